Source: an optimization exercise on an open RTL-to-GDS flow (aim: small area). Production flows keep margins and buffers that such runs may drop.
Where RTL was checked, it was by simulation tests only, not by an equivalence proof against the original.
The runs stand in the order in which they began. Some may have run side by side, so a run need not build on the results above it, and the first need not be the original design.
The series may have gaps, and a smaller design here may also do less where the tests do not look.
For runs 1 to 3, 7, 8, 10 and 13, only the layout was checked, not whether the RTL still works.
The clock port is modelled as an ideal driver; clocking choices that lean on that would not hold on a real chip.

**flow/run.sh**
```bash
#!/bin/bash
# synth_recipe.tcl (not shown) runs the flow's synth.tcl, then flattens the netlist and writes it again
# the make line also repeats each setting of config.mk as NAME=value (left out here)
make -C /OpenROAD-flow-scripts/flow DESIGN_CONFIG=/design/flow/config.mk WORK_HOME=/design/flow/orfs CLKGATE_MAP_FILE= SYNTH_SCRIPT=/design/flow/synth_recipe.tcl finish
```
**flow/config.mk**
```make
export PLATFORM = sky130hd
export DESIGN_NAME = ahb_convolver
export DESIGN_NICKNAME = ahb_convolver
export VERILOG_FILES = /design/flow/design.v
export SDC_FILE = /design/flow/constraint.sdc
export NUM_CORES = 4
export LEC_CHECK = 0
export CAP_MARGIN = 20
export CORE_MARGIN = 2
export CORE_UTILIZATION = 60
export SLEW_MARGIN = 20
export SYNTH_HIERARCHICAL = 1
```
**flow/constraint.sdc**
```tcl
create_clock -name core_clock -period 6.0 [get_ports {tb_clk}]
set_input_delay 1.2000 -clock core_clock [delete_from_list [all_inputs] [get_ports {tb_clk}]]
set_output_delay 1.2000 -clock core_clock [all_outputs]
set_load 0.01 [all_outputs]
```
**flow/design.v**
```verilog
`timescale 1ns/1ns
module mac_pipeline (
  input  logic [35:0] kernel,
  input  logic [35:0] samples,
  output logic [10:0] sum_n
);
  logic pp0_00;
  logic pp0_01;
  logic pp0_02;
  logic pp0_03;
  logic pp0_10;
  logic pp0_11;
  logic pp0_12;
  logic pp0_13;
  logic pp0_20;
  logic pp0_21;
  logic pp0_22;
  logic pp0_23;
  logic pp0_30;
  logic pp0_31;
  logic pp0_32;
  logic pp0_33;
  logic pp1_00;
  logic pp1_01;
  logic pp1_02;
  logic pp1_03;
  logic pp1_10;
  logic pp1_11;
  logic pp1_12;
  logic pp1_13;
  logic pp1_20;
  logic pp1_21;
  logic pp1_22;
  logic pp1_23;
  logic pp1_30;
  logic pp1_31;
  logic pp1_32;
  logic pp1_33;
  logic pp2_00;
  logic pp2_01;
  logic pp2_02;
  logic pp2_03;
  logic pp2_10;
  logic pp2_11;
  logic pp2_12;
  logic pp2_13;
  logic pp2_20;
  logic pp2_21;
  logic pp2_22;
  logic pp2_23;
  logic pp2_30;
  logic pp2_31;
  logic pp2_32;
  logic pp2_33;
  logic pp3_00;
  logic pp3_01;
  logic pp3_02;
  logic pp3_03;
  logic pp3_10;
  logic pp3_11;
  logic pp3_12;
  logic pp3_13;
  logic pp3_20;
  logic pp3_21;
  logic pp3_22;
  logic pp3_23;
  logic pp3_30;
  logic pp3_31;
  logic pp3_32;
  logic pp3_33;
  logic pp4_00;
  logic pp4_01;
  logic pp4_02;
  logic pp4_03;
  logic pp4_10;
  logic pp4_11;
  logic pp4_12;
  logic pp4_13;
  logic pp4_20;
  logic pp4_21;
  logic pp4_22;
  logic pp4_23;
  logic pp4_30;
  logic pp4_31;
  logic pp4_32;
  logic pp4_33;
  logic pp5_00;
  logic pp5_01;
  logic pp5_02;
  logic pp5_03;
  logic pp5_10;
  logic pp5_11;
  logic pp5_12;
  logic pp5_13;
  logic pp5_20;
  logic pp5_21;
  logic pp5_22;
  logic pp5_23;
  logic pp5_30;
  logic pp5_31;
  logic pp5_32;
  logic pp5_33;
  logic pp6_00;
  logic pp6_01;
  logic pp6_02;
  logic pp6_03;
  logic pp6_10;
  logic pp6_11;
  logic pp6_12;
  logic pp6_13;
  logic pp6_20;
  logic pp6_21;
  logic pp6_22;
  logic pp6_23;
  logic pp6_30;
  logic pp6_31;
  logic pp6_32;
  logic pp6_33;
  logic pp7_00;
  logic pp7_01;
  logic pp7_02;
  logic pp7_03;
  logic pp7_10;
  logic pp7_11;
  logic pp7_12;
  logic pp7_13;
  logic pp7_20;
  logic pp7_21;
  logic pp7_22;
  logic pp7_23;
  logic pp7_30;
  logic pp7_31;
  logic pp7_32;
  logic pp7_33;
  logic pp8_00;
  logic pp8_01;
  logic pp8_02;
  logic pp8_03;
  logic pp8_10;
  logic pp8_11;
  logic pp8_12;
  logic pp8_13;
  logic pp8_20;
  logic pp8_21;
  logic pp8_22;
  logic pp8_23;
  logic pp8_30;
  logic pp8_31;
  logic pp8_32;
  logic pp8_33;
  logic fs0;
  logic fc0;
  logic fs1;
  logic fc1;
  logic fs2;
  logic fc2;
  logic fs3;
  logic fc3;
  logic fs4;
  logic fc4;
  logic fs5;
  logic fc5;
  logic fs6;
  logic fc6;
  logic fs7;
  logic fc7;
  logic fs8;
  logic fc8;
  logic fs9;
  logic fc9;
  logic fs10;
  logic fc10;
  logic fs11;
  logic fc11;
  logic fs12;
  logic fc12;
  logic fs13;
  logic fc13;
  logic hs14;
  logic hc14;
  logic fs15;
  logic fc15;
  logic fs16;
  logic fc16;
  logic fs17;
  logic fc17;
  logic fs18;
  logic fc18;
  logic fs19;
  logic fc19;
  logic fs20;
  logic fc20;
  logic fs21;
  logic fc21;
  logic fs22;
  logic fc22;
  logic fs23;
  logic fc23;
  logic fs24;
  logic fc24;
  logic fs25;
  logic fc25;
  logic fs26;
  logic fc26;
  logic fs27;
  logic fc27;
  logic fs28;
  logic fc28;
  logic fs29;
  logic fc29;
  logic fs30;
  logic fc30;
  logic fs31;
  logic fc31;
  logic fs32;
  logic fc32;
  logic hs33;
  logic hc33;
  logic fs34;
  logic fc34;
  logic fs35;
  logic fc35;
  logic fs36;
  logic fc36;
  logic fs37;
  logic fc37;
  logic fs38;
  logic fc38;
  logic fs39;
  logic fc39;
  logic fs40;
  logic fc40;
  logic fs41;
  logic fc41;
  logic fs42;
  logic fc42;
  logic fs43;
  logic fc43;
  logic fs44;
  logic fc44;
  logic fs45;
  logic fc45;
  logic fs46;
  logic fc46;
  logic fs47;
  logic fc47;
  logic fs48;
  logic fc48;
  logic fs49;
  logic fc49;
  logic fs50;
  logic fc50;
  logic fs51;
  logic fc51;
  logic fs52;
  logic fc52;
  logic fs53;
  logic fc53;
  logic fs54;
  logic fc54;
  logic fs55;
  logic fc55;
  logic fs56;
  logic fc56;
  logic fs57;
  logic fc57;
  logic fs58;
  logic fc58;
  logic fs59;
  logic fc59;
  logic fs60;
  logic fc60;
  logic fs61;
  logic fc61;
  logic fs62;
  logic fc62;
  logic fs63;
  logic fc63;
  logic fs64;
  logic fc64;
  logic fs65;
  logic fc65;
  logic fs66;
  logic fc66;
  logic fs67;
  logic fc67;
  logic fs68;
  logic fc68;
  logic fs69;
  logic fc69;
  logic fs70;
  logic fc70;
  logic fs71;
  logic fc71;
  logic fs72;
  logic fc72;
  logic fs73;
  logic fc73;
  logic fs74;
  logic fc74;
  logic fs75;
  logic fc75;
  logic fs76;
  logic fc76;
  logic fs77;
  logic fc77;
  logic fs78;
  logic fc78;
  logic fs79;
  logic fc79;
  logic fs80;
  logic fc80;
  logic fs81;
  logic fc81;
  logic fs82;
  logic fc82;
  logic fs83;
  logic fc83;
  logic fs84;
  logic fc84;
  logic fs85;
  logic fc85;
  logic fs86;
  logic fc86;
  logic hs87;
  logic hc87;
  logic fs88;
  logic fc88;
  logic fs89;
  logic fc89;
  logic fs90;
  logic fc90;
  logic fs91;
  logic fc91;
  logic fs92;
  logic fc92;
  logic fs93;
  logic fc93;
  logic fs94;
  logic fc94;
  logic fs95;
  logic fc95;
  logic fs96;
  logic fc96;
  logic fs97;
  logic fc97;
  logic fs98;
  logic fc98;
  logic fs99;
  logic fc99;
  logic fs100;
  logic fc100;
  logic fs101;
  logic fc101;
  logic fs102;
  logic fc102;
  logic fs103;
  logic fc103;
  logic fs104;
  logic fc104;
  logic fs105;
  logic fc105;
  logic fs106;
  logic fc106;
  logic fs107;
  logic fc107;
  logic fs108;
  logic fc108;
  logic fs109;
  logic fc109;
  logic fs110;
  logic fc110;
  logic fs111;
  logic fc111;
  logic fs112;
  logic fc112;
  logic fs113;
  logic fc113;
  logic fs114;
  logic fc114;
  logic fs115;
  logic fc115;
  logic fs116;
  logic fc116;
  logic fs117;
  logic fc117;
  logic fs118;
  logic fc118;
  logic fs119;
  logic fc119;
  logic fs120;
  logic fc120;
  logic fs121;
  logic fc121;
  logic fs122;
  logic fc122;
  logic fs123;
  logic fc123;
  logic fs124;
  logic fc124;
  logic fs125;
  logic fc125;
  logic fs126;
  logic fc126;
  logic fs127;
  logic fc127;
  logic fs128;
  logic fc128;
  logic fs129;
  logic fc129;
  logic fs130;
  logic fc130;
  logic fs131;
  logic fc131;
  logic fs132;
  logic fc132;
  logic fs133;
  logic fc133;
  logic fs134;
  logic fc134;
  logic fs135;
  logic fc135;
  assign pp0_00 = ~(kernel[0] & samples[0]);
  assign pp0_01 = ~(kernel[0] & samples[1]);
  assign pp0_02 = ~(kernel[0] & samples[2]);
  assign pp0_03 = ~(kernel[0] & samples[3]);
  assign pp0_10 = ~(kernel[1] & samples[0]);
  assign pp0_11 = ~(kernel[1] & samples[1]);
  assign pp0_12 = ~(kernel[1] & samples[2]);
  assign pp0_13 = ~(kernel[1] & samples[3]);
  assign pp0_20 = ~(kernel[2] & samples[0]);
  assign pp0_21 = ~(kernel[2] & samples[1]);
  assign pp0_22 = ~(kernel[2] & samples[2]);
  assign pp0_23 = ~(kernel[2] & samples[3]);
  assign pp0_30 = ~(kernel[3] & samples[0]);
  assign pp0_31 = ~(kernel[3] & samples[1]);
  assign pp0_32 = ~(kernel[3] & samples[2]);
  assign pp0_33 = ~(kernel[3] & samples[3]);
  assign pp1_00 = ~(kernel[4] & samples[4]);
  assign pp1_01 = ~(kernel[4] & samples[5]);
  assign pp1_02 = ~(kernel[4] & samples[6]);
  assign pp1_03 = ~(kernel[4] & samples[7]);
  assign pp1_10 = ~(kernel[5] & samples[4]);
  assign pp1_11 = ~(kernel[5] & samples[5]);
  assign pp1_12 = ~(kernel[5] & samples[6]);
  assign pp1_13 = ~(kernel[5] & samples[7]);
  assign pp1_20 = ~(kernel[6] & samples[4]);
  assign pp1_21 = ~(kernel[6] & samples[5]);
  assign pp1_22 = ~(kernel[6] & samples[6]);
  assign pp1_23 = ~(kernel[6] & samples[7]);
  assign pp1_30 = ~(kernel[7] & samples[4]);
  assign pp1_31 = ~(kernel[7] & samples[5]);
  assign pp1_32 = ~(kernel[7] & samples[6]);
  assign pp1_33 = ~(kernel[7] & samples[7]);
  assign pp2_00 = ~(kernel[8] & samples[8]);
  assign pp2_01 = ~(kernel[8] & samples[9]);
  assign pp2_02 = ~(kernel[8] & samples[10]);
  assign pp2_03 = ~(kernel[8] & samples[11]);
  assign pp2_10 = ~(kernel[9] & samples[8]);
  assign pp2_11 = ~(kernel[9] & samples[9]);
  assign pp2_12 = ~(kernel[9] & samples[10]);
  assign pp2_13 = ~(kernel[9] & samples[11]);
  assign pp2_20 = ~(kernel[10] & samples[8]);
  assign pp2_21 = ~(kernel[10] & samples[9]);
  assign pp2_22 = ~(kernel[10] & samples[10]);
  assign pp2_23 = ~(kernel[10] & samples[11]);
  assign pp2_30 = ~(kernel[11] & samples[8]);
  assign pp2_31 = ~(kernel[11] & samples[9]);
  assign pp2_32 = ~(kernel[11] & samples[10]);
  assign pp2_33 = ~(kernel[11] & samples[11]);
  assign pp3_00 = ~(kernel[12] & samples[12]);
  assign pp3_01 = ~(kernel[12] & samples[13]);
  assign pp3_02 = ~(kernel[12] & samples[14]);
  assign pp3_03 = ~(kernel[12] & samples[15]);
  assign pp3_10 = ~(kernel[13] & samples[12]);
  assign pp3_11 = ~(kernel[13] & samples[13]);
  assign pp3_12 = ~(kernel[13] & samples[14]);
  assign pp3_13 = ~(kernel[13] & samples[15]);
  assign pp3_20 = ~(kernel[14] & samples[12]);
  assign pp3_21 = ~(kernel[14] & samples[13]);
  assign pp3_22 = ~(kernel[14] & samples[14]);
  assign pp3_23 = ~(kernel[14] & samples[15]);
  assign pp3_30 = ~(kernel[15] & samples[12]);
  assign pp3_31 = ~(kernel[15] & samples[13]);
  assign pp3_32 = ~(kernel[15] & samples[14]);
  assign pp3_33 = ~(kernel[15] & samples[15]);
  assign pp4_00 = ~(kernel[16] & samples[16]);
  assign pp4_01 = ~(kernel[16] & samples[17]);
  assign pp4_02 = ~(kernel[16] & samples[18]);
  assign pp4_03 = ~(kernel[16] & samples[19]);
  assign pp4_10 = ~(kernel[17] & samples[16]);
  assign pp4_11 = ~(kernel[17] & samples[17]);
  assign pp4_12 = ~(kernel[17] & samples[18]);
  assign pp4_13 = ~(kernel[17] & samples[19]);
  assign pp4_20 = ~(kernel[18] & samples[16]);
  assign pp4_21 = ~(kernel[18] & samples[17]);
  assign pp4_22 = ~(kernel[18] & samples[18]);
  assign pp4_23 = ~(kernel[18] & samples[19]);
  assign pp4_30 = ~(kernel[19] & samples[16]);
  assign pp4_31 = ~(kernel[19] & samples[17]);
  assign pp4_32 = ~(kernel[19] & samples[18]);
  assign pp4_33 = ~(kernel[19] & samples[19]);
  assign pp5_00 = ~(kernel[20] & samples[20]);
  assign pp5_01 = ~(kernel[20] & samples[21]);
  assign pp5_02 = ~(kernel[20] & samples[22]);
  assign pp5_03 = ~(kernel[20] & samples[23]);
  assign pp5_10 = ~(kernel[21] & samples[20]);
  assign pp5_11 = ~(kernel[21] & samples[21]);
  assign pp5_12 = ~(kernel[21] & samples[22]);
  assign pp5_13 = ~(kernel[21] & samples[23]);
  assign pp5_20 = ~(kernel[22] & samples[20]);
  assign pp5_21 = ~(kernel[22] & samples[21]);
  assign pp5_22 = ~(kernel[22] & samples[22]);
  assign pp5_23 = ~(kernel[22] & samples[23]);
  assign pp5_30 = ~(kernel[23] & samples[20]);
  assign pp5_31 = ~(kernel[23] & samples[21]);
  assign pp5_32 = ~(kernel[23] & samples[22]);
  assign pp5_33 = ~(kernel[23] & samples[23]);
  assign pp6_00 = ~(kernel[24] & samples[24]);
  assign pp6_01 = ~(kernel[24] & samples[25]);
  assign pp6_02 = ~(kernel[24] & samples[26]);
  assign pp6_03 = ~(kernel[24] & samples[27]);
  assign pp6_10 = ~(kernel[25] & samples[24]);
  assign pp6_11 = ~(kernel[25] & samples[25]);
  assign pp6_12 = ~(kernel[25] & samples[26]);
  assign pp6_13 = ~(kernel[25] & samples[27]);
  assign pp6_20 = ~(kernel[26] & samples[24]);
  assign pp6_21 = ~(kernel[26] & samples[25]);
  assign pp6_22 = ~(kernel[26] & samples[26]);
  assign pp6_23 = ~(kernel[26] & samples[27]);
  assign pp6_30 = ~(kernel[27] & samples[24]);
  assign pp6_31 = ~(kernel[27] & samples[25]);
  assign pp6_32 = ~(kernel[27] & samples[26]);
  assign pp6_33 = ~(kernel[27] & samples[27]);
  assign pp7_00 = ~(kernel[28] & samples[28]);
  assign pp7_01 = ~(kernel[28] & samples[29]);
  assign pp7_02 = ~(kernel[28] & samples[30]);
  assign pp7_03 = ~(kernel[28] & samples[31]);
  assign pp7_10 = ~(kernel[29] & samples[28]);
  assign pp7_11 = ~(kernel[29] & samples[29]);
  assign pp7_12 = ~(kernel[29] & samples[30]);
  assign pp7_13 = ~(kernel[29] & samples[31]);
  assign pp7_20 = ~(kernel[30] & samples[28]);
  assign pp7_21 = ~(kernel[30] & samples[29]);
  assign pp7_22 = ~(kernel[30] & samples[30]);
  assign pp7_23 = ~(kernel[30] & samples[31]);
  assign pp7_30 = ~(kernel[31] & samples[28]);
  assign pp7_31 = ~(kernel[31] & samples[29]);
  assign pp7_32 = ~(kernel[31] & samples[30]);
  assign pp7_33 = ~(kernel[31] & samples[31]);
  assign pp8_00 = ~(kernel[32] & samples[32]);
  assign pp8_01 = ~(kernel[32] & samples[33]);
  assign pp8_02 = ~(kernel[32] & samples[34]);
  assign pp8_03 = ~(kernel[32] & samples[35]);
  assign pp8_10 = ~(kernel[33] & samples[32]);
  assign pp8_11 = ~(kernel[33] & samples[33]);
  assign pp8_12 = ~(kernel[33] & samples[34]);
  assign pp8_13 = ~(kernel[33] & samples[35]);
  assign pp8_20 = ~(kernel[34] & samples[32]);
  assign pp8_21 = ~(kernel[34] & samples[33]);
  assign pp8_22 = ~(kernel[34] & samples[34]);
  assign pp8_23 = ~(kernel[34] & samples[35]);
  assign pp8_30 = ~(kernel[35] & samples[32]);
  assign pp8_31 = ~(kernel[35] & samples[33]);
  assign pp8_32 = ~(kernel[35] & samples[34]);
  assign pp8_33 = ~(kernel[35] & samples[35]);
  conv_fa u_fa0 (.a(pp0_00), .b(pp1_00), .c(pp2_00), .s(fs0), .co(fc0));
  conv_fa u_fa1 (.a(pp3_00), .b(pp4_00), .c(pp5_00), .s(fs1), .co(fc1));
  conv_fa u_fa2 (.a(pp6_00), .b(pp7_00), .c(pp8_00), .s(fs2), .co(fc2));
  conv_fa u_fa3 (.a(fs0), .b(fs1), .c(fs2), .s(fs3), .co(fc3));
  conv_fa u_fa4 (.a(pp0_01), .b(pp0_10), .c(pp1_01), .s(fs4), .co(fc4));
  conv_fa u_fa5 (.a(pp1_10), .b(pp2_01), .c(pp2_10), .s(fs5), .co(fc5));
  conv_fa u_fa6 (.a(pp3_01), .b(pp3_10), .c(pp4_01), .s(fs6), .co(fc6));
  conv_fa u_fa7 (.a(pp4_10), .b(pp5_01), .c(pp5_10), .s(fs7), .co(fc7));
  conv_fa u_fa8 (.a(pp6_01), .b(pp6_10), .c(pp7_01), .s(fs8), .co(fc8));
  conv_fa u_fa9 (.a(pp7_10), .b(pp8_01), .c(pp8_10), .s(fs9), .co(fc9));
  conv_fa u_fa10 (.a(fc0), .b(fc1), .c(fc2), .s(fs10), .co(fc10));
  conv_fa u_fa11 (.a(fs4), .b(fs5), .c(fs6), .s(fs11), .co(fc11));
  conv_fa u_fa12 (.a(fs7), .b(fs8), .c(fs9), .s(fs12), .co(fc12));
  conv_fa u_fa13 (.a(fc3), .b(fs10), .c(fs11), .s(fs13), .co(fc13));
  conv_hai u_ha14 (.a_n(fs12), .b_n(fs13), .s_n(hs14), .co_n(hc14));
  conv_fa u_fa15 (.a(pp0_02), .b(pp0_11), .c(pp0_20), .s(fs15), .co(fc15));
  conv_fa u_fa16 (.a(pp1_02), .b(pp1_11), .c(pp1_20), .s(fs16), .co(fc16));
  conv_fa u_fa17 (.a(pp2_02), .b(pp2_11), .c(pp2_20), .s(fs17), .co(fc17));
  conv_fa u_fa18 (.a(pp3_02), .b(pp3_11), .c(pp3_20), .s(fs18), .co(fc18));
  conv_fa u_fa19 (.a(pp4_02), .b(pp4_11), .c(pp4_20), .s(fs19), .co(fc19));
  conv_fa u_fa20 (.a(pp5_02), .b(pp5_11), .c(pp5_20), .s(fs20), .co(fc20));
  conv_fa u_fa21 (.a(pp6_02), .b(pp6_11), .c(pp6_20), .s(fs21), .co(fc21));
  conv_fa u_fa22 (.a(pp7_02), .b(pp7_11), .c(pp7_20), .s(fs22), .co(fc22));
  conv_fa u_fa23 (.a(pp8_02), .b(pp8_11), .c(pp8_20), .s(fs23), .co(fc23));
  conv_fa u_fa24 (.a(fc4), .b(fc5), .c(fc6), .s(fs24), .co(fc24));
  conv_fa u_fa25 (.a(fc7), .b(fc8), .c(fc9), .s(fs25), .co(fc25));
  conv_fa u_fa26 (.a(fs15), .b(fs16), .c(fs17), .s(fs26), .co(fc26));
  conv_fa u_fa27 (.a(fs18), .b(fs19), .c(fs20), .s(fs27), .co(fc27));
  conv_fa u_fa28 (.a(fs21), .b(fs22), .c(fs23), .s(fs28), .co(fc28));
  conv_fa u_fa29 (.a(fc10), .b(fc11), .c(fc12), .s(fs29), .co(fc29));
  conv_fa u_fa30 (.a(fs24), .b(fs25), .c(fs26), .s(fs30), .co(fc30));
  conv_fa u_fa31 (.a(fs27), .b(fs28), .c(fc13), .s(fs31), .co(fc31));
  conv_fa u_fa32 (.a(fs29), .b(fs30), .c(hc14), .s(fs32), .co(fc32));
  conv_hai u_ha33 (.a_n(fs31), .b_n(fs32), .s_n(hs33), .co_n(hc33));
  conv_fa u_fa34 (.a(pp0_03), .b(pp0_12), .c(pp0_21), .s(fs34), .co(fc34));
  conv_fa u_fa35 (.a(pp0_30), .b(pp1_03), .c(pp1_12), .s(fs35), .co(fc35));
  conv_fa u_fa36 (.a(pp1_21), .b(pp1_30), .c(pp2_03), .s(fs36), .co(fc36));
  conv_fa u_fa37 (.a(pp2_12), .b(pp2_21), .c(pp2_30), .s(fs37), .co(fc37));
  conv_fa u_fa38 (.a(pp3_03), .b(pp3_12), .c(pp3_21), .s(fs38), .co(fc38));
  conv_fa u_fa39 (.a(pp3_30), .b(pp4_03), .c(pp4_12), .s(fs39), .co(fc39));
  conv_fa u_fa40 (.a(pp4_21), .b(pp4_30), .c(pp5_03), .s(fs40), .co(fc40));
  conv_fa u_fa41 (.a(pp5_12), .b(pp5_21), .c(pp5_30), .s(fs41), .co(fc41));
  conv_fa u_fa42 (.a(pp6_03), .b(pp6_12), .c(pp6_21), .s(fs42), .co(fc42));
  conv_fa u_fa43 (.a(pp6_30), .b(pp7_03), .c(pp7_12), .s(fs43), .co(fc43));
  conv_fa u_fa44 (.a(pp7_21), .b(pp7_30), .c(pp8_03), .s(fs44), .co(fc44));
  conv_fa u_fa45 (.a(pp8_12), .b(pp8_21), .c(pp8_30), .s(fs45), .co(fc45));
  conv_fa u_fa46 (.a(fc15), .b(fc16), .c(fc17), .s(fs46), .co(fc46));
  conv_fa u_fa47 (.a(fc18), .b(fc19), .c(fc20), .s(fs47), .co(fc47));
  conv_fa u_fa48 (.a(fc21), .b(fc22), .c(fc23), .s(fs48), .co(fc48));
  conv_fa u_fa49 (.a(fs34), .b(fs35), .c(fs36), .s(fs49), .co(fc49));
  conv_fa u_fa50 (.a(fs37), .b(fs38), .c(fs39), .s(fs50), .co(fc50));
  conv_fa u_fa51 (.a(fs40), .b(fs41), .c(fs42), .s(fs51), .co(fc51));
  conv_fa u_fa52 (.a(fs43), .b(fs44), .c(fs45), .s(fs52), .co(fc52));
  conv_fa u_fa53 (.a(fc24), .b(fc25), .c(fc26), .s(fs53), .co(fc53));
  conv_fa u_fa54 (.a(fc27), .b(fc28), .c(fs46), .s(fs54), .co(fc54));
  conv_fa u_fa55 (.a(fs47), .b(fs48), .c(fs49), .s(fs55), .co(fc55));
  conv_fa u_fa56 (.a(fs50), .b(fs51), .c(fs52), .s(fs56), .co(fc56));
  conv_fa u_fa57 (.a(fc29), .b(fc30), .c(fs53), .s(fs57), .co(fc57));
  conv_fa u_fa58 (.a(fs54), .b(fs55), .c(fs56), .s(fs58), .co(fc58));
  conv_fa u_fa59 (.a(fc31), .b(fs57), .c(fs58), .s(fs59), .co(fc59));
  conv_fa u_fa60 (.a(fc32), .b(fs59), .c(hc33), .s(fs60), .co(fc60));
  conv_fa u_fa61 (.a(pp0_13), .b(pp0_22), .c(pp0_31), .s(fs61), .co(fc61));
  conv_fa u_fa62 (.a(pp1_13), .b(pp1_22), .c(pp1_31), .s(fs62), .co(fc62));
  conv_fa u_fa63 (.a(pp2_13), .b(pp2_22), .c(pp2_31), .s(fs63), .co(fc63));
  conv_fa u_fa64 (.a(pp3_13), .b(pp3_22), .c(pp3_31), .s(fs64), .co(fc64));
  conv_fa u_fa65 (.a(pp4_13), .b(pp4_22), .c(pp4_31), .s(fs65), .co(fc65));
  conv_fa u_fa66 (.a(pp5_13), .b(pp5_22), .c(pp5_31), .s(fs66), .co(fc66));
  conv_fa u_fa67 (.a(pp6_13), .b(pp6_22), .c(pp6_31), .s(fs67), .co(fc67));
  conv_fa u_fa68 (.a(pp7_13), .b(pp7_22), .c(pp7_31), .s(fs68), .co(fc68));
  conv_fa u_fa69 (.a(pp8_13), .b(pp8_22), .c(pp8_31), .s(fs69), .co(fc69));
  conv_fa u_fa70 (.a(fc34), .b(fc35), .c(fc36), .s(fs70), .co(fc70));
  conv_fa u_fa71 (.a(fc37), .b(fc38), .c(fc39), .s(fs71), .co(fc71));
  conv_fa u_fa72 (.a(fc40), .b(fc41), .c(fc42), .s(fs72), .co(fc72));
  conv_fa u_fa73 (.a(fc43), .b(fc44), .c(fc45), .s(fs73), .co(fc73));
  conv_fa u_fa74 (.a(fs61), .b(fs62), .c(fs63), .s(fs74), .co(fc74));
  conv_fa u_fa75 (.a(fs64), .b(fs65), .c(fs66), .s(fs75), .co(fc75));
  conv_fa u_fa76 (.a(fs67), .b(fs68), .c(fs69), .s(fs76), .co(fc76));
  conv_fa u_fa77 (.a(fc46), .b(fc47), .c(fc48), .s(fs77), .co(fc77));
  conv_fa u_fa78 (.a(fc49), .b(fc50), .c(fc51), .s(fs78), .co(fc78));
  conv_fa u_fa79 (.a(fc52), .b(fs70), .c(fs71), .s(fs79), .co(fc79));
  conv_fa u_fa80 (.a(fs72), .b(fs73), .c(fs74), .s(fs80), .co(fc80));
  conv_fa u_fa81 (.a(fs75), .b(fs76), .c(fc53), .s(fs81), .co(fc81));
  conv_fa u_fa82 (.a(fc54), .b(fs77), .c(fc55), .s(fs82), .co(fc82));
  conv_fa u_fa83 (.a(fc56), .b(fs78), .c(fs79), .s(fs83), .co(fc83));
  conv_fa u_fa84 (.a(fs80), .b(fs81), .c(fc57), .s(fs84), .co(fc84));
  conv_fa u_fa85 (.a(fs82), .b(fc58), .c(fs83), .s(fs85), .co(fc85));
  conv_fa u_fa86 (.a(fs84), .b(fc59), .c(fs85), .s(fs86), .co(fc86));
  conv_hai u_ha87 (.a_n(fc60), .b_n(fs86), .s_n(hs87), .co_n(hc87));
  conv_fa u_fa88 (.a(pp0_23), .b(pp0_32), .c(pp1_23), .s(fs88), .co(fc88));
  conv_fa u_fa89 (.a(pp1_32), .b(pp2_23), .c(pp2_32), .s(fs89), .co(fc89));
  conv_fa u_fa90 (.a(pp3_23), .b(pp3_32), .c(pp4_23), .s(fs90), .co(fc90));
  conv_fa u_fa91 (.a(pp4_32), .b(pp5_23), .c(pp5_32), .s(fs91), .co(fc91));
  conv_fa u_fa92 (.a(pp6_23), .b(pp6_32), .c(pp7_23), .s(fs92), .co(fc92));
  conv_fa u_fa93 (.a(pp7_32), .b(pp8_23), .c(pp8_32), .s(fs93), .co(fc93));
  conv_fa u_fa94 (.a(fc61), .b(fc62), .c(fc63), .s(fs94), .co(fc94));
  conv_fa u_fa95 (.a(fc64), .b(fc65), .c(fc66), .s(fs95), .co(fc95));
  conv_fa u_fa96 (.a(fc67), .b(fc68), .c(fc69), .s(fs96), .co(fc96));
  conv_fa u_fa97 (.a(fs88), .b(fs89), .c(fs90), .s(fs97), .co(fc97));
  conv_fa u_fa98 (.a(fs91), .b(fs92), .c(fs93), .s(fs98), .co(fc98));
  conv_fa u_fa99 (.a(fc70), .b(fc71), .c(fc72), .s(fs99), .co(fc99));
  conv_fa u_fa100 (.a(fc73), .b(fc74), .c(fc75), .s(fs100), .co(fc100));
  conv_fa u_fa101 (.a(fc76), .b(fs94), .c(fs95), .s(fs101), .co(fc101));
  conv_fa u_fa102 (.a(fs96), .b(fs97), .c(fs98), .s(fs102), .co(fc102));
  conv_fa u_fa103 (.a(fc77), .b(fc78), .c(fc79), .s(fs103), .co(fc103));
  conv_fa u_fa104 (.a(fs99), .b(fc80), .c(fs100), .s(fs104), .co(fc104));
  conv_fa u_fa105 (.a(fs101), .b(fs102), .c(fc81), .s(fs105), .co(fc105));
  conv_fa u_fa106 (.a(fc82), .b(fs103), .c(fc83), .s(fs106), .co(fc106));
  conv_fa u_fa107 (.a(fs104), .b(fs105), .c(fc84), .s(fs107), .co(fc107));
  conv_fa u_fa108 (.a(fc85), .b(fs106), .c(fs107), .s(fs108), .co(fc108));
  conv_fa u_fa109 (.a(fc86), .b(hc87), .c(fs108), .s(fs109), .co(fc109));
  conv_fa u_fa110 (.a(pp0_33), .b(pp1_33), .c(pp2_33), .s(fs110), .co(fc110));
  conv_fa u_fa111 (.a(pp3_33), .b(pp4_33), .c(pp5_33), .s(fs111), .co(fc111));
  conv_fa u_fa112 (.a(pp6_33), .b(pp7_33), .c(pp8_33), .s(fs112), .co(fc112));
  conv_fa u_fa113 (.a(fc88), .b(fc89), .c(fc90), .s(fs113), .co(fc113));
  conv_fa u_fa114 (.a(fc91), .b(fc92), .c(fc93), .s(fs114), .co(fc114));
  conv_fa u_fa115 (.a(fs110), .b(fs111), .c(fs112), .s(fs115), .co(fc115));
  conv_fa u_fa116 (.a(fc94), .b(fc95), .c(fc96), .s(fs116), .co(fc116));
  conv_fa u_fa117 (.a(fc97), .b(fc98), .c(fs113), .s(fs117), .co(fc117));
  conv_fa u_fa118 (.a(fs114), .b(fs115), .c(fc99), .s(fs118), .co(fc118));
  conv_fa u_fa119 (.a(fc100), .b(fc101), .c(fs116), .s(fs119), .co(fc119));
  conv_fa u_fa120 (.a(fc102), .b(fs117), .c(fc103), .s(fs120), .co(fc120));
  conv_fa u_fa121 (.a(fs118), .b(fs119), .c(fc104), .s(fs121), .co(fc121));
  conv_fa u_fa122 (.a(fc105), .b(fs120), .c(fc106), .s(fs122), .co(fc122));
  conv_fa u_fa123 (.a(fs121), .b(fc107), .c(fs122), .s(fs123), .co(fc123));
  conv_fa u_fa124 (.a(fc108), .b(fs123), .c(fc109), .s(fs124), .co(fc124));
  conv_fa u_fa125 (.a(fc110), .b(fc111), .c(fc112), .s(fs125), .co(fc125));
  conv_fa u_fa126 (.a(fc113), .b(fc114), .c(fc115), .s(fs126), .co(fc126));
  conv_fa u_fa127 (.a(fs125), .b(fc116), .c(fc117), .s(fs127), .co(fc127));
  conv_fa u_fa128 (.a(fs126), .b(fc118), .c(fc119), .s(fs128), .co(fc128));
  conv_fa u_fa129 (.a(fs127), .b(fc120), .c(fs128), .s(fs129), .co(fc129));
  conv_fa u_fa130 (.a(fc121), .b(fc122), .c(fs129), .s(fs130), .co(fc130));
  conv_fa u_fa131 (.a(fc123), .b(fs130), .c(fc124), .s(fs131), .co(fc131));
  conv_fa u_fa132 (.a(fc125), .b(fc126), .c(fc127), .s(fs132), .co(fc132));
  conv_fa u_fa133 (.a(fc128), .b(fs132), .c(fc129), .s(fs133), .co(fc133));
  conv_fa u_fa134 (.a(fc130), .b(fs133), .c(fc131), .s(fs134), .co(fc134));
  conv_fa u_fa135 (.a(fc132), .b(fc133), .c(fc134), .s(fs135), .co(fc135));
  assign sum_n = {fc135, fs135, fs134, fs131, fs124, fs109, hs87, fs60, hs33, hs14, fs3};
endmodule
module conv_fa (
  input  logic a,
  input  logic b,
  input  logic c,
  output logic s,
  output logic co
);
  assign s = a ^ b ^ c;
  assign co = (a & b) | (a & c) | (b & c);
endmodule
module conv_hai (
  input  logic a_n,
  input  logic b_n,
  output logic s_n,
  output logic co_n
);
  assign s_n = ~(a_n ^ b_n);
  assign co_n = a_n | b_n;
endmodule
`timescale 1ns/1ns
module ahb_convolver (
  input  logic       tb_clk,
  input  logic       reset,
  input  logic       hsel,
  input  logic [4-1:0]  haddr,
  input  logic [1:0] htrans,
  input  logic       hwrite,
  input  logic [16-1:0]  hwdata,
  output logic [16-1:0]  hrdata,
  output logic       hresp
);
  logic        accept;
  logic        addr_error;
  logic        pop;
  logic [11:0] read_mux;
  logic [11:0] rdata_q;
  logic [2:0]  wr_sel;
  logic [35:0] coeff_stage;
  logic [11:0] sample_stage;
  logic        load_coeff;
  logic        load_sample;
  logic        busy;
  logic        empty;
  logic        overflow;
  logic [10:0] rd_data;
  assign accept = hsel && htrans[1];
  always_comb begin
    case (haddr)
      4'd0, 4'd2: addr_error = hwrite;
      4'd4, 4'd6, 4'd8, 4'd10, 4'd12: addr_error = 1'b0;
      default: addr_error = 1'b1;
    endcase
  end
  assign pop = accept && !hwrite && (haddr == 4'd2);
  always_comb begin
    case (haddr[3:1])
      3'd0: read_mux = {9'd0, overflow, !empty, busy};
      3'd1: read_mux = {1'b0, rd_data};
      3'd2: read_mux = sample_stage;
      3'd3: read_mux = coeff_stage[11:0];
      3'd4: read_mux = coeff_stage[23:12];
      3'd5: read_mux = coeff_stage[35:24];
      default: read_mux = '0;
    endcase
  end
  always_ff @(posedge tb_clk) begin
    if (reset) begin
      hresp <= 1'b0;
      rdata_q <= '0;
      wr_sel <= '0;
    end else begin
      hresp <= accept && addr_error;
      rdata_q <= (accept && !hwrite && !addr_error) ? read_mux : '0;
      wr_sel <= (accept && hwrite && !addr_error) ? haddr[3:1] : 3'd0;
    end
  end
  assign hrdata = {4'd0, rdata_q};
  always_ff @(posedge tb_clk) begin
    if (reset) begin
      coeff_stage <= '0;
      sample_stage <= '0;
      load_coeff <= 1'b0;
      load_sample <= 1'b0;
    end else begin
      if (wr_sel == 3'd2) sample_stage <= hwdata[11:0];
      if (wr_sel == 3'd3) coeff_stage[11:0] <= hwdata[11:0];
      if (wr_sel == 3'd4) coeff_stage[23:12] <= hwdata[11:0];
      if (wr_sel == 3'd5) coeff_stage[35:24] <= hwdata[11:0];
      load_coeff <= (wr_sel == 3'd6) && hwdata[0];
      load_sample <= (wr_sel == 3'd6) && hwdata[1] && !hwdata[0];
    end
  end
  logic [35:0] kernel;
  logic        kernel_clear;
  logic [23:0] window;
  logic [1:0]  fill_q;
  always_ff @(posedge tb_clk) begin
    if (reset) begin
      kernel_clear <= 1'b1;
    end else if (load_coeff) begin
      kernel_clear <= 1'b0;
    end
  end
  always_ff @(posedge tb_clk) begin
    if (load_coeff) kernel <= coeff_stage;
  end
  always_ff @(posedge tb_clk) begin
    if (load_sample) window <= {sample_stage, window[23:12]};
  end
  logic [10:0] sum_n;
  logic [10:0] res_q [0:2];
  logic [2:0]  vld_q;
  logic        push;
  mac_pipeline i_mac (
    .kernel  (kernel),
    .samples ({sample_stage, window}),
    .sum_n   (sum_n)
  );
  always_ff @(posedge tb_clk) begin
    res_q[0] <= ~sum_n & {11{!kernel_clear}};
    res_q[1] <= res_q[0];
    res_q[2] <= res_q[1];
  end
  always_ff @(posedge tb_clk) begin
    if (reset) begin
      fill_q <= '0;
      vld_q <= '0;
    end else begin
      if (load_sample && !fill_q[1]) fill_q <= fill_q + 2'd1;
      vld_q <= {vld_q[1:0], load_sample && fill_q[1]};
    end
  end
  assign push = vld_q[2];
  assign busy = (|vld_q) || load_coeff || load_sample;
  logic [15:0][10:0] mem;
  logic [4:0]  wr_ptr;
  logic [4:0]  rd_ptr;
  logic        full;
  assign empty = (wr_ptr == rd_ptr);
  assign full = (wr_ptr == {~rd_ptr[4], rd_ptr[3:0]});
  always_ff @(posedge tb_clk) begin
    for (int i = 0; i < 16; i++) begin
      if (push && !full && wr_ptr[3:0] == 4'(i)) mem[i] <= res_q[2];
    end
  end
  always_ff @(posedge tb_clk) begin
    if (reset) begin
      wr_ptr <= '0;
      rd_ptr <= '0;
      overflow <= 1'b0;
    end else begin
      if (push && !full) wr_ptr <= wr_ptr + 5'd1;
      if (pop && !empty) rd_ptr <= rd_ptr + 5'd1;
      if (push && full) overflow <= 1'b1;
    end
  end
  assign rd_data = empty ? 11'd0 : mem[rd_ptr[3:0]];
endmodule
```
==> key figures, run 1 <==
Synth
  – Synth Instances: 1076
  – Largest cells by area after synthesis: edfxtp_1, fa_1, dfxtp_1
  – Yosys top cell area share: between 40 and 50%
  – Most frequent cell after synthesis: edfxtp_1
  – Most used DFF post-synth: edfxtp_1
  – Async SR Flop Fraction: 0%
  – Post-synth EDFFs: roughly 240
  – Netlist cell types: 52
  – Register area share after synthesis: roughly 58%
  – Synthesized cell area: around 16000 um2
  – Synth Register Bits: between 300 and 400
  – Syn_area_per_cell: roughly 15 um2
  – Post-synth top cells: edfxtp_1, nand2_1, fa_1
  – Yosys warning total: 8
  – Area leader, netlist: edfxtp_1

Worst setup path
  – Critical path required time: between 6 and 7 ns
  – CP cell instances: nand2_1, fa_1, fa_1, fa_2, fa_2, fa_2, fa_2, inv_2, ha_1, inv_1, fa_2, fa_2, fa_2, fa_2, fa_1, nor2_1
  – Crit. End Element: flip-flop
  – Setup CP Type: flip-flop to flip-flop
  – Arrival @ worst endpoint: roughly 6.3 ns
  – Peak per-stage delay on the critical path: around 0.61 ns
  – Crit path max-delay cell type: fa_1
  – Crit-path most repeated cell: fa_2
  – Startpoint types: flip-flop
  – Critical path fanouts, max: 4

Placement
  – Dpl ws: -0.1255 ns
  – HPWL Detailed: roughly 26 mm
  – GP Congestion: roughly 0.93
  – Dpl cell area: between 15000 and 20000 um2
  – I/O Buffers: 33

Outcome
  – Status: complete, no violations

Layout
  – Post-route cell area: approximately 18000 um2
  – Share of post-route cells with drive strength above 1: between 10% and 20%
  – NumNets Final: 1331
  – Antenna Cells: 0
  – Fill cell count: approximately 1800
  – Area Overhead vs Synth: 13.83%

Drt
  – WL per Instance: about 24 um
  – Vias post-DR: 8932
  – DRT antenna net count: 0
  – First-pass DRT Iterations: 5
  – Via-to-Cell Ratio: between 5 and 6
  – First DRT Iteration DRCs: slightly above 800
  – DRC Markers: 0
  – Routed wire length: approximately 36 mm

Run
  – Max-Cap Viols: 0

CTS
  – Clk buf depth: 3
  – CTS buffer count: 37
  – Hold_buf cts: 0
  – Root buffer cell: clkbuf_16
  – Clock-pin transition on the worst setup and hold timing paths: 0.06 ns
  – Clock Sinks: ~350
  – H-tree levels: 2
  – CTS tree: done
  – Clock latency (worst-skew pair): approximately 0.53 ns

STA
  – Slew Viols, Final: 0
  – Fmax: 0.1695 GHz
  – Slew headroom: roughly a third
  – Final Skew: 0.01375 ns
  – RSZ-0062 raised after global routing: yes
  – Least-Margin Pin Slew: a little over 1 ns
  – Final Cycle Share: a little over nine tenths
  – Final hold violation count: 0
  – Final Setup Violations: 0
  – Final min period: 5.899 ns
  – Fin worst setup slack: around 0.1 ns

GRT
  – GRT Total Usage: 27.16%
  – Initial antenna violation count: 0
  – Vias in the first global route: about 9400
  – First-pass GRT wire length: between 50 and 60 mm
  – Largest net degree at the start of global routing: 60
  – Total grt overflow: 0

Die
  – Cell Rows: 60
  – Starting Density: 60.55%
  – CORE AREA: around 27000 um2
  – DIE AREA: between 20000 and 30000 um2
  – Die H: ~170 um
  – Chip width: about 170 um
  – I/O Pins: 43

Min path
  – Min-Delay Path Class: flip-flop to flip-flop
==> area by class of cell <==
cell class / instances / area [um2] / share of cell area (%)
clock buffer: 50 / 1037 / 5.631
timing repair buffer: 105 / 865.8 / 4.700
tap: 341 / 426.7 / 2.316
clock inverter: 18 / 136.4 / 0.7404
inverter: 20 / 75.07 / 0.4076
multi-input combinational: 648 / 6464 / 35.09
sequential: 352 / 9415 / 51.11
==> worst max-delay path, delay by kind of cell (launching register included) <==
| kind | cells | cell delay, ns |
|---|---|---|
| AND/OR/NAND/NOR | 2 | 0.18 |
| flip-flops | 1 | 0.51 |
| buffers and inverters | 2 | 0.10 |
| adder cells (fa/ha/maj) | 12 | 4.97 |
==> what timing repair did <==
action / 4_1_cts / 5_1_grt
setup buffers: 6 / 8
setup endpoints to repair: 2 / 2
pin swaps: 4 / 15
gates resized for setup: 17 / 19
==> path summary, 6_finish.rpt <==
path                     from          end  slack (ns)  cells past startpoint
setup / recovery   kernel[20]  res_q[0][9]        0.10                     16
hold / removal    res_q[0][4]  res_q[1][4]        0.33                      0
setup reg to reg   kernel[20]  res_q[0][9]        0.10                     16
hold reg to reg   res_q[0][4]  res_q[1][4]        0.33                      0
==> sequential cells by signal, indices dropped and copies added, names as in the netlist <==
signal        flops
sample_stage     12
load_sample       1
hresp             1
mem             176
coeff_stage      36
fill_q            2
rdata_q          12
window           24
kernel           36
vld_q             3
kernel_clear      1
res_q            33
overflow          1
wr_sel            3
load_coeff        1
wr_ptr            5
rd_ptr            5
==> per-module statistics from Yosys, one instance, submodules excluded <==
module,cell area [um2],times used,flip-flops and latches,cells inside
conv_hai,27.53,3,0,5
conv_fa,20.02,133,0,1
mac_pipeline,623.1,1,0,155
ahb_convolver,12810,1,352,773
==> logic make-up after synthesis <==
logic type / synth area share, %
DFF: 58.15
and+or+nand+nor: 7.895
adders and majority gates: 17.07
muxes: 10.01
AOI/OAI and AO/OA: 3.626
buffers and inverters: 2.629
xor gates and xnor gates: 0.5954
other: 0.02317
==> stage by stage <==
step | std cells | utilization (%) | setup TNS [ns] | hold WS, ns
6_report | 1534 | 68.92 | 0 | 0.3257
5_1_grt | 1534 | 68.92 | -0.04406 | 0.3319
4_1_cts | 1526 | 68.51 | 0 | 0.3265
3_5_place_dp | 1452 | 63.80 | -0.1316 | 0.3121
3_3_place_gp | 1452 | 63.80 | -0.1220 | 0.3128
2_1_floorplan | 1079 | - | 0 | 0.3096
==> per-layer routing <==
metal / part of all wire (%) / wire length [um] / global-route usage [%] / vias to the layer above
met2: 44 / 16070 / 39.60 / 283
met1: 46 / 16900 / 41.94 / 4574
met4: 2.5 / 900 / 7.834 / 0
li1: - / - / - / 4010
met3: 7.1 / 2579 / 5.783 / 65
met5: 0 / 0 / 0 / -
==> cell usage in the layout, fill, tap and decap left out, drive strengths merged, types with 5 or more instances in the layout <==
cell type,instances
a21o,5
a21oi,24
a221oi,7
a22oi,29
and3,14
buf,73
clkbuf,50
clkdlybuf4s50,32
clkinv,13
dfxtp,116
edfxtp,236
fa,133
ha,8
inv,23
mux2,12
mux2i,52
mux4,42
nand2,167
nor2,84
nor2b,12
xnor2,9
Power of run 1 is not shown: the default activity estimate is doubtful for this run.
==> inputs of run 2 (changes only) <==
--- a/flow/config.mk
+++ b/flow/config.mk
@@ -9,3 +9,3 @@
 export CORE_MARGIN = 2
-export CORE_UTILIZATION = 60
+export CORE_UTILIZATION = 80
 export SLEW_MARGIN = 20
==> run 2 against run 1 <==
  * Via count up 19%
  * Core utilization up 22 points
  * Die area down 24%
  * Worst hold slack worse by 0.0018 ns
  * Area after synthesis unchanged
  * Non-clock buffer count down 7
  * Fmax down 3.6%
  * Now fails the layout checks on setup timing
  * Cell count down 5.3%
  * Critical path type unchanged
  * Synthesized cell count unchanged
==> key figures, run 2 <==
Outcome
  – Status: finished with violations (was complete, no violations)
  – Failing Checks: setup timing

Die
  – Chip width: 146.2 um (was 168.2 um)
  – Die H: 146.2 um (was 168.2 um)
  – I/O Pins: 43 (unchanged)
  – CORE AREA: 20040 um2 (was 26730 um2)
  – Cell Rows: 52 (was 60)
  – DIE AREA: 21380 um2 (was 28300 um2)
  – Starting Density: 80.75% (was 60.55%)

CTS
  – Clock latency (worst-skew pair): 0.52 ns (was 0.53 ns)
  – Clk buf depth: 3 (unchanged)
  – Clock Sinks: 352 (unchanged)
  – H-tree levels: 2 (unchanged)
  – Root buffer cell: clkbuf_16 (unchanged)
  – CTS buffer count: 35 (was 37)
  – Hold_buf cts: 0 (unchanged)
  – CTS tree: done (unchanged)
  – Clock-pin transition on the worst setup and hold timing paths: 0.07 ns (was 0.06 ns)

Layout
  – Antenna Cells: 0 (unchanged)
  – Commonest non-fill, non-tap cells in the layout: edfxtp_1, nand2_1, fa_1 (was edfxtp_1, nand2_1, dfxtp_1)
  – Largest registers: mem: 176 flops, coeff_stage: 36 flops, kernel: 36 flops (unchanged)
  – Share of post-route cells with drive strength above 1: 16.84% (was 18.36%)
  – Commonest non-fill, non-tap cell in the layout: edfxtp_1 (unchanged)
  – Reg with most FFs: mem (unchanged)
  – Area Overhead vs Synth: 12.77% (was 13.83%)
  – Max FFs per register: 176 (unchanged)
  – Fill cell count: 646 (was 1828)
  – Layout Cells excl Fill: 1452 (was 1534)
  – NumNets Final: 1322 (was 1331)

STA
  – Setup TNS: -0.1771 ns (was 0 ns)
  – RSZ-0062 raised after global routing: yes (unchanged)
  – Final Cycle Share: 102.0% (was 98.32%)
  – Final min period: 6.119 ns (was 5.899 ns)
  – Final hold slack: 0.3240 ns (was 0.3257 ns)
  – Fmax: 0.1634 GHz (was 0.1695 GHz)
  – Least-Margin Pin Slew: 0.9961 ns (was 1.021 ns)
  – Final Setup Violations: 2 (was 0)
  – Slew Viols, Final: 0 (unchanged)
  – Slew headroom: 33.50% (was 31.85%)
  – Final Skew: 0.02270 ns (was 0.01375 ns)
  – Final hold violation count: 0 (unchanged)
  – Fin worst setup slack: -0.1190 ns (was 0.1006 ns)

GRT
  – GR peak layer: met2 (was met1)
  – First-pass GRT wire length: 69.01 mm (was 56.01 mm)
  – Met2 Resource Use GR: 68.21% (was 39.60%)
  – Largest net degree at the start of global routing: 72 (was 60)
  – Total grt overflow: 0 (unchanged)
  – GRT Total Usage: 45.07% (was 27.16%)
  – GR Util met1: 59.57% (was 41.94%)
  – Met3 layer usage reported by global route: 12.78% (was 5.783%)
  – Initial antenna violation count: 2 (was 0)
  – Vias in the first global route: 10820 (was 9384)

Synth
  – Yosys top cell area share: 43.79% (unchanged)
  – Synth Instances: 1076 (unchanged)
  – Post-synth EDFFs: 236 (unchanged)
  – Register area share after synthesis: 58.15% (unchanged)
  – Netlist cell types: 52 (unchanged)
  – Largest cells by area after synthesis: edfxtp_1, fa_1, dfxtp_1 (unchanged)
  – Syn_area_per_cell: 15.04 um2 (unchanged)
  – Synthesized cell area: 16180 um2 (unchanged)
  – Async SR Flop Fraction: 0% (unchanged)
  – Most frequent cell after synthesis: edfxtp_1 (unchanged)
  – Area leader, netlist: edfxtp_1 (unchanged)
  – Post-synth top cells: edfxtp_1, nand2_1, fa_1 (unchanged)
  – Yosys warning total: 8 (unchanged)
  – Most used DFF post-synth: edfxtp_1 (unchanged)
  – Synth Register Bits: 352 (unchanged)

Worst setup path
  – Reg2reg setup slack: -0.12 ns (was 0.10 ns)
  – Reg-to-Reg Start: kernel[24] (was kernel[20])
  – Critical path required time: 6.38 ns (was 6.40 ns)
  – Setup CP Type: flip-flop to flip-flop (unchanged)
  – Critical path fanouts, max: 4 (unchanged)
  – Startpoint types: flip-flop (unchanged)
  – Crit. End Element: flip-flop (unchanged)
  – Arrival @ worst endpoint: 6.50 ns (was 6.30 ns)
  – End of the worst register-to-register path: res_q[0][9] (unchanged)
  – CP startpoint: kernel[24] (was kernel[20])
  – Crit path to: res_q[0][9] (unchanged)
  – R2R depth: 16 (unchanged)

Drt
  – Vias post-DR: 10630 (was 8932)
  – Via-to-Cell Ratio: 7.323 (was 5.823)
  – DRC Markers: 0 (unchanged)
  – First DRT Iteration DRCs: 1978 (was 807)
  – DRT antenna net count: 0 (unchanged)
  – Routed wire length: 47.79 mm (was 36.45 mm)
  – First-pass DRT Iterations: 8 (was 5)
  – WL per Instance: 32.91 um (was 23.76 um)

Placement
  – HPWL Detailed: 28.28 mm (was 25.70 mm)
  – GP Congestion: 0.9482 (was 0.9304)
  – I/O Buffers: 33 (unchanged)
  – Dpl cells: 1378 (was 1452)

Min path
  – Min-Delay Path Class: flip-flop to flip-flop (unchanged)

Run
  – Max-Cap Viols: 0 (unchanged)
run 2: critical path, cell delays in order, from the launching register on:
cell,delay [ns]
edfxtp_1,0.49
nand2_1,0.16
fa_1,0.62
fa_1,0.51
fa_1,0.45
fa_1,0.57
fa_1,0.43
fa_1,0.46
inv_1,0.08
ha_1,0.14
inv_1,0.05
fa_2,0.36
fa_2,0.35
fa_2,0.37
fa_2,0.35
fa_1,0.52
nor2_1,0.05
run 2: per-stage QoR:
stage	area (um2)	worst slack, ns	util (%)
CTS	18160	-0.04026	90.63
floorplan	16190	0.1858	-
detailed placement	16930	-0.2859	84.50
global placement	16930	-0.06687	84.50
finish	18250	-0.1190	91.07
global route	18250	-0.2399	91.07
run 2: final cells by class:
cell class	instances	area, um2	area share, %
multi-input combinational	648	6432	35.25
tap	270	337.8	1.851
sequential	352	9415	51.59
inverter	20	75.07	0.4114
clock buffer	47	993.5	5.444
clock inverter	17	177.7	0.9736
timing repair buffer	98	817.0	4.477
run 2: cell families after synthesis:
kind of cell               after synthesis  share of synthesized area (%)
adders and majority gates              141                          17.07
buffers and inverters                   79                          2.629
other                                    1                        0.02317
xor gates and xnor gates                11                         0.5954
and+or+nand+nor                        303                          7.895
DFF                                    352                          58.15
muxes                                  106                          10.01
AOI/OAI and AO/OA                       83                          3.626
run 2: Yosys stat by module (local to each module, per instance):
module | cell area [um2] | cells | flip-flops and latches | times used
mac_pipeline | 623.1 | 155 | 0 | 1
conv_hai | 27.53 | 5 | 0 | 3
ahb_convolver | 12810 | 773 | 352 | 1
conv_fa | 20.02 | 1 | 0 | 133
run 2: repair_timing:
| item | CTS | global route |
|---|---|---|
| setup endpoints to repair | 2 | 2 |
| pin swaps | 7 | 5 |
| resized for setup | 18 | 7 |
| setup buffers | 2 | 8 |
| hold endpoints to repair | 0 | 0 |
run 2: worst min-delay path by stage:
stage	start	endpoint	slack (ns)	cells after the start
4_1_cts	res_q[1][1]	res_q[2][1]	0.32	0
6_report	res_q[1][1]	res_q[2][1]	0.32	0
3_3_place_gp	res_q[0][7]	res_q[1][7]	0.31	0
2_1_floorplan	res_q[0][0]	res_q[1][0]	0.31	0
5_1_grt	res_q[1][1]	res_q[2][1]	0.33	0
3_5_place_dp	res_q[0][6]	res_q[1][6]	0.31	0
run 2: routing by layer:
layer | routed length (um) | part of all wire, % | vias to the layer above
li1 | - | - | 3986
met1 | 14710 | 31 | 5137
met2 | 21820 | 46 | 1183
met3 | 7027 | 15 | 325
met4 | 4215 | 8.8 | 2
met5 | 13 | 0.027 | -
Power of run 2 is not shown: the default activity estimate is doubtful for this run.
==> inputs of run 3 (changes only) <==
--- a/flow/design.v
+++ b/flow/design.v
@@ -1,6 +1,6 @@
 `timescale 1ns/1ns
-module mac_pipeline (
+module mac_stage1 (
   input  logic [35:0] kernel,
   input  logic [35:0] samples,
-  output logic [10:0] sum_n
+  output logic [14:0] part_n
 );
@@ -414,10 +414,2 @@
   logic fc131;
-  logic fs132;
-  logic fc132;
-  logic fs133;
-  logic fc133;
-  logic fs134;
-  logic fc134;
-  logic fs135;
-  logic fc135;
   assign pp0_00 = ~(kernel[0] & samples[0]);
@@ -650,4 +642,4 @@
   conv_fa u_fa83 (.a(fc56), .b(fs78), .c(fs79), .s(fs83), .co(fc83));
-  conv_fa u_fa84 (.a(fs80), .b(fs81), .c(fc57), .s(fs84), .co(fc84));
-  conv_fa u_fa85 (.a(fs82), .b(fc58), .c(fs83), .s(fs85), .co(fc85));
+  conv_fa u_fa84 (.a(fs80), .b(fc57), .c(fs81), .s(fs84), .co(fc84));
+  conv_fa u_fa85 (.a(fc58), .b(fs82), .c(fs83), .s(fs85), .co(fc85));
   conv_fa u_fa86 (.a(fs84), .b(fc59), .c(fs85), .s(fs86), .co(fc86));
@@ -672,4 +664,4 @@
   conv_fa u_fa105 (.a(fs101), .b(fs102), .c(fc81), .s(fs105), .co(fc105));
-  conv_fa u_fa106 (.a(fc82), .b(fs103), .c(fc83), .s(fs106), .co(fc106));
-  conv_fa u_fa107 (.a(fs104), .b(fs105), .c(fc84), .s(fs107), .co(fc107));
+  conv_fa u_fa106 (.a(fc82), .b(fc83), .c(fs103), .s(fs106), .co(fc106));
+  conv_fa u_fa107 (.a(fs104), .b(fc84), .c(fs105), .s(fs107), .co(fc107));
   conv_fa u_fa108 (.a(fc85), .b(fs106), .c(fs107), .s(fs108), .co(fc108));
@@ -687,18 +679,32 @@
   conv_fa u_fa120 (.a(fc102), .b(fs117), .c(fc103), .s(fs120), .co(fc120));
-  conv_fa u_fa121 (.a(fs118), .b(fs119), .c(fc104), .s(fs121), .co(fc121));
-  conv_fa u_fa122 (.a(fc105), .b(fs120), .c(fc106), .s(fs122), .co(fc122));
+  conv_fa u_fa121 (.a(fs118), .b(fc104), .c(fs119), .s(fs121), .co(fc121));
+  conv_fa u_fa122 (.a(fc105), .b(fc106), .c(fs120), .s(fs122), .co(fc122));
   conv_fa u_fa123 (.a(fs121), .b(fc107), .c(fs122), .s(fs123), .co(fc123));
-  conv_fa u_fa124 (.a(fc108), .b(fs123), .c(fc109), .s(fs124), .co(fc124));
-  conv_fa u_fa125 (.a(fc110), .b(fc111), .c(fc112), .s(fs125), .co(fc125));
-  conv_fa u_fa126 (.a(fc113), .b(fc114), .c(fc115), .s(fs126), .co(fc126));
-  conv_fa u_fa127 (.a(fs125), .b(fc116), .c(fc117), .s(fs127), .co(fc127));
-  conv_fa u_fa128 (.a(fs126), .b(fc118), .c(fc119), .s(fs128), .co(fc128));
-  conv_fa u_fa129 (.a(fs127), .b(fc120), .c(fs128), .s(fs129), .co(fc129));
-  conv_fa u_fa130 (.a(fc121), .b(fc122), .c(fs129), .s(fs130), .co(fc130));
-  conv_fa u_fa131 (.a(fc123), .b(fs130), .c(fc124), .s(fs131), .co(fc131));
-  conv_fa u_fa132 (.a(fc125), .b(fc126), .c(fc127), .s(fs132), .co(fc132));
-  conv_fa u_fa133 (.a(fc128), .b(fs132), .c(fc129), .s(fs133), .co(fc133));
-  conv_fa u_fa134 (.a(fc130), .b(fs133), .c(fc131), .s(fs134), .co(fc134));
-  conv_fa u_fa135 (.a(fc132), .b(fc133), .c(fc134), .s(fs135), .co(fc135));
-  assign sum_n = {fc135, fs135, fs134, fs131, fs124, fs109, hs87, fs60, hs33, hs14, fs3};
+  conv_fa u_fa124 (.a(fc110), .b(fc111), .c(fc112), .s(fs124), .co(fc124));
+  conv_fa u_fa125 (.a(fc113), .b(fc114), .c(fc115), .s(fs125), .co(fc125));
+  conv_fa u_fa126 (.a(fs124), .b(fc116), .c(fc117), .s(fs126), .co(fc126));
+  conv_fa u_fa127 (.a(fs125), .b(fc118), .c(fc119), .s(fs127), .co(fc127));
+  conv_fa u_fa128 (.a(fs126), .b(fc120), .c(fc121), .s(fs128), .co(fc128));
+  conv_fa u_fa129 (.a(fs127), .b(fc122), .c(fs128), .s(fs129), .co(fc129));
+  conv_fa u_fa130 (.a(fc124), .b(fc125), .c(fc126), .s(fs130), .co(fc130));
+  conv_fa u_fa131 (.a(fc127), .b(fs130), .c(fc128), .s(fs131), .co(fc131));
+  assign part_n = {fc131, fc130, fs131, fc129, fs129, fc123, fc109, fs123, fc108, fs109, hs87, fs60, hs33, hs14, fs3};
+endmodule
+module mac_stage2 (
+  input  logic [14:0] part_n,
+  output logic [10:0] sum_n
+);
+  logic fs132;
+  logic fc132;
+  logic fs133;
+  logic fc133;
+  logic fs134;
+  logic fc134;
+  logic fs135;
+  logic fc135;
+  conv_fa u_fa132 (.a(part_n[6]), .b(part_n[7]), .c(part_n[8]), .s(fs132), .co(fc132));
+  conv_fa u_fa133 (.a(part_n[10]), .b(part_n[9]), .c(fc132), .s(fs133), .co(fc133));
+  conv_fa u_fa134 (.a(part_n[11]), .b(part_n[12]), .c(fc133), .s(fs134), .co(fc134));
+  conv_fa u_fa135 (.a(part_n[13]), .b(part_n[14]), .c(fc134), .s(fs135), .co(fc135));
+  assign sum_n = {fc135, fs135, fs134, fs133, fs132, part_n[5], part_n[4], part_n[3], part_n[2], part_n[1], part_n[0]};
 endmodule
@@ -813,9 +819,15 @@
   end
+  logic [14:0] part_n;
+  logic [14:0] part_q;
   logic [10:0] sum_n;
-  logic [10:0] res_q [0:2];
+  logic [10:0] res_q [1:2];
   logic [2:0]  vld_q;
   logic        push;
-  mac_pipeline i_mac (
+  mac_stage1 i_mac_stage1 (
     .kernel  (kernel),
     .samples ({sample_stage, window}),
+    .part_n  (part_n)
+  );
+  mac_stage2 i_mac_stage2 (
+    .part_n  (part_q),
     .sum_n   (sum_n)
@@ -823,4 +835,4 @@
   always_ff @(posedge tb_clk) begin
-    res_q[0] <= ~sum_n & {11{!kernel_clear}};
-    res_q[1] <= res_q[0];
+    part_q <= part_n;
+    res_q[1] <= ~sum_n & {11{!kernel_clear}};
     res_q[2] <= res_q[1];
--- a/flow/config.mk
+++ b/flow/config.mk
@@ -9,3 +9,4 @@
 export CORE_MARGIN = 2
-export CORE_UTILIZATION = 80
+export CORE_UTILIZATION = 65
+export CTS_BUF_LIST = sky130_fd_sc_hd__clkbuf_4
 export SLEW_MARGIN = 20
==> run 3 against run 2 <==
  * Now clean on timing, DRC and antenna
  * Sequential share of layout area grew 1.1 points
  * Die area grew 24%
  * Count of clock-buffer cells in the layout increased by 101
==> key figures, run 3 <==
Worst setup path
  – Critical path fanouts, max: 7 (was 4)
  – Crit. End Element: flip-flop (unchanged)
  – Reg-to-Reg Start: sample_stage[2] (was kernel[24])
  – Arrival @ worst endpoint: 5.14 ns (was 6.50 ns)
  – R2R depth: 11 (was 16)
  – Setup CP Type: flip-flop to flip-flop (unchanged)
  – Crit path to: part_q[5] (was res_q[0][9])
  – End of the worst register-to-register path: part_q[5] (was res_q[0][9])
  – CP startpoint: sample_stage[2] (was kernel[24])
  – Reg2reg setup slack: 1.42 ns (was -0.12 ns)
  – Startpoint types: flip-flop (unchanged)
  – Critical path required time: 6.56 ns (was 6.38 ns)

Placement
  – GP Congestion: 0.9043 (was 0.9482)
  – HPWL Detailed: 24.59 mm (was 28.28 mm)
  – Dpl ws: 1.464 ns (was -0.2859 ns)
  – I/O Buffers: 33 (unchanged)

Layout
  – Largest registers: mem: 176 flops, coeff_stage: 36 flops, kernel: 36 flops (unchanged)
  – Share of post-route cells with drive strength above 1: 18.17% (was 16.84%)
  – Fin util: 72.10% (was 91.07%)
  – Max FFs per register: 176 (unchanged)
  – Commonest non-fill, non-tap cell in the layout: edfxtp_1 (unchanged)
  – Reg with most FFs: mem (unchanged)
  – Area Overhead vs Synth: 9.918% (was 12.77%)
  – NumNets Final: 1330 (was 1322)
  – Commonest non-fill, non-tap cells in the layout: edfxtp_1, nand2_1, clkbuf_4 (was edfxtp_1, nand2_1, fa_1)

Die
  – Chip width: 162.7 um (was 146.2 um)
  – Die H: 162.7 um (was 146.2 um)
  – Cell Rows: 58 (was 52)
  – I/O Pins: 43 (unchanged)
  – DIE AREA: 26480 um2 (was 21380 um2)
  – CORE AREA: 24960 um2 (was 20040 um2)
  – Starting Density: 65.59% (was 80.75%)

GRT
  – Vias in the first global route: 9692 (was 10820)
  – GRT Total Usage: 28.68% (was 45.07%)
  – Largest net degree at the start of global routing: 71 (was 72)
  – First-pass GRT wire length: 55.32 mm (was 69.01 mm)
  – Total grt overflow: 0 (unchanged)
  – Initial antenna violation count: 1 (was 2)

STA
  – Final min period: 4.576 ns (was 6.119 ns)
  – Slew headroom: 31.95% (was 33.50%)
  – Final Cycle Share: 76.26% (was 102.0%)
  – Setup TNS: 0 ns (was -0.1771 ns)
  – Slew Viols, Final: 0 (unchanged)
  – Final Skew: 0.06136 ns (was 0.02270 ns)
  – Final hold violation count: 0 (unchanged)
  – Least-Margin Pin Slew: 1.018 ns (was 0.9961 ns)
  – RSZ-0062 raised after global routing: no (was yes)
  – Fin worst setup slack: 1.424 ns (was -0.1190 ns)
  – Fmax: 0.2186 GHz (was 0.1634 GHz)
  – Final Setup Violations: 0 (was 2)

Drt
  – DRC Markers: 0 (unchanged)
  – Vias post-DR: 9286 (was 10630)
  – Via-to-Cell Ratio: 5.903 (was 7.323)
  – First-pass DRT Iterations: 5 (was 8)
  – First DRT Iteration DRCs: 968 (was 1978)
  – DRT antenna net count: 0 (unchanged)
  – Routed wire length: 35.90 mm (was 47.79 mm)
  – WL per Instance: 22.82 um (was 32.91 um)

Min path
  – Min-Delay Path Class: flip-flop to flip-flop (unchanged)

Outcome
  – Status: complete, no violations (was finished with violations)

Synth
  – Netlist cell types: 52 (unchanged)
  – Yosys top cell area share: 43.28% (was 43.79%)
  – Yosys warning total: 8 (unchanged)
  – Synthesized cell area: 16370 um2 (was 16180 um2)
  – Most used DFF post-synth: edfxtp_1 (unchanged)
  – Post-synth top cells: edfxtp_1, nand2_1, fa_1 (unchanged)
  – Synth Register Bits: 356 (was 352)
  – Largest cells by area after synthesis: edfxtp_1, fa_1, dfxtp_1 (unchanged)
  – Synth Instances: 1095 (was 1076)
  – Syn_area_per_cell: 14.95 um2 (was 15.04 um2)
  – Most frequent cell after synthesis: edfxtp_1 (unchanged)
  – Post-synth EDFFs: 236 (unchanged)
  – Area leader, netlist: edfxtp_1 (unchanged)
  – Register area share after synthesis: 57.95% (was 58.15%)
  – Async SR Flop Fraction: 0% (unchanged)

CTS
  – H-tree levels: 3 (was 2)
  – CTS tree: done (unchanged)
  – Root buffer cell: clkbuf_4 (was clkbuf_16)
  – Clock-pin transition on the worst setup and hold timing paths: 0.07 ns (about the same)
  – Clock latency (worst-skew pair): 0.72 ns (was 0.52 ns)
  – Post-CTS Setup Bufs: 0 (was 2)
  – Post-CTS sizing: 0 (was 18)
  – CTS buffer count: 90 (was 35)
  – Clock Sinks: 356 (was 352)
  – Clk buf depth: 3 (unchanged)
  – Hold_buf cts: 0 (unchanged)

Run
  – Max-Cap Viols: 0 (unchanged)
run 3: cell count changes in the layout (fill, tap and decap cells not counted), moves of 5 or more:
cell | previous run | this run
clkbuf_4 | 0 | 148
buf_4 | 64 | 14
clkbuf_16 | 37 | 0
fa_1 | 117 | 133
fa_2 | 16 | 0
clkinv_1 | 6 | 14
clkbuf_1 | 7 | 0
dfxtp_1 | 111 | 117
diode_2 | 0 | 5
nand2_1 | 162 | 167
nand2_2 | 5 | 0
run 3: per-module statistics from Yosys (local to each module, per instance):
module | flops+latches | copies in the design | area (um2) | cells
ahb_convolver | 356 | 1 | 12890 | 777
mac_stage1 | 0 | 1 | 653.1 | 159
mac_stage2 | 0 | 1 | 82.58 | 11
conv_hai | 0 | 3 | 27.53 | 5
conv_fa | 0 | 133 | 20.02 | 1
run 3: area by class of cell:
type,count,area (um2)
fill,1720,6965
antenna,5,12.51
clock buffer,148,1111
tap,330,412.9
clock inverter,19,88.84
timing repair buffer,47,430.4
sequential,356,9493
inverter,20,75.07
multi-input combinational,648,6375
run 3: kinds of logic after synthesis:
logic type	after synthesis	synth area share, %
xor+xnor	11	0.5884
mux	106	9.895
compound gates	83	3.584
other cells	1	0.02290
simple gates	303	7.802
fa+ha+maj	141	16.87
flops	356	57.95
buf+inv	94	3.286
run 3: critical path: stages (launching register included):
cell and delay (ns):
dfxtp_1 0.58, nand2_1 0.14, fa_1 0.48, fa_1 0.65, fa_1 0.48, fa_1 0.43
fa_1 0.50, fa_1 0.50, inv_1 0.04, ha_1 0.17, inv_1 0.07, fa_1 0.40
run 3: how the worst min path moves through the flow:
stage,start,endpoint,cells past startpoint
6_report,res_q[1][4],res_q[2][4],0
2_1_floorplan,res_q[1][0],res_q[2][0],0
3_3_place_gp,res_q[1][10],res_q[2][10],0
3_5_place_dp,res_q[1][4],res_q[2][4],0
5_1_grt,res_q[1][1],res_q[2][1],0
4_1_cts,res_q[1][4],res_q[2][4],0
run 3: stage by stage:
| stage | hold WS (ns) | instances | cell area [um2] |
|---|---|---|---|
| global placement | 0.3146 | 1401 | 16780 |
| detailed placement | 0.3161 | 1401 | 16790 |
| floorplan | 0.3096 | 1098 | 16390 |
| CTS | 0.3041 | 1568 | 17990 |
| global route | 0.3095 | 1573 | 18000 |
| finish | 0.3078 | 1573 | 18000 |
run 3: metal layers:
metal  part of all wire, %  global-route usage (%)
met2                    45                   41.28
met3                   8.5                   6.392
met4                   2.7                   10.98
met1                    44                   43.50
met5                     0                       0
Power of run 3 is not shown: the default activity estimate is doubtful for this run.
==> inputs of run 4 (changes only) <==
--- a/flow/design.v
+++ b/flow/design.v
@@ -787,6 +787,12 @@
   assign hrdata = {4'd0, rdata_q};
+  logic [11:0] stage_data;
+  assign stage_data = hwdata[11:0] & {12{!reset}};
+  always_ff @(posedge tb_clk) begin
+    if (reset || wr_sel == 3'd2) sample_stage <= stage_data;
+    if (reset || wr_sel == 3'd3) coeff_stage[11:0] <= stage_data;
+    if (reset || wr_sel == 3'd4) coeff_stage[23:12] <= stage_data;
+    if (reset || wr_sel == 3'd5) coeff_stage[35:24] <= stage_data;
+  end
   always_ff @(posedge tb_clk) begin
     if (reset) begin
-      coeff_stage <= '0;
-      sample_stage <= '0;
       load_coeff <= 1'b0;
@@ -794,6 +800,2 @@
     end else begin
-      if (wr_sel == 3'd2) sample_stage <= hwdata[11:0];
-      if (wr_sel == 3'd3) coeff_stage[11:0] <= hwdata[11:0];
-      if (wr_sel == 3'd4) coeff_stage[23:12] <= hwdata[11:0];
-      if (wr_sel == 3'd5) coeff_stage[35:24] <= hwdata[11:0];
       load_coeff <= (wr_sel == 3'd6) && hwdata[0];
@@ -872,3 +874,8 @@
   end
-  assign rd_data = empty ? 11'd0 : mem[rd_ptr[3:0]];
+  always_comb begin
+    rd_data = '0;
+    for (int i = 0; i < 16; i++) begin
+      rd_data = rd_data | (mem[i] & {11{rd_ptr[3:0] == 4'(i) && !empty}});
+    end
+  end
 endmodule
==> flow/flow/run.sh (new file) <==
#!/bin/bash
set -euo pipefail
export BUFFER_PORTS_ARGS="-buffer_cell sky130_fd_sc_hd__buf_1"
export CTS_ARGS="-sink_clustering_enable -repair_clock_nets -dont_use_dummy_load -buf_list sky130_fd_sc_hd__clkbuf_8 -sink_clustering_size 18 -sink_clustering_max_diameter 100"
bash standard.sh > standard.log 2>&1
==> flow/standard.sh (new file) <==
#!/bin/bash
# synth_recipe.tcl (not shown) runs the flow's synth.tcl, then flattens the netlist and writes it again
# the make line also repeats each setting of config.mk as NAME=value (left out here)
make -C /OpenROAD-flow-scripts/flow DESIGN_CONFIG=/design/flow/config.mk WORK_HOME=/design/flow/orfs CLKGATE_MAP_FILE= SYNTH_SCRIPT=/design/flow/synth_recipe.tcl "${@:-finish}"
--- a/flow/config.mk
+++ b/flow/config.mk
@@ -10,3 +10,2 @@
 export CORE_UTILIZATION = 65
-export CTS_BUF_LIST = sky130_fd_sc_hd__clkbuf_4
 export SLEW_MARGIN = 20
removed: flow/run.sh
==> run 4 against run 3 <==
  * Still clean on timing, DRC and antenna
  * Final area shrank 6.4%
  * First-iteration DRC count up 7.9%
  * Count of clock-buffer cells in the layout decreased by 125
  * Highest routed layer is now met5
==> key figures, run 4 <==
CTS
  – Hold_buf cts: 0 (unchanged)
  – H-tree levels: 1 (was 3)
  – Post-CTS Setup Bufs: 0 (unchanged)
  – CTS buffer count: 23 (was 90)
  – Root buffer cell: clkbuf_8 (was clkbuf_4)
  – Clock latency (worst-skew pair): 0.60 ns (was 0.72 ns)
  – Clk buf depth: 3 (unchanged)
  – Clock-pin transition on the worst setup and hold timing paths: 0.11 ns (was 0.07 ns)
  – Post-CTS sizing: 0 (unchanged)
  – Clock Sinks: 356 (unchanged)
  – CTS tree: done (unchanged)

STA
  – Slew headroom: 26.81% (was 31.95%)
  – Slew Viols, Final: 0 (unchanged)
  – Final hold violation count: 0 (unchanged)
  – Least-Margin Pin Slew: 1.096 ns (was 1.018 ns)
  – RSZ-0062 raised after global routing: no (unchanged)
  – Setup TNS: 0 ns (unchanged)
  – Final Cycle Share: 76.70% (was 76.26%)
  – Fmax: 0.2173 GHz (was 0.2186 GHz)
  – Final Setup Violations: 0 (unchanged)
  – Final Skew: 0.07640 ns (was 0.06136 ns)
  – Final min period: 4.602 ns (was 4.576 ns)

Worst setup path
  – Setup CP Type: flip-flop to flip-flop (unchanged)
  – Critical path fanouts, max: 6 (was 7)
  – Crit. End Element: flip-flop (unchanged)
  – Startpoint types: flip-flop (unchanged)
  – Critical path required time: 6.42 ns (was 6.56 ns)
  – Arrival @ worst endpoint: 5.02 ns (was 5.14 ns)
  – Reg2reg setup slack: 1.40 ns (was 1.42 ns)

GRT
  – Vias in the first global route: 9222 (was 9692)
  – Largest net degree at the start of global routing: 39 (was 71)
  – First-pass GRT wire length: 56.42 mm (was 55.32 mm)
  – Total grt overflow: 0 (unchanged)
  – Initial antenna violation count: 1 (unchanged)
  – GRT Total Usage: 29.93% (was 28.68%)

Placement
  – HPWL Detailed: 26.53 mm (was 24.59 mm)
  – I/O Buffers: 33 (unchanged)
  – GP Congestion: 0.9193 (was 0.9043)
  – Dpl cells: 1401 (unchanged)
  – Dpl cell area: 16520 um2 (was 16790 um2)

Synth
  – Yosys warning total: 8 (unchanged)
  – Most used DFF post-synth: edfxtp_1 (unchanged)
  – Yosys top cell area share: 52.91% (was 43.28%)
  – Post-synth top cells: edfxtp_1, nand2_1, fa_1 (unchanged)
  – Syn_area_per_cell: 14.95 um2 (about the same)
  – Async SR Flop Fraction: 0% (unchanged)
  – Most frequent cell after synthesis: edfxtp_1 (unchanged)
  – Synthesized cell area: 16120 um2 (was 16370 um2)
  – Post-synth EDFFs: 284 (was 236)
  – Synth Register Bits: 356 (unchanged)
  – Synth Instances: 1078 (was 1095)
  – Register area share after synthesis: 61.85% (was 57.95%)
  – Netlist cell types: 56 (was 52)
  – Area leader, netlist: edfxtp_1 (unchanged)
  – Largest cells by area after synthesis: edfxtp_1, fa_1, dfxtp_1 (unchanged)

Layout
  – Largest registers: mem: 176 flops, coeff_stage: 36 flops, kernel: 36 flops (unchanged)
  – NumNets Final: 1272 (was 1330)
  – Fill cell count: 1693 (was 1720)
  – Antenna Cells: 0 (was 5)
  – Share of post-route cells with drive strength above 1: 6.545% (was 18.17%)
  – Commonest non-fill, non-tap cell in the layout: edfxtp_1 (unchanged)
  – Area of the multi-input gates: 5708 um2 (was 6375 um2)
  – Max FFs per register: 176 (unchanged)
  – Post-route cell area: 16840 um2 (was 18000 um2)
  – Commonest non-fill, non-tap cells in the layout: edfxtp_1, nand2_1, fa_1 (was edfxtp_1, nand2_1, clkbuf_4)
  – Layout Cells excl Fill: 1424 (was 1573)
  – Area Overhead vs Synth: 4.495% (was 9.918%)
  – Register area: 9970 um2 (was 9493 um2)
  – Reg with most FFs: mem (unchanged)

Drt
  – First DRT Iteration DRCs: 1044 (was 968)
  – First-pass DRT Iterations: 6 (was 5)
  – Via-to-Cell Ratio: 6.371 (was 5.903)
  – DRC Markers: 0 (unchanged)
  – Vias post-DR: 9072 (was 9286)
  – DRT antenna net count: 0 (unchanged)
  – WL per Instance: 26.23 um (was 22.82 um)
  – Routed wire length: 37.36 mm (was 35.90 mm)

Run
  – Max-Cap Viols: 0 (unchanged)

Die
  – DIE AREA: 26070 um2 (was 26480 um2)
  – Cell Rows: 57 (was 58)
  – Die H: 161.5 um (was 162.7 um)
  – CORE AREA: 24320 um2 (was 24960 um2)
  – Starting Density: 66.28% (was 65.59%)
  – I/O Pins: 43 (unchanged)
  – Chip width: 161.5 um (was 162.7 um)

Min path
  – Min-Delay Path Class: flip-flop to flip-flop (unchanged)

Outcome
  – Status: complete, no violations (unchanged)
## run 4: area by class of cell
cell class / instances / share of cell area [%]
sequential: 356 / 59.19
inverter: 25 / 0.5572
tap: 324 / 2.407
multi-input combinational: 633 / 33.89
clock buffer: 23 / 1.880
timing repair buffer: 63 / 2.073
## run 4: worst max-delay path, stage by stage (launching register included)
cell and delay [ns]:
edfxtp_1 0.55, nand2_1 0.14, fa_1 0.52, fa_1 0.64, fa_1 0.45, fa_1 0.41
fa_1 0.50, fa_1 0.49, inv_1 0.05, ha_1 0.17, inv_1 0.07, fa_1 0.41
## run 4: cells by family after synthesis
family,share of synthesized area [%]
AOI/OAI and AO/OA,8.516
muxes,0.8073
and+or+nand+nor,7.576
buffers and inverters,2.864
xor gates and xnor gates,0.9859
other,0.02327
adders and majority gates,17.37
DFF,61.85
## run 4: worst paths after layout
| kind | startpoint | to | cells after the start |
|---|---|---|---|
| setup / recovery | sample_stage[0] | part_q[5] | 11 |
| hold / removal | part_q[1] | res_q[1][1] | 1 |
| hold reg to reg | part_q[1] | res_q[1][1] | 1 |
| setup reg to reg | sample_stage[0] | part_q[5] | 11 |
## run 4: stage by stage
stage,hold WS [ns],util [%],setup WS (ns)
2_1_floorplan,0.3096,-,1.703
3_3_place_gp,0.3135,67.91,1.513
3_5_place_dp,0.3187,67.94,1.481
4_1_cts,0.3331,69.24,1.401
5_1_grt,0.3556,69.25,1.199
6_report,0.3434,69.25,1.398
## run 4: Yosys stat by module, one instance, submodules excluded
module | cell area (um2) | flip-flops and latches | times used
mac_stage1 | 653.1 | 0 | 1
conv_hai | 27.53 | 0 | 3
ahb_convolver | 12640 | 356 | 1
mac_stage2 | 82.58 | 0 | 1
conv_fa | 20.02 | 0 | 133
## run 4: metal layers
layer  global-route usage [%]  wire length, um  vias up
met3                    5.496             3584       63
met1                    45.97            15780     4669
met5                        0               11        -
met4                    9.456             1211        2
met2                    44.41            16770      431
li1                         -                -     3907
Power of run 4 is not shown: the default activity estimate is doubtful for this run.
==> inputs of run 5 (changes only) <==
==> flow/run.sh (new file) <==
#!/bin/bash
# synth_recipe.tcl (not shown) runs the flow's synth.tcl, then flattens the netlist and writes it again
# the make line also repeats each setting of config.mk as NAME=value (left out here)
make -C /OpenROAD-flow-scripts/flow DESIGN_CONFIG=/design/flow/config.mk WORK_HOME=/design/flow/orfs CLKGATE_MAP_FILE= SYNTH_SCRIPT=/design/flow/synth_recipe.tcl finish
--- a/flow/config.mk
+++ b/flow/config.mk
@@ -10,2 +10,5 @@
 export CORE_UTILIZATION = 65
+export CTS_BUF_LIST = sky130_fd_sc_hd__clkbuf_16
+export CTS_CLUSTER_DIAMETER = 100
+export CTS_CLUSTER_SIZE = 26
 export SLEW_MARGIN = 20
removed: flow/flow/run.sh
removed: flow/standard.sh
==> run 5 against run 4 <==
  * Still clean
  * Cell count rose by 0.49%
  * Worst setup slack improved by 0.0043 ns
  * Count of clock-buffer cells in the layout fell by 6
  * Core utilization rose by 1.5 points
  * Critical endpoint unchanged
==> key figures, run 5 <==
Outcome
  – Status: complete, no violations (unchanged)

STA
  – Final Cycle Share: 76.63% (was 76.70%)
  – Slew headroom: 25.56% (was 26.81%)
  – Final min period: 4.598 ns (was 4.602 ns)
  – Setup TNS: 0 ns (unchanged)
  – Least-Margin Pin Slew: 1.112 ns (was 1.096 ns)
  – Final Setup Violations: 0 (unchanged)
  – Final hold violation count: 0 (unchanged)
  – Slew Viols, Final: 0 (unchanged)
  – RSZ-0062 raised after global routing: no (unchanged)
  – Fmax: 0.2175 GHz (was 0.2173 GHz)
  – Final Skew: 0.02083 ns (was 0.07640 ns)

Drt
  – Via-to-Cell Ratio: 6.323 (was 6.371)
  – WL per Instance: 26.33 um (was 26.23 um)
  – First DRT Iteration DRCs: 1212 (was 1044)
  – First-pass DRT Iterations: 5 (was 6)
  – DRT antenna net count: 0 (unchanged)
  – DRC Markers: 0 (unchanged)
  – Vias post-DR: 9048 (was 9072)
  – Routed wire length: 37.68 mm (was 37.36 mm)

CTS
  – CTS buffer count: 17 (was 23)
  – Clk buf depth: 3 (unchanged)
  – Post-CTS Setup Bufs: 0 (unchanged)
  – Clock-pin transition on the worst setup and hold timing paths: 0.10 ns (was 0.11 ns)
  – H-tree levels: 1 (unchanged)
  – Root buffer cell: clkbuf_16 (was clkbuf_8)
  – Post-CTS sizing: 0 (unchanged)
  – Clock latency (worst-skew pair): 0.53 ns (was 0.60 ns)
  – Clock Sinks: 356 (unchanged)
  – CTS tree: done (unchanged)
  – Hold_buf cts: 0 (unchanged)

Layout
  – Antenna Cells: 0 (unchanged)
  – Area Overhead vs Synth: 6.785% (was 4.495%)
  – NumNets Final: 1266 (was 1272)
  – Layout Cells excl Fill: 1431 (was 1424)
  – Share of post-route cells with drive strength above 1: 5.962% (was 6.545%)
  – Largest registers: mem: 176 flops, coeff_stage: 36 flops, kernel: 36 flops (unchanged)
  – Max FFs per register: 176 (unchanged)
  – Commonest non-fill, non-tap cell in the layout: edfxtp_1 (unchanged)
  – Reg with most FFs: mem (unchanged)
  – Commonest non-fill, non-tap cells in the layout: edfxtp_1, nand2_1, fa_1 (unchanged)

Worst setup path
  – Reg2reg setup slack: 1.40 ns (about the same)
  – Startpoint types: flip-flop (unchanged)
  – Critical path required time: 6.40 ns (was 6.42 ns)
  – Setup CP Type: flip-flop to flip-flop (unchanged)
  – Reg-to-Reg Start: sample_stage[1] (was sample_stage[0])
  – R2R depth: 9 (was 11)
  – Crit. End Element: flip-flop (unchanged)
  – Critical path fanouts, max: 6 (unchanged)
  – End of the worst register-to-register path: part_q[5] (unchanged)
  – Arrival @ worst endpoint: 5.00 ns (was 5.02 ns)

Synth
  – Register area share after synthesis: 61.85% (unchanged)
  – XOR/XNOR Fraction of Synth Area: 0.9859% (unchanged)
  – Post-synth top cells: edfxtp_1, nand2_1, fa_1 (unchanged)
  – Synth Instances: 1078 (unchanged)
  – Post-synthesis compound-gate area fraction: 8.516% (unchanged)
  – Synth Register Bits: 356 (unchanged)
  – Yosys warning total: 8 (unchanged)
  – Largest cells by area after synthesis: edfxtp_1, fa_1, dfxtp_1 (unchanged)
  – Largest family of logic cells by synthesized area: adder cells (unchanged)
  – Post-synth EDFFs: 284 (unchanged)
  – Mux share of post-synthesis cell area: 0.8073% (unchanged)
  – Most used DFF post-synth: edfxtp_1 (unchanged)
  – Area share of and/or/nand/nor cells after synthesis: 7.576% (unchanged)
  – Area leader, netlist: edfxtp_1 (unchanged)
  – Most frequent cell after synthesis: edfxtp_1 (unchanged)
  – Yosys top cell area share: 52.91% (unchanged)
  – Synthesized-area fraction occupied by adder cells: 17.37% (unchanged)
  – Syn_area_per_cell: 14.95 um2 (unchanged)
  – Synthesized cell area: 16120 um2 (unchanged)
  – Async SR Flop Fraction: 0% (unchanged)
  – Netlist cell types: 56 (unchanged)

Die
  – Starting Density: 66.28% (unchanged)
  – I/O Pins: 43 (unchanged)
  – DIE AREA: 26070 um2 (unchanged)
  – Chip width: 161.5 um (unchanged)
  – Cell Rows: 57 (unchanged)
  – CORE AREA: 24320 um2 (unchanged)
  – Die H: 161.5 um (unchanged)

GRT
  – First-pass GRT wire length: 57.34 mm (was 56.42 mm)
  – Total grt overflow: 0 (unchanged)
  – GRT Total Usage: 30.46% (was 29.93%)
  – Vias in the first global route: 9503 (was 9222)
  – Initial antenna violation count: 1 (unchanged)
  – Largest net degree at the start of global routing: 39 (unchanged)

Min path
  – Min-Delay Path Depth: 0 (was 1)
  – Min-Delay Path Class: flip-flop to flip-flop (unchanged)
  – Hold Path Sink: res_q[2][0] (was res_q[1][1])
  – Hold path startpoint: res_q[1][0] (was part_q[1])

Placement
  – I/O Buffers: 33 (unchanged)
  – GP Congestion: 0.9232 (was 0.9193)
  – Dpl cells: 1401 (unchanged)
  – HPWL Detailed: 26.93 mm (was 26.53 mm)

Run
  – Max-Cap Viols: 0 (unchanged)
[run 5: cell counts after synthesis]
Identical to the previous run, type by type.
[run 5: area by class of cell]
type	instances	area (um2)
fillers	1680	7108
multi-input cells	633	5703
well taps	324	405.4
clock inverters	13	58.81
flip-flops and latches	356	9970
clock buffers	17	425.4
inverters	25	93.84
repair buffers	63	555.5
[run 5: through the flow]
stage          setup slack, ns  hold WS, ns  utilization, %  cell area [um2]
2_1_floorplan            1.703       0.3096               -            16130
3_3_place_gp             1.495       0.3151           68.73            16710
3_5_place_dp             1.425       0.3185           68.78            16730
4_1_cts                  1.408       0.3395           70.77            17210
5_1_grt                  1.263       0.3502           70.77            17210
6_report                 1.402       0.3385           70.77            17210
[run 5: how the worst max path moves through the flow]
| stage | endpoint | startpoint | cells past startpoint |
|---|---|---|---|
| after floorplan | part_q[5] | kernel[1] | 10 |
| after global placement | part_q[5] | sample_stage[1] | 9 |
| after detailed placement | part_q[5] | sample_stage[1] | 9 |
| after CTS | part_q[5] | sample_stage[1] | 9 |
| after global routing | part_q[5] | sample_stage[1] | 9 |
| final | part_q[5] | sample_stage[1] | 9 |
[run 5: metal layers]
layer	part of all wire (%)	vias to the layer above	wire (um)	GRT usage [%]
li1	-	3907	-	-
met1	40	4626	15240	43.74
met2	46	453	17170	47.07
met3	11	60	3993	7.422
met4	3.4	2	1268	9.497
met5	0.034	-	13	0
[run 5: logic make-up (layout without fill, tap and decap cells)]
family	after synthesis	count (layout)
multiplexers	13	13
XOR/XNOR	13	13
AND/OR/NAND/NOR	284	284
AO/OA/AOI/OAI	175	175
flip-flops	356	356
adder cells (fa/ha/maj)	144	144
other	1	4
buffers and inverters	92	118
[run 5: worst max-delay path, cell delays in order, from the launching register on]
cell	delay [ns]
edfxtp_1	0.58
nand2_1	0.16
fa_1	0.47
fa_1	0.56
fa_1	0.45
fa_1	0.45
fa_1	0.43
fa_1	0.48
fa_1	0.51
fa_1	0.40
[run 5: modules after synthesis, one instance, submodules excluded]
module | cells inside | flip-flops and latches | copies in the design
ahb_convolver | 760 | 356 | 1
mac_stage1 | 159 | 0 | 1
mac_stage2 | 11 | 0 | 1
conv_hai | 5 | 0 | 3
conv_fa | 1 | 0 | 133
Power of run 5 is not shown: the default activity estimate is doubtful for this run.
==> inputs of run 6 (changes only) <==
==> flow/flow/run.sh (new file) <==
#!/bin/bash
set -euo pipefail
export BUFFER_PORTS_ARGS="-buffer_cell sky130_fd_sc_hd__buf_1"
export CTS_ARGS="-sink_clustering_enable -repair_clock_nets -dont_use_dummy_load -buf_list sky130_fd_sc_hd__clkbuf_8 -sink_clustering_size 16 -sink_clustering_max_diameter 100"
bash standard.sh > standard.log 2>&1
==> flow/standard.sh (new file) <==
#!/bin/bash
# synth_recipe.tcl (not shown) runs the flow's synth.tcl, then flattens the netlist and writes it again
# the make line also repeats each setting of config.mk as NAME=value (left out here)
make -C /OpenROAD-flow-scripts/flow DESIGN_CONFIG=/design/flow/config.mk WORK_HOME=/design/flow/orfs CLKGATE_MAP_FILE= SYNTH_SCRIPT=/design/flow/synth_recipe.tcl "${@:-finish}"
==> flow/config.mk (replaced) <==
export PLATFORM = sky130hd
export DESIGN_NAME = ahb_convolver
export DESIGN_NICKNAME = ahb_convolver
export VERILOG_FILES = /design/flow/design.v
export SDC_FILE = /design/flow/constraint.sdc
export NUM_CORES = 4
export LEC_CHECK = 0
export CAP_MARGIN = 0
export CORE_MARGIN = 2
export CORE_UTILIZATION = 65
export SLEW_MARGIN = 0
export SYNTH_HIERARCHICAL = 1
removed: flow/run.sh
==> run 6 against run 5 <==
  * Still clean on timing, DRC and antenna
  * Final area shrank 2.0%
  * Core utilization fell by 1.4 points
  * Register-to-register slack better by 0.03 ns
  * Die area unchanged
  * Global-route usage shrank 0.55 points
  * Critical path depth increased by 2
  * Worst hold slack worse by 0.049 ns
==> key figures, run 6 <==
Placement
  – HPWL Detailed: 26.52 mm (was 26.93 mm)
  – I/O Buffers: 33 (unchanged)
  – GP Congestion: 0.9193 (was 0.9232)
  – Dpl ws: 1.493 ns (was 1.425 ns)

Synth
  – Synthesized cell area: 16120 um2 (unchanged)
  – Largest cells by area after synthesis: edfxtp_1, fa_1, dfxtp_1 (unchanged)
  – Area leader, netlist: edfxtp_1 (unchanged)
  – Most frequent cell after synthesis: edfxtp_1 (unchanged)
  – Yosys top cell area share: 52.91% (unchanged)
  – Post-synth top cells: edfxtp_1, nand2_1, fa_1 (unchanged)
  – Yosys warning total: 8 (unchanged)
  – Netlist cell types: 56 (unchanged)
  – Synth Instances: 1078 (unchanged)
  – Async SR Flop Fraction: 0% (unchanged)
  – Synth Register Bits: 356 (unchanged)
  – Post-synth EDFFs: 284 (unchanged)
  – Register area share after synthesis: 61.85% (unchanged)
  – Most used DFF post-synth: edfxtp_1 (unchanged)
  – Syn_area_per_cell: 14.95 um2 (unchanged)

STA
  – RSZ-0062 raised after global routing: no (unchanged)
  – Final hold slack: 0.2894 ns (was 0.3385 ns)
  – Fmax: 0.2187 GHz (was 0.2175 GHz)
  – Final min period: 4.573 ns (was 4.598 ns)
  – Setup TNS: 0 ns (unchanged)
  – Fin worst setup slack: 1.427 ns (was 1.402 ns)
  – Slew Viols, Final: 0 (unchanged)
  – Slew headroom: 15.56% (was 25.56%)
  – Final Cycle Share: 76.21% (was 76.63%)
  – Least-Margin Pin Slew: 1.262 ns (was 1.112 ns)
  – Final hold violation count: 0 (unchanged)
  – Final Skew: 0.07063 ns (was 0.02083 ns)
  – Final Setup Violations: 0 (unchanged)

CTS
  – Root buffer cell: clkbuf_8 (was clkbuf_16)
  – H-tree levels: 1 (unchanged)
  – Clock latency (worst-skew pair): 0.60 ns (was 0.53 ns)
  – Clock Sinks: 356 (unchanged)
  – Hold_buf cts: 0 (unchanged)
  – CTS tree: done (unchanged)
  – CTS buffer count: 26 (was 17)
  – Post-CTS sizing: 0 (unchanged)
  – Clock-pin transition on the worst setup and hold timing paths: 0.10 ns (about the same)
  – Post-CTS Setup Bufs: 0 (unchanged)
  – Clk buf depth: 3 (unchanged)

Die
  – I/O Pins: 43 (unchanged)
  – Die H: 161.5 um (unchanged)
  – Cell Rows: 57 (unchanged)
  – Starting Density: 66.28% (unchanged)
  – DIE AREA: 26070 um2 (unchanged)
  – CORE AREA: 24320 um2 (unchanged)
  – Chip width: 161.5 um (unchanged)

Drt
  – Via-to-Cell Ratio: 6.349 (was 6.323)
  – DRT antenna net count: 0 (unchanged)
  – DRC Markers: 0 (unchanged)
  – Routed wire length: 37.34 mm (was 37.68 mm)
  – Vias post-DR: 9060 (was 9048)
  – WL per Instance: 26.16 um (was 26.33 um)
  – First DRT Iteration DRCs: 1125 (was 1212)
  – First-pass DRT Iterations: 7 (was 5)

GRT
  – Largest net degree at the start of global routing: 39 (unchanged)
  – Initial antenna violation count: 1 (unchanged)
  – Total grt overflow: 0 (unchanged)
  – Vias in the first global route: 9221 (was 9503)
  – First-pass GRT wire length: 56.39 mm (was 57.34 mm)
  – GRT Total Usage: 29.91% (was 30.46%)

Worst setup path
  – Arrival @ worst endpoint: 5.02 ns (was 5.00 ns)
  – CP startpoint: sample_stage[0] (was sample_stage[1])
  – Critical path fanouts, max: 6 (unchanged)
  – Reg-to-Reg Start: sample_stage[0] (was sample_stage[1])
  – Critical path required time: 6.45 ns (was 6.40 ns)
  – Startpoint types: flip-flop (unchanged)
  – Crit path to: part_q[5] (unchanged)
  – Crit. End Element: flip-flop (unchanged)
  – End of the worst register-to-register path: part_q[5] (unchanged)
  – Reg2reg setup slack: 1.43 ns (was 1.40 ns)
  – R2R depth: 11 (was 9)
  – Setup CP Type: flip-flop to flip-flop (unchanged)

Layout
  – Reg with most FFs: mem (unchanged)
  – Commonest non-fill, non-tap cells in the layout: edfxtp_1, nand2_1, fa_1 (unchanged)
  – Max FFs per register: 176 (unchanged)
  – Antenna Cells: 0 (unchanged)
  – Fill cell count: 1698 (was 1680)
  – Share of post-route cells with drive strength above 1: 6.437% (was 5.962%)
  – Largest registers: mem: 176 flops, coeff_stage: 36 flops, kernel: 36 flops (unchanged)
  – Area Overhead vs Synth: 4.689% (was 6.785%)
  – Commonest non-fill, non-tap cell in the layout: edfxtp_1 (unchanged)
  – NumNets Final: 1275 (was 1266)

Run
  – Max-Cap Viols: 0 (unchanged)

Min path
  – Min-Delay Path Class: flip-flop to flip-flop (unchanged)

Outcome
  – Status: complete, no violations (unchanged)
==> run 6: cell counts after synthesis <==
No cell type changed its count.
==> run 6: layout make-up <==
type | count | area, um2 | share of cell area [%]
Sequential cell | 356 | 9970 | 59.08
Timing Repair Buffer | 63 | 349.1 | 2.069
Multi-Input combinational cell | 633 | 5698 | 33.77
Clock buffer | 26 | 357.8 | 2.121
Tap cell | 324 | 405.4 | 2.402
Inverter | 25 | 93.84 | 0.5561
==> run 6: layer usage <==
layer / wire length [um] / track usage (%)
met3: 3737 / 6.189
met4: 1210 / 9.416
met2: 16610 / 44.52
met5: 12 / 0
met1: 15760 / 45.33
==> run 6: worst min-delay path by stage <==
stage / startpoint / endpoint / depth (start not counted)
5_1_grt: res_q[1][1] / res_q[2][1] / 0
2_1_floorplan: res_q[1][0] / res_q[2][0] / 0
3_3_place_gp: res_q[1][1] / res_q[2][1] / 0
4_1_cts: res_q[1][1] / res_q[2][1] / 0
6_report: res_q[1][1] / res_q[2][1] / 0
3_5_place_dp: res_q[1][6] / res_q[2][6] / 0
==> run 6: cells by family after synthesis <==
logic type / Yosys count / share of synthesized area [%]
AOI/OAI and AO/OA: 175 / 8.516
DFF: 356 / 61.85
and+or+nand+nor: 284 / 7.576
xor gates and xnor gates: 13 / 0.9859
muxes: 13 / 0.8073
other: 1 / 0.02327
adders and majority gates: 144 / 17.37
buffers and inverters: 92 / 2.864
==> run 6: worst max-delay path, cell delays in order, from the launching register on <==
cell and delay (ns):
edfxtp_1 0.58, nand2_1 0.15, fa_1 0.52, fa_1 0.65
fa_1 0.46, fa_1 0.41, fa_1 0.50, fa_1 0.49
inv_1 0.05, ha_1 0.18, inv_1 0.07, fa_1 0.40
==> run 6: modules after synthesis, one instance, submodules excluded <==
module | cells inside | area [um2] | copies in the design
mac_stage2 | 11 | 82.58 | 1
conv_hai | 5 | 27.53 | 3
conv_fa | 1 | 20.02 | 133
mac_stage1 | 159 | 653.1 | 1
ahb_convolver | 760 | 12640 | 1
==> run 6: stage by stage <==
stage          cells  util (%)  cell area (um2)
4_1_cts         1427     69.38            16870
5_1_grt         1427     69.38            16870
3_3_place_gp    1401     67.91            16520
3_5_place_dp    1401     67.91            16520
2_1_floorplan   1081         -            16130
6_report        1427     69.38            16870
Power of run 6 is not shown: the default activity estimate is doubtful for this run.
==> inputs of run 7 (changes only) <==
--- a/flow/design.v
+++ b/flow/design.v
@@ -824,3 +824,3 @@
   logic [10:0] sum_n;
-  logic [10:0] res_q [1:2];
+  logic [10:0] res_q;
   logic [2:0]  vld_q;
@@ -838,4 +838,3 @@
     part_q <= part_n;
-    res_q[1] <= ~sum_n & {11{!kernel_clear}};
-    res_q[2] <= res_q[1];
+    res_q <= ~sum_n & {11{!kernel_clear}};
   end
@@ -855,8 +854,18 @@
   logic [4:0]  rd_ptr;
+  logic [4:0]  wr_ptr_d;
+  logic [4:0]  rd_ptr_d;
   logic        full;
+  logic        full_d;
+  logic        do_push;
+  logic        do_pop;
   assign empty = (wr_ptr == rd_ptr);
   assign full = (wr_ptr == {~rd_ptr[4], rd_ptr[3:0]});
+  assign do_push = push && !full;
+  assign do_pop = pop && !empty;
+  assign wr_ptr_d = wr_ptr + 5'(do_push);
+  assign rd_ptr_d = rd_ptr + 5'(do_pop);
+  assign full_d = (wr_ptr_d == {~rd_ptr[4], rd_ptr[3:0]}) && !do_pop;
   always_ff @(posedge tb_clk) begin
     for (int i = 0; i < 16; i++) begin
-      if (push && !full && wr_ptr[3:0] == 4'(i)) mem[i] <= res_q[2];
+      if (vld_q[1] && !full_d && wr_ptr_d[3:0] == 4'(i)) mem[i] <= res_q;
     end
@@ -869,4 +878,4 @@
     end else begin
-      if (push && !full) wr_ptr <= wr_ptr + 5'd1;
-      if (pop && !empty) rd_ptr <= rd_ptr + 5'd1;
+      wr_ptr <= wr_ptr_d;
+      rd_ptr <= rd_ptr_d;
       if (push && full) overflow <= 1'b1;
==> run 7 against run 6 <==
  * Final area up 1.2%
  * Register-to-register slack about the same
  * Non-clock buffer count down 2
  * Routed wire length fell by 0.72%
  * Via count increased by 1.2%
  * Fmax rose by 0.33%
  * Global-route usage is 0.61 points lower
  * First-iteration DRC count down 3.9%
  * Critical endpoint unchanged
  * Area after synthesis is 1.4% higher
  * Worst setup slack better by 0.015 ns
  * Clock skew fell by 0.015 ns
  * Highest routed layer is now met4
  * Largest cell class unchanged
==> key figures, run 7 <==
Layout
  – Largest registers: mem: 176 flops, coeff_stage: 36 flops, kernel: 36 flops (unchanged)
  – Fill cell count: 1789 (was 1698)
  – Post-route cell area: 17070 um2 (was 16870 um2)
  – Antenna Cells: 0 (unchanged)
  – Max FFs per register: 176 (unchanged)
  – Commonest non-fill, non-tap cell in the layout: edfxtp_1 (unchanged)
  – Register area: 9752 um2 (was 9970 um2)
  – Reg with most FFs: mem (unchanged)
  – Fin util: 68.38% (was 69.38%)
  – Area of the multi-input gates: 6162 um2 (was 5698 um2)
  – Share of post-route cells with drive strength above 1: 8.378% (was 6.437%)
  – Area Overhead vs Synth: 4.424% (was 4.689%)
  – Commonest non-fill, non-tap cells in the layout: edfxtp_1, nand2_1, fa_1 (unchanged)
  – NumNets Final: 1290 (was 1275)

Worst setup path
  – CP cell instances: nand2_1, fa_1, fa_1, fa_1, fa_1, fa_1, fa_1, fa_1, fa_1 (was nand2_1, fa_1, fa_1, fa_1, fa_1, fa_1, fa_1, inv_1, ha_1, inv_1, fa_1)
  – Startpoint types: flip-flop (unchanged)
  – Crit path to: part_q[5] (unchanged)
  – R2R depth: 9 (was 11)
  – Cell depth of the worst setup path: 9 (was 11)
  – Critical path required time: 6.44 ns (was 6.45 ns)
  – Setup CP Type: flip-flop to flip-flop (unchanged)
  – Reg2reg setup slack: 1.44 ns (was 1.43 ns)
  – Crit-path most repeated cell: fa_1 (unchanged)
  – CP startpoint: kernel[0] (was sample_stage[0])
  – Crit path max-delay cell type: edfxtp_1 (was fa_1)
  – End of the worst register-to-register path: part_q[5] (unchanged)
  – Reg-to-Reg Start: kernel[0] (was sample_stage[0])
  – CP Buf/Inv Count: 0 (was 2)
  – Peak per-stage delay on the critical path: 0.54 ns (was 0.65 ns)
  – Arrival @ worst endpoint: 5.00 ns (was 5.02 ns)
  – Critical path fanouts, max: 4 (was 6)
  – Top cell family by delay on the critical path: adder cells (unchanged)
  – Crit. End Element: flip-flop (unchanged)

Synth
  – Yosys top cell area share: 52.17% (was 52.91%)
  – Most frequent cell after synthesis: edfxtp_1 (unchanged)
  – Netlist cell types: 75 (was 56)
  – Largest cells by area after synthesis: edfxtp_1, fa_1, dfxtp_1 (unchanged)
  – Async SR Flop Fraction: 0% (unchanged)
  – Post-synth EDFFs: 284 (unchanged)
  – Synthesized cell area: 16350 um2 (was 16120 um2)
  – Most used DFF post-synth: edfxtp_1 (unchanged)
  – Register area share after synthesis: 59.64% (was 61.85%)
  – Yosys warning total: 7 (was 8)
  – Syn_area_per_cell: 14.77 um2 (was 14.95 um2)
  – Post-synth top cells: edfxtp_1, nand2_1, fa_1 (unchanged)
  – Synth Instances: 1107 (was 1078)
  – Area leader, netlist: edfxtp_1 (unchanged)
  – Synth Register Bits: 345 (was 356)

GRT
  – Initial antenna violation count: 1 (unchanged)
  – GR peak layer: met1 (unchanged)
  – First-pass GRT wire length: 56.15 mm (was 56.39 mm)
  – Vias in the first global route: 9274 (was 9221)
  – Met3 layer usage reported by global route: 5.602% (was 6.189%)
  – Largest net degree at the start of global routing: 60 (was 39)
  – GR Util met1: 46.52% (was 45.33%)
  – Met2 Resource Use GR: 42.59% (was 44.52%)
  – GRT Total Usage: 29.30% (was 29.91%)
  – Total grt overflow: 0 (unchanged)

STA
  – Final Setup Violations: 0 (unchanged)
  – Slew headroom: 17.51% (was 15.56%)
  – Final hold violation count: 0 (unchanged)
  – Final min period: 4.558 ns (was 4.573 ns)
  – Slew Viols, Final: 0 (unchanged)
  – Final Cycle Share: 75.96% (was 76.21%)
  – Final Skew: 0.05580 ns (was 0.07063 ns)
  – RSZ-0062 raised after global routing: no (unchanged)
  – Setup TNS: 0 ns (unchanged)
  – Least-Margin Pin Slew: 1.228 ns (was 1.262 ns)
  – Fmax: 0.2194 GHz (was 0.2187 GHz)

Placement
  – Dpl cell area: 16730 um2 (was 16520 um2)
  – GP Congestion: 0.9426 (was 0.9193)
  – I/O Buffers: 33 (unchanged)
  – HPWL Detailed: 26.69 mm (was 26.52 mm)

CTS
  – H-tree levels: 1 (unchanged)
  – Clock-pin transition on the worst setup and hold timing paths: 0.10 ns (about the same)
  – Clk buf depth: 3 (unchanged)
  – Clock Sinks: 345 (was 356)
  – Post-CTS sizing: 0 (unchanged)
  – Clock latency (worst-skew pair): 0.58 ns (was 0.60 ns)
  – Post-CTS Setup Bufs: 0 (unchanged)
  – CTS tree: done (unchanged)
  – CTS buffer count: 25 (was 26)
  – Hold_buf cts: 0 (unchanged)
  – Root buffer cell: clkbuf_8 (unchanged)

Die
  – I/O Pins: 43 (unchanged)
  – CORE AREA: 24960 um2 (was 24320 um2)
  – Starting Density: 65.48% (was 66.28%)
  – Die H: 162.6 um (was 161.5 um)
  – Cell Rows: 58 (was 57)
  – Chip width: 162.6 um (was 161.5 um)
  – DIE AREA: 26430 um2 (was 26070 um2)

Run
  – Max-Cap Viols: 0 (unchanged)

Drt
  – First DRT Iteration DRCs: 1081 (was 1125)
  – WL per Instance: 25.53 um (was 26.16 um)
  – DRT antenna net count: 0 (unchanged)
  – Vias post-DR: 9173 (was 9060)
  – DRC Markers: 0 (unchanged)
  – Routed wire length: 37.07 mm (was 37.34 mm)
  – Via-to-Cell Ratio: 6.317 (was 6.349)
  – First-pass DRT Iterations: 5 (was 7)

Min path
  – Min-Delay Path Class: flip-flop to flip-flop (unchanged)

Outcome
  – Status: complete, no violations (unchanged)
-- run 7: cell count changes in the layout (fill, tap and decap cells not counted), moves of 8 or more --
cell / previous run / this run
a22oi_1: 48 / 21
nor4_1: 8 / 0
nand2_1: 159 / 183
inv_1: 25 / 16
nor2b_1: 19 / 31
nor2_1: 68 / 31
dfxtp_1: 72 / 59
mux2i_1: 13 / 30
a21oi_1: 13 / 25
mux2_2: 0 / 12
o22ai_1: 22 / 10
nor4_2: 1 / 12
a222oi_1: 13 / 0
-- run 7: area by class of cell --
type	instances	share of cell area [%]
inverter	17	0.3738
tap	330	2.419
clock buffer	25	2.016
multi-input combinational	674	36.10
timing repair buffer	61	1.964
sequential	345	57.13
-- run 7: worst min-delay path by stage --
stage	cells past startpoint	startpoint	to	slack (ns)
after global routing	1	part_q[3]	res_q[3]	0.40
after detailed placement	1	part_q[5]	res_q[5]	0.37
after CTS	1	part_q[3]	res_q[3]	0.38
after floorplan	1	kernel_clear	res_q[10]	0.41
after global placement	1	part_q[5]	res_q[5]	0.37
final	1	part_q[3]	res_q[3]	0.38
-- run 7: per-stage QoR --
step	hold WS [ns]	std cells	setup WS, ns
floorplan	0.4083	1110	1.703
global placement	0.3726	1427	1.539
detailed placement	0.3693	1427	1.484
CTS	0.3800	1452	1.466
global route	0.3999	1452	1.325
finish	0.3785	1452	1.442
-- run 7: cells by family (layout without fill, tap and decap cells) --
logic type                 after synthesis  in the layout  synth area share (%)
and+or+nand+nor                        317            317                 9.338
other                                    1              4               0.02294
DFF                                    345            345                 59.64
adders and majority gates              140            140                 16.82
AOI/OAI and AO/OA                      154            154                 7.241
xor gates and xnor gates                17             17                 1.049
buffers and inverters                   91            103                 3.222
muxes                                   42             42                 2.664
-- run 7: metal layers --
metal  share of wire, %  vias up
met5                  0        -
met1                 44     4685
met2                 44      438
li1                   -     4002
met3                 10       48
met4                2.3        0
-- run 7: per-module statistics from Yosys (local to each module, per instance) --
module         flops+latches  cells
ahb_convolver            345    789
mac_stage1                 0    159
mac_stage2                 0     11
conv_hai                   0      5
conv_fa                    0      1
Power of run 7 is not shown: the default activity estimate is doubtful for this run.
==> inputs of run 8 (changes only) <==
--- a/flow/design.v
+++ b/flow/design.v
@@ -730,2 +730,12 @@
 `timescale 1ns/1ns
+module conv_aoi22 (
+  input  logic a0,
+  input  logic s0,
+  input  logic a1,
+  input  logic s1,
+  output logic y
+);
+  assign y = ~((a0 & s0) | (a1 & s1));
+endmodule
+`timescale 1ns/1ns
 module ahb_convolver (
@@ -754,3 +764,2 @@
   logic        overflow;
-  logic [10:0] rd_data;
   assign accept = hsel && htrans[1];
@@ -764,13 +773,47 @@
   assign pop = accept && !hwrite && (haddr == 4'd2);
+  logic        rd_status;
+  logic        rd_result;
+  logic [15:0] rd_entry;
+  logic [3:0]  rd_stage;
+  logic [11:0] rd_terms;
+  logic [11:0] status_terms;
+  logic [7:0][10:0] entry_pair_n;
+  logic [1:0][11:0] stage_pair_n;
+  assign rd_status = (haddr[3:1] == 3'd0);
+  assign rd_result = (haddr[3:1] == 3'd1) && !empty;
   always_comb begin
-    case (haddr[3:1])
-      3'd0: read_mux = {9'd0, overflow, !empty, busy};
-      3'd1: read_mux = {1'b0, rd_data};
-      3'd2: read_mux = sample_stage;
-      3'd3: read_mux = coeff_stage[11:0];
-      3'd4: read_mux = coeff_stage[23:12];
-      3'd5: read_mux = coeff_stage[35:24];
-      default: read_mux = '0;
-    endcase
+    for (int i = 0; i < 16; i++) rd_entry[i] = rd_result && (rd_ptr[3:0] == 4'(i));
+    for (int i = 0; i < 4; i++) rd_stage[i] = (haddr[3:1] == 3'(i + 2));
+  end
+  for (genvar p = 0; p < 8; p++) begin : g_entry_pair
+    for (genvar b = 0; b < 11; b++) begin : g_bit
+      conv_aoi22 u_aoi (
+        .a0 (mem[2*p][b]),   .s0 (rd_entry[2*p]),
+        .a1 (mem[2*p+1][b]), .s1 (rd_entry[2*p+1]),
+        .y  (entry_pair_n[p][b])
+      );
+    end
+  end
+  for (genvar b = 0; b < 12; b++) begin : g_stage_bit
+    conv_aoi22 u_aoi_s (
+      .a0 (sample_stage[b]),   .s0 (rd_stage[0]),
+      .a1 (coeff_stage[b]),    .s1 (rd_stage[1]),
+      .y  (stage_pair_n[0][b])
+    );
+    conv_aoi22 u_aoi_c (
+      .a0 (coeff_stage[12+b]), .s0 (rd_stage[2]),
+      .a1 (coeff_stage[24+b]), .s1 (rd_stage[3]),
+      .y  (stage_pair_n[1][b])
+    );
+  end
+  assign status_terms = {9'd0, overflow, !empty, busy} & {12{rd_status}};
+  always_comb begin
+    for (int b = 0; b < 12; b++) begin
+      rd_terms[b] = !stage_pair_n[0][b] || !stage_pair_n[1][b] || status_terms[b];
+    end
+    for (int b = 0; b < 11; b++) begin
+      for (int p = 0; p < 8; p++) rd_terms[b] = rd_terms[b] || !entry_pair_n[p][b];
+    end
   end
+  assign read_mux = rd_terms;
   always_ff @(posedge tb_clk) begin
@@ -824,3 +867,3 @@
   logic [10:0] sum_n;
-  logic [10:0] res_q;
+  logic [10:0] res_q [1:2];
   logic [2:0]  vld_q;
@@ -838,3 +881,4 @@
     part_q <= part_n;
-    res_q <= ~sum_n & {11{!kernel_clear}};
+    res_q[1] <= ~sum_n & {11{!kernel_clear}};
+    res_q[2] <= res_q[1];
   end
@@ -854,18 +898,8 @@
   logic [4:0]  rd_ptr;
-  logic [4:0]  wr_ptr_d;
-  logic [4:0]  rd_ptr_d;
   logic        full;
-  logic        full_d;
-  logic        do_push;
-  logic        do_pop;
   assign empty = (wr_ptr == rd_ptr);
   assign full = (wr_ptr == {~rd_ptr[4], rd_ptr[3:0]});
-  assign do_push = push && !full;
-  assign do_pop = pop && !empty;
-  assign wr_ptr_d = wr_ptr + 5'(do_push);
-  assign rd_ptr_d = rd_ptr + 5'(do_pop);
-  assign full_d = (wr_ptr_d == {~rd_ptr[4], rd_ptr[3:0]}) && !do_pop;
   always_ff @(posedge tb_clk) begin
     for (int i = 0; i < 16; i++) begin
-      if (vld_q[1] && !full_d && wr_ptr_d[3:0] == 4'(i)) mem[i] <= res_q;
+      if (push && !full && wr_ptr[3:0] == 4'(i)) mem[i] <= res_q[2];
     end
@@ -878,12 +912,6 @@
     end else begin
-      wr_ptr <= wr_ptr_d;
-      rd_ptr <= rd_ptr_d;
+      if (push && !full) wr_ptr <= wr_ptr + 5'd1;
+      if (pop && !empty) rd_ptr <= rd_ptr + 5'd1;
       if (push && full) overflow <= 1'b1;
     end
-  end
-  always_comb begin
-    rd_data = '0;
-    for (int i = 0; i < 16; i++) begin
-      rd_data = rd_data | (mem[i] & {11{rd_ptr[3:0] == 4'(i) && !empty}});
-    end
   end
--- a/flow/flow/run.sh
+++ b/flow/flow/run.sh
@@ -3,2 +3,3 @@
 export BUFFER_PORTS_ARGS="-buffer_cell sky130_fd_sc_hd__buf_1"
+export RECOVER_POWER=100
 export CTS_ARGS="-sink_clustering_enable -repair_clock_nets -dont_use_dummy_load -buf_list sky130_fd_sc_hd__clkbuf_8 -sink_clustering_size 16 -sink_clustering_max_diameter 100"
==> run 8 against run 7 <==
  * Now fails the layout checks on capacitance limit, slew limit
  * Flip-flop and latch count increased by 11
  * Cell count fell by 5.6%
  * Die area decreased by 0.34%
  * Core utilization up 0.79 points
  * Routed wire length down 3.2%
  * Final area decreased by 0.87%
  * Global-route usage down 0.73 points
  * Critical path type unchanged
  * Highest routed layer unchanged
==> key figures, run 8 <==
STA
  – Setup TNS: 0 ns (unchanged)
  – Slew Viols, Final: 122 (was 0)
  – Final Cycle Share: 78.87% (was 75.96%)
  – Final hold violation count: 0 (unchanged)
  – Final Setup Violations: 0 (unchanged)
  – Fmax: 0.2113 GHz (was 0.2194 GHz)
  – Least-Margin Pin Slew: 1.845 ns (was 1.228 ns)
  – RSZ-0062 raised after global routing: no (unchanged)
  – Slew headroom: -23.01% (was 17.51%)
  – Final Skew: 0.08197 ns (was 0.05580 ns)
  – Final hold slack: 0.3196 ns (was 0.3785 ns)
  – Final min period: 4.732 ns (was 4.558 ns)

Layout
  – Largest registers: mem: 176 flops, coeff_stage: 36 flops, kernel: 36 flops (unchanged)
  – Share of post-route cells with drive strength above 1: 13.77% (was 8.378%)
  – Fill cell count: 1694 (was 1789)
  – Max FFs per register: 176 (unchanged)
  – Area Overhead vs Synth: 3.871% (was 4.424%)
  – Reg with most FFs: mem (unchanged)
  – Fin util: 69.17% (was 68.38%)
  – Commonest non-fill, non-tap cells in the layout: edfxtp_1, nand2_1, fa_1 (unchanged)
  – Antenna Cells: 0 (unchanged)
  – NumNets Final: 1218 (was 1290)
  – Commonest non-fill, non-tap cell in the layout: edfxtp_1 (unchanged)

Die
  – DIE AREA: 26340 um2 (was 26430 um2)
  – CORE AREA: 24460 um2 (was 24960 um2)
  – Cell Rows: 57 (was 58)
  – Die H: 162.3 um (was 162.6 um)
  – Starting Density: 66.60% (was 65.48%)
  – Chip width: 162.3 um (was 162.6 um)
  – I/O Pins: 43 (unchanged)

Worst setup path
  – End of the worst register-to-register path: part_q[5] (unchanged)
  – Crit-path most repeated cell: fa_1 (unchanged)
  – CP Buf/Inv Count: 2 (was 0)
  – Arrival @ worst endpoint: 5.12 ns (was 5.00 ns)
  – Crit. End Element: flip-flop (unchanged)
  – Peak per-stage delay on the critical path: 0.64 ns (was 0.54 ns)
  – Critical path required time: 6.39 ns (was 6.44 ns)
  – CP cell instances: nand2_1, fa_1, fa_1, fa_1, fa_1, fa_1, fa_1, inv_1, ha_1, inv_1, fa_1 (was nand2_1, fa_1, fa_1, fa_1, fa_1, fa_1, fa_1, fa_1, fa_1)
  – Crit path max-delay cell type: fa_1 (was edfxtp_1)
  – Setup CP Type: flip-flop to flip-flop (unchanged)
  – Reg-to-Reg Start: sample_stage[5] (was kernel[0])
  – Startpoint types: flip-flop (unchanged)
  – R2R depth: 11 (was 9)
  – Top cell family by delay on the critical path: adder cells (unchanged)
  – Reg2reg setup slack: 1.27 ns (was 1.44 ns)
  – Critical path fanouts, max: 6 (was 4)

CTS
  – Post-CTS Setup Bufs: 0 (unchanged)
  – CTS buffer count: 26 (was 25)
  – Hold_buf cts: 0 (unchanged)
  – Clock latency (worst-skew pair): 0.60 ns (was 0.58 ns)
  – Clock Sinks: 356 (was 345)
  – Root buffer cell: clkbuf_8 (unchanged)
  – Post-CTS sizing: 0 (unchanged)
  – CTS tree: done (unchanged)
  – Clock-pin transition on the worst setup and hold timing paths: 0.09 ns (was 0.10 ns)
  – H-tree levels: 1 (unchanged)
  – Clk buf depth: 3 (unchanged)

Min path
  – Min-Delay Path Class: flip-flop to flip-flop (unchanged)
  – Hold Path Sink: res_q[2][3] (was res_q[3])
  – Min-Delay Path Depth: 0 (was 1)
  – Hold path startpoint: res_q[1][3] (was part_q[3])

Synth
  – Most used DFF post-synth: edfxtp_1 (unchanged)
  – Register area share after synthesis: 61.20% (was 59.64%)
  – XOR/XNOR Fraction of Synth Area: 0.6989% (was 1.049%)
  – Post-synthesis compound-gate area fraction: 9.654% (was 7.241%)
  – Synthesized-area fraction occupied by adder cells: 17.19% (was 16.82%)
  – Syn_area_per_cell: 15.99 um2 (was 14.77 um2)
  – Largest cells by area after synthesis: edfxtp_1, fa_1, dfxtp_1 (unchanged)
  – Post-synth top cells: edfxtp_1, nand2_1, fa_1 (unchanged)
  – Area leader, netlist: edfxtp_1 (unchanged)
  – Yosys warning total: 8 (was 7)
  – Post-synth EDFFs: 284 (unchanged)
  – Synth Register Bits: 356 (was 345)
  – Async SR Flop Fraction: 0% (unchanged)
  – Area share of and/or/nand/nor cells after synthesis: 8.840% (was 9.338%)
  – Netlist cell types: 45 (was 75)
  – Largest family of logic cells by synthesized area: adder cells (unchanged)
  – Yosys top cell area share: 52.35% (was 52.17%)
  – Synth Instances: 1019 (was 1107)
  – Mux share of post-synthesis cell area: 0.2151% (was 2.664%)
  – Synthesized cell area: 16290 um2 (was 16350 um2)
  – Most frequent cell after synthesis: edfxtp_1 (unchanged)

GRT
  – Initial antenna violation count: 0 (was 1)
  – Largest net degree at the start of global routing: 39 (was 60)
  – Vias in the first global route: 8928 (was 9274)
  – Total grt overflow: 0 (unchanged)
  – GRT Total Usage: 28.58% (was 29.30%)
  – First-pass GRT wire length: 54.10 mm (was 56.15 mm)

Drt
  – Vias post-DR: 8638 (was 9173)
  – DRC Markers: 0 (unchanged)
  – Routed wire length: 35.87 mm (was 37.07 mm)
  – First DRT Iteration DRCs: 932 (was 1081)
  – WL per Instance: 26.18 um (was 25.53 um)
  – DRT antenna net count: 0 (unchanged)
  – Via-to-Cell Ratio: 6.305 (was 6.317)
  – First-pass DRT Iterations: 5 (unchanged)

Run
  – Max-Cap Viols: 4 (was 0)

Placement
  – I/O Buffers: 33 (unchanged)
  – GP Congestion: 0.9031 (was 0.9426)
  – HPWL Detailed: 25.78 mm (was 26.69 mm)

Outcome
  – Status: finished with violations (was complete, no violations)
  – Failing Checks: capacitance limit, slew limit
run 8: metal layers:
metal  track usage, %  vias to the layer above  wire length (um)  share of wire [%]
li1                 -                     3730                 -                  -
met5                0                        -                 0                  0
met1            43.83                     4466             15510                 43
met2            43.69                      394             16320                 45
met4            6.718                        0               824                2.3
met3            5.082                       48              3219                9.0
run 8: worst max-delay path by stage:
stage                     from  depth (start not counted)  slack (ns)   endpoint
2_1_floorplan        kernel[1]                         10        1.70  part_q[5]
3_3_place_gp   sample_stage[9]                          9        1.51  part_q[5]
3_5_place_dp   sample_stage[5]                         11        1.42  part_q[5]
4_1_cts        sample_stage[5]                         11        1.32  part_q[5]
5_1_grt        sample_stage[5]                         11        1.15  part_q[5]
6_report       sample_stage[5]                         11        1.27  part_q[5]
run 8: layout make-up:
class                           instances  area [um2]  area share (%)
Tap cell                              324       405.4           2.396
Sequential cell                       356        9970           58.92
Timing Repair Buffer                   40       157.7          0.9317
Multi-Input combinational cell        605        5959           35.22
Clock buffer                           26       357.8           2.115
Inverter                               19       71.32          0.4215
run 8: kinds of logic (layout without fill, tap and decap cells):
group / count (synthesis) / count (layout)
AOI/OAI and AO/OA: 135 / 135
xor gates and xnor gates: 13 / 13
adders and majority gates: 144 / 144
buffers and inverters: 61 / 85
DFF: 356 / 356
muxes: 3 / 3
other: 1 / 4
and+or+nand+nor: 306 / 306
run 8: per-stage QoR:
stage | setup WS [ns] | cell area, um2 | std cells
2_1_floorplan | 1.703 | 16300 | 1022
3_3_place_gp | 1.507 | 16610 | 1344
3_5_place_dp | 1.417 | 16610 | 1344
4_1_cts | 1.319 | 16970 | 1370
5_1_grt | 1.151 | 16920 | 1370
6_report | 1.268 | 16920 | 1370
run 8: per-module statistics from Yosys, one instance, submodules excluded:
module / times used / flip-flops and latches / area [um2]
mac_stage1: 1 / 0 / 653.1
conv_hai: 3 / 0 / 27.53
mac_stage2: 1 / 0 / 82.58
ahb_convolver: 1 / 356 / 11410
conv_aoi22: 112 / 0 / 12.51
conv_fa: 133 / 0 / 20.02
run 8: worst register-to-register path, cell delays in order, from the launching register on:
cell      delay, ns
edfxtp_1       0.61
nand2_1        0.14
fa_1           0.53
fa_1           0.64
fa_1           0.47
fa_1           0.41
fa_1           0.52
fa_1           0.51
inv_1          0.05
ha_1           0.17
inv_1          0.07
fa_1           0.42
Power of run 8 is not shown: the default activity estimate is doubtful for this run.
==> inputs of run 9 (changes only) <==
==> flow/design.v: back to that of run 4 <==
==> flow/flow/run.sh (replaced) <==
#!/bin/bash
set -euo pipefail
export BUFFER_PORTS_ARGS="-buffer_cell sky130_fd_sc_hd__buf_1"
export CTS_ARGS="-sink_clustering_enable -repair_clock_nets -dont_use_dummy_load -buf_list sky130_fd_sc_hd__clkbuf_8 -sink_clustering_size 16 -sink_clustering_max_diameter 100"
bash standard.sh > standard.log 2>&1
--- a/flow/config.mk
+++ b/flow/config.mk
@@ -7,6 +7,6 @@
 export LEC_CHECK = 0
-export CAP_MARGIN = 0
+export CAP_MARGIN = 20
 export CORE_MARGIN = 2
 export CORE_UTILIZATION = 65
-export SLEW_MARGIN = 0
+export SLEW_MARGIN = 20
 export SYNTH_HIERARCHICAL = 1
==> run 9 against run 8 <==
  * Now clean on timing, DRC and antenna
  * First-iteration DRC count increased by 11%
  * Non-clock buffer count is 23 higher
  * Sequential share of layout area grew 0.13 points
  * Via count is 5.1% higher
  * Count of clock-buffer cells in the layout did not move
  * Die area down 1.0%
  * Worst hold slack worse by 0.021 ns
  * Clock skew decreased by 0.0085 ns
  * Synthesized cell count rose by 5.8%
  * Register-to-register slack better by 0.19 ns
  * Largest cell class unchanged
==> key figures, run 9 <==
GRT
  – Total grt overflow: 0 (unchanged)
  – First-pass GRT wire length: 56.44 mm (was 54.10 mm)
  – Met3 layer usage reported by global route: 5.393% (was 5.082%)
  – GRT Total Usage: 29.96% (was 28.58%)
  – GR peak layer: met1 (unchanged)
  – Largest net degree at the start of global routing: 39 (unchanged)
  – Initial antenna violation count: 1 (was 0)
  – GR Util met1: 46.00% (was 43.83%)
  – Met2 Resource Use GR: 44.44% (was 43.69%)
  – Vias in the first global route: 9220 (was 8928)

Drt
  – Vias post-DR: 9075 (was 8638)
  – DRC Markers: 0 (unchanged)
  – First DRT Iteration DRCs: 1031 (was 932)
  – Via-to-Cell Ratio: 6.359 (was 6.305)
  – First-pass DRT Iterations: 5 (unchanged)
  – Routed wire length: 37.53 mm (was 35.87 mm)
  – WL per Instance: 26.30 um (was 26.18 um)
  – DRT antenna net count: 0 (unchanged)

STA
  – RSZ-0062 raised after global routing: no (unchanged)
  – Final hold violation count: 0 (unchanged)
  – Slew headroom: 25.85% (was -23.01%)
  – Final Setup Violations: 0 (unchanged)
  – Final min period: 4.540 ns (was 4.732 ns)
  – Final Skew: 0.07350 ns (was 0.08197 ns)
  – Slew Viols, Final: 0 (was 122)
  – Final Cycle Share: 75.66% (was 78.87%)
  – Final hold slack: 0.2984 ns (was 0.3196 ns)
  – Fmax: 0.2203 GHz (was 0.2113 GHz)
  – Least-Margin Pin Slew: 1.110 ns (was 1.845 ns)
  – Setup TNS: 0 ns (unchanged)

CTS
  – CTS buffer count: 26 (unchanged)
  – Clock Sinks: 356 (unchanged)
  – Post-CTS Setup Bufs: 0 (unchanged)
  – Clock latency (worst-skew pair): 0.60 ns (about the same)
  – Post-CTS sizing: 0 (unchanged)
  – Root buffer cell: clkbuf_8 (unchanged)
  – Clk buf depth: 3 (unchanged)
  – CTS tree: done (unchanged)
  – H-tree levels: 1 (unchanged)
  – Clock-pin transition on the worst setup and hold timing paths: 0.10 ns (was 0.09 ns)
  – Hold_buf cts: 0 (unchanged)

Worst setup path
  – CP cell instances: nand2_1, fa_1, fa_1, fa_1, fa_1, fa_1, fa_1, inv_1, ha_1, inv_1, fa_1 (unchanged)
  – Arrival @ worst endpoint: 4.99 ns (was 5.12 ns)
  – Peak per-stage delay on the critical path: 0.64 ns (about the same)
  – Crit-path most repeated cell: fa_1 (unchanged)
  – Critical path required time: 6.45 ns (was 6.39 ns)
  – Setup CP Type: flip-flop to flip-flop (unchanged)
  – Critical path fanouts, max: 6 (unchanged)
  – Crit. End Element: flip-flop (unchanged)
  – Crit path max-delay cell type: fa_1 (unchanged)
  – Startpoint types: flip-flop (unchanged)
  – R2R depth: 11 (unchanged)

Run
  – Max-Cap Viols: 0 (was 4)

Layout
  – NumNets Final: 1275 (was 1218)
  – Share of post-route cells with drive strength above 1: 6.800% (was 13.77%)
  – Largest registers: mem: 176 flops, coeff_stage: 36 flops, kernel: 36 flops (unchanged)
  – Area Overhead vs Synth: 4.751% (was 3.871%)
  – Commonest non-fill, non-tap cells in the layout: edfxtp_1, nand2_1, fa_1 (unchanged)
  – Fin util: 69.42% (was 69.17%)
  – Commonest non-fill, non-tap cell in the layout: edfxtp_1 (unchanged)
  – Max FFs per register: 176 (unchanged)
  – Layout Cells excl Fill: 1427 (was 1370)
  – Antenna Cells: 0 (unchanged)
  – Reg with most FFs: mem (unchanged)

Placement
  – Dpl cells: 1401 (was 1344)
  – HPWL Detailed: 26.53 mm (was 25.78 mm)
  – GP Congestion: 0.9193 (was 0.9031)
  – I/O Buffers: 33 (unchanged)

Synth
  – Largest cells by area after synthesis: edfxtp_1, fa_1, dfxtp_1 (unchanged)
  – Post-synth EDFFs: 284 (unchanged)
  – Synthesized cell area: 16120 um2 (was 16290 um2)
  – Area leader, netlist: edfxtp_1 (unchanged)
  – Synth Instances: 1078 (was 1019)
  – Register area share after synthesis: 61.85% (was 61.20%)
  – Async SR Flop Fraction: 0% (unchanged)
  – Synth Register Bits: 356 (unchanged)
  – Most used DFF post-synth: edfxtp_1 (unchanged)
  – Post-synth top cells: edfxtp_1, nand2_1, fa_1 (unchanged)
  – Yosys warning total: 8 (unchanged)
  – Syn_area_per_cell: 14.95 um2 (was 15.99 um2)
  – Most frequent cell after synthesis: edfxtp_1 (unchanged)
  – Netlist cell types: 56 (was 45)
  – Yosys top cell area share: 52.91% (was 52.35%)

Die
  – Starting Density: 66.28% (was 66.60%)
  – DIE AREA: 26070 um2 (was 26340 um2)
  – Die H: 161.5 um (was 162.3 um)
  – CORE AREA: 24320 um2 (was 24460 um2)
  – Chip width: 161.5 um (was 162.3 um)
  – Cell Rows: 57 (unchanged)
  – I/O Pins: 43 (unchanged)

Min path
  – Min-Delay Path Class: flip-flop to flip-flop (unchanged)
  – Min-Delay Path Depth: 0 (unchanged)

Outcome
  – Status: complete, no violations (was finished with violations)
## run 9: cell count changes after synthesis, sizes merged, moves of 8 or more
cell    delta
and3      -34
mux2i     +11
a222oi    +13
nor3       -8
o21ai     +10
a221oi    +21
a22o      +12
nand4     -21
o22ai     +22
nor4       +9
nor2      +33
a22oi     -64
clkbuf    +27
## run 9: layout make-up
cell class / count / area (um2)
fill: 1686 / 7436
inverter: 25 / 93.84
clock buffer: 26 / 357.8
multi-input combinational: 633 / 5708
tap: 324 / 405.4
sequential: 356 / 9970
timing repair buffer: 63 / 349.1
## run 9: worst paths after layout
check,from,end,slack [ns]
max,sample_stage[0],part_q[5],1.46
min,res_q[1][1],res_q[2][1],0.30
max reg2reg,sample_stage[0],part_q[5],1.46
min reg2reg,res_q[1][1],res_q[2][1],0.30
## run 9: stage by stage
| stage | setup slack [ns] | area (um2) |
|---|---|---|
| after global routing | 1.266 | 16880 |
| after global placement | 1.513 | 16520 |
| final | 1.460 | 16880 |
| after CTS | 1.463 | 16880 |
| after floorplan | 1.703 | 16130 |
| after detailed placement | 1.481 | 16520 |
## run 9: critical path: cells and delay by family (launching register included)
family / cells / cell delay (ns)
adder cells (fa/ha/maj): 8 / 3.59
buffers and inverters: 2 / 0.12
flip-flops: 1 / 0.55
AND/OR/NAND/NOR: 1 / 0.15
## run 9: cells by family after synthesis
kind of cell / after synthesis / share of synthesized area [%]
simple gates: 284 / 7.576
xor+xnor: 13 / 0.9859
buf+inv: 92 / 2.864
fa+ha+maj: 144 / 17.37
flops: 356 / 61.85
compound gates: 175 / 8.516
other cells: 1 / 0.02327
mux: 13 / 0.8073
## run 9: per-module statistics from Yosys (local to each module, per instance)
module	cell area (um2)	cells	flops+latches	times used
conv_fa	20.02	1	0	133
ahb_convolver	12640	760	356	1
mac_stage1	653.1	159	0	1
mac_stage2	82.58	11	0	1
conv_hai	27.53	5	0	3
## run 9: routing by layer
layer,up-vias,part of all wire (%)
li1,3914,-
met1,4614,42
met5,-,0.035
met2,475,44
met3,70,10
met4,2,3.5
Power of run 9 is not shown: the default activity estimate is doubtful for this run.
==> inputs of run 10 (changes only) <==
--- a/flow/design.v
+++ b/flow/design.v
@@ -730,2 +730,15 @@
 `timescale 1ns/1ns
+module fifo_wr_decode (
+  input  logic [3:0]  ptr,
+  input  logic        inc,
+  input  logic        en,
+  output logic [15:0] we
+);
+  logic [3:0] slot;
+  assign slot = ptr + 4'(inc);
+  always_comb begin
+    for (int i = 0; i < 16; i++) we[i] = en && (slot == 4'(i));
+  end
+endmodule
+`timescale 1ns/1ns
 module ahb_convolver (
@@ -824,3 +837,3 @@
   logic [10:0] sum_n;
-  logic [10:0] res_q [1:2];
+  logic [10:0] res_q;
   logic [2:0]  vld_q;
@@ -838,4 +851,3 @@
     part_q <= part_n;
-    res_q[1] <= ~sum_n & {11{!kernel_clear}};
-    res_q[2] <= res_q[1];
+    res_q <= ~sum_n & {11{!kernel_clear}};
   end
@@ -855,8 +867,23 @@
   logic [4:0]  rd_ptr;
+  logic [4:0]  wr_ptr_d;
   logic        full;
+  logic        full_d;
+  logic        do_push;
+  logic        do_pop;
   assign empty = (wr_ptr == rd_ptr);
   assign full = (wr_ptr == {~rd_ptr[4], rd_ptr[3:0]});
+  assign do_push = push && !full;
+  assign do_pop = pop && !empty;
+  assign wr_ptr_d = wr_ptr + 5'(do_push);
+  assign full_d = (wr_ptr_d == {~rd_ptr[4], rd_ptr[3:0]}) && !do_pop;
+  logic [15:0] mem_we;
+  fifo_wr_decode i_fifo_wr_decode (
+    .ptr (wr_ptr[3:0]),
+    .inc (do_push),
+    .en  (vld_q[1] && !full_d),
+    .we  (mem_we)
+  );
   always_ff @(posedge tb_clk) begin
     for (int i = 0; i < 16; i++) begin
-      if (push && !full && wr_ptr[3:0] == 4'(i)) mem[i] <= res_q[2];
+      if (mem_we[i]) mem[i] <= res_q;
     end
@@ -869,4 +896,4 @@
     end else begin
-      if (push && !full) wr_ptr <= wr_ptr + 5'd1;
-      if (pop && !empty) rd_ptr <= rd_ptr + 5'd1;
+      if (do_push) wr_ptr <= wr_ptr + 5'd1;
+      if (do_pop) rd_ptr <= rd_ptr + 5'd1;
       if (push && full) overflow <= 1'b1;
==> run 10 against run 9 <==
  * Cell count rose by 2.7%
  * Core utilization up 0.16 points
  * First-iteration DRC count up 1.6%
  * Global-route usage is 0.38 points lower
  * Non-clock buffer count shrank 1
  * Critical endpoint unchanged
  * Final area is 0.82% higher
  * Clock skew up 0.0023 ns
  * Fmax shrank 1.7%
  * Critical path depth is 2 lower
==> key figures, run 10 <==
Run
  – Max-Cap Viols: 0 (unchanged)

STA
  – Final Cycle Share: 76.97% (was 75.66%)
  – Final hold violation count: 0 (unchanged)
  – Final hold slack: 0.3708 ns (was 0.2984 ns)
  – Least-Margin Pin Slew: 0.9432 ns (was 1.110 ns)
  – Setup TNS: 0 ns (unchanged)
  – RSZ-0062 raised after global routing: no (unchanged)
  – Slew Viols, Final: 0 (unchanged)
  – Final min period: 4.618 ns (was 4.540 ns)
  – Slew headroom: 37.06% (was 25.85%)
  – Fmax: 0.2165 GHz (was 0.2203 GHz)
  – Final Skew: 0.07578 ns (was 0.07350 ns)
  – Final Setup Violations: 0 (unchanged)

CTS
  – H-tree levels: 1 (unchanged)
  – CTS tree: done (unchanged)
  – Post-CTS Setup Bufs: 0 (unchanged)
  – CTS buffer count: 25 (was 26)
  – Clk buf depth: 3 (unchanged)
  – Hold_buf cts: 0 (unchanged)
  – Clock-pin transition on the worst setup and hold timing paths: 0.09 ns (was 0.10 ns)
  – Clock Sinks: 345 (was 356)
  – Root buffer cell: clkbuf_8 (unchanged)
  – Clock latency (worst-skew pair): 0.60 ns (about the same)
  – Post-CTS sizing: 0 (unchanged)

Synth
  – Yosys warning total: 8 (unchanged)
  – Most used DFF post-synth: edfxtp_1 (unchanged)
  – Netlist cell types: 67 (was 56)
  – Synth Register Bits: 345 (was 356)
  – Largest cells by area after synthesis: edfxtp_1, fa_1, dfxtp_1 (unchanged)
  – Most frequent cell after synthesis: edfxtp_1 (unchanged)
  – Register area share after synthesis: 59.88% (was 61.85%)
  – Area leader, netlist: edfxtp_1 (unchanged)
  – Post-synth top cells: edfxtp_1, nand2_1, fa_1 (unchanged)
  – Post-synth EDFFs: 284 (unchanged)
  – Synthesized cell area: 16280 um2 (was 16120 um2)
  – Async SR Flop Fraction: 0% (unchanged)
  – Yosys top cell area share: 52.38% (was 52.91%)
  – Syn_area_per_cell: 14.50 um2 (was 14.95 um2)
  – Synth Instances: 1123 (was 1078)

GRT
  – Initial antenna violation count: 0 (was 1)
  – Largest net degree at the start of global routing: 38 (was 39)
  – First-pass GRT wire length: 56.59 mm (was 56.44 mm)
  – Vias in the first global route: 9450 (was 9220)
  – Total grt overflow: 0 (unchanged)
  – GRT Total Usage: 29.58% (was 29.96%)

Placement
  – HPWL Detailed: 26.29 mm (was 26.53 mm)
  – GP Congestion: 0.9207 (was 0.9193)
  – I/O Buffers: 33 (unchanged)

Die
  – Starting Density: 66.56% (was 66.28%)
  – Chip width: 162.3 um (was 161.5 um)
  – Cell Rows: 57 (unchanged)
  – Die H: 162.3 um (was 161.5 um)
  – CORE AREA: 24460 um2 (was 24320 um2)
  – DIE AREA: 26330 um2 (was 26070 um2)
  – I/O Pins: 43 (unchanged)

Worst setup path
  – Startpoint types: flip-flop (unchanged)
  – Critical path required time: 6.41 ns (was 6.45 ns)
  – Crit. End Element: flip-flop (unchanged)
  – Arrival @ worst endpoint: 5.03 ns (was 4.99 ns)
  – Setup CP Type: flip-flop to flip-flop (unchanged)
  – Critical path fanouts, max: 4 (was 6)

Drt
  – Via-to-Cell Ratio: 6.347 (was 6.359)
  – First DRT Iteration DRCs: 1047 (was 1031)
  – DRT antenna net count: 0 (unchanged)
  – Vias post-DR: 9305 (was 9075)
  – WL per Instance: 25.13 um (was 26.30 um)
  – First-pass DRT Iterations: 5 (unchanged)
  – DRC Markers: 0 (unchanged)
  – Routed wire length: 36.84 mm (was 37.53 mm)

Outcome
  – Status: complete, no violations (unchanged)

Layout
  – Share of post-route cells with drive strength above 1: 8.144% (was 6.800%)
  – Fin util: 69.59% (was 69.42%)
  – Max FFs per register: 176 (unchanged)
  – Reg with most FFs: mem (unchanged)
  – Area Overhead vs Synth: 4.549% (was 4.751%)
  – Largest registers: mem: 176 flops, coeff_stage: 36 flops, kernel: 36 flops (unchanged)
  – Commonest non-fill, non-tap cells in the layout: edfxtp_1, nand2_1, fa_1 (unchanged)
  – Antenna Cells: 0 (unchanged)
  – NumNets Final: 1316 (was 1275)
  – Commonest non-fill, non-tap cell in the layout: edfxtp_1 (unchanged)

Min path
  – Min-Delay Path Class: flip-flop to flip-flop (unchanged)
## run 10: cell types whose count changed in the layout (fill, tap and decap cells not counted), sizes merged, moves of 9 or more
cell / change
a22oi: -13
nand2: +13
nand3: +10
dfxtp: -11
mux2: +11
a31oi: +13
o21ai: +10
and3: +9
nor3: +13
o22ai: -12
a21oi: +10
nor2: -21
## run 10: logic make-up after synthesis
kind of cell / synth area share (%)
compound gates: 7.984
xor+xnor: 1.022
fa+ha+maj: 17.35
buf+inv: 3.104
flops: 59.88
mux: 2.067
other cells: 0.02303
simple gates: 8.568
## run 10: area by class of cell
type                            instances  area [um2]
Inverter                               21       78.83
Multi-Input combinational cell        689        6103
Fill cell                            1717        7440
Tap cell                              324       405.4
Sequential cell                       345        9749
Timing Repair Buffer                   62       341.6
Clock buffer                           25       344.1
## run 10: worst max-delay path: stages (launching register included)
cell,delay (ns)
edfxtp_1,0.51
nand2_1,0.13
fa_1,0.49
fa_1,0.54
fa_1,0.46
fa_1,0.45
fa_1,0.44
fa_1,0.48
fa_1,0.51
fa_1,0.41
## run 10: through the flow
| step | std cells | worst slack, ns | area, um2 |
|---|---|---|---|
| CTS | 1466 | 1.392 | 17020 |
| global route | 1466 | 1.228 | 17020 |
| global placement | 1441 | 1.545 | 16680 |
| finish | 1466 | 1.382 | 17020 |
| floorplan | 1126 | 1.703 | 16290 |
| detailed placement | 1441 | 1.475 | 16680 |
## run 10: path summary, 6_finish.rpt
path	startpoint	end	slack (ns)	cells past startpoint
setup / recovery	kernel[0]	part_q[5]	1.38	9
hold reg to reg	part_q[5]	res_q[5]	0.37	1
setup reg to reg	kernel[0]	part_q[5]	1.38	9
hold / removal	part_q[5]	res_q[5]	0.37	1
## run 10: per-module statistics from Yosys, one instance, submodules excluded
module,flops+latches,cell area [um2],cells,times used
conv_hai,0,27.53,5,3
conv_fa,0,20.02,1,133
mac_stage2,0,82.58,11,1
mac_stage1,0,653.1,159,1
fifo_wr_decode,0,257.7,40,1
ahb_convolver,345,12540,765,1
## run 10: metal layers
metal  vias to the layer above  wire [um]  GRT usage [%]
li1                       4073          -              -
met1                      4756      15950          45.88
met2                       428      16540          44.43
met3                        48       3475          5.516
met4                         0        874          7.120
met5                         -          0              0
Power of run 10 is not shown: the default activity estimate is doubtful for this run.
==> inputs of run 11 (changes only) <==
--- a/flow/design.v
+++ b/flow/design.v
@@ -730,15 +730,2 @@
 `timescale 1ns/1ns
-module fifo_wr_decode (
-  input  logic [3:0]  ptr,
-  input  logic        inc,
-  input  logic        en,
-  output logic [15:0] we
-);
-  logic [3:0] slot;
-  assign slot = ptr + 4'(inc);
-  always_comb begin
-    for (int i = 0; i < 16; i++) we[i] = en && (slot == 4'(i));
-  end
-endmodule
-`timescale 1ns/1ns
 module ahb_convolver (
@@ -837,3 +824,3 @@
   logic [10:0] sum_n;
-  logic [10:0] res_q;
+  logic [10:0] res_q [1:2];
   logic [2:0]  vld_q;
@@ -851,3 +838,4 @@
     part_q <= part_n;
-    res_q <= ~sum_n & {11{!kernel_clear}};
+    res_q[1] <= ~sum_n & {11{!kernel_clear}};
+    res_q[2] <= res_q[1];
   end
@@ -867,23 +855,8 @@
   logic [4:0]  rd_ptr;
-  logic [4:0]  wr_ptr_d;
   logic        full;
-  logic        full_d;
-  logic        do_push;
-  logic        do_pop;
   assign empty = (wr_ptr == rd_ptr);
   assign full = (wr_ptr == {~rd_ptr[4], rd_ptr[3:0]});
-  assign do_push = push && !full;
-  assign do_pop = pop && !empty;
-  assign wr_ptr_d = wr_ptr + 5'(do_push);
-  assign full_d = (wr_ptr_d == {~rd_ptr[4], rd_ptr[3:0]}) && !do_pop;
-  logic [15:0] mem_we;
-  fifo_wr_decode i_fifo_wr_decode (
-    .ptr (wr_ptr[3:0]),
-    .inc (do_push),
-    .en  (vld_q[1] && !full_d),
-    .we  (mem_we)
-  );
   always_ff @(posedge tb_clk) begin
     for (int i = 0; i < 16; i++) begin
-      if (mem_we[i]) mem[i] <= res_q;
+      if (push && !full && wr_ptr[3:0] == 4'(i)) mem[i] <= res_q[2];
     end
@@ -896,4 +869,4 @@
     end else begin
-      if (do_push) wr_ptr <= wr_ptr + 5'd1;
-      if (do_pop) rd_ptr <= rd_ptr + 5'd1;
+      if (push && !full) wr_ptr <= wr_ptr + 5'd1;
+      if (pop && !empty) rd_ptr <= rd_ptr + 5'd1;
       if (push && full) overflow <= 1'b1;
==> flow/flow/run.sh (replaced) <==
#!/bin/bash
set -euo pipefail
export BUFFER_PORTS_ARGS="-buffer_cell sky130_fd_sc_hd__buf_1"
export CTS_ARGS="-sink_clustering_enable -repair_clock_nets -dont_use_dummy_load -buf_list sky130_fd_sc_hd__clkbuf_4 -sink_clustering_size 10 -sink_clustering_max_diameter 60"
bash standard.sh > standard.log 2>&1
==> run 11 against run 10 <==
  * Still clean on timing, DRC and antenna
  * Worst hold slack got worse by 0.048 ns
  * Non-clock buffer count rose by 1
  * Global-route usage rose by 0.60 points
  * Critical path type unchanged
  * Die area fell by 0.98%
  * Sequential share of layout area rose by 1.9 points
  * Cell count fell by 1.4%
  * Via count fell by 1.2%
==> key figures, run 11 <==
Worst setup path
  – Critical path required time: 6.45 ns (was 6.41 ns)
  – Crit. End Element: flip-flop (unchanged)
  – CP Buf/Inv Count: 2 (was 0)
  – Peak per-stage delay on the critical path: 0.63 ns (was 0.54 ns)
  – Top cell family by delay on the critical path: adder cells (unchanged)
  – Arrival @ worst endpoint: 5.07 ns (was 5.03 ns)
  – Setup CP Type: flip-flop to flip-flop (unchanged)
  – CP cell instances: nand2_1, fa_1, fa_1, fa_1, fa_1, fa_1, fa_1, inv_1, ha_1, inv_1, fa_1 (was nand2_1, fa_1, fa_1, fa_1, fa_1, fa_1, fa_1, fa_1, fa_1)
  – Crit path max-delay cell type: fa_1 (unchanged)
  – Critical path fanouts, max: 6 (was 4)
  – Crit-path most repeated cell: fa_1 (unchanged)
  – Startpoint types: flip-flop (unchanged)

Synth
  – Synth Instances: 1078 (was 1123)
  – Yosys warning total: 8 (unchanged)
  – Most used DFF post-synth: edfxtp_1 (unchanged)
  – Async SR Flop Fraction: 0% (unchanged)
  – Most frequent cell after synthesis: edfxtp_1 (unchanged)
  – Syn_area_per_cell: 14.95 um2 (was 14.50 um2)
  – Post-synth EDFFs: 284 (unchanged)
  – Synth Register Bits: 356 (was 345)
  – Yosys top cell area share: 52.91% (was 52.38%)
  – Register area share after synthesis: 61.85% (was 59.88%)
  – Largest cells by area after synthesis: edfxtp_1, fa_1, dfxtp_1 (unchanged)
  – Synthesized cell area: 16120 um2 (was 16280 um2)
  – Netlist cell types: 56 (was 67)
  – Post-synth top cells: edfxtp_1, nand2_1, fa_1 (unchanged)
  – Area leader, netlist: edfxtp_1 (unchanged)

STA
  – Slew headroom: 26.06% (was 37.06%)
  – Fmax: 0.2167 GHz (was 0.2165 GHz)
  – Final Setup Violations: 0 (unchanged)
  – Least-Margin Pin Slew: 1.107 ns (was 0.9432 ns)
  – Final Skew: 0.07515 ns (was 0.07578 ns)
  – Final Cycle Share: 76.92% (was 76.97%)
  – Slew Viols, Final: 0 (unchanged)
  – Final hold violation count: 0 (unchanged)
  – RSZ-0062 raised after global routing: no (unchanged)
  – Setup TNS: 0 ns (unchanged)
  – Final min period: 4.615 ns (was 4.618 ns)

Drt
  – DRC Markers: 0 (unchanged)
  – DRT antenna net count: 0 (unchanged)
  – Via-to-Cell Ratio: 6.359 (was 6.347)
  – First-pass DRT Iterations: 8 (was 5)
  – First DRT Iteration DRCs: 1108 (was 1047)
  – Routed wire length: 37.56 mm (was 36.84 mm)
  – Vias post-DR: 9195 (was 9305)
  – WL per Instance: 25.97 um (was 25.13 um)

GRT
  – Initial antenna violation count: 3 (was 0)
  – Largest net degree at the start of global routing: 39 (was 38)
  – GRT Total Usage: 30.18% (was 29.58%)
  – Total grt overflow: 0 (unchanged)
  – Vias in the first global route: 9365 (was 9450)
  – First-pass GRT wire length: 56.61 mm (was 56.59 mm)

Layout
  – Largest registers: mem: 176 flops, coeff_stage: 36 flops, kernel: 36 flops (unchanged)
  – Reg with most FFs: mem (unchanged)
  – NumNets Final: 1292 (was 1316)
  – Max FFs per register: 176 (unchanged)
  – Commonest non-fill, non-tap cells in the layout: edfxtp_1, nand2_1, fa_1 (unchanged)
  – Commonest non-fill, non-tap cell in the layout: edfxtp_1 (unchanged)
  – Share of post-route cells with drive strength above 1: 8.214% (was 8.144%)
  – Fill cell count: 1710 (was 1717)
  – Area Overhead vs Synth: 4.565% (was 4.549%)

Die
  – Cell Rows: 57 (unchanged)
  – Die H: 161.5 um (was 162.3 um)
  – DIE AREA: 26070 um2 (was 26330 um2)
  – CORE AREA: 24320 um2 (was 24460 um2)
  – Chip width: 161.5 um (was 162.3 um)
  – Starting Density: 66.28% (was 66.56%)
  – I/O Pins: 43 (unchanged)

CTS
  – Post-CTS sizing: 0 (unchanged)
  – Clock latency (worst-skew pair): 0.65 ns (was 0.60 ns)
  – Root buffer cell: clkbuf_4 (was clkbuf_8)
  – Post-CTS Setup Bufs: 0 (unchanged)
  – Clock Sinks: 356 (was 345)
  – CTS tree: done (unchanged)
  – H-tree levels: 2 (was 1)
  – Clk buf depth: 3 (unchanged)
  – Hold_buf cts: 0 (unchanged)
  – CTS buffer count: 43 (was 25)
  – Clock-pin transition on the worst setup and hold timing paths: 0.10 ns (was 0.09 ns)

Placement
  – HPWL Detailed: 26.53 mm (was 26.29 mm)
  – GP Congestion: 0.9193 (was 0.9207)
  – I/O Buffers: 33 (unchanged)

Run
  – Max-Cap Viols: 0 (unchanged)

Min path
  – Min-Delay Path Class: flip-flop to flip-flop (unchanged)

Outcome
  – Status: complete, no violations (unchanged)
run 11: worst paths after layout:
check,slack (ns),cells after the start,to,start
max,1.38,11,part_q[5],sample_stage[0]
min,0.32,1,res_q[1][5],part_q[5]
max reg2reg,1.38,11,part_q[5],sample_stage[0]
min reg2reg,0.32,1,res_q[1][5],part_q[5]
run 11: worst reg2reg max path, cell delays in order, from the launching register on:
cell and delay [ns]:
edfxtp_1 0.56, nand2_1 0.15, fa_1 0.52, fa_1 0.63, fa_1 0.45, fa_1 0.41, fa_1 0.50, fa_1 0.49
inv_1 0.05, ha_1 0.17, inv_1 0.07, fa_1 0.41
run 11: layout make-up:
type / instances / area, um2 / area share, %
flip-flops and latches: 356 / 9970 / 59.15
multi-input cells: 633 / 5708 / 33.87
well taps: 324 / 405.4 / 2.405
repair buffers: 63 / 349.1 / 2.071
clock buffers: 43 / 322.8 / 1.915
inverters: 25 / 93.84 / 0.5568
diodes: 2 / 5.005 / 0.02970
run 11: cells by family after synthesis:
group,Yosys count,synth area share (%)
and+or+nand+nor,284,7.576
adders and majority gates,144,17.37
DFF,356,61.85
muxes,13,0.8073
buffers and inverters,92,2.864
other,1,0.02327
xor gates and xnor gates,13,0.9859
AOI/OAI and AO/OA,175,8.516
run 11: per-stage QoR:
stage                     setup slack (ns)  hold WS [ns]  utilization, %  cells  area (um2)
after global routing                 1.144        0.3435           69.30   1446       16850
after CTS                            1.372        0.3284           69.27   1444       16850
after global placement               1.513        0.3135           67.91   1401       16520
final                                1.385        0.3229           69.30   1446       16850
after floorplan                      1.703        0.3096               -   1081       16130
after detailed placement             1.481        0.3187           67.94   1401       16520
run 11: modules after synthesis, one instance, submodules excluded:
| module | flip-flops and latches | area [um2] | cells inside |
|---|---|---|---|
| ahb_convolver | 356 | 12640 | 760 |
| conv_fa | 0 | 20.02 | 1 |
| conv_hai | 0 | 27.53 | 5 |
| mac_stage1 | 0 | 653.1 | 159 |
| mac_stage2 | 0 | 82.58 | 11 |
run 11: layer usage:
| layer | global-route usage [%] | part of all wire [%] | up-vias |
|---|---|---|---|
| li1 | - | - | 3967 |
| met1 | 45.67 | 43 | 4689 |
| met2 | 44.64 | 44 | 460 |
| met3 | 6.138 | 9.8 | 77 |
| met4 | 10.39 | 3.3 | 2 |
| met5 | 0 | 0.035 | - |
Power of run 11 is not shown: the default activity estimate is doubtful for this run.
==> inputs of run 12 (changes only) <==
==> flow/flow/run.sh (replaced) <==
#!/bin/bash
set -euo pipefail
export BUFFER_PORTS_ARGS="-buffer_cell sky130_fd_sc_hd__buf_1"
export CTS_ARGS="-sink_clustering_enable -repair_clock_nets -dont_use_dummy_load -buf_list sky130_fd_sc_hd__clkbuf_8 -sink_clustering_size 16 -sink_clustering_max_diameter 100"
bash standard.sh > standard.log 2>&1
--- a/flow/config.mk
+++ b/flow/config.mk
@@ -10,2 +10,3 @@
 export CORE_UTILIZATION = 65
+export GPL_TIMING_DRIVEN = 0
 export SLEW_MARGIN = 20
==> run 12 against run 11 <==
  * Synthesized cell count unchanged
  * Final area rose by 1.4%
  * Area after synthesis unchanged
  * Cell count rose by 1.3%
  * Global-route usage is 0.88 points higher
  * Still clean
  * Largest cell class unchanged
  * Non-clock buffer count up 38
==> key figures, run 12 <==
STA
  – Final Cycle Share: 80.46% (was 76.92%)
  – Final Skew: 0.06431 ns (was 0.07515 ns)
  – Setup TNS: 0 ns (unchanged)
  – Final min period: 4.828 ns (was 4.615 ns)
  – Slew Viols, Final: 0 (unchanged)
  – Final hold slack: 0.3344 ns (was 0.3229 ns)
  – Slew headroom: 25.92% (was 26.06%)
  – Final hold violation count: 0 (unchanged)
  – Least-Margin Pin Slew: 1.107 ns (about the same)
  – RSZ-0062 raised after global routing: no (unchanged)
  – Final Setup Violations: 0 (unchanged)
  – Fmax: 0.2071 GHz (was 0.2167 GHz)

Drt
  – WL per Instance: 26.47 um (was 25.97 um)
  – First DRT Iteration DRCs: 1314 (was 1108)
  – First-pass DRT Iterations: 6 (was 8)
  – Routed wire length: 38.78 mm (was 37.56 mm)
  – Vias post-DR: 9309 (was 9195)
  – DRT antenna net count: 0 (unchanged)
  – Via-to-Cell Ratio: 6.354 (was 6.359)
  – DRC Markers: 0 (unchanged)

Worst setup path
  – Startpoint types: flip-flop (unchanged)
  – R2R depth: 10 (was 11)
  – Crit. End Element: flip-flop (unchanged)
  – Arrival @ worst endpoint: 5.29 ns (was 5.07 ns)
  – Critical path fanouts, max: 6 (unchanged)
  – Critical path required time: 6.46 ns (was 6.45 ns)
  – Setup CP Type: flip-flop to flip-flop (unchanged)

Synth
  – Yosys warning total: 8 (unchanged)
  – Netlist cell types: 56 (unchanged)
  – Largest cells by area after synthesis: edfxtp_1, fa_1, dfxtp_1 (unchanged)
  – Post-synth top cells: edfxtp_1, nand2_1, fa_1 (unchanged)
  – Synthesized cell area: 16120 um2 (unchanged)
  – Synth Instances: 1078 (unchanged)
  – Register area share after synthesis: 61.85% (unchanged)
  – Yosys top cell area share: 52.91% (unchanged)
  – Most frequent cell after synthesis: edfxtp_1 (unchanged)
  – Area leader, netlist: edfxtp_1 (unchanged)
  – Async SR Flop Fraction: 0% (unchanged)
  – Synth Register Bits: 356 (unchanged)
  – Most used DFF post-synth: edfxtp_1 (unchanged)
  – Post-synth EDFFs: 284 (unchanged)
  – Syn_area_per_cell: 14.95 um2 (unchanged)

GRT
  – First-pass GRT wire length: 57.93 mm (was 56.61 mm)
  – GRT Total Usage: 31.06% (was 30.18%)
  – Initial antenna violation count: 0 (was 3)
  – Total grt overflow: 0 (unchanged)
  – Largest net degree at the start of global routing: 30 (was 39)
  – Vias in the first global route: 9303 (was 9365)

CTS
  – Clock-pin transition on the worst setup and hold timing paths: 0.09 ns (was 0.10 ns)
  – H-tree levels: 1 (was 2)
  – Hold_buf cts: 0 (unchanged)
  – Clock Sinks: 356 (unchanged)
  – CTS tree: done (unchanged)
  – Post-CTS Setup Bufs: 0 (unchanged)
  – CTS buffer count: 26 (was 43)
  – Clock latency (worst-skew pair): 0.60 ns (was 0.65 ns)
  – Root buffer cell: clkbuf_8 (was clkbuf_4)
  – Clk buf depth: 3 (unchanged)
  – Post-CTS sizing: 0 (unchanged)

Layout
  – Antenna Cells: 0 (was 2)
  – Max FFs per register: 176 (unchanged)
  – Share of post-route cells with drive strength above 1: 8.326% (was 8.214%)
  – NumNets Final: 1313 (was 1292)
  – Reg with most FFs: mem (unchanged)
  – Commonest non-fill, non-tap cell in the layout: edfxtp_1 (unchanged)
  – Area Overhead vs Synth: 6.047% (was 4.565%)
  – Largest registers: mem: 176 flops, coeff_stage: 36 flops, kernel: 36 flops (unchanged)
  – Fill cell count: 1678 (was 1710)
  – Commonest non-fill, non-tap cells in the layout: edfxtp_1, nand2_1, fa_1 (unchanged)

Min path
  – Min-Delay Path Depth: 0 (was 1)
  – Min-Delay Path Class: flip-flop to flip-flop (unchanged)

Run
  – Max-Cap Viols: 0 (unchanged)

Placement
  – GP Congestion: 0.9260 (was 0.9193)
  – I/O Buffers: 32 (was 33)
  – HPWL Detailed: 28.46 mm (was 26.53 mm)

Die
  – DIE AREA: 26070 um2 (unchanged)
  – Cell Rows: 57 (unchanged)
  – Chip width: 161.5 um (unchanged)
  – CORE AREA: 24320 um2 (unchanged)
  – Die H: 161.5 um (unchanged)
  – I/O Pins: 43 (unchanged)
  – Starting Density: 66.28% (unchanged)

Outcome
  – Status: complete, no violations (unchanged)
-- run 12: cell counts after synthesis --
No cell type changed its count.
-- run 12: final cells by class --
cell class,instances,area [um2],area share (%)
buffer,67,367.9,2.152
clock buffer,26,357.8,2.094
inverter,25,93.84,0.5490
multi-input combinational,633,5744,33.61
sequential,356,9972,58.34
tap,324,405.4,2.372
timing repair buffer,34,151.4,0.8857
-- run 12: per-module statistics from Yosys (local to each module, per instance) --
module / flops+latches / cell area, um2 / copies in the design / cells inside
ahb_convolver: 356 / 12640 / 1 / 760
mac_stage1: 0 / 653.1 / 1 / 159
mac_stage2: 0 / 82.58 / 1 / 11
conv_hai: 0 / 27.53 / 3 / 5
conv_fa: 0 / 20.02 / 133 / 1
-- run 12: layer usage --
metal  up-vias  global-route usage [%]  share of wire (%)
met4         0                   11.12                4.4
li1       3991                       -                  -
met5         -                       0                  0
met3        90                   6.574                 12
met1      4670                   47.76                 41
met2       558                   44.79                 43
-- run 12: path summary, 6_finish.rpt --
path / start / slack (ns) / to
worst max-delay path: sample_stage[1] / 1.17 / part_q[5]
worst min-delay path: res_q[1][7] / 0.33 / res_q[2][7]
worst max register to register: sample_stage[1] / 1.17 / part_q[5]
worst min register to register: res_q[1][7] / 0.33 / res_q[2][7]
-- run 12: worst max-delay path: stages, from the launching register on --
cell,delay [ns]
edfxtp_1,0.66
nand2_1,0.16
fa_1,0.53
fa_1,0.48
fa_1,0.43
fa_1,0.47
fa_1,0.43
fa_1,0.48
fa_1,0.51
fa_1,0.41
buf_4,0.14
-- run 12: cells by family (layout without fill, tap and decap cells) --
group           Yosys count  count (layout)  share of synthesized area, %
compound gates          175             175                         8.516
xor+xnor                 13              13                        0.9859
fa+ha+maj               144             144                         17.37
buf+inv                  92             152                         2.864
flops                   356             356                         61.85
mux                      13              13                        0.8073
other cells               1               4                       0.02327
simple gates            284             284                         7.576
-- run 12: metrics by stage --
step                      worst slack (ns)  utilization, %  instances  area, um2
after floorplan                      1.703               -       1081      16130
after detailed placement             1.273           68.80       1439      16730
after CTS                            1.228           70.27       1465      17090
final                                1.172           70.28       1465      17090
after global placement               1.338           68.48       1437      16650
after global routing                 1.036           70.28       1465      17090
Power of run 12 is not shown: the default activity estimate is doubtful for this run.
==> inputs of run 13 (changes only) <==
--- a/flow/design.v
+++ b/flow/design.v
@@ -4,3 +4,3 @@
   input  logic [35:0] samples,
-  output logic [14:0] part_n
+  output logic [12:0] part_n
 );
@@ -414,2 +414,6 @@
   logic fc131;
+  logic fs132;
+  logic fc132;
+  logic fs133;
+  logic fc133;
   assign pp0_00 = ~(kernel[0] & samples[0]);
@@ -682,20 +686,18 @@
   conv_fa u_fa123 (.a(fs121), .b(fc107), .c(fs122), .s(fs123), .co(fc123));
-  conv_fa u_fa124 (.a(fc110), .b(fc111), .c(fc112), .s(fs124), .co(fc124));
-  conv_fa u_fa125 (.a(fc113), .b(fc114), .c(fc115), .s(fs125), .co(fc125));
-  conv_fa u_fa126 (.a(fs124), .b(fc116), .c(fc117), .s(fs126), .co(fc126));
-  conv_fa u_fa127 (.a(fs125), .b(fc118), .c(fc119), .s(fs127), .co(fc127));
-  conv_fa u_fa128 (.a(fs126), .b(fc120), .c(fc121), .s(fs128), .co(fc128));
-  conv_fa u_fa129 (.a(fs127), .b(fc122), .c(fs128), .s(fs129), .co(fc129));
-  conv_fa u_fa130 (.a(fc124), .b(fc125), .c(fc126), .s(fs130), .co(fc130));
-  conv_fa u_fa131 (.a(fc127), .b(fs130), .c(fc128), .s(fs131), .co(fc131));
-  assign part_n = {fc131, fc130, fs131, fc129, fs129, fc123, fc109, fs123, fc108, fs109, hs87, fs60, hs33, hs14, fs3};
+  conv_fa u_fa124 (.a(fc108), .b(fs123), .c(fc109), .s(fs124), .co(fc124));
+  conv_fa u_fa125 (.a(fc110), .b(fc111), .c(fc112), .s(fs125), .co(fc125));
+  conv_fa u_fa126 (.a(fc113), .b(fc114), .c(fc115), .s(fs126), .co(fc126));
+  conv_fa u_fa127 (.a(fs125), .b(fc116), .c(fc117), .s(fs127), .co(fc127));
+  conv_fa u_fa128 (.a(fs126), .b(fc118), .c(fc119), .s(fs128), .co(fc128));
+  conv_fa u_fa129 (.a(fs127), .b(fc120), .c(fc121), .s(fs129), .co(fc129));
+  conv_fa u_fa130 (.a(fs128), .b(fc122), .c(fs129), .s(fs130), .co(fc130));
+  conv_fa u_fa131 (.a(fc123), .b(fs130), .c(fc124), .s(fs131), .co(fc131));
+  conv_fa u_fa132 (.a(fc125), .b(fc126), .c(fc127), .s(fs132), .co(fc132));
+  conv_fa u_fa133 (.a(fc128), .b(fs132), .c(fc129), .s(fs133), .co(fc133));
+  assign part_n = {fc133, fc132, fc131, fs133, fc130, fs131, fs124, fs109, hs87, fs60, hs33, hs14, fs3};
 endmodule
 module mac_stage2 (
-  input  logic [14:0] part_n,
+  input  logic [12:0] part_n,
   output logic [10:0] sum_n
 );
-  logic fs132;
-  logic fc132;
-  logic fs133;
-  logic fc133;
   logic fs134;
@@ -704,7 +706,5 @@
   logic fc135;
-  conv_fa u_fa132 (.a(part_n[6]), .b(part_n[7]), .c(part_n[8]), .s(fs132), .co(fc132));
-  conv_fa u_fa133 (.a(part_n[10]), .b(part_n[9]), .c(fc132), .s(fs133), .co(fc133));
-  conv_fa u_fa134 (.a(part_n[11]), .b(part_n[12]), .c(fc133), .s(fs134), .co(fc134));
-  conv_fa u_fa135 (.a(part_n[13]), .b(part_n[14]), .c(fc134), .s(fs135), .co(fc135));
-  assign sum_n = {fc135, fs135, fs134, fs133, fs132, part_n[5], part_n[4], part_n[3], part_n[2], part_n[1], part_n[0]};
+  conv_fa u_fa134 (.a(part_n[10]), .b(part_n[8]), .c(part_n[9]), .s(fs134), .co(fc134));
+  conv_fa u_fa135 (.a(part_n[11]), .b(part_n[12]), .c(fc134), .s(fs135), .co(fc135));
+  assign sum_n = {fc135, fs135, fs134, part_n[7], part_n[6], part_n[5], part_n[4], part_n[3], part_n[2], part_n[1], part_n[0]};
 endmodule
@@ -821,4 +821,4 @@
   end
-  logic [14:0] part_n;
-  logic [14:0] part_q;
+  logic [12:0] part_n;
+  logic [12:0] part_q;
   logic [10:0] sum_n;
--- a/flow/config.mk
+++ b/flow/config.mk
@@ -10,3 +10,2 @@
 export CORE_UTILIZATION = 65
-export GPL_TIMING_DRIVEN = 0
 export SLEW_MARGIN = 20
==> run 13 against run 12 <==
  * Die area rose by 0.15%
  * Routed wire length shrank 9.3%
  * Area after synthesis rose by 0.16%
  * Fmax is 9.6% lower
  * Flip-flop and latch count shrank 2
  * Core utilization down 0.93 points
  * Clock skew rose by 0.011 ns
  * Worst hold slack lost 0.043 ns
  * Non-clock buffer count down 44
  * Count of clock-buffer cells in the layout unchanged
  * Critical path depth grew 1
==> key figures, run 13 <==
STA
  – Final Setup Violations: 0 (unchanged)
  – Final Cycle Share: 88.97% (was 80.46%)
  – Least-Margin Pin Slew: 1.064 ns (was 1.107 ns)
  – Setup TNS: 0 ns (unchanged)
  – Final min period: 5.338 ns (was 4.828 ns)
  – Final Skew: 0.07506 ns (was 0.06431 ns)
  – RSZ-0062 raised after global routing: no (unchanged)
  – Fmax: 0.1873 GHz (was 0.2071 GHz)
  – Final hold violation count: 0 (unchanged)
  – Slew headroom: 28.78% (was 25.92%)
  – Slew Viols, Final: 0 (unchanged)

Synth
  – Async SR Flop Fraction: 0% (unchanged)
  – Yosys top cell area share: 52.83% (was 52.91%)
  – Register area share after synthesis: 61.51% (was 61.85%)
  – Post-synth top cells: edfxtp_1, nand2_1, fa_1 (unchanged)
  – Synthesized cell area: 16140 um2 (was 16120 um2)
  – Post-synth EDFFs: 284 (unchanged)
  – Most frequent cell after synthesis: edfxtp_1 (unchanged)
  – Most used DFF post-synth: edfxtp_1 (unchanged)
  – Syn_area_per_cell: 14.84 um2 (was 14.95 um2)
  – Largest cells by area after synthesis: edfxtp_1, fa_1, dfxtp_1 (unchanged)
  – Netlist cell types: 59 (was 56)
  – Synth Instances: 1088 (was 1078)
  – Area leader, netlist: edfxtp_1 (unchanged)
  – Yosys warning total: 8 (unchanged)
  – Synth Register Bits: 354 (was 356)

CTS
  – H-tree levels: 1 (unchanged)
  – Post-CTS sizing: 0 (unchanged)
  – CTS tree: done (unchanged)
  – Hold_buf cts: 0 (unchanged)
  – Clk buf depth: 3 (unchanged)
  – Clock Sinks: 354 (was 356)
  – Post-CTS Setup Bufs: 0 (unchanged)
  – Root buffer cell: clkbuf_8 (unchanged)
  – Clock latency (worst-skew pair): 0.59 ns (was 0.60 ns)
  – Clock-pin transition on the worst setup and hold timing paths: 0.11 ns (was 0.09 ns)
  – CTS buffer count: 26 (unchanged)

Die
  – CORE AREA: 24320 um2 (unchanged)
  – DIE AREA: 26110 um2 (was 26070 um2)
  – Starting Density: 66.38% (was 66.28%)
  – I/O Pins: 43 (unchanged)
  – Die H: 161.6 um (was 161.5 um)
  – Cell Rows: 57 (unchanged)
  – Chip width: 161.6 um (was 161.5 um)

Outcome
  – Status: complete, no violations (unchanged)

Worst setup path
  – Arrival @ worst endpoint: 5.79 ns (was 5.29 ns)
  – Startpoint types: flip-flop (unchanged)
  – Setup CP Type: flip-flop to flip-flop (unchanged)
  – Critical path fanouts, max: 6 (unchanged)
  – Critical path required time: 6.45 ns (was 6.46 ns)
  – Reg2reg setup slack: 0.66 ns (was 1.17 ns)
  – Crit path to: part_q[7] (was part_q[5])
  – Reg-to-Reg Start: sample_stage[1] (unchanged)
  – CP startpoint: sample_stage[1] (unchanged)
  – Crit. End Element: flip-flop (unchanged)
  – End of the worst register-to-register path: part_q[7] (was part_q[5])
  – R2R depth: 11 (was 10)

Layout
  – Largest registers: mem: 176 flops, coeff_stage: 36 flops, kernel: 36 flops (unchanged)
  – NumNets Final: 1278 (was 1313)
  – Max FFs per register: 176 (unchanged)
  – Area Overhead vs Synth: 4.488% (was 6.047%)
  – Commonest non-fill, non-tap cell in the layout: edfxtp_1 (unchanged)
  – Antenna Cells: 0 (unchanged)
  – Commonest non-fill, non-tap cells in the layout: edfxtp_1, nand2_1, fa_1 (unchanged)
  – Share of post-route cells with drive strength above 1: 6.329% (was 8.326%)
  – Reg with most FFs: mem (unchanged)

Drt
  – First DRT Iteration DRCs: 1021 (was 1314)
  – First-pass DRT Iterations: 7 (was 6)
  – Via-to-Cell Ratio: 6.278 (was 6.354)
  – WL per Instance: 24.60 um (was 26.47 um)
  – Vias post-DR: 8977 (was 9309)
  – DRT antenna net count: 0 (unchanged)
  – Routed wire length: 35.18 mm (was 38.78 mm)
  – DRC Markers: 0 (unchanged)

GRT
  – First-pass GRT wire length: 52.96 mm (was 57.93 mm)
  – GRT Total Usage: 27.84% (was 31.06%)
  – Total grt overflow: 0 (unchanged)
  – Vias in the first global route: 8961 (was 9303)
  – Initial antenna violation count: 1 (was 0)
  – Largest net degree at the start of global routing: 47 (was 30)

Run
  – Max-Cap Viols: 0 (unchanged)

Placement
  – HPWL Detailed: 25.52 mm (was 28.46 mm)
  – I/O Buffers: 33 (was 32)
  – GP Congestion: 0.9361 (was 0.9260)

Min path
  – Min-Delay Path Depth: 0 (unchanged)
  – Min-Delay Path Class: flip-flop to flip-flop (unchanged)
-- run 13: cell count changes in the layout (fill, tap and decap cells not counted), sizes merged, moves of 7 or more --
cell / change
clkbuf: -30
a221oi: -15
buf: -14
mux2i: +10
o22ai: +10
a22oi: -9
nor2: +7
-- run 13: modules after synthesis (local to each module, per instance) --
| module | copies in the design | cells | area, um2 |
|---|---|---|---|
| mac_stage2 | 1 | 11 | 82.58 |
| mac_stage1 | 1 | 157 | 638.1 |
| ahb_convolver | 1 | 772 | 12680 |
| conv_hai | 3 | 5 | 27.53 |
| conv_fa | 133 | 1 | 20.02 |
-- run 13: metal layers --
metal | part of all wire [%] | track usage, %
met1 | 43 | 42.07
met4 | 1.8 | 6.006
met3 | 10 | 6.805
met5 | 0 | 0
met2 | 45 | 42.11
-- run 13: area by class of cell --
class / count / area (um2)
repair buffers: 57 / 305.3
fillers: 1689 / 7452
multi-input cells: 647 / 5787
flip-flops and latches: 354 / 9930
well taps: 324 / 405.4
inverters: 22 / 82.58
clock buffers: 26 / 357.8
-- run 13: worst max-delay path: stages (launching register included) --
cell and delay [ns]:
edfxtp_1 0.56, nand2_1 0.14, fa_1 0.47, fa_1 0.57
fa_1 0.45, fa_1 0.46, fa_1 0.44, fa_1 0.53
fa_1 0.42, fa_1 0.39, fa_1 0.39, fa_1 0.43
-- run 13: how the worst min path moves through the flow --
stage | slack [ns] | to | startpoint
after detailed placement | 0.31 | res_q[2][1] | res_q[1][1]
after global routing | 0.32 | res_q[2][9] | res_q[1][9]
after global placement | 0.31 | res_q[2][10] | res_q[1][10]
final | 0.29 | res_q[2][9] | res_q[1][9]
after floorplan | 0.31 | res_q[2][0] | res_q[1][0]
after CTS | 0.30 | res_q[2][9] | res_q[1][9]
-- run 13: stage by stage --
| stage | area, um2 | worst slack, ns | hold slack, ns | std cells | util (%) |
|---|---|---|---|---|---|
| 6_report | 16870 | 0.6620 | 0.2911 | 1430 | 69.36 |
| 5_1_grt | 16870 | 0.5067 | 0.3176 | 1430 | 69.36 |
| 4_1_cts | 16850 | 0.6777 | 0.3022 | 1429 | 69.28 |
| 3_5_place_dp | 16490 | 0.6677 | 0.3132 | 1403 | 67.80 |
| 3_3_place_gp | 16480 | 0.7053 | 0.3112 | 1402 | 67.77 |
| 2_1_floorplan | 16150 | 0.9471 | 0.3096 | 1091 | - |
-- run 13: cells by family (layout without fill, tap and decap cells) --
kind of cell	count (synthesis)	after routing	share of synthesized area (%)
flops	354	354	61.51
mux	23	23	1.426
other cells	1	4	0.02323
buf+inv	90	105	2.821
compound gates	164	164	7.890
xor+xnor	13	13	1.054
fa+ha+maj	144	144	17.35
simple gates	299	299	7.929
Power of run 13 is not shown: the default activity estimate is doubtful for this run.
==> inputs of run 14 (changes only) <==
==> flow/design.v: back to that of run 4 <==
==> flow/flow/run.sh (replaced) <==
#!/bin/bash
set -euo pipefail
export BUFFER_PORTS_ARGS="-buffer_cell sky130_fd_sc_hd__buf_1"
export CTS_ARGS="-sink_clustering_enable -repair_clock_nets -dont_use_dummy_load -buf_list sky130_fd_sc_hd__clkbuf_4 -sink_clustering_size 10 -sink_clustering_max_diameter 60"
bash standard.sh > standard.log 2>&1
--- a/flow/config.mk
+++ b/flow/config.mk
@@ -9,3 +9,3 @@
 export CORE_MARGIN = 2
-export CORE_UTILIZATION = 65
+export CORE_UTILIZATION = 72
 export SLEW_MARGIN = 20
==> run 14 against run 13 <==
  * Critical endpoint is now part_q[5]
  * Critical path depth is the same
  * Die area shrank 9.6%
  * Global-route usage is 5.1 points higher
  * Synthesized cell count down 0.92%
==> key figures, run 14 <==
GRT
  – GRT Total Usage: 32.92% (was 27.84%)
  – Largest net degree at the start of global routing: 39 (was 47)
  – First-pass GRT wire length: 56.62 mm (was 52.96 mm)
  – Vias in the first global route: 9506 (was 8961)
  – Initial antenna violation count: 1 (unchanged)
  – Total grt overflow: 0 (unchanged)

Drt
  – DRC Markers: 0 (unchanged)
  – WL per Instance: 26.37 um (was 24.60 um)
  – Routed wire length: 36.91 mm (was 35.18 mm)
  – First-pass DRT Iterations: 7 (unchanged)
  – Vias post-DR: 9319 (was 8977)
  – DRT antenna net count: 0 (unchanged)
  – First DRT Iteration DRCs: 1101 (was 1021)
  – Via-to-Cell Ratio: 6.656 (was 6.278)

STA
  – Least-Margin Pin Slew: 1.249 ns (was 1.064 ns)
  – Final Cycle Share: 77.48% (was 88.97%)
  – Fmax: 0.2151 GHz (was 0.1873 GHz)
  – RSZ-0062 raised after global routing: no (unchanged)
  – Final hold violation count: 0 (unchanged)
  – Slew Viols, Final: 0 (unchanged)
  – Final min period: 4.649 ns (was 5.338 ns)
  – Fin worst setup slack: 1.351 ns (was 0.6620 ns)
  – Final Skew: 0.07627 ns (was 0.07506 ns)
  – Setup TNS: 0 ns (unchanged)
  – Slew headroom: 16.57% (was 28.78%)
  – Final Setup Violations: 0 (unchanged)

Min path
  – Min-Delay Path Class: flip-flop to flip-flop (unchanged)
  – Hold path startpoint: res_q[1][0] (was res_q[1][9])

Layout
  – Fill cell count: 1354 (was 1689)
  – Area Overhead vs Synth: 4.106% (was 4.488%)
  – Largest registers: mem: 176 flops, coeff_stage: 36 flops, kernel: 36 flops (unchanged)
  – NumNets Final: 1290 (was 1278)
  – Max FFs per register: 176 (unchanged)
  – Share of post-route cells with drive strength above 1: 7.961% (was 6.329%)
  – Commonest non-fill, non-tap cells in the layout: edfxtp_1, nand2_1, fa_1 (unchanged)
  – Reg with most FFs: mem (unchanged)
  – Commonest non-fill, non-tap cell in the layout: edfxtp_1 (unchanged)

Synth
  – Yosys warning total: 8 (unchanged)
  – Most frequent cell after synthesis: edfxtp_1 (unchanged)
  – Synth Instances: 1078 (was 1088)
  – Async SR Flop Fraction: 0% (unchanged)
  – Register area share after synthesis: 61.85% (was 61.51%)
  – Most used DFF post-synth: edfxtp_1 (unchanged)
  – Yosys top cell area share: 52.91% (was 52.83%)
  – Largest cells by area after synthesis: edfxtp_1, fa_1, dfxtp_1 (unchanged)
  – Post-synth top cells: edfxtp_1, nand2_1, fa_1 (unchanged)
  – Post-synth EDFFs: 284 (unchanged)
  – Synthesized cell area: 16120 um2 (was 16140 um2)
  – Area leader, netlist: edfxtp_1 (unchanged)
  – Syn_area_per_cell: 14.95 um2 (was 14.84 um2)
  – Synth Register Bits: 356 (was 354)
  – Netlist cell types: 56 (was 59)

CTS
  – Hold_buf cts: 0 (unchanged)
  – Clock Sinks: 356 (was 354)
  – Post-CTS sizing: 0 (unchanged)
  – Clock-pin transition on the worst setup and hold timing paths: 0.10 ns (was 0.11 ns)
  – Post-CTS Setup Bufs: 0 (unchanged)
  – H-tree levels: 2 (was 1)
  – CTS tree: done (unchanged)
  – Clk buf depth: 3 (unchanged)
  – Root buffer cell: clkbuf_4 (was clkbuf_8)
  – Clock latency (worst-skew pair): 0.67 ns (was 0.59 ns)
  – CTS buffer count: 42 (was 26)

Worst setup path
  – Crit-path most repeated cell: fa_1 (unchanged)
  – CP cell instances: nand2_1, fa_1, fa_1, fa_1, fa_1, fa_1, fa_1, inv_1, ha_1, inv_1, fa_1 (was nand2_1, fa_1, fa_1, fa_1, fa_1, fa_1, fa_1, fa_1, fa_1, fa_1, fa_1)
  – Crit. End Element: flip-flop (unchanged)
  – Reg2reg setup slack: 1.35 ns (was 0.66 ns)
  – Setup CP Type: flip-flop to flip-flop (unchanged)
  – R2R depth: 11 (unchanged)
  – Startpoint types: flip-flop (unchanged)
  – CP startpoint: sample_stage[2] (was sample_stage[1])
  – Arrival @ worst endpoint: 5.13 ns (was 5.79 ns)
  – Crit path max-delay cell type: fa_1 (unchanged)
  – Critical path fanouts, max: 6 (unchanged)
  – Critical path required time: 6.48 ns (was 6.45 ns)
  – Peak per-stage delay on the critical path: 0.66 ns (was 0.57 ns)
  – Reg-to-Reg Start: sample_stage[2] (was sample_stage[1])
  – Crit path to: part_q[5] (was part_q[7])
  – End of the worst register-to-register path: part_q[5] (was part_q[7])

Placement
  – I/O Buffers: 33 (unchanged)
  – HPWL Detailed: 26.07 mm (was 25.52 mm)
  – Dpl ws: 1.410 ns (was 0.6677 ns)
  – GP Congestion: 0.9494 (was 0.9361)

Die
  – Starting Density: 73.63% (was 66.38%)
  – Chip width: 153.6 um (was 161.6 um)
  – Cell Rows: 54 (was 57)
  – CORE AREA: 21890 um2 (was 24320 um2)
  – I/O Pins: 43 (unchanged)
  – DIE AREA: 23600 um2 (was 26110 um2)
  – Die H: 153.6 um (was 161.6 um)

Run
  – Max-Cap Viols: 0 (unchanged)

Outcome
  – Status: complete, no violations (unchanged)
-- run 14: through the flow --
stage                     hold WS, ns  util [%]  cell area, um2  cells
final                          0.3355     76.65           16780   1400
after CTS                      0.3368     76.62           16770   1398
after detailed placement       0.3136     75.18           16460   1356
after global routing           0.3368     76.65           16780   1400
after global placement         0.3114     75.17           16450   1356
after floorplan                0.3096         -           16130   1081
-- run 14: final cells by class --
type | count | area (um2) | share of cell area, %
Tap cell | 280 | 350.3 | 2.088
Antenna cell | 2 | 5.005 | 0.02983
Inverter | 25 | 93.84 | 0.5592
Timing Repair Buffer | 62 | 342.8 | 2.043
Clock buffer | 42 | 315.3 | 1.879
Sequential cell | 356 | 9970 | 59.41
Multi-Input combinational cell | 633 | 5703 | 33.99
-- run 14: critical path, delay by kind of cell, from the launching register on --
| kind | cells | cell delay (ns) |
|---|---|---|
| adder cells (fa/ha/maj) | 8 | 3.60 |
| flip-flops | 1 | 0.59 |
| AND/OR/NAND/NOR | 1 | 0.15 |
| buffers and inverters | 2 | 0.11 |
-- run 14: worst min path at each step --
stage	slack (ns)	end	cells after the start
after floorplan	0.31	res_q[2][0]	0
after global routing	0.34	res_q[2][6]	0
after detailed placement	0.31	res_q[2][9]	0
after CTS	0.34	res_q[2][9]	0
final	0.34	res_q[2][0]	0
after global placement	0.31	res_q[2][9]	0
-- run 14: kinds of logic (layout without fill, tap and decap cells) --
| group | count (synthesis) | count (layout) | synth area share (%) |
|---|---|---|---|
| other | 1 | 6 | 0.02327 |
| AOI/OAI and AO/OA | 175 | 175 | 8.516 |
| DFF | 356 | 356 | 61.85 |
| muxes | 13 | 13 | 0.8073 |
| xor gates and xnor gates | 13 | 13 | 0.9859 |
| and+or+nand+nor | 284 | 284 | 7.576 |
| buffers and inverters | 92 | 129 | 2.864 |
| adders and majority gates | 144 | 144 | 17.37 |
-- run 14: metal layers --
metal / GRT usage (%) / vias to the layer above / share of wire, %
met4: 11.58 / 0 / 3.5
met1: 49.80 / 4593 / 39
li1: - / 3961 / -
met5: 0 / - / 0
met3: 8.455 / 92 / 13
met2: 47.83 / 673 / 45
-- run 14: Yosys stat by module, one instance, submodules excluded --
module         area (um2)  cells  flip-flops and latches
mac_stage2          82.58     11                       0
ahb_convolver       12640    760                     356
conv_hai            27.53      5                       0
mac_stage1          653.1    159                       0
conv_fa             20.02      1                       0
Power of run 14 is not shown: the default activity estimate is doubtful for this run.
==> inputs of run 15 (changes only) <==
--- a/flow/design.v
+++ b/flow/design.v
@@ -4,3 +4,3 @@
   input  logic [35:0] samples,
-  output logic [14:0] part_n
+  output logic [12:0] part_n
 );
@@ -414,2 +414,6 @@
   logic fc131;
+  logic fs132;
+  logic fc132;
+  logic fs133;
+  logic fc133;
   assign pp0_00 = ~(kernel[0] & samples[0]);
@@ -682,20 +686,18 @@
   conv_fa u_fa123 (.a(fs121), .b(fc107), .c(fs122), .s(fs123), .co(fc123));
-  conv_fa u_fa124 (.a(fc110), .b(fc111), .c(fc112), .s(fs124), .co(fc124));
-  conv_fa u_fa125 (.a(fc113), .b(fc114), .c(fc115), .s(fs125), .co(fc125));
-  conv_fa u_fa126 (.a(fs124), .b(fc116), .c(fc117), .s(fs126), .co(fc126));
-  conv_fa u_fa127 (.a(fs125), .b(fc118), .c(fc119), .s(fs127), .co(fc127));
-  conv_fa u_fa128 (.a(fs126), .b(fc120), .c(fc121), .s(fs128), .co(fc128));
-  conv_fa u_fa129 (.a(fs127), .b(fc122), .c(fs128), .s(fs129), .co(fc129));
-  conv_fa u_fa130 (.a(fc124), .b(fc125), .c(fc126), .s(fs130), .co(fc130));
-  conv_fa u_fa131 (.a(fc127), .b(fs130), .c(fc128), .s(fs131), .co(fc131));
-  assign part_n = {fc131, fc130, fs131, fc129, fs129, fc123, fc109, fs123, fc108, fs109, hs87, fs60, hs33, hs14, fs3};
+  conv_fa u_fa124 (.a(fc108), .b(fs123), .c(fc109), .s(fs124), .co(fc124));
+  conv_fa u_fa125 (.a(fc110), .b(fc111), .c(fc112), .s(fs125), .co(fc125));
+  conv_fa u_fa126 (.a(fc113), .b(fc114), .c(fc115), .s(fs126), .co(fc126));
+  conv_fa u_fa127 (.a(fs125), .b(fc116), .c(fc117), .s(fs127), .co(fc127));
+  conv_fa u_fa128 (.a(fs126), .b(fc118), .c(fc119), .s(fs128), .co(fc128));
+  conv_fa u_fa129 (.a(fs127), .b(fc120), .c(fc121), .s(fs129), .co(fc129));
+  conv_fa u_fa130 (.a(fs128), .b(fc122), .c(fs129), .s(fs130), .co(fc130));
+  conv_fa u_fa131 (.a(fc123), .b(fs130), .c(fc124), .s(fs131), .co(fc131));
+  conv_fa u_fa132 (.a(fc125), .b(fc126), .c(fc127), .s(fs132), .co(fc132));
+  conv_fa u_fa133 (.a(fc128), .b(fs132), .c(fc129), .s(fs133), .co(fc133));
+  assign part_n = {fc133, fc132, fc131, fs133, fc130, fs131, fs124, fs109, hs87, fs60, hs33, hs14, fs3};
 endmodule
 module mac_stage2 (
-  input  logic [14:0] part_n,
+  input  logic [12:0] part_n,
   output logic [10:0] sum_n
 );
-  logic fs132;
-  logic fc132;
-  logic fs133;
-  logic fc133;
   logic fs134;
@@ -704,7 +706,5 @@
   logic fc135;
-  conv_fa u_fa132 (.a(part_n[6]), .b(part_n[7]), .c(part_n[8]), .s(fs132), .co(fc132));
-  conv_fa u_fa133 (.a(part_n[10]), .b(part_n[9]), .c(fc132), .s(fs133), .co(fc133));
-  conv_fa u_fa134 (.a(part_n[11]), .b(part_n[12]), .c(fc133), .s(fs134), .co(fc134));
-  conv_fa u_fa135 (.a(part_n[13]), .b(part_n[14]), .c(fc134), .s(fs135), .co(fc135));
-  assign sum_n = {fc135, fs135, fs134, fs133, fs132, part_n[5], part_n[4], part_n[3], part_n[2], part_n[1], part_n[0]};
+  conv_fa u_fa134 (.a(part_n[10]), .b(part_n[8]), .c(part_n[9]), .s(fs134), .co(fc134));
+  conv_fa u_fa135 (.a(part_n[11]), .b(part_n[12]), .c(fc134), .s(fs135), .co(fc135));
+  assign sum_n = {fc135, fs135, fs134, part_n[7], part_n[6], part_n[5], part_n[4], part_n[3], part_n[2], part_n[1], part_n[0]};
 endmodule
@@ -821,6 +821,6 @@
   end
-  logic [14:0] part_n;
-  logic [14:0] part_q;
+  logic [12:0] part_n;
+  logic [12:0] part_q;
   logic [10:0] sum_n;
-  logic [10:0] res_q [1:2];
+  logic [10:0] res_q;
   logic [2:0]  vld_q;
@@ -838,4 +838,3 @@
     part_q <= part_n;
-    res_q[1] <= ~sum_n & {11{!kernel_clear}};
-    res_q[2] <= res_q[1];
+    res_q <= ~sum_n & {11{!kernel_clear}};
   end
@@ -855,8 +854,13 @@
   logic [4:0]  rd_ptr;
-  logic        full;
+  logic [4:0]  wr_ptr_d;
+  logic        do_pop;
+  logic        fits;
+  logic        fits_q;
   assign empty = (wr_ptr == rd_ptr);
-  assign full = (wr_ptr == {~rd_ptr[4], rd_ptr[3:0]});
+  assign do_pop = pop && !empty;
+  assign wr_ptr_d = wr_ptr + 5'(fits_q);
+  assign fits = !((wr_ptr_d == {~rd_ptr[4], rd_ptr[3:0]}) && !do_pop);
   always_ff @(posedge tb_clk) begin
     for (int i = 0; i < 16; i++) begin
-      if (push && !full && wr_ptr[3:0] == 4'(i)) mem[i] <= res_q[2];
+      if (vld_q[1] && fits && wr_ptr_d[3:0] == 4'(i)) mem[i] <= res_q;
     end
@@ -867,7 +871,9 @@
       rd_ptr <= '0;
+      fits_q <= 1'b0;
       overflow <= 1'b0;
     end else begin
-      if (push && !full) wr_ptr <= wr_ptr + 5'd1;
-      if (pop && !empty) rd_ptr <= rd_ptr + 5'd1;
-      if (push && full) overflow <= 1'b1;
+      wr_ptr <= wr_ptr_d;
+      if (do_pop) rd_ptr <= rd_ptr + 5'd1;
+      fits_q <= vld_q[1] && fits;
+      if (push && !fits_q) overflow <= 1'b1;
     end
--- a/flow/config.mk
+++ b/flow/config.mk
@@ -9,3 +9,3 @@
 export CORE_MARGIN = 2
-export CORE_UTILIZATION = 72
+export CORE_UTILIZATION = 65
 export SLEW_MARGIN = 20
==> run 15 against run 14 <==
  * Global-route usage shrank 3.1 points
  * Routed wire length is essentially flat
  * Cell count grew 3.3%
  * Via count shrank 1.1%
  * First-iteration DRC count grew 1.0%
  * Worst setup slack lost 0.84 ns
  * Flip-flop and latch count shrank 12
  * Critical path depth grew 2
  * Register-to-register slack lost 0.84 ns
==> key figures, run 15 <==
Outcome
  – Status: complete, no violations (unchanged)

Worst setup path
  – R2R depth: 13 (was 11)
  – Critical path fanouts, max: 6 (unchanged)
  – CP cell instances: nand2_1, fa_1, fa_1, fa_1, fa_1, fa_1, fa_1, inv_1, ha_1, inv_1, fa_1, fa_1, fa_1 (was nand2_1, fa_1, fa_1, fa_1, fa_1, fa_1, fa_1, inv_1, ha_1, inv_1, fa_1)
  – Setup CP Type: flip-flop to flip-flop (unchanged)
  – Crit. End Element: flip-flop (unchanged)
  – Crit-path most repeated cell: fa_1 (unchanged)
  – Startpoint types: flip-flop (unchanged)
  – Crit path max-delay cell type: fa_1 (unchanged)
  – Reg2reg setup slack: 0.52 ns (was 1.35 ns)
  – Arrival @ worst endpoint: 5.97 ns (was 5.13 ns)
  – End of the worst register-to-register path: part_q[7] (was part_q[5])
  – Reg-to-Reg Start: sample_stage[2] (unchanged)
  – Peak per-stage delay on the critical path: 0.68 ns (was 0.66 ns)
  – Critical path required time: 6.48 ns (about the same)

GRT
  – GRT Total Usage: 29.80% (was 32.92%)
  – First-pass GRT wire length: 55.98 mm (was 56.62 mm)
  – Initial antenna violation count: 1 (unchanged)
  – Vias in the first global route: 9442 (was 9506)
  – Total grt overflow: 0 (unchanged)
  – Largest net degree at the start of global routing: 38 (was 39)

CTS
  – Clk buf depth: 3 (unchanged)
  – Post-CTS sizing: 0 (unchanged)
  – Root buffer cell: clkbuf_4 (unchanged)
  – CTS buffer count: 41 (was 42)
  – H-tree levels: 2 (unchanged)
  – Clock latency (worst-skew pair): 0.66 ns (was 0.67 ns)
  – CTS tree: done (unchanged)
  – Hold_buf cts: 0 (unchanged)
  – Clock-pin transition on the worst setup and hold timing paths: 0.10 ns (about the same)
  – Post-CTS Setup Bufs: 0 (unchanged)
  – Clock Sinks: 344 (was 356)

Layout
  – Reg with most FFs: mem (unchanged)
  – Register area: 9729 um2 (was 9970 um2)
  – Max FFs per register: 176 (unchanged)
  – Commonest non-fill, non-tap cell in the layout: edfxtp_1 (unchanged)
  – Area of the multi-input gates: 5936 um2 (was 5703 um2)
  – Fill cell count: 1735 (was 1354)
  – Area Overhead vs Synth: 5.024% (was 4.106%)
  – Share of post-route cells with drive strength above 1: 9.634% (was 7.961%)
  – Largest registers: mem: 176 flops, coeff_stage: 36 flops, kernel: 36 flops (unchanged)
  – NumNets Final: 1291 (was 1290)
  – Commonest non-fill, non-tap cells in the layout: edfxtp_1, nand2_1, fa_1 (unchanged)

STA
  – Final hold violation count: 0 (unchanged)
  – Slew headroom: 22.85% (was 16.57%)
  – Fmax: 0.1824 GHz (was 0.2151 GHz)
  – Final min period: 5.484 ns (was 4.649 ns)
  – Final Cycle Share: 91.40% (was 77.48%)
  – RSZ-0062 raised after global routing: no (unchanged)
  – Final Skew: 0.06533 ns (was 0.07627 ns)
  – Slew Viols, Final: 0 (unchanged)
  – Final Setup Violations: 0 (unchanged)
  – Least-Margin Pin Slew: 1.155 ns (was 1.249 ns)
  – Setup TNS: 0 ns (unchanged)

Synth
  – Post-synthesis compound-gate area fraction: 8.383% (was 8.516%)
  – Synth Register Bits: 344 (was 356)
  – Largest family of logic cells by synthesized area: adder cells (unchanged)
  – Largest cells by area after synthesis: edfxtp_1, fa_1, dfxtp_1 (unchanged)
  – Mux share of post-synthesis cell area: 0.9297% (was 0.8073%)
  – Post-synth top cells: edfxtp_1, nand2_1, fa_1 (unchanged)
  – XOR/XNOR Fraction of Synth Area: 1.141% (was 0.9859%)
  – Yosys top cell area share: 53.25% (was 52.91%)
  – Post-synth EDFFs: 284 (unchanged)
  – Syn_area_per_cell: 14.75 um2 (was 14.95 um2)
  – Synthesized cell area: 16020 um2 (was 16120 um2)
  – Most frequent cell after synthesis: edfxtp_1 (unchanged)
  – Async SR Flop Fraction: 0% (unchanged)
  – Synthesized-area fraction occupied by adder cells: 17.33% (was 17.37%)
  – Area leader, netlist: edfxtp_1 (unchanged)
  – Register area share after synthesis: 60.75% (was 61.85%)
  – Synth Instances: 1086 (was 1078)
  – Netlist cell types: 64 (was 56)
  – Most used DFF post-synth: edfxtp_1 (unchanged)
  – Yosys warning total: 7 (was 8)
  – Area share of and/or/nand/nor cells after synthesis: 8.508% (was 7.576%)

Die
  – Starting Density: 66.05% (was 73.63%)
  – I/O Pins: 43 (unchanged)
  – CORE AREA: 24250 um2 (was 21890 um2)
  – DIE AREA: 25910 um2 (was 23600 um2)
  – Die H: 161.0 um (was 153.6 um)
  – Cell Rows: 57 (was 54)
  – Chip width: 161.0 um (was 153.6 um)

Drt
  – First DRT Iteration DRCs: 1112 (was 1101)
  – First-pass DRT Iterations: 5 (was 7)
  – WL per Instance: 25.53 um (was 26.37 um)
  – Vias post-DR: 9212 (was 9319)
  – Metal2 WL: 16.20 mm (was 16.43 mm)
  – Highest routed metal layer: met4 (unchanged)
  – Met3 Wirelength: 4.474 mm (was 4.885 mm)
  – WL met1: 15.39 mm (was 14.30 mm)
  – Routed wire length: 36.92 mm (was 36.91 mm)
  – Via-to-Cell Ratio: 6.371 (was 6.656)
  – DRT antenna net count: 0 (unchanged)
  – DRC Markers: 0 (unchanged)

Min path
  – Min-Delay Path Class: flip-flop to flip-flop (unchanged)
  – Min-Delay Path Depth: 1 (was 0)
  – Hold path startpoint: part_q[3] (was res_q[1][0])
  – Hold Path Sink: res_q[3] (was res_q[2][0])

Placement
  – I/O Buffers: 33 (unchanged)
  – GP Congestion: 0.9227 (was 0.9494)
  – HPWL Detailed: 26.26 mm (was 26.07 mm)

Run
  – Max-Cap Viols: 0 (unchanged)
==> run 15: per-module statistics from Yosys (local to each module, per instance) <==
module         flops+latches  area [um2]  cells inside
mac_stage2                 0       82.58            11
conv_hai                   0       27.53             5
mac_stage1                 0       638.1           157
conv_fa                    0       20.02             1
ahb_convolver            344       12550           770
==> run 15: how the worst max path moves through the flow <==
stage,startpoint,end,slack (ns),cells after the start
final,sample_stage[2],part_q[7],0.52,13
after global routing,sample_stage[2],part_q[7],0.34,13
after CTS,sample_stage[1],part_q[7],0.52,11
after detailed placement,sample_stage[1],part_q[7],0.61,11
after global placement,sample_stage[1],part_q[7],0.63,11
after floorplan,kernel[1],part_q[7],0.95,12
==> run 15: layer usage <==
| metal | up-vias | GRT usage, % |
|---|---|---|
| li1 | 4016 | - |
| met1 | 4653 | 44.19 |
| met2 | 480 | 42.82 |
| met3 | 63 | 10.32 |
| met4 | 0 | 8.482 |
| met5 | - | 0 |
==> run 15: layout make-up <==
cell class	instances	share of cell area [%]
flip-flops and latches	344	57.84
multi-input cells	651	35.29
well taps	324	2.410
repair buffers	65	2.165
clock buffers	41	1.830
inverters	20	0.4463
diodes	1	0.01488
==> run 15: critical path, delay by kind of cell, from the launching register on <==
kind	cells	cell delay, ns
buf+inv	2	0.12
fa+ha+maj	10	4.45
flops	1	0.58
simple gates	1	0.14
==> run 15: logic make-up after synthesis <==
family	count (synthesis)
adder cells (fa/ha/maj)	142
XOR/XNOR	20
AND/OR/NAND/NOR	299
multiplexers	14
other	1
buffers and inverters	94
AO/OA/AOI/OAI	172
flip-flops	344
==> run 15: metrics by stage <==
step           instances  hold WS, ns  util (%)  setup slack, ns  area (um2)
6_report            1446       0.3193     69.37           0.5162       16820
5_1_grt             1446       0.3320     69.37           0.3361       16820
4_1_cts             1445       0.3100     69.28           0.5171       16800
3_5_place_dp        1404       0.3657     68.01           0.6149       16490
3_3_place_gp        1403       0.3754     67.98           0.6311       16480
2_1_floorplan       1089       0.4083         -           0.9471       16030
Power of run 15 is not shown: the default activity estimate is doubtful for this run.
==> inputs of run 16 (changes only) <==
--- a/flow/flow/run.sh
+++ b/flow/flow/run.sh
@@ -3,2 +3,3 @@
 export BUFFER_PORTS_ARGS="-buffer_cell sky130_fd_sc_hd__buf_1"
+export RECOVER_POWER=100
 export CTS_ARGS="-sink_clustering_enable -repair_clock_nets -dont_use_dummy_load -buf_list sky130_fd_sc_hd__clkbuf_4 -sink_clustering_size 10 -sink_clustering_max_diameter 60"
==> run 16 against run 15 <==
  * Now fails the layout checks on capacitance limit, slew limit
  * Critical path depth is 2 lower
  * Worst hold slack worse by 0.0017 ns
  * Synthesized cell count stayed put
  * Sequential share of layout area is 0.70 points higher
  * Clock skew is 0.0066 ns higher
  * Core utilization is 0.83 points lower
  * First-iteration DRC count is 1.1% lower
  * Final area is 1.2% lower
  * Highest routed layer unchanged
==> key figures, run 16 <==
STA
  – Least-Margin Pin Slew: 2.066 ns (was 1.155 ns)
  – Slew headroom: -37.72% (was 22.85%)
  – RSZ-0062 raised after global routing: no (unchanged)
  – Fmax: 0.1829 GHz (was 0.1824 GHz)
  – Final min period: 5.469 ns (was 5.484 ns)
  – Final Setup Violations: 0 (unchanged)
  – Final Cycle Share: 91.14% (was 91.40%)
  – Slew Viols, Final: 103 (was 0)
  – Setup TNS: 0 ns (unchanged)
  – Final hold violation count: 0 (unchanged)
  – Final hold slack: 0.3176 ns (was 0.3193 ns)
  – Final Skew: 0.07190 ns (was 0.06533 ns)

Placement
  – I/O Buffers: 33 (unchanged)
  – GP Congestion: 0.9227 (unchanged)
  – HPWL Detailed: 26.26 mm (unchanged)

CTS
  – Hold_buf cts: 0 (unchanged)
  – CTS tree: done (unchanged)
  – Post-CTS Setup Bufs: 0 (unchanged)
  – Clock latency (worst-skew pair): 0.67 ns (was 0.66 ns)
  – Clock-pin transition on the worst setup and hold timing paths: 0.10 ns (about the same)
  – Root buffer cell: clkbuf_4 (unchanged)
  – H-tree levels: 2 (unchanged)
  – CTS buffer count: 41 (unchanged)
  – Clk buf depth: 3 (unchanged)
  – Post-CTS sizing: 0 (unchanged)
  – Clock Sinks: 344 (unchanged)

Min path
  – Min-Delay Path Class: flip-flop to flip-flop (unchanged)
  – Hold path startpoint: part_q[3] (unchanged)

Drt
  – DRC Markers: 0 (unchanged)
  – First DRT Iteration DRCs: 1100 (was 1112)
  – DRT antenna net count: 0 (unchanged)
  – First-pass DRT Iterations: 7 (was 5)
  – Vias post-DR: 9200 (was 9212)
  – Routed wire length: 37.05 mm (was 36.92 mm)
  – Via-to-Cell Ratio: 6.362 (was 6.371)
  – WL per Instance: 25.63 um (was 25.53 um)

GRT
  – Vias in the first global route: 9442 (unchanged)
  – Initial antenna violation count: 1 (unchanged)
  – First-pass GRT wire length: 55.98 mm (unchanged)
  – Total grt overflow: 0 (unchanged)
  – Largest net degree at the start of global routing: 38 (unchanged)
  – GRT Total Usage: 29.80% (unchanged)

Worst setup path
  – CP cell instances: nand2_1, fa_1, fa_1, fa_1, fa_1, fa_1, fa_1, fa_1, fa_1, fa_1, fa_1 (was nand2_1, fa_1, fa_1, fa_1, fa_1, fa_1, fa_1, inv_1, ha_1, inv_1, fa_1, fa_1, fa_1)
  – Crit path max-delay cell type: fa_1 (unchanged)
  – Crit. End Element: flip-flop (unchanged)
  – Arrival @ worst endpoint: 5.95 ns (was 5.97 ns)
  – Setup CP Type: flip-flop to flip-flop (unchanged)
  – Peak per-stage delay on the critical path: 0.54 ns (was 0.68 ns)
  – Crit-path most repeated cell: fa_1 (unchanged)
  – Critical path fanouts, max: 6 (unchanged)
  – Reg-to-Reg Start: sample_stage[1] (was sample_stage[2])
  – Critical path required time: 6.48 ns (about the same)
  – Top cell family by delay on the critical path: adder cells (unchanged)
  – CP Buf/Inv Count: 0 (was 2)
  – CP startpoint: sample_stage[1] (was sample_stage[2])
  – Startpoint types: flip-flop (unchanged)

Layout
  – Largest registers: mem: 176 flops, coeff_stage: 36 flops, kernel: 36 flops (unchanged)
  – Commonest non-fill, non-tap cells in the layout: edfxtp_1, nand2_1, fa_1 (unchanged)
  – Area of the multi-input gates: 5826 um2 (was 5936 um2)
  – Fin util: 68.54% (was 69.37%)
  – Area Overhead vs Synth: 3.774% (was 5.024%)
  – Reg with most FFs: mem (unchanged)
  – Fill cell count: 1786 (was 1735)
  – Share of post-route cells with drive strength above 1: 6.066% (was 9.634%)
  – NumNets Final: 1291 (unchanged)
  – Register area: 9729 um2 (unchanged)
  – Max FFs per register: 176 (unchanged)
  – Commonest non-fill, non-tap cell in the layout: edfxtp_1 (unchanged)

Synth
  – Post-synth EDFFs: 284 (unchanged)
  – Async SR Flop Fraction: 0% (unchanged)
  – Area leader, netlist: edfxtp_1 (unchanged)
  – Yosys warning total: 7 (unchanged)
  – Register area share after synthesis: 60.75% (unchanged)
  – Syn_area_per_cell: 14.75 um2 (unchanged)
  – Synth Instances: 1086 (unchanged)
  – Most used DFF post-synth: edfxtp_1 (unchanged)
  – Largest cells by area after synthesis: edfxtp_1, fa_1, dfxtp_1 (unchanged)
  – Synthesized cell area: 16020 um2 (unchanged)
  – Netlist cell types: 64 (unchanged)
  – Most frequent cell after synthesis: edfxtp_1 (unchanged)
  – Yosys top cell area share: 53.25% (unchanged)
  – Synth Register Bits: 344 (unchanged)
  – Post-synth top cells: edfxtp_1, nand2_1, fa_1 (unchanged)

Run
  – Max-Cap Viols: 3 (was 0)

Die
  – CORE AREA: 24250 um2 (unchanged)
  – Starting Density: 66.05% (unchanged)
  – Chip width: 161.0 um (unchanged)
  – Die H: 161.0 um (unchanged)
  – I/O Pins: 43 (unchanged)
  – DIE AREA: 25910 um2 (unchanged)
  – Cell Rows: 57 (unchanged)

Outcome
  – Status: finished with violations (was complete, no violations)
  – Failing Checks: capacitance limit, slew limit
-- run 16: cell counts after synthesis --
Identical to the previous run, type by type.
-- run 16: worst paths after layout --
| check | to | slack (ns) | cells after the start |
|---|---|---|---|
| worst max-delay path | part_q[7] | 0.53 | 11 |
| worst max register to register | part_q[7] | 0.53 | 11 |
| worst min-delay path | res_q[3] | 0.32 | 1 |
| worst min register to register | res_q[3] | 0.32 | 1 |
-- run 16: kinds of logic (layout without fill, tap and decap cells) --
| logic type | after synthesis | after routing | share of synthesized area (%) |
|---|---|---|---|
| other | 1 | 5 | 0.02342 |
| multiplexers | 14 | 14 | 0.9297 |
| buffers and inverters | 94 | 126 | 2.937 |
| AO/OA/AOI/OAI | 172 | 172 | 8.383 |
| flip-flops | 344 | 344 | 60.75 |
| AND/OR/NAND/NOR | 299 | 299 | 8.508 |
| XOR/XNOR | 20 | 20 | 1.141 |
| adder cells (fa/ha/maj) | 142 | 142 | 17.33 |
-- run 16: per-stage QoR --
stage	cells	instance area [um2]	setup WS, ns
5_1_grt	1446	16620	0.3361
2_1_floorplan	1089	16030	0.9471
3_3_place_gp	1403	16480	0.6311
4_1_cts	1445	16800	0.5171
3_5_place_dp	1404	16490	0.6149
6_report	1446	16620	0.5314
-- run 16: area by class of cell --
type / instances / area share [%]
sequential: 344 / 58.54
inverter: 20 / 0.4517
multi-input combinational: 651 / 35.05
antenna: 1 / 0.01506
tap: 324 / 2.439
clock buffer: 41 / 1.852
timing repair buffer: 65 / 1.649
-- run 16: Yosys stat by module, one instance, submodules excluded --
module / copies in the design / flip-flops and latches
ahb_convolver: 1 / 344
conv_fa: 133 / 0
conv_hai: 3 / 0
mac_stage1: 1 / 0
mac_stage2: 1 / 0
-- run 16: per-layer routing --
layer | routed length [um] | part of all wire [%] | GRT usage, % | up-vias
met5 | 0 | 0 | 0 | -
met2 | 16330 | 44 | 42.82 | 429
met4 | 802 | 2.2 | 8.482 | 0
met3 | 4155 | 11 | 10.32 | 55
met1 | 15770 | 43 | 44.19 | 4697
li1 | - | - | - | 4019
Power of run 16 is not shown: the default activity estimate is doubtful for this run.
==> inputs of run 17 (changes only) <==
==> flow/flow/run.sh (replaced) <==
#!/bin/bash
set -euo pipefail
export BUFFER_PORTS_ARGS="-buffer_cell sky130_fd_sc_hd__buf_1"
export GPL_KEEP_OVERFLOW=0
export CTS_ARGS="-sink_clustering_enable -repair_clock_nets -dont_use_dummy_load -buf_list sky130_fd_sc_hd__clkbuf_4 -sink_clustering_size 10 -sink_clustering_max_diameter 60"
bash standard.sh > standard.log 2>&1
==> run 17 against run 16 <==
  * Synthesized cell count unchanged
  * Now clean on timing, DRC and antenna
  * Count of clock-buffer cells in the layout unchanged
  * Global-route usage up 0.38 points
  * Fmax down 0.52%
  * Core utilization up 0.83 points
  * Critical endpoint unchanged
  * Worst setup slack worse by 0.029 ns
  * Final area up 1.2%
==> key figures, run 17 <==
STA
  – Final Cycle Share: 91.62% (was 91.14%)
  – Final Skew: 0.09840 ns (was 0.07190 ns)
  – Final hold violation count: 0 (unchanged)
  – Final Setup Violations: 0 (unchanged)
  – Final min period: 5.497 ns (was 5.469 ns)
  – Least-Margin Pin Slew: 1.071 ns (was 2.066 ns)
  – Slew headroom: 28.48% (was -37.72%)
  – Slew Viols, Final: 0 (was 103)
  – RSZ-0062 raised after global routing: no (unchanged)
  – Fmax: 0.1819 GHz (was 0.1829 GHz)

Layout
  – Largest registers: mem: 176 flops, coeff_stage: 36 flops, kernel: 36 flops (unchanged)
  – Register area: 9734 um2 (was 9729 um2)
  – Fin util: 69.37% (was 68.54%)
  – Fill cell count: 1715 (was 1786)
  – Commonest non-fill, non-tap cell in the layout: edfxtp_1 (unchanged)
  – Commonest non-fill, non-tap cells in the layout: edfxtp_1, nand2_1, fa_1 (unchanged)
  – Area of the multi-input gates: 5966 um2 (was 5826 um2)
  – Reg with most FFs: mem (unchanged)
  – Max FFs per register: 176 (unchanged)
  – Share of post-route cells with drive strength above 1: 10.47% (was 6.066%)
  – Area Overhead vs Synth: 5.031% (was 3.774%)
  – NumNets Final: 1287 (was 1291)
  – Layout Cells excl Fill: 1442 (was 1446)

Worst setup path
  – Arrival @ worst endpoint: 5.97 ns (was 5.95 ns)
  – CP cell instances: nand2_1, fa_1, fa_1, fa_1, fa_1, fa_1, fa_1, fa_1, fa_1, fa_1, fa_1 (unchanged)
  – Crit path max-delay cell type: edfxtp_1 (was fa_1)
  – Critical path fanouts, max: 6 (unchanged)
  – Peak per-stage delay on the critical path: 0.55 ns (was 0.54 ns)
  – Crit-path most repeated cell: fa_1 (unchanged)
  – Startpoint types: flip-flop (unchanged)
  – Critical path required time: 6.48 ns (about the same)
  – Setup CP Type: flip-flop to flip-flop (unchanged)
  – Crit. End Element: flip-flop (unchanged)

Synth
  – Area leader, netlist: edfxtp_1 (unchanged)
  – Post-synth EDFFs: 284 (unchanged)
  – Mux share of post-synthesis cell area: 0.9297% (unchanged)
  – Synth Register Bits: 344 (unchanged)
  – Largest cells by area after synthesis: edfxtp_1, fa_1, dfxtp_1 (unchanged)
  – Async SR Flop Fraction: 0% (unchanged)
  – Post-synth top cells: edfxtp_1, nand2_1, fa_1 (unchanged)
  – Yosys top cell area share: 53.25% (unchanged)
  – Yosys warning total: 7 (unchanged)
  – Synth Instances: 1086 (unchanged)
  – Netlist cell types: 64 (unchanged)
  – Register area share after synthesis: 60.75% (unchanged)
  – XOR/XNOR Fraction of Synth Area: 1.141% (unchanged)
  – Most used DFF post-synth: edfxtp_1 (unchanged)
  – Syn_area_per_cell: 14.75 um2 (unchanged)
  – Synthesized-area fraction occupied by adder cells: 17.33% (unchanged)
  – Area share of and/or/nand/nor cells after synthesis: 8.508% (unchanged)
  – Synthesized cell area: 16020 um2 (unchanged)
  – Post-synthesis compound-gate area fraction: 8.383% (unchanged)
  – Largest family of logic cells by synthesized area: adder cells (unchanged)
  – Most frequent cell after synthesis: edfxtp_1 (unchanged)

CTS
  – Post-CTS Setup Bufs: 0 (unchanged)
  – Root buffer cell: clkbuf_4 (unchanged)
  – Hold_buf cts: 0 (unchanged)
  – CTS tree: done (unchanged)
  – Clk buf depth: 3 (unchanged)
  – Clock-pin transition on the worst setup and hold timing paths: 0.11 ns (was 0.10 ns)
  – H-tree levels: 2 (unchanged)
  – Clock Sinks: 344 (unchanged)
  – CTS buffer count: 41 (unchanged)
  – Post-CTS sizing: 0 (unchanged)
  – Clock latency (worst-skew pair): 0.69 ns (was 0.67 ns)

GRT
  – Vias in the first global route: 9601 (was 9442)
  – GRT Total Usage: 30.18% (was 29.80%)
  – Largest net degree at the start of global routing: 37 (was 38)
  – Initial antenna violation count: 1 (unchanged)
  – First-pass GRT wire length: 57.53 mm (was 55.98 mm)
  – Total grt overflow: 0 (unchanged)

Placement
  – HPWL Detailed: 26.94 mm (was 26.26 mm)
  – GP Congestion: 0.8792 (was 0.9227)
  – I/O Buffers: 33 (unchanged)
  – Dpl cells: 1399 (was 1404)

Drt
  – DRC Markers: 0 (unchanged)
  – DRT antenna net count: 0 (unchanged)
  – Routed wire length: 37.48 mm (was 37.05 mm)
  – Via-to-Cell Ratio: 6.531 (was 6.362)
  – First DRT Iteration DRCs: 1290 (was 1100)
  – WL per Instance: 25.99 um (was 25.63 um)
  – First-pass DRT Iterations: 6 (was 7)
  – Vias post-DR: 9417 (was 9200)

Min path
  – Min-Delay Path Class: flip-flop to flip-flop (unchanged)

Die
  – CORE AREA: 24250 um2 (unchanged)
  – Die H: 161.0 um (unchanged)
  – Cell Rows: 57 (unchanged)
  – Starting Density: 66.05% (unchanged)
  – Chip width: 161.0 um (unchanged)
  – DIE AREA: 25910 um2 (unchanged)
  – I/O Pins: 43 (unchanged)

Run
  – Max-Cap Viols: 0 (was 3)

Outcome
  – Status: complete, no violations (was finished with violations)
run 17: logic make-up after synthesis:
group,after synthesis
DFF,344
and+or+nand+nor,299
AOI/OAI and AO/OA,172
adders and majority gates,142
buffers and inverters,94
xor gates and xnor gates,20
muxes,14
other,1
run 17: modules after synthesis, one instance, submodules excluded:
| module | area (um2) | flip-flops and latches | cells inside | copies in the design |
|---|---|---|---|---|
| mac_stage2 | 82.58 | 0 | 11 | 1 |
| ahb_convolver | 12550 | 344 | 770 | 1 |
| conv_hai | 27.53 | 0 | 5 | 3 |
| conv_fa | 20.02 | 0 | 1 | 133 |
| mac_stage1 | 638.1 | 0 | 157 | 1 |
run 17: routing by layer:
metal / wire length [um] / GRT usage, %
met1: 15950 / 47.43
met2: 16340 / 42.35
met3: 4261 / 7.781
met4: 916 / 9.091
met5: 0 / 0
run 17: metrics by stage:
step | TNS [ns] | hold WS (ns) | area, um2 | setup slack [ns]
3_3_place_gp | -0.3602 | 0.3676 | 16160 | -0.03379
5_1_grt | 0 | 0.2940 | 16820 | 0.3427
6_report | 0 | 0.2817 | 16820 | 0.5027
2_1_floorplan | 0 | 0.4083 | 16030 | 0.9471
4_1_cts | 0 | 0.2777 | 16800 | 0.4539
3_5_place_dp | 0 | 0.3705 | 16490 | 0.5721
run 17: layout make-up:
type | count | area share, %
diodes | 1 | 0.01488
clock buffers | 41 | 1.830
inverters | 20 | 0.4463
multi-input cells | 651 | 35.47
flip-flops and latches | 344 | 57.87
well taps | 324 | 2.410
repair buffers | 61 | 1.964
run 17: worst max-delay path, delay by kind of cell, from the launching register on:
family / cells / cell delay, ns
AND/OR/NAND/NOR: 1 / 0.13
adder cells (fa/ha/maj): 10 / 4.61
flip-flops: 1 / 0.55
run 17: path summary, 6_finish.rpt:
kind / slack, ns / end / startpoint / cells after the start
worst min-delay path: 0.28 / res_q[4] / part_q[4] / 1
worst max register to register: 0.50 / part_q[7] / sample_stage[1] / 11
worst min register to register: 0.28 / res_q[4] / part_q[4] / 1
worst max-delay path: 0.50 / part_q[7] / sample_stage[1] / 11
Power of run 17 is not shown: the default activity estimate is doubtful for this run.
==> inputs of run 18 (changes only) <==
==> flow/flow/run.sh (replaced) <==
#!/bin/bash
set -euo pipefail
export BUFFER_PORTS_ARGS="-buffer_cell sky130_fd_sc_hd__buf_1"
export CTS_ARGS="-sink_clustering_enable -repair_clock_nets -dont_use_dummy_load -buf_list sky130_fd_sc_hd__clkbuf_4 -sink_clustering_size 10 -sink_clustering_max_diameter 60"
export RECOVER_POWER=100
export POST_GLOBAL_ROUTE_TCL="$(pwd)/flow/post_grt.tcl"
bash standard.sh > standard.log 2>&1
==> flow/flow/post_grt.tcl (new file) <==
# Runs at the end of ORFS's global route step (POST_GLOBAL_ROUTE_TCL), after
# power recovery has downsized cells off the critical paths. Downsizing does
# not look at max slew or capacitance, so repair those again, legalize, and
# rewrite the route guides for the nets that changed.
log_cmd global_route -start_incremental
repair_design_helper
log_cmd detailed_placement
log_cmd global_route -end_incremental
log_cmd estimate_parasitics -global_routing
write_guides $::env(RESULTS_DIR)/route.guide
==> run 18 against run 17 <==
  * Largest cell class unchanged
  * Die area unchanged
  * Cell count up 0.42%
  * Worst setup slack better by 0.030 ns
  * Critical endpoint unchanged
  * Global-route usage down 0.38 points
  * Worst hold slack better by 0.042 ns
  * Count of clock-buffer cells in the layout unchanged
  * Synthesized cell count unchanged
  * Critical path depth unchanged
==> key figures, run 18 <==
CTS
  – Hold_buf cts: 0 (unchanged)
  – Clock-pin transition on the worst setup and hold timing paths: 0.09 ns (was 0.11 ns)
  – Root buffer cell: clkbuf_4 (unchanged)
  – CTS tree: done (unchanged)
  – CTS buffer count: 41 (unchanged)
  – Clk buf depth: 3 (unchanged)
  – Post-CTS sizing: 0 (unchanged)
  – Clock latency (worst-skew pair): 0.67 ns (was 0.69 ns)
  – Clock Sinks: 344 (unchanged)
  – Post-CTS Setup Bufs: 0 (unchanged)
  – H-tree levels: 2 (unchanged)

Min path
  – Min-Delay Path Class: flip-flop to flip-flop (unchanged)
  – Min-Delay Path Depth: 1 (unchanged)

GRT
  – Largest net degree at the start of global routing: 38 (was 37)
  – GRT Total Usage: 29.80% (was 30.18%)
  – First-pass GRT wire length: 55.98 mm (was 57.53 mm)
  – Total grt overflow: 0 (unchanged)
  – Initial antenna violation count: 1 (unchanged)
  – Vias in the first global route: 9442 (was 9601)

Layout
  – Post-route cell area: 16660 um2 (was 16820 um2)
  – Share of post-route cells with drive strength above 1: 6.589% (was 10.47%)
  – Largest registers: mem: 176 flops, coeff_stage: 36 flops, kernel: 36 flops (unchanged)
  – Area of the multi-input gates: 5838 um2 (was 5966 um2)
  – Register area: 9729 um2 (was 9734 um2)
  – Max FFs per register: 176 (unchanged)
  – Reg with most FFs: mem (unchanged)
  – Commonest non-fill, non-tap cell in the layout: edfxtp_1 (unchanged)
  – Commonest non-fill, non-tap cells in the layout: edfxtp_1, nand2_1, fa_1 (unchanged)
  – Area Overhead vs Synth: 4.031% (was 5.031%)
  – NumNets Final: 1293 (was 1287)
  – Fill cell count: 1777 (was 1715)

Die
  – Starting Density: 66.05% (unchanged)
  – Cell Rows: 57 (unchanged)
  – Die H: 161.0 um (unchanged)
  – CORE AREA: 24250 um2 (unchanged)
  – I/O Pins: 43 (unchanged)
  – DIE AREA: 25910 um2 (unchanged)
  – Chip width: 161.0 um (unchanged)

Synth
  – Register area share after synthesis: 60.75% (unchanged)
  – Netlist cell types: 64 (unchanged)
  – Synth Register Bits: 344 (unchanged)
  – Largest cells by area after synthesis: edfxtp_1, fa_1, dfxtp_1 (unchanged)
  – Synth Instances: 1086 (unchanged)
  – Area leader, netlist: edfxtp_1 (unchanged)
  – Most used DFF post-synth: edfxtp_1 (unchanged)
  – Syn_area_per_cell: 14.75 um2 (unchanged)
  – Post-synth top cells: edfxtp_1, nand2_1, fa_1 (unchanged)
  – Synthesized cell area: 16020 um2 (unchanged)
  – Yosys top cell area share: 53.25% (unchanged)
  – Post-synth EDFFs: 284 (unchanged)
  – Async SR Flop Fraction: 0% (unchanged)
  – Most frequent cell after synthesis: edfxtp_1 (unchanged)
  – Yosys warning total: 7 (unchanged)

STA
  – Setup TNS: 0 ns (unchanged)
  – Slew headroom: 22.49% (was 28.48%)
  – Final min period: 5.467 ns (was 5.497 ns)
  – Slew Viols, Final: 0 (unchanged)
  – Fmax: 0.1829 GHz (was 0.1819 GHz)
  – Final Cycle Share: 91.12% (was 91.62%)
  – Final hold violation count: 0 (unchanged)
  – Final Setup Violations: 0 (unchanged)
  – Final Skew: 0.06263 ns (was 0.09840 ns)
  – Least-Margin Pin Slew: 1.160 ns (was 1.071 ns)

Drt
  – Via-to-Cell Ratio: 6.366 (was 6.531)
  – First DRT Iteration DRCs: 1166 (was 1290)
  – WL per Instance: 25.60 um (was 25.99 um)
  – DRT antenna net count: 0 (unchanged)
  – DRC Markers: 0 (unchanged)
  – First-pass DRT Iterations: 5 (was 6)
  – Vias post-DR: 9218 (was 9417)
  – Routed wire length: 37.07 mm (was 37.48 mm)

Worst setup path
  – Arrival @ worst endpoint: 5.96 ns (was 5.97 ns)
  – CP cell instances: nand2_1, fa_1, fa_1, fa_1, fa_1, fa_1, fa_1, fa_1, fa_1, fa_1, fa_1 (unchanged)
  – Critical path fanouts, max: 6 (unchanged)
  – R2R depth: 11 (unchanged)
  – Setup CP Type: flip-flop to flip-flop (unchanged)
  – Critical path required time: 6.49 ns (was 6.48 ns)
  – Crit-path most repeated cell: fa_1 (unchanged)
  – Crit path max-delay cell type: edfxtp_1 (unchanged)
  – Crit. End Element: flip-flop (unchanged)
  – Startpoint types: flip-flop (unchanged)
  – Peak per-stage delay on the critical path: 0.54 ns (was 0.55 ns)

Placement
  – Dpl cell area: 16490 um2 (about the same)
  – GP Congestion: 0.9227 (was 0.8792)
  – I/O Buffers: 33 (unchanged)
  – HPWL Detailed: 26.26 mm (was 26.94 mm)

Outcome
  – Status: complete, no violations (unchanged)

Run
  – Max-Cap Viols: 0 (unchanged)
-- run 18: cell counts after synthesis --
Identical to the previous run, type by type.
-- run 18: path summary, 6_finish.rpt --
check | start | end | slack (ns)
hold / removal | part_q[3] | res_q[3] | 0.32
setup reg to reg | sample_stage[1] | part_q[7] | 0.53
hold reg to reg | part_q[3] | res_q[3] | 0.32
setup / recovery | sample_stage[1] | part_q[7] | 0.53
-- run 18: critical path, delay by kind of cell, from the launching register on --
family | cells | cell delay [ns]
flip-flops | 1 | 0.54
adder cells (fa/ha/maj) | 10 | 4.63
AND/OR/NAND/NOR | 1 | 0.14
-- run 18: final cells by class --
class | instances | share of cell area, %
Antenna cell | 1 | 0.01502
Timing Repair Buffer | 67 | 1.817
Inverter | 20 | 0.4506
Tap cell | 324 | 2.433
Sequential cell | 344 | 58.40
Multi-Input combinational cell | 651 | 35.04
Clock buffer | 41 | 1.847
-- run 18: metal layers --
metal  part of all wire [%]  GRT usage [%]  vias up
li1                       -              -     4022
met5                      0              0        -
met2                     44          42.82      467
met1                     42          44.19     4671
met4                    2.2          8.482        0
met3                     12          10.32       58
-- run 18: kinds of logic (layout without fill, tap and decap cells) --
group                    after synthesis  in the layout  synth area share [%]
XOR/XNOR                              20             20                 1.141
multiplexers                          14             14                0.9297
flip-flops                           344            344                 60.75
adder cells (fa/ha/maj)              142            142                 17.33
AO/OA/AOI/OAI                        172            172                 8.383
buffers and inverters                 94            128                 2.937
AND/OR/NAND/NOR                      299            299                 8.508
other                                  1              5               0.02342
-- run 18: modules after synthesis (local to each module, per instance) --
module | flops+latches | area [um2] | cells
conv_hai | 0 | 27.53 | 5
mac_stage1 | 0 | 638.1 | 157
ahb_convolver | 344 | 12550 | 770
mac_stage2 | 0 | 82.58 | 11
conv_fa | 0 | 20.02 | 1
-- run 18: through the flow --
stage                     worst slack (ns)  hold WS, ns  utilization, %  cells
final                               0.5330       0.3234           68.71   1448
after CTS                           0.5171       0.3100           69.28   1445
after detailed placement            0.6149       0.3657           68.01   1404
after global placement              0.6311       0.3754           67.98   1403
after floorplan                     0.9471       0.4083               -   1089
Power of run 18 is not shown: the default activity estimate is doubtful for this run.
==> inputs of run 19 (changes only) <==
--- a/flow/design.v
+++ b/flow/design.v
@@ -730,2 +730,10 @@
 `timescale 1ns/1ns
+module fifo_read_bit (
+  input  logic [15:0] d,
+  input  logic [15:0] s,
+  output logic        y
+);
+  assign y = |(d & s);
+endmodule
+`timescale 1ns/1ns
 module ahb_convolver (
@@ -880,8 +888,17 @@
   end
+  logic [15:0] head_sel;
+  logic [10:0][15:0] mem_bits;
   always_comb begin
-    rd_data = '0;
-    for (int i = 0; i < 16; i++) begin
-      rd_data = rd_data | (mem[i] & {11{rd_ptr[3:0] == 4'(i) && !empty}});
+    for (int i = 0; i < 16; i++) head_sel[i] = (rd_ptr[3:0] == 4'(i)) && !empty;
+    for (int b = 0; b < 11; b++) begin
+      for (int i = 0; i < 16; i++) mem_bits[b][i] = mem[i][b];
     end
   end
+  for (genvar b = 0; b < 11; b++) begin : g_head
+    fifo_read_bit u_bit (
+      .d (mem_bits[b]),
+      .s (head_sel),
+      .y (rd_data[b])
+    );
+  end
 endmodule
==> run 19 against run 18 <==
  * Still clean on timing, DRC and antenna
  * Via count decreased by 4.7%
  * Worst hold slack improved by 0.034 ns
  * Cell count decreased by 2.0%
  * First-iteration DRC count decreased by 36%
  * Final area about the same
  * Clock skew increased by 0.015 ns
  * Non-clock buffer count unchanged
  * Global-route usage decreased by 0.38 points
  * Sequential share of layout area about the same
  * Routed wire length decreased by 1.5%
  * Register-to-register slack improved by 0.096 ns
  * Critical endpoint unchanged
==> key figures, run 19 <==
Outcome
  – Status: complete, no violations (unchanged)

CTS
  – Clock latency (worst-skew pair): 0.68 ns (was 0.67 ns)
  – CTS tree: done (unchanged)
  – Hold_buf cts: 0 (unchanged)
  – H-tree levels: 2 (unchanged)
  – Post-CTS Setup Bufs: 0 (unchanged)
  – Clock-pin transition on the worst setup and hold timing paths: 0.11 ns (was 0.09 ns)
  – Post-CTS sizing: 0 (unchanged)
  – Clock Sinks: 344 (unchanged)
  – Clk buf depth: 3 (unchanged)
  – CTS buffer count: 41 (unchanged)
  – Root buffer cell: clkbuf_4 (unchanged)

Worst setup path
  – Reg-to-Reg Start: sample_stage[1] (unchanged)
  – Setup CP Type: flip-flop to flip-flop (unchanged)
  – Crit-path most repeated cell: fa_1 (unchanged)
  – Critical path fanouts, max: 6 (unchanged)
  – Crit path max-delay cell type: fa_1 (was edfxtp_1)
  – Critical path required time: 6.51 ns (was 6.49 ns)
  – Crit path to: part_q[7] (unchanged)
  – Arrival @ worst endpoint: 5.88 ns (was 5.96 ns)
  – Crit. End Element: flip-flop (unchanged)
  – CP cell instances: nand2_1, fa_1, fa_1, fa_1, fa_1, fa_1, fa_1, fa_1, fa_1, fa_1, fa_1 (unchanged)
  – End of the worst register-to-register path: part_q[7] (unchanged)
  – Startpoint types: flip-flop (unchanged)
  – Reg2reg setup slack: 0.63 ns (was 0.53 ns)
  – R2R depth: 11 (unchanged)
  – Peak per-stage delay on the critical path: 0.54 ns (about the same)
  – CP startpoint: sample_stage[1] (unchanged)

Layout
  – Fill cell count: 1755 (was 1777)
  – Register area: 9729 um2 (unchanged)
  – Area Overhead vs Synth: 4.283% (was 4.031%)
  – Reg with most FFs: mem (unchanged)
  – Largest registers: mem: 176 flops, coeff_stage: 36 flops, kernel: 36 flops (unchanged)
  – Layout Cells excl Fill: 1419 (was 1448)
  – Fin util: 68.73% (was 68.71%)
  – Commonest non-fill, non-tap cell in the layout: edfxtp_1 (unchanged)
  – NumNets Final: 1264 (was 1293)
  – Max FFs per register: 176 (unchanged)
  – Commonest non-fill, non-tap cells in the layout: edfxtp_1, nand2_1, fa_1 (unchanged)
  – Share of post-route cells with drive strength above 1: 9.324% (was 6.589%)
  – Area of the multi-input gates: 5786 um2 (was 5838 um2)

Synth
  – Largest cells by area after synthesis: edfxtp_1, fa_1, dfxtp_1 (unchanged)
  – Netlist cell types: 56 (was 64)
  – Most frequent cell after synthesis: edfxtp_1 (unchanged)
  – Area leader, netlist: edfxtp_1 (unchanged)
  – Syn_area_per_cell: 15.53 um2 (was 14.75 um2)
  – Async SR Flop Fraction: 0% (unchanged)
  – Register area share after synthesis: 60.88% (was 60.75%)
  – Most used DFF post-synth: edfxtp_1 (unchanged)
  – Synth Instances: 1029 (was 1086)
  – Synthesized cell area: 15980 um2 (was 16020 um2)
  – Synth Register Bits: 344 (unchanged)
  – Post-synth EDFFs: 284 (unchanged)
  – Post-synth top cells: edfxtp_1, nand2_1, fa_1 (unchanged)
  – Yosys warning total: 7 (unchanged)
  – Yosys top cell area share: 53.36% (was 53.25%)

Drt
  – DRC Markers: 0 (unchanged)
  – First DRT Iteration DRCs: 744 (was 1166)
  – WL per Instance: 25.74 um (was 25.60 um)
  – First-pass DRT Iterations: 5 (unchanged)
  – Vias post-DR: 8784 (was 9218)
  – Routed wire length: 36.53 mm (was 37.07 mm)
  – DRT antenna net count: 0 (unchanged)
  – Via-to-Cell Ratio: 6.190 (was 6.366)

GRT
  – Total grt overflow: 0 (unchanged)
  – Initial antenna violation count: 1 (unchanged)
  – GRT Total Usage: 29.42% (was 29.80%)
  – First-pass GRT wire length: 54.51 mm (was 55.98 mm)
  – Largest net degree at the start of global routing: 39 (was 38)
  – Vias in the first global route: 8903 (was 9442)

Die
  – I/O Pins: 43 (unchanged)
  – Die H: 160.8 um (was 161.0 um)
  – CORE AREA: 24250 um2 (unchanged)
  – Starting Density: 65.91% (was 66.05%)
  – Chip width: 160.8 um (was 161.0 um)
  – DIE AREA: 25860 um2 (was 25910 um2)
  – Cell Rows: 57 (unchanged)

Placement
  – Dpl ws: 0.6720 ns (was 0.6149 ns)
  – HPWL Detailed: 26.56 mm (was 26.26 mm)
  – I/O Buffers: 33 (unchanged)
  – Dpl cells: 1375 (was 1404)
  – GP Congestion: 0.9273 (was 0.9227)

STA
  – Slew headroom: 35.03% (was 22.49%)
  – Final Skew: 0.07780 ns (was 0.06263 ns)
  – Final min period: 5.371 ns (was 5.467 ns)
  – Fin worst setup slack: 0.6292 ns (was 0.5330 ns)
  – Least-Margin Pin Slew: 0.9746 ns (was 1.160 ns)
  – Slew Viols, Final: 0 (unchanged)
  – Setup TNS: 0 ns (unchanged)
  – Final Cycle Share: 89.51% (was 91.12%)
  – Fmax: 0.1862 GHz (was 0.1829 GHz)
  – Final hold violation count: 0 (unchanged)
  – Final Setup Violations: 0 (unchanged)

Min path
  – Min-Delay Path Depth: 1 (unchanged)
  – Min-Delay Path Class: flip-flop to flip-flop (unchanged)

Run
  – Max-Cap Viols: 0 (unchanged)
==> run 19: cell count changes after synthesis, moves of 10 or more <==
| cell | previous run | this run |
|---|---|---|
| a221oi_2 | 0 | 44 |
| a222oi_1 | 13 | 0 |
| a22o_1 | 15 | 44 |
| a22oi_1 | 25 | 9 |
| a32oi_1 | 20 | 0 |
| and3_1 | 11 | 0 |
| clkbuf_1 | 36 | 8 |
| nand2_1 | 167 | 157 |
| nand3_1 | 20 | 7 |
| nand4_1 | 1 | 12 |
| nor2_1 | 40 | 56 |
| nor3_1 | 4 | 23 |
| nor4_1 | 13 | 1 |
| o21ai_0 | 24 | 3 |
==> run 19: routing by layer <==
layer	vias to the layer above	GRT usage [%]	routed length [um]
met2	348	49.73	18530
li1	3861	-	-
met4	0	13.31	1800
met5	-	0	0
met1	4489	38.07	13780
met3	86	4.907	2412
==> run 19: how the worst min path moves through the flow <==
| stage | from | end | slack [ns] |
|---|---|---|---|
| floorplan | kernel_clear | res_q[10] | 0.41 |
| global placement | part_q[0] | res_q[0] | 0.37 |
| detailed placement | part_q[4] | res_q[4] | 0.38 |
| CTS | part_q[0] | res_q[0] | 0.35 |
| finish | part_q[0] | res_q[0] | 0.36 |
==> run 19: area by class of cell <==
type,instances,area share [%]
Timing Repair Buffer,67,2.050
Tap cell,324,2.432
Clock buffer,41,1.847
Multi-Input combinational cell,617,34.71
Sequential cell,344,58.38
Antenna cell,1,0.01502
Inverter,25,0.5631
==> run 19: cell families (layout without fill, tap and decap cells) <==
group	count (synthesis)	in the layout	share of synthesized area [%]
compound gates	142	142	8.870
xor+xnor	16	16	0.8769
fa+ha+maj	142	142	17.36
buf+inv	71	133	2.505
flops	344	344	60.88
mux	18	18	1.143
other cells	1	5	0.02346
simple gates	295	295	8.338
==> run 19: through the flow <==
step	cell area [um2]	hold WS, ns
floorplan	15990	0.4083
global placement	16460	0.3711
detailed placement	16470	0.3772
CTS	16780	0.3452
finish	16670	0.3573
==> run 19: critical path: cells and delay by family (launching register included) <==
kind	cells	cell delay, ns
and+or+nand+nor	1	0.17
adders and majority gates	10	4.53
DFF	1	0.53
==> run 19: Yosys stat by module (local to each module, per instance) <==
| module | cells inside | copies in the design |
|---|---|---|
| conv_hai | 5 | 3 |
| fifo_read_bit | 9 | 11 |
| mac_stage1 | 157 | 1 |
| mac_stage2 | 11 | 1 |
| ahb_convolver | 614 | 1 |
| conv_fa | 1 | 133 |
Power of run 19 is not shown: the default activity estimate is doubtful for this run.
==> inputs of run 20 (changes only) <==
==> flow/flow/post_grt.tcl (replaced) <==
# Runs at the end of ORFS's global route step (POST_GLOBAL_ROUTE_TCL), after
# power recovery. Synthesis maps for speed and leaves cells stronger than the
# design needs; this swaps every logic cell of drive strength 2 or more for its
# drive-1 version (same function), then lets the resizer fix max slew and
# capacitance and any setup violation again, legalizes, and rewrites the
# route guides for the nets that changed. Flip-flops, the clock tree and the
# port buffers are left alone.
log_cmd global_route -start_incremental

set db [ord::get_db]
set block [ord::get_db_block]
set swapped 0
foreach inst [$block getInsts] {
  set iname [$inst getName]
  if { [string match "clkbuf_*" $iname] || [string match "clkload*" $iname]
       || [string match "input*" $iname] || [string match "output*" $iname] } {
    continue
  }
  set mname [[$inst getMaster] getName]
  if { ![regexp {^(sky130_fd_sc_hd__[a-z0-9]+)_([0-9]+)$} $mname -> base drive] } {
    continue
  }
  if { $drive < 2 || [regexp {df|dl|tap|fill|decap|conb|clk} $base] } {
    continue
  }
  set small "${base}_1"
  if { [$db findMaster $small] == "NULL" } {
    continue
  }
  replace_cell $iname $small
  incr swapped
}
puts "Downsized $swapped cells to drive strength 1"

log_cmd estimate_parasitics -global_routing
repair_design_helper
repair_timing_helper -setup
log_cmd detailed_placement
log_cmd global_route -end_incremental
log_cmd estimate_parasitics -global_routing
write_guides $::env(RESULTS_DIR)/route.guide
==> run 20 against run 19 <==
  * The flow now stops in global routing (5_1_grt)
  * Area after synthesis stayed put
  * Synthesized cell count stayed put
==> key figures, run 20 <==
Synth
  – Netlist cell types: 56 (unchanged)
  – Most frequent cell after synthesis: edfxtp_1 (unchanged)
  – Most used DFF post-synth: edfxtp_1 (unchanged)
  – Synthesized cell area: 15980 um2 (unchanged)
  – Mux share of post-synthesis cell area: 1.143% (unchanged)
  – Synthesized-area fraction occupied by adder cells: 17.36% (unchanged)
  – XOR/XNOR Fraction of Synth Area: 0.8768% (unchanged)
  – Largest family of logic cells by synthesized area: adder cells (unchanged)
  – Post-synth top cells: edfxtp_1, nand2_1, fa_1 (unchanged)
  – Async SR Flop Fraction: 0% (unchanged)
  – Yosys top cell area share: 53.36% (unchanged)
  – Post-synth EDFFs: 284 (unchanged)
  – Area share of and/or/nand/nor cells after synthesis: 8.338% (unchanged)
  – Synth Register Bits: 344 (unchanged)
  – Register area share after synthesis: 60.88% (unchanged)
  – Largest cells by area after synthesis: edfxtp_1, fa_1, dfxtp_1 (unchanged)
  – Yosys warning total: 7 (unchanged)
  – Post-synthesis compound-gate area fraction: 8.870% (unchanged)
  – Synth Instances: 1029 (unchanged)
  – Area leader, netlist: edfxtp_1 (unchanged)
  – Syn_area_per_cell: 15.53 um2 (unchanged)

Die
  – I/O Pins: 43 (unchanged)
  – Chip width: 160.8 um (unchanged)
  – Die H: 160.8 um (unchanged)
  – Starting Density: 65.91% (unchanged)
  – Cell Rows: 57 (unchanged)

CTS
  – Clock Sinks: 344 (unchanged)
  – Post-CTS Setup Bufs: 0 (unchanged)
  – H-tree levels: 2 (unchanged)
  – Hold_buf cts: 0 (unchanged)
  – Post-CTS sizing: 0 (unchanged)
  – CTS buffer count: 41 (unchanged)
  – Clk buf depth: 3 (unchanged)
  – Root buffer cell: clkbuf_4 (unchanged)

Outcome
  – First error: [ERROR EST-0104] inconsistent parasitics state
  – Status: aborted with a tool error (was complete, no violations)
  – Failing step: global routing (5_1_grt)

GRT
  – Initial antenna violation count: 1
  – Largest net degree at the start of global routing: 39

Placement
  – GP Congestion: 0.9273 (unchanged)
  – Dpl ws: 0.6720 ns (unchanged)
  – HPWL Detailed: 26.56 mm (unchanged)
  – I/O Buffers: 33 (unchanged)
## run 20: worst max-delay path by stage
stage / start / endpoint / slack, ns
2_1_floorplan: kernel[1] / part_q[7] / 0.95
3_3_place_gp: sample_stage[1] / part_q[7] / 0.74
3_5_place_dp: sample_stage[1] / part_q[7] / 0.67
4_1_cts: sample_stage[1] / part_q[7] / 0.63
## run 20: per-module statistics from Yosys, one instance, submodules excluded
module / copies in the design / flip-flops and latches
ahb_convolver: 1 / 344
conv_fa: 133 / 0
conv_hai: 3 / 0
fifo_read_bit: 11 / 0
mac_stage1: 1 / 0
mac_stage2: 1 / 0
## run 20: stage by stage
step,area [um2],hold WS [ns],instances,util (%)
4_1_cts,16780,0.3452,1416,69.21
3_5_place_dp,16470,0.3772,1375,67.94
2_1_floorplan,15990,0.4083,1032,-
3_3_place_gp,16460,0.3711,1374,67.88
## run 20: cells by family after synthesis
| logic type | Yosys count |
|---|---|
| AOI/OAI and AO/OA | 142 |
| xor gates and xnor gates | 16 |
| adders and majority gates | 142 |
| buffers and inverters | 71 |
| DFF | 344 |
| muxes | 18 |
| other | 1 |
| and+or+nand+nor | 295 |
==> inputs of run 21 (changes only) <==
--- a/flow/design.v
+++ b/flow/design.v
@@ -730,10 +730,2 @@
 `timescale 1ns/1ns
-module fifo_read_bit (
-  input  logic [15:0] d,
-  input  logic [15:0] s,
-  output logic        y
-);
-  assign y = |(d & s);
-endmodule
-`timescale 1ns/1ns
 module ahb_convolver (
@@ -888,17 +880,8 @@
   end
-  logic [15:0] head_sel;
-  logic [10:0][15:0] mem_bits;
   always_comb begin
-    for (int i = 0; i < 16; i++) head_sel[i] = (rd_ptr[3:0] == 4'(i)) && !empty;
-    for (int b = 0; b < 11; b++) begin
-      for (int i = 0; i < 16; i++) mem_bits[b][i] = mem[i][b];
+    rd_data = '0;
+    for (int i = 0; i < 16; i++) begin
+      rd_data = rd_data | (mem[i] & {11{rd_ptr[3:0] == 4'(i) && !empty}});
     end
   end
-  for (genvar b = 0; b < 11; b++) begin : g_head
-    fifo_read_bit u_bit (
-      .d (mem_bits[b]),
-      .s (head_sel),
-      .y (rd_data[b])
-    );
-  end
 endmodule
==> run 21 against run 20 <==
  * The flow again stops in global routing (5_1_grt)
  * Area after synthesis grew 0.21%
  * Synthesized cell count rose by 5.5%
==> key figures, run 21 <==
Outcome
  – Status: aborted with a tool error (unchanged)
  – Failing step: global routing (5_1_grt) (unchanged)
  – First error: [ERROR EST-0104] inconsistent parasitics state (unchanged)

CTS
  – Post-CTS Setup Bufs: 0 (unchanged)
  – Root buffer cell: clkbuf_4 (unchanged)
  – Hold_buf cts: 0 (unchanged)
  – Clk buf depth: 3 (unchanged)
  – Post-CTS sizing: 0 (unchanged)
  – H-tree levels: 2 (unchanged)
  – Clock Sinks: 344 (unchanged)
  – CTS buffer count: 41 (unchanged)

Synth
  – Post-synth top cells: edfxtp_1, nand2_1, fa_1 (unchanged)
  – Synthesized cell area: 16020 um2 (was 15980 um2)
  – Netlist cell types: 64 (was 56)
  – Yosys top cell area share: 53.25% (was 53.36%)
  – Most frequent cell after synthesis: edfxtp_1 (unchanged)
  – Synth Register Bits: 344 (unchanged)
  – Area leader, netlist: edfxtp_1 (unchanged)
  – Post-synth EDFFs: 284 (unchanged)
  – Largest cells by area after synthesis: edfxtp_1, fa_1, dfxtp_1 (unchanged)
  – Register area share after synthesis: 60.75% (was 60.88%)
  – Async SR Flop Fraction: 0% (unchanged)
  – Yosys warning total: 7 (unchanged)
  – Most used DFF post-synth: edfxtp_1 (unchanged)
  – Synth Instances: 1086 (was 1029)
  – Syn_area_per_cell: 14.75 um2 (was 15.53 um2)

Placement
  – Dpl cell area: 16490 um2 (was 16470 um2)
  – I/O Buffers: 33 (unchanged)
  – GP Congestion: 0.9227 (was 0.9273)
  – Dpl ws: 0.6149 ns (was 0.6720 ns)
  – HPWL Detailed: 26.26 mm (was 26.56 mm)

GRT
  – Initial antenna violation count: 1
  – Largest net degree at the start of global routing: 38

Die
  – Die H: 161.0 um (was 160.8 um)
  – Chip width: 161.0 um (was 160.8 um)
  – Starting Density: 66.05% (was 65.91%)
  – I/O Pins: 43 (unchanged)
  – Cell Rows: 57 (unchanged)
run 21: changes by cell type after synthesis, moves of 11 or more:
cell      delta
nand4_1     -11
a22o_1      -29
and3_1      +11
a221oi_2    -44
a22oi_1     +16
nand3_1     +13
a222oi_1    +13
clkbuf_1    +28
nor3_1      -19
nor2_1      -16
a32oi_1     +20
nor4_1      +12
o21ai_0     +21
run 21: per-module statistics from Yosys (local to each module, per instance):
module / times used / area (um2) / flip-flops and latches
conv_fa: 133 / 20.02 / 0
mac_stage1: 1 / 638.1 / 0
conv_hai: 3 / 27.53 / 0
ahb_convolver: 1 / 12550 / 344
mac_stage2: 1 / 82.58 / 0
run 21: cells by family after synthesis:
family / share of synthesized area (%)
AO/OA/AOI/OAI: 8.383
AND/OR/NAND/NOR: 8.508
other: 0.02342
flip-flops: 60.75
adder cells (fa/ha/maj): 17.33
XOR/XNOR: 1.141
buffers and inverters: 2.937
multiplexers: 0.9297
run 21: worst max path at each step:
stage	from	end	cells after the start
after detailed placement	sample_stage[1]	part_q[7]	11
after global placement	sample_stage[1]	part_q[7]	11
after floorplan	kernel[1]	part_q[7]	12
after CTS	sample_stage[1]	part_q[7]	11
run 21: metrics by stage:
stage | instances | utilization, %
after floorplan | 1089 | -
after global placement | 1403 | 67.98
after detailed placement | 1404 | 68.01
after CTS | 1445 | 69.28
==> inputs of run 22 (changes only) <==
--- a/flow/design.v
+++ b/flow/design.v
@@ -730,2 +730,10 @@
 `timescale 1ns/1ns
+module fifo_read_bit (
+  input  logic [15:0] d,
+  input  logic [15:0] s,
+  output logic        y
+);
+  assign y = |(d & s);
+endmodule
+`timescale 1ns/1ns
 module ahb_convolver (
@@ -880,8 +888,17 @@
   end
+  logic [15:0] head_sel;
+  logic [10:0][15:0] mem_bits;
   always_comb begin
-    rd_data = '0;
-    for (int i = 0; i < 16; i++) begin
-      rd_data = rd_data | (mem[i] & {11{rd_ptr[3:0] == 4'(i) && !empty}});
+    for (int i = 0; i < 16; i++) head_sel[i] = (rd_ptr[3:0] == 4'(i)) && !empty;
+    for (int b = 0; b < 11; b++) begin
+      for (int i = 0; i < 16; i++) mem_bits[b][i] = mem[i][b];
     end
   end
+  for (genvar b = 0; b < 11; b++) begin : g_head
+    fifo_read_bit u_bit (
+      .d (mem_bits[b]),
+      .s (head_sel),
+      .y (rd_data[b])
+    );
+  end
 endmodule
--- a/flow/flow/post_grt.tcl
+++ b/flow/flow/post_grt.tcl
@@ -33,4 +33,7 @@
 puts "Downsized $swapped cells to drive strength 1"
+log_cmd detailed_placement
+log_cmd global_route -end_incremental
 
 log_cmd estimate_parasitics -global_routing
+log_cmd global_route -start_incremental
 repair_design_helper
==> run 22 against run 21 <==
  * The run again fails in global routing (5_1_grt)
  * Area after synthesis down 0.21%
  * Synthesized cell count decreased by 5.2%
==> key figures, run 22 <==
Outcome
  – Status: aborted with a tool error (unchanged)
  – Failing step: global routing (5_1_grt) (unchanged)
  – First error: [ERROR EST-0104] inconsistent parasitics state (unchanged)

Synth
  – Most frequent cell after synthesis: edfxtp_1 (unchanged)
  – Mux share of post-synthesis cell area: 1.143% (was 0.9297%)
  – Post-synth top cells: edfxtp_1, nand2_1, fa_1 (unchanged)
  – Netlist cell types: 56 (was 64)
  – Synthesized cell area: 15980 um2 (was 16020 um2)
  – Yosys top cell area share: 53.36% (was 53.25%)
  – Synthesized-area fraction occupied by adder cells: 17.36% (was 17.33%)
  – Async SR Flop Fraction: 0% (unchanged)
  – Synth Instances: 1029 (was 1086)
  – Area leader, netlist: edfxtp_1 (unchanged)
  – Syn_area_per_cell: 15.53 um2 (was 14.75 um2)
  – Yosys warning total: 7 (unchanged)
  – Post-synth EDFFs: 284 (unchanged)
  – Area share of and/or/nand/nor cells after synthesis: 8.338% (was 8.508%)
  – Largest family of logic cells by synthesized area: adder cells (unchanged)
  – Largest cells by area after synthesis: edfxtp_1, fa_1, dfxtp_1 (unchanged)
  – Post-synthesis compound-gate area fraction: 8.870% (was 8.383%)
  – XOR/XNOR Fraction of Synth Area: 0.8768% (was 1.141%)
  – Synth Register Bits: 344 (unchanged)
  – Most used DFF post-synth: edfxtp_1 (unchanged)
  – Register area share after synthesis: 60.88% (was 60.75%)

CTS
  – Post-CTS sizing: 0 (unchanged)
  – Hold_buf cts: 0 (unchanged)
  – CTS buffer count: 41 (unchanged)
  – H-tree levels: 2 (unchanged)
  – Clock Sinks: 344 (unchanged)
  – Clk buf depth: 3 (unchanged)
  – Root buffer cell: clkbuf_4 (unchanged)
  – Post-CTS Setup Bufs: 0 (unchanged)

Die
  – Starting Density: 65.91% (was 66.05%)
  – Cell Rows: 57 (unchanged)
  – Chip width: 160.8 um (was 161.0 um)
  – Die H: 160.8 um (was 161.0 um)
  – I/O Pins: 43 (unchanged)

Placement
  – Dpl ws: 0.6720 ns (was 0.6149 ns)
  – HPWL Detailed: 26.56 mm (was 26.26 mm)
  – I/O Buffers: 33 (unchanged)
  – Dpl cell area: 16470 um2 (was 16490 um2)
  – GP Congestion: 0.9273 (was 0.9227)

GRT
  – Largest net degree at the start of global routing: 39
  – Initial antenna violation count: 1
==> run 22: cells by family after synthesis <==
family                   count (synthesis)
multiplexers                            18
XOR/XNOR                                16
AO/OA/AOI/OAI                          142
buffers and inverters                   71
AND/OR/NAND/NOR                        295
other                                    1
flip-flops                             344
adder cells (fa/ha/maj)                142
==> run 22: through the flow <==
| stage | hold WS [ns] | std cells |
|---|---|---|
| after floorplan | 0.4083 | 1032 |
| after global placement | 0.3711 | 1374 |
| after detailed placement | 0.3772 | 1375 |
| after CTS | 0.3452 | 1416 |
==> run 22: worst min path at each step <==
stage                      endpoint  cells past startpoint
after floorplan           res_q[10]                      1
after global placement     res_q[0]                      1
after detailed placement   res_q[4]                      1
after CTS                  res_q[0]                      1
==> run 22: Yosys stat by module (local to each module, per instance) <==
module	cells	flip-flops and latches	copies in the design	cell area (um2)
conv_hai	5	0	3	27.53
mac_stage2	11	0	1	82.58
conv_fa	1	0	133	20.02
ahb_convolver	614	344	1	11400
mac_stage1	157	0	1	638.1
fifo_read_bit	9	0	11	101.3
==> inputs of run 23 (changes only) <==
--- a/flow/design.v
+++ b/flow/design.v
@@ -730,10 +730,2 @@
 `timescale 1ns/1ns
-module fifo_read_bit (
-  input  logic [15:0] d,
-  input  logic [15:0] s,
-  output logic        y
-);
-  assign y = |(d & s);
-endmodule
-`timescale 1ns/1ns
 module ahb_convolver (
@@ -888,17 +880,8 @@
   end
-  logic [15:0] head_sel;
-  logic [10:0][15:0] mem_bits;
   always_comb begin
-    for (int i = 0; i < 16; i++) head_sel[i] = (rd_ptr[3:0] == 4'(i)) && !empty;
-    for (int b = 0; b < 11; b++) begin
-      for (int i = 0; i < 16; i++) mem_bits[b][i] = mem[i][b];
+    rd_data = '0;
+    for (int i = 0; i < 16; i++) begin
+      rd_data = rd_data | (mem[i] & {11{rd_ptr[3:0] == 4'(i) && !empty}});
     end
   end
-  for (genvar b = 0; b < 11; b++) begin : g_head
-    fifo_read_bit u_bit (
-      .d (mem_bits[b]),
-      .s (head_sel),
-      .y (rd_data[b])
-    );
-  end
 endmodule
==> run 23 against run 22 <==
  * The flow again stops in global routing (5_1_grt)
  * Area after synthesis rose by 0.21%
  * Synthesized cell count rose by 5.5%
==> key figures, run 23 <==
Outcome
  – Status: aborted with a tool error (unchanged)
  – Failing step: global routing (5_1_grt) (unchanged)
  – First error: [ERROR EST-0104] inconsistent parasitics state (unchanged)

Synth
  – Netlist cell types: 64 (was 56)
  – Syn_area_per_cell: 14.75 um2 (was 15.53 um2)
  – Async SR Flop Fraction: 0% (unchanged)
  – Most used DFF post-synth: edfxtp_1 (unchanged)
  – Synth Register Bits: 344 (unchanged)
  – Post-synth top cells: edfxtp_1, nand2_1, fa_1 (unchanged)
  – Synthesized cell area: 16020 um2 (was 15980 um2)
  – Most frequent cell after synthesis: edfxtp_1 (unchanged)
  – Synth Instances: 1086 (was 1029)
  – Largest cells by area after synthesis: edfxtp_1, fa_1, dfxtp_1 (unchanged)
  – Register area share after synthesis: 60.75% (was 60.88%)
  – Yosys top cell area share: 53.25% (was 53.36%)
  – Yosys warning total: 7 (unchanged)
  – Area leader, netlist: edfxtp_1 (unchanged)
  – Post-synth EDFFs: 284 (unchanged)

GRT
  – Initial antenna violation count: 1
  – Largest net degree at the start of global routing: 38

Die
  – I/O Pins: 43 (unchanged)
  – Cell Rows: 57 (unchanged)
  – Chip width: 161.0 um (was 160.8 um)
  – Die H: 161.0 um (was 160.8 um)
  – Starting Density: 66.05% (was 65.91%)

CTS
  – CTS buffer count: 41 (unchanged)
  – Root buffer cell: clkbuf_4 (unchanged)
  – H-tree levels: 2 (unchanged)
  – Clk buf depth: 3 (unchanged)
  – Post-CTS sizing: 0 (unchanged)
  – Post-CTS Setup Bufs: 0 (unchanged)
  – Hold_buf cts: 0 (unchanged)
  – Clock Sinks: 344 (unchanged)

Placement
  – GP Congestion: 0.9227 (was 0.9273)
  – Dpl ws: 0.6149 ns (was 0.6720 ns)
  – HPWL Detailed: 26.26 mm (was 26.56 mm)
  – Dpl cells: 1404 (was 1375)
  – I/O Buffers: 33 (unchanged)
==> run 23: cells by family after synthesis <==
family / Yosys count / share of synthesized area [%]
buffers and inverters: 94 / 2.937
AO/OA/AOI/OAI: 172 / 8.383
other: 1 / 0.02342
multiplexers: 14 / 0.9297
adder cells (fa/ha/maj): 142 / 17.33
AND/OR/NAND/NOR: 299 / 8.508
XOR/XNOR: 20 / 1.141
flip-flops: 344 / 60.75
==> run 23: how the worst max path moves through the flow <==
stage,from,end,slack (ns),cells past startpoint
2_1_floorplan,kernel[1],part_q[7],0.95,12
3_3_place_gp,sample_stage[1],part_q[7],0.63,11
3_5_place_dp,sample_stage[1],part_q[7],0.61,11
4_1_cts,sample_stage[1],part_q[7],0.52,11
==> run 23: Yosys stat by module, one instance, submodules excluded <==
module / flops+latches / cell area, um2
ahb_convolver: 344 / 12550
mac_stage1: 0 / 638.1
mac_stage2: 0 / 82.58
conv_hai: 0 / 27.53
conv_fa: 0 / 20.02
==> run 23: through the flow <==
| stage | utilization, % | cell area, um2 | hold slack [ns] |
|---|---|---|---|
| after floorplan | - | 16030 | 0.4083 |
| after global placement | 67.98 | 16480 | 0.3754 |
| after detailed placement | 68.01 | 16490 | 0.3657 |
| after CTS | 69.28 | 16800 | 0.3100 |
==> inputs of run 24 (changes only) <==
--- a/flow/flow/run.sh
+++ b/flow/flow/run.sh
@@ -5,2 +5,3 @@
 export RECOVER_POWER=100
+export POST_CTS_TCL="$(pwd)/flow/post_cts.tcl"
 export POST_GLOBAL_ROUTE_TCL="$(pwd)/flow/post_grt.tcl"
==> flow/flow/post_cts.tcl (new file) <==
# Runs at the end of ORFS's CTS step (POST_CTS_TCL), before global routing.
# Synthesis maps for speed and leaves cells stronger than the design needs;
# this swaps every logic cell of drive strength 2 or more for its drive-1
# version (same function), then lets the resizer fix max slew, capacitance
# and setup again, and legalizes. Flip-flops, the clock tree and the port
# buffers are left alone.
set db [ord::get_db]
set block [ord::get_db_block]
set swapped 0
foreach inst [$block getInsts] {
  set iname [$inst getName]
  if { [string match "clkbuf_*" $iname] || [string match "clkload*" $iname]
       || [string match "input*" $iname] || [string match "output*" $iname] } {
    continue
  }
  set mname [[$inst getMaster] getName]
  if { ![regexp {^(sky130_fd_sc_hd__[a-z0-9]+)_([0-9]+)$} $mname -> base drive] } {
    continue
  }
  if { $drive < 2 || [regexp {df|dl|tap|fill|decap|conb|clk} $base] } {
    continue
  }
  set small "${base}_1"
  if { [$db findMaster $small] == "NULL" } {
    continue
  }
  replace_cell $iname $small
  incr swapped
}
puts "Downsized $swapped cells to drive strength 1"

log_cmd estimate_parasitics -placement
repair_design_helper
repair_timing_helper -setup
log_cmd detailed_placement
check_placement -verbose
==> flow/flow/post_grt.tcl (replaced) <==
# Runs at the end of ORFS's global route step (POST_GLOBAL_ROUTE_TCL), after
# power recovery has downsized cells off the critical paths. Downsizing does
# not look at max slew or capacitance, so repair those again, legalize, and
# rewrite the route guides for the nets that changed.
log_cmd global_route -start_incremental
repair_design_helper
log_cmd detailed_placement
log_cmd global_route -end_incremental
log_cmd estimate_parasitics -global_routing
write_guides $::env(RESULTS_DIR)/route.guide
==> run 24 against run 23 <==
  * Now clean on timing, DRC and antenna
  * Synthesized cell count stayed put
  * Area after synthesis stayed put
==> key figures, run 24 <==
GRT
  – Largest net degree at the start of global routing: 37
  – GRT Total Usage: roughly 30%
  – Initial antenna violation count: 1
  – Vias in the first global route: between 9000 and 10000
  – First-pass GRT wire length: between 50 and 60 mm
  – Total grt overflow: 0

Drt
  – Via-to-Cell Ratio: ~6.4
  – First-pass DRT Iterations: 5
  – Routed wire length: 37.00 mm
  – DRT antenna net count: 0
  – First DRT Iteration DRCs: between 1000 and 1500
  – WL per Instance: between 20 and 30 um
  – Vias post-DR: 9225
  – DRC Markers: 0

Worst setup path
  – Peak per-stage delay on the critical path: roughly 0.54 ns
  – Crit path max-delay cell type: edfxtp_1
  – Setup CP Type: flip-flop to flip-flop
  – Reg2reg setup slack: around 0.52 ns
  – Critical path fanouts, max: 6
  – CP startpoint: sample_stage[1]
  – R2R depth: 11
  – End of the worst register-to-register path: part_q[7]
  – Startpoint types: flip-flop
  – Top cell family by delay on the critical path: adder cells
  – Crit-path most repeated cell: fa_1
  – CP cell instances: nand2_1, fa_1, fa_1, fa_1, fa_1, fa_1, fa_1, fa_1, fa_1, fa_1, fa_1
  – Reg-to-Reg Start: sample_stage[1]
  – Crit path to: part_q[7]
  – CP Buf/Inv Count: 0
  – Crit. End Element: flip-flop
  – Cell depth of the worst setup path: 11
  – Critical path required time: ~6.5 ns
  – Arrival @ worst endpoint: approximately 6.0 ns

Synth
  – Most used DFF post-synth: edfxtp_1 (unchanged)
  – Largest cells by area after synthesis: edfxtp_1, fa_1, dfxtp_1 (unchanged)
  – Area leader, netlist: edfxtp_1 (unchanged)
  – XOR/XNOR Fraction of Synth Area: 1.141% (unchanged)
  – Area share of and/or/nand/nor cells after synthesis: 8.508% (unchanged)
  – Syn_area_per_cell: 14.75 um2 (unchanged)
  – Async SR Flop Fraction: 0% (unchanged)
  – Yosys top cell area share: 53.25% (unchanged)
  – Synth Instances: 1086 (unchanged)
  – Netlist cell types: 64 (unchanged)
  – Largest family of logic cells by synthesized area: adder cells (unchanged)
  – Synth Register Bits: 344 (unchanged)
  – Post-synth EDFFs: 284 (unchanged)
  – Post-synthesis compound-gate area fraction: 8.383% (unchanged)
  – Synthesized cell area: 16020 um2 (unchanged)
  – Synthesized-area fraction occupied by adder cells: 17.33% (unchanged)
  – Yosys warning total: 7 (unchanged)
  – Post-synth top cells: edfxtp_1, nand2_1, fa_1 (unchanged)
  – Mux share of post-synthesis cell area: 0.9297% (unchanged)
  – Most frequent cell after synthesis: edfxtp_1 (unchanged)
  – Register area share after synthesis: 60.75% (unchanged)

Min path
  – Min-Delay Path Class: flip-flop to flip-flop
  – Hold path startpoint: part_q[3]

STA
  – Setup TNS: 0 ns
  – Final min period: between 5 and 6 ns
  – Fmax: 0.1826 GHz
  – Final hold violation count: 0
  – Final hold slack: ~0.32 ns
  – Final Setup Violations: 0
  – Slew Viols, Final: 0
  – Least-Margin Pin Slew: 1.169 ns
  – Slew headroom: 21.89%
  – Final Skew: 0.06592 ns
  – Final Cycle Share: 91.28%

CTS
  – Clock Sinks: 344 (unchanged)
  – Clock-pin transition on the worst setup and hold timing paths: approximately 0.10 ns
  – CTS tree: done
  – Clock latency (worst-skew pair): roughly 0.66 ns

Placement
  – I/O Buffers: 33 (unchanged)
  – GP Congestion: 0.9227 (unchanged)
  – HPWL Detailed: 26.26 mm (unchanged)
  – Dpl cell area: 16490 um2 (unchanged)
  – Dpl cells: 1404 (unchanged)

Die
  – I/O Pins: 43 (unchanged)
  – Chip width: 161.0 um (unchanged)
  – Starting Density: 66.05% (unchanged)
  – CORE AREA: about 24000 um2
  – Die H: 161.0 um (unchanged)
  – Cell Rows: 57 (unchanged)
  – DIE AREA: approximately 26000 um2

Outcome
  – Status: complete, no violations (was aborted with a tool error)

Layout
  – Commonest non-fill, non-tap cells in the layout: edfxtp_1, nand2_1, fa_1
  – Largest registers: mem: 176 flops, coeff_stage: 36 flops, kernel: 36 flops
  – NumNets Final: 1295
  – Area Overhead vs Synth: 3.469%
  – Max FFs per register: about 180
  – Fill cell count: around 1800
  – Reg with most FFs: mem
  – Layout Cells excl Fill: approximately 1500
  – Share of post-route cells with drive strength above 1: a little under 5%
  – Commonest non-fill, non-tap cell in the layout: edfxtp_1
  – Post-route cell area: 16570 um2

Run
  – Max-Cap Viols: 0
## run 24: cell counts after synthesis
Identical to the previous run, type by type.
## run 24: cell families (layout without fill, tap and decap cells)
kind of cell	Yosys count	in the layout
flip-flops	344	344
AND/OR/NAND/NOR	299	299
AO/OA/AOI/OAI	172	172
adder cells (fa/ha/maj)	142	142
buffers and inverters	94	130
XOR/XNOR	20	20
multiplexers	14	14
other	1	5
## run 24: layout make-up
cell class,instances,area [um2],share of cell area [%]
flip-flops and latches,344,9729,58.71
multi-input cells,651,5779,34.88
well taps,324,405.4,2.446
clock buffers,41,307.8,1.857
repair buffers,69,271.5,1.638
inverters,20,75.07,0.4530
diodes,1,2.502,0.01510
## run 24: metrics by stage
stage          setup WS, ns  util, %
2_1_floorplan        0.9471        -
3_3_place_gp         0.6311    67.98
3_5_place_dp         0.6149    68.01
6_report             0.5235    68.34
## run 24: how the worst min path moves through the flow
stage           endpoint  slack (ns)  cells past startpoint
2_1_floorplan  res_q[10]        0.41                      1
3_3_place_gp    res_q[2]        0.38                      1
3_5_place_dp    res_q[6]        0.37                      1
6_report        res_q[3]        0.32                      1
## run 24: metal layers
| layer | up-vias | part of all wire (%) | GRT usage (%) |
|---|---|---|---|
| met5 | - | 0 | 0 |
| met4 | 0 | 2.2 | 8.239 |
| met3 | 54 | 12 | 9.836 |
| met2 | 480 | 44 | 43.17 |
| met1 | 4664 | 42 | 44.49 |
| li1 | 4027 | - | - |
## run 24: Yosys stat by module, one instance, submodules excluded
| module | area [um2] | cells inside | copies in the design |
|---|---|---|---|
| ahb_convolver | 12550 | 770 | 1 |
| mac_stage1 | 638.1 | 157 | 1 |
| mac_stage2 | 82.58 | 11 | 1 |
| conv_hai | 27.53 | 5 | 3 |
| conv_fa | 20.02 | 1 | 133 |
Power of run 24 is not shown: the default activity estimate is doubtful for this run.
==> inputs of run 25 (changes only) <==
--- a/flow/design.v
+++ b/flow/design.v
@@ -730,2 +730,10 @@
 `timescale 1ns/1ns
+module fifo_read_bit (
+  input  logic [15:0] d,
+  input  logic [15:0] s,
+  output logic        y
+);
+  assign y = |(d & s);
+endmodule
+`timescale 1ns/1ns
 module ahb_convolver (
@@ -880,8 +888,17 @@
   end
+  logic [15:0] head_sel;
+  logic [10:0][15:0] mem_bits;
   always_comb begin
-    rd_data = '0;
-    for (int i = 0; i < 16; i++) begin
-      rd_data = rd_data | (mem[i] & {11{rd_ptr[3:0] == 4'(i) && !empty}});
+    for (int i = 0; i < 16; i++) head_sel[i] = (rd_ptr[3:0] == 4'(i)) && !empty;
+    for (int b = 0; b < 11; b++) begin
+      for (int i = 0; i < 16; i++) mem_bits[b][i] = mem[i][b];
     end
   end
+  for (genvar b = 0; b < 11; b++) begin : g_head
+    fifo_read_bit u_bit (
+      .d (mem_bits[b]),
+      .s (head_sel),
+      .y (rd_data[b])
+    );
+  end
 endmodule
==> run 25 against run 24 <==
  * Via count is 5.0% lower
  * Worst setup slack better by 0.10 ns
  * Critical path depth stayed put
  * Sequential share of layout area is 0.73 points higher
  * Non-clock buffer count is 1 lower
  * First-iteration DRC count is 31% lower
  * Core utilization is 0.84 points lower
  * Die area is 0.21% lower
  * Area after synthesis is 0.21% lower
  * Critical endpoint unchanged
  * Largest cell class unchanged
  * Count of clock-buffer cells in the layout stayed put
==> key figures, run 25 <==
Outcome
  – Status: complete, no violations (unchanged)

CTS
  – Clock latency (worst-skew pair): 0.67 ns (was 0.66 ns)
  – CTS tree: done (unchanged)
  – Clock Sinks: 344 (unchanged)
  – Clock-pin transition on the worst setup and hold timing paths: 0.11 ns (was 0.10 ns)

Die
  – Starting Density: 65.91% (was 66.05%)
  – DIE AREA: 25860 um2 (was 25910 um2)
  – CORE AREA: 24250 um2 (unchanged)
  – Chip width: 160.8 um (was 161.0 um)
  – Die H: 160.8 um (was 161.0 um)
  – I/O Pins: 43 (unchanged)
  – Cell Rows: 57 (unchanged)

Synth
  – Post-synth top cells: edfxtp_1, nand2_1, fa_1 (unchanged)
  – Syn_area_per_cell: 15.53 um2 (was 14.75 um2)
  – Yosys top cell area share: 53.36% (was 53.25%)
  – Register area share after synthesis: 60.88% (was 60.75%)
  – Mux share of post-synthesis cell area: 1.143% (was 0.9297%)
  – Largest cells by area after synthesis: edfxtp_1, fa_1, dfxtp_1 (unchanged)
  – Synth Instances: 1029 (was 1086)
  – Async SR Flop Fraction: 0% (unchanged)
  – Synthesized cell area: 15980 um2 (was 16020 um2)
  – Most used DFF post-synth: edfxtp_1 (unchanged)
  – Netlist cell types: 56 (was 64)
  – Post-synthesis compound-gate area fraction: 8.870% (was 8.383%)
  – Yosys warning total: 7 (unchanged)
  – Post-synth EDFFs: 284 (unchanged)
  – Largest family of logic cells by synthesized area: adder cells (unchanged)
  – XOR/XNOR Fraction of Synth Area: 0.8768% (was 1.141%)
  – Area leader, netlist: edfxtp_1 (unchanged)
  – Synthesized-area fraction occupied by adder cells: 17.36% (was 17.33%)
  – Area share of and/or/nand/nor cells after synthesis: 8.338% (was 8.508%)
  – Most frequent cell after synthesis: edfxtp_1 (unchanged)
  – Synth Register Bits: 344 (unchanged)

STA
  – Final hold violation count: 0 (unchanged)
  – Least-Margin Pin Slew: 0.9635 ns (was 1.169 ns)
  – Slew headroom: 35.77% (was 21.89%)
  – Fin worst setup slack: 0.6254 ns (was 0.5235 ns)
  – Setup TNS: 0 ns (unchanged)
  – Final Skew: 0.07876 ns (was 0.06592 ns)
  – Fmax: 0.1861 GHz (was 0.1826 GHz)
  – Slew Viols, Final: 0 (unchanged)
  – Final Setup Violations: 0 (unchanged)
  – Final min period: 5.375 ns (was 5.477 ns)
  – Final Cycle Share: 89.58% (was 91.28%)

Worst setup path
  – R2R depth: 11 (unchanged)
  – Reg2reg setup slack: 0.63 ns (was 0.52 ns)
  – Reg-to-Reg Start: sample_stage[1] (unchanged)
  – Arrival @ worst endpoint: 5.88 ns (was 5.96 ns)
  – Setup CP Type: flip-flop to flip-flop (unchanged)
  – CP startpoint: sample_stage[1] (unchanged)
  – Startpoint types: flip-flop (unchanged)
  – Crit. End Element: flip-flop (unchanged)
  – Crit path to: part_q[7] (unchanged)
  – End of the worst register-to-register path: part_q[7] (unchanged)
  – Critical path fanouts, max: 6 (unchanged)
  – Critical path required time: 6.51 ns (was 6.48 ns)

Drt
  – DRC Markers: 0 (unchanged)
  – Via-to-Cell Ratio: 6.172 (was 6.362)
  – DRT antenna net count: 0 (unchanged)
  – WL per Instance: 25.71 um (was 25.52 um)
  – Vias post-DR: 8764 (was 9225)
  – First DRT Iteration DRCs: 803 (was 1159)
  – Routed wire length: 36.51 mm (was 37.00 mm)
  – First-pass DRT Iterations: 5 (unchanged)

GRT
  – Largest net degree at the start of global routing: 39 (was 37)
  – Vias in the first global route: 8917 (was 9457)
  – Total grt overflow: 0 (unchanged)
  – First-pass GRT wire length: 54.71 mm (was 56.06 mm)
  – Initial antenna violation count: 1 (unchanged)
  – GRT Total Usage: 29.49% (was 29.85%)

Layout
  – Commonest non-fill, non-tap cells in the layout: edfxtp_1, nand2_1, fa_1 (unchanged)
  – Share of post-route cells with drive strength above 1: 4.384% (was 4.889%)
  – Reg with most FFs: mem (unchanged)
  – Largest registers: mem: 176 flops, coeff_stage: 36 flops, kernel: 36 flops (unchanged)
  – Max FFs per register: 176 (unchanged)
  – Layout Cells excl Fill: 1420 (was 1450)
  – Area Overhead vs Synth: 2.411% (was 3.469%)
  – Commonest non-fill, non-tap cell in the layout: edfxtp_1 (unchanged)
  – Fill cell count: 1812 (was 1802)
  – NumNets Final: 1265 (was 1295)

Placement
  – I/O Buffers: 33 (unchanged)
  – Dpl cells: 1375 (was 1404)
  – HPWL Detailed: 26.56 mm (was 26.26 mm)
  – Dpl ws: 0.6720 ns (was 0.6149 ns)
  – GP Congestion: 0.9273 (was 0.9227)

Run
  – Max-Cap Viols: 0 (unchanged)

Min path
  – Min-Delay Path Class: flip-flop to flip-flop (unchanged)
## run 25: metal layers
| layer | share of wire [%] | track usage [%] |
|---|---|---|
| met1 | 39 | 38.31 |
| met2 | 51 | 49.69 |
| met3 | 5.7 | 4.778 |
| met4 | 5.1 | 13.56 |
| met5 | 0 | 0 |
## run 25: area by class of cell
class / count / area (um2) / area share [%]
multi-input cells: 617 / 5552 / 33.92
flip-flops and latches: 344 / 9729 / 59.45
repair buffers: 68 / 276.5 / 1.689
well taps: 324 / 405.4 / 2.477
clock buffers: 41 / 307.8 / 1.881
diodes: 1 / 2.502 / 0.01529
inverters: 25 / 93.84 / 0.5734
## run 25: worst min path at each step
stage                  from        end  slack [ns]  cells after the start
2_1_floorplan  kernel_clear  res_q[10]        0.41                      1
3_3_place_gp      part_q[0]   res_q[0]        0.37                      1
3_5_place_dp      part_q[4]   res_q[4]        0.38                      1
6_report          part_q[0]   res_q[0]        0.35                      1
## run 25: critical path, cell delays in order (launching register included)
cell	delay, ns
edfxtp_1	0.54
nand2_1	0.17
fa_1	0.47
fa_1	0.54
fa_1	0.44
fa_1	0.45
fa_1	0.43
fa_1	0.54
fa_1	0.43
fa_1	0.40
fa_1	0.39
fa_1	0.44
## run 25: logic make-up (layout without fill, tap and decap cells)
group | Yosys count | count (layout)
compound gates | 142 | 142
xor+xnor | 16 | 16
fa+ha+maj | 142 | 142
buf+inv | 71 | 134
flops | 344 | 344
mux | 18 | 18
other cells | 1 | 5
simple gates | 295 | 295
## run 25: through the flow
step	util (%)	hold slack (ns)	cell area, um2
2_1_floorplan	-	0.4083	15990
3_3_place_gp	67.88	0.3711	16460
3_5_place_dp	67.94	0.3772	16470
6_report	67.50	0.3541	16370
## run 25: Yosys stat by module (local to each module, per instance)
| module | flip-flops and latches | cells inside | cell area [um2] | times used |
|---|---|---|---|---|
| ahb_convolver | 344 | 614 | 11400 | 1 |
| conv_fa | 0 | 1 | 20.02 | 133 |
| conv_hai | 0 | 5 | 27.53 | 3 |
| fifo_read_bit | 0 | 9 | 101.3 | 11 |
| mac_stage1 | 0 | 157 | 638.1 | 1 |
| mac_stage2 | 0 | 11 | 82.58 | 1 |
Power of run 25 is not shown: the default activity estimate is doubtful for this run.
==> inputs of run 26 (changes only) <==
==> flow/flow/run.sh (replaced) <==
#!/bin/bash
set -euo pipefail
export BUFFER_PORTS_ARGS="-buffer_cell sky130_fd_sc_hd__buf_1"
export CTS_ARGS='-sink_clustering_enable -repair_clock_nets -dont_use_dummy_load -buf_list {sky130_fd_sc_hd__clkbuf_2 sky130_fd_sc_hd__clkbuf_4} -sink_clustering_size 8 -sink_clustering_max_diameter 50'
export RECOVER_POWER=100
export POST_CTS_TCL="$(pwd)/flow/post_cts.tcl"
export POST_GLOBAL_ROUTE_TCL="$(pwd)/flow/post_grt.tcl"
bash standard.sh > standard.log 2>&1
==> run 26 against run 25 <==
  * Worst setup slack better by 0.043 ns
  * Largest cell class unchanged
  * Fmax increased by 0.80%
  * Routed wire length hardly changed
  * Synthesized cell count did not move
  * Non-clock buffer count did not move
  * Die area unchanged
  * Still clean on timing, DRC and antenna
  * Critical endpoint unchanged
==> key figures, run 26 <==
STA
  – Slew Viols, Final: 0 (unchanged)
  – Fmax: 0.1876 GHz (was 0.1861 GHz)
  – Final hold slack: 0.3017 ns (was 0.3541 ns)
  – Final Setup Violations: 0 (unchanged)
  – Slew headroom: 38.13% (was 35.77%)
  – Final Skew: 0.1136 ns (was 0.07876 ns)
  – Final hold violation count: 0 (unchanged)
  – Fin worst setup slack: 0.6681 ns (was 0.6254 ns)
  – Setup TNS: 0 ns (unchanged)
  – Final min period: 5.332 ns (was 5.375 ns)
  – Final Cycle Share: 88.86% (was 89.58%)
  – Least-Margin Pin Slew: 0.9281 ns (was 0.9635 ns)

Synth
  – Yosys warning total: 7 (unchanged)
  – Area leader, netlist: edfxtp_1 (unchanged)
  – Synthesized cell area: 15980 um2 (unchanged)
  – Async SR Flop Fraction: 0% (unchanged)
  – Post-synth top cells: edfxtp_1, nand2_1, fa_1 (unchanged)
  – Register area share after synthesis: 60.88% (unchanged)
  – Largest cells by area after synthesis: edfxtp_1, fa_1, dfxtp_1 (unchanged)
  – Synth Register Bits: 344 (unchanged)
  – Synth Instances: 1029 (unchanged)
  – Post-synth EDFFs: 284 (unchanged)
  – Most frequent cell after synthesis: edfxtp_1 (unchanged)
  – Netlist cell types: 56 (unchanged)
  – Yosys top cell area share: 53.36% (unchanged)
  – Most used DFF post-synth: edfxtp_1 (unchanged)
  – Syn_area_per_cell: 15.53 um2 (unchanged)

Die
  – Chip width: 160.8 um (unchanged)
  – DIE AREA: 25860 um2 (unchanged)
  – I/O Pins: 43 (unchanged)
  – Die H: 160.8 um (unchanged)
  – CORE AREA: 24250 um2 (unchanged)
  – Cell Rows: 57 (unchanged)
  – Starting Density: 65.91% (unchanged)

GRT
  – GRT Total Usage: 29.49% (about the same)
  – First-pass GRT wire length: 54.79 mm (was 54.71 mm)
  – Largest net degree at the start of global routing: 39 (unchanged)
  – Total grt overflow: 0 (unchanged)
  – Initial antenna violation count: 1 (unchanged)
  – Vias in the first global route: 9025 (was 8917)

Worst setup path
  – Crit. End Element: flip-flop (unchanged)
  – R2R depth: 11 (unchanged)
  – Critical path required time: 6.51 ns (about the same)
  – Setup CP Type: flip-flop to flip-flop (unchanged)
  – Critical path fanouts, max: 6 (unchanged)
  – Startpoint types: flip-flop (unchanged)
  – Arrival @ worst endpoint: 5.84 ns (was 5.88 ns)

Drt
  – DRT antenna net count: 0 (unchanged)
  – Highest routed metal layer: met4 (unchanged)
  – DRC Markers: 0 (unchanged)
  – WL met1: 14.01 mm (was 14.08 mm)
  – First DRT Iteration DRCs: 692 (was 803)
  – First-pass DRT Iterations: 5 (unchanged)
  – Met3 Wirelength: 2.265 mm (was 2.074 mm)
  – Metal2 WL: 18.46 mm (was 18.51 mm)
  – WL per Instance: 25.54 um (was 25.71 um)
  – Vias post-DR: 8741 (was 8764)
  – Via-to-Cell Ratio: 6.113 (was 6.172)
  – Routed wire length: 36.53 mm (was 36.51 mm)

Min path
  – Min-Delay Path Depth: 1 (unchanged)
  – Min-Delay Path Class: flip-flop to flip-flop (unchanged)

Placement
  – GP Congestion: 0.9273 (unchanged)
  – HPWL Detailed: 26.56 mm (unchanged)
  – I/O Buffers: 33 (unchanged)
  – Dpl ws: 0.6720 ns (unchanged)

Layout
  – Max FFs per register: 176 (unchanged)
  – Largest registers: mem: 176 flops, coeff_stage: 36 flops, kernel: 36 flops (unchanged)
  – Reg with most FFs: mem (unchanged)
  – Share of post-route cells with drive strength above 1: 5.339% (was 4.384%)
  – NumNets Final: 1275 (was 1265)
  – Area Overhead vs Synth: 2.889% (was 2.411%)
  – Fill cell count: 1804 (was 1812)
  – Commonest non-fill, non-tap cell in the layout: edfxtp_1 (unchanged)
  – Area of the multi-input gates: 5552 um2 (unchanged)
  – Register area: 9729 um2 (unchanged)
  – Commonest non-fill, non-tap cells in the layout: edfxtp_1, nand2_1, fa_1 (unchanged)

CTS
  – CTS tree: done (unchanged)
  – Clock latency (worst-skew pair): 0.73 ns (was 0.67 ns)
  – Clock-pin transition on the worst setup and hold timing paths: 0.09 ns (was 0.11 ns)
  – Clock Sinks: 344 (unchanged)

Run
  – Max-Cap Viols: 0 (unchanged)

Outcome
  – Status: complete, no violations (unchanged)
-- run 26: cells by family (layout without fill, tap and decap cells) --
group | after synthesis | count (layout) | share of synthesized area (%)
DFF | 344 | 344 | 60.88
and+or+nand+nor | 295 | 295 | 8.338
adders and majority gates | 142 | 142 | 17.36
AOI/OAI and AO/OA | 142 | 142 | 8.870
buffers and inverters | 71 | 144 | 2.505
muxes | 18 | 18 | 1.143
xor gates and xnor gates | 16 | 16 | 0.8769
other | 1 | 5 | 0.02346
-- run 26: path summary, 6_finish.rpt --
kind / endpoint / slack, ns / startpoint
max reg2reg: part_q[7] / 0.67 / sample_stage[1]
min reg2reg: res_q[0] / 0.30 / part_q[0]
min: res_q[0] / 0.30 / part_q[0]
max: part_q[7] / 0.67 / sample_stage[1]
-- run 26: critical path, stage by stage (launching register included) --
cell and delay (ns):
edfxtp_1 0.51, nand2_1 0.16, fa_1 0.46, fa_1 0.54
fa_1 0.44, fa_1 0.45, fa_1 0.43, fa_1 0.54
fa_1 0.43, fa_1 0.40, fa_1 0.39, fa_1 0.44
-- run 26: per-layer routing --
layer	up-vias	global-route usage (%)
met1	4454	37.79
met3	88	5.475
li1	3888	-
met2	311	49.57
met4	0	13.84
met5	-	0
-- run 26: layout make-up --
type | instances | area share [%]
inverters | 25 | 0.5707
well taps | 324 | 2.465
flip-flops and latches | 344 | 59.17
repair buffers | 68 | 1.689
diodes | 1 | 0.01522
multi-input cells | 617 | 33.76
clock buffers | 51 | 2.328
-- run 26: Yosys stat by module, one instance, submodules excluded --
module / cells / flip-flops and latches / times used / area [um2]
fifo_read_bit: 9 / 0 / 11 / 101.3
ahb_convolver: 614 / 344 / 1 / 11400
mac_stage1: 157 / 0 / 1 / 638.1
conv_hai: 5 / 0 / 3 / 27.53
mac_stage2: 11 / 0 / 1 / 82.58
conv_fa: 1 / 0 / 133 / 20.02
-- run 26: stage by stage --
stage | utilization, % | cells | area, um2
after floorplan | - | 1032 | 15990
after global placement | 67.88 | 1374 | 16460
after detailed placement | 67.94 | 1375 | 16470
final | 67.81 | 1430 | 16440
Power of run 26 is not shown: the default activity estimate is doubtful for this run.
==> inputs of run 27 (changes only) <==
--- a/flow/design.v
+++ b/flow/design.v
@@ -1,2 +1,24 @@
 `timescale 1ns/1ns
+module read_bit4 (
+  input  logic [3:0] d,
+  input  logic [3:0] s,
+  output logic       y
+);
+  assign y = |(d & s);
+endmodule
+module read_bit5 (
+  input  logic [4:0] d,
+  input  logic [4:0] s,
+  output logic       y
+);
+  assign y = |(d & s);
+endmodule
+module read_bit6 (
+  input  logic [5:0] d,
+  input  logic [5:0] s,
+  output logic       y
+);
+  assign y = |(d & s);
+endmodule
+`timescale 1ns/1ns
 module mac_stage1 (
@@ -752,3 +774,2 @@
   logic        pop;
-  logic [11:0] read_mux;
   logic [11:0] rdata_q;
@@ -772,12 +793,31 @@
   assign pop = accept && !hwrite && (haddr == 4'd2);
+  logic [5:0] rd_src;
+  logic [11:0] read_d;
   always_comb begin
-    case (haddr[3:1])
-      3'd0: read_mux = {9'd0, overflow, !empty, busy};
-      3'd1: read_mux = {1'b0, rd_data};
-      3'd2: read_mux = sample_stage;
-      3'd3: read_mux = coeff_stage[11:0];
-      3'd4: read_mux = coeff_stage[23:12];
-      3'd5: read_mux = coeff_stage[35:24];
-      default: read_mux = '0;
-    endcase
+    for (int i = 0; i < 6; i++) begin
+      rd_src[i] = !reset && accept && !hwrite && !addr_error && (haddr[3:1] == 3'(i));
+    end
+  end
+  for (genvar b = 0; b < 12; b++) begin : g_read
+    if (b < 3) begin : g6
+      logic [2:0] status;
+      assign status = {overflow, !empty, busy};
+      read_bit6 u_bit (
+        .d ({coeff_stage[24+b], coeff_stage[12+b], coeff_stage[b], sample_stage[b], rd_data[b], status[b]}),
+        .s (rd_src),
+        .y (read_d[b])
+      );
+    end else if (b < 11) begin : g5
+      read_bit5 u_bit (
+        .d ({coeff_stage[24+b], coeff_stage[12+b], coeff_stage[b], sample_stage[b], rd_data[b]}),
+        .s (rd_src[5:1]),
+        .y (read_d[b])
+      );
+    end else begin : g4
+      read_bit4 u_bit (
+        .d ({coeff_stage[24+b], coeff_stage[12+b], coeff_stage[b], sample_stage[b]}),
+        .s (rd_src[5:2]),
+        .y (read_d[b])
+      );
+    end
   end
@@ -786,3 +826,2 @@
       hresp <= 1'b0;
-      rdata_q <= '0;
       wr_sel <= '0;
@@ -790,3 +829,2 @@
       hresp <= accept && addr_error;
-      rdata_q <= (accept && !hwrite && !addr_error) ? read_mux : '0;
       wr_sel <= (accept && hwrite && !addr_error) ? haddr[3:1] : 3'd0;
@@ -794,2 +832,5 @@
   end
+  always_ff @(posedge tb_clk) begin
+    rdata_q <= read_d;
+  end
   assign hrdata = {4'd0, rdata_q};
==> flow/flow/run.sh (replaced) <==
#!/bin/bash
set -euo pipefail
export BUFFER_PORTS_ARGS="-buffer_cell sky130_fd_sc_hd__buf_1"
export CTS_ARGS="-sink_clustering_enable -repair_clock_nets -dont_use_dummy_load -buf_list sky130_fd_sc_hd__clkbuf_4 -sink_clustering_size 10 -sink_clustering_max_diameter 60"
export RECOVER_POWER=100
export POST_CTS_TCL="$(pwd)/flow/post_cts.tcl"
export POST_GLOBAL_ROUTE_TCL="$(pwd)/flow/post_grt.tcl"
bash standard.sh > standard.log 2>&1
==> run 27 against run 26 <==
  * Worst setup slack got worse by 0.088 ns
  * Worst hold slack got worse by 0.030 ns
  * Non-clock buffer count fell by 4
  * Highest routed layer unchanged
  * Flip-flop and latch count did not move
  * Clock skew rose by 0.010 ns
  * Sequential share of layout area rose by 0.91 points
  * Area after synthesis fell by 1.4%
  * Count of clock-buffer cells in the layout fell by 10
  * Cell count fell by 4.1%
  * Critical path type unchanged
  * Register-to-register slack got worse by 0.09 ns
  * Fmax fell by 1.6%
==> key figures, run 27 <==
STA
  – Setup TNS: 0 ns (unchanged)
  – Final Cycle Share: 90.34% (was 88.86%)
  – Final min period: 5.420 ns (was 5.332 ns)
  – Final hold violation count: 0 (unchanged)
  – Slew Viols, Final: 0 (unchanged)
  – Least-Margin Pin Slew: 1.000 ns (was 0.9281 ns)
  – Fin worst setup slack: 0.5797 ns (was 0.6681 ns)
  – Slew headroom: 32.72% (was 38.13%)
  – Final Skew: 0.1241 ns (was 0.1136 ns)
  – Final Setup Violations: 0 (unchanged)
  – Fmax: 0.1845 GHz (was 0.1876 GHz)

Layout
  – Largest registers: mem: 176 flops, coeff_stage: 36 flops, kernel: 36 flops (unchanged)
  – Commonest non-fill, non-tap cells in the layout: edfxtp_1, nand2_1, fa_1 (unchanged)
  – Reg with most FFs: mem (unchanged)
  – Area Overhead vs Synth: 2.787% (was 2.889%)
  – NumNets Final: 1222 (was 1275)
  – Max FFs per register: 176 (unchanged)
  – Commonest non-fill, non-tap cell in the layout: edfxtp_1 (unchanged)
  – Post-route cell area: 16200 um2 (was 16440 um2)
  – Share of post-route cells with drive strength above 1: 5.228% (was 5.339%)

Placement
  – Dpl cell area: 16310 um2 (was 16470 um2)
  – I/O Buffers: 33 (unchanged)
  – HPWL Detailed: 27.02 mm (was 26.56 mm)
  – Dpl ws: 0.6488 ns (was 0.6720 ns)
  – GP Congestion: 0.9513 (was 0.9273)

Synth
  – Yosys top cell area share: 54.13% (was 53.36%)
  – Yosys warning total: 7 (unchanged)
  – Async SR Flop Fraction: 0% (unchanged)
  – Synthesized cell area: 15760 um2 (was 15980 um2)
  – Most frequent cell after synthesis: edfxtp_1 (unchanged)
  – Area leader, netlist: edfxtp_1 (unchanged)
  – Synth Instances: 984 (was 1029)
  – Syn_area_per_cell: 16.01 um2 (was 15.53 um2)
  – Post-synth EDFFs: 284 (unchanged)
  – Post-synth top cells: edfxtp_1, nand2_1, fa_1 (unchanged)
  – Most used DFF post-synth: edfxtp_1 (unchanged)
  – Synth Register Bits: 344 (unchanged)
  – Netlist cell types: 45 (was 56)
  – Largest cells by area after synthesis: edfxtp_1, fa_1, dfxtp_1 (unchanged)
  – Register area share after synthesis: 61.75% (was 60.88%)

Min path
  – Min-Delay Path Class: flip-flop to flip-flop (unchanged)
  – Hold path startpoint: part_q[7] (was part_q[0])
  – Hold Path Sink: res_q[7] (was res_q[0])
  – Min-Delay Path Depth: 1 (unchanged)

Drt
  – Routed wire length: 35.93 mm (was 36.53 mm)
  – DRC Markers: 0 (unchanged)
  – Via-to-Cell Ratio: 6.270 (was 6.113)
  – Vias post-DR: 8602 (was 8741)
  – WL per Instance: 26.19 um (was 25.54 um)
  – DRT antenna net count: 0 (unchanged)
  – First-pass DRT Iterations: 7 (was 5)
  – First DRT Iteration DRCs: 811 (was 692)

GRT
  – Total grt overflow: 0 (unchanged)
  – GRT Total Usage: 29.53% (was 29.49%)
  – Largest net degree at the start of global routing: 37 (was 39)
  – Vias in the first global route: 9021 (was 9025)
  – First-pass GRT wire length: 55.20 mm (was 54.79 mm)
  – Initial antenna violation count: 2 (was 1)

Worst setup path
  – CP Buf/Inv Count: 2 (was 0)
  – Critical path required time: 6.44 ns (was 6.51 ns)
  – Crit-path most repeated cell: fa_1 (unchanged)
  – Crit. End Element: flip-flop (unchanged)
  – Crit path max-delay cell type: fa_1 (unchanged)
  – Reg-to-Reg Start: sample_stage[0] (was sample_stage[1])
  – R2R depth: 13 (was 11)
  – Reg2reg setup slack: 0.58 ns (was 0.67 ns)
  – Critical path fanouts, max: 6 (unchanged)
  – Top cell family by delay on the critical path: adder cells (unchanged)
  – CP cell instances: nand2_1, fa_1, fa_1, fa_1, fa_1, fa_1, fa_1, inv_1, ha_1, inv_1, fa_1, fa_1, fa_1 (was nand2_1, fa_1, fa_1, fa_1, fa_1, fa_1, fa_1, fa_1, fa_1, fa_1, fa_1)
  – End of the worst register-to-register path: part_q[7] (unchanged)
  – Arrival @ worst endpoint: 5.86 ns (was 5.84 ns)
  – Setup CP Type: flip-flop to flip-flop (unchanged)
  – Peak per-stage delay on the critical path: 0.59 ns (was 0.54 ns)
  – Startpoint types: flip-flop (unchanged)

Die
  – Chip width: 159.7 um (was 160.8 um)
  – CORE AREA: 23610 um2 (was 24250 um2)
  – Die H: 159.7 um (was 160.8 um)
  – Starting Density: 66.73% (was 65.91%)
  – Cell Rows: 56 (was 57)
  – DIE AREA: 25500 um2 (was 25860 um2)
  – I/O Pins: 43 (unchanged)

Outcome
  – Status: complete, no violations (unchanged)

CTS
  – Clock Sinks: 344 (unchanged)
  – Clock latency (worst-skew pair): 0.69 ns (was 0.73 ns)
  – Clock-pin transition on the worst setup and hold timing paths: 0.11 ns (was 0.09 ns)
  – CTS tree: done (unchanged)

Run
  – Max-Cap Viols: 0 (unchanged)
## run 27: metal layers
layer | wire (um) | share of wire (%) | up-vias | global-route usage (%)
met3 | 2269 | 6.3 | 82 | 4.234
li1 | - | - | 3752 | -
met5 | 0 | 0 | - | 0
met2 | 18690 | 52 | 343 | 51.46
met1 | 13440 | 37 | 4425 | 38.05
met4 | 1531 | 4.3 | 0 | 11.45
## run 27: how the worst max path moves through the flow
| stage | from | endpoint | depth (start not counted) |
|---|---|---|---|
| 2_1_floorplan | kernel[1] | part_q[7] | 12 |
| 3_3_place_gp | sample_stage[0] | part_q[7] | 13 |
| 3_5_place_dp | sample_stage[0] | part_q[7] | 13 |
| 6_report | sample_stage[0] | part_q[7] | 13 |
## run 27: cell families (layout without fill, tap and decap cells)
| kind of cell | after synthesis | after routing | share of synthesized area (%) |
|---|---|---|---|
| flops | 344 | 344 | 61.75 |
| simple gates | 289 | 289 | 8.386 |
| fa+ha+maj | 142 | 142 | 17.61 |
| compound gates | 127 | 127 | 8.687 |
| buf+inv | 60 | 125 | 2.231 |
| xor+xnor | 19 | 19 | 1.175 |
| mux | 2 | 2 | 0.1350 |
| other cells | 1 | 5 | 0.02380 |
## run 27: Yosys stat by module, one instance, submodules excluded
module | times used | flip-flops and latches
ahb_convolver | 1 | 344
conv_fa | 133 | 0
conv_hai | 3 | 0
fifo_read_bit | 11 | 0
mac_stage1 | 1 | 0
mac_stage2 | 1 | 0
read_bit4 | 1 | 0
read_bit5 | 8 | 0
read_bit6 | 3 | 0
## run 27: final cells by class
cell class	instances	area, um2
timing repair buffer	64	304.0
fill	1694	7417
tap	319	399.1
multi-input combinational	583	5378
inverter	20	75.07
clock buffer	41	307.8
antenna	1	2.502
sequential	344	9729
## run 27: through the flow
stage          instances  util [%]  hold WS [ns]
6_report            1372     68.59        0.2715
3_5_place_dp        1320     69.09        0.3681
3_3_place_gp        1320     68.96        0.3756
2_1_floorplan        987         -        0.4083
Power of run 27 is not shown: the default activity estimate is doubtful for this run.

-- afterwards: timing with drivers on the ports --
In the flow no input, the clock included, has a driving cell. The finished layouts below were timed again as built, in two steps. Step 1 sets driving cells, clkbuf_16 on the clock port and buf_2 on the other inputs (assumed; they add their load-dependent delay and slew). Step 2 moves the port delays by t, midway between the first and last clock arrival at a register: inputs arrive t later, outputs are due t later. That takes back most of the time a late clock gives input paths. a / b / c = ideal / step 1 / step 2; a / b = the first two.
| run | shift t [ns] | slack for setup (ns) | clock arrival spread, ns | cell pins on the clock port's net |
|---|---|---|---|---|
| run 1 | 0.573 | 0.101 / 0.101 / 0.101 | 0.014 / 0.014 | 1 |
| run 2 | 0.561 | -0.119 / -0.119 / -0.119 | 0.023 / 0.023 | 1 |
| run 3 | 0.736 | 1.424 / 1.424 / 1.424 | 0.061 / 0.062 | 1 |
| run 4 | 0.607 | 1.398 / 1.398 / 1.398 | 0.078 / 0.078 | 1 |
| run 5 | 0.570 | 1.402 / 1.402 / 1.402 | 0.023 / 0.023 | 1 |
| run 6 | 0.614 | 1.427 / 1.427 / 1.427 | 0.082 / 0.082 | 1 |
| run 7 | 0.601 | 1.442 / 1.442 / 1.442 | 0.056 / 0.056 | 1 |
| run 8 | 0.601 | 1.268 / 1.268 / 1.268 | 0.082 / 0.083 | 1 |
| run 9 | 0.610 | 1.460 / 1.460 / 1.460 | 0.074 / 0.074 | 1 |
| run 10 | 0.611 | 1.382 / 1.382 / 1.382 | 0.076 / 0.077 | 1 |
| run 11 | 0.668 | 1.385 / 1.385 / 1.385 | 0.090 / 0.090 | 1 |
| run 12 | 0.617 | 1.172 / 1.172 / 1.172 | 0.066 / 0.067 | 1 |
| run 13 | 0.596 | 0.662 / 0.662 / 0.662 | 0.078 / 0.079 | 1 |
| run 14 | 0.683 | 1.351 / 1.351 / 1.351 | 0.077 / 0.076 | 1 |
| run 15 | 0.670 | 0.516 / 0.516 / 0.516 | 0.066 / 0.065 | 1 |
| run 16 | 0.673 | 0.531 / 0.531 / 0.284 | 0.072 / 0.072 | 1 |
| run 17 | 0.685 | 0.503 / 0.503 / 0.503 | 0.099 / 0.099 | 1 |
| run 18 | 0.679 | 0.533 / 0.533 / 0.173 | 0.063 / 0.063 | 1 |
| run 19 | 0.688 | 0.629 / 0.629 / 0.629 | 0.083 / 0.082 | 1 |
| run 24 | 0.670 | 0.523 / 0.523 / 0.367 | 0.065 / 0.066 | 1 |
| run 25 | 0.682 | 0.625 / 0.625 / 0.625 | 0.084 / 0.084 | 1 |
| run 26 | 0.718 | 0.668 / 0.668 / 0.668 | 0.128 / 0.128 | 1 |
| run 27 | 0.674 | 0.580 / 0.580 / 0.580 | 0.130 / 0.129 | 1 |
The setup slack of run 18, which loses most, moves by 0.000 ns with the drivers and by -0.360 ns with both steps.
